What follows belongs to an exercise in optimizing a design on an open flow for small area and a short achievable clock period; a production flow would make more cautious choices. Function was checked by simulation only, so behaviour that the tests miss may differ from the original. The runs stand in the order in which they began. Some may have run side by side, so a run need not build on the results above it, and the first need not be the original design. Not every run is shown, and edits may drop behaviour that the tests do not exercise.

<file path="design/flow/run.sh">
#!/bin/bash
# synth_recipe.tcl (not shown) runs the flow's synth.tcl, then flattens the netlist and writes it again
# the make line also repeats each setting of config.mk as NAME=value (left out here)
make -C /OpenROAD-flow-scripts/flow DESIGN_CONFIG=/design/flow/config.mk WORK_HOME=/design/flow/orfs CLKGATE_MAP_FILE= SYNTH_SCRIPT=/design/flow/synth_recipe.tcl finish
</file>
<file path="design/flow/config.mk">
export PLATFORM = sky130hd
export DESIGN_NAME = mul_pipe_unit
export DESIGN_NICKNAME = mul_pipe_unit
export VERILOG_FILES = /design/flow/design.v
export SDC_FILE = /design/flow/constraint.sdc
export NUM_CORES = 4
export LEC_CHECK = 0
export CAP_MARGIN = 20
export CORE_MARGIN = 2
export CORE_UTILIZATION = 40
export SLEW_MARGIN = 20
</file>
<file path="design/flow/constraint.sdc">
create_clock -name core_clock -period 11.0 [get_ports {clk}]
set_input_delay 2.2000 -clock core_clock [delete_from_list [all_inputs] [get_ports {clk}]]
set_output_delay 2.2000 -clock core_clock [all_outputs]
set_load 0.01 [all_outputs]
</file>
<file path="design/flow/design.v">
module mul_pipe_unit #(
   parameter int WIDTH   = 32,
   parameter int LATENCY = 4
) (
   input  logic               clk,
   input  logic               rst,
   input  logic               start,
   input  logic               is_signed,
   input  logic [WIDTH-1:0]   a,
   input  logic [WIDTH-1:0]   b,
   input  logic               flush,
   output logic               busy,
   output logic               done,
   output logic [2*WIDTH-1:0] result,
   output logic [1:0]         dbg_state
);
   logic              busy_r;
   logic              done_r;
   logic [1:0]        ph;
   logic [63:0]       result_r;
   logic [32:0]       a_r;      
   logic [35:0]       bl;       
   logic              bp;       
   logic [32:0]       acc;      
   logic [44:0]       sum;
   logic [44:0]       rx, ry;
   wire s1;
   wire c2;
   wire s3;
   wire c4;
   wire s5;
   wire c6;
   wire s7;
   wire c8;
   wire s9;
   wire c10;
   wire s11;
   wire c12;
   wire s13;
   wire c14;
   wire s15;
   wire c16;
   wire s17;
   wire c18;
   wire s19;
   wire c20;
   wire s21;
   wire c22;
   wire s23;
   wire c24;
   wire s25;
   wire c26;
   wire s27;
   wire c28;
   wire s29;
   wire c30;
   wire s31;
   wire c32;
   wire s33;
   wire c34;
   wire s35;
   wire c36;
   wire s37;
   wire c38;
   wire s39;
   wire c40;
   wire s41;
   wire c42;
   wire s43;
   wire c44;
   wire s45;
   wire c46;
   wire s47;
   wire c48;
   wire s49;
   wire c50;
   wire s51;
   wire c52;
   wire s53;
   wire c54;
   wire s55;
   wire c56;
   wire s57;
   wire c58;
   wire s59;
   wire c60;
   wire s61;
   wire c62;
   wire s63;
   wire c64;
   wire s65;
   wire c66;
   wire s67;
   wire c68;
   wire s69;
   wire c70;
   wire s71;
   wire c72;
   wire s73;
   wire c74;
   wire s75;
   wire c76;
   wire s77;
   wire c78;
   wire s79;
   wire c80;
   wire s81;
   wire c82;
   wire s83;
   wire c84;
   wire s85;
   wire c86;
   wire s87;
   wire c88;
   wire s89;
   wire c90;
   wire s91;
   wire c92;
   wire s93;
   wire c94;
   wire s95;
   wire c96;
   wire s97;
   wire c98;
   wire s99;
   wire c100;
   wire s101;
   wire c102;
   wire s103;
   wire c104;
   wire s105;
   wire c106;
   wire s107;
   wire c108;
   wire s109;
   wire c110;
   wire s111;
   wire c112;
   wire s113;
   wire c114;
   wire s115;
   wire c116;
   wire s117;
   wire c118;
   wire s119;
   wire c120;
   wire s121;
   wire c122;
   wire s123;
   wire c124;
   wire s125;
   wire c126;
   wire s127;
   wire c128;
   wire s129;
   wire c130;
   wire s131;
   wire c132;
   wire s133;
   wire c134;
   wire s135;
   wire c136;
   wire s137;
   wire c138;
   wire s139;
   wire c140;
   wire s141;
   wire c142;
   wire s143;
   wire c144;
   wire s145;
   wire c146;
   wire s147;
   wire c148;
   wire s149;
   wire c150;
   wire s151;
   wire c152;
   wire s153;
   wire c154;
   wire s155;
   wire c156;
   wire s157;
   wire c158;
   wire s159;
   wire c160;
   wire s161;
   wire c162;
   wire s163;
   wire c164;
   wire s165;
   wire c166;
   wire s167;
   wire c168;
   wire s169;
   wire c170;
   wire s171;
   wire c172;
   wire s173;
   wire c174;
   wire s175;
   wire c176;
   wire s177;
   wire c178;
   wire s179;
   wire c180;
   wire s181;
   wire c182;
   wire s183;
   wire c184;
   wire s185;
   wire c186;
   wire s187;
   wire c188;
   wire s189;
   wire c190;
   wire s191;
   wire c192;
   wire s193;
   wire c194;
   wire s195;
   wire c196;
   wire s197;
   wire c198;
   wire s199;
   wire c200;
   wire s201;
   wire c202;
   wire s203;
   wire c204;
   wire s205;
   wire c206;
   wire s207;
   wire c208;
   wire s209;
   wire c210;
   wire s211;
   wire c212;
   wire s213;
   wire c214;
   wire s215;
   wire c216;
   wire s217;
   wire c218;
   wire s219;
   wire c220;
   wire s221;
   wire c222;
   wire s223;
   wire c224;
   wire s225;
   wire c226;
   wire s227;
   wire c228;
   wire s229;
   wire c230;
   wire s231;
   wire c232;
   wire s233;
   wire c234;
   wire s235;
   wire c236;
   wire s237;
   wire c238;
   wire s239;
   wire c240;
   wire s241;
   wire c242;
   wire s243;
   wire c244;
   wire s245;
   wire c246;
   wire s247;
   wire c248;
   wire s249;
   wire c250;
   wire s251;
   wire c252;
   wire s253;
   wire c254;
   wire s255;
   wire c256;
   wire s257;
   wire c258;
   wire s259;
   wire c260;
   wire s261;
   wire c262;
   wire s263;
   wire c264;
   wire s265;
   wire c266;
   wire s267;
   wire c268;
   wire s269;
   wire c270;
   wire s271;
   wire c272;
   wire s273;
   wire c274;
   wire s275;
   wire c276;
   wire s277;
   wire c278;
   wire s279;
   wire c280;
   wire s281;
   wire c282;
   wire s283;
   wire c284;
   wire s285;
   wire c286;
   wire s287;
   wire c288;
   wire s289;
   wire c290;
   wire s291;
   wire c292;
   wire s293;
   wire c294;
   wire s295;
   wire c296;
   wire s297;
   wire c298;
   wire s299;
   wire c300;
   wire s301;
   wire c302;
   wire s303;
   wire c304;
   wire s305;
   wire c306;
   wire s307;
   wire c308;
   wire s309;
   wire c310;
   wire s311;
   wire c312;
   wire s313;
   wire c314;
   wire s315;
   wire c316;
   wire s317;
   wire c318;
   wire s319;
   wire c320;
   wire s321;
   wire c322;
   wire s323;
   wire c324;
   wire s325;
   wire c326;
   wire s327;
   wire c328;
   wire s329;
   wire c330;
   wire s331;
   wire c332;
   wire s333;
   wire c334;
   wire s335;
   wire c336;
   wire s337;
   wire c338;
   wire s339;
   wire c340;
   wire s341;
   wire c342;
   wire s343;
   wire c344;
   wire s345;
   wire c346;
   wire s347;
   wire c348;
   wire s349;
   wire c350;
   wire s351;
   wire c352;
   wire s353;
   wire c354;
   wire s355;
   wire c356;
   wire s357;
   wire c358;
   wire s359;
   wire c360;
   wire s361;
   wire c362;
   wire s363;
   wire c364;
   wire s365;
   wire c366;
   wire s367;
   wire c368;
   wire s369;
   wire c370;
   wire s371;
   wire c372;
   wire s373;
   wire c374;
   wire s375;
   wire c376;
   wire s377;
   wire c378;
   wire s379;
   wire c380;
   wire s381;
   wire c382;
   wire s383;
   wire c384;
   wire s385;
   wire c386;
   wire s387;
   wire c388;
   wire s389;
   wire c390;
   wire s391;
   wire c392;
   wire s393;
   wire c394;
   wire s395;
   wire c396;
   wire neg0 = bl[1];
   wire one0 = bl[0] ^ bp;
   wire two0 = (bl[1] & ~bl[0] & ~bp) | (~bl[1] & bl[0] & bp);
   wire [33:0] pp0;
   assign pp0[0] = ((one0 & a_r[0]) | (two0 & 1'b0)) ^ neg0;
   assign pp0[1] = ((one0 & a_r[1]) | (two0 & a_r[0])) ^ neg0;
   assign pp0[2] = ((one0 & a_r[2]) | (two0 & a_r[1])) ^ neg0;
   assign pp0[3] = ((one0 & a_r[3]) | (two0 & a_r[2])) ^ neg0;
   assign pp0[4] = ((one0 & a_r[4]) | (two0 & a_r[3])) ^ neg0;
   assign pp0[5] = ((one0 & a_r[5]) | (two0 & a_r[4])) ^ neg0;
   assign pp0[6] = ((one0 & a_r[6]) | (two0 & a_r[5])) ^ neg0;
   assign pp0[7] = ((one0 & a_r[7]) | (two0 & a_r[6])) ^ neg0;
   assign pp0[8] = ((one0 & a_r[8]) | (two0 & a_r[7])) ^ neg0;
   assign pp0[9] = ((one0 & a_r[9]) | (two0 & a_r[8])) ^ neg0;
   assign pp0[10] = ((one0 & a_r[10]) | (two0 & a_r[9])) ^ neg0;
   assign pp0[11] = ((one0 & a_r[11]) | (two0 & a_r[10])) ^ neg0;
   assign pp0[12] = ((one0 & a_r[12]) | (two0 & a_r[11])) ^ neg0;
   assign pp0[13] = ((one0 & a_r[13]) | (two0 & a_r[12])) ^ neg0;
   assign pp0[14] = ((one0 & a_r[14]) | (two0 & a_r[13])) ^ neg0;
   assign pp0[15] = ((one0 & a_r[15]) | (two0 & a_r[14])) ^ neg0;
   assign pp0[16] = ((one0 & a_r[16]) | (two0 & a_r[15])) ^ neg0;
   assign pp0[17] = ((one0 & a_r[17]) | (two0 & a_r[16])) ^ neg0;
   assign pp0[18] = ((one0 & a_r[18]) | (two0 & a_r[17])) ^ neg0;
   assign pp0[19] = ((one0 & a_r[19]) | (two0 & a_r[18])) ^ neg0;
   assign pp0[20] = ((one0 & a_r[20]) | (two0 & a_r[19])) ^ neg0;
   assign pp0[21] = ((one0 & a_r[21]) | (two0 & a_r[20])) ^ neg0;
   assign pp0[22] = ((one0 & a_r[22]) | (two0 & a_r[21])) ^ neg0;
   assign pp0[23] = ((one0 & a_r[23]) | (two0 & a_r[22])) ^ neg0;
   assign pp0[24] = ((one0 & a_r[24]) | (two0 & a_r[23])) ^ neg0;
   assign pp0[25] = ((one0 & a_r[25]) | (two0 & a_r[24])) ^ neg0;
   assign pp0[26] = ((one0 & a_r[26]) | (two0 & a_r[25])) ^ neg0;
   assign pp0[27] = ((one0 & a_r[27]) | (two0 & a_r[26])) ^ neg0;
   assign pp0[28] = ((one0 & a_r[28]) | (two0 & a_r[27])) ^ neg0;
   assign pp0[29] = ((one0 & a_r[29]) | (two0 & a_r[28])) ^ neg0;
   assign pp0[30] = ((one0 & a_r[30]) | (two0 & a_r[29])) ^ neg0;
   assign pp0[31] = ((one0 & a_r[31]) | (two0 & a_r[30])) ^ neg0;
   assign pp0[32] = ((one0 & a_r[32]) | (two0 & a_r[31])) ^ neg0;
   assign pp0[33] = ((one0 & a_r[32]) | (two0 & a_r[32])) ^ neg0;
   wire neg1 = bl[3];
   wire one1 = bl[2] ^ bl[1];
   wire two1 = (bl[3] & ~bl[2] & ~bl[1]) | (~bl[3] & bl[2] & bl[1]);
   wire [33:0] pp1;
   assign pp1[0] = ((one1 & a_r[0]) | (two1 & 1'b0)) ^ neg1;
   assign pp1[1] = ((one1 & a_r[1]) | (two1 & a_r[0])) ^ neg1;
   assign pp1[2] = ((one1 & a_r[2]) | (two1 & a_r[1])) ^ neg1;
   assign pp1[3] = ((one1 & a_r[3]) | (two1 & a_r[2])) ^ neg1;
   assign pp1[4] = ((one1 & a_r[4]) | (two1 & a_r[3])) ^ neg1;
   assign pp1[5] = ((one1 & a_r[5]) | (two1 & a_r[4])) ^ neg1;
   assign pp1[6] = ((one1 & a_r[6]) | (two1 & a_r[5])) ^ neg1;
   assign pp1[7] = ((one1 & a_r[7]) | (two1 & a_r[6])) ^ neg1;
   assign pp1[8] = ((one1 & a_r[8]) | (two1 & a_r[7])) ^ neg1;
   assign pp1[9] = ((one1 & a_r[9]) | (two1 & a_r[8])) ^ neg1;
   assign pp1[10] = ((one1 & a_r[10]) | (two1 & a_r[9])) ^ neg1;
   assign pp1[11] = ((one1 & a_r[11]) | (two1 & a_r[10])) ^ neg1;
   assign pp1[12] = ((one1 & a_r[12]) | (two1 & a_r[11])) ^ neg1;
   assign pp1[13] = ((one1 & a_r[13]) | (two1 & a_r[12])) ^ neg1;
   assign pp1[14] = ((one1 & a_r[14]) | (two1 & a_r[13])) ^ neg1;
   assign pp1[15] = ((one1 & a_r[15]) | (two1 & a_r[14])) ^ neg1;
   assign pp1[16] = ((one1 & a_r[16]) | (two1 & a_r[15])) ^ neg1;
   assign pp1[17] = ((one1 & a_r[17]) | (two1 & a_r[16])) ^ neg1;
   assign pp1[18] = ((one1 & a_r[18]) | (two1 & a_r[17])) ^ neg1;
   assign pp1[19] = ((one1 & a_r[19]) | (two1 & a_r[18])) ^ neg1;
   assign pp1[20] = ((one1 & a_r[20]) | (two1 & a_r[19])) ^ neg1;
   assign pp1[21] = ((one1 & a_r[21]) | (two1 & a_r[20])) ^ neg1;
   assign pp1[22] = ((one1 & a_r[22]) | (two1 & a_r[21])) ^ neg1;
   assign pp1[23] = ((one1 & a_r[23]) | (two1 & a_r[22])) ^ neg1;
   assign pp1[24] = ((one1 & a_r[24]) | (two1 & a_r[23])) ^ neg1;
   assign pp1[25] = ((one1 & a_r[25]) | (two1 & a_r[24])) ^ neg1;
   assign pp1[26] = ((one1 & a_r[26]) | (two1 & a_r[25])) ^ neg1;
   assign pp1[27] = ((one1 & a_r[27]) | (two1 & a_r[26])) ^ neg1;
   assign pp1[28] = ((one1 & a_r[28]) | (two1 & a_r[27])) ^ neg1;
   assign pp1[29] = ((one1 & a_r[29]) | (two1 & a_r[28])) ^ neg1;
   assign pp1[30] = ((one1 & a_r[30]) | (two1 & a_r[29])) ^ neg1;
   assign pp1[31] = ((one1 & a_r[31]) | (two1 & a_r[30])) ^ neg1;
   assign pp1[32] = ((one1 & a_r[32]) | (two1 & a_r[31])) ^ neg1;
   assign pp1[33] = ((one1 & a_r[32]) | (two1 & a_r[32])) ^ neg1;
   wire neg2 = bl[5];
   wire one2 = bl[4] ^ bl[3];
   wire two2 = (bl[5] & ~bl[4] & ~bl[3]) | (~bl[5] & bl[4] & bl[3]);
   wire [33:0] pp2;
   assign pp2[0] = ((one2 & a_r[0]) | (two2 & 1'b0)) ^ neg2;
   assign pp2[1] = ((one2 & a_r[1]) | (two2 & a_r[0])) ^ neg2;
   assign pp2[2] = ((one2 & a_r[2]) | (two2 & a_r[1])) ^ neg2;
   assign pp2[3] = ((one2 & a_r[3]) | (two2 & a_r[2])) ^ neg2;
   assign pp2[4] = ((one2 & a_r[4]) | (two2 & a_r[3])) ^ neg2;
   assign pp2[5] = ((one2 & a_r[5]) | (two2 & a_r[4])) ^ neg2;
   assign pp2[6] = ((one2 & a_r[6]) | (two2 & a_r[5])) ^ neg2;
   assign pp2[7] = ((one2 & a_r[7]) | (two2 & a_r[6])) ^ neg2;
   assign pp2[8] = ((one2 & a_r[8]) | (two2 & a_r[7])) ^ neg2;
   assign pp2[9] = ((one2 & a_r[9]) | (two2 & a_r[8])) ^ neg2;
   assign pp2[10] = ((one2 & a_r[10]) | (two2 & a_r[9])) ^ neg2;
   assign pp2[11] = ((one2 & a_r[11]) | (two2 & a_r[10])) ^ neg2;
   assign pp2[12] = ((one2 & a_r[12]) | (two2 & a_r[11])) ^ neg2;
   assign pp2[13] = ((one2 & a_r[13]) | (two2 & a_r[12])) ^ neg2;
   assign pp2[14] = ((one2 & a_r[14]) | (two2 & a_r[13])) ^ neg2;
   assign pp2[15] = ((one2 & a_r[15]) | (two2 & a_r[14])) ^ neg2;
   assign pp2[16] = ((one2 & a_r[16]) | (two2 & a_r[15])) ^ neg2;
   assign pp2[17] = ((one2 & a_r[17]) | (two2 & a_r[16])) ^ neg2;
   assign pp2[18] = ((one2 & a_r[18]) | (two2 & a_r[17])) ^ neg2;
   assign pp2[19] = ((one2 & a_r[19]) | (two2 & a_r[18])) ^ neg2;
   assign pp2[20] = ((one2 & a_r[20]) | (two2 & a_r[19])) ^ neg2;
   assign pp2[21] = ((one2 & a_r[21]) | (two2 & a_r[20])) ^ neg2;
   assign pp2[22] = ((one2 & a_r[22]) | (two2 & a_r[21])) ^ neg2;
   assign pp2[23] = ((one2 & a_r[23]) | (two2 & a_r[22])) ^ neg2;
   assign pp2[24] = ((one2 & a_r[24]) | (two2 & a_r[23])) ^ neg2;
   assign pp2[25] = ((one2 & a_r[25]) | (two2 & a_r[24])) ^ neg2;
   assign pp2[26] = ((one2 & a_r[26]) | (two2 & a_r[25])) ^ neg2;
   assign pp2[27] = ((one2 & a_r[27]) | (two2 & a_r[26])) ^ neg2;
   assign pp2[28] = ((one2 & a_r[28]) | (two2 & a_r[27])) ^ neg2;
   assign pp2[29] = ((one2 & a_r[29]) | (two2 & a_r[28])) ^ neg2;
   assign pp2[30] = ((one2 & a_r[30]) | (two2 & a_r[29])) ^ neg2;
   assign pp2[31] = ((one2 & a_r[31]) | (two2 & a_r[30])) ^ neg2;
   assign pp2[32] = ((one2 & a_r[32]) | (two2 & a_r[31])) ^ neg2;
   assign pp2[33] = ((one2 & a_r[32]) | (two2 & a_r[32])) ^ neg2;
   wire neg3 = bl[7];
   wire one3 = bl[6] ^ bl[5];
   wire two3 = (bl[7] & ~bl[6] & ~bl[5]) | (~bl[7] & bl[6] & bl[5]);
   wire [33:0] pp3;
   assign pp3[0] = ((one3 & a_r[0]) | (two3 & 1'b0)) ^ neg3;
   assign pp3[1] = ((one3 & a_r[1]) | (two3 & a_r[0])) ^ neg3;
   assign pp3[2] = ((one3 & a_r[2]) | (two3 & a_r[1])) ^ neg3;
   assign pp3[3] = ((one3 & a_r[3]) | (two3 & a_r[2])) ^ neg3;
   assign pp3[4] = ((one3 & a_r[4]) | (two3 & a_r[3])) ^ neg3;
   assign pp3[5] = ((one3 & a_r[5]) | (two3 & a_r[4])) ^ neg3;
   assign pp3[6] = ((one3 & a_r[6]) | (two3 & a_r[5])) ^ neg3;
   assign pp3[7] = ((one3 & a_r[7]) | (two3 & a_r[6])) ^ neg3;
   assign pp3[8] = ((one3 & a_r[8]) | (two3 & a_r[7])) ^ neg3;
   assign pp3[9] = ((one3 & a_r[9]) | (two3 & a_r[8])) ^ neg3;
   assign pp3[10] = ((one3 & a_r[10]) | (two3 & a_r[9])) ^ neg3;
   assign pp3[11] = ((one3 & a_r[11]) | (two3 & a_r[10])) ^ neg3;
   assign pp3[12] = ((one3 & a_r[12]) | (two3 & a_r[11])) ^ neg3;
   assign pp3[13] = ((one3 & a_r[13]) | (two3 & a_r[12])) ^ neg3;
   assign pp3[14] = ((one3 & a_r[14]) | (two3 & a_r[13])) ^ neg3;
   assign pp3[15] = ((one3 & a_r[15]) | (two3 & a_r[14])) ^ neg3;
   assign pp3[16] = ((one3 & a_r[16]) | (two3 & a_r[15])) ^ neg3;
   assign pp3[17] = ((one3 & a_r[17]) | (two3 & a_r[16])) ^ neg3;
   assign pp3[18] = ((one3 & a_r[18]) | (two3 & a_r[17])) ^ neg3;
   assign pp3[19] = ((one3 & a_r[19]) | (two3 & a_r[18])) ^ neg3;
   assign pp3[20] = ((one3 & a_r[20]) | (two3 & a_r[19])) ^ neg3;
   assign pp3[21] = ((one3 & a_r[21]) | (two3 & a_r[20])) ^ neg3;
   assign pp3[22] = ((one3 & a_r[22]) | (two3 & a_r[21])) ^ neg3;
   assign pp3[23] = ((one3 & a_r[23]) | (two3 & a_r[22])) ^ neg3;
   assign pp3[24] = ((one3 & a_r[24]) | (two3 & a_r[23])) ^ neg3;
   assign pp3[25] = ((one3 & a_r[25]) | (two3 & a_r[24])) ^ neg3;
   assign pp3[26] = ((one3 & a_r[26]) | (two3 & a_r[25])) ^ neg3;
   assign pp3[27] = ((one3 & a_r[27]) | (two3 & a_r[26])) ^ neg3;
   assign pp3[28] = ((one3 & a_r[28]) | (two3 & a_r[27])) ^ neg3;
   assign pp3[29] = ((one3 & a_r[29]) | (two3 & a_r[28])) ^ neg3;
   assign pp3[30] = ((one3 & a_r[30]) | (two3 & a_r[29])) ^ neg3;
   assign pp3[31] = ((one3 & a_r[31]) | (two3 & a_r[30])) ^ neg3;
   assign pp3[32] = ((one3 & a_r[32]) | (two3 & a_r[31])) ^ neg3;
   assign pp3[33] = ((one3 & a_r[32]) | (two3 & a_r[32])) ^ neg3;
   wire neg4 = bl[9];
   wire one4 = bl[8] ^ bl[7];
   wire two4 = (bl[9] & ~bl[8] & ~bl[7]) | (~bl[9] & bl[8] & bl[7]);
   wire [33:0] pp4;
   assign pp4[0] = ((one4 & a_r[0]) | (two4 & 1'b0)) ^ neg4;
   assign pp4[1] = ((one4 & a_r[1]) | (two4 & a_r[0])) ^ neg4;
   assign pp4[2] = ((one4 & a_r[2]) | (two4 & a_r[1])) ^ neg4;
   assign pp4[3] = ((one4 & a_r[3]) | (two4 & a_r[2])) ^ neg4;
   assign pp4[4] = ((one4 & a_r[4]) | (two4 & a_r[3])) ^ neg4;
   assign pp4[5] = ((one4 & a_r[5]) | (two4 & a_r[4])) ^ neg4;
   assign pp4[6] = ((one4 & a_r[6]) | (two4 & a_r[5])) ^ neg4;
   assign pp4[7] = ((one4 & a_r[7]) | (two4 & a_r[6])) ^ neg4;
   assign pp4[8] = ((one4 & a_r[8]) | (two4 & a_r[7])) ^ neg4;
   assign pp4[9] = ((one4 & a_r[9]) | (two4 & a_r[8])) ^ neg4;
   assign pp4[10] = ((one4 & a_r[10]) | (two4 & a_r[9])) ^ neg4;
   assign pp4[11] = ((one4 & a_r[11]) | (two4 & a_r[10])) ^ neg4;
   assign pp4[12] = ((one4 & a_r[12]) | (two4 & a_r[11])) ^ neg4;
   assign pp4[13] = ((one4 & a_r[13]) | (two4 & a_r[12])) ^ neg4;
   assign pp4[14] = ((one4 & a_r[14]) | (two4 & a_r[13])) ^ neg4;
   assign pp4[15] = ((one4 & a_r[15]) | (two4 & a_r[14])) ^ neg4;
   assign pp4[16] = ((one4 & a_r[16]) | (two4 & a_r[15])) ^ neg4;
   assign pp4[17] = ((one4 & a_r[17]) | (two4 & a_r[16])) ^ neg4;
   assign pp4[18] = ((one4 & a_r[18]) | (two4 & a_r[17])) ^ neg4;
   assign pp4[19] = ((one4 & a_r[19]) | (two4 & a_r[18])) ^ neg4;
   assign pp4[20] = ((one4 & a_r[20]) | (two4 & a_r[19])) ^ neg4;
   assign pp4[21] = ((one4 & a_r[21]) | (two4 & a_r[20])) ^ neg4;
   assign pp4[22] = ((one4 & a_r[22]) | (two4 & a_r[21])) ^ neg4;
   assign pp4[23] = ((one4 & a_r[23]) | (two4 & a_r[22])) ^ neg4;
   assign pp4[24] = ((one4 & a_r[24]) | (two4 & a_r[23])) ^ neg4;
   assign pp4[25] = ((one4 & a_r[25]) | (two4 & a_r[24])) ^ neg4;
   assign pp4[26] = ((one4 & a_r[26]) | (two4 & a_r[25])) ^ neg4;
   assign pp4[27] = ((one4 & a_r[27]) | (two4 & a_r[26])) ^ neg4;
   assign pp4[28] = ((one4 & a_r[28]) | (two4 & a_r[27])) ^ neg4;
   assign pp4[29] = ((one4 & a_r[29]) | (two4 & a_r[28])) ^ neg4;
   assign pp4[30] = ((one4 & a_r[30]) | (two4 & a_r[29])) ^ neg4;
   assign pp4[31] = ((one4 & a_r[31]) | (two4 & a_r[30])) ^ neg4;
   assign pp4[32] = ((one4 & a_r[32]) | (two4 & a_r[31])) ^ neg4;
   assign pp4[33] = ((one4 & a_r[32]) | (two4 & a_r[32])) ^ neg4;
   wire neg5 = bl[11];
   wire one5 = bl[10] ^ bl[9];
   wire two5 = (bl[11] & ~bl[10] & ~bl[9]) | (~bl[11] & bl[10] & bl[9]);
   wire [33:0] pp5;
   assign pp5[0] = ((one5 & a_r[0]) | (two5 & 1'b0)) ^ neg5;
   assign pp5[1] = ((one5 & a_r[1]) | (two5 & a_r[0])) ^ neg5;
   assign pp5[2] = ((one5 & a_r[2]) | (two5 & a_r[1])) ^ neg5;
   assign pp5[3] = ((one5 & a_r[3]) | (two5 & a_r[2])) ^ neg5;
   assign pp5[4] = ((one5 & a_r[4]) | (two5 & a_r[3])) ^ neg5;
   assign pp5[5] = ((one5 & a_r[5]) | (two5 & a_r[4])) ^ neg5;
   assign pp5[6] = ((one5 & a_r[6]) | (two5 & a_r[5])) ^ neg5;
   assign pp5[7] = ((one5 & a_r[7]) | (two5 & a_r[6])) ^ neg5;
   assign pp5[8] = ((one5 & a_r[8]) | (two5 & a_r[7])) ^ neg5;
   assign pp5[9] = ((one5 & a_r[9]) | (two5 & a_r[8])) ^ neg5;
   assign pp5[10] = ((one5 & a_r[10]) | (two5 & a_r[9])) ^ neg5;
   assign pp5[11] = ((one5 & a_r[11]) | (two5 & a_r[10])) ^ neg5;
   assign pp5[12] = ((one5 & a_r[12]) | (two5 & a_r[11])) ^ neg5;
   assign pp5[13] = ((one5 & a_r[13]) | (two5 & a_r[12])) ^ neg5;
   assign pp5[14] = ((one5 & a_r[14]) | (two5 & a_r[13])) ^ neg5;
   assign pp5[15] = ((one5 & a_r[15]) | (two5 & a_r[14])) ^ neg5;
   assign pp5[16] = ((one5 & a_r[16]) | (two5 & a_r[15])) ^ neg5;
   assign pp5[17] = ((one5 & a_r[17]) | (two5 & a_r[16])) ^ neg5;
   assign pp5[18] = ((one5 & a_r[18]) | (two5 & a_r[17])) ^ neg5;
   assign pp5[19] = ((one5 & a_r[19]) | (two5 & a_r[18])) ^ neg5;
   assign pp5[20] = ((one5 & a_r[20]) | (two5 & a_r[19])) ^ neg5;
   assign pp5[21] = ((one5 & a_r[21]) | (two5 & a_r[20])) ^ neg5;
   assign pp5[22] = ((one5 & a_r[22]) | (two5 & a_r[21])) ^ neg5;
   assign pp5[23] = ((one5 & a_r[23]) | (two5 & a_r[22])) ^ neg5;
   assign pp5[24] = ((one5 & a_r[24]) | (two5 & a_r[23])) ^ neg5;
   assign pp5[25] = ((one5 & a_r[25]) | (two5 & a_r[24])) ^ neg5;
   assign pp5[26] = ((one5 & a_r[26]) | (two5 & a_r[25])) ^ neg5;
   assign pp5[27] = ((one5 & a_r[27]) | (two5 & a_r[26])) ^ neg5;
   assign pp5[28] = ((one5 & a_r[28]) | (two5 & a_r[27])) ^ neg5;
   assign pp5[29] = ((one5 & a_r[29]) | (two5 & a_r[28])) ^ neg5;
   assign pp5[30] = ((one5 & a_r[30]) | (two5 & a_r[29])) ^ neg5;
   assign pp5[31] = ((one5 & a_r[31]) | (two5 & a_r[30])) ^ neg5;
   assign pp5[32] = ((one5 & a_r[32]) | (two5 & a_r[31])) ^ neg5;
   assign pp5[33] = ((one5 & a_r[32]) | (two5 & a_r[32])) ^ neg5;
   assign s1 = acc[8] ^ neg4;
   assign c2 = acc[8] & neg4;
   assign s3 = acc[9] ^ pp0[9];
   assign c4 = acc[9] & pp0[9];
   assign s5 = acc[10] ^ neg5 ^ pp0[10];
   assign c6 = (acc[10] & neg5) | (acc[10] & pp0[10]) | (neg5 & pp0[10]);
   assign s7 = pp1[8] ^ pp2[6];
   assign c8 = pp1[8] & pp2[6];
   assign s9 = acc[11] ^ pp0[11] ^ pp1[9];
   assign c10 = (acc[11] & pp0[11]) | (acc[11] & pp1[9]) | (pp0[11] & pp1[9]);
   assign s11 = pp2[7] ^ pp3[5];
   assign c12 = pp2[7] & pp3[5];
   assign s13 = acc[12] ^ pp0[12] ^ pp1[10];
   assign c14 = (acc[12] & pp0[12]) | (acc[12] & pp1[10]) | (pp0[12] & pp1[10]);
   assign s15 = pp2[8] ^ pp3[6];
   assign c16 = pp2[8] & pp3[6];
   assign s17 = acc[13] ^ pp0[13] ^ pp1[11];
   assign c18 = (acc[13] & pp0[13]) | (acc[13] & pp1[11]) | (pp0[13] & pp1[11]);
   assign s19 = pp2[9] ^ pp3[7];
   assign c20 = pp2[9] & pp3[7];
   assign s21 = acc[14] ^ pp0[14] ^ pp1[12];
   assign c22 = (acc[14] & pp0[14]) | (acc[14] & pp1[12]) | (pp0[14] & pp1[12]);
   assign s23 = pp2[10] ^ pp3[8];
   assign c24 = pp2[10] & pp3[8];
   assign s25 = acc[15] ^ pp0[15] ^ pp1[13];
   assign c26 = (acc[15] & pp0[15]) | (acc[15] & pp1[13]) | (pp0[15] & pp1[13]);
   assign s27 = pp2[11] ^ pp3[9];
   assign c28 = pp2[11] & pp3[9];
   assign s29 = acc[16] ^ pp0[16] ^ pp1[14];
   assign c30 = (acc[16] & pp0[16]) | (acc[16] & pp1[14]) | (pp0[16] & pp1[14]);
   assign s31 = pp2[12] ^ pp3[10];
   assign c32 = pp2[12] & pp3[10];
   assign s33 = acc[17] ^ pp0[17] ^ pp1[15];
   assign c34 = (acc[17] & pp0[17]) | (acc[17] & pp1[15]) | (pp0[17] & pp1[15]);
   assign s35 = pp2[13] ^ pp3[11];
   assign c36 = pp2[13] & pp3[11];
   assign s37 = acc[18] ^ pp0[18] ^ pp1[16];
   assign c38 = (acc[18] & pp0[18]) | (acc[18] & pp1[16]) | (pp0[18] & pp1[16]);
   assign s39 = pp2[14] ^ pp3[12];
   assign c40 = pp2[14] & pp3[12];
   assign s41 = acc[19] ^ pp0[19] ^ pp1[17];
   assign c42 = (acc[19] & pp0[19]) | (acc[19] & pp1[17]) | (pp0[19] & pp1[17]);
   assign s43 = pp2[15] ^ pp3[13];
   assign c44 = pp2[15] & pp3[13];
   assign s45 = acc[20] ^ pp0[20] ^ pp1[18];
   assign c46 = (acc[20] & pp0[20]) | (acc[20] & pp1[18]) | (pp0[20] & pp1[18]);
   assign s47 = pp2[16] ^ pp3[14];
   assign c48 = pp2[16] & pp3[14];
   assign s49 = acc[21] ^ pp0[21] ^ pp1[19];
   assign c50 = (acc[21] & pp0[21]) | (acc[21] & pp1[19]) | (pp0[21] & pp1[19]);
   assign s51 = pp2[17] ^ pp3[15];
   assign c52 = pp2[17] & pp3[15];
   assign s53 = acc[22] ^ pp0[22] ^ pp1[20];
   assign c54 = (acc[22] & pp0[22]) | (acc[22] & pp1[20]) | (pp0[22] & pp1[20]);
   assign s55 = pp2[18] ^ pp3[16];
   assign c56 = pp2[18] & pp3[16];
   assign s57 = acc[23] ^ pp0[23] ^ pp1[21];
   assign c58 = (acc[23] & pp0[23]) | (acc[23] & pp1[21]) | (pp0[23] & pp1[21]);
   assign s59 = pp2[19] ^ pp3[17];
   assign c60 = pp2[19] & pp3[17];
   assign s61 = acc[24] ^ pp0[24] ^ pp1[22];
   assign c62 = (acc[24] & pp0[24]) | (acc[24] & pp1[22]) | (pp0[24] & pp1[22]);
   assign s63 = pp2[20] ^ pp3[18];
   assign c64 = pp2[20] & pp3[18];
   assign s65 = acc[25] ^ pp0[25] ^ pp1[23];
   assign c66 = (acc[25] & pp0[25]) | (acc[25] & pp1[23]) | (pp0[25] & pp1[23]);
   assign s67 = pp2[21] ^ pp3[19];
   assign c68 = pp2[21] & pp3[19];
   assign s69 = acc[26] ^ pp0[26] ^ pp1[24];
   assign c70 = (acc[26] & pp0[26]) | (acc[26] & pp1[24]) | (pp0[26] & pp1[24]);
   assign s71 = pp2[22] ^ pp3[20];
   assign c72 = pp2[22] & pp3[20];
   assign s73 = acc[27] ^ pp0[27] ^ pp1[25];
   assign c74 = (acc[27] & pp0[27]) | (acc[27] & pp1[25]) | (pp0[27] & pp1[25]);
   assign s75 = pp2[23] ^ pp3[21];
   assign c76 = pp2[23] & pp3[21];
   assign s77 = acc[28] ^ pp0[28] ^ pp1[26];
   assign c78 = (acc[28] & pp0[28]) | (acc[28] & pp1[26]) | (pp0[28] & pp1[26]);
   assign s79 = pp2[24] ^ pp3[22];
   assign c80 = pp2[24] & pp3[22];
   assign s81 = acc[29] ^ pp0[29] ^ pp1[27];
   assign c82 = (acc[29] & pp0[29]) | (acc[29] & pp1[27]) | (pp0[29] & pp1[27]);
   assign s83 = pp2[25] ^ pp3[23];
   assign c84 = pp2[25] & pp3[23];
   assign s85 = acc[30] ^ pp0[30] ^ pp1[28];
   assign c86 = (acc[30] & pp0[30]) | (acc[30] & pp1[28]) | (pp0[30] & pp1[28]);
   assign s87 = pp2[26] ^ pp3[24];
   assign c88 = pp2[26] & pp3[24];
   assign s89 = acc[31] ^ pp0[31] ^ pp1[29];
   assign c90 = (acc[31] & pp0[31]) | (acc[31] & pp1[29]) | (pp0[31] & pp1[29]);
   assign s91 = pp2[27] ^ pp3[25];
   assign c92 = pp2[27] & pp3[25];
   assign s93 = 1'b1 ^ ~acc[32] ^ pp0[32];
   assign c94 = (1'b1 & ~acc[32]) | (1'b1 & pp0[32]) | (~acc[32] & pp0[32]);
   assign s95 = pp1[30] ^ pp2[28] ^ pp3[26];
   assign c96 = (pp1[30] & pp2[28]) | (pp1[30] & pp3[26]) | (pp2[28] & pp3[26]);
   assign s97 = ~pp0[33] ^ pp1[31] ^ pp2[29];
   assign c98 = (~pp0[33] & pp1[31]) | (~pp0[33] & pp2[29]) | (pp1[31] & pp2[29]);
   assign s99 = 1'b1 ^ pp1[32];
   assign c100 = 1'b1 & pp1[32];
   assign s101 = acc[4] ^ neg2;
   assign c102 = acc[4] & neg2;
   assign s103 = acc[5] ^ pp0[5];
   assign c104 = acc[5] & pp0[5];
   assign s105 = acc[6] ^ neg3 ^ pp0[6];
   assign c106 = (acc[6] & neg3) | (acc[6] & pp0[6]) | (neg3 & pp0[6]);
   assign s107 = pp1[4] ^ pp2[2];
   assign c108 = pp1[4] & pp2[2];
   assign s109 = acc[7] ^ pp0[7] ^ pp1[5];
   assign c110 = (acc[7] & pp0[7]) | (acc[7] & pp1[5]) | (pp0[7] & pp1[5]);
   assign s111 = pp2[3] ^ pp3[1];
   assign c112 = pp2[3] & pp3[1];
   assign s113 = pp0[8] ^ pp1[6] ^ pp2[4];
   assign c114 = (pp0[8] & pp1[6]) | (pp0[8] & pp2[4]) | (pp1[6] & pp2[4]);
   assign s115 = pp3[2] ^ pp4[0] ^ s1;
   assign c116 = (pp3[2] & pp4[0]) | (pp3[2] & s1) | (pp4[0] & s1);
   assign s117 = pp1[7] ^ pp2[5] ^ pp3[3];
   assign c118 = (pp1[7] & pp2[5]) | (pp1[7] & pp3[3]) | (pp2[5] & pp3[3]);
   assign s119 = pp4[1] ^ c2 ^ s3;
   assign c120 = (pp4[1] & c2) | (pp4[1] & s3) | (c2 & s3);
   assign s121 = pp3[4] ^ pp4[2] ^ pp5[0];
   assign c122 = (pp3[4] & pp4[2]) | (pp3[4] & pp5[0]) | (pp4[2] & pp5[0]);
   assign s123 = c4 ^ s5 ^ s7;
   assign c124 = (c4 & s5) | (c4 & s7) | (s5 & s7);
   assign s125 = pp4[3] ^ pp5[1] ^ c6;
   assign c126 = (pp4[3] & pp5[1]) | (pp4[3] & c6) | (pp5[1] & c6);
   assign s127 = c8 ^ s9 ^ s11;
   assign c128 = (c8 & s9) | (c8 & s11) | (s9 & s11);
   assign s129 = pp4[4] ^ pp5[2] ^ c10;
   assign c130 = (pp4[4] & pp5[2]) | (pp4[4] & c10) | (pp5[2] & c10);
   assign s131 = c12 ^ s13 ^ s15;
   assign c132 = (c12 & s13) | (c12 & s15) | (s13 & s15);
   assign s133 = pp4[5] ^ pp5[3] ^ c14;
   assign c134 = (pp4[5] & pp5[3]) | (pp4[5] & c14) | (pp5[3] & c14);
   assign s135 = c16 ^ s17 ^ s19;
   assign c136 = (c16 & s17) | (c16 & s19) | (s17 & s19);
   assign s137 = pp4[6] ^ pp5[4] ^ c18;
   assign c138 = (pp4[6] & pp5[4]) | (pp4[6] & c18) | (pp5[4] & c18);
   assign s139 = c20 ^ s21 ^ s23;
   assign c140 = (c20 & s21) | (c20 & s23) | (s21 & s23);
   assign s141 = pp4[7] ^ pp5[5] ^ c22;
   assign c142 = (pp4[7] & pp5[5]) | (pp4[7] & c22) | (pp5[5] & c22);
   assign s143 = c24 ^ s25 ^ s27;
   assign c144 = (c24 & s25) | (c24 & s27) | (s25 & s27);
   assign s145 = pp4[8] ^ pp5[6] ^ c26;
   assign c146 = (pp4[8] & pp5[6]) | (pp4[8] & c26) | (pp5[6] & c26);
   assign s147 = c28 ^ s29 ^ s31;
   assign c148 = (c28 & s29) | (c28 & s31) | (s29 & s31);
   assign s149 = pp4[9] ^ pp5[7] ^ c30;
   assign c150 = (pp4[9] & pp5[7]) | (pp4[9] & c30) | (pp5[7] & c30);
   assign s151 = c32 ^ s33 ^ s35;
   assign c152 = (c32 & s33) | (c32 & s35) | (s33 & s35);
   assign s153 = pp4[10] ^ pp5[8] ^ c34;
   assign c154 = (pp4[10] & pp5[8]) | (pp4[10] & c34) | (pp5[8] & c34);
   assign s155 = c36 ^ s37 ^ s39;
   assign c156 = (c36 & s37) | (c36 & s39) | (s37 & s39);
   assign s157 = pp4[11] ^ pp5[9] ^ c38;
   assign c158 = (pp4[11] & pp5[9]) | (pp4[11] & c38) | (pp5[9] & c38);
   assign s159 = c40 ^ s41 ^ s43;
   assign c160 = (c40 & s41) | (c40 & s43) | (s41 & s43);
   assign s161 = pp4[12] ^ pp5[10] ^ c42;
   assign c162 = (pp4[12] & pp5[10]) | (pp4[12] & c42) | (pp5[10] & c42);
   assign s163 = c44 ^ s45 ^ s47;
   assign c164 = (c44 & s45) | (c44 & s47) | (s45 & s47);
   assign s165 = pp4[13] ^ pp5[11] ^ c46;
   assign c166 = (pp4[13] & pp5[11]) | (pp4[13] & c46) | (pp5[11] & c46);
   assign s167 = c48 ^ s49 ^ s51;
   assign c168 = (c48 & s49) | (c48 & s51) | (s49 & s51);
   assign s169 = pp4[14] ^ pp5[12] ^ c50;
   assign c170 = (pp4[14] & pp5[12]) | (pp4[14] & c50) | (pp5[12] & c50);
   assign s171 = c52 ^ s53 ^ s55;
   assign c172 = (c52 & s53) | (c52 & s55) | (s53 & s55);
   assign s173 = pp4[15] ^ pp5[13] ^ c54;
   assign c174 = (pp4[15] & pp5[13]) | (pp4[15] & c54) | (pp5[13] & c54);
   assign s175 = c56 ^ s57 ^ s59;
   assign c176 = (c56 & s57) | (c56 & s59) | (s57 & s59);
   assign s177 = pp4[16] ^ pp5[14] ^ c58;
   assign c178 = (pp4[16] & pp5[14]) | (pp4[16] & c58) | (pp5[14] & c58);
   assign s179 = c60 ^ s61 ^ s63;
   assign c180 = (c60 & s61) | (c60 & s63) | (s61 & s63);
   assign s181 = pp4[17] ^ pp5[15] ^ c62;
   assign c182 = (pp4[17] & pp5[15]) | (pp4[17] & c62) | (pp5[15] & c62);
   assign s183 = c64 ^ s65 ^ s67;
   assign c184 = (c64 & s65) | (c64 & s67) | (s65 & s67);
   assign s185 = pp4[18] ^ pp5[16] ^ c66;
   assign c186 = (pp4[18] & pp5[16]) | (pp4[18] & c66) | (pp5[16] & c66);
   assign s187 = c68 ^ s69 ^ s71;
   assign c188 = (c68 & s69) | (c68 & s71) | (s69 & s71);
   assign s189 = pp4[19] ^ pp5[17] ^ c70;
   assign c190 = (pp4[19] & pp5[17]) | (pp4[19] & c70) | (pp5[17] & c70);
   assign s191 = c72 ^ s73 ^ s75;
   assign c192 = (c72 & s73) | (c72 & s75) | (s73 & s75);
   assign s193 = pp4[20] ^ pp5[18] ^ c74;
   assign c194 = (pp4[20] & pp5[18]) | (pp4[20] & c74) | (pp5[18] & c74);
   assign s195 = c76 ^ s77 ^ s79;
   assign c196 = (c76 & s77) | (c76 & s79) | (s77 & s79);
   assign s197 = pp4[21] ^ pp5[19] ^ c78;
   assign c198 = (pp4[21] & pp5[19]) | (pp4[21] & c78) | (pp5[19] & c78);
   assign s199 = c80 ^ s81 ^ s83;
   assign c200 = (c80 & s81) | (c80 & s83) | (s81 & s83);
   assign s201 = pp4[22] ^ pp5[20] ^ c82;
   assign c202 = (pp4[22] & pp5[20]) | (pp4[22] & c82) | (pp5[20] & c82);
   assign s203 = c84 ^ s85 ^ s87;
   assign c204 = (c84 & s85) | (c84 & s87) | (s85 & s87);
   assign s205 = pp4[23] ^ pp5[21] ^ c86;
   assign c206 = (pp4[23] & pp5[21]) | (pp4[23] & c86) | (pp5[21] & c86);
   assign s207 = c88 ^ s89 ^ s91;
   assign c208 = (c88 & s89) | (c88 & s91) | (s89 & s91);
   assign s209 = pp4[24] ^ pp5[22] ^ c90;
   assign c210 = (pp4[24] & pp5[22]) | (pp4[24] & c90) | (pp5[22] & c90);
   assign s211 = c92 ^ s93 ^ s95;
   assign c212 = (c92 & s93) | (c92 & s95) | (s93 & s95);
   assign s213 = pp3[27] ^ pp4[25] ^ pp5[23];
   assign c214 = (pp3[27] & pp4[25]) | (pp3[27] & pp5[23]) | (pp4[25] & pp5[23]);
   assign s215 = c94 ^ c96 ^ s97;
   assign c216 = (c94 & c96) | (c94 & s97) | (c96 & s97);
   assign s217 = pp2[30] ^ pp3[28] ^ pp4[26];
   assign c218 = (pp2[30] & pp3[28]) | (pp2[30] & pp4[26]) | (pp3[28] & pp4[26]);
   assign s219 = pp5[24] ^ c98 ^ s99;
   assign c220 = (pp5[24] & c98) | (pp5[24] & s99) | (c98 & s99);
   assign s221 = ~pp1[33] ^ pp2[31] ^ pp3[29];
   assign c222 = (~pp1[33] & pp2[31]) | (~pp1[33] & pp3[29]) | (pp2[31] & pp3[29]);
   assign s223 = pp4[27] ^ pp5[25] ^ c100;
   assign c224 = (pp4[27] & pp5[25]) | (pp4[27] & c100) | (pp5[25] & c100);
   assign s225 = 1'b1 ^ pp2[32] ^ pp3[30];
   assign c226 = (1'b1 & pp2[32]) | (1'b1 & pp3[30]) | (pp2[32] & pp3[30]);
   assign s227 = pp4[28] ^ pp5[26];
   assign c228 = pp4[28] & pp5[26];
   assign s229 = ~pp2[33] ^ pp3[31] ^ pp4[29];
   assign c230 = (~pp2[33] & pp3[31]) | (~pp2[33] & pp4[29]) | (pp3[31] & pp4[29]);
   assign s231 = 1'b1 ^ pp3[32];
   assign c232 = 1'b1 & pp3[32];
   assign s233 = acc[2] ^ neg1;
   assign c234 = acc[2] & neg1;
   assign s235 = acc[3] ^ pp0[3];
   assign c236 = acc[3] & pp0[3];
   assign s237 = pp0[4] ^ pp1[2] ^ pp2[0];
   assign c238 = (pp0[4] & pp1[2]) | (pp0[4] & pp2[0]) | (pp1[2] & pp2[0]);
   assign s239 = pp1[3] ^ pp2[1] ^ c102;
   assign c240 = (pp1[3] & pp2[1]) | (pp1[3] & c102) | (pp2[1] & c102);
   assign s241 = pp3[0] ^ c104 ^ s105;
   assign c242 = (pp3[0] & c104) | (pp3[0] & s105) | (c104 & s105);
   assign s243 = c106 ^ c108 ^ s109;
   assign c244 = (c106 & c108) | (c106 & s109) | (c108 & s109);
   assign s245 = c110 ^ c112 ^ s113;
   assign c246 = (c110 & c112) | (c110 & s113) | (c112 & s113);
   assign s247 = c114 ^ s117 ^ c116;
   assign c248 = (c114 & s117) | (c114 & c116) | (s117 & c116);
   assign s249 = c118 ^ s121 ^ c120;
   assign c250 = (c118 & s121) | (c118 & c120) | (s121 & c120);
   assign s251 = c122 ^ c124 ^ s125;
   assign c252 = (c122 & c124) | (c122 & s125) | (c124 & s125);
   assign s253 = c126 ^ c128 ^ s129;
   assign c254 = (c126 & c128) | (c126 & s129) | (c128 & s129);
   assign s255 = c130 ^ c132 ^ s133;
   assign c256 = (c130 & c132) | (c130 & s133) | (c132 & s133);
   assign s257 = c134 ^ c136 ^ s137;
   assign c258 = (c134 & c136) | (c134 & s137) | (c136 & s137);
   assign s259 = c138 ^ c140 ^ s141;
   assign c260 = (c138 & c140) | (c138 & s141) | (c140 & s141);
   assign s261 = c142 ^ c144 ^ s145;
   assign c262 = (c142 & c144) | (c142 & s145) | (c144 & s145);
   assign s263 = c146 ^ c148 ^ s149;
   assign c264 = (c146 & c148) | (c146 & s149) | (c148 & s149);
   assign s265 = c150 ^ c152 ^ s153;
   assign c266 = (c150 & c152) | (c150 & s153) | (c152 & s153);
   assign s267 = c154 ^ c156 ^ s157;
   assign c268 = (c154 & c156) | (c154 & s157) | (c156 & s157);
   assign s269 = c158 ^ c160 ^ s161;
   assign c270 = (c158 & c160) | (c158 & s161) | (c160 & s161);
   assign s271 = c162 ^ c164 ^ s165;
   assign c272 = (c162 & c164) | (c162 & s165) | (c164 & s165);
   assign s273 = c166 ^ c168 ^ s169;
   assign c274 = (c166 & c168) | (c166 & s169) | (c168 & s169);
   assign s275 = c170 ^ c172 ^ s173;
   assign c276 = (c170 & c172) | (c170 & s173) | (c172 & s173);
   assign s277 = c174 ^ c176 ^ s177;
   assign c278 = (c174 & c176) | (c174 & s177) | (c176 & s177);
   assign s279 = c178 ^ c180 ^ s181;
   assign c280 = (c178 & c180) | (c178 & s181) | (c180 & s181);
   assign s281 = c182 ^ c184 ^ s185;
   assign c282 = (c182 & c184) | (c182 & s185) | (c184 & s185);
   assign s283 = c186 ^ c188 ^ s189;
   assign c284 = (c186 & c188) | (c186 & s189) | (c188 & s189);
   assign s285 = c190 ^ c192 ^ s193;
   assign c286 = (c190 & c192) | (c190 & s193) | (c192 & s193);
   assign s287 = c194 ^ c196 ^ s197;
   assign c288 = (c194 & c196) | (c194 & s197) | (c196 & s197);
   assign s289 = c198 ^ c200 ^ s201;
   assign c290 = (c198 & c200) | (c198 & s201) | (c200 & s201);
   assign s291 = c202 ^ c204 ^ s205;
   assign c292 = (c202 & c204) | (c202 & s205) | (c204 & s205);
   assign s293 = c206 ^ c208 ^ s209;
   assign c294 = (c206 & c208) | (c206 & s209) | (c208 & s209);
   assign s295 = s213 ^ c210 ^ c212;
   assign c296 = (s213 & c210) | (s213 & c212) | (c210 & c212);
   assign s297 = c214 ^ s217 ^ c216;
   assign c298 = (c214 & s217) | (c214 & c216) | (s217 & c216);
   assign s299 = c218 ^ s221 ^ c220;
   assign c300 = (c218 & s221) | (c218 & c220) | (s221 & c220);
   assign s301 = c222 ^ s225 ^ s227;
   assign c302 = (c222 & s225) | (c222 & s227) | (s225 & s227);
   assign s303 = pp5[27] ^ c226 ^ c228;
   assign c304 = (pp5[27] & c226) | (pp5[27] & c228) | (c226 & c228);
   assign s305 = pp4[30] ^ pp5[28] ^ c230;
   assign c306 = (pp4[30] & pp5[28]) | (pp4[30] & c230) | (pp5[28] & c230);
   assign s307 = ~pp3[33] ^ pp4[31] ^ pp5[29];
   assign c308 = (~pp3[33] & pp4[31]) | (~pp3[33] & pp5[29]) | (pp4[31] & pp5[29]);
   assign s309 = 1'b1 ^ pp4[32];
   assign c310 = 1'b1 & pp4[32];
   assign s311 = acc[0] ^ neg0;
   assign c312 = acc[0] & neg0;
   assign s313 = acc[1] ^ pp0[1];
   assign c314 = acc[1] & pp0[1];
   assign s315 = pp0[2] ^ pp1[0] ^ s233;
   assign c316 = (pp0[2] & pp1[0]) | (pp0[2] & s233) | (pp1[0] & s233);
   assign s317 = pp1[1] ^ c234 ^ s235;
   assign c318 = (pp1[1] & c234) | (pp1[1] & s235) | (c234 & s235);
   assign s319 = s101 ^ c236 ^ s237;
   assign c320 = (s101 & c236) | (s101 & s237) | (c236 & s237);
   assign s321 = c238 ^ s103 ^ s239;
   assign c322 = (c238 & s103) | (c238 & s239) | (s103 & s239);
   assign s323 = s107 ^ c240 ^ s241;
   assign c324 = (s107 & c240) | (s107 & s241) | (c240 & s241);
   assign s325 = s111 ^ c242 ^ s243;
   assign c326 = (s111 & c242) | (s111 & s243) | (c242 & s243);
   assign s327 = s115 ^ c244 ^ s245;
   assign c328 = (s115 & c244) | (s115 & s245) | (c244 & s245);
   assign s329 = c246 ^ s119 ^ s247;
   assign c330 = (c246 & s119) | (c246 & s247) | (s119 & s247);
   assign s331 = s123 ^ c248 ^ s249;
   assign c332 = (s123 & c248) | (s123 & s249) | (c248 & s249);
   assign s333 = s127 ^ c250 ^ s251;
   assign c334 = (s127 & c250) | (s127 & s251) | (c250 & s251);
   assign s335 = s131 ^ c252 ^ s253;
   assign c336 = (s131 & c252) | (s131 & s253) | (c252 & s253);
   assign s337 = s135 ^ c254 ^ s255;
   assign c338 = (s135 & c254) | (s135 & s255) | (c254 & s255);
   assign s339 = s139 ^ c256 ^ s257;
   assign c340 = (s139 & c256) | (s139 & s257) | (c256 & s257);
   assign s341 = s143 ^ c258 ^ s259;
   assign c342 = (s143 & c258) | (s143 & s259) | (c258 & s259);
   assign s343 = s147 ^ c260 ^ s261;
   assign c344 = (s147 & c260) | (s147 & s261) | (c260 & s261);
   assign s345 = s151 ^ c262 ^ s263;
   assign c346 = (s151 & c262) | (s151 & s263) | (c262 & s263);
   assign s347 = s155 ^ c264 ^ s265;
   assign c348 = (s155 & c264) | (s155 & s265) | (c264 & s265);
   assign s349 = s159 ^ c266 ^ s267;
   assign c350 = (s159 & c266) | (s159 & s267) | (c266 & s267);
   assign s351 = s163 ^ c268 ^ s269;
   assign c352 = (s163 & c268) | (s163 & s269) | (c268 & s269);
   assign s353 = s167 ^ c270 ^ s271;
   assign c354 = (s167 & c270) | (s167 & s271) | (c270 & s271);
   assign s355 = s171 ^ c272 ^ s273;
   assign c356 = (s171 & c272) | (s171 & s273) | (c272 & s273);
   assign s357 = s175 ^ c274 ^ s275;
   assign c358 = (s175 & c274) | (s175 & s275) | (c274 & s275);
   assign s359 = s179 ^ c276 ^ s277;
   assign c360 = (s179 & c276) | (s179 & s277) | (c276 & s277);
   assign s361 = s183 ^ c278 ^ s279;
   assign c362 = (s183 & c278) | (s183 & s279) | (c278 & s279);
   assign s363 = s187 ^ c280 ^ s281;
   assign c364 = (s187 & c280) | (s187 & s281) | (c280 & s281);
   assign s365 = s191 ^ c282 ^ s283;
   assign c366 = (s191 & c282) | (s191 & s283) | (c282 & s283);
   assign s367 = s195 ^ c284 ^ s285;
   assign c368 = (s195 & c284) | (s195 & s285) | (c284 & s285);
   assign s369 = s199 ^ c286 ^ s287;
   assign c370 = (s199 & c286) | (s199 & s287) | (c286 & s287);
   assign s371 = s203 ^ c288 ^ s289;
   assign c372 = (s203 & c288) | (s203 & s289) | (c288 & s289);
   assign s373 = s207 ^ c290 ^ s291;
   assign c374 = (s207 & c290) | (s207 & s291) | (c290 & s291);
   assign s375 = s211 ^ c292 ^ s293;
   assign c376 = (s211 & c292) | (s211 & s293) | (c292 & s293);
   assign s377 = s215 ^ c294 ^ s295;
   assign c378 = (s215 & c294) | (s215 & s295) | (c294 & s295);
   assign s379 = s219 ^ c296 ^ s297;
   assign c380 = (s219 & c296) | (s219 & s297) | (c296 & s297);
   assign s381 = s223 ^ c298 ^ s299;
   assign c382 = (s223 & c298) | (s223 & s299) | (c298 & s299);
   assign s383 = c224 ^ s301 ^ c300;
   assign c384 = (c224 & s301) | (c224 & c300) | (s301 & c300);
   assign s385 = s229 ^ c302 ^ s303;
   assign c386 = (s229 & c302) | (s229 & s303) | (c302 & s303);
   assign s387 = s231 ^ c304 ^ s305;
   assign c388 = (s231 & c304) | (s231 & s305) | (c304 & s305);
   assign s389 = c232 ^ s307 ^ c306;
   assign c390 = (c232 & s307) | (c232 & c306) | (s307 & c306);
   assign s391 = pp5[30] ^ c308 ^ s309;
   assign c392 = (pp5[30] & c308) | (pp5[30] & s309) | (c308 & s309);
   assign s393 = ~pp4[33] ^ pp5[31] ^ c310;
   assign c394 = (~pp4[33] & pp5[31]) | (~pp4[33] & c310) | (pp5[31] & c310);
   assign s395 = 1'b1 ^ pp5[32];
   assign c396 = 1'b1 & pp5[32];
   assign rx  = {1'b1, c396, c394, c392, c390, c388, c386, c384, c382, c380, c378, c376, c374, c372, c370, c368, c366, c364, c362, c360, c358, c356, c354, c352, c350, c348, c346, c344, c342, c340, c338, c336, c334, c332, c330, c328, c326, c324, c322, c320, c318, c316, c314, c312, s311};
   assign ry  = {1'b0, ~pp5[33], s395, s393, s391, s389, s387, s385, s383, s381, s379, s377, s375, s373, s371, s369, s367, s365, s363, s361, s359, s357, s355, s353, s351, s349, s347, s345, s343, s341, s339, s337, s335, s333, s331, s329, s327, s325, s323, s321, s319, s317, s315, s313, pp0[0]};
   assign sum = rx + ry;
   always_ff @(posedge clk) begin
      if (!rst) begin
         busy_r   <= 1'b0;
         done_r   <= 1'b0;
         ph       <= 2'd0;
         result_r <= '0;
      end else begin
         done_r <= 1'b0;
         if (!busy_r) begin
            if (start && !flush) begin
               busy_r <= 1'b1;
               ph     <= 2'd0;
            end
         end else if (flush) begin
            busy_r <= 1'b0;
         end else if (ph == 2'd2) begin
            busy_r   <= 1'b0;
            done_r   <= 1'b1;
            result_r <= {sum[39:0], bl[35:12]};
         end else begin
            ph <= ph + 2'd1;
         end
      end
   end
   always_ff @(posedge clk) begin
      if (!busy_r) begin
         a_r <= {is_signed & a[31], a};
         bl  <= {{4{is_signed & b[31]}}, b};
         bp  <= 1'b0;
         acc <= '0;
      end else begin
         a_r <= a_r;
         bl  <= {sum[11:0], bl[35:12]};
         bp  <= bl[11];
         acc <= sum[44:12];
      end
   end
   assign busy      = busy_r;
   assign done      = done_r;
   assign result    = result_r;
   assign dbg_state = {1'b0, busy_r};
endmodule
</file>
==> flow_summary.json, run 1 <==
{
  "crit_path_end_kind": "register",
  "cp.required_ns": 11.35,
  "start_util": 0.405,
  "portBuffers": 135,
  "grtUsageMet2": 0.368,
  "grt_overflow": 0,
  "synthFlopType": "dfxtp_1",
  "fp.dieH_um": 229,
  "fp-row-count": 82,
  "drt_pre_antenna_iters": 6,
  "yosys.area.top_type_share": 0.158,
  "setup_tns_ns": 0,
  "vias": 19600,
  "synth-compound-area-share": 0.271,
  "ys_seq_area_frac": 0.185,
  "num_antenna_cells": 0,
  "clk_latency_ns": 0.50,
  "grt_pass1_wl_mm": 109,
  "crit_chain": "buf_4 -> nand2_1 -> buf_4 -> o22ai_1 -> nor2_1 -> o21ai_0 -> fa_1 -> inv_1 -> fa_1 -> inv_1 -> fa_1 -> inv_1 -> ha_1 -> a21oi_1 -> o21ai_0 -> a22oi_1 -> a2111oi_4 -> or4_2 -> nand3_1 -> a21oi_1",
  "synth_edf_count": 33,
  "ys_ff_latch": 171,
  "clockBufferDepth": 2,
  "setup_ws_ns": 4.11,
  "period_share": 0.627,
  "syn_nets": 3049,
  "wl_mm": 69.6,
  "synthTopCellsByArea": "fa_1 16%, dfxtp_1 14%, a21oi_1 7.1%, inv_1 6.0%, nand2_1 5.5%",
  "synthArstFlopShare": 0,
  "core_um2": 50200,
  "multi_input_area_um2": 14200,
  "met1_usage": 0.387,
  "drt-initial-drc-count": 2063,
  "synthCells": 2740,
  "clkTransAtPathRegs_ns": 0.07,
  "path_class": "reg2reg",
  "cts_tree": "built",
  "startpoint": "bl[9]",
  "ios": 137,
  "synth-xor-area-share": 0.0185,
  "grt_use_met3": 0.0869,
  "synthMostInstantiatedCell": "inv_1",
  "clockRootBuffer": "clkbuf_16",
  "skew_ns": 0.0187,
  "drc_errors": 0,
  "hold_ws_ns": 0.450,
  "slowest_stage": "dfxtp_4",
  "worstMarginPinSlew_ns": 1.10,
  "postCtsSetupBuffers": 0,
  "max_freq_mhz": 145,
  "syn_to_final_growth_pct": 9.67,
  "status": "finished clean",
  "start_kind": "register",
  "synth.area.mux_share": 0.0201,
  "synth_comb_area_leader": "compound AO/OA/AOI/OAI gates",
  "synth_fa_ha_area_frac": 0.233,
  "clock-sinks": 171,
  "min_from": "bl[16]",
  "ys_warn_count": 1,
  "finalSetupViolations": 0,
  "yosysTopAreaCell": "fa_1",
  "hold_path_class": "reg2reg",
  "ys_top_cells_by_count": "325 x inv_1, 297 x nand2_1, 290 x a21oi_1",
  "worst-path-max-fanout": 65,
  "max_slew_margin": 0.264,
  "grt_pass1_vias": 18100,
  "hold_buffers": 0,
  "numCtsBuffers": 17,
  "synth_area_per_cell_um2": 7.42,
  "nFillCells": 5067,
  "register_area_um2": 3780,
  "maxSlewViolCount": 0,
  "pre_cts_slack_ns": 4.15,
  "viasPerCell": 5.91,
  "period_minus_slack_ns": 6.89,
  "die_area_um2": 52600,
  "place_congestion": 0.917,
  "maxCapViolCount": 0,
  "busiest_layer": "met1",
  "antenna_found_initial": 0,
  "dpl.hpwl_mm": 48.9,
  "grt_setup_unrepaired": "false",
  "final_layout_size_suffix_gt1_frac": 0.0536,
  "synthSimpleGateAreaFrac": 0.153,
  "syn_area_um2": 20300,
  "post_cts_resized": 0,
  "post_drt_wl_per_cell_um": 21.0,
  "yosysUniqueCellTypes": 75,
  "cts_htree_levels": 4,
  "grt_start_max_net_pins": 83,
  "fin_nets": 2944,
  "r2r_start": "bl[9]",
  "crit_arrival_ns": 7.25,
  "final_hold_viol_count": 0,
  "drtAntennaViolNets": 0,
  "dieWidth_um": 229,
  "max_stage_delay_ns": 0.75,
  "track_usage": 0.264
}
[final cells by class]
cell class	count	share of cell area
Inverter	326	0.0549
Clock buffer	19	0.0199
Sequential cell	171	0.169
Clock inverter	13	0.00589
Tap cell	672	0.0377
Multi-Input combinational cell	1938	0.636
Timing Repair Buffer	181	0.0761
[cell families after synthesis]
family                   after synthesis
XOR/XNOR                              43
other                                  1
buffers and inverters                631
flip-flops                           171
multiplexers                          37
AND/OR/NAND/NOR                      719
AO/OA/AOI/OAI                        845
adder cells (fa/ha/maj)              293
[final timing paths]
path / to / cells past startpoint / slack, ns
min reg2reg: result_r[4] / 2 / 0.45
max reg2reg: result_r[60] / 20 / 4.11
min: result_r[4] / 2 / 0.45
max: result_r[60] / 20 / 4.11
[layer usage]
metal  part of all wire  wire length (um)
met5                  0                 0
met3               0.12              8010
met2               0.41             28500
met4              0.019              1340
met1               0.46             31700
[stage by stage]
step	utilization	cells	area [um2]
final	0.444	3320	22300
after global routing	0.444	3320	22300
after CTS	0.444	3320	22300
after detailed placement	0.433	3288	21700
after global placement	0.433	3288	21700
after floorplan	-	2740	20300
[layout by cell type (no fill, tap or decap), drive strengths merged, types with 19 or more instances in the layout]
master,n
inv,331
nand2,299
a21oi,291
nor2,250
fa,160
o22ai,141
dfxtp,138
clkdlybuf4s50,135
a221oi,102
o21ai,88
ha,80
maj3,53
a22oi,50
nor2b,47
buf,46
a211oi,36
and2,33
edfxtp,33
mux2,30
xnor2,27
o311a,26
o31ai,23
clkbuf,19
[sequential cells by signal (all words and copies together), names as in the netlist]
signal and flops:
result_r 64, busy_r 1, ph 2, done_r 1, a_r 33, acc 33
bl 36, bp 1
[critical path: cells and delay by family, from the launching register on]
kind | cells | cell delay, ns
fa+ha+maj | 4 | 1.70
compound gates | 7 | 1.69
simple gates | 4 | 1.30
buf+inv | 5 | 1.22
flops | 1 | 0.75
Power of run 1 is not shown: default switching activity piles up to over one toggle a cycle in this logic, so the estimate is an artifact.
==> inputs of run 2 (changes only) <==
--- a/design/flow/design.v
+++ b/design/flow/design.v
@@ -21,4 +21,7 @@
    logic [32:0]       a_r;      
-   logic [35:0]       bl;       
+   logic [23:0]       bl;       
    logic              bp;       
+   logic [5:0]        sel_neg, sel_one, sel_two;    
+   logic [5:0]        nx_neg, nx_one, nx_two;       
+   logic [12:0]       nb;       
    logic [32:0]       acc;      
@@ -422,5 +425,5 @@
    wire c396;
-   wire neg0 = bl[1];
-   wire one0 = bl[0] ^ bp;
-   wire two0 = (bl[1] & ~bl[0] & ~bp) | (~bl[1] & bl[0] & bp);
+   wire neg0 = sel_neg[0];
+   wire one0 = sel_one[0];
+   wire two0 = sel_two[0];
    wire [33:0] pp0;
@@ -460,5 +463,5 @@
    assign pp0[33] = ((one0 & a_r[32]) | (two0 & a_r[32])) ^ neg0;
-   wire neg1 = bl[3];
-   wire one1 = bl[2] ^ bl[1];
-   wire two1 = (bl[3] & ~bl[2] & ~bl[1]) | (~bl[3] & bl[2] & bl[1]);
+   wire neg1 = sel_neg[1];
+   wire one1 = sel_one[1];
+   wire two1 = sel_two[1];
    wire [33:0] pp1;
@@ -498,5 +501,5 @@
    assign pp1[33] = ((one1 & a_r[32]) | (two1 & a_r[32])) ^ neg1;
-   wire neg2 = bl[5];
-   wire one2 = bl[4] ^ bl[3];
-   wire two2 = (bl[5] & ~bl[4] & ~bl[3]) | (~bl[5] & bl[4] & bl[3]);
+   wire neg2 = sel_neg[2];
+   wire one2 = sel_one[2];
+   wire two2 = sel_two[2];
    wire [33:0] pp2;
@@ -536,5 +539,5 @@
    assign pp2[33] = ((one2 & a_r[32]) | (two2 & a_r[32])) ^ neg2;
-   wire neg3 = bl[7];
-   wire one3 = bl[6] ^ bl[5];
-   wire two3 = (bl[7] & ~bl[6] & ~bl[5]) | (~bl[7] & bl[6] & bl[5]);
+   wire neg3 = sel_neg[3];
+   wire one3 = sel_one[3];
+   wire two3 = sel_two[3];
    wire [33:0] pp3;
@@ -574,5 +577,5 @@
    assign pp3[33] = ((one3 & a_r[32]) | (two3 & a_r[32])) ^ neg3;
-   wire neg4 = bl[9];
-   wire one4 = bl[8] ^ bl[7];
-   wire two4 = (bl[9] & ~bl[8] & ~bl[7]) | (~bl[9] & bl[8] & bl[7]);
+   wire neg4 = sel_neg[4];
+   wire one4 = sel_one[4];
+   wire two4 = sel_two[4];
    wire [33:0] pp4;
@@ -612,5 +615,5 @@
    assign pp4[33] = ((one4 & a_r[32]) | (two4 & a_r[32])) ^ neg4;
-   wire neg5 = bl[11];
-   wire one5 = bl[10] ^ bl[9];
-   wire two5 = (bl[11] & ~bl[10] & ~bl[9]) | (~bl[11] & bl[10] & bl[9]);
+   wire neg5 = sel_neg[5];
+   wire one5 = sel_one[5];
+   wire two5 = sel_two[5];
    wire [33:0] pp5;
@@ -1049,2 +1052,10 @@
    assign sum = rx + ry;
+   assign nb = busy_r ? {bl[11:0], bp} : {b[11:0], 1'b0};
+   always_comb begin
+      for (int i = 0; i < 6; i++) begin
+         nx_neg[i] = nb[2*i+2];
+         nx_one[i] = nb[2*i+1] ^ nb[2*i];
+         nx_two[i] = (nb[2*i+2] & ~nb[2*i+1] & ~nb[2*i]) | (~nb[2*i+2] & nb[2*i+1] & nb[2*i]);
+      end
+   end
    always_ff @(posedge clk) begin
@@ -1067,3 +1078,3 @@
             done_r   <= 1'b1;
-            result_r <= {sum[39:0], bl[35:12]};
+            result_r <= {sum[39:0], bl};
          end else begin
@@ -1076,4 +1087,4 @@
          a_r <= {is_signed & a[31], a};
-         bl  <= {{4{is_signed & b[31]}}, b};
-         bp  <= 1'b0;
+         bl  <= {{4{is_signed & b[31]}}, b[31:12]};
+         bp  <= b[11];
          acc <= '0;
@@ -1081,3 +1092,3 @@
          a_r <= a_r;
-         bl  <= {sum[11:0], bl[35:12]};
+         bl  <= {sum[11:0], bl[23:12]};
          bp  <= bl[11];
@@ -1085,2 +1096,5 @@
       end
+      sel_neg <= nx_neg;
+      sel_one <= nx_one;
+      sel_two <= nx_two;
    end
==> flow_summary.json, run 2 <==
{
  "dpl.hpwl_mm": 37.1,
  "place_congestion": 0.956,
  "synth_area_per_cell_um2": 8.76,
  "num_antenna_cells": 0,
  "drc_errors": 0,
  "die_area_um2": 43200,
  "skew_ns": 0.0137,
  "utilization": 0.463,
  "worst-path-max-fanout": 20,
  "nFillCells": 4026,
  "crit_chain": "buf_4 -> xnor2_1 -> fa_1 -> inv_1 -> fa_1 -> inv_1 -> fa_1 -> inv_1 -> fa_1 -> inv_1 -> ha_1 -> a21oi_4 -> nand2_1 -> a21boi_0 -> o211ai_1 -> a21o_1 -> a21o_2 -> a21oi_2 -> nor3_1 -> or3b_1",
  "crit_path_end_kind": "register",
  "cts_tree": "built",
  "cp.required_ns": 11.36,
  "cts_htree_levels": 4,
  "grt_overflow": 0,
  "crit_arrival_ns": 6.16,
  "postCtsSetupBuffers": 0,
  "ys_top_cells_by_count": "328 x inv_1, 192 x a22oi_1, 167 x nand2_1",
  "clockRootBuffer": "clkbuf_16",
  "antenna_found_initial": 0,
  "placed_cell_area_um2": 18300,
  "synthArstFlopShare": 0,
  "drt-initial-drc-count": 1055,
  "max_freq_mhz": 172,
  "final_hold_viol_count": 0,
  "synthCells": 1897,
  "layout_commonest_cell": "inv_1",
  "worstMarginPinSlew_ns": 0.934,
  "period_share": 0.528,
  "hold_buffers": 0,
  "final_layout_size_suffix_gt1_frac": 0.0530,
  "track_usage": 0.250,
  "ys_warn_count": 1,
  "syn_area_um2": 16600,
  "setup_tns_ns": 0,
  "syn_nets": 2206,
  "post_drt_wl_per_cell_um": 21.3,
  "synthFlopType": "dfxtp_1",
  "fin_nets": 2241,
  "numCtsBuffers": 17,
  "multi_input_area_um2": 11000,
  "ios": 137,
  "final_cells": 2477,
  "fp.dieH_um": 208,
  "maxSlewViolCount": 0,
  "path_class": "reg2reg",
  "largest_reg_flops": 64,
  "core_um2": 40900,
  "yosys.area.top_type_share": 0.193,
  "fp-row-count": 74,
  "grt_setup_unrepaired": "false",
  "fin_area_um2": 18900,
  "clk_latency_ns": 0.48,
  "drt_pre_antenna_iters": 5,
  "ys_seq_area_frac": 0.232,
  "portBuffers": 135,
  "clockBufferDepth": 2,
  "clock-sinks": 176,
  "ys_ff_latch": 176,
  "synthMostInstantiatedCell": "inv_1",
  "dp_cells": 2445,
  "yosysUniqueCellTypes": 70,
  "drtAntennaViolNets": 0,
  "viasPerCell": 5.49,
  "post_cts_resized": 0,
  "hold_path_class": "reg2reg",
  "start_util": 0.406,
  "period_minus_slack_ns": 5.80,
  "start_kind": "register",
  "max_stage_delay_ns": 0.72,
  "final_cell_mix": "328 x inv_1, 192 x a22oi_1, 167 x nand2_1",
  "grt_pass1_vias": 14000,
  "dieWidth_um": 208,
  "largestRegisters": "result_r (64), a_r (33), acc (33)",
  "register_area_um2": 3860,
  "max_slew_margin": 0.377,
  "vias": 13600,
  "grt_start_max_net_pins": 71,
  "clkTransAtPathRegs_ns": 0.08,
  "synth_edf_count": 33,
  "finalSetupViolations": 0,
  "slowest_stage": "dfxtp_2",
  "largest-register": "result_r",
  "synthTopCellsByArea": "fa_1 19%, dfxtp_1 17%, a22oi_1 8.7%, xnor2_1 8.5%, inv_1 7.4%",
  "yosysTopAreaCell": "fa_1",
  "syn_to_final_growth_pct": 13.9,
  "wl_mm": 52.8,
  "maxCapViolCount": 0,
  "status": "finished clean",
  "grt_pass1_wl_mm": 82.8
}
## run 2: cell count changes after synthesis, moves of 111 or more
cell / delta
clkbuf_1: -111
a21oi_1: -185
nand2_1: -130
a22oi_1: +142
o22ai_1: -137
xnor2_1: +135
nor2_1: -209
## run 2: routing by layer
| layer | wire length (um) | part of all wire | GRT usage | vias to the layer above |
|---|---|---|---|---|
| met5 | 0 | 0 | 0 | - |
| met4 | 2240 | 0.042 | 0.118 | 0 |
| met3 | 4300 | 0.082 | 0.0576 | 111 |
| met2 | 23600 | 0.45 | 0.384 | 594 |
| met1 | 22700 | 0.43 | 0.334 | 6672 |
| li1 | - | - | - | 6216 |
## run 2: worst max-delay path: cells and delay by family (launching register included)
kind                       cells  cell delay, ns
xor gates and xnor gates       1            0.15
AOI/OAI and AO/OA              6            1.35
adders and majority gates      5            2.08
DFF                            1            0.72
and+or+nand+nor                3            0.58
buffers and inverters          5            0.78
## run 2: cell type report
cell class                      instances  share of cell area
Clock inverter                         13              0.0113
Clock buffer                           19              0.0234
Tap cell                              532              0.0352
Sequential cell                       176               0.204
Inverter                              330              0.0654
Timing Repair Buffer                  158              0.0805
Multi-Input combinational cell       1249               0.580
## run 2: worst paths after layout
| kind | cells after the start | start | endpoint | slack, ns |
|---|---|---|---|---|
| setup / recovery | 20 | sel_neg[0] | result_r[63] | 5.20 |
| hold / removal | 2 | result_r[51] | result_r[51] | 0.46 |
| setup reg to reg | 20 | sel_neg[0] | result_r[63] | 5.20 |
| hold reg to reg | 2 | result_r[51] | result_r[51] | 0.46 |
## run 2: cells by family (layout without fill, tap and decap cells)
kind of cell,after synthesis,after routing,synth area share
other cells,1,1,0.000226
xor+xnor,247,247,0.130
mux,32,32,0.0207
fa+ha+maj,240,240,0.253
simple gates,304,304,0.0827
buf+inv,472,520,0.108
flops,176,176,0.232
compound gates,425,425,0.174
## run 2: through the flow
stage | setup slack (ns) | hold slack [ns]
final | 5.20 | 0.457
after global routing | 4.87 | 0.469
after CTS | 5.24 | 0.457
after detailed placement | 5.26 | 0.444
after global placement | 5.30 | 0.441
after floorplan | 5.77 | 0.428
Power of run 2 is left out for the same reason.
==> inputs of run 3 (changes only) <==
--- a/design/flow/config.mk
+++ b/design/flow/config.mk
@@ -7,2 +7,3 @@
 export LEC_CHECK = 0
+export ABC_AREA = 1
 export CAP_MARGIN = 20
@@ -10,2 +11,3 @@
 export CORE_UTILIZATION = 40
+export SETUP_SLACK_MARGIN = 5
 export SLEW_MARGIN = 20
==> flow_summary.json, run 3 <==
{
  "post_cts_resized": 0,
  "crit_chain": "inv_1 -> o22ai_1 -> xor2_1 -> fa_1 -> inv_1 -> fa_1 -> inv_1 -> fa_1 -> inv_1 -> fa_1 -> inv_1 -> ha_1 -> nand2_1 -> nor2_1 -> inv_1 -> o21bai_1 -> inv_1 -> nand2_2 -> nand2_2 -> nand2_1 -> nand2_1 -> a21oi_1",
  "maxCapViolCount": 0,
  "vias": 15300,
  "grt_setup_unrepaired": "false",
  "drtAntennaViolNets": 0,
  "max_freq_mhz": 177,
  "min_from": "bl[23]",
  "worstMarginPinSlew_ns": 1.10,
  "max_slew_margin": 0.264,
  "start_util": 0.407,
  "cts_tree": "built",
  "fp.dieH_um": 214,
  "grt_pass1_vias": 15700,
  "grt_pass1_wl_mm": 92.3,
  "max_stage_delay_ns": 0.79,
  "cts_htree_levels": 4,
  "synthMostInstantiatedCell": "inv_1",
  "drc_errors": 0,
  "syn_area_um2": 17600,
  "start_kind": "register",
  "grtUsageMet2": 0.424,
  "synthCells": 2331,
  "period_share": 0.515,
  "drt_pre_antenna_iters": 5,
  "final_layout_size_suffix_gt1_frac": 0.0396,
  "place_congestion": 0.934,
  "largest-register": "result_r",
  "synth_area_per_cell_um2": 7.53,
  "synthFlopType": "dfxtp_1",
  "ys_warn_count": 1,
  "cp.required_ns": 11.33,
  "die_area_um2": 45600,
  "startpoint": "sel_two[0]",
  "status": "finished clean",
  "post_drt_wl_per_cell_um": 20.0,
  "portBuffers": 135,
  "ys_top_cells_by_count": "548 x inv_1, 368 x nand2_1, 218 x xor2_1",
  "numCtsBuffers": 17,
  "dieWidth_um": 214,
  "synthArstFlopShare": 0,
  "largest_reg_flops": 64,
  "synth_edf_count": 33,
  "postCtsSetupBuffers": 0,
  "finalSetupViolations": 0,
  "synthTopCellsByArea": "fa_1 18%, dfxtp_1 16%, inv_1 12%, xor2_1 11%, nand2_1 7.9%",
  "syn_nets": 2640,
  "fin_nets": 2692,
  "clockRootBuffer": "clkbuf_16",
  "crit_arrival_ns": 6.00,
  "period_minus_slack_ns": 5.67,
  "clockBufferDepth": 2,
  "antenna_found_initial": 1,
  "grt_start_max_net_pins": 74,
  "slowest_stage": "inv_1",
  "ios": 137,
  "setup_tns_ns": 0,
  "worst-path-max-fanout": 32,
  "cp_common_cell": "inv_1",
  "maxSlewViolCount": 0,
  "yosysTopAreaCell": "fa_1",
  "track_usage": 0.273,
  "clkTransAtPathRegs_ns": 0.09,
  "clk_latency_ns": 0.51,
  "hold_buffers": 0,
  "yosys.area.top_type_share": 0.182,
  "busiest_layer": "met2",
  "grt_overflow": 0,
  "yosysUniqueCellTypes": 39,
  "path_class": "reg2reg",
  "met1_usage": 0.366,
  "core_um2": 43200,
  "largestRegisters": "result_r (64), a_r (33), acc (33)",
  "wl_mm": 59.5,
  "skew_ns": 0.0263,
  "drt-initial-drc-count": 1200,
  "viasPerCell": 5.13,
  "fp-row-count": 76,
  "ys_seq_area_frac": 0.219,
  "grt_use_met3": 0.0658,
  "clock-sinks": 176,
  "crit_path_end_kind": "register",
  "final_cell_mix": "548 x inv_1, 368 x nand2_1, 218 x xor2_1",
  "syn_to_final_growth_pct": 13.3,
  "final_hold_viol_count": 0,
  "r2r_start": "sel_two[0]",
  "dpl.hpwl_mm": 45.0,
  "ys_ff_latch": 176,
  "hold_path_class": "reg2reg",
  "layout_commonest_cell": "inv_1"
}
==> run 3: worst max-delay path, delay by kind of cell (launching register included) <==
| kind | cells | cell delay, ns |
|---|---|---|
| adders and majority gates | 5 | 2.02 |
| buffers and inverters | 7 | 1.19 |
| AOI/OAI and AO/OA | 3 | 0.96 |
| and+or+nand+nor | 6 | 0.68 |
| DFF | 1 | 0.32 |
| xor gates and xnor gates | 1 | 0.30 |
==> run 3: layout make-up <==
cell class	count	area, um2
clock inverters	15	214
clock buffers	17	425
fillers	4435	23300
well taps	585	732
inverters	559	2100
multi-input cells	1477	11100
flip-flops and latches	176	3860
repair buffers	152	1480
diodes	1	2.50
==> run 3: cells by family (layout without fill, tap and decap cells) <==
kind of cell | Yosys count | count (layout) | share of synthesized area
buffers and inverters | 678 | 743 | 0.149
xor gates and xnor gates | 227 | 227 | 0.113
AOI/OAI and AO/OA | 375 | 375 | 0.129
muxes | 6 | 6 | 0.00342
other | 1 | 2 | 0.000214
and+or+nand+nor | 628 | 628 | 0.147
adders and majority gates | 240 | 240 | 0.239
DFF | 176 | 176 | 0.219
==> run 3: path summary, 6_finish.rpt <==
| check | endpoint | slack [ns] | cells after the start |
|---|---|---|---|
| worst max-delay path | acc[13] | 5.33 | 22 |
| worst min-delay path | bl[11] | 0.45 | 2 |
| worst max register to register | acc[13] | 5.33 | 22 |
| worst min register to register | bl[11] | 0.45 | 2 |
==> run 3: layer usage <==
layer | routed length (um) | vias up
li1 | - | 7286
met1 | 26000 | 7277
met2 | 26300 | 640
met3 | 5300 | 105
met4 | 1990 | 0
met5 | 0 | -
==> run 3: per-stage QoR <==
step,util,hold slack [ns],std cells,setup slack (ns),instance area [um2]
finish,0.461,0.449,2982,5.33,19900
global route,0.461,0.484,2981,5.01,19900
CTS,0.461,0.451,2981,5.42,19900
detailed placement,0.446,0.436,2949,5.45,19300
global placement,0.446,0.440,2949,5.40,19300
floorplan,-,0.422,2331,6.64,17600
Power of run 3 is left out for the same reason.
==> inputs of run 4 (changes only) <==
==> design/flow/flow/run.sh (new file) <==
#!/bin/bash
# Standard layout, with repair_timing aiming for extra setup slack beyond the clock period.
set -euo pipefail
bash standard.sh SETUP_SLACK_MARGIN=6.5 finish > flow_make.log 2>&1
==> design/flow/standard.sh (new file) <==
#!/bin/bash
# synth_recipe.tcl (not shown) runs the flow's synth.tcl, then flattens the netlist and writes it again
# the make line also repeats each setting of config.mk as NAME=value (left out here)
make -C /OpenROAD-flow-scripts/flow DESIGN_CONFIG=/design/flow/config.mk WORK_HOME=/design/flow/orfs CLKGATE_MAP_FILE= SYNTH_SCRIPT=/design/flow/synth_recipe.tcl "${@:-finish}"
--- a/design/flow/config.mk
+++ b/design/flow/config.mk
@@ -7,3 +7,2 @@
 export LEC_CHECK = 0
-export ABC_AREA = 1
 export CAP_MARGIN = 20
@@ -11,3 +10,2 @@
 export CORE_UTILIZATION = 40
-export SETUP_SLACK_MARGIN = 5
 export SLEW_MARGIN = 20
removed: design/flow/run.sh
==> flow_summary.json, run 4 <==
{
  "nFillCells": 3602,
  "ff2ff_path_depth": 19,
  "synth_area_per_cell_um2": 8.76,
  "holdPathEnd": "result_r[43]",
  "worst-path-max-fanout": 4,
  "yosysTopAreaCell": "fa_1",
  "wl_mm": 59.3,
  "critPathBufInv": 3,
  "viasPerCell": 5.56,
  "clk_latency_ns": 0.48,
  "maxCapViolCount": 0,
  "multi_input_area_um2": 12700,
  "max_slew_margin": 0.388,
  "final_cells": 2649,
  "place_congestion": 0.919,
  "synthMostInstantiatedCell": "inv_1",
  "crit_path_end_kind": "register",
  "critical_path_depth": 19,
  "grt_use_met3": 0.0666,
  "dp_cells": 2443,
  "busiest_layer": "met2",
  "drt-initial-drc-count": 1276,
  "synthTopCellsByArea": "fa_1 19%, dfxtp_1 17%, a22oi_1 8.7%, xnor2_1 8.5%, inv_1 7.4%",
  "core_um2": 40900,
  "ys_seq_area_frac": 0.232,
  "setup_tns_ns": 0,
  "ios": 137,
  "r2r_setup_slack_ns": 5.79,
  "skew_ns": 0.0280,
  "fin_nets": 2412,
  "numCtsBuffers": 17,
  "cpLargestDelayFamily": "adder cells",
  "grt_pass1_vias": 15600,
  "start_util": 0.406,
  "syn_to_final_growth_pct": 35.3,
  "grt_start_max_net_pins": 71,
  "yosysUniqueCellTypes": 70,
  "synth_edf_count": 33,
  "final_cell_mix": "280 x inv_1, 158 x a22oi_1, 155 x nand2_1",
  "antenna_found_initial": 1,
  "grt_overflow": 0,
  "die_area_um2": 43200,
  "cp.required_ns": 11.39,
  "syn_nets": 2206,
  "hold_ws_ns": 0.453,
  "synthCells": 1897,
  "met1_usage": 0.345,
  "max_stage_delay_ns": 0.53,
  "hold_path_class": "reg2reg",
  "drc_errors": 0,
  "clockRootBuffer": "clkbuf_16",
  "synthFlopType": "dfxtp_1",
  "yosys.area.top_type_share": 0.193,
  "ys_warn_count": 1,
  "final_hold_viol_count": 0,
  "largest_reg_flops": 64,
  "clkTransAtPathRegs_ns": 0.08,
  "crit_chain": "buf_6 -> a22oi_2 -> xnor2_2 -> fa_2 -> fa_2 -> fa_1 -> inv_2 -> fa_1 -> inv_2 -> ha_4 -> nand2_4 -> nor2_4 -> o211ai_1 -> o2bb2ai_4 -> a32oi_2 -> a41oi_2 -> o21a_1 -> o21ai_2 -> mux2i_1",
  "period_share": 0.474,
  "crit_arrival_ns": 5.61,
  "portBuffers": 135,
  "slowest_stage": "edfxtp_1",
  "r2r_start": "a_r[11]",
  "fp.dieH_um": 208,
  "largest-register": "result_r",
  "start_kind": "register",
  "synthArstFlopShare": 0,
  "max_freq_mhz": 192,
  "vias": 14700,
  "largestRegisters": "result_r (64), a_r (33), acc (33)",
  "maxSlewViolCount": 0,
  "grt_pass1_wl_mm": 90.8,
  "fp-row-count": 74,
  "status": "finished clean",
  "cts_tree": "built",
  "final_layout_size_suffix_gt1_frac": 0.263,
  "hold_buffers": 0,
  "utilization": 0.549,
  "grt_setup_unrepaired": "true",
  "cts_htree_levels": 4,
  "finalSetupViolations": 0,
  "register_area_um2": 3890,
  "drtAntennaViolNets": 0,
  "ys_ff_latch": 176,
  "post_drt_wl_per_cell_um": 22.4,
  "dieWidth_um": 208,
  "worstMarginPinSlew_ns": 0.919,
  "grtUsageMet2": 0.442,
  "layout_commonest_cell": "inv_1",
  "track_usage": 0.273,
  "min_from": "result_r[43]",
  "dpl.hpwl_mm": 37.2,
  "syn_area_um2": 16600,
  "drt_pre_antenna_iters": 5,
  "ys_top_cells_by_count": "328 x inv_1, 192 x a22oi_1, 167 x nand2_1",
  "hold_depth": 2,
  "clock-sinks": 176,
  "r2r-end": "acc[30]",
  "period_minus_slack_ns": 5.21,
  "path_class": "reg2reg",
  "clockBufferDepth": 2
}
-- run 4: cell types whose count changed in the layout (fill, tap and decap cells not counted), sizes merged, moves of 30 or more --
cell,before,now
a21oi,64,109
a22oi,0,192
buf,18,193
inv,566,337
nand2,380,168
nand3,68,18
nor2,154,41
o21ai,71,41
o22ai,192,4
xnor2,9,162
xor2,218,85
-- run 4: area by class of cell --
cell class / instances / area share
multi-input cells: 1249 / 0.563
flip-flops and latches: 176 / 0.173
repair buffers: 329 / 0.151
inverters: 330 / 0.0553
well taps: 532 / 0.0296
clock buffers: 17 / 0.0189
clock inverters: 15 / 0.00924
diodes: 1 / 0.000111
-- run 4: timing repair --
item | 4_1_cts | 5_1_grt
setup buffers | 119 | 51
setup endpoints to repair | 67 | 65
gates resized for setup | 224 | 143
pin swaps | 119 | 134
gates cloned | 3 | 0
hold endpoints to repair | 0 | 0
-- run 4: how the worst max path moves through the flow --
stage | from | to
floorplan | a_r[14] | result_r[63]
global placement | sel_one[5] | result_r[44]
detailed placement | sel_neg[1] | acc[30]
CTS | a_r[15] | acc[32]
global route | a_r[17] | acc[30]
finish | a_r[11] | acc[30]
-- run 4: worst register-to-register path: stages (launching register included) --
cell and delay [ns]:
edfxtp_1 0.53, buf_6 0.18, a22oi_2 0.19, xnor2_2 0.16, fa_2 0.47, fa_2 0.37, fa_1 0.50, inv_2 0.04
fa_1 0.52, inv_2 0.05, ha_4 0.29, nand2_4 0.06, nor2_4 0.10, o211ai_1 0.28, o2bb2ai_4 0.24, a32oi_2 0.28
a41oi_2 0.22, o21a_1 0.28, o21ai_2 0.16, mux2i_1 0.21
-- run 4: logic make-up after synthesis --
logic type	count (synthesis)	synth area share
buffers and inverters	472	0.108
other	1	0.000226
and+or+nand+nor	304	0.0827
adders and majority gates	240	0.253
muxes	32	0.0207
AOI/OAI and AO/OA	425	0.174
DFF	176	0.232
xor gates and xnor gates	247	0.130
-- run 4: metrics by stage --
stage	worst slack, ns	area [um2]
floorplan	6.31	17200
finish	5.79	22500
global route	5.68	22500
global placement	5.37	18600
CTS	6.00	21400
detailed placement	5.30	18600
-- run 4: per-layer routing --
layer	up-vias	routed length (um)
met5	-	13
met4	2	2770
met3	143	5000
met2	652	27400
met1	7362	24100
li1	6571	-
Power of run 4 is left out for the same reason.
==> inputs of run 5 (changes only) <==
==> design/flow/design.v (replaced) <==
module mul_pipe_unit #(
   parameter int WIDTH   = 32,
   parameter int LATENCY = 4
) (
   input  logic               clk,
   input  logic               rst,
   input  logic               start,
   input  logic               is_signed,
   input  logic [WIDTH-1:0]   a,
   input  logic [WIDTH-1:0]   b,
   input  logic               flush,
   output logic               busy,
   output logic               done,
   output logic [2*WIDTH-1:0] result,
   output logic [1:0]         dbg_state
);
   logic              busy_r;
   logic              done_r;
   logic [1:0]        ph;
   logic [63:0]       result_r;
   logic [32:0]       a_r;      
   logic [23:0]       bl;       
   logic              bp;       
   logic [5:0]        sel_neg, sel_one, sel_two;    
   logic [5:0]        sel_negn, sel_onen, sel_twon;  
   logic [5:0]        nx_neg, nx_one, nx_two;       
   logic [12:0]       nb;       
   logic [32:0]       acc;      
   logic [44:0]       sum;
   logic [44:0]       rx, ry;
   wire s1;
   wire c2;
   wire s3;
   wire c4;
   wire k5_p;
   wire k5_q;
   wire k5_t;
   wire k5_s;
   wire k5_c;
   wire k5_o;
   wire k6_p;
   wire k6_q;
   wire k6_t;
   wire k6_s;
   wire k6_c;
   wire k6_o;
   wire k7_p;
   wire k7_q;
   wire k7_t;
   wire k7_s;
   wire k7_c;
   wire k7_o;
   wire s8;
   wire c9;
   wire k10_p;
   wire k10_q;
   wire k10_t;
   wire k10_s;
   wire k10_c;
   wire k10_o;
   wire s11;
   wire c12;
   wire k13_p;
   wire k13_q;
   wire k13_t;
   wire k13_s;
   wire k13_c;
   wire k13_o;
   wire k14_p;
   wire k14_q;
   wire k14_t;
   wire k14_s;
   wire k14_c;
   wire k14_o;
   wire k15_p;
   wire k15_q;
   wire k15_t;
   wire k15_s;
   wire k15_c;
   wire k15_o;
   wire s16;
   wire c17;
   wire k18_p;
   wire k18_q;
   wire k18_t;
   wire k18_s;
   wire k18_c;
   wire k18_o;
   wire s19;
   wire c20;
   wire k21_p;
   wire k21_q;
   wire k21_t;
   wire k21_s;
   wire k21_c;
   wire k21_o;
   wire s22;
   wire c23;
   wire k24_p;
   wire k24_q;
   wire k24_t;
   wire k24_s;
   wire k24_c;
   wire k24_o;
   wire s25;
   wire c26;
   wire k27_p;
   wire k27_q;
   wire k27_t;
   wire k27_s;
   wire k27_c;
   wire k27_o;
   wire s28;
   wire c29;
   wire k30_p;
   wire k30_q;
   wire k30_t;
   wire k30_s;
   wire k30_c;
   wire k30_o;
   wire s31;
   wire c32;
   wire k33_p;
   wire k33_q;
   wire k33_t;
   wire k33_s;
   wire k33_c;
   wire k33_o;
   wire s34;
   wire c35;
   wire k36_p;
   wire k36_q;
   wire k36_t;
   wire k36_s;
   wire k36_c;
   wire k36_o;
   wire s37;
   wire c38;
   wire k39_p;
   wire k39_q;
   wire k39_t;
   wire k39_s;
   wire k39_c;
   wire k39_o;
   wire s40;
   wire c41;
   wire k42_p;
   wire k42_q;
   wire k42_t;
   wire k42_s;
   wire k42_c;
   wire k42_o;
   wire s43;
   wire c44;
   wire k45_p;
   wire k45_q;
   wire k45_t;
   wire k45_s;
   wire k45_c;
   wire k45_o;
   wire s46;
   wire c47;
   wire k48_p;
   wire k48_q;
   wire k48_t;
   wire k48_s;
   wire k48_c;
   wire k48_o;
   wire s49;
   wire c50;
   wire k51_p;
   wire k51_q;
   wire k51_t;
   wire k51_s;
   wire k51_c;
   wire k51_o;
   wire s52;
   wire c53;
   wire k54_p;
   wire k54_q;
   wire k54_t;
   wire k54_s;
   wire k54_c;
   wire k54_o;
   wire s55;
   wire c56;
   wire k57_p;
   wire k57_q;
   wire k57_t;
   wire k57_s;
   wire k57_c;
   wire k57_o;
   wire s58;
   wire c59;
   wire k60_p;
   wire k60_q;
   wire k60_t;
   wire k60_s;
   wire k60_c;
   wire k60_o;
   wire s61;
   wire c62;
   wire k63_p;
   wire k63_q;
   wire k63_t;
   wire k63_s;
   wire k63_c;
   wire k63_o;
   wire s64;
   wire c65;
   wire k66_p;
   wire k66_q;
   wire k66_t;
   wire k66_s;
   wire k66_c;
   wire k66_o;
   wire s67;
   wire c68;
   wire k69_p;
   wire k69_q;
   wire k69_t;
   wire k69_s;
   wire k69_c;
   wire k69_o;
   wire s70;
   wire c71;
   wire k72_p;
   wire k72_q;
   wire k72_t;
   wire k72_s;
   wire k72_c;
   wire k72_o;
   wire s73;
   wire c74;
   wire k75_p;
   wire k75_q;
   wire k75_t;
   wire k75_s;
   wire k75_c;
   wire k75_o;
   wire s76;
   wire c77;
   wire k78_p;
   wire k78_q;
   wire k78_t;
   wire k78_s;
   wire k78_c;
   wire k78_o;
   wire k79_p;
   wire k79_q;
   wire k79_t;
   wire k79_s;
   wire k79_c;
   wire k79_o;
   wire k80_p;
   wire k80_q;
   wire k80_t;
   wire k80_s;
   wire k80_c;
   wire k80_o;
   wire s81;
   wire c82;
   wire k83_p;
   wire k83_q;
   wire k83_t;
   wire k83_s;
   wire k83_c;
   wire k83_o;
   wire s84;
   wire c85;
   wire k86_p;
   wire k86_q;
   wire k86_t;
   wire k86_s;
   wire k86_c;
   wire k86_o;
   wire k87_p;
   wire k87_q;
   wire k87_t;
   wire k87_s;
   wire k87_c;
   wire k87_o;
   wire k88_p;
   wire k88_q;
   wire k88_t;
   wire k88_s;
   wire k88_c;
   wire k88_o;
   wire k89_p;
   wire k89_q;
   wire k89_t;
   wire k89_s;
   wire k89_c;
   wire k89_o;
   wire s90;
   wire c91;
   wire s92;
   wire c93;
   wire s94;
   wire c95;
   wire k96_p;
   wire k96_q;
   wire k96_t;
   wire k96_s;
   wire k96_c;
   wire k96_o;
   wire s97;
   wire c98;
   wire k99_p;
   wire k99_q;
   wire k99_t;
   wire k99_s;
   wire k99_c;
   wire k99_o;
   wire k100_p;
   wire k100_q;
   wire k100_t;
   wire k100_s;
   wire k100_c;
   wire k100_o;
   wire k101_p;
   wire k101_q;
   wire k101_t;
   wire k101_s;
   wire k101_c;
   wire k101_o;
   wire s102;
   wire c103;
   wire k104_p;
   wire k104_q;
   wire k104_t;
   wire k104_s;
   wire k104_c;
   wire k104_o;
   wire k105_p;
   wire k105_q;
   wire k105_t;
   wire k105_s;
   wire k105_c;
   wire k105_o;
   wire k106_p;
   wire k106_q;
   wire k106_t;
   wire k106_s;
   wire k106_c;
   wire k106_o;
   wire k107_p;
   wire k107_q;
   wire k107_t;
   wire k107_s;
   wire k107_c;
   wire k107_o;
   wire k108_p;
   wire k108_q;
   wire k108_t;
   wire k108_s;
   wire k108_c;
   wire k108_o;
   wire k109_p;
   wire k109_q;
   wire k109_t;
   wire k109_s;
   wire k109_c;
   wire k109_o;
   wire k110_p;
   wire k110_q;
   wire k110_t;
   wire k110_s;
   wire k110_c;
   wire k110_o;
   wire k111_p;
   wire k111_q;
   wire k111_t;
   wire k111_s;
   wire k111_c;
   wire k111_o;
   wire k112_p;
   wire k112_q;
   wire k112_t;
   wire k112_s;
   wire k112_c;
   wire k112_o;
   wire k113_p;
   wire k113_q;
   wire k113_t;
   wire k113_s;
   wire k113_c;
   wire k113_o;
   wire k114_p;
   wire k114_q;
   wire k114_t;
   wire k114_s;
   wire k114_c;
   wire k114_o;
   wire k115_p;
   wire k115_q;
   wire k115_t;
   wire k115_s;
   wire k115_c;
   wire k115_o;
   wire k116_p;
   wire k116_q;
   wire k116_t;
   wire k116_s;
   wire k116_c;
   wire k116_o;
   wire k117_p;
   wire k117_q;
   wire k117_t;
   wire k117_s;
   wire k117_c;
   wire k117_o;
   wire k118_p;
   wire k118_q;
   wire k118_t;
   wire k118_s;
   wire k118_c;
   wire k118_o;
   wire k119_p;
   wire k119_q;
   wire k119_t;
   wire k119_s;
   wire k119_c;
   wire k119_o;
   wire k120_p;
   wire k120_q;
   wire k120_t;
   wire k120_s;
   wire k120_c;
   wire k120_o;
   wire k121_p;
   wire k121_q;
   wire k121_t;
   wire k121_s;
   wire k121_c;
   wire k121_o;
   wire k122_p;
   wire k122_q;
   wire k122_t;
   wire k122_s;
   wire k122_c;
   wire k122_o;
   wire k123_p;
   wire k123_q;
   wire k123_t;
   wire k123_s;
   wire k123_c;
   wire k123_o;
   wire k124_p;
   wire k124_q;
   wire k124_t;
   wire k124_s;
   wire k124_c;
   wire k124_o;
   wire k125_p;
   wire k125_q;
   wire k125_t;
   wire k125_s;
   wire k125_c;
   wire k125_o;
   wire k126_p;
   wire k126_q;
   wire k126_t;
   wire k126_s;
   wire k126_c;
   wire k126_o;
   wire k127_p;
   wire k127_q;
   wire k127_t;
   wire k127_s;
   wire k127_c;
   wire k127_o;
   wire k128_p;
   wire k128_q;
   wire k128_t;
   wire k128_s;
   wire k128_c;
   wire k128_o;
   wire k129_p;
   wire k129_q;
   wire k129_t;
   wire k129_s;
   wire k129_c;
   wire k129_o;
   wire k130_p;
   wire k130_q;
   wire k130_t;
   wire k130_s;
   wire k130_c;
   wire k130_o;
   wire k131_p;
   wire k131_q;
   wire k131_t;
   wire k131_s;
   wire k131_c;
   wire k131_o;
   wire s132;
   wire c133;
   wire s134;
   wire c135;
   wire s136;
   wire c137;
   wire k138_p;
   wire k138_q;
   wire k138_t;
   wire k138_s;
   wire k138_c;
   wire k138_o;
   wire k139_p;
   wire k139_q;
   wire k139_t;
   wire k139_s;
   wire k139_c;
   wire k139_o;
   wire s140;
   wire c141;
   wire s142;
   wire c143;
   wire s144;
   wire c145;
   wire s146;
   wire c147;
   wire s148;
   wire c149;
   wire s150;
   wire c151;
   wire s152;
   wire c153;
   wire s154;
   wire c155;
   wire s156;
   wire c157;
   wire s158;
   wire c159;
   wire s160;
   wire c161;
   wire s162;
   wire c163;
   wire s164;
   wire c165;
   wire s166;
   wire c167;
   wire s168;
   wire c169;
   wire s170;
   wire c171;
   wire s172;
   wire c173;
   wire s174;
   wire c175;
   wire s176;
   wire c177;
   wire s178;
   wire c179;
   wire s180;
   wire c181;
   wire s182;
   wire c183;
   wire s184;
   wire c185;
   wire s186;
   wire c187;
   wire s188;
   wire c189;
   wire s190;
   wire c191;
   wire s192;
   wire c193;
   wire s194;
   wire c195;
   wire s196;
   wire c197;
   wire s198;
   wire c199;
   wire s200;
   wire c201;
   wire s202;
   wire c203;
   wire s204;
   wire c205;
   wire s206;
   wire c207;
   wire s208;
   wire c209;
   wire s210;
   wire c211;
   wire s212;
   wire c213;
   wire s214;
   wire c215;
   wire s216;
   wire c217;
   wire s218;
   wire c219;
   wire s220;
   wire c221;
   wire s222;
   wire c223;
   wire s224;
   wire c225;
   wire neg0 = sel_neg[0];
   wire one0 = sel_one[0];
   wire two0 = sel_two[0];
   wire negb0 = ~sel_negn[0];
   wire oneb0 = ~sel_onen[0];
   wire twob0 = ~sel_twon[0];
   wire [33:0] pp0;
   assign pp0[0] = ((one0 & a_r[0]) | (two0 & 1'b0)) ^ neg0;
   assign pp0[1] = ((one0 & a_r[1]) | (two0 & a_r[0])) ^ neg0;
   assign pp0[2] = ((one0 & a_r[2]) | (two0 & a_r[1])) ^ neg0;
   assign pp0[3] = ((one0 & a_r[3]) | (two0 & a_r[2])) ^ neg0;
   assign pp0[4] = ((one0 & a_r[4]) | (two0 & a_r[3])) ^ neg0;
   assign pp0[5] = ((one0 & a_r[5]) | (two0 & a_r[4])) ^ neg0;
   assign pp0[6] = ((one0 & a_r[6]) | (two0 & a_r[5])) ^ neg0;
   assign pp0[7] = ((one0 & a_r[7]) | (two0 & a_r[6])) ^ neg0;
   assign pp0[8] = ((one0 & a_r[8]) | (two0 & a_r[7])) ^ neg0;
   assign pp0[9] = ((one0 & a_r[9]) | (two0 & a_r[8])) ^ neg0;
   assign pp0[10] = ((one0 & a_r[10]) | (two0 & a_r[9])) ^ neg0;
   assign pp0[11] = ((one0 & a_r[11]) | (two0 & a_r[10])) ^ neg0;
   assign pp0[12] = ((one0 & a_r[12]) | (two0 & a_r[11])) ^ neg0;
   assign pp0[13] = ((one0 & a_r[13]) | (two0 & a_r[12])) ^ neg0;
   assign pp0[14] = ((one0 & a_r[14]) | (two0 & a_r[13])) ^ neg0;
   assign pp0[15] = ((one0 & a_r[15]) | (two0 & a_r[14])) ^ neg0;
   assign pp0[16] = ((one0 & a_r[16]) | (two0 & a_r[15])) ^ neg0;
   assign pp0[17] = ((oneb0 & a_r[17]) | (twob0 & a_r[16])) ^ negb0;
   assign pp0[18] = ((oneb0 & a_r[18]) | (twob0 & a_r[17])) ^ negb0;
   assign pp0[19] = ((oneb0 & a_r[19]) | (twob0 & a_r[18])) ^ negb0;
   assign pp0[20] = ((oneb0 & a_r[20]) | (twob0 & a_r[19])) ^ negb0;
   assign pp0[21] = ((oneb0 & a_r[21]) | (twob0 & a_r[20])) ^ negb0;
   assign pp0[22] = ((oneb0 & a_r[22]) | (twob0 & a_r[21])) ^ negb0;
   assign pp0[23] = ((oneb0 & a_r[23]) | (twob0 & a_r[22])) ^ negb0;
   assign pp0[24] = ((oneb0 & a_r[24]) | (twob0 & a_r[23])) ^ negb0;
   assign pp0[25] = ((oneb0 & a_r[25]) | (twob0 & a_r[24])) ^ negb0;
   assign pp0[26] = ((oneb0 & a_r[26]) | (twob0 & a_r[25])) ^ negb0;
   assign pp0[27] = ((oneb0 & a_r[27]) | (twob0 & a_r[26])) ^ negb0;
   assign pp0[28] = ((oneb0 & a_r[28]) | (twob0 & a_r[27])) ^ negb0;
   assign pp0[29] = ((oneb0 & a_r[29]) | (twob0 & a_r[28])) ^ negb0;
   assign pp0[30] = ((oneb0 & a_r[30]) | (twob0 & a_r[29])) ^ negb0;
   assign pp0[31] = ((oneb0 & a_r[31]) | (twob0 & a_r[30])) ^ negb0;
   assign pp0[32] = ((oneb0 & a_r[32]) | (twob0 & a_r[31])) ^ negb0;
   assign pp0[33] = ((oneb0 & a_r[32]) | (twob0 & a_r[32])) ^ negb0;
   wire neg1 = sel_neg[1];
   wire one1 = sel_one[1];
   wire two1 = sel_two[1];
   wire negb1 = ~sel_negn[1];
   wire oneb1 = ~sel_onen[1];
   wire twob1 = ~sel_twon[1];
   wire [33:0] pp1;
   assign pp1[0] = ((one1 & a_r[0]) | (two1 & 1'b0)) ^ neg1;
   assign pp1[1] = ((one1 & a_r[1]) | (two1 & a_r[0])) ^ neg1;
   assign pp1[2] = ((one1 & a_r[2]) | (two1 & a_r[1])) ^ neg1;
   assign pp1[3] = ((one1 & a_r[3]) | (two1 & a_r[2])) ^ neg1;
   assign pp1[4] = ((one1 & a_r[4]) | (two1 & a_r[3])) ^ neg1;
   assign pp1[5] = ((one1 & a_r[5]) | (two1 & a_r[4])) ^ neg1;
   assign pp1[6] = ((one1 & a_r[6]) | (two1 & a_r[5])) ^ neg1;
   assign pp1[7] = ((one1 & a_r[7]) | (two1 & a_r[6])) ^ neg1;
   assign pp1[8] = ((one1 & a_r[8]) | (two1 & a_r[7])) ^ neg1;
   assign pp1[9] = ((one1 & a_r[9]) | (two1 & a_r[8])) ^ neg1;
   assign pp1[10] = ((one1 & a_r[10]) | (two1 & a_r[9])) ^ neg1;
   assign pp1[11] = ((one1 & a_r[11]) | (two1 & a_r[10])) ^ neg1;
   assign pp1[12] = ((one1 & a_r[12]) | (two1 & a_r[11])) ^ neg1;
   assign pp1[13] = ((one1 & a_r[13]) | (two1 & a_r[12])) ^ neg1;
   assign pp1[14] = ((one1 & a_r[14]) | (two1 & a_r[13])) ^ neg1;
   assign pp1[15] = ((one1 & a_r[15]) | (two1 & a_r[14])) ^ neg1;
   assign pp1[16] = ((one1 & a_r[16]) | (two1 & a_r[15])) ^ neg1;
   assign pp1[17] = ((oneb1 & a_r[17]) | (twob1 & a_r[16])) ^ negb1;
   assign pp1[18] = ((oneb1 & a_r[18]) | (twob1 & a_r[17])) ^ negb1;
   assign pp1[19] = ((oneb1 & a_r[19]) | (twob1 & a_r[18])) ^ negb1;
   assign pp1[20] = ((oneb1 & a_r[20]) | (twob1 & a_r[19])) ^ negb1;
   assign pp1[21] = ((oneb1 & a_r[21]) | (twob1 & a_r[20])) ^ negb1;
   assign pp1[22] = ((oneb1 & a_r[22]) | (twob1 & a_r[21])) ^ negb1;
   assign pp1[23] = ((oneb1 & a_r[23]) | (twob1 & a_r[22])) ^ negb1;
   assign pp1[24] = ((oneb1 & a_r[24]) | (twob1 & a_r[23])) ^ negb1;
   assign pp1[25] = ((oneb1 & a_r[25]) | (twob1 & a_r[24])) ^ negb1;
   assign pp1[26] = ((oneb1 & a_r[26]) | (twob1 & a_r[25])) ^ negb1;
   assign pp1[27] = ((oneb1 & a_r[27]) | (twob1 & a_r[26])) ^ negb1;
   assign pp1[28] = ((oneb1 & a_r[28]) | (twob1 & a_r[27])) ^ negb1;
   assign pp1[29] = ((oneb1 & a_r[29]) | (twob1 & a_r[28])) ^ negb1;
   assign pp1[30] = ((oneb1 & a_r[30]) | (twob1 & a_r[29])) ^ negb1;
   assign pp1[31] = ((oneb1 & a_r[31]) | (twob1 & a_r[30])) ^ negb1;
   assign pp1[32] = ((oneb1 & a_r[32]) | (twob1 & a_r[31])) ^ negb1;
   assign pp1[33] = ((oneb1 & a_r[32]) | (twob1 & a_r[32])) ^ negb1;
   wire neg2 = sel_neg[2];
   wire one2 = sel_one[2];
   wire two2 = sel_two[2];
   wire negb2 = ~sel_negn[2];
   wire oneb2 = ~sel_onen[2];
   wire twob2 = ~sel_twon[2];
   wire [33:0] pp2;
   assign pp2[0] = ((one2 & a_r[0]) | (two2 & 1'b0)) ^ neg2;
   assign pp2[1] = ((one2 & a_r[1]) | (two2 & a_r[0])) ^ neg2;
   assign pp2[2] = ((one2 & a_r[2]) | (two2 & a_r[1])) ^ neg2;
   assign pp2[3] = ((one2 & a_r[3]) | (two2 & a_r[2])) ^ neg2;
   assign pp2[4] = ((one2 & a_r[4]) | (two2 & a_r[3])) ^ neg2;
   assign pp2[5] = ((one2 & a_r[5]) | (two2 & a_r[4])) ^ neg2;
   assign pp2[6] = ((one2 & a_r[6]) | (two2 & a_r[5])) ^ neg2;
   assign pp2[7] = ((one2 & a_r[7]) | (two2 & a_r[6])) ^ neg2;
   assign pp2[8] = ((one2 & a_r[8]) | (two2 & a_r[7])) ^ neg2;
   assign pp2[9] = ((one2 & a_r[9]) | (two2 & a_r[8])) ^ neg2;
   assign pp2[10] = ((one2 & a_r[10]) | (two2 & a_r[9])) ^ neg2;
   assign pp2[11] = ((one2 & a_r[11]) | (two2 & a_r[10])) ^ neg2;
   assign pp2[12] = ((one2 & a_r[12]) | (two2 & a_r[11])) ^ neg2;
   assign pp2[13] = ((one2 & a_r[13]) | (two2 & a_r[12])) ^ neg2;
   assign pp2[14] = ((one2 & a_r[14]) | (two2 & a_r[13])) ^ neg2;
   assign pp2[15] = ((one2 & a_r[15]) | (two2 & a_r[14])) ^ neg2;
   assign pp2[16] = ((one2 & a_r[16]) | (two2 & a_r[15])) ^ neg2;
   assign pp2[17] = ((oneb2 & a_r[17]) | (twob2 & a_r[16])) ^ negb2;
   assign pp2[18] = ((oneb2 & a_r[18]) | (twob2 & a_r[17])) ^ negb2;
   assign pp2[19] = ((oneb2 & a_r[19]) | (twob2 & a_r[18])) ^ negb2;
   assign pp2[20] = ((oneb2 & a_r[20]) | (twob2 & a_r[19])) ^ negb2;
   assign pp2[21] = ((oneb2 & a_r[21]) | (twob2 & a_r[20])) ^ negb2;
   assign pp2[22] = ((oneb2 & a_r[22]) | (twob2 & a_r[21])) ^ negb2;
   assign pp2[23] = ((oneb2 & a_r[23]) | (twob2 & a_r[22])) ^ negb2;
   assign pp2[24] = ((oneb2 & a_r[24]) | (twob2 & a_r[23])) ^ negb2;
   assign pp2[25] = ((oneb2 & a_r[25]) | (twob2 & a_r[24])) ^ negb2;
   assign pp2[26] = ((oneb2 & a_r[26]) | (twob2 & a_r[25])) ^ negb2;
   assign pp2[27] = ((oneb2 & a_r[27]) | (twob2 & a_r[26])) ^ negb2;
   assign pp2[28] = ((oneb2 & a_r[28]) | (twob2 & a_r[27])) ^ negb2;
   assign pp2[29] = ((oneb2 & a_r[29]) | (twob2 & a_r[28])) ^ negb2;
   assign pp2[30] = ((oneb2 & a_r[30]) | (twob2 & a_r[29])) ^ negb2;
   assign pp2[31] = ((oneb2 & a_r[31]) | (twob2 & a_r[30])) ^ negb2;
   assign pp2[32] = ((oneb2 & a_r[32]) | (twob2 & a_r[31])) ^ negb2;
   assign pp2[33] = ((oneb2 & a_r[32]) | (twob2 & a_r[32])) ^ negb2;
   wire neg3 = sel_neg[3];
   wire one3 = sel_one[3];
   wire two3 = sel_two[3];
   wire negb3 = ~sel_negn[3];
   wire oneb3 = ~sel_onen[3];
   wire twob3 = ~sel_twon[3];
   wire [33:0] pp3;
   assign pp3[0] = ((one3 & a_r[0]) | (two3 & 1'b0)) ^ neg3;
   assign pp3[1] = ((one3 & a_r[1]) | (two3 & a_r[0])) ^ neg3;
   assign pp3[2] = ((one3 & a_r[2]) | (two3 & a_r[1])) ^ neg3;
   assign pp3[3] = ((one3 & a_r[3]) | (two3 & a_r[2])) ^ neg3;
   assign pp3[4] = ((one3 & a_r[4]) | (two3 & a_r[3])) ^ neg3;
   assign pp3[5] = ((one3 & a_r[5]) | (two3 & a_r[4])) ^ neg3;
   assign pp3[6] = ((one3 & a_r[6]) | (two3 & a_r[5])) ^ neg3;
   assign pp3[7] = ((one3 & a_r[7]) | (two3 & a_r[6])) ^ neg3;
   assign pp3[8] = ((one3 & a_r[8]) | (two3 & a_r[7])) ^ neg3;
   assign pp3[9] = ((one3 & a_r[9]) | (two3 & a_r[8])) ^ neg3;
   assign pp3[10] = ((one3 & a_r[10]) | (two3 & a_r[9])) ^ neg3;
   assign pp3[11] = ((one3 & a_r[11]) | (two3 & a_r[10])) ^ neg3;
   assign pp3[12] = ((one3 & a_r[12]) | (two3 & a_r[11])) ^ neg3;
   assign pp3[13] = ((one3 & a_r[13]) | (two3 & a_r[12])) ^ neg3;
   assign pp3[14] = ((one3 & a_r[14]) | (two3 & a_r[13])) ^ neg3;
   assign pp3[15] = ((one3 & a_r[15]) | (two3 & a_r[14])) ^ neg3;
   assign pp3[16] = ((one3 & a_r[16]) | (two3 & a_r[15])) ^ neg3;
   assign pp3[17] = ((oneb3 & a_r[17]) | (twob3 & a_r[16])) ^ negb3;
   assign pp3[18] = ((oneb3 & a_r[18]) | (twob3 & a_r[17])) ^ negb3;
   assign pp3[19] = ((oneb3 & a_r[19]) | (twob3 & a_r[18])) ^ negb3;
   assign pp3[20] = ((oneb3 & a_r[20]) | (twob3 & a_r[19])) ^ negb3;
   assign pp3[21] = ((oneb3 & a_r[21]) | (twob3 & a_r[20])) ^ negb3;
   assign pp3[22] = ((oneb3 & a_r[22]) | (twob3 & a_r[21])) ^ negb3;
   assign pp3[23] = ((oneb3 & a_r[23]) | (twob3 & a_r[22])) ^ negb3;
   assign pp3[24] = ((oneb3 & a_r[24]) | (twob3 & a_r[23])) ^ negb3;
   assign pp3[25] = ((oneb3 & a_r[25]) | (twob3 & a_r[24])) ^ negb3;
   assign pp3[26] = ((oneb3 & a_r[26]) | (twob3 & a_r[25])) ^ negb3;
   assign pp3[27] = ((oneb3 & a_r[27]) | (twob3 & a_r[26])) ^ negb3;
   assign pp3[28] = ((oneb3 & a_r[28]) | (twob3 & a_r[27])) ^ negb3;
   assign pp3[29] = ((oneb3 & a_r[29]) | (twob3 & a_r[28])) ^ negb3;
   assign pp3[30] = ((oneb3 & a_r[30]) | (twob3 & a_r[29])) ^ negb3;
   assign pp3[31] = ((oneb3 & a_r[31]) | (twob3 & a_r[30])) ^ negb3;
   assign pp3[32] = ((oneb3 & a_r[32]) | (twob3 & a_r[31])) ^ negb3;
   assign pp3[33] = ((oneb3 & a_r[32]) | (twob3 & a_r[32])) ^ negb3;
   wire neg4 = sel_neg[4];
   wire one4 = sel_one[4];
   wire two4 = sel_two[4];
   wire negb4 = ~sel_negn[4];
   wire oneb4 = ~sel_onen[4];
   wire twob4 = ~sel_twon[4];
   wire [33:0] pp4;
   assign pp4[0] = ((one4 & a_r[0]) | (two4 & 1'b0)) ^ neg4;
   assign pp4[1] = ((one4 & a_r[1]) | (two4 & a_r[0])) ^ neg4;
   assign pp4[2] = ((one4 & a_r[2]) | (two4 & a_r[1])) ^ neg4;
   assign pp4[3] = ((one4 & a_r[3]) | (two4 & a_r[2])) ^ neg4;
   assign pp4[4] = ((one4 & a_r[4]) | (two4 & a_r[3])) ^ neg4;
   assign pp4[5] = ((one4 & a_r[5]) | (two4 & a_r[4])) ^ neg4;
   assign pp4[6] = ((one4 & a_r[6]) | (two4 & a_r[5])) ^ neg4;
   assign pp4[7] = ((one4 & a_r[7]) | (two4 & a_r[6])) ^ neg4;
   assign pp4[8] = ((one4 & a_r[8]) | (two4 & a_r[7])) ^ neg4;
   assign pp4[9] = ((one4 & a_r[9]) | (two4 & a_r[8])) ^ neg4;
   assign pp4[10] = ((one4 & a_r[10]) | (two4 & a_r[9])) ^ neg4;
   assign pp4[11] = ((one4 & a_r[11]) | (two4 & a_r[10])) ^ neg4;
   assign pp4[12] = ((one4 & a_r[12]) | (two4 & a_r[11])) ^ neg4;
   assign pp4[13] = ((one4 & a_r[13]) | (two4 & a_r[12])) ^ neg4;
   assign pp4[14] = ((one4 & a_r[14]) | (two4 & a_r[13])) ^ neg4;
   assign pp4[15] = ((one4 & a_r[15]) | (two4 & a_r[14])) ^ neg4;
   assign pp4[16] = ((one4 & a_r[16]) | (two4 & a_r[15])) ^ neg4;
   assign pp4[17] = ((oneb4 & a_r[17]) | (twob4 & a_r[16])) ^ negb4;
   assign pp4[18] = ((oneb4 & a_r[18]) | (twob4 & a_r[17])) ^ negb4;
   assign pp4[19] = ((oneb4 & a_r[19]) | (twob4 & a_r[18])) ^ negb4;
   assign pp4[20] = ((oneb4 & a_r[20]) | (twob4 & a_r[19])) ^ negb4;
   assign pp4[21] = ((oneb4 & a_r[21]) | (twob4 & a_r[20])) ^ negb4;
   assign pp4[22] = ((oneb4 & a_r[22]) | (twob4 & a_r[21])) ^ negb4;
   assign pp4[23] = ((oneb4 & a_r[23]) | (twob4 & a_r[22])) ^ negb4;
   assign pp4[24] = ((oneb4 & a_r[24]) | (twob4 & a_r[23])) ^ negb4;
   assign pp4[25] = ((oneb4 & a_r[25]) | (twob4 & a_r[24])) ^ negb4;
   assign pp4[26] = ((oneb4 & a_r[26]) | (twob4 & a_r[25])) ^ negb4;
   assign pp4[27] = ((oneb4 & a_r[27]) | (twob4 & a_r[26])) ^ negb4;
   assign pp4[28] = ((oneb4 & a_r[28]) | (twob4 & a_r[27])) ^ negb4;
   assign pp4[29] = ((oneb4 & a_r[29]) | (twob4 & a_r[28])) ^ negb4;
   assign pp4[30] = ((oneb4 & a_r[30]) | (twob4 & a_r[29])) ^ negb4;
   assign pp4[31] = ((oneb4 & a_r[31]) | (twob4 & a_r[30])) ^ negb4;
   assign pp4[32] = ((oneb4 & a_r[32]) | (twob4 & a_r[31])) ^ negb4;
   assign pp4[33] = ((oneb4 & a_r[32]) | (twob4 & a_r[32])) ^ negb4;
   wire neg5 = sel_neg[5];
   wire one5 = sel_one[5];
   wire two5 = sel_two[5];
   wire negb5 = ~sel_negn[5];
   wire oneb5 = ~sel_onen[5];
   wire twob5 = ~sel_twon[5];
   wire [33:0] pp5;
   assign pp5[0] = ((one5 & a_r[0]) | (two5 & 1'b0)) ^ neg5;
   assign pp5[1] = ((one5 & a_r[1]) | (two5 & a_r[0])) ^ neg5;
   assign pp5[2] = ((one5 & a_r[2]) | (two5 & a_r[1])) ^ neg5;
   assign pp5[3] = ((one5 & a_r[3]) | (two5 & a_r[2])) ^ neg5;
   assign pp5[4] = ((one5 & a_r[4]) | (two5 & a_r[3])) ^ neg5;
   assign pp5[5] = ((one5 & a_r[5]) | (two5 & a_r[4])) ^ neg5;
   assign pp5[6] = ((one5 & a_r[6]) | (two5 & a_r[5])) ^ neg5;
   assign pp5[7] = ((one5 & a_r[7]) | (two5 & a_r[6])) ^ neg5;
   assign pp5[8] = ((one5 & a_r[8]) | (two5 & a_r[7])) ^ neg5;
   assign pp5[9] = ((one5 & a_r[9]) | (two5 & a_r[8])) ^ neg5;
   assign pp5[10] = ((one5 & a_r[10]) | (two5 & a_r[9])) ^ neg5;
   assign pp5[11] = ((one5 & a_r[11]) | (two5 & a_r[10])) ^ neg5;
   assign pp5[12] = ((one5 & a_r[12]) | (two5 & a_r[11])) ^ neg5;
   assign pp5[13] = ((one5 & a_r[13]) | (two5 & a_r[12])) ^ neg5;
   assign pp5[14] = ((one5 & a_r[14]) | (two5 & a_r[13])) ^ neg5;
   assign pp5[15] = ((one5 & a_r[15]) | (two5 & a_r[14])) ^ neg5;
   assign pp5[16] = ((one5 & a_r[16]) | (two5 & a_r[15])) ^ neg5;
   assign pp5[17] = ((oneb5 & a_r[17]) | (twob5 & a_r[16])) ^ negb5;
   assign pp5[18] = ((oneb5 & a_r[18]) | (twob5 & a_r[17])) ^ negb5;
   assign pp5[19] = ((oneb5 & a_r[19]) | (twob5 & a_r[18])) ^ negb5;
   assign pp5[20] = ((oneb5 & a_r[20]) | (twob5 & a_r[19])) ^ negb5;
   assign pp5[21] = ((oneb5 & a_r[21]) | (twob5 & a_r[20])) ^ negb5;
   assign pp5[22] = ((oneb5 & a_r[22]) | (twob5 & a_r[21])) ^ negb5;
   assign pp5[23] = ((oneb5 & a_r[23]) | (twob5 & a_r[22])) ^ negb5;
   assign pp5[24] = ((oneb5 & a_r[24]) | (twob5 & a_r[23])) ^ negb5;
   assign pp5[25] = ((oneb5 & a_r[25]) | (twob5 & a_r[24])) ^ negb5;
   assign pp5[26] = ((oneb5 & a_r[26]) | (twob5 & a_r[25])) ^ negb5;
   assign pp5[27] = ((oneb5 & a_r[27]) | (twob5 & a_r[26])) ^ negb5;
   assign pp5[28] = ((oneb5 & a_r[28]) | (twob5 & a_r[27])) ^ negb5;
   assign pp5[29] = ((oneb5 & a_r[29]) | (twob5 & a_r[28])) ^ negb5;
   assign pp5[30] = ((oneb5 & a_r[30]) | (twob5 & a_r[29])) ^ negb5;
   assign pp5[31] = ((oneb5 & a_r[31]) | (twob5 & a_r[30])) ^ negb5;
   assign pp5[32] = ((oneb5 & a_r[32]) | (twob5 & a_r[31])) ^ negb5;
   assign pp5[33] = ((oneb5 & a_r[32]) | (twob5 & a_r[32])) ^ negb5;
   assign s1 = acc[4] ^ neg2;
   assign c2 = acc[4] & neg2;
   assign s3 = acc[5] ^ pp0[5];
   assign c4 = acc[5] & pp0[5];
   assign k5_p = acc[6] ^ neg3;
   assign k5_q = pp0[6] ^ pp1[4];
   assign k5_t = k5_p ^ k5_q;
   assign k5_o = (acc[6] & neg3) | (pp0[6] & k5_p);
   assign k5_s = k5_t ^ 1'b0;
   assign k5_c = k5_t ? 1'b0 : pp1[4];
   assign k6_p = acc[7] ^ pp0[7];
   assign k6_q = pp1[5] ^ pp2[3];
   assign k6_t = k6_p ^ k6_q;
   assign k6_o = (acc[7] & pp0[7]) | (pp1[5] & k6_p);
   assign k6_s = k6_t ^ k5_o;
   assign k6_c = k6_t ? k5_o : pp2[3];
   assign k7_p = acc[8] ^ neg4;
   assign k7_q = pp0[8] ^ pp1[6];
   assign k7_t = k7_p ^ k7_q;
   assign k7_o = (acc[8] & neg4) | (pp0[8] & k7_p);
   assign k7_s = k7_t ^ k6_o;
   assign k7_c = k7_t ? k6_o : pp1[6];
   assign s8 = pp2[4] ^ pp3[2];
   assign c9 = pp2[4] & pp3[2];
   assign k10_p = acc[9] ^ pp0[9];
   assign k10_q = pp1[7] ^ pp2[5];
   assign k10_t = k10_p ^ k10_q;
   assign k10_o = (acc[9] & pp0[9]) | (pp1[7] & k10_p);
   assign k10_s = k10_t ^ k7_o;
   assign k10_c = k10_t ? k7_o : pp2[5];
   assign s11 = pp3[3] ^ pp4[1];
   assign c12 = pp3[3] & pp4[1];
   assign k13_p = acc[10] ^ neg5;
   assign k13_q = pp0[10] ^ pp1[8];
   assign k13_t = k13_p ^ k13_q;
   assign k13_o = (acc[10] & neg5) | (pp0[10] & k13_p);
   assign k13_s = k13_t ^ k10_o;
   assign k13_c = k13_t ? k10_o : pp1[8];
   assign k14_p = pp2[6] ^ pp3[4];
   assign k14_q = pp4[2] ^ pp5[0];
   assign k14_t = k14_p ^ k14_q;
   assign k14_o = (pp2[6] & pp3[4]) | (pp4[2] & k14_p);
   assign k14_s = k14_t ^ 1'b0;
   assign k14_c = k14_t ? 1'b0 : pp5[0];
   assign k15_p = acc[11] ^ pp0[11];
   assign k15_q = pp1[9] ^ pp2[7];
   assign k15_t = k15_p ^ k15_q;
   assign k15_o = (acc[11] & pp0[11]) | (pp1[9] & k15_p);
   assign k15_s = k15_t ^ k13_o;
   assign k15_c = k15_t ? k13_o : pp2[7];
   assign s16 = pp3[5] ^ pp4[3] ^ pp5[1];
   assign c17 = (pp3[5] & pp4[3]) | (pp3[5] & pp5[1]) | (pp4[3] & pp5[1]);
   assign k18_p = acc[12] ^ pp0[12];
   assign k18_q = pp1[10] ^ pp2[8];
   assign k18_t = k18_p ^ k18_q;
   assign k18_o = (acc[12] & pp0[12]) | (pp1[10] & k18_p);
   assign k18_s = k18_t ^ k15_o;
   assign k18_c = k18_t ? k15_o : pp2[8];
   assign s19 = pp3[6] ^ pp4[4] ^ pp5[2];
   assign c20 = (pp3[6] & pp4[4]) | (pp3[6] & pp5[2]) | (pp4[4] & pp5[2]);
   assign k21_p = acc[13] ^ pp0[13];
   assign k21_q = pp1[11] ^ pp2[9];
   assign k21_t = k21_p ^ k21_q;
   assign k21_o = (acc[13] & pp0[13]) | (pp1[11] & k21_p);
   assign k21_s = k21_t ^ k18_o;
   assign k21_c = k21_t ? k18_o : pp2[9];
   assign s22 = pp3[7] ^ pp4[5] ^ pp5[3];
   assign c23 = (pp3[7] & pp4[5]) | (pp3[7] & pp5[3]) | (pp4[5] & pp5[3]);
   assign k24_p = acc[14] ^ pp0[14];
   assign k24_q = pp1[12] ^ pp2[10];
   assign k24_t = k24_p ^ k24_q;
   assign k24_o = (acc[14] & pp0[14]) | (pp1[12] & k24_p);
   assign k24_s = k24_t ^ k21_o;
   assign k24_c = k24_t ? k21_o : pp2[10];
   assign s25 = pp3[8] ^ pp4[6] ^ pp5[4];
   assign c26 = (pp3[8] & pp4[6]) | (pp3[8] & pp5[4]) | (pp4[6] & pp5[4]);
   assign k27_p = acc[15] ^ pp0[15];
   assign k27_q = pp1[13] ^ pp2[11];
   assign k27_t = k27_p ^ k27_q;
   assign k27_o = (acc[15] & pp0[15]) | (pp1[13] & k27_p);
   assign k27_s = k27_t ^ k24_o;
   assign k27_c = k27_t ? k24_o : pp2[11];
   assign s28 = pp3[9] ^ pp4[7] ^ pp5[5];
   assign c29 = (pp3[9] & pp4[7]) | (pp3[9] & pp5[5]) | (pp4[7] & pp5[5]);
   assign k30_p = acc[16] ^ pp0[16];
   assign k30_q = pp1[14] ^ pp2[12];
   assign k30_t = k30_p ^ k30_q;
   assign k30_o = (acc[16] & pp0[16]) | (pp1[14] & k30_p);
   assign k30_s = k30_t ^ k27_o;
   assign k30_c = k30_t ? k27_o : pp2[12];
   assign s31 = pp3[10] ^ pp4[8] ^ pp5[6];
   assign c32 = (pp3[10] & pp4[8]) | (pp3[10] & pp5[6]) | (pp4[8] & pp5[6]);
   assign k33_p = acc[17] ^ pp0[17];
   assign k33_q = pp1[15] ^ pp2[13];
   assign k33_t = k33_p ^ k33_q;
   assign k33_o = (acc[17] & pp0[17]) | (pp1[15] & k33_p);
   assign k33_s = k33_t ^ k30_o;
   assign k33_c = k33_t ? k30_o : pp2[13];
   assign s34 = pp3[11] ^ pp4[9] ^ pp5[7];
   assign c35 = (pp3[11] & pp4[9]) | (pp3[11] & pp5[7]) | (pp4[9] & pp5[7]);
   assign k36_p = acc[18] ^ pp0[18];
   assign k36_q = pp1[16] ^ pp2[14];
   assign k36_t = k36_p ^ k36_q;
   assign k36_o = (acc[18] & pp0[18]) | (pp1[16] & k36_p);
   assign k36_s = k36_t ^ k33_o;
   assign k36_c = k36_t ? k33_o : pp2[14];
   assign s37 = pp3[12] ^ pp4[10] ^ pp5[8];
   assign c38 = (pp3[12] & pp4[10]) | (pp3[12] & pp5[8]) | (pp4[10] & pp5[8]);
   assign k39_p = acc[19] ^ pp0[19];
   assign k39_q = pp1[17] ^ pp2[15];
   assign k39_t = k39_p ^ k39_q;
   assign k39_o = (acc[19] & pp0[19]) | (pp1[17] & k39_p);
   assign k39_s = k39_t ^ k36_o;
   assign k39_c = k39_t ? k36_o : pp2[15];
   assign s40 = pp3[13] ^ pp4[11] ^ pp5[9];
   assign c41 = (pp3[13] & pp4[11]) | (pp3[13] & pp5[9]) | (pp4[11] & pp5[9]);
   assign k42_p = acc[20] ^ pp0[20];
   assign k42_q = pp1[18] ^ pp2[16];
   assign k42_t = k42_p ^ k42_q;
   assign k42_o = (acc[20] & pp0[20]) | (pp1[18] & k42_p);
   assign k42_s = k42_t ^ k39_o;
   assign k42_c = k42_t ? k39_o : pp2[16];
   assign s43 = pp3[14] ^ pp4[12] ^ pp5[10];
   assign c44 = (pp3[14] & pp4[12]) | (pp3[14] & pp5[10]) | (pp4[12] & pp5[10]);
   assign k45_p = acc[21] ^ pp0[21];
   assign k45_q = pp1[19] ^ pp2[17];
   assign k45_t = k45_p ^ k45_q;
   assign k45_o = (acc[21] & pp0[21]) | (pp1[19] & k45_p);
   assign k45_s = k45_t ^ k42_o;
   assign k45_c = k45_t ? k42_o : pp2[17];
   assign s46 = pp3[15] ^ pp4[13] ^ pp5[11];
   assign c47 = (pp3[15] & pp4[13]) | (pp3[15] & pp5[11]) | (pp4[13] & pp5[11]);
   assign k48_p = acc[22] ^ pp0[22];
   assign k48_q = pp1[20] ^ pp2[18];
   assign k48_t = k48_p ^ k48_q;
   assign k48_o = (acc[22] & pp0[22]) | (pp1[20] & k48_p);
   assign k48_s = k48_t ^ k45_o;
   assign k48_c = k48_t ? k45_o : pp2[18];
   assign s49 = pp3[16] ^ pp4[14] ^ pp5[12];
   assign c50 = (pp3[16] & pp4[14]) | (pp3[16] & pp5[12]) | (pp4[14] & pp5[12]);
   assign k51_p = acc[23] ^ pp0[23];
   assign k51_q = pp1[21] ^ pp2[19];
   assign k51_t = k51_p ^ k51_q;
   assign k51_o = (acc[23] & pp0[23]) | (pp1[21] & k51_p);
   assign k51_s = k51_t ^ k48_o;
   assign k51_c = k51_t ? k48_o : pp2[19];
   assign s52 = pp3[17] ^ pp4[15] ^ pp5[13];
   assign c53 = (pp3[17] & pp4[15]) | (pp3[17] & pp5[13]) | (pp4[15] & pp5[13]);
   assign k54_p = acc[24] ^ pp0[24];
   assign k54_q = pp1[22] ^ pp2[20];
   assign k54_t = k54_p ^ k54_q;
   assign k54_o = (acc[24] & pp0[24]) | (pp1[22] & k54_p);
   assign k54_s = k54_t ^ k51_o;
   assign k54_c = k54_t ? k51_o : pp2[20];
   assign s55 = pp3[18] ^ pp4[16] ^ pp5[14];
   assign c56 = (pp3[18] & pp4[16]) | (pp3[18] & pp5[14]) | (pp4[16] & pp5[14]);
   assign k57_p = acc[25] ^ pp0[25];
   assign k57_q = pp1[23] ^ pp2[21];
   assign k57_t = k57_p ^ k57_q;
   assign k57_o = (acc[25] & pp0[25]) | (pp1[23] & k57_p);
   assign k57_s = k57_t ^ k54_o;
   assign k57_c = k57_t ? k54_o : pp2[21];
   assign s58 = pp3[19] ^ pp4[17] ^ pp5[15];
   assign c59 = (pp3[19] & pp4[17]) | (pp3[19] & pp5[15]) | (pp4[17] & pp5[15]);
   assign k60_p = acc[26] ^ pp0[26];
   assign k60_q = pp1[24] ^ pp2[22];
   assign k60_t = k60_p ^ k60_q;
   assign k60_o = (acc[26] & pp0[26]) | (pp1[24] & k60_p);
   assign k60_s = k60_t ^ k57_o;
   assign k60_c = k60_t ? k57_o : pp2[22];
   assign s61 = pp3[20] ^ pp4[18] ^ pp5[16];
   assign c62 = (pp3[20] & pp4[18]) | (pp3[20] & pp5[16]) | (pp4[18] & pp5[16]);
   assign k63_p = acc[27] ^ pp0[27];
   assign k63_q = pp1[25] ^ pp2[23];
   assign k63_t = k63_p ^ k63_q;
   assign k63_o = (acc[27] & pp0[27]) | (pp1[25] & k63_p);
   assign k63_s = k63_t ^ k60_o;
   assign k63_c = k63_t ? k60_o : pp2[23];
   assign s64 = pp3[21] ^ pp4[19] ^ pp5[17];
   assign c65 = (pp3[21] & pp4[19]) | (pp3[21] & pp5[17]) | (pp4[19] & pp5[17]);
   assign k66_p = acc[28] ^ pp0[28];
   assign k66_q = pp1[26] ^ pp2[24];
   assign k66_t = k66_p ^ k66_q;
   assign k66_o = (acc[28] & pp0[28]) | (pp1[26] & k66_p);
   assign k66_s = k66_t ^ k63_o;
   assign k66_c = k66_t ? k63_o : pp2[24];
   assign s67 = pp3[22] ^ pp4[20] ^ pp5[18];
   assign c68 = (pp3[22] & pp4[20]) | (pp3[22] & pp5[18]) | (pp4[20] & pp5[18]);
   assign k69_p = acc[29] ^ pp0[29];
   assign k69_q = pp1[27] ^ pp2[25];
   assign k69_t = k69_p ^ k69_q;
   assign k69_o = (acc[29] & pp0[29]) | (pp1[27] & k69_p);
   assign k69_s = k69_t ^ k66_o;
   assign k69_c = k69_t ? k66_o : pp2[25];
   assign s70 = pp3[23] ^ pp4[21] ^ pp5[19];
   assign c71 = (pp3[23] & pp4[21]) | (pp3[23] & pp5[19]) | (pp4[21] & pp5[19]);
   assign k72_p = acc[30] ^ pp0[30];
   assign k72_q = pp1[28] ^ pp2[26];
   assign k72_t = k72_p ^ k72_q;
   assign k72_o = (acc[30] & pp0[30]) | (pp1[28] & k72_p);
   assign k72_s = k72_t ^ k69_o;
   assign k72_c = k72_t ? k69_o : pp2[26];
   assign s73 = pp3[24] ^ pp4[22] ^ pp5[20];
   assign c74 = (pp3[24] & pp4[22]) | (pp3[24] & pp5[20]) | (pp4[22] & pp5[20]);
   assign k75_p = acc[31] ^ pp0[31];
   assign k75_q = pp1[29] ^ pp2[27];
   assign k75_t = k75_p ^ k75_q;
   assign k75_o = (acc[31] & pp0[31]) | (pp1[29] & k75_p);
   assign k75_s = k75_t ^ k72_o;
   assign k75_c = k75_t ? k72_o : pp2[27];
   assign s76 = pp3[25] ^ pp4[23] ^ pp5[21];
   assign c77 = (pp3[25] & pp4[23]) | (pp3[25] & pp5[21]) | (pp4[23] & pp5[21]);
   assign k78_p = 1'b1 ^ ~acc[32];
   assign k78_q = pp0[32] ^ pp1[30];
   assign k78_t = k78_p ^ k78_q;
   assign k78_o = (1'b1 & ~acc[32]) | (pp0[32] & k78_p);
   assign k78_s = k78_t ^ k75_o;
   assign k78_c = k78_t ? k75_o : pp1[30];
   assign k79_p = pp2[28] ^ pp3[26];
   assign k79_q = pp4[24] ^ pp5[22];
   assign k79_t = k79_p ^ k79_q;
   assign k79_o = (pp2[28] & pp3[26]) | (pp4[24] & k79_p);
   assign k79_s = k79_t ^ 1'b0;
   assign k79_c = k79_t ? 1'b0 : pp5[22];
   assign k80_p = ~pp0[33] ^ pp1[31];
   assign k80_q = pp2[29] ^ pp3[27];
   assign k80_t = k80_p ^ k80_q;
   assign k80_o = (~pp0[33] & pp1[31]) | (pp2[29] & k80_p);
   assign k80_s = k80_t ^ k78_o;
   assign k80_c = k80_t ? k78_o : pp3[27];
   assign s81 = pp4[25] ^ pp5[23] ^ k79_o;
   assign c82 = (pp4[25] & pp5[23]) | (pp4[25] & k79_o) | (pp5[23] & k79_o);
   assign k83_p = 1'b1 ^ pp1[32];
   assign k83_q = pp2[30] ^ pp3[28];
   assign k83_t = k83_p ^ k83_q;
   assign k83_o = (1'b1 & pp1[32]) | (pp2[30] & k83_p);
   assign k83_s = k83_t ^ k80_o;
   assign k83_c = k83_t ? k80_o : pp3[28];
   assign s84 = pp4[26] ^ pp5[24];
   assign c85 = pp4[26] & pp5[24];
   assign k86_p = ~pp1[33] ^ pp2[31];
   assign k86_q = pp3[29] ^ pp4[27];
   assign k86_t = k86_p ^ k86_q;
   assign k86_o = (~pp1[33] & pp2[31]) | (pp3[29] & k86_p);
   assign k86_s = k86_t ^ k83_o;
   assign k86_c = k86_t ? k83_o : pp4[27];
   assign k87_p = 1'b1 ^ pp2[32];
   assign k87_q = pp3[30] ^ pp4[28];
   assign k87_t = k87_p ^ k87_q;
   assign k87_o = (1'b1 & pp2[32]) | (pp3[30] & k87_p);
   assign k87_s = k87_t ^ k86_o;
   assign k87_c = k87_t ? k86_o : pp4[28];
   assign k88_p = ~pp2[33] ^ pp3[31];
   assign k88_q = pp4[29] ^ pp5[27];
   assign k88_t = k88_p ^ k88_q;
   assign k88_o = (~pp2[33] & pp3[31]) | (pp4[29] & k88_p);
   assign k88_s = k88_t ^ k87_o;
   assign k88_c = k88_t ? k87_o : pp5[27];
   assign k89_p = 1'b1 ^ pp3[32];
   assign k89_q = pp4[30] ^ pp5[28];
   assign k89_t = k89_p ^ k89_q;
   assign k89_o = (1'b1 & pp3[32]) | (pp4[30] & k89_p);
   assign k89_s = k89_t ^ k88_o;
   assign k89_c = k89_t ? k88_o : pp5[28];
   assign s90 = ~pp3[33] ^ pp4[31];
   assign c91 = ~pp3[33] & pp4[31];
   assign s92 = acc[0] ^ neg0;
   assign c93 = acc[0] & neg0;
   assign s94 = acc[1] ^ pp0[1];
   assign c95 = acc[1] & pp0[1];
   assign k96_p = acc[2] ^ neg1;
   assign k96_q = pp0[2] ^ pp1[0];
   assign k96_t = k96_p ^ k96_q;
   assign k96_o = (acc[2] & neg1) | (pp0[2] & k96_p);
   assign k96_s = k96_t ^ 1'b0;
   assign k96_c = k96_t ? 1'b0 : pp1[0];
   assign s97 = acc[3] ^ pp0[3] ^ pp1[1];
   assign c98 = (acc[3] & pp0[3]) | (acc[3] & pp1[1]) | (pp0[3] & pp1[1]);
   assign k99_p = pp0[4] ^ pp1[2];
   assign k99_q = pp2[0] ^ s1;
   assign k99_t = k99_p ^ k99_q;
   assign k99_o = (pp0[4] & pp1[2]) | (pp2[0] & k99_p);
   assign k99_s = k99_t ^ 1'b0;
   assign k99_c = k99_t ? 1'b0 : s1;
   assign k100_p = pp1[3] ^ pp2[1];
   assign k100_q = c2 ^ s3;
   assign k100_t = k100_p ^ k100_q;
   assign k100_o = (pp1[3] & pp2[1]) | (c2 & k100_p);
   assign k100_s = k100_t ^ k99_o;
   assign k100_c = k100_t ? k99_o : s3;
   assign k101_p = pp2[2] ^ pp3[0];
   assign k101_q = c4 ^ k5_s;
   assign k101_t = k101_p ^ k101_q;
   assign k101_o = (pp2[2] & pp3[0]) | (c4 & k101_p);
   assign k101_s = k101_t ^ k100_o;
   assign k101_c = k101_t ? k100_o : k5_s;
   assign s102 = pp3[1] ^ k5_c ^ k6_s;
   assign c103 = (pp3[1] & k5_c) | (pp3[1] & k6_s) | (k5_c & k6_s);
   assign k104_p = pp4[0] ^ s8;
   assign k104_q = k6_c ^ k7_s;
   assign k104_t = k104_p ^ k104_q;
   assign k104_o = (pp4[0] & s8) | (k6_c & k104_p);
   assign k104_s = k104_t ^ 1'b0;
   assign k104_c = k104_t ? 1'b0 : k7_s;
   assign k105_p = c9 ^ s11;
   assign k105_q = k7_c ^ k10_s;
   assign k105_t = k105_p ^ k105_q;
   assign k105_o = (c9 & s11) | (k7_c & k105_p);
   assign k105_s = k105_t ^ k104_o;
   assign k105_c = k105_t ? k104_o : k10_s;
   assign k106_p = c12 ^ k10_c;
   assign k106_q = k13_s ^ k14_s;
   assign k106_t = k106_p ^ k106_q;
   assign k106_o = (c12 & k10_c) | (k13_s & k106_p);
   assign k106_s = k106_t ^ k105_o;
   assign k106_c = k106_t ? k105_o : k14_s;
   assign k107_p = k14_o ^ s16;
   assign k107_q = k13_c ^ k14_c;
   assign k107_t = k107_p ^ k107_q;
   assign k107_o = (k14_o & s16) | (k13_c & k107_p);
   assign k107_s = k107_t ^ k106_o;
   assign k107_c = k107_t ? k106_o : k14_c;
   assign k108_p = c17 ^ s19;
   assign k108_q = k15_c ^ k18_s;
   assign k108_t = k108_p ^ k108_q;
   assign k108_o = (c17 & s19) | (k15_c & k108_p);
   assign k108_s = k108_t ^ k107_o;
   assign k108_c = k108_t ? k107_o : k18_s;
   assign k109_p = c20 ^ s22;
   assign k109_q = k18_c ^ k21_s;
   assign k109_t = k109_p ^ k109_q;
   assign k109_o = (c20 & s22) | (k18_c & k109_p);
   assign k109_s = k109_t ^ k108_o;
   assign k109_c = k109_t ? k108_o : k21_s;
   assign k110_p = c23 ^ s25;
   assign k110_q = k21_c ^ k24_s;
   assign k110_t = k110_p ^ k110_q;
   assign k110_o = (c23 & s25) | (k21_c & k110_p);
   assign k110_s = k110_t ^ k109_o;
   assign k110_c = k110_t ? k109_o : k24_s;
   assign k111_p = c26 ^ s28;
   assign k111_q = k24_c ^ k27_s;
   assign k111_t = k111_p ^ k111_q;
   assign k111_o = (c26 & s28) | (k24_c & k111_p);
   assign k111_s = k111_t ^ k110_o;
   assign k111_c = k111_t ? k110_o : k27_s;
   assign k112_p = c29 ^ s31;
   assign k112_q = k27_c ^ k30_s;
   assign k112_t = k112_p ^ k112_q;
   assign k112_o = (c29 & s31) | (k27_c & k112_p);
   assign k112_s = k112_t ^ k111_o;
   assign k112_c = k112_t ? k111_o : k30_s;
   assign k113_p = c32 ^ s34;
   assign k113_q = k30_c ^ k33_s;
   assign k113_t = k113_p ^ k113_q;
   assign k113_o = (c32 & s34) | (k30_c & k113_p);
   assign k113_s = k113_t ^ k112_o;
   assign k113_c = k113_t ? k112_o : k33_s;
   assign k114_p = c35 ^ s37;
   assign k114_q = k33_c ^ k36_s;
   assign k114_t = k114_p ^ k114_q;
   assign k114_o = (c35 & s37) | (k33_c & k114_p);
   assign k114_s = k114_t ^ k113_o;
   assign k114_c = k114_t ? k113_o : k36_s;
   assign k115_p = c38 ^ s40;
   assign k115_q = k36_c ^ k39_s;
   assign k115_t = k115_p ^ k115_q;
   assign k115_o = (c38 & s40) | (k36_c & k115_p);
   assign k115_s = k115_t ^ k114_o;
   assign k115_c = k115_t ? k114_o : k39_s;
   assign k116_p = c41 ^ s43;
   assign k116_q = k39_c ^ k42_s;
   assign k116_t = k116_p ^ k116_q;
   assign k116_o = (c41 & s43) | (k39_c & k116_p);
   assign k116_s = k116_t ^ k115_o;
   assign k116_c = k116_t ? k115_o : k42_s;
   assign k117_p = c44 ^ s46;
   assign k117_q = k42_c ^ k45_s;
   assign k117_t = k117_p ^ k117_q;
   assign k117_o = (c44 & s46) | (k42_c & k117_p);
   assign k117_s = k117_t ^ k116_o;
   assign k117_c = k117_t ? k116_o : k45_s;
   assign k118_p = c47 ^ s49;
   assign k118_q = k45_c ^ k48_s;
   assign k118_t = k118_p ^ k118_q;
   assign k118_o = (c47 & s49) | (k45_c & k118_p);
   assign k118_s = k118_t ^ k117_o;
   assign k118_c = k118_t ? k117_o : k48_s;
   assign k119_p = c50 ^ s52;
   assign k119_q = k48_c ^ k51_s;
   assign k119_t = k119_p ^ k119_q;
   assign k119_o = (c50 & s52) | (k48_c & k119_p);
   assign k119_s = k119_t ^ k118_o;
   assign k119_c = k119_t ? k118_o : k51_s;
   assign k120_p = c53 ^ s55;
   assign k120_q = k51_c ^ k54_s;
   assign k120_t = k120_p ^ k120_q;
   assign k120_o = (c53 & s55) | (k51_c & k120_p);
   assign k120_s = k120_t ^ k119_o;
   assign k120_c = k120_t ? k119_o : k54_s;
   assign k121_p = c56 ^ s58;
   assign k121_q = k54_c ^ k57_s;
   assign k121_t = k121_p ^ k121_q;
   assign k121_o = (c56 & s58) | (k54_c & k121_p);
   assign k121_s = k121_t ^ k120_o;
   assign k121_c = k121_t ? k120_o : k57_s;
   assign k122_p = c59 ^ s61;
   assign k122_q = k57_c ^ k60_s;
   assign k122_t = k122_p ^ k122_q;
   assign k122_o = (c59 & s61) | (k57_c & k122_p);
   assign k122_s = k122_t ^ k121_o;
   assign k122_c = k122_t ? k121_o : k60_s;
   assign k123_p = c62 ^ s64;
   assign k123_q = k60_c ^ k63_s;
   assign k123_t = k123_p ^ k123_q;
   assign k123_o = (c62 & s64) | (k60_c & k123_p);
   assign k123_s = k123_t ^ k122_o;
   assign k123_c = k123_t ? k122_o : k63_s;
   assign k124_p = c65 ^ s67;
   assign k124_q = k63_c ^ k66_s;
   assign k124_t = k124_p ^ k124_q;
   assign k124_o = (c65 & s67) | (k63_c & k124_p);
   assign k124_s = k124_t ^ k123_o;
   assign k124_c = k124_t ? k123_o : k66_s;
   assign k125_p = c68 ^ s70;
   assign k125_q = k66_c ^ k69_s;
   assign k125_t = k125_p ^ k125_q;
   assign k125_o = (c68 & s70) | (k66_c & k125_p);
   assign k125_s = k125_t ^ k124_o;
   assign k125_c = k125_t ? k124_o : k69_s;
   assign k126_p = c71 ^ s73;
   assign k126_q = k69_c ^ k72_s;
   assign k126_t = k126_p ^ k126_q;
   assign k126_o = (c71 & s73) | (k69_c & k126_p);
   assign k126_s = k126_t ^ k125_o;
   assign k126_c = k126_t ? k125_o : k72_s;
   assign k127_p = c74 ^ s76;
   assign k127_q = k72_c ^ k75_s;
   assign k127_t = k127_p ^ k127_q;
   assign k127_o = (c74 & s76) | (k72_c & k127_p);
   assign k127_s = k127_t ^ k126_o;
   assign k127_c = k127_t ? k126_o : k75_s;
   assign k128_p = c77 ^ k75_c;
   assign k128_q = k78_s ^ k79_s;
   assign k128_t = k128_p ^ k128_q;
   assign k128_o = (c77 & k75_c) | (k78_s & k128_p);
   assign k128_s = k128_t ^ k127_o;
   assign k128_c = k128_t ? k127_o : k79_s;
   assign k129_p = k78_c ^ k79_c;
   assign k129_q = k80_s ^ s81;
   assign k129_t = k129_p ^ k129_q;
   assign k129_o = (k78_c & k79_c) | (k80_s & k129_p);
   assign k129_s = k129_t ^ k128_o;
   assign k129_c = k129_t ? k128_o : s81;
   assign k130_p = s84 ^ k80_c;
   assign k130_q = k83_s ^ c82;
   assign k130_t = k130_p ^ k130_q;
   assign k130_o = (s84 & k80_c) | (k83_s & k130_p);
   assign k130_s = k130_t ^ k129_o;
   assign k130_c = k130_t ? k129_o : c82;
   assign k131_p = pp5[25] ^ c85;
   assign k131_q = k83_c ^ k86_s;
   assign k131_t = k131_p ^ k131_q;
   assign k131_o = (pp5[25] & c85) | (k83_c & k131_p);
   assign k131_s = k131_t ^ k130_o;
   assign k131_c = k131_t ? k130_o : k86_s;
   assign s132 = pp5[26] ^ k86_c ^ k87_s;
   assign c133 = (pp5[26] & k86_c) | (pp5[26] & k87_s) | (k86_c & k87_s);
   assign s134 = k87_c ^ k88_s;
   assign c135 = k87_c & k88_s;
   assign s136 = k88_c ^ k89_s;
   assign c137 = k88_c & k89_s;
   assign k138_p = pp5[29] ^ k89_o;
   assign k138_q = s90 ^ k89_c;
   assign k138_t = k138_p ^ k138_q;
   assign k138_o = (pp5[29] & k89_o) | (s90 & k138_p);
   assign k138_s = k138_t ^ 1'b0;
   assign k138_c = k138_t ? 1'b0 : k89_c;
   assign k139_p = 1'b1 ^ pp4[32];
   assign k139_q = pp5[30] ^ c91;
   assign k139_t = k139_p ^ k139_q;
   assign k139_o = (1'b1 & pp4[32]) | (pp5[30] & k139_p);
   assign k139_s = k139_t ^ k138_o;
   assign k139_c = k139_t ? k138_o : c91;
   assign s140 = ~pp4[33] ^ pp5[31] ^ k139_o;
   assign c141 = (~pp4[33] & pp5[31]) | (~pp4[33] & k139_o) | (pp5[31] & k139_o);
   assign s142 = 1'b1 ^ pp5[32];
   assign c143 = 1'b1 & pp5[32];
   assign s144 = k96_o ^ s97;
   assign c145 = k96_o & s97;
   assign s146 = c98 ^ k99_s;
   assign c147 = c98 & k99_s;
   assign s148 = k99_c ^ k100_s;
   assign c149 = k99_c & k100_s;
   assign s150 = k100_c ^ k101_s;
   assign c151 = k100_c & k101_s;
   assign s152 = k101_o ^ s102 ^ k101_c;
   assign c153 = (k101_o & s102) | (k101_o & k101_c) | (s102 & k101_c);
   assign s154 = c103 ^ k104_s;
   assign c155 = c103 & k104_s;
   assign s156 = k104_c ^ k105_s;
   assign c157 = k104_c & k105_s;
   assign s158 = k105_c ^ k106_s;
   assign c159 = k105_c & k106_s;
   assign s160 = k15_s ^ k106_c ^ k107_s;
   assign c161 = (k15_s & k106_c) | (k15_s & k107_s) | (k106_c & k107_s);
   assign s162 = k107_c ^ k108_s;
   assign c163 = k107_c & k108_s;
   assign s164 = k108_c ^ k109_s;
   assign c165 = k108_c & k109_s;
   assign s166 = k109_c ^ k110_s;
   assign c167 = k109_c & k110_s;
   assign s168 = k110_c ^ k111_s;
   assign c169 = k110_c & k111_s;
   assign s170 = k111_c ^ k112_s;
   assign c171 = k111_c & k112_s;
   assign s172 = k112_c ^ k113_s;
   assign c173 = k112_c & k113_s;
   assign s174 = k113_c ^ k114_s;
   assign c175 = k113_c & k114_s;
   assign s176 = k114_c ^ k115_s;
   assign c177 = k114_c & k115_s;
   assign s178 = k115_c ^ k116_s;
   assign c179 = k115_c & k116_s;
   assign s180 = k116_c ^ k117_s;
   assign c181 = k116_c & k117_s;
   assign s182 = k117_c ^ k118_s;
   assign c183 = k117_c & k118_s;
   assign s184 = k118_c ^ k119_s;
   assign c185 = k118_c & k119_s;
   assign s186 = k119_c ^ k120_s;
   assign c187 = k119_c & k120_s;
   assign s188 = k120_c ^ k121_s;
   assign c189 = k120_c & k121_s;
   assign s190 = k121_c ^ k122_s;
   assign c191 = k121_c & k122_s;
   assign s192 = k122_c ^ k123_s;
   assign c193 = k122_c & k123_s;
   assign s194 = k123_c ^ k124_s;
   assign c195 = k123_c & k124_s;
   assign s196 = k124_c ^ k125_s;
   assign c197 = k124_c & k125_s;
   assign s198 = k125_c ^ k126_s;
   assign c199 = k125_c & k126_s;
   assign s200 = k126_c ^ k127_s;
   assign c201 = k126_c & k127_s;
   assign s202 = k127_c ^ k128_s;
   assign c203 = k127_c & k128_s;
   assign s204 = k128_c ^ k129_s;
   assign c205 = k128_c & k129_s;
   assign s206 = k130_s ^ k129_c;
   assign c207 = k130_s & k129_c;
   assign s208 = k131_s ^ k130_c;
   assign c209 = k131_s & k130_c;
   assign s210 = k131_o ^ s132 ^ k131_c;
   assign c211 = (k131_o & s132) | (k131_o & k131_c) | (s132 & k131_c);
   assign s212 = c133 ^ s134;
   assign c213 = c133 & s134;
   assign s214 = c135 ^ s136;
   assign c215 = c135 & s136;
   assign s216 = c137 ^ k138_s;
   assign c217 = c137 & k138_s;
   assign s218 = k139_s ^ k138_c;
   assign c219 = k139_s & k138_c;
   assign s220 = s140 ^ k139_c;
   assign c221 = s140 & k139_c;
   assign s222 = s142 ^ c141;
   assign c223 = s142 & c141;
   assign s224 = ~pp5[33] ^ c143;
   assign c225 = ~pp5[33] & c143;
   assign rx  = {c225, c223, c221, c219, c217, c215, c213, c211, c209, c207, c205, c203, c201, c199, c197, c195, c193, c191, c189, c187, c185, c183, c181, c179, c177, c175, c173, c171, c169, c167, c165, c163, c161, c159, c157, c155, c153, c151, c149, c147, c145, s144, c95, c93, pp0[0]};
   assign ry  = {1'b1, s224, s222, s220, s218, s216, s214, s212, s210, s208, s206, s204, s202, s200, s198, s196, s194, s192, s190, s188, s186, s184, s182, s180, s178, s176, s174, s172, s170, s168, s166, s164, s162, s160, s158, s156, s154, s152, s150, s148, s146, k96_c, k96_s, s94, s92};
   assign sum = rx + ry;
   assign nb = busy_r ? {bl[11:0], bp} : {b[11:0], 1'b0};
   always_comb begin
      for (int i = 0; i < 6; i++) begin
         nx_neg[i] = nb[2*i+2];
         nx_one[i] = nb[2*i+1] ^ nb[2*i];
         nx_two[i] = (nb[2*i+2] & ~nb[2*i+1] & ~nb[2*i]) | (~nb[2*i+2] & nb[2*i+1] & nb[2*i]);
      end
   end
   always_ff @(posedge clk) begin
      if (!rst) begin
         busy_r   <= 1'b0;
         done_r   <= 1'b0;
         ph       <= 2'd0;
         result_r <= '0;
      end else begin
         done_r <= 1'b0;
         if (!busy_r) begin
            if (start && !flush) begin
               busy_r <= 1'b1;
               ph     <= 2'd0;
            end
         end else if (flush) begin
            busy_r <= 1'b0;
         end else if (ph == 2'd2) begin
            busy_r   <= 1'b0;
            done_r   <= 1'b1;
            result_r <= {sum[39:0], bl};
         end else begin
            ph <= ph + 2'd1;
         end
      end
   end
   always_ff @(posedge clk) begin
      if (!busy_r) begin
         a_r <= {is_signed & a[31], a};
         bl  <= {{4{is_signed & b[31]}}, b[31:12]};
         bp  <= b[11];
         acc <= '0;
      end else begin
         a_r <= a_r;
         bl  <= {sum[11:0], bl[23:12]};
         bp  <= bl[11];
         acc <= sum[44:12];
      end
      sel_neg <= nx_neg;
      sel_one <= nx_one;
      sel_two <= nx_two;
      sel_negn <= ~nx_neg;
      sel_onen <= ~nx_one;
      sel_twon <= ~nx_two;
   end
   assign busy      = busy_r;
   assign done      = done_r;
   assign result    = result_r;
   assign dbg_state = {1'b0, busy_r};
endmodule
==> design/flow/run.sh (new file) <==
#!/bin/bash
# synth_recipe.tcl (not shown) runs the flow's synth.tcl, then flattens the netlist and writes it again
# the make line also repeats each setting of config.mk as NAME=value (left out here)
make -C /OpenROAD-flow-scripts/flow DESIGN_CONFIG=/design/flow/config.mk WORK_HOME=/design/flow/orfs CLKGATE_MAP_FILE= SYNTH_SCRIPT=/design/flow/synth_recipe.tcl finish
removed: design/flow/flow/run.sh
removed: design/flow/standard.sh
==> flow_summary.json, run 5 <==
{
  "crit_path_end_kind": "register",
  "worst-path-max-fanout": 18,
  "fp-row-count": 77,
  "dpl.hpwl_mm": 38.9,
  "post_cts_resized": 0,
  "skew_ns": 0.0163,
  "post_drt_wl_per_cell_um": 19.4,
  "cts_tree": "built",
  "hold_path_class": "reg2reg",
  "fin_nets": 2327,
  "register_area_um2": 4220,
  "hold_buffers": 0,
  "syn_to_final_growth_pct": 11.7,
  "synthArstFlopShare": 0,
  "maxSlewViolCount": 0,
  "layout_commonest_cell": "xnor2_1",
  "grt_pass1_vias": 14400,
  "synthMostInstantiatedCell": "xnor2_1",
  "drtAntennaViolNets": 0,
  "grt_setup_unrepaired": "false",
  "path_class": "reg2reg",
  "nFillCells": 4418,
  "wl_mm": 52.0,
  "ys_ff_latch": 194,
  "dp_cells": 2643,
  "maxCapViolCount": 0,
  "synth_edf_count": 33,
  "cts_htree_levels": 4,
  "crit_arrival_ns": 6.53,
  "antenna_found_initial": 0,
  "synthFlopType": "dfxtp_1",
  "drc_errors": 0,
  "yosys.area.top_type_share": 0.182,
  "utilization": 0.450,
  "clock-sinks": 194,
  "setup_tns_ns": 0,
  "viasPerCell": 5.48,
  "worstMarginPinSlew_ns": 1.15,
  "ff2ff_path_depth": 20,
  "yosysUniqueCellTypes": 74,
  "place_congestion": 0.909,
  "postCtsSetupBuffers": 0,
  "largest_reg_flops": 64,
  "vias": 14700,
  "syn_area_um2": 17700,
  "ios": 137,
  "track_usage": 0.226,
  "period_minus_slack_ns": 6.13,
  "status": "finished clean",
  "synthTopCellsByArea": "dfxtp_1 18%, xnor2_1 11%, ha_1 11%, xor2_1 10%, edfxtp_1 5.6%",
  "synth_area_per_cell_um2": 8.62,
  "portBuffers": 135,
  "ys_seq_area_frac": 0.238,
  "final_layout_size_suffix_gt1_frac": 0.0403,
  "ys_warn_count": 1,
  "hold_depth": 2,
  "clockBufferDepth": 2,
  "dieWidth_um": 214,
  "fp.dieH_um": 214,
  "cp.required_ns": 11.40,
  "die_area_um2": 45900,
  "grt_overflow": 0,
  "clockRootBuffer": "clkbuf_16",
  "grt_pass1_wl_mm": 82.2,
  "core_um2": 43900,
  "final_cell_mix": "232 x xnor2_1, 207 x nand2_1, 205 x xor2_1",
  "num_antenna_cells": 0,
  "largest-register": "result_r",
  "numCtsBuffers": 17,
  "ys_top_cells_by_count": "232 x xnor2_1, 207 x nand2_1, 205 x xor2_1",
  "grt_start_max_net_pins": 71,
  "clk_latency_ns": 0.47,
  "start_kind": "register",
  "largestRegisters": "result_r (64), a_r (33), acc (33)",
  "multi_input_area_um2": 12300,
  "start_util": 0.402,
  "final_hold_viol_count": 0,
  "clkTransAtPathRegs_ns": 0.08,
  "synthCells": 2051,
  "finalSetupViolations": 0,
  "max_freq_mhz": 163,
  "syn_nets": 2308,
  "hold_ws_ns": 0.464,
  "drt_pre_antenna_iters": 6,
  "drt-initial-drc-count": 1187,
  "period_share": 0.557,
  "final_cells": 2674,
  "yosysTopAreaCell": "dfxtp_1",
  "max_slew_margin": 0.230
}
==> run 5: cell count changes after synthesis, moves of 41 or more <==
cell      before  now
a21boi_0       3   53
xnor2_1      162  232
ha_1          80  158
o22ai_1        4   96
inv_1        328  127
a22oi_1      192   96
maj3_1         0   41
xor2_1        85  205
fa_1         160   30
==> run 5: critical path, stage by stage, from the launching register on <==
cell	delay (ns)
dfxtp_1	0.99
xnor2_1	0.18
ha_1	0.34
xor2_1	0.28
nor2_1	0.07
o21ai_0	0.17
ha_1	0.28
xnor2_1	0.16
maj3_1	0.38
fa_1	0.52
inv_1	0.04
ha_1	0.43
a21oi_1	0.12
o21ai_0	0.24
a21oi_1	0.10
o21ai_0	0.19
a31oi_1	0.20
o311ai_1	0.78
a41oi_1	0.23
xor2_1	0.20
o21ai_0	0.17
==> run 5: final timing paths <==
| check | startpoint | endpoint | slack (ns) |
|---|---|---|---|
| worst min register to register | result_r[28] | result_r[28] | 0.46 |
| worst max-delay path | sel_neg[0] | result_r[62] | 4.87 |
| worst max register to register | sel_neg[0] | result_r[62] | 4.87 |
| worst min-delay path | result_r[28] | result_r[28] | 0.46 |
==> run 5: per-stage QoR <==
| step | cell area [um2] | setup slack, ns |
|---|---|---|
| 2_1_floorplan | 17700 | 5.41 |
| 3_3_place_gp | 19200 | 5.03 |
| 3_5_place_dp | 19200 | 5.03 |
| 4_1_cts | 19800 | 4.94 |
| 5_1_grt | 19800 | 4.56 |
| 6_report | 19800 | 4.87 |
==> run 5: final cells by class <==
type / count / area share
clock buffers: 18 / 0.0217
clock inverters: 13 / 0.00779
well taps: 592 / 0.0375
flip-flops and latches: 194 / 0.213
multi-input cells: 1580 / 0.622
inverters: 129 / 0.0245
repair buffers: 148 / 0.0731
==> run 5: routing by layer <==
metal  up-vias  routed length, um  GRT usage
li1       7038                  -          -
met1      6971              25100      0.333
met2       580              21600      0.329
met3        67               4230     0.0462
met4         0               1060     0.0653
met5         -                  0          0
==> run 5: kinds of logic (layout without fill, tap and decap cells) <==
| kind of cell | Yosys count | in the layout | share of synthesized area |
|---|---|---|---|
| AOI/OAI and AO/OA | 509 | 509 | 0.194 |
| xor gates and xnor gates | 441 | 441 | 0.222 |
| and+or+nand+nor | 372 | 372 | 0.0926 |
| buffers and inverters | 277 | 308 | 0.0668 |
| adders and majority gates | 229 | 229 | 0.169 |
| DFF | 194 | 194 | 0.238 |
| muxes | 28 | 28 | 0.0171 |
| other | 1 | 1 | 0.000212 |
Power of run 5 is left out for the same reason.
==> inputs of run 6 (changes only) <==
==> design/flow/design.v: back to that of run 2 <==
==> design/flow/flow/run.sh (new file) <==
#!/bin/bash
# Own layout flow: the standard flow, with two changes.
#  1. After the standard synthesis, flow/faflip.py re-chooses the polarity of each full-adder cell
#     (FA(~a,~b,~c) = ~FA(a,b,c)) so that most of the inverters Yosys's extract_fa leaves between
#     adders go away. Registers and all other cells are untouched.
#  2. Ports are buffered with sky130_fd_sc_hd__buf_1 instead of the flow's default pick.
# Each step's output goes to a log file of its own here; ORFS's own logs are under orfs/logs.
set -euo pipefail
R=orfs/results/sky130hd/mul_pipe_unit/base
bash standard.sh synth > log_synth.txt 2>&1
python3 flow/faflip.py $R/1_2_yosys.v $R/1_2_yosys.faflip.v > log_faflip.txt 2>&1
cp $R/1_2_yosys.v $R/1_2_yosys.orig.v
mv $R/1_2_yosys.faflip.v $R/1_2_yosys.v
rm -f $R/1_synth.odb
touch $R/1_2_yosys.v
bash standard.sh "BUFFER_PORTS_ARGS=-buffer_cell sky130_fd_sc_hd__buf_1" finish > log_finish.txt 2>&1
==> design/flow/flow/faflip.py (new file) <==
#!/usr/bin/env python3
"""Re-choose the polarity of full-adder cells in a Yosys netlist to drop inverters.

A full adder with all three inputs inverted gives both outputs inverted:
FA(~a,~b,~c) = (~sum, ~cout). Yosys's extract_fa often picks the inverted form, which leaves an
inv_1 between most pairs of adders. This pass looks through inv_1 cells, picks for each fa cell
whether to flip it so that the fewest inverters remain, and writes the netlist back with one
inverter per signal that some pin still needs in the other polarity. Flip-flops, ports and all
other cells are left as they are.

usage: faflip.py IN.v OUT.v
"""
import re
import sys

INV = "sky130_fd_sc_hd__inv_1"
FA_PREFIX = "sky130_fd_sc_hd__fa_"
OUT_PINS = {"X", "Y", "Q", "Q_N", "SUM", "COUT", "HI", "LO"}

src = open(sys.argv[1]).read()
m = re.search(r"^(module\s.*?;\n)(.*?)^endmodule", src, re.S | re.M)
head, body = m.group(1), m.group(2)
pre, post = src[: m.start()], src[m.end():]

# split body into declarations, cells and assigns
cell_re = re.compile(r"^\s*(sky130_fd_sc_hd__\w+)\s+(\S+)\s*\((.*?)\);\s*$", re.S | re.M)
decl_lines = []
cells = []
assigns = []
pos = 0
for cm in cell_re.finditer(body):
    chunk = body[pos:cm.start()]
    for ln in chunk.splitlines():
        if ln.strip().startswith("assign"):
            assigns.append(ln)
        elif ln.strip():
            decl_lines.append(ln)
    pins = [(p, s.strip()) for p, s in re.findall(r"\.(\w+)\(([^()]*)\)", cm.group(3))]
    cells.append([cm.group(1), cm.group(2), pins])
    pos = cm.end()
for ln in body[pos:].splitlines():
    if ln.strip().startswith("assign"):
        assigns.append(ln)
    elif ln.strip():
        decl_lines.append(ln)

ports = set()
for ln in head.split("(", 1)[1].split(")")[0].split(","):
    ports.add(ln.strip())


def base_name(net):
    n = net.strip()
    if n.startswith("\\"):
        n = n.split()[0]
    return re.sub(r"\[\d+\]$", "", n.lstrip("\\"))


assign_nets = set()
for a in assigns:
    for tok in re.findall(r"\\\S+|[A-Za-z_][\w$]*(?:\s*\[\d+\])?", a):
        assign_nets.add(base_name(tok))

fixed_net = lambda n: base_name(n) in ports or base_name(n) in assign_nets

# inverters we may absorb: inv_1 whose output is an internal net
inv_of = {}     # output net -> input net
inv_cells = set()
for i, (t, n, pins) in enumerate(cells):
    if t == INV:
        d = dict(pins)
        if not fixed_net(d["Y"]):
            inv_of[d["Y"]] = d["A"]
            inv_cells.add(i)


def resolve(net):
    """(base net, polarity) of a net, looking through absorbable inverters."""
    q = 0
    seen = 0
    while net in inv_of and seen < 8:
        net = inv_of[net]
        q ^= 1
        seen += 1
    return net, q


# drivers of base nets
driver = {}
for i, (t, n, pins) in enumerate(cells):
    if i in inv_cells:
        continue
    for p, s in pins:
        if p in OUT_PINS:
            driver[s] = (i, p)

fa_idx = [i for i, c in enumerate(cells) if c[0].startswith(FA_PREFIX)]
# an fa may flip only if none of its output nets is a port or used by an assign
can_flip = {}
for i in fa_idx:
    d = dict(cells[i][2])
    can_flip[i] = not any(fixed_net(d[p]) for p in ("SUM", "COUT") if p in d)

flip = {i: 0 for i in fa_idx}

# consumer pins: (cell index, pin, base, q0)
uses = {}
for i, (t, n, pins) in enumerate(cells):
    if i in inv_cells:
        continue
    for p, s in pins:
        if p in OUT_PINS:
            continue
        b, q = resolve(s)
        uses.setdefault(b, []).append((i, p, q))
# nets used by assigns or ports (outputs) need their own polarity
for b in list(inv_of.keys()):
    pass


def phys_pol(b):
    dv = driver.get(b)
    if dv and dv[0] in flip:
        return flip[dv[0]]
    return 0


def need(b):
    """(needs true copy, needs inverted copy) relative to the physical net of b."""
    pp = phys_pol(b)
    t = f = False
    for (i, p, q) in uses.get(b, []):
        want = q ^ (flip[i] if i in flip else 0)
        if want == pp:
            t = True
        else:
            f = True
    return t, f


def cost_of(b):
    t, f = need(b)
    return 1 if f else 0


def local_nets(i):
    d = dict(cells[i][2])
    nets = set()
    for p in ("A", "B", "CIN"):
        nets.add(resolve(d[p])[0])
    for p in ("SUM", "COUT"):
        if p in d:
            nets.add(d[p])
    return nets


total0 = sum(cost_of(b) for b in set(uses))
improved = True
rounds = 0
while improved and rounds < 20:
    improved = False
    rounds += 1
    for i in fa_idx:
        if not can_flip[i]:
            continue
        nets = local_nets(i)
        before = sum(cost_of(b) for b in nets)
        flip[i] ^= 1
        after = sum(cost_of(b) for b in nets)
        if after < before:
            improved = True
        else:
            flip[i] ^= 1
total1 = sum(cost_of(b) for b in set(uses))
sys.stderr.write(f"faflip: {len(inv_cells)} absorbable inverters, signals needing an inverter "
                 f"{total0} -> {total1}, flipped {sum(flip.values())} of {len(fa_idx)} adders\n")

# rebuild
new_decl = []
counter = [0]


def fresh(prefix):
    counter[0] += 1
    name = f"_faflip_{prefix}{counter[0]}_"
    new_decl.append(f"  wire {name};")
    return name


inv_net = {}   # base -> net carrying the complement of its physical net
phys_net = {}  # base -> physical net name (renamed when the driver flips)
for b in set(uses) | set(driver):
    phys_net[b] = b
for i in fa_idx:
    if flip[i]:
        d = dict(cells[i][2])
        for p in ("SUM", "COUT"):
            if p in d:
                phys_net[d[p]] = fresh("p")

new_cells = []
for b in sorted(set(uses)):
    t, f = need(b)
    if f:
        nm = fresh("n")
        inv_net[b] = nm
        new_cells.append((INV, f"_faflip_inv{counter[0]}_", [("A", phys_net[b]), ("Y", nm)]))

out_cells = []
for i, (t, n, pins) in enumerate(cells):
    if i in inv_cells:
        continue
    newpins = []
    for p, s in pins:
        if p in OUT_PINS:
            newpins.append((p, phys_net.get(s, s)))
            continue
        b, q = resolve(s)
        want = q ^ (flip[i] if i in flip else 0)
        if want == phys_pol(b):
            newpins.append((p, phys_net[b]))
        else:
            newpins.append((p, inv_net[b]))
    out_cells.append((t, n, newpins))
out_cells.extend(new_cells)

# a flipped adder's old output net may still be a consumer-free name: if some pin wanted the
# true value of a flipped signal it now reads the inverter, so the old name is simply unused.
lines = [head]
lines.extend(decl_lines)
lines.extend(new_decl)
for t, n, pins in out_cells:
    pl = ",\n".join(f"    .{p}({s}{' ' if s.startswith(chr(92)) else ''})" for p, s in pins)
    lines.append(f"  {t} {n} (\n{pl}\n  );")
lines.extend(assigns)
open(sys.argv[2], "w").write(pre + "\n".join(lines) + "\nendmodule" + post)
==> design/flow/standard.sh (new file) <==
#!/bin/bash
# synth_recipe.tcl (not shown) runs the flow's synth.tcl, then flattens the netlist and writes it again
# the make line also repeats each setting of config.mk as NAME=value (left out here)
make -C /OpenROAD-flow-scripts/flow DESIGN_CONFIG=/design/flow/config.mk WORK_HOME=/design/flow/orfs CLKGATE_MAP_FILE= SYNTH_SCRIPT=/design/flow/synth_recipe.tcl "${@:-finish}"
--- a/design/flow/config.mk
+++ b/design/flow/config.mk
@@ -9,3 +9,3 @@
 export CORE_MARGIN = 2
-export CORE_UTILIZATION = 40
+export CORE_UTILIZATION = 55
 export SLEW_MARGIN = 20
removed: design/flow/run.sh
==> flow_summary.json, run 6 <==
{
  "antenna_found_initial": 4,
  "viasPerCell": 6.09,
  "placed_cell_area_um2": 16400,
  "cts_htree_levels": 4,
  "ios": 137,
  "syn_nets": 1974,
  "cts_tree": "built",
  "fp.dieH_um": 173,
  "status": "finished clean",
  "die_area_um2": 30000,
  "ff2ff_path_depth": 17,
  "finalSetupViolations": 0,
  "largestRegisters": "result_r (64), a_r (33), acc (33)",
  "met1_usage": 0.439,
  "post_cts_resized": 0,
  "skew_ns": 0.0171,
  "busiest_layer": "met2",
  "r2r_setup_slack_ns": 4.75,
  "hold_depth": 2,
  "clk_latency_ns": 0.46,
  "drt-initial-drc-count": 1074,
  "maxSlewViolCount": 0,
  "fin_area_um2": 16900,
  "clkTransAtPathRegs_ns": 0.08,
  "vias": 12700,
  "drc_errors": 0,
  "worstMarginPinSlew_ns": 1.12,
  "clock-sinks": 176,
  "fin_nets": 2008,
  "grt_overflow": 0,
  "wl_mm": 48.3,
  "worst-path-max-fanout": 18,
  "hold_path_class": "reg2reg",
  "final_layout_size_suffix_gt1_frac": 0.0596,
  "max_freq_mhz": 160,
  "dpl.hpwl_mm": 34.5,
  "drtAntennaViolNets": 0,
  "ys_warn_count": 1,
  "multi_input_area_um2": 11000,
  "period_minus_slack_ns": 6.25,
  "start_kind": "register",
  "final_hold_viol_count": 0,
  "path_class": "reg2reg",
  "largest_reg_flops": 64,
  "hold_buffers": 0,
  "crit_path_end_kind": "register",
  "dieWidth_um": 173,
  "core_um2": 28000,
  "fp-row-count": 61,
  "largest-register": "result_r",
  "start_util": 0.562,
  "portBuffers": 135,
  "max_slew_margin": 0.254,
  "utilization": 0.604,
  "period_share": 0.568,
  "post_drt_wl_per_cell_um": 23.1,
  "final_cell_mix": "192 x a22oi_1, 167 x nand2_1, 162 x xnor2_1",
  "synthCells": 1665,
  "postCtsSetupBuffers": 0,
  "numCtsBuffers": 17,
  "maxCapViolCount": 0,
  "syn_area_um2": 15700,
  "syn_to_final_growth_pct": 7.36,
  "nFillCells": 2546,
  "synth_area_per_cell_um2": 9.46,
  "layout_commonest_cell": "a22oi_1",
  "grt_start_max_net_pins": 71,
  "cp.required_ns": 11.38,
  "track_usage": 0.325,
  "holdPathEnd": "result_r[17]",
  "clockBufferDepth": 2,
  "crit_arrival_ns": 6.63,
  "grt_pass1_vias": 12900,
  "min_from": "result_r[17]",
  "grt_use_met3": 0.0836,
  "grt_setup_unrepaired": "false",
  "setup_tns_ns": 0,
  "grt_pass1_wl_mm": 75.0,
  "r2r_start": "sel_one[2]",
  "grtUsageMet2": 0.513,
  "register_area_um2": 3870,
  "r2r-end": "result_r[56]",
  "place_congestion": 0.902,
  "clockRootBuffer": "clkbuf_16",
  "drt_pre_antenna_iters": 7,
  "startpoint": "sel_one[2]"
}
==> run 6: worst max-delay path by stage <==
| stage | end | slack (ns) | cells after the start |
|---|---|---|---|
| 4_1_cts | result_r[56] | 4.98 | 17 |
| 3_3_place_gp | result_r[56] | 5.02 | 17 |
| 6_report | result_r[56] | 4.75 | 17 |
| 5_1_grt | result_r[56] | 4.63 | 17 |
| 2_1_floorplan | result_r[60] | 5.78 | 17 |
| 3_5_place_dp | result_r[56] | 5.03 | 17 |
==> run 6: area by class of cell <==
class	count	area share
Clock inverter	11	0.00622
Tap cell	378	0.0280
Clock buffer	19	0.0256
Inverter	98	0.0218
Timing Repair Buffer	157	0.0397
Sequential cell	176	0.229
Multi-Input combinational cell	1249	0.650
Antenna cell	3	0.000444
==> run 6: through the flow <==
step,hold WS [ns],worst slack [ns],std cells
after global routing,0.474,4.63,2089
final,0.454,4.75,2091
after global placement,0.440,5.02,2058
after floorplan,0.428,5.78,1665
after detailed placement,0.446,5.03,2058
after CTS,0.456,4.98,2088
==> run 6: critical path, stage by stage (launching register included) <==
cell,delay (ns)
dfxtp_1,1.06
buf_4,0.43
a22oi_1,0.13
xnor2_1,0.17
ha_1,0.33
fa_1,0.47
fa_1,0.51
fa_1,0.54
ha_1,0.40
a21o_1,0.20
o21bai_1,0.21
or2_2,0.33
a311oi_2,0.31
a21oi_2,0.16
a21o_2,0.26
xor2_1,0.35
nand2_1,0.14
a21oi_1,0.16
==> run 6: layer usage <==
metal  part of all wire  up-vias
met2               0.46      602
met4              0.028        2
met5            0.00027        -
li1                   -     5747
met1               0.42     6299
met3              0.091       92
Power of run 6 is left out for the same reason.
==> inputs of run 7 (changes only) <==
--- a/design/flow/flow/run.sh
+++ b/design/flow/flow/run.sh
@@ -6,2 +6,3 @@
 #  2. Ports are buffered with sky130_fd_sc_hd__buf_1 instead of the flow's default pick.
+#  3. repair_timing aims 5.8 ns beyond the clock period on the worst path only (no TNS repair).
 # Each step's output goes to a log file of its own here; ORFS's own logs are under orfs/logs.
@@ -15,2 +16,2 @@
 touch $R/1_2_yosys.v
-bash standard.sh "BUFFER_PORTS_ARGS=-buffer_cell sky130_fd_sc_hd__buf_1" finish > log_finish.txt 2>&1
+bash standard.sh "BUFFER_PORTS_ARGS=-buffer_cell sky130_fd_sc_hd__buf_1" SETUP_SLACK_MARGIN=5.8 TNS_END_PERCENT=0 finish > log_finish.txt 2>&1
==> flow_summary.json, run 7 <==
{
  "crit_path_end_kind": "register",
  "final_hold_viol_count": 0,
  "grt_pass1_wl_mm": 77.7,
  "multi_input_area_um2": 11400,
  "pre_cts_slack_ns": 5.14,
  "worst-path-max-fanout": 17,
  "place_congestion": 0.899,
  "setup_tns_ns": 0,
  "grt_pass1_vias": 13100,
  "final_cell_mix": "177 x a22oi_1, 167 x nand2_1, 157 x xnor2_1",
  "ios": 137,
  "worstMarginPinSlew_ns": 0.916,
  "period_minus_slack_ns": 5.15,
  "numCtsBuffers": 17,
  "start_util": 0.562,
  "period_share": 0.468,
  "maxCapViolCount": 0,
  "fp.dieH_um": 173,
  "dpl.hpwl_mm": 34.5,
  "skew_ns": 0.0135,
  "clockBufferDepth": 2,
  "antenna_found_initial": 1,
  "dieWidth_um": 173,
  "largest_reg_flops": 64,
  "max_slew_margin": 0.389,
  "grt_start_max_net_pins": 69,
  "track_usage": 0.340,
  "post_drt_wl_per_cell_um": 24.0,
  "utilization": 0.652,
  "fin_area_um2": 18300,
  "final_layout_size_suffix_gt1_frac": 0.146,
  "setup_ws_ns": 5.85,
  "synthCells": 1665,
  "die_area_um2": 30000,
  "viasPerCell": 6.13,
  "drt-initial-drc-count": 1455,
  "crit_arrival_ns": 5.53,
  "finalSetupViolations": 0,
  "core_um2": 28000,
  "hold_path_class": "reg2reg",
  "cts_htree_levels": 4,
  "path_class": "reg2reg",
  "largest-register": "result_r",
  "drtAntennaViolNets": 0,
  "cts_tree": "built",
  "drc_errors": 0,
  "wl_mm": 52.1,
  "layout_commonest_cell": "a22oi_1",
  "nFillCells": 2420,
  "ys_warn_count": 1,
  "syn_area_um2": 15700,
  "fin_nets": 2092,
  "start_kind": "register",
  "clock-sinks": 176,
  "synth_area_per_cell_um2": 9.46,
  "vias": 13300,
  "grt_setup_unrepaired": "true",
  "max_freq_mhz": 194,
  "drt_pre_antenna_iters": 8,
  "syn_nets": 1974,
  "maxSlewViolCount": 0,
  "placed_cell_area_um2": 16300,
  "portBuffers": 135,
  "grt_overflow": 0,
  "clockRootBuffer": "clkbuf_16",
  "cp.required_ns": 11.38,
  "largestRegisters": "result_r (64), a_r (33), acc (33)",
  "r2r_setup_slack_ns": 5.85,
  "clk_latency_ns": 0.45,
  "syn_to_final_growth_pct": 16.0,
  "register_area_um2": 3910,
  "status": "finished clean",
  "fp-row-count": 61,
  "clkTransAtPathRegs_ns": 0.08
}
[run 7: critical path, stage by stage (launching register included)]
cell	delay (ns)
dfxtp_2	0.39
buf_12	0.20
a22oi_2	0.11
xnor2_1	0.16
fa_1	0.44
fa_1	0.53
fa_1	0.46
fa_1	0.59
ha_2	0.34
a21o_1	0.19
o21bai_1	0.22
or2_2	0.36
a311oi_4	0.26
a21oi_4	0.12
a21o_2	0.26
a31oi_2	0.20
o21ai_0	0.10
a21oi_1	0.12
[run 7: repair_timing]
action,CTS,global route
hold buffers,0,0
gates resized for setup,39,93
setup buffers,32,49
gates cloned,2,3
pin swaps,0,34
endpoints found under the setup margin,45,42
[run 7: area by class of cell]
class | instances | area share
tap | 378 | 0.0259
clock buffer | 17 | 0.0233
antenna | 2 | 0.000274
clock inverter | 15 | 0.0118
multi-input combinational | 1249 | 0.622
inverter | 98 | 0.0203
sequential | 176 | 0.214
timing repair buffer | 241 | 0.0824
[run 7: final timing paths]
kind / endpoint / depth (start not counted) / from
worst max-delay path: acc[32] / 17 / sel_one[1]
worst min-delay path: result_r[20] / 2 / result_r[20]
worst max register to register: acc[32] / 17 / sel_one[1]
worst min register to register: result_r[20] / 2 / result_r[20]
[run 7: per-stage QoR]
step	hold WS, ns	instances
3_5_place_dp	0.446	2056
3_3_place_gp	0.440	2056
4_1_cts	0.455	2122
2_1_floorplan	0.428	1665
5_1_grt	0.470	2174
6_report	0.455	2176
[run 7: routing by layer]
layer	wire length [um]	global-route usage	share of wire	vias to the layer above
met3	5200	0.0961	0.10	99
met1	21700	0.468	0.42	6628
met4	1660	0.121	0.032	0
li1	-	-	-	5923
met2	23600	0.516	0.45	693
met5	0	0	0	-
Power of run 7 is left out for the same reason.
==> inputs of run 8 (changes only) <==
==> design/flow/flow/run.sh (replaced) <==
#!/bin/bash
# Own layout flow: the standard flow, with these changes.
#  1. After the standard synthesis, flow/faflip.py re-chooses the polarity of each full-adder cell
#     (FA(~a,~b,~c) = ~FA(a,b,c)) so that most of the inverters Yosys's extract_fa leaves between
#     adders go away. Registers and all other cells are untouched.
#  2. Ports are buffered with sky130_fd_sc_hd__buf_1 instead of the flow's default pick.
#  3. Up to CTS, repair_timing aims 5.8 ns beyond the clock period on the worst path only (no TNS
#     repair); routing and the steps after it run with the standard margin.
# Each step's output goes to a log file of its own here; ORFS's own logs are under orfs/logs.
set -euo pipefail
R=orfs/results/sky130hd/mul_pipe_unit/base
PORTS="BUFFER_PORTS_ARGS=-buffer_cell sky130_fd_sc_hd__buf_1"
bash standard.sh synth > log_synth.txt 2>&1
python3 flow/faflip.py $R/1_2_yosys.v $R/1_2_yosys.faflip.v > log_faflip.txt 2>&1
cp $R/1_2_yosys.v $R/1_2_yosys.orig.v
mv $R/1_2_yosys.faflip.v $R/1_2_yosys.v
rm -f $R/1_synth.odb
touch $R/1_2_yosys.v
bash standard.sh "$PORTS" SETUP_SLACK_MARGIN=5.8 TNS_END_PERCENT=0 cts > log_cts.txt 2>&1
bash standard.sh "$PORTS" finish > log_finish.txt 2>&1
==> flow_summary.json, run 8 <==
{
  "crit_arrival_ns": 5.67,
  "crit_chain": "buf_8 -> xnor2_1 -> fa_1 -> fa_1 -> fa_1 -> fa_1 -> ha_2 -> a21o_1 -> o21bai_1 -> or2_2 -> a311oi_2 -> a21oi_2 -> o41ai_2 -> xnor2_1 -> nand2_1 -> a21oi_1",
  "skew_ns": 0.0136,
  "clockRootBuffer": "clkbuf_16",
  "die_area_um2": 30000,
  "vias": 13100,
  "final_hold_viol_count": 0,
  "cpLargestDelayFamily": "adder cells",
  "start_kind": "register",
  "wl_mm": 50.8,
  "layout_commonest_cell": "a22oi_1",
  "drt-initial-drc-count": 1363,
  "core_um2": 28000,
  "drtAntennaViolNets": 0,
  "syn_to_final_growth_pct": 10.6,
  "final_cell_mix": "192 x a22oi_1, 167 x nand2_1, 162 x xnor2_1",
  "fp.dieH_um": 173,
  "dieWidth_um": 173,
  "largestRegisters": "result_r (64), a_r (33), acc (33)",
  "clkTransAtPathRegs_ns": 0.08,
  "grt_pass1_vias": 13100,
  "worst-path-max-fanout": 35,
  "maxCapViolCount": 0,
  "maxSlewViolCount": 0,
  "largest_reg_flops": 64,
  "hold_path_class": "reg2reg",
  "setup_tns_ns": 0,
  "crit_path_end_kind": "register",
  "clock-sinks": 176,
  "syn_area_um2": 15700,
  "cp.required_ns": 11.38,
  "fp-row-count": 61,
  "status": "finished clean",
  "largest-register": "result_r",
  "slowest_stage": "fa_1",
  "place_congestion": 0.899,
  "grt_overflow": 0,
  "max_freq_mhz": 189,
  "drt_pre_antenna_iters": 6,
  "period_share": 0.482,
  "syn_nets": 1974,
  "ios": 137,
  "hold_buffers": 0,
  "grt_pass1_wl_mm": 77.7,
  "grt_start_max_net_pins": 69,
  "critPathBufInv": 1,
  "final_layout_size_suffix_gt1_frac": 0.0849,
  "max_stage_delay_ns": 0.59,
  "antenna_found_initial": 1,
  "synth_area_per_cell_um2": 9.46,
  "drc_errors": 0,
  "ys_warn_count": 1,
  "max_slew_margin": 0.382,
  "nFillCells": 2507,
  "clockBufferDepth": 2,
  "clk_latency_ns": 0.45,
  "dpl.hpwl_mm": 34.5,
  "cts_htree_levels": 4,
  "viasPerCell": 6.16,
  "cts_tree": "built",
  "worstMarginPinSlew_ns": 0.927,
  "portBuffers": 135,
  "path_class": "reg2reg",
  "numCtsBuffers": 17,
  "track_usage": 0.340,
  "fin_nets": 2040,
  "period_minus_slack_ns": 5.30,
  "start_util": 0.562,
  "grt_setup_unrepaired": "false",
  "synthCells": 1665,
  "finalSetupViolations": 0,
  "cp_common_cell": "fa_1",
  "post_drt_wl_per_cell_um": 23.9
}
[run 8: cell count changes in the layout (fill, tap and decap cells not counted), moves of 6 or more]
cell,change
fa_1,+7
a22oi_2,-15
o21ai_1,-6
buf_6,-6
ha_2,-8
buf_4,-42
ha_4,-9
o21ai_0,+7
a22oi_1,+15
ha_1,+17
a21oi_1,+7
fa_2,-7
[run 8: routing by layer]
| metal | up-vias | share of wire | track usage |
|---|---|---|---|
| met2 | 683 | 0.44 | 0.516 |
| li1 | 5811 | - | - |
| met1 | 6477 | 0.42 | 0.468 |
| met4 | 0 | 0.034 | 0.121 |
| met5 | - | 0 | 0 |
| met3 | 103 | 0.10 | 0.0961 |
[run 8: final cells by class]
type / count / area [um2] / area share
Multi-Input combinational cell: 1249 / 11000 / 0.632
Sequential cell: 176 / 3900 / 0.224
Timing Repair Buffer: 189 / 1030 / 0.0592
Tap cell: 378 / 473 / 0.0272
Clock buffer: 17 / 425 / 0.0244
Inverter: 98 / 368 / 0.0211
Clock inverter: 15 / 215 / 0.0124
Antenna cell: 1 / 2.50 / 0.000144
[run 8: final timing paths]
kind | endpoint | startpoint | slack [ns] | depth (start not counted)
max | result_r[60] | sel_neg[1] | 5.70 | 16
min | result_r[20] | result_r[20] | 0.45 | 2
max reg2reg | result_r[60] | sel_neg[1] | 5.70 | 16
min reg2reg | result_r[20] | result_r[20] | 0.45 | 2
[run 8: worst min-delay path, stage by stage (launching register included)]
cell     delay (ns)
dfxtp_1        0.31
nand2_1        0.05
a21oi_1        0.05
[run 8: repair_timing]
action,in CTS,in global routing
setup buffers,32,0
endpoints found under the setup margin,45,0
resized for setup,39,0
[run 8: per-stage QoR]
step                      cell area (um2)  setup slack [ns]   util  hold slack (ns)  instances
after floorplan                     15800              5.83      -            0.428       1665
after global placement              16300              5.14  0.584            0.440       2056
after global routing                17400              5.41  0.622            0.470       2122
final                               17400              5.70  0.622            0.454       2123
after detailed placement            16300              5.14  0.584            0.446       2056
after CTS                           17400              5.73  0.622            0.455       2122
Power of run 8 is left out for the same reason.
==> inputs of run 9 (changes only) <==
==> design/flow/flow/run.sh (replaced) <==
#!/bin/bash
# Own layout flow: the standard flow, with two changes.
#  1. After the standard synthesis, flow/faflip.py re-chooses the polarity of each full-adder cell
#     (FA(~a,~b,~c) = ~FA(a,b,c)) so that most of the inverters Yosys's extract_fa leaves between
#     adders go away. Registers and all other cells are untouched.
#  2. Ports are buffered with sky130_fd_sc_hd__buf_1 instead of the flow's default pick.
#  3. repair_timing aims 6.3 ns beyond the clock period on the worst path only (no TNS repair).
# Each step's output goes to a log file of its own here; ORFS's own logs are under orfs/logs.
set -euo pipefail
R=orfs/results/sky130hd/mul_pipe_unit/base
bash standard.sh synth > log_synth.txt 2>&1
python3 flow/faflip.py $R/1_2_yosys.v $R/1_2_yosys.faflip.v > log_faflip.txt 2>&1
cp $R/1_2_yosys.v $R/1_2_yosys.orig.v
mv $R/1_2_yosys.faflip.v $R/1_2_yosys.v
rm -f $R/1_synth.odb
touch $R/1_2_yosys.v
bash standard.sh "BUFFER_PORTS_ARGS=-buffer_cell sky130_fd_sc_hd__buf_1" SETUP_SLACK_MARGIN=6.3 TNS_END_PERCENT=0 finish > log_finish.txt 2>&1
==> flow_summary.json, run 9 <==
{
  "status": "finished clean",
  "cts_tree": "built",
  "clock-sinks": 176,
  "largestRegisters": "result_r (64), a_r (33), acc (33)",
  "placed_cell_area_um2": 16400,
  "grt_start_max_net_pins": 71,
  "grt_pass1_wl_mm": 80.8,
  "grt_setup_unrepaired": "true",
  "layout_commonest_cell": "a22oi_1",
  "syn_to_final_growth_pct": 20.1,
  "start_util": 0.562,
  "hold_path_class": "reg2reg",
  "die_area_um2": 30000,
  "post_drt_wl_per_cell_um": 24.2,
  "dpl.hpwl_mm": 34.5,
  "period_share": 0.458,
  "slowest_stage": "fa_1",
  "clk_latency_ns": 0.46,
  "cts_htree_levels": 4,
  "synthCells": 1665,
  "cpLargestDelayFamily": "adder cells",
  "final_hold_viol_count": 0,
  "place_congestion": 0.919,
  "vias": 13500,
  "pre_cts_slack_ns": 5.00,
  "r2r_start": "a_r[16]",
  "viasPerCell": 6.14,
  "period_minus_slack_ns": 5.04,
  "critPathBufInv": 1,
  "final_cell_mix": "169 x a22oi_1, 160 x nand2_1, 150 x xnor2_1",
  "ios": 137,
  "fp.dieH_um": 173,
  "drtAntennaViolNets": 0,
  "ys_warn_count": 1,
  "max_freq_mhz": 198,
  "ff2ff_path_depth": 16,
  "fp-row-count": 61,
  "crit_arrival_ns": 5.35,
  "syn_nets": 1974,
  "crit_path_end_kind": "register",
  "start_kind": "register",
  "worstMarginPinSlew_ns": 0.954,
  "core_um2": 28000,
  "maxCapViolCount": 0,
  "final_layout_size_suffix_gt1_frac": 0.190,
  "max_stage_delay_ns": 0.57,
  "cp-endpoint": "acc[28]",
  "synth_area_per_cell_um2": 9.46,
  "drc_errors": 0,
  "critical_path_depth": 16,
  "grt_pass1_vias": 13400,
  "hold_buffers": 0,
  "syn_area_um2": 15700,
  "worst-path-max-fanout": 6,
  "setup_tns_ns": 0,
  "clockRootBuffer": "clkbuf_16",
  "clkTransAtPathRegs_ns": 0.08,
  "crit_chain": "buf_4 -> a22oi_2 -> xnor2_2 -> fa_2 -> fa_2 -> fa_1 -> fa_1 -> ha_4 -> a21oi_4 -> o21ai_1 -> o2bb2ai_1 -> a32oi_2 -> a41oi_2 -> o21a_1 -> xor2_1 -> nor2_1",
  "setup_ws_ns": 5.96,
  "r2r-end": "acc[28]",
  "wl_mm": 53.1,
  "portBuffers": 135,
  "largest_reg_flops": 64,
  "dieWidth_um": 173,
  "startpoint": "a_r[16]",
  "max_slew_margin": 0.364,
  "drt-initial-drc-count": 1444,
  "antenna_found_initial": 3,
  "maxSlewViolCount": 0,
  "largest-register": "result_r",
  "fin_area_um2": 18900,
  "grt_overflow": 0,
  "cp.required_ns": 11.31,
  "track_usage": 0.354,
  "r2r_setup_slack_ns": 5.96,
  "drt_pre_antenna_iters": 5,
  "numCtsBuffers": 17,
  "skew_ns": 0.0168,
  "clockBufferDepth": 2,
  "path_class": "reg2reg",
  "finalSetupViolations": 0,
  "fin_nets": 2113
}
==> run 9: tightest hold or removal path, stage by stage (launching register included) <==
cell	delay, ns
dfxtp_1	0.31
nand2_1	0.05
a21oi_1	0.05
==> run 9: layer usage <==
layer | wire length (um) | share of wire | vias to the layer above | global-route usage
li1 | - | - | 5965 | -
met1 | 22100 | 0.42 | 6632 | 0.486
met2 | 23700 | 0.45 | 769 | 0.542
met3 | 5590 | 0.11 | 118 | 0.0945
met4 | 1820 | 0.034 | 2 | 0.123
met5 | 13 | 0.00024 | - | 0
==> run 9: worst min path at each step <==
| stage | endpoint | cells past startpoint | from | slack [ns] |
|---|---|---|---|---|
| after floorplan | result_r[12] | 2 | bl[12] | 0.43 |
| after detailed placement | result_r[6] | 2 | bl[6] | 0.44 |
| after CTS | result_r[4] | 2 | bl[4] | 0.46 |
| final | result_r[27] | 2 | result_r[27] | 0.45 |
| after global routing | result_r[16] | 2 | bl[16] | 0.47 |
| after global placement | result_r[11] | 2 | bl[11] | 0.44 |
==> run 9: final cells by class <==
cell class / count / area [um2]
fillers: 2325 / 9100
multi-input cells: 1249 / 11800
repair buffers: 262 / 1770
inverters: 98 / 372
flip-flops and latches: 176 / 3910
clock inverters: 13 / 163
well taps: 378 / 473
diodes: 2 / 5.00
clock buffers: 19 / 454
==> run 9: per-stage QoR <==
stage               hold slack, ns  utilization  instances
finish                       0.453        0.675       2197
global route                 0.472        0.675       2195
CTS                          0.455        0.660       2168
detailed placement           0.443        0.585       2055
global placement             0.439        0.585       2055
floorplan                    0.428            -       1665
==> run 9: what timing repair did <==
item / 4_1_cts / 5_1_grt
endpoints found under the setup margin: 67 / 55
cloned: 3 / 1
setup buffers: 78 / 26
gates resized for setup: 174 / 47
pin swaps: 78 / 39
Power of run 9 is left out for the same reason.
==> inputs of run 10 (changes only) <==
--- a/design/flow/design.v
+++ b/design/flow/design.v
@@ -24,2 +24,3 @@
    logic [5:0]        sel_neg, sel_one, sel_two;    
+   logic [5:0]        sel_negn, sel_onen, sel_twon;  
    logic [5:0]        nx_neg, nx_one, nx_two;       
@@ -428,2 +429,5 @@
    wire two0 = sel_two[0];
+   wire negb0 = ~sel_negn[0];
+   wire oneb0 = ~sel_onen[0];
+   wire twob0 = ~sel_twon[0];
    wire [33:0] pp0;
@@ -446,19 +450,19 @@
    assign pp0[16] = ((one0 & a_r[16]) | (two0 & a_r[15])) ^ neg0;
-   assign pp0[17] = ((one0 & a_r[17]) | (two0 & a_r[16])) ^ neg0;
-   assign pp0[18] = ((one0 & a_r[18]) | (two0 & a_r[17])) ^ neg0;
-   assign pp0[19] = ((one0 & a_r[19]) | (two0 & a_r[18])) ^ neg0;
-   assign pp0[20] = ((one0 & a_r[20]) | (two0 & a_r[19])) ^ neg0;
-   assign pp0[21] = ((one0 & a_r[21]) | (two0 & a_r[20])) ^ neg0;
-   assign pp0[22] = ((one0 & a_r[22]) | (two0 & a_r[21])) ^ neg0;
-   assign pp0[23] = ((one0 & a_r[23]) | (two0 & a_r[22])) ^ neg0;
-   assign pp0[24] = ((one0 & a_r[24]) | (two0 & a_r[23])) ^ neg0;
-   assign pp0[25] = ((one0 & a_r[25]) | (two0 & a_r[24])) ^ neg0;
-   assign pp0[26] = ((one0 & a_r[26]) | (two0 & a_r[25])) ^ neg0;
-   assign pp0[27] = ((one0 & a_r[27]) | (two0 & a_r[26])) ^ neg0;
-   assign pp0[28] = ((one0 & a_r[28]) | (two0 & a_r[27])) ^ neg0;
-   assign pp0[29] = ((one0 & a_r[29]) | (two0 & a_r[28])) ^ neg0;
-   assign pp0[30] = ((one0 & a_r[30]) | (two0 & a_r[29])) ^ neg0;
-   assign pp0[31] = ((one0 & a_r[31]) | (two0 & a_r[30])) ^ neg0;
-   assign pp0[32] = ((one0 & a_r[32]) | (two0 & a_r[31])) ^ neg0;
-   assign pp0[33] = ((one0 & a_r[32]) | (two0 & a_r[32])) ^ neg0;
+   assign pp0[17] = ((oneb0 & a_r[17]) | (twob0 & a_r[16])) ^ negb0;
+   assign pp0[18] = ((oneb0 & a_r[18]) | (twob0 & a_r[17])) ^ negb0;
+   assign pp0[19] = ((oneb0 & a_r[19]) | (twob0 & a_r[18])) ^ negb0;
+   assign pp0[20] = ((oneb0 & a_r[20]) | (twob0 & a_r[19])) ^ negb0;
+   assign pp0[21] = ((oneb0 & a_r[21]) | (twob0 & a_r[20])) ^ negb0;
+   assign pp0[22] = ((oneb0 & a_r[22]) | (twob0 & a_r[21])) ^ negb0;
+   assign pp0[23] = ((oneb0 & a_r[23]) | (twob0 & a_r[22])) ^ negb0;
+   assign pp0[24] = ((oneb0 & a_r[24]) | (twob0 & a_r[23])) ^ negb0;
+   assign pp0[25] = ((oneb0 & a_r[25]) | (twob0 & a_r[24])) ^ negb0;
+   assign pp0[26] = ((oneb0 & a_r[26]) | (twob0 & a_r[25])) ^ negb0;
+   assign pp0[27] = ((oneb0 & a_r[27]) | (twob0 & a_r[26])) ^ negb0;
+   assign pp0[28] = ((oneb0 & a_r[28]) | (twob0 & a_r[27])) ^ negb0;
+   assign pp0[29] = ((oneb0 & a_r[29]) | (twob0 & a_r[28])) ^ negb0;
+   assign pp0[30] = ((oneb0 & a_r[30]) | (twob0 & a_r[29])) ^ negb0;
+   assign pp0[31] = ((oneb0 & a_r[31]) | (twob0 & a_r[30])) ^ negb0;
+   assign pp0[32] = ((oneb0 & a_r[32]) | (twob0 & a_r[31])) ^ negb0;
+   assign pp0[33] = ((oneb0 & a_r[32]) | (twob0 & a_r[32])) ^ negb0;
    wire neg1 = sel_neg[1];
@@ -466,2 +470,5 @@
    wire two1 = sel_two[1];
+   wire negb1 = ~sel_negn[1];
+   wire oneb1 = ~sel_onen[1];
+   wire twob1 = ~sel_twon[1];
    wire [33:0] pp1;
@@ -484,19 +491,19 @@
    assign pp1[16] = ((one1 & a_r[16]) | (two1 & a_r[15])) ^ neg1;
-   assign pp1[17] = ((one1 & a_r[17]) | (two1 & a_r[16])) ^ neg1;
-   assign pp1[18] = ((one1 & a_r[18]) | (two1 & a_r[17])) ^ neg1;
-   assign pp1[19] = ((one1 & a_r[19]) | (two1 & a_r[18])) ^ neg1;
-   assign pp1[20] = ((one1 & a_r[20]) | (two1 & a_r[19])) ^ neg1;
-   assign pp1[21] = ((one1 & a_r[21]) | (two1 & a_r[20])) ^ neg1;
-   assign pp1[22] = ((one1 & a_r[22]) | (two1 & a_r[21])) ^ neg1;
-   assign pp1[23] = ((one1 & a_r[23]) | (two1 & a_r[22])) ^ neg1;
-   assign pp1[24] = ((one1 & a_r[24]) | (two1 & a_r[23])) ^ neg1;
-   assign pp1[25] = ((one1 & a_r[25]) | (two1 & a_r[24])) ^ neg1;
-   assign pp1[26] = ((one1 & a_r[26]) | (two1 & a_r[25])) ^ neg1;
-   assign pp1[27] = ((one1 & a_r[27]) | (two1 & a_r[26])) ^ neg1;
-   assign pp1[28] = ((one1 & a_r[28]) | (two1 & a_r[27])) ^ neg1;
-   assign pp1[29] = ((one1 & a_r[29]) | (two1 & a_r[28])) ^ neg1;
-   assign pp1[30] = ((one1 & a_r[30]) | (two1 & a_r[29])) ^ neg1;
-   assign pp1[31] = ((one1 & a_r[31]) | (two1 & a_r[30])) ^ neg1;
-   assign pp1[32] = ((one1 & a_r[32]) | (two1 & a_r[31])) ^ neg1;
-   assign pp1[33] = ((one1 & a_r[32]) | (two1 & a_r[32])) ^ neg1;
+   assign pp1[17] = ((oneb1 & a_r[17]) | (twob1 & a_r[16])) ^ negb1;
+   assign pp1[18] = ((oneb1 & a_r[18]) | (twob1 & a_r[17])) ^ negb1;
+   assign pp1[19] = ((oneb1 & a_r[19]) | (twob1 & a_r[18])) ^ negb1;
+   assign pp1[20] = ((oneb1 & a_r[20]) | (twob1 & a_r[19])) ^ negb1;
+   assign pp1[21] = ((oneb1 & a_r[21]) | (twob1 & a_r[20])) ^ negb1;
+   assign pp1[22] = ((oneb1 & a_r[22]) | (twob1 & a_r[21])) ^ negb1;
+   assign pp1[23] = ((oneb1 & a_r[23]) | (twob1 & a_r[22])) ^ negb1;
+   assign pp1[24] = ((oneb1 & a_r[24]) | (twob1 & a_r[23])) ^ negb1;
+   assign pp1[25] = ((oneb1 & a_r[25]) | (twob1 & a_r[24])) ^ negb1;
+   assign pp1[26] = ((oneb1 & a_r[26]) | (twob1 & a_r[25])) ^ negb1;
+   assign pp1[27] = ((oneb1 & a_r[27]) | (twob1 & a_r[26])) ^ negb1;
+   assign pp1[28] = ((oneb1 & a_r[28]) | (twob1 & a_r[27])) ^ negb1;
+   assign pp1[29] = ((oneb1 & a_r[29]) | (twob1 & a_r[28])) ^ negb1;
+   assign pp1[30] = ((oneb1 & a_r[30]) | (twob1 & a_r[29])) ^ negb1;
+   assign pp1[31] = ((oneb1 & a_r[31]) | (twob1 & a_r[30])) ^ negb1;
+   assign pp1[32] = ((oneb1 & a_r[32]) | (twob1 & a_r[31])) ^ negb1;
+   assign pp1[33] = ((oneb1 & a_r[32]) | (twob1 & a_r[32])) ^ negb1;
    wire neg2 = sel_neg[2];
@@ -504,2 +511,5 @@
    wire two2 = sel_two[2];
+   wire negb2 = ~sel_negn[2];
+   wire oneb2 = ~sel_onen[2];
+   wire twob2 = ~sel_twon[2];
    wire [33:0] pp2;
@@ -522,19 +532,19 @@
    assign pp2[16] = ((one2 & a_r[16]) | (two2 & a_r[15])) ^ neg2;
-   assign pp2[17] = ((one2 & a_r[17]) | (two2 & a_r[16])) ^ neg2;
-   assign pp2[18] = ((one2 & a_r[18]) | (two2 & a_r[17])) ^ neg2;
-   assign pp2[19] = ((one2 & a_r[19]) | (two2 & a_r[18])) ^ neg2;
-   assign pp2[20] = ((one2 & a_r[20]) | (two2 & a_r[19])) ^ neg2;
-   assign pp2[21] = ((one2 & a_r[21]) | (two2 & a_r[20])) ^ neg2;
-   assign pp2[22] = ((one2 & a_r[22]) | (two2 & a_r[21])) ^ neg2;
-   assign pp2[23] = ((one2 & a_r[23]) | (two2 & a_r[22])) ^ neg2;
-   assign pp2[24] = ((one2 & a_r[24]) | (two2 & a_r[23])) ^ neg2;
-   assign pp2[25] = ((one2 & a_r[25]) | (two2 & a_r[24])) ^ neg2;
-   assign pp2[26] = ((one2 & a_r[26]) | (two2 & a_r[25])) ^ neg2;
-   assign pp2[27] = ((one2 & a_r[27]) | (two2 & a_r[26])) ^ neg2;
-   assign pp2[28] = ((one2 & a_r[28]) | (two2 & a_r[27])) ^ neg2;
-   assign pp2[29] = ((one2 & a_r[29]) | (two2 & a_r[28])) ^ neg2;
-   assign pp2[30] = ((one2 & a_r[30]) | (two2 & a_r[29])) ^ neg2;
-   assign pp2[31] = ((one2 & a_r[31]) | (two2 & a_r[30])) ^ neg2;
-   assign pp2[32] = ((one2 & a_r[32]) | (two2 & a_r[31])) ^ neg2;
-   assign pp2[33] = ((one2 & a_r[32]) | (two2 & a_r[32])) ^ neg2;
+   assign pp2[17] = ((oneb2 & a_r[17]) | (twob2 & a_r[16])) ^ negb2;
+   assign pp2[18] = ((oneb2 & a_r[18]) | (twob2 & a_r[17])) ^ negb2;
+   assign pp2[19] = ((oneb2 & a_r[19]) | (twob2 & a_r[18])) ^ negb2;
+   assign pp2[20] = ((oneb2 & a_r[20]) | (twob2 & a_r[19])) ^ negb2;
+   assign pp2[21] = ((oneb2 & a_r[21]) | (twob2 & a_r[20])) ^ negb2;
+   assign pp2[22] = ((oneb2 & a_r[22]) | (twob2 & a_r[21])) ^ negb2;
+   assign pp2[23] = ((oneb2 & a_r[23]) | (twob2 & a_r[22])) ^ negb2;
+   assign pp2[24] = ((oneb2 & a_r[24]) | (twob2 & a_r[23])) ^ negb2;
+   assign pp2[25] = ((oneb2 & a_r[25]) | (twob2 & a_r[24])) ^ negb2;
+   assign pp2[26] = ((oneb2 & a_r[26]) | (twob2 & a_r[25])) ^ negb2;
+   assign pp2[27] = ((oneb2 & a_r[27]) | (twob2 & a_r[26])) ^ negb2;
+   assign pp2[28] = ((oneb2 & a_r[28]) | (twob2 & a_r[27])) ^ negb2;
+   assign pp2[29] = ((oneb2 & a_r[29]) | (twob2 & a_r[28])) ^ negb2;
+   assign pp2[30] = ((oneb2 & a_r[30]) | (twob2 & a_r[29])) ^ negb2;
+   assign pp2[31] = ((oneb2 & a_r[31]) | (twob2 & a_r[30])) ^ negb2;
+   assign pp2[32] = ((oneb2 & a_r[32]) | (twob2 & a_r[31])) ^ negb2;
+   assign pp2[33] = ((oneb2 & a_r[32]) | (twob2 & a_r[32])) ^ negb2;
    wire neg3 = sel_neg[3];
@@ -542,2 +552,5 @@
    wire two3 = sel_two[3];
+   wire negb3 = ~sel_negn[3];
+   wire oneb3 = ~sel_onen[3];
+   wire twob3 = ~sel_twon[3];
    wire [33:0] pp3;
@@ -560,19 +573,19 @@
    assign pp3[16] = ((one3 & a_r[16]) | (two3 & a_r[15])) ^ neg3;
-   assign pp3[17] = ((one3 & a_r[17]) | (two3 & a_r[16])) ^ neg3;
-   assign pp3[18] = ((one3 & a_r[18]) | (two3 & a_r[17])) ^ neg3;
-   assign pp3[19] = ((one3 & a_r[19]) | (two3 & a_r[18])) ^ neg3;
-   assign pp3[20] = ((one3 & a_r[20]) | (two3 & a_r[19])) ^ neg3;
-   assign pp3[21] = ((one3 & a_r[21]) | (two3 & a_r[20])) ^ neg3;
-   assign pp3[22] = ((one3 & a_r[22]) | (two3 & a_r[21])) ^ neg3;
-   assign pp3[23] = ((one3 & a_r[23]) | (two3 & a_r[22])) ^ neg3;
-   assign pp3[24] = ((one3 & a_r[24]) | (two3 & a_r[23])) ^ neg3;
-   assign pp3[25] = ((one3 & a_r[25]) | (two3 & a_r[24])) ^ neg3;
-   assign pp3[26] = ((one3 & a_r[26]) | (two3 & a_r[25])) ^ neg3;
-   assign pp3[27] = ((one3 & a_r[27]) | (two3 & a_r[26])) ^ neg3;
-   assign pp3[28] = ((one3 & a_r[28]) | (two3 & a_r[27])) ^ neg3;
-   assign pp3[29] = ((one3 & a_r[29]) | (two3 & a_r[28])) ^ neg3;
-   assign pp3[30] = ((one3 & a_r[30]) | (two3 & a_r[29])) ^ neg3;
-   assign pp3[31] = ((one3 & a_r[31]) | (two3 & a_r[30])) ^ neg3;
-   assign pp3[32] = ((one3 & a_r[32]) | (two3 & a_r[31])) ^ neg3;
-   assign pp3[33] = ((one3 & a_r[32]) | (two3 & a_r[32])) ^ neg3;
+   assign pp3[17] = ((oneb3 & a_r[17]) | (twob3 & a_r[16])) ^ negb3;
+   assign pp3[18] = ((oneb3 & a_r[18]) | (twob3 & a_r[17])) ^ negb3;
+   assign pp3[19] = ((oneb3 & a_r[19]) | (twob3 & a_r[18])) ^ negb3;
+   assign pp3[20] = ((oneb3 & a_r[20]) | (twob3 & a_r[19])) ^ negb3;
+   assign pp3[21] = ((oneb3 & a_r[21]) | (twob3 & a_r[20])) ^ negb3;
+   assign pp3[22] = ((oneb3 & a_r[22]) | (twob3 & a_r[21])) ^ negb3;
+   assign pp3[23] = ((oneb3 & a_r[23]) | (twob3 & a_r[22])) ^ negb3;
+   assign pp3[24] = ((oneb3 & a_r[24]) | (twob3 & a_r[23])) ^ negb3;
+   assign pp3[25] = ((oneb3 & a_r[25]) | (twob3 & a_r[24])) ^ negb3;
+   assign pp3[26] = ((oneb3 & a_r[26]) | (twob3 & a_r[25])) ^ negb3;
+   assign pp3[27] = ((oneb3 & a_r[27]) | (twob3 & a_r[26])) ^ negb3;
+   assign pp3[28] = ((oneb3 & a_r[28]) | (twob3 & a_r[27])) ^ negb3;
+   assign pp3[29] = ((oneb3 & a_r[29]) | (twob3 & a_r[28])) ^ negb3;
+   assign pp3[30] = ((oneb3 & a_r[30]) | (twob3 & a_r[29])) ^ negb3;
+   assign pp3[31] = ((oneb3 & a_r[31]) | (twob3 & a_r[30])) ^ negb3;
+   assign pp3[32] = ((oneb3 & a_r[32]) | (twob3 & a_r[31])) ^ negb3;
+   assign pp3[33] = ((oneb3 & a_r[32]) | (twob3 & a_r[32])) ^ negb3;
    wire neg4 = sel_neg[4];
@@ -580,2 +593,5 @@
    wire two4 = sel_two[4];
+   wire negb4 = ~sel_negn[4];
+   wire oneb4 = ~sel_onen[4];
+   wire twob4 = ~sel_twon[4];
    wire [33:0] pp4;
@@ -598,19 +614,19 @@
    assign pp4[16] = ((one4 & a_r[16]) | (two4 & a_r[15])) ^ neg4;
-   assign pp4[17] = ((one4 & a_r[17]) | (two4 & a_r[16])) ^ neg4;
-   assign pp4[18] = ((one4 & a_r[18]) | (two4 & a_r[17])) ^ neg4;
-   assign pp4[19] = ((one4 & a_r[19]) | (two4 & a_r[18])) ^ neg4;
-   assign pp4[20] = ((one4 & a_r[20]) | (two4 & a_r[19])) ^ neg4;
-   assign pp4[21] = ((one4 & a_r[21]) | (two4 & a_r[20])) ^ neg4;
-   assign pp4[22] = ((one4 & a_r[22]) | (two4 & a_r[21])) ^ neg4;
-   assign pp4[23] = ((one4 & a_r[23]) | (two4 & a_r[22])) ^ neg4;
-   assign pp4[24] = ((one4 & a_r[24]) | (two4 & a_r[23])) ^ neg4;
-   assign pp4[25] = ((one4 & a_r[25]) | (two4 & a_r[24])) ^ neg4;
-   assign pp4[26] = ((one4 & a_r[26]) | (two4 & a_r[25])) ^ neg4;
-   assign pp4[27] = ((one4 & a_r[27]) | (two4 & a_r[26])) ^ neg4;
-   assign pp4[28] = ((one4 & a_r[28]) | (two4 & a_r[27])) ^ neg4;
-   assign pp4[29] = ((one4 & a_r[29]) | (two4 & a_r[28])) ^ neg4;
-   assign pp4[30] = ((one4 & a_r[30]) | (two4 & a_r[29])) ^ neg4;
-   assign pp4[31] = ((one4 & a_r[31]) | (two4 & a_r[30])) ^ neg4;
-   assign pp4[32] = ((one4 & a_r[32]) | (two4 & a_r[31])) ^ neg4;
-   assign pp4[33] = ((one4 & a_r[32]) | (two4 & a_r[32])) ^ neg4;
+   assign pp4[17] = ((oneb4 & a_r[17]) | (twob4 & a_r[16])) ^ negb4;
+   assign pp4[18] = ((oneb4 & a_r[18]) | (twob4 & a_r[17])) ^ negb4;
+   assign pp4[19] = ((oneb4 & a_r[19]) | (twob4 & a_r[18])) ^ negb4;
+   assign pp4[20] = ((oneb4 & a_r[20]) | (twob4 & a_r[19])) ^ negb4;
+   assign pp4[21] = ((oneb4 & a_r[21]) | (twob4 & a_r[20])) ^ negb4;
+   assign pp4[22] = ((oneb4 & a_r[22]) | (twob4 & a_r[21])) ^ negb4;
+   assign pp4[23] = ((oneb4 & a_r[23]) | (twob4 & a_r[22])) ^ negb4;
+   assign pp4[24] = ((oneb4 & a_r[24]) | (twob4 & a_r[23])) ^ negb4;
+   assign pp4[25] = ((oneb4 & a_r[25]) | (twob4 & a_r[24])) ^ negb4;
+   assign pp4[26] = ((oneb4 & a_r[26]) | (twob4 & a_r[25])) ^ negb4;
+   assign pp4[27] = ((oneb4 & a_r[27]) | (twob4 & a_r[26])) ^ negb4;
+   assign pp4[28] = ((oneb4 & a_r[28]) | (twob4 & a_r[27])) ^ negb4;
+   assign pp4[29] = ((oneb4 & a_r[29]) | (twob4 & a_r[28])) ^ negb4;
+   assign pp4[30] = ((oneb4 & a_r[30]) | (twob4 & a_r[29])) ^ negb4;
+   assign pp4[31] = ((oneb4 & a_r[31]) | (twob4 & a_r[30])) ^ negb4;
+   assign pp4[32] = ((oneb4 & a_r[32]) | (twob4 & a_r[31])) ^ negb4;
+   assign pp4[33] = ((oneb4 & a_r[32]) | (twob4 & a_r[32])) ^ negb4;
    wire neg5 = sel_neg[5];
@@ -618,2 +634,5 @@
    wire two5 = sel_two[5];
+   wire negb5 = ~sel_negn[5];
+   wire oneb5 = ~sel_onen[5];
+   wire twob5 = ~sel_twon[5];
    wire [33:0] pp5;
@@ -636,19 +655,19 @@
    assign pp5[16] = ((one5 & a_r[16]) | (two5 & a_r[15])) ^ neg5;
-   assign pp5[17] = ((one5 & a_r[17]) | (two5 & a_r[16])) ^ neg5;
-   assign pp5[18] = ((one5 & a_r[18]) | (two5 & a_r[17])) ^ neg5;
-   assign pp5[19] = ((one5 & a_r[19]) | (two5 & a_r[18])) ^ neg5;
-   assign pp5[20] = ((one5 & a_r[20]) | (two5 & a_r[19])) ^ neg5;
-   assign pp5[21] = ((one5 & a_r[21]) | (two5 & a_r[20])) ^ neg5;
-   assign pp5[22] = ((one5 & a_r[22]) | (two5 & a_r[21])) ^ neg5;
-   assign pp5[23] = ((one5 & a_r[23]) | (two5 & a_r[22])) ^ neg5;
-   assign pp5[24] = ((one5 & a_r[24]) | (two5 & a_r[23])) ^ neg5;
-   assign pp5[25] = ((one5 & a_r[25]) | (two5 & a_r[24])) ^ neg5;
-   assign pp5[26] = ((one5 & a_r[26]) | (two5 & a_r[25])) ^ neg5;
-   assign pp5[27] = ((one5 & a_r[27]) | (two5 & a_r[26])) ^ neg5;
-   assign pp5[28] = ((one5 & a_r[28]) | (two5 & a_r[27])) ^ neg5;
-   assign pp5[29] = ((one5 & a_r[29]) | (two5 & a_r[28])) ^ neg5;
-   assign pp5[30] = ((one5 & a_r[30]) | (two5 & a_r[29])) ^ neg5;
-   assign pp5[31] = ((one5 & a_r[31]) | (two5 & a_r[30])) ^ neg5;
-   assign pp5[32] = ((one5 & a_r[32]) | (two5 & a_r[31])) ^ neg5;
-   assign pp5[33] = ((one5 & a_r[32]) | (two5 & a_r[32])) ^ neg5;
+   assign pp5[17] = ((oneb5 & a_r[17]) | (twob5 & a_r[16])) ^ negb5;
+   assign pp5[18] = ((oneb5 & a_r[18]) | (twob5 & a_r[17])) ^ negb5;
+   assign pp5[19] = ((oneb5 & a_r[19]) | (twob5 & a_r[18])) ^ negb5;
+   assign pp5[20] = ((oneb5 & a_r[20]) | (twob5 & a_r[19])) ^ negb5;
+   assign pp5[21] = ((oneb5 & a_r[21]) | (twob5 & a_r[20])) ^ negb5;
+   assign pp5[22] = ((oneb5 & a_r[22]) | (twob5 & a_r[21])) ^ negb5;
+   assign pp5[23] = ((oneb5 & a_r[23]) | (twob5 & a_r[22])) ^ negb5;
+   assign pp5[24] = ((oneb5 & a_r[24]) | (twob5 & a_r[23])) ^ negb5;
+   assign pp5[25] = ((oneb5 & a_r[25]) | (twob5 & a_r[24])) ^ negb5;
+   assign pp5[26] = ((oneb5 & a_r[26]) | (twob5 & a_r[25])) ^ negb5;
+   assign pp5[27] = ((oneb5 & a_r[27]) | (twob5 & a_r[26])) ^ negb5;
+   assign pp5[28] = ((oneb5 & a_r[28]) | (twob5 & a_r[27])) ^ negb5;
+   assign pp5[29] = ((oneb5 & a_r[29]) | (twob5 & a_r[28])) ^ negb5;
+   assign pp5[30] = ((oneb5 & a_r[30]) | (twob5 & a_r[29])) ^ negb5;
+   assign pp5[31] = ((oneb5 & a_r[31]) | (twob5 & a_r[30])) ^ negb5;
+   assign pp5[32] = ((oneb5 & a_r[32]) | (twob5 & a_r[31])) ^ negb5;
+   assign pp5[33] = ((oneb5 & a_r[32]) | (twob5 & a_r[32])) ^ negb5;
    assign s1 = acc[8] ^ neg4;
@@ -1099,2 +1118,5 @@
       sel_two <= nx_two;
+      sel_negn <= ~nx_neg;
+      sel_onen <= ~nx_one;
+      sel_twon <= ~nx_two;
    end
==> design/flow/flow/run.sh (replaced) <==
#!/bin/bash
# Own layout flow: the standard flow, with these changes.
#  1. After the standard synthesis, flow/faflip.py re-chooses the polarity of each full-adder cell
#     (FA(~a,~b,~c) = ~FA(a,b,c)) so that most of the inverters Yosys's extract_fa leaves between
#     adders go away. Registers and all other cells are untouched.
#  2. Ports are buffered with sky130_fd_sc_hd__buf_1 instead of the flow's default pick.
#  3. Up to CTS, repair_timing aims 5.8 ns beyond the clock period on the worst path only (no TNS
#     repair); routing and the steps after it run with the standard margin.
# Each step's output goes to a log file of its own here; ORFS's own logs are under orfs/logs.
set -euo pipefail
R=orfs/results/sky130hd/mul_pipe_unit/base
PORTS="BUFFER_PORTS_ARGS=-buffer_cell sky130_fd_sc_hd__buf_1"
bash standard.sh synth > log_synth.txt 2>&1
python3 flow/faflip.py $R/1_2_yosys.v $R/1_2_yosys.faflip.v > log_faflip.txt 2>&1
cp $R/1_2_yosys.v $R/1_2_yosys.orig.v
mv $R/1_2_yosys.faflip.v $R/1_2_yosys.v
rm -f $R/1_synth.odb
touch $R/1_2_yosys.v
bash standard.sh "$PORTS" SETUP_SLACK_MARGIN=5.8 TNS_END_PERCENT=0 cts > log_cts.txt 2>&1
bash standard.sh "$PORTS" finish > log_finish.txt 2>&1
==> flow_summary.json, run 10 <==
{
  "status": "finished clean",
  "final_cell_mix": "167 x nand2_1, 161 x xnor2_1, 160 x fa_1",
  "synth_area_per_cell_um2": 9.52,
  "crit_path_end_kind": "register",
  "grt_pass1_wl_mm": 76.3,
  "maxSlewViolCount": 0,
  "numCtsBuffers": 17,
  "final_hold_viol_count": 0,
  "start_kind": "register",
  "cp_common_cell": "fa_1",
  "cp.required_ns": 11.38,
  "start_util": 0.554,
  "post_drt_wl_per_cell_um": 22.7,
  "dieWidth_um": 176,
  "viasPerCell": 6.02,
  "period_minus_slack_ns": 5.29,
  "period_share": 0.481,
  "path_class": "reg2reg",
  "num_antenna_cells": 0,
  "hold_ws_ns": 0.467,
  "skew_ns": 0.0216,
  "place_congestion": 0.940,
  "fp-row-count": 63,
  "clockRootBuffer": "clkbuf_16",
  "slowest_stage": "fa_1",
  "setup_ws_ns": 5.71,
  "dpl.hpwl_mm": 35.5,
  "critPathBufInv": 1,
  "largest_reg_flops": 64,
  "grt_setup_unrepaired": "false",
  "largestRegisters": "result_r (64), a_r (33), acc (33)",
  "max_stage_delay_ns": 0.54,
  "grt_overflow": 0,
  "setup_tns_ns": 0,
  "clock-sinks": 194,
  "syn_nets": 2020,
  "clkTransAtPathRegs_ns": 0.10,
  "wl_mm": 48.9,
  "portBuffers": 135,
  "pre_cts_slack_ns": 5.15,
  "ys_warn_count": 1,
  "hold_buffers": 0,
  "clk_latency_ns": 0.47,
  "cts_htree_levels": 4,
  "layout_commonest_cell": "nand2_1",
  "final_layout_size_suffix_gt1_frac": 0.0841,
  "drt-initial-drc-count": 1250,
  "max_slew_margin": 0.430,
  "grt_start_max_net_pins": 75,
  "synthCells": 1711,
  "syn_to_final_growth_pct": 8.66,
  "hold_path_class": "reg2reg",
  "grt_pass1_vias": 13000,
  "drtAntennaViolNets": 0,
  "crit_chain": "inv_1 -> o22ai_1 -> xnor2_1 -> fa_1 -> fa_1 -> fa_1 -> fa_1 -> ha_1 -> a21oi_1 -> o21ai_0 -> a21oi_1 -> nor2_1 -> nor3_1 -> and2_1 -> xnor2_1 -> nand2_1 -> a21boi_0",
  "max_freq_mhz": 189,
  "syn_area_um2": 16300,
  "worstMarginPinSlew_ns": 0.855,
  "drt_pre_antenna_iters": 5,
  "fp.dieH_um": 176,
  "largest-register": "result_r",
  "finalSetupViolations": 0,
  "cts_tree": "built",
  "vias": 13000,
  "nFillCells": 2620,
  "cpLargestDelayFamily": "adder cells",
  "antenna_found_initial": 0,
  "clockBufferDepth": 2,
  "core_um2": 29400,
  "maxCapViolCount": 0,
  "fin_nets": 2056,
  "ios": 137,
  "track_usage": 0.323,
  "die_area_um2": 31000,
  "worst-path-max-fanout": 12,
  "drc_errors": 0,
  "crit_arrival_ns": 5.67
}
## run 10: area by class of cell
class	count	area, um2	share of cell area
Sequential cell	194	4260	0.241
Clock inverter	15	220	0.0124
Tap cell	390	488	0.0276
Clock buffer	17	425	0.0240
Timing Repair Buffer	168	756	0.0427
Inverter	126	504	0.0285
Multi-Input combinational cell	1240	11100	0.624
## run 10: metal layers
| metal | track usage | share of wire |
|---|---|---|
| met2 | 0.526 | 0.47 |
| met3 | 0.0510 | 0.069 |
| met1 | 0.441 | 0.43 |
| met4 | 0.111 | 0.031 |
| met5 | 0 | 0 |
## run 10: tightest hold or removal path: cells and delay by family, from the launching register on
| family | cells | cell delay, ns |
|---|---|---|
| DFF | 1 | 0.32 |
| AOI/OAI and AO/OA | 1 | 0.06 |
| and+or+nand+nor | 1 | 0.04 |
## run 10: metrics by stage
step	instances	instance area, um2	util
2_1_floorplan	1711	16300	-
3_3_place_gp	2099	16800	0.572
3_5_place_dp	2099	16800	0.572
4_1_cts	2150	17700	0.602
5_1_grt	2150	17700	0.602
6_report	2150	17700	0.602
## run 10: timing repair
item	in CTS	in global routing
gates resized for setup	43	0
setup buffers	19	0
setup endpoints to repair	57	0
## run 10: worst paths after layout
path	from	endpoint	slack, ns	cells after the start
setup / recovery	a_r[21]	result_r[51]	5.71	17
hold / removal	result_r[28]	result_r[28]	0.47	2
setup reg to reg	a_r[21]	result_r[51]	5.71	17
hold reg to reg	result_r[28]	result_r[28]	0.47	2
Power of run 10 is left out for the same reason.
==> inputs of run 11 (changes only) <==
--- a/design/flow/design.v
+++ b/design/flow/design.v
@@ -30,2 +30,6 @@
    logic [44:0]       rx, ry;
+   logic [2:0]        dn;       
+   logic [2:0]        dc;       
+   logic [2:0]        rc;       
+   logic [39:0]       rhi;      
    wire s1;
@@ -426,2 +430,4 @@
    wire c396;
+   wire s397;
+   wire c398;
    wire neg0 = sel_neg[0];
@@ -684,6 +690,6 @@
    assign c12 = pp2[7] & pp3[5];
-   assign s13 = acc[12] ^ pp0[12] ^ pp1[10];
-   assign c14 = (acc[12] & pp0[12]) | (acc[12] & pp1[10]) | (pp0[12] & pp1[10]);
-   assign s15 = pp2[8] ^ pp3[6];
-   assign c16 = pp2[8] & pp3[6];
+   assign s13 = acc[12] ^ dc[1] ^ pp0[12];
+   assign c14 = (acc[12] & dc[1]) | (acc[12] & pp0[12]) | (dc[1] & pp0[12]);
+   assign s15 = pp1[10] ^ pp2[8] ^ pp3[6];
+   assign c16 = (pp1[10] & pp2[8]) | (pp1[10] & pp3[6]) | (pp2[8] & pp3[6]);
    assign s17 = acc[13] ^ pp0[13] ^ pp1[11];
@@ -732,6 +738,6 @@
    assign c60 = pp2[19] & pp3[17];
-   assign s61 = acc[24] ^ pp0[24] ^ pp1[22];
-   assign c62 = (acc[24] & pp0[24]) | (acc[24] & pp1[22]) | (pp0[24] & pp1[22]);
-   assign s63 = pp2[20] ^ pp3[18];
-   assign c64 = pp2[20] & pp3[18];
+   assign s61 = acc[24] ^ dc[2] ^ pp0[24];
+   assign c62 = (acc[24] & dc[2]) | (acc[24] & pp0[24]) | (dc[2] & pp0[24]);
+   assign s63 = pp1[22] ^ pp2[20] ^ pp3[18];
+   assign c64 = (pp1[22] & pp2[20]) | (pp1[22] & pp3[18]) | (pp2[20] & pp3[18]);
    assign s65 = acc[25] ^ pp0[25] ^ pp1[23];
@@ -904,169 +910,174 @@
    assign c232 = 1'b1 & pp3[32];
-   assign s233 = acc[2] ^ neg1;
-   assign c234 = acc[2] & neg1;
-   assign s235 = acc[3] ^ pp0[3];
-   assign c236 = acc[3] & pp0[3];
-   assign s237 = pp0[4] ^ pp1[2] ^ pp2[0];
-   assign c238 = (pp0[4] & pp1[2]) | (pp0[4] & pp2[0]) | (pp1[2] & pp2[0]);
-   assign s239 = pp1[3] ^ pp2[1] ^ c102;
-   assign c240 = (pp1[3] & pp2[1]) | (pp1[3] & c102) | (pp2[1] & c102);
-   assign s241 = pp3[0] ^ c104 ^ s105;
-   assign c242 = (pp3[0] & c104) | (pp3[0] & s105) | (c104 & s105);
-   assign s243 = c106 ^ c108 ^ s109;
-   assign c244 = (c106 & c108) | (c106 & s109) | (c108 & s109);
-   assign s245 = c110 ^ c112 ^ s113;
-   assign c246 = (c110 & c112) | (c110 & s113) | (c112 & s113);
-   assign s247 = c114 ^ s117 ^ c116;
-   assign c248 = (c114 & s117) | (c114 & c116) | (s117 & c116);
-   assign s249 = c118 ^ s121 ^ c120;
-   assign c250 = (c118 & s121) | (c118 & c120) | (s121 & c120);
-   assign s251 = c122 ^ c124 ^ s125;
-   assign c252 = (c122 & c124) | (c122 & s125) | (c124 & s125);
-   assign s253 = c126 ^ c128 ^ s129;
-   assign c254 = (c126 & c128) | (c126 & s129) | (c128 & s129);
-   assign s255 = c130 ^ c132 ^ s133;
-   assign c256 = (c130 & c132) | (c130 & s133) | (c132 & s133);
-   assign s257 = c134 ^ c136 ^ s137;
-   assign c258 = (c134 & c136) | (c134 & s137) | (c136 & s137);
-   assign s259 = c138 ^ c140 ^ s141;
-   assign c260 = (c138 & c140) | (c138 & s141) | (c140 & s141);
-   assign s261 = c142 ^ c144 ^ s145;
-   assign c262 = (c142 & c144) | (c142 & s145) | (c144 & s145);
-   assign s263 = c146 ^ c148 ^ s149;
-   assign c264 = (c146 & c148) | (c146 & s149) | (c148 & s149);
-   assign s265 = c150 ^ c152 ^ s153;
-   assign c266 = (c150 & c152) | (c150 & s153) | (c152 & s153);
-   assign s267 = c154 ^ c156 ^ s157;
-   assign c268 = (c154 & c156) | (c154 & s157) | (c156 & s157);
-   assign s269 = c158 ^ c160 ^ s161;
-   assign c270 = (c158 & c160) | (c158 & s161) | (c160 & s161);
-   assign s271 = c162 ^ c164 ^ s165;
-   assign c272 = (c162 & c164) | (c162 & s165) | (c164 & s165);
-   assign s273 = c166 ^ c168 ^ s169;
-   assign c274 = (c166 & c168) | (c166 & s169) | (c168 & s169);
-   assign s275 = c170 ^ c172 ^ s173;
-   assign c276 = (c170 & c172) | (c170 & s173) | (c172 & s173);
-   assign s277 = c174 ^ c176 ^ s177;
-   assign c278 = (c174 & c176) | (c174 & s177) | (c176 & s177);
-   assign s279 = c178 ^ c180 ^ s181;
-   assign c280 = (c178 & c180) | (c178 & s181) | (c180 & s181);
-   assign s281 = c182 ^ c184 ^ s185;
-   assign c282 = (c182 & c184) | (c182 & s185) | (c184 & s185);
-   assign s283 = c186 ^ c188 ^ s189;
-   assign c284 = (c186 & c188) | (c186 & s189) | (c188 & s189);
-   assign s285 = c190 ^ c192 ^ s193;
-   assign c286 = (c190 & c192) | (c190 & s193) | (c192 & s193);
-   assign s287 = c194 ^ c196 ^ s197;
-   assign c288 = (c194 & c196) | (c194 & s197) | (c196 & s197);
-   assign s289 = c198 ^ c200 ^ s201;
-   assign c290 = (c198 & c200) | (c198 & s201) | (c200 & s201);
-   assign s291 = c202 ^ c204 ^ s205;
-   assign c292 = (c202 & c204) | (c202 & s205) | (c204 & s205);
-   assign s293 = c206 ^ c208 ^ s209;
-   assign c294 = (c206 & c208) | (c206 & s209) | (c208 & s209);
-   assign s295 = s213 ^ c210 ^ c212;
-   assign c296 = (s213 & c210) | (s213 & c212) | (c210 & c212);
-   assign s297 = c214 ^ s217 ^ c216;
-   assign c298 = (c214 & s217) | (c214 & c216) | (s217 & c216);
-   assign s299 = c218 ^ s221 ^ c220;
-   assign c300 = (c218 & s221) | (c218 & c220) | (s221 & c220);
-   assign s301 = c222 ^ s225 ^ s227;
-   assign c302 = (c222 & s225) | (c222 & s227) | (s225 & s227);
-   assign s303 = pp5[27] ^ c226 ^ c228;
-   assign c304 = (pp5[27] & c226) | (pp5[27] & c228) | (c226 & c228);
-   assign s305 = pp4[30] ^ pp5[28] ^ c230;
-   assign c306 = (pp4[30] & pp5[28]) | (pp4[30] & c230) | (pp5[28] & c230);
-   assign s307 = ~pp3[33] ^ pp4[31] ^ pp5[29];
-   assign c308 = (~pp3[33] & pp4[31]) | (~pp3[33] & pp5[29]) | (pp4[31] & pp5[29]);
-   assign s309 = 1'b1 ^ pp4[32];
-   assign c310 = 1'b1 & pp4[32];
-   assign s311 = acc[0] ^ neg0;
-   assign c312 = acc[0] & neg0;
-   assign s313 = acc[1] ^ pp0[1];
-   assign c314 = acc[1] & pp0[1];
-   assign s315 = pp0[2] ^ pp1[0] ^ s233;
-   assign c316 = (pp0[2] & pp1[0]) | (pp0[2] & s233) | (pp1[0] & s233);
-   assign s317 = pp1[1] ^ c234 ^ s235;
-   assign c318 = (pp1[1] & c234) | (pp1[1] & s235) | (c234 & s235);
-   assign s319 = s101 ^ c236 ^ s237;
-   assign c320 = (s101 & c236) | (s101 & s237) | (c236 & s237);
-   assign s321 = c238 ^ s103 ^ s239;
-   assign c322 = (c238 & s103) | (c238 & s239) | (s103 & s239);
-   assign s323 = s107 ^ c240 ^ s241;
-   assign c324 = (s107 & c240) | (s107 & s241) | (c240 & s241);
-   assign s325 = s111 ^ c242 ^ s243;
-   assign c326 = (s111 & c242) | (s111 & s243) | (c242 & s243);
-   assign s327 = s115 ^ c244 ^ s245;
-   assign c328 = (s115 & c244) | (s115 & s245) | (c244 & s245);
-   assign s329 = c246 ^ s119 ^ s247;
-   assign c330 = (c246 & s119) | (c246 & s247) | (s119 & s247);
-   assign s331 = s123 ^ c248 ^ s249;
-   assign c332 = (s123 & c248) | (s123 & s249) | (c248 & s249);
-   assign s333 = s127 ^ c250 ^ s251;
-   assign c334 = (s127 & c250) | (s127 & s251) | (c250 & s251);
-   assign s335 = s131 ^ c252 ^ s253;
-   assign c336 = (s131 & c252) | (s131 & s253) | (c252 & s253);
-   assign s337 = s135 ^ c254 ^ s255;
-   assign c338 = (s135 & c254) | (s135 & s255) | (c254 & s255);
-   assign s339 = s139 ^ c256 ^ s257;
-   assign c340 = (s139 & c256) | (s139 & s257) | (c256 & s257);
-   assign s341 = s143 ^ c258 ^ s259;
-   assign c342 = (s143 & c258) | (s143 & s259) | (c258 & s259);
-   assign s343 = s147 ^ c260 ^ s261;
-   assign c344 = (s147 & c260) | (s147 & s261) | (c260 & s261);
-   assign s345 = s151 ^ c262 ^ s263;
-   assign c346 = (s151 & c262) | (s151 & s263) | (c262 & s263);
-   assign s347 = s155 ^ c264 ^ s265;
-   assign c348 = (s155 & c264) | (s155 & s265) | (c264 & s265);
-   assign s349 = s159 ^ c266 ^ s267;
-   assign c350 = (s159 & c266) | (s159 & s267) | (c266 & s267);
-   assign s351 = s163 ^ c268 ^ s269;
-   assign c352 = (s163 & c268) | (s163 & s269) | (c268 & s269);
-   assign s353 = s167 ^ c270 ^ s271;
-   assign c354 = (s167 & c270) | (s167 & s271) | (c270 & s271);
-   assign s355 = s171 ^ c272 ^ s273;
-   assign c356 = (s171 & c272) | (s171 & s273) | (c272 & s273);
-   assign s357 = s175 ^ c274 ^ s275;
-   assign c358 = (s175 & c274) | (s175 & s275) | (c274 & s275);
-   assign s359 = s179 ^ c276 ^ s277;
-   assign c360 = (s179 & c276) | (s179 & s277) | (c276 & s277);
-   assign s361 = s183 ^ c278 ^ s279;
-   assign c362 = (s183 & c278) | (s183 & s279) | (c278 & s279);
-   assign s363 = s187 ^ c280 ^ s281;
-   assign c364 = (s187 & c280) | (s187 & s281) | (c280 & s281);
-   assign s365 = s191 ^ c282 ^ s283;
-   assign c366 = (s191 & c282) | (s191 & s283) | (c282 & s283);
-   assign s367 = s195 ^ c284 ^ s285;
-   assign c368 = (s195 & c284) | (s195 & s285) | (c284 & s285);
-   assign s369 = s199 ^ c286 ^ s287;
-   assign c370 = (s199 & c286) | (s199 & s287) | (c286 & s287);
-   assign s371 = s203 ^ c288 ^ s289;
-   assign c372 = (s203 & c288) | (s203 & s289) | (c288 & s289);
-   assign s373 = s207 ^ c290 ^ s291;
-   assign c374 = (s207 & c290) | (s207 & s291) | (c290 & s291);
-   assign s375 = s211 ^ c292 ^ s293;
-   assign c376 = (s211 & c292) | (s211 & s293) | (c292 & s293);
-   assign s377 = s215 ^ c294 ^ s295;
-   assign c378 = (s215 & c294) | (s215 & s295) | (c294 & s295);
-   assign s379 = s219 ^ c296 ^ s297;
-   assign c380 = (s219 & c296) | (s219 & s297) | (c296 & s297);
-   assign s381 = s223 ^ c298 ^ s299;
-   assign c382 = (s223 & c298) | (s223 & s299) | (c298 & s299);
-   assign s383 = c224 ^ s301 ^ c300;
-   assign c384 = (c224 & s301) | (c224 & c300) | (s301 & c300);
-   assign s385 = s229 ^ c302 ^ s303;
-   assign c386 = (s229 & c302) | (s229 & s303) | (c302 & s303);
-   assign s387 = s231 ^ c304 ^ s305;
-   assign c388 = (s231 & c304) | (s231 & s305) | (c304 & s305);
-   assign s389 = c232 ^ s307 ^ c306;
-   assign c390 = (c232 & s307) | (c232 & c306) | (s307 & c306);
-   assign s391 = pp5[30] ^ c308 ^ s309;
-   assign c392 = (pp5[30] & c308) | (pp5[30] & s309) | (c308 & s309);
-   assign s393 = ~pp4[33] ^ pp5[31] ^ c310;
-   assign c394 = (~pp4[33] & pp5[31]) | (~pp4[33] & c310) | (pp5[31] & c310);
-   assign s395 = 1'b1 ^ pp5[32];
-   assign c396 = 1'b1 & pp5[32];
-   assign rx  = {1'b1, c396, c394, c392, c390, c388, c386, c384, c382, c380, c378, c376, c374, c372, c370, c368, c366, c364, c362, c360, c358, c356, c354, c352, c350, c348, c346, c344, c342, c340, c338, c336, c334, c332, c330, c328, c326, c324, c322, c320, c318, c316, c314, c312, s311};
-   assign ry  = {1'b0, ~pp5[33], s395, s393, s391, s389, s387, s385, s383, s381, s379, s377, s375, s373, s371, s369, s367, s365, s363, s361, s359, s357, s355, s353, s351, s349, s347, s345, s343, s341, s339, s337, s335, s333, s331, s329, s327, s325, s323, s321, s319, s317, s315, s313, pp0[0]};
-   assign sum = rx + ry;
+   assign s233 = acc[0] ^ dc[0];
+   assign c234 = acc[0] & dc[0];
+   assign s235 = acc[2] ^ neg1;
+   assign c236 = acc[2] & neg1;
+   assign s237 = acc[3] ^ pp0[3];
+   assign c238 = acc[3] & pp0[3];
+   assign s239 = pp0[4] ^ pp1[2] ^ pp2[0];
+   assign c240 = (pp0[4] & pp1[2]) | (pp0[4] & pp2[0]) | (pp1[2] & pp2[0]);
+   assign s241 = pp1[3] ^ pp2[1] ^ c102;
+   assign c242 = (pp1[3] & pp2[1]) | (pp1[3] & c102) | (pp2[1] & c102);
+   assign s243 = pp3[0] ^ c104 ^ s105;
+   assign c244 = (pp3[0] & c104) | (pp3[0] & s105) | (c104 & s105);
+   assign s245 = c106 ^ c108 ^ s109;
+   assign c246 = (c106 & c108) | (c106 & s109) | (c108 & s109);
+   assign s247 = c110 ^ c112 ^ s113;
+   assign c248 = (c110 & c112) | (c110 & s113) | (c112 & s113);
+   assign s249 = c114 ^ s117 ^ c116;
+   assign c250 = (c114 & s117) | (c114 & c116) | (s117 & c116);
+   assign s251 = c118 ^ s121 ^ c120;
+   assign c252 = (c118 & s121) | (c118 & c120) | (s121 & c120);
+   assign s253 = c122 ^ c124 ^ s125;
+   assign c254 = (c122 & c124) | (c122 & s125) | (c124 & s125);
+   assign s255 = c126 ^ c128 ^ s129;
+   assign c256 = (c126 & c128) | (c126 & s129) | (c128 & s129);
+   assign s257 = c130 ^ c132 ^ s133;
+   assign c258 = (c130 & c132) | (c130 & s133) | (c132 & s133);
+   assign s259 = c134 ^ c136 ^ s137;
+   assign c260 = (c134 & c136) | (c134 & s137) | (c136 & s137);
+   assign s261 = c138 ^ c140 ^ s141;
+   assign c262 = (c138 & c140) | (c138 & s141) | (c140 & s141);
+   assign s263 = c142 ^ c144 ^ s145;
+   assign c264 = (c142 & c144) | (c142 & s145) | (c144 & s145);
+   assign s265 = c146 ^ c148 ^ s149;
+   assign c266 = (c146 & c148) | (c146 & s149) | (c148 & s149);
+   assign s267 = c150 ^ c152 ^ s153;
+   assign c268 = (c150 & c152) | (c150 & s153) | (c152 & s153);
+   assign s269 = c154 ^ c156 ^ s157;
+   assign c270 = (c154 & c156) | (c154 & s157) | (c156 & s157);
+   assign s271 = c158 ^ c160 ^ s161;
+   assign c272 = (c158 & c160) | (c158 & s161) | (c160 & s161);
+   assign s273 = c162 ^ c164 ^ s165;
+   assign c274 = (c162 & c164) | (c162 & s165) | (c164 & s165);
+   assign s275 = c166 ^ c168 ^ s169;
+   assign c276 = (c166 & c168) | (c166 & s169) | (c168 & s169);
+   assign s277 = c170 ^ c172 ^ s173;
+   assign c278 = (c170 & c172) | (c170 & s173) | (c172 & s173);
+   assign s279 = c174 ^ c176 ^ s177;
+   assign c280 = (c174 & c176) | (c174 & s177) | (c176 & s177);
+   assign s281 = c178 ^ c180 ^ s181;
+   assign c282 = (c178 & c180) | (c178 & s181) | (c180 & s181);
+   assign s283 = c182 ^ c184 ^ s185;
+   assign c284 = (c182 & c184) | (c182 & s185) | (c184 & s185);
+   assign s285 = c186 ^ c188 ^ s189;
+   assign c286 = (c186 & c188) | (c186 & s189) | (c188 & s189);
+   assign s287 = c190 ^ c192 ^ s193;
+   assign c288 = (c190 & c192) | (c190 & s193) | (c192 & s193);
+   assign s289 = c194 ^ c196 ^ s197;
+   assign c290 = (c194 & c196) | (c194 & s197) | (c196 & s197);
+   assign s291 = c198 ^ c200 ^ s201;
+   assign c292 = (c198 & c200) | (c198 & s201) | (c200 & s201);
+   assign s293 = c202 ^ c204 ^ s205;
+   assign c294 = (c202 & c204) | (c202 & s205) | (c204 & s205);
+   assign s295 = c206 ^ c208 ^ s209;
+   assign c296 = (c206 & c208) | (c206 & s209) | (c208 & s209);
+   assign s297 = s213 ^ c210 ^ c212;
+   assign c298 = (s213 & c210) | (s213 & c212) | (c210 & c212);
+   assign s299 = c214 ^ s217 ^ c216;
+   assign c300 = (c214 & s217) | (c214 & c216) | (s217 & c216);
+   assign s301 = c218 ^ s221 ^ c220;
+   assign c302 = (c218 & s221) | (c218 & c220) | (s221 & c220);
+   assign s303 = c222 ^ s225 ^ s227;
+   assign c304 = (c222 & s225) | (c222 & s227) | (s225 & s227);
+   assign s305 = pp5[27] ^ c226 ^ c228;
+   assign c306 = (pp5[27] & c226) | (pp5[27] & c228) | (c226 & c228);
+   assign s307 = pp4[30] ^ pp5[28] ^ c230;
+   assign c308 = (pp4[30] & pp5[28]) | (pp4[30] & c230) | (pp5[28] & c230);
+   assign s309 = ~pp3[33] ^ pp4[31] ^ pp5[29];
+   assign c310 = (~pp3[33] & pp4[31]) | (~pp3[33] & pp5[29]) | (pp4[31] & pp5[29]);
+   assign s311 = 1'b1 ^ pp4[32];
+   assign c312 = 1'b1 & pp4[32];
+   assign s313 = neg0 ^ s233;
+   assign c314 = neg0 & s233;
+   assign s315 = acc[1] ^ c234 ^ pp0[1];
+   assign c316 = (acc[1] & c234) | (acc[1] & pp0[1]) | (c234 & pp0[1]);
+   assign s317 = pp0[2] ^ pp1[0] ^ s235;
+   assign c318 = (pp0[2] & pp1[0]) | (pp0[2] & s235) | (pp1[0] & s235);
+   assign s319 = pp1[1] ^ c236 ^ s237;
+   assign c320 = (pp1[1] & c236) | (pp1[1] & s237) | (c236 & s237);
+   assign s321 = s101 ^ c238 ^ s239;
+   assign c322 = (s101 & c238) | (s101 & s239) | (c238 & s239);
+   assign s323 = c240 ^ s103 ^ s241;
+   assign c324 = (c240 & s103) | (c240 & s241) | (s103 & s241);
+   assign s325 = s107 ^ c242 ^ s243;
+   assign c326 = (s107 & c242) | (s107 & s243) | (c242 & s243);
+   assign s327 = s111 ^ c244 ^ s245;
+   assign c328 = (s111 & c244) | (s111 & s245) | (c244 & s245);
+   assign s329 = s115 ^ c246 ^ s247;
+   assign c330 = (s115 & c246) | (s115 & s247) | (c246 & s247);
+   assign s331 = c248 ^ s119 ^ s249;
+   assign c332 = (c248 & s119) | (c248 & s249) | (s119 & s249);
+   assign s333 = s123 ^ c250 ^ s251;
+   assign c334 = (s123 & c250) | (s123 & s251) | (c250 & s251);
+   assign s335 = s127 ^ c252 ^ s253;
+   assign c336 = (s127 & c252) | (s127 & s253) | (c252 & s253);
+   assign s337 = s131 ^ c254 ^ s255;
+   assign c338 = (s131 & c254) | (s131 & s255) | (c254 & s255);
+   assign s339 = s135 ^ c256 ^ s257;
+   assign c340 = (s135 & c256) | (s135 & s257) | (c256 & s257);
+   assign s341 = s139 ^ c258 ^ s259;
+   assign c342 = (s139 & c258) | (s139 & s259) | (c258 & s259);
+   assign s343 = s143 ^ c260 ^ s261;
+   assign c344 = (s143 & c260) | (s143 & s261) | (c260 & s261);
+   assign s345 = s147 ^ c262 ^ s263;
+   assign c346 = (s147 & c262) | (s147 & s263) | (c262 & s263);
+   assign s347 = s151 ^ c264 ^ s265;
+   assign c348 = (s151 & c264) | (s151 & s265) | (c264 & s265);
+   assign s349 = s155 ^ c266 ^ s267;
+   assign c350 = (s155 & c266) | (s155 & s267) | (c266 & s267);
+   assign s351 = s159 ^ c268 ^ s269;
+   assign c352 = (s159 & c268) | (s159 & s269) | (c268 & s269);
+   assign s353 = s163 ^ c270 ^ s271;
+   assign c354 = (s163 & c270) | (s163 & s271) | (c270 & s271);
+   assign s355 = s167 ^ c272 ^ s273;
+   assign c356 = (s167 & c272) | (s167 & s273) | (c272 & s273);
+   assign s357 = s171 ^ c274 ^ s275;
+   assign c358 = (s171 & c274) | (s171 & s275) | (c274 & s275);
+   assign s359 = s175 ^ c276 ^ s277;
+   assign c360 = (s175 & c276) | (s175 & s277) | (c276 & s277);
+   assign s361 = s179 ^ c278 ^ s279;
+   assign c362 = (s179 & c278) | (s179 & s279) | (c278 & s279);
+   assign s363 = s183 ^ c280 ^ s281;
+   assign c364 = (s183 & c280) | (s183 & s281) | (c280 & s281);
+   assign s365 = s187 ^ c282 ^ s283;
+   assign c366 = (s187 & c282) | (s187 & s283) | (c282 & s283);
+   assign s367 = s191 ^ c284 ^ s285;
+   assign c368 = (s191 & c284) | (s191 & s285) | (c284 & s285);
+   assign s369 = s195 ^ c286 ^ s287;
+   assign c370 = (s195 & c286) | (s195 & s287) | (c286 & s287);
+   assign s371 = s199 ^ c288 ^ s289;
+   assign c372 = (s199 & c288) | (s199 & s289) | (c288 & s289);
+   assign s373 = s203 ^ c290 ^ s291;
+   assign c374 = (s203 & c290) | (s203 & s291) | (c290 & s291);
+   assign s375 = s207 ^ c292 ^ s293;
+   assign c376 = (s207 & c292) | (s207 & s293) | (c292 & s293);
+   assign s377 = s211 ^ c294 ^ s295;
+   assign c378 = (s211 & c294) | (s211 & s295) | (c294 & s295);
+   assign s379 = s215 ^ c296 ^ s297;
+   assign c380 = (s215 & c296) | (s215 & s297) | (c296 & s297);
+   assign s381 = s219 ^ c298 ^ s299;
+   assign c382 = (s219 & c298) | (s219 & s299) | (c298 & s299);
+   assign s383 = s223 ^ c300 ^ s301;
+   assign c384 = (s223 & c300) | (s223 & s301) | (c300 & s301);
+   assign s385 = c224 ^ s303 ^ c302;
+   assign c386 = (c224 & s303) | (c224 & c302) | (s303 & c302);
+   assign s387 = s229 ^ c304 ^ s305;
+   assign c388 = (s229 & c304) | (s229 & s305) | (c304 & s305);
+   assign s389 = s231 ^ c306 ^ s307;
+   assign c390 = (s231 & c306) | (s231 & s307) | (c306 & s307);
+   assign s391 = c232 ^ s309 ^ c308;
+   assign c392 = (c232 & s309) | (c232 & c308) | (s309 & c308);
+   assign s393 = pp5[30] ^ c310 ^ s311;
+   assign c394 = (pp5[30] & c310) | (pp5[30] & s311) | (c310 & s311);
+   assign s395 = ~pp4[33] ^ pp5[31] ^ c312;
+   assign c396 = (~pp4[33] & pp5[31]) | (~pp4[33] & c312) | (pp5[31] & c312);
+   assign s397 = 1'b1 ^ pp5[32];
+   assign c398 = 1'b1 & pp5[32];
+   assign rx  = {1'b1, c398, c396, c394, c392, c390, c388, c386, c384, c382, c380, c378, c376, c374, c372, c370, c368, c366, c364, c362, c360, c358, c356, c354, c352, c350, c348, c346, c344, c342, c340, c338, c336, c334, c332, c330, c328, c326, c324, c322, c320, c318, c316, c314, s313};
+   assign ry  = {1'b0, ~pp5[33], s397, s395, s393, s391, s389, s387, s385, s383, s381, s379, s377, s375, s373, s371, s369, s367, s365, s363, s361, s359, s357, s355, s353, s351, s349, s347, s345, s343, s341, s339, s337, s335, s333, s331, s329, s327, s325, s323, s321, s319, s317, s315, pp0[0]};
+   assign {dn[0], sum[11:0]} = {1'b0, rx[11:0]} + {1'b0, ry[11:0]};
+   assign {dn[1], sum[23:12]} = {1'b0, rx[23:12]} + {1'b0, ry[23:12]};
+   assign {dn[2], sum[35:24]} = {1'b0, rx[35:24]} + {1'b0, ry[35:24]};
+   assign sum[44:36] = rx[44:36] + ry[44:36];
    assign nb = busy_r ? {bl[11:0], bp} : {b[11:0], 1'b0};
@@ -1085,2 +1096,3 @@
          result_r <= '0;
+         rc       <= '0;
       end else begin
@@ -1098,2 +1110,3 @@
             result_r <= {sum[39:0], bl};
+            rc       <= dn;
          end else begin
@@ -1109,2 +1122,3 @@
          acc <= '0;
+         dc  <= '0;
       end else begin
@@ -1114,2 +1128,3 @@
          acc <= sum[44:12];
+         dc  <= dn;
       end
@@ -1124,3 +1139,4 @@
    assign done      = done_r;
-   assign result    = result_r;
+   assign rhi       = result_r[63:24] + ((40'(rc[0]) << 12) | (40'(rc[1]) << 24) | (40'(rc[2]) << 36));
+   assign result    = {rhi, result_r[23:0]};
    assign dbg_state = {1'b0, busy_r};
--- a/design/flow/flow/run.sh
+++ b/design/flow/flow/run.sh
@@ -6,3 +6,3 @@
 #  2. Ports are buffered with sky130_fd_sc_hd__buf_1 instead of the flow's default pick.
-#  3. Up to CTS, repair_timing aims 5.8 ns beyond the clock period on the worst path only (no TNS
+#  3. Up to CTS, repair_timing aims 6.3 ns beyond the clock period on the worst path only (no TNS
 #     repair); routing and the steps after it run with the standard margin.
@@ -18,3 +18,3 @@
 touch $R/1_2_yosys.v
-bash standard.sh "$PORTS" SETUP_SLACK_MARGIN=5.8 TNS_END_PERCENT=0 cts > log_cts.txt 2>&1
+bash standard.sh "$PORTS" SETUP_SLACK_MARGIN=6.3 TNS_END_PERCENT=0 cts > log_cts.txt 2>&1
 bash standard.sh "$PORTS" finish > log_finish.txt 2>&1
==> flow_summary.json, run 11 <==
{
  "status": "finished clean",
  "setup_tns_ns": 0,
  "core_um2": 29700,
  "cpLargestDelayFamily": "adder cells",
  "viasPerCell": 5.87,
  "maxSlewViolCount": 0,
  "track_usage": 0.314,
  "portBuffers": 135,
  "multi_input_area_um2": 10900,
  "grt_pass1_wl_mm": 73.8,
  "num_antenna_cells": 0,
  "largest-register": "result_r",
  "syn_nets": 2050,
  "critPathBufInv": 1,
  "ys_warn_count": 1,
  "clockBufferDepth": 2,
  "register_area_um2": 4370,
  "met1_usage": 0.390,
  "drt-initial-drc-count": 1005,
  "critical_path_depth": 15,
  "vias": 12600,
  "clockRootBuffer": "clkbuf_16",
  "crit_arrival_ns": 5.08,
  "max_freq_mhz": 210,
  "hold_buffers": 0,
  "final_hold_viol_count": 0,
  "period_minus_slack_ns": 4.77,
  "drc_errors": 0,
  "finalSetupViolations": 0,
  "numCtsBuffers": 17,
  "ff2ff_path_depth": 15,
  "largest_reg_flops": 64,
  "place_congestion": 0.919,
  "maxCapViolCount": 0,
  "r2r_setup_slack_ns": 6.23,
  "synth_area_per_cell_um2": 9.58,
  "fp-row-count": 63,
  "dieWidth_um": 178,
  "antenna_found_initial": 0,
  "grt_pass1_vias": 12700,
  "synthCells": 1733,
  "clock-sinks": 200,
  "wl_mm": 47.5,
  "crit_chain": "a22oi_1 -> xor2_1 -> inv_1 -> fa_1 -> fa_1 -> fa_1 -> fa_1 -> ha_1 -> fa_1 -> a21oi_1 -> o21ai_0 -> o22ai_1 -> o21ai_0 -> a21oi_1 -> a21oi_1",
  "final_layout_size_suffix_gt1_frac": 0.0770,
  "cts_htree_levels": 4,
  "skew_ns": 0.0149,
  "worst-path-max-fanout": 17,
  "slowest_stage": "dfxtp_2",
  "syn_to_final_growth_pct": 6.23,
  "cp_common_cell": "fa_1",
  "grtUsageMet2": 0.527,
  "dpl.hpwl_mm": 34.7,
  "start_kind": "register",
  "clk_latency_ns": 0.46,
  "ios": 137,
  "period_share": 0.434,
  "post_drt_wl_per_cell_um": 22.2,
  "max_slew_margin": 0.400,
  "grt_overflow": 0,
  "fin_nets": 2058,
  "drtAntennaViolNets": 0,
  "cp.required_ns": 11.30,
  "r2r-end": "rc[1]",
  "busiest_layer": "met2",
  "clkTransAtPathRegs_ns": 0.08,
  "final_cell_mix": "166 x fa_1, 163 x xnor2_1, 146 x dfxtp_1",
  "crit_path_end_kind": "register",
  "path_class": "reg2reg",
  "nFillCells": 2660,
  "drt_pre_antenna_iters": 5,
  "r2r_start": "sel_one[0]",
  "worstMarginPinSlew_ns": 0.898,
  "grt_setup_unrepaired": "false",
  "layout_commonest_cell": "fa_1",
  "grt_use_met3": 0.0518,
  "cts_tree": "built",
  "startpoint": "sel_one[0]",
  "start_util": 0.559,
  "fp.dieH_um": 178,
  "grt_start_max_net_pins": 75,
  "hold_path_class": "reg2reg",
  "max_stage_delay_ns": 0.56,
  "largestRegisters": "result_r (64), a_r (33), acc (33)",
  "die_area_um2": 31600,
  "cp-endpoint": "rc[1]",
  "syn_area_um2": 16600
}
[run 11: repair_timing]
item,4_1_cts,5_1_grt
resized for setup,35,0
setup buffers,15,0
endpoints found under the setup margin,38,0
[run 11: per-stage QoR]
step,cell area [um2],hold WS (ns),util,instances,worst slack (ns)
after floorplan,16600,0.428,-,1733,6.32
after global placement,16900,0.437,0.568,2097,5.81
after detailed placement,16900,0.445,0.568,2097,5.78
after CTS,17600,0.456,0.593,2144,6.26
after global routing,17600,0.478,0.593,2144,5.88
final,17600,0.452,0.593,2144,6.23
[run 11: metal layers]
metal / share of wire / wire (um)
met3: 0.053 / 2500
met1: 0.40 / 18800
met5: 0 / 0
met2: 0.50 / 23700
met4: 0.053 / 2510
[run 11: area by class of cell]
type	count	area share
sequential	200	0.248
tap	390	0.0277
multi-input combinational	1217	0.619
clock buffer	19	0.0257
timing repair buffer	167	0.0424
inverter	138	0.0311
clock inverter	13	0.00646
[run 11: tightest hold or removal path: stages, from the launching register on]
cell and delay, ns:
dfxtp_1 0.31, nand2_1 0.05, a21oi_1 0.05
[run 11: worst min path at each step]
stage | startpoint | to | slack, ns | cells past startpoint
2_1_floorplan | bl[12] | result_r[12] | 0.43 | 2
3_3_place_gp | bl[9] | result_r[9] | 0.44 | 2
3_5_place_dp | bl[14] | result_r[14] | 0.44 | 2
4_1_cts | bl[14] | result_r[14] | 0.46 | 2
5_1_grt | bl[14] | result_r[14] | 0.48 | 2
6_report | bl[14] | result_r[14] | 0.45 | 2
Power of run 11 is left out for the same reason.
--- run 12: outline of the changes from run 11 ---
design/flow/design.v: 1143 -> 1128 lines; modules unchanged: 0
  mul_pipe_unit: edited, 1143 -> 1128 lines, shown in part
==> module mul_pipe_unit, changes in run 12, first 37 of 1097 lines <==
@@ -24,3 +24,2 @@
    logic [5:0]        sel_neg, sel_one, sel_two;    
-   logic [5:0]        sel_negn, sel_onen, sel_twon;  
    logic [5:0]        nx_neg, nx_one, nx_two;       
@@ -30,5 +29,5 @@
    logic [44:0]       rx, ry;
-   logic [2:0]        dn;       
-   logic [2:0]        dc;       
-   logic [2:0]        rc;       
+   logic [5:0]        dn;       
+   logic [5:0]        dc;       
+   logic [5:0]        rc;       
    logic [39:0]       rhi;      
@@ -432,2 +431,4 @@
    wire c398;
+   wire s399;
+   wire c400;
    wire neg0 = sel_neg[0];
@@ -435,5 +436,2 @@
    wire two0 = sel_two[0];
-   wire negb0 = ~sel_negn[0];
-   wire oneb0 = ~sel_onen[0];
-   wire twob0 = ~sel_twon[0];
    wire [33:0] pp0;
@@ -456,19 +454,19 @@
    assign pp0[16] = ((one0 & a_r[16]) | (two0 & a_r[15])) ^ neg0;
-   assign pp0[17] = ((oneb0 & a_r[17]) | (twob0 & a_r[16])) ^ negb0;
-   assign pp0[18] = ((oneb0 & a_r[18]) | (twob0 & a_r[17])) ^ negb0;
-   assign pp0[19] = ((oneb0 & a_r[19]) | (twob0 & a_r[18])) ^ negb0;
-   assign pp0[20] = ((oneb0 & a_r[20]) | (twob0 & a_r[19])) ^ negb0;
-   assign pp0[21] = ((oneb0 & a_r[21]) | (twob0 & a_r[20])) ^ negb0;
-   assign pp0[22] = ((oneb0 & a_r[22]) | (twob0 & a_r[21])) ^ negb0;
-   assign pp0[23] = ((oneb0 & a_r[23]) | (twob0 & a_r[22])) ^ negb0;
-   assign pp0[24] = ((oneb0 & a_r[24]) | (twob0 & a_r[23])) ^ negb0;
-   assign pp0[25] = ((oneb0 & a_r[25]) | (twob0 & a_r[24])) ^ negb0;
-   assign pp0[26] = ((oneb0 & a_r[26]) | (twob0 & a_r[25])) ^ negb0;
-   assign pp0[27] = ((oneb0 & a_r[27]) | (twob0 & a_r[26])) ^ negb0;
==> flow_summary.json, run 12 <==
{
  "drt_pre_antenna_iters": 6,
  "grt_setup_unrepaired": "false",
  "drtAntennaViolNets": 0,
  "max_slew_margin": 0.387,
  "post_drt_wl_per_cell_um": 22.2,
  "max_stage_delay_ns": 0.55,
  "worst-path-max-fanout": 27,
  "die_area_um2": 30900,
  "crit_arrival_ns": 5.11,
  "start_kind": "register",
  "wl_mm": 45.7,
  "setup_tns_ns": 0,
  "cpLargestDelayFamily": "adder cells",
  "start_util": 0.563,
  "critPathBufInv": 2,
  "antenna_found_initial": 0,
  "synth_area_per_cell_um2": 9.74,
  "grt_start_max_net_pins": 75,
  "core_um2": 28900,
  "clockRootBuffer": "clkbuf_16",
  "maxCapViolCount": 0,
  "worstMarginPinSlew_ns": 0.920,
  "postCtsSetupBuffers": 0,
  "track_usage": 0.308,
  "ys_warn_count": 1,
  "syn_nets": 1989,
  "fin_area_um2": 17200,
  "max_freq_mhz": 208,
  "final_hold_viol_count": 0,
  "synthCells": 1667,
  "dieWidth_um": 176,
  "cp_common_cell": "fa_1",
  "finalSetupViolations": 0,
  "status": "finished clean",
  "clock-sinks": 187,
  "drt-initial-drc-count": 919,
  "portBuffers": 135,
  "hold_buffers": 0,
  "grt_pass1_vias": 12300,
  "fin_nets": 1982,
  "cts_htree_levels": 4,
  "syn_area_um2": 16200,
  "drc_errors": 0,
  "ios": 137,
  "final_layout_size_suffix_gt1_frac": 0.0574,
  "layout_commonest_cell": "a22oi_1",
  "largestRegisters": "result_r (64), a_r (33), acc (33)",
  "skew_ns": 0.0203,
  "period_minus_slack_ns": 4.81,
  "crit_chain": "buf_8 -> a22oi_1 -> xor2_1 -> fa_1 -> inv_1 -> fa_1 -> fa_1 -> fa_1 -> ha_1 -> fa_1 -> a21o_1 -> a21oi_1 -> o21bai_1 -> a21oi_1 -> a211oi_1",
  "cp.required_ns": 11.30,
  "fp-row-count": 62,
  "viasPerCell": 5.85,
  "placed_cell_area_um2": 16500,
  "nFillCells": 2565,
  "period_share": 0.437,
  "syn_to_final_growth_pct": 6.01,
  "clk_latency_ns": 0.47,
  "grt_pass1_wl_mm": 71.9,
  "clockBufferDepth": 2,
  "place_congestion": 0.862,
  "cts_tree": "built",
  "r2r_setup_slack_ns": 6.19,
  "crit_path_end_kind": "register",
  "clkTransAtPathRegs_ns": 0.10,
  "vias": 12000,
  "slowest_stage": "fa_1",
  "grt_overflow": 0,
  "dpl.hpwl_mm": 31.8,
  "largest_reg_flops": 64,
  "final_cell_mix": "192 x a22oi_1, 172 x fa_1, 150 x xnor2_1",
  "fp.dieH_um": 176,
  "numCtsBuffers": 17,
  "largest-register": "result_r",
  "path_class": "reg2reg",
  "hold_path_class": "reg2reg",
  "maxSlewViolCount": 0
}
## run 12: path summary, 6_finish.rpt
path	start	endpoint	cells past startpoint
worst max register to register	sel_two[0]	rc[2]	15
worst max-delay path	sel_two[0]	rc[2]	15
worst min register to register	result_r[18]	result_r[18]	2
worst min-delay path	result_r[18]	result_r[18]	2
## run 12: per-stage QoR
step / instances / setup WS [ns] / hold WS [ns] / util
3_3_place_gp: 2025 / 5.67 / 0.442 / 0.573
6_report: 2058 / 6.19 / 0.456 / 0.597
4_1_cts: 2057 / 6.22 / 0.457 / 0.597
5_1_grt: 2057 / 5.97 / 0.471 / 0.597
2_1_floorplan: 1667 / 6.52 / 0.428 / -
3_5_place_dp: 2025 / 5.52 / 0.446 / 0.573
## run 12: worst min-delay path, stage by stage, from the launching register on
cell,delay (ns)
dfxtp_1,0.31
nand2_1,0.05
a21oi_1,0.05
## run 12: timing repair
action | 4_1_cts | 5_1_grt
endpoints found under the hold margin | 0 | 0
gates resized for setup | 14 | 0
endpoints found under the setup margin | 55 | 0
## run 12: cell type report
| cell class | count | area [um2] | area share |
|---|---|---|---|
| clock buffers | 18 | 450 | 0.0262 |
| well taps | 384 | 480 | 0.0279 |
| diodes | 1 | 2.50 | 0.000145 |
| flip-flops and latches | 187 | 4110 | 0.239 |
| multi-input cells | 1177 | 10900 | 0.631 |
| inverters | 124 | 467 | 0.0271 |
| repair buffers | 153 | 657 | 0.0381 |
| clock inverters | 14 | 195 | 0.0113 |
## run 12: routing by layer
layer  vias to the layer above  wire, um  track usage
met5                         -         0            0
met4                         0       989       0.0809
met3                        57      3900       0.0745
met2                       506     21200        0.491
met1                      5932     19600        0.421
li1                       5552         -            -
Power of run 12 is not shown: the default activity estimate is doubtful for this run.
==> inputs of run 13 (changes only) <==
--- a/design/flow/flow/run.sh
+++ b/design/flow/flow/run.sh
@@ -6,3 +6,3 @@
 #  2. Ports are buffered with sky130_fd_sc_hd__buf_1 instead of the flow's default pick.
-#  3. Up to CTS, repair_timing aims 6.3 ns beyond the clock period on the worst path only (no TNS
+#  3. Up to CTS, repair_timing aims 6.6 ns beyond the clock period on the worst path only (no TNS
 #     repair); routing and the steps after it run with the standard margin.
@@ -18,3 +18,3 @@
 touch $R/1_2_yosys.v
-bash standard.sh "$PORTS" SETUP_SLACK_MARGIN=6.3 TNS_END_PERCENT=0 cts > log_cts.txt 2>&1
+bash standard.sh "$PORTS" SETUP_SLACK_MARGIN=6.6 TNS_END_PERCENT=0 cts > log_cts.txt 2>&1
 bash standard.sh "$PORTS" finish > log_finish.txt 2>&1
==> flow_summary.json, run 13 <==
{
  "status": "finished clean",
  "syn_to_final_growth_pct": 11.6,
  "largestRegisters": "result_r (64), a_r (33), acc (33)",
  "r2r_setup_slack_ns": 6.46,
  "viasPerCell": 5.87,
  "hold_path_class": "reg2reg",
  "track_usage": 0.324,
  "final_hold_viol_count": 0,
  "core_um2": 28900,
  "largest-register": "result_r",
  "final_layout_size_suffix_gt1_frac": 0.108,
  "drt-initial-drc-count": 1054,
  "startpoint": "sel_neg[0]",
  "largest_reg_flops": 64,
  "cpLargestDelayFamily": "adder cells",
  "dpl.hpwl_mm": 32.2,
  "skew_ns": 0.0159,
  "fp-row-count": 62,
  "crit_path_end_kind": "register",
  "finalSetupViolations": 0,
  "cts_htree_levels": 4,
  "critPathBufInv": 2,
  "clkTransAtPathRegs_ns": 0.08,
  "final_cells": 2137,
  "start_kind": "register",
  "cp.required_ns": 11.31,
  "drc_errors": 0,
  "synth_area_per_cell_um2": 9.74,
  "holdPathEnd": "result_r[18]",
  "max_stage_delay_ns": 0.51,
  "drtAntennaViolNets": 0,
  "cts_tree": "built",
  "path_class": "reg2reg",
  "synthCells": 1667,
  "slowest_stage": "fa_1",
  "clk_latency_ns": 0.46,
  "grt_setup_unrepaired": "false",
  "crit_arrival_ns": 4.84,
  "syn_nets": 1989,
  "worstMarginPinSlew_ns": 0.915,
  "min_from": "result_r[18]",
  "place_congestion": 0.821,
  "layout_commonest_cell": "a22oi_1",
  "period_share": 0.413,
  "vias": 12500,
  "grt_start_max_net_pins": 75,
  "period_minus_slack_ns": 4.54,
  "final_cell_mix": "192 x a22oi_1, 172 x fa_1, 149 x xnor2_1",
  "clock-sinks": 187,
  "post_drt_wl_per_cell_um": 22.4,
  "ys_warn_count": 1,
  "wl_mm": 47.9,
  "dieWidth_um": 176,
  "drt_pre_antenna_iters": 6,
  "start_util": 0.563,
  "setup_tns_ns": 0,
  "r2r-end": "rc[2]",
  "numCtsBuffers": 17,
  "hold_buffers": 0,
  "antenna_found_initial": 0,
  "maxCapViolCount": 0,
  "max_slew_margin": 0.385,
  "syn_area_um2": 16200,
  "crit_chain": "buf_12 -> xor2_1 -> inv_1 -> fa_1 -> fa_1 -> fa_1 -> fa_1 -> ha_1 -> fa_1 -> a21o_1 -> a21oi_1 -> o21bai_1 -> a21oi_1 -> a211oi_1",
  "fp.dieH_um": 176,
  "cp_common_cell": "fa_1",
  "ios": 137,
  "maxSlewViolCount": 0,
  "fin_nets": 2061,
  "r2r_start": "sel_neg[0]",
  "grt_pass1_vias": 13000,
  "clockBufferDepth": 2,
  "grt_overflow": 0,
  "worst-path-max-fanout": 29,
  "hold_depth": 2,
  "dp_cells": 2029,
  "die_area_um2": 30900,
  "ff2ff_path_depth": 14,
  "max_freq_mhz": 220,
  "clockRootBuffer": "clkbuf_16",
  "portBuffers": 135,
  "grt_pass1_wl_mm": 75.9
}
-- run 13: worst max-delay path by stage --
stage | cells past startpoint | endpoint
after detailed placement | 14 | rc[1]
after global routing | 14 | result_r[53]
after floorplan | 16 | dc[3]
after global placement | 14 | rc[1]
after CTS | 7 | result[63]
final | 14 | rc[2]
-- run 13: final cells by class --
class                           instances  area (um2)
Multi-Input combinational cell       1177       10900
Tap cell                              384         480
Antenna cell                            1        2.50
Fill cell                            2455       10700
Clock buffer                           18         450
Inverter                              124         470
Timing Repair Buffer                  232        1460
Sequential cell                       187        4120
Clock inverter                         14         200
-- run 13: per-layer routing --
layer	track usage	wire length, um
met5	0	0
met4	0.112	1440
met3	0.0606	3470
met2	0.533	22700
met1	0.431	20300
-- run 13: timing repair --
item	4_1_cts	5_1_grt
endpoints found under the setup margin	79	0
endpoints found under the hold margin	0	0
setup buffers	73	0
resized for setup	55	0
-- run 13: stage by stage --
step / util / setup WS, ns / hold slack, ns / area (um2)
floorplan: - / 6.60 / 0.428 / 16200
global placement: 0.574 / 5.74 / 0.441 / 16600
detailed placement: 0.574 / 5.61 / 0.447 / 16600
CTS: 0.628 / 6.50 / 0.458 / 18100
global route: 0.628 / 6.24 / 0.475 / 18100
finish: 0.628 / 6.46 / 0.453 / 18100
-- run 13: tightest hold or removal path: stages (launching register included) --
cell and delay, ns:
dfxtp_1 0.31, nand2_1 0.05, a21oi_1 0.05
Power of run 13 is not shown: default switching activity piles up to over one toggle a cycle in this logic, so the estimate is an artifact.
==> inputs of run 14 (changes only) <==
--- a/design/flow/flow/run.sh
+++ b/design/flow/flow/run.sh
@@ -6,3 +6,3 @@
 #  2. Ports are buffered with sky130_fd_sc_hd__buf_1 instead of the flow's default pick.
-#  3. Up to CTS, repair_timing aims 6.6 ns beyond the clock period on the worst path only (no TNS
+#  3. Up to CTS, repair_timing aims 6.3 ns beyond the clock period on the worst path only (no TNS
 #     repair); routing and the steps after it run with the standard margin.
@@ -18,3 +18,3 @@
 touch $R/1_2_yosys.v
-bash standard.sh "$PORTS" SETUP_SLACK_MARGIN=6.6 TNS_END_PERCENT=0 cts > log_cts.txt 2>&1
+bash standard.sh "$PORTS" SETUP_SLACK_MARGIN=6.3 TNS_END_PERCENT=0 cts > log_cts.txt 2>&1
 bash standard.sh "$PORTS" finish > log_finish.txt 2>&1
--- a/design/flow/config.mk
+++ b/design/flow/config.mk
@@ -9,3 +9,3 @@
 export CORE_MARGIN = 2
-export CORE_UTILIZATION = 55
+export CORE_UTILIZATION = 65
 export SLEW_MARGIN = 20
==> flow_summary.json, run 14 <==
{
  "status": "finished clean",
  "grt_pass1_vias": 12400,
  "track_usage": 0.353,
  "r2r_setup_slack_ns": 6.15,
  "syn_area_um2": 16200,
  "syn_nets": 1989,
  "fin_nets": 1987,
  "drt-initial-drc-count": 1137,
  "drt_pre_antenna_iters": 6,
  "ys_warn_count": 1,
  "dieWidth_um": 162,
  "grt_start_max_net_pins": 75,
  "max_freq_mhz": 206,
  "min_from": "bl[12]",
  "die_area_um2": 26300,
  "final_cell_mix": "192 x a22oi_1, 172 x fa_1, 150 x xnor2_1",
  "clk_latency_ns": 0.45,
  "dp_cells": 1969,
  "crit_path_end_kind": "register",
  "clkTransAtPathRegs_ns": 0.10,
  "hold_depth": 2,
  "core_um2": 24500,
  "cts_tree": "built",
  "antenna_found_initial": 0,
  "maxCapViolCount": 0,
  "drc_errors": 0,
  "cts_htree_levels": 4,
  "final_layout_size_suffix_gt1_frac": 0.0596,
  "layout_commonest_cell": "a22oi_1",
  "cp_common_cell": "fa_1",
  "maxSlewViolCount": 0,
  "register_area_um2": 4100,
  "fp-row-count": 57,
  "finalSetupViolations": 0,
  "final_hold_viol_count": 0,
  "start_util": 0.664,
  "portBuffers": 135,
  "syn_to_final_growth_pct": 5.75,
  "crit_arrival_ns": 5.18,
  "slowest_stage": "dfxtp_2",
  "cpLargestDelayFamily": "adder cells",
  "grt_pass1_wl_mm": 70.7,
  "numCtsBuffers": 17,
  "worstMarginPinSlew_ns": 0.924,
  "synthCells": 1667,
  "multi_input_area_um2": 10900,
  "clockRootBuffer": "clkbuf_16",
  "viasPerCell": 6.16,
  "drtAntennaViolNets": 0,
  "critPathBufInv": 2,
  "period_share": 0.441,
  "period_minus_slack_ns": 4.85,
  "start_kind": "register",
  "num_antenna_cells": 0,
  "hold_ws_ns": 0.451,
  "largest-register": "result_r",
  "ios": 137,
  "hold_buffers": 0,
  "place_congestion": 0.897,
  "wl_mm": 44.9,
  "cp.required_ns": 11.33,
  "dpl.hpwl_mm": 31.3,
  "max_slew_margin": 0.384,
  "largest_reg_flops": 64,
  "grt_setup_unrepaired": "false",
  "clock-sinks": 187,
  "vias": 12300,
  "synth_area_per_cell_um2": 9.74,
  "largestRegisters": "result_r (64), a_r (33), acc (33)",
  "ff2ff_path_depth": 14,
  "r2r-end": "result_r[59]",
  "worst-path-max-fanout": 18,
  "skew_ns": 0.0244,
  "path_class": "reg2reg",
  "r2r_start": "sel_two[2]",
  "grt_overflow": 0,
  "holdPathEnd": "result_r[12]",
  "post_drt_wl_per_cell_um": 22.4,
  "nFillCells": 2018,
  "crit_chain": "buf_4 -> a22oi_1 -> xor2_1 -> fa_1 -> inv_1 -> fa_1 -> fa_1 -> fa_1 -> ha_1 -> a21o_1 -> a311o_1 -> a21oi_1 -> xor2_1 -> o21ai_0",
  "fp.dieH_um": 162,
  "hold_path_class": "reg2reg",
  "max_stage_delay_ns": 0.65,
  "setup_tns_ns": 0,
  "final_cells": 2002,
  "clockBufferDepth": 2
}
==> run 14: what timing repair did <==
action,CTS,global route
gates resized for setup,17,0
setup endpoints to repair,62,0
setup buffers,0,0
==> run 14: per-stage QoR <==
stage | util | instance area, um2 | worst slack (ns)
6_report | 0.702 | 17200 | 6.15
5_1_grt | 0.702 | 17200 | 5.92
4_1_cts | 0.702 | 17200 | 6.21
3_5_place_dp | 0.674 | 16500 | 5.29
3_3_place_gp | 0.674 | 16500 | 5.50
2_1_floorplan | - | 16200 | 6.52
==> run 14: worst max path at each step <==
stage	from	endpoint	slack, ns	cells past startpoint
floorplan	sel_one[1]	dc[3]	6.52	16
global placement	bp	rc[1]	5.50	14
detailed placement	bp	rc[1]	5.29	14
CTS	a_r[16]	rc[2]	6.21	14
global route	sel_one[0]	result_r[52]	5.92	15
finish	sel_two[2]	result_r[59]	6.15	14
==> run 14: cell type report <==
cell class	count	share of cell area
inverter	124	0.0274
sequential	187	0.238
tap	324	0.0236
clock inverter	15	0.0117
multi-input combinational	1177	0.633
timing repair buffer	158	0.0415
clock buffer	17	0.0248
==> run 14: metal layers <==
metal / up-vias / part of all wire / global-route usage
met3: 88 / 0.092 / 0.0838
li1: 5564 / - / -
met4: 0 / 0.026 / 0.107
met5: - / 0 / 0
met2: 606 / 0.47 / 0.561
met1: 6076 / 0.41 / 0.483
==> run 14: worst min-delay path: cells and delay by family (launching register included) <==
family	cells	cell delay, ns
compound gates	1	0.05
simple gates	1	0.05
flops	1	0.32
Power of run 14 is left out for the same reason.
==> inputs of run 15 (changes only) <==
--- a/design/flow/design.v
+++ b/design/flow/design.v
@@ -29,5 +29,5 @@
    logic [44:0]       rx, ry;
-   logic [5:0]        dn;       
-   logic [5:0]        dc;       
-   logic [5:0]        rc;       
+   logic [10:0]        dn;       
+   logic [10:0]        dc;       
+   logic [10:0]        rc;       
    logic [39:0]       rhi;      
@@ -661,8 +661,8 @@
    assign pp5[33] = ((one5 & a_r[32]) | (two5 & a_r[32])) ^ neg5;
-   assign s1 = acc[6] ^ dc[1];
-   assign c2 = acc[6] & dc[1];
+   assign s1 = acc[6] ^ dc[2];
+   assign c2 = acc[6] & dc[2];
    assign s3 = acc[8] ^ neg4;
    assign c4 = acc[8] & neg4;
-   assign s5 = acc[9] ^ pp0[9];
-   assign c6 = acc[9] & pp0[9];
+   assign s5 = acc[9] ^ dc[3] ^ pp0[9];
+   assign c6 = (acc[9] & dc[3]) | (acc[9] & pp0[9]) | (dc[3] & pp0[9]);
    assign s7 = acc[10] ^ neg5 ^ pp0[10];
@@ -675,4 +675,4 @@
    assign c14 = pp2[7] & pp3[5];
-   assign s15 = acc[12] ^ dc[2] ^ pp0[12];
-   assign c16 = (acc[12] & dc[2]) | (acc[12] & pp0[12]) | (dc[2] & pp0[12]);
+   assign s15 = acc[12] ^ dc[4] ^ pp0[12];
+   assign c16 = (acc[12] & dc[4]) | (acc[12] & pp0[12]) | (dc[4] & pp0[12]);
    assign s17 = pp1[10] ^ pp2[8] ^ pp3[6];
@@ -687,6 +687,6 @@
    assign c26 = pp2[10] & pp3[8];
-   assign s27 = acc[15] ^ pp0[15] ^ pp1[13];
-   assign c28 = (acc[15] & pp0[15]) | (acc[15] & pp1[13]) | (pp0[15] & pp1[13]);
-   assign s29 = pp2[11] ^ pp3[9];
-   assign c30 = pp2[11] & pp3[9];
+   assign s27 = acc[15] ^ dc[5] ^ pp0[15];
+   assign c28 = (acc[15] & dc[5]) | (acc[15] & pp0[15]) | (dc[5] & pp0[15]);
+   assign s29 = pp1[13] ^ pp2[11] ^ pp3[9];
+   assign c30 = (pp1[13] & pp2[11]) | (pp1[13] & pp3[9]) | (pp2[11] & pp3[9]);
    assign s31 = acc[16] ^ pp0[16] ^ pp1[14];
@@ -699,4 +699,4 @@
    assign c38 = pp2[13] & pp3[11];
-   assign s39 = acc[18] ^ dc[3] ^ pp0[18];
-   assign c40 = (acc[18] & dc[3]) | (acc[18] & pp0[18]) | (dc[3] & pp0[18]);
+   assign s39 = acc[18] ^ dc[6] ^ pp0[18];
+   assign c40 = (acc[18] & dc[6]) | (acc[18] & pp0[18]) | (dc[6] & pp0[18]);
    assign s41 = pp1[16] ^ pp2[14] ^ pp3[12];
@@ -711,6 +711,6 @@
    assign c50 = pp2[16] & pp3[14];
-   assign s51 = acc[21] ^ pp0[21] ^ pp1[19];
-   assign c52 = (acc[21] & pp0[21]) | (acc[21] & pp1[19]) | (pp0[21] & pp1[19]);
-   assign s53 = pp2[17] ^ pp3[15];
-   assign c54 = pp2[17] & pp3[15];
+   assign s51 = acc[21] ^ dc[7] ^ pp0[21];
+   assign c52 = (acc[21] & dc[7]) | (acc[21] & pp0[21]) | (dc[7] & pp0[21]);
+   assign s53 = pp1[19] ^ pp2[17] ^ pp3[15];
+   assign c54 = (pp1[19] & pp2[17]) | (pp1[19] & pp3[15]) | (pp2[17] & pp3[15]);
    assign s55 = acc[22] ^ pp0[22] ^ pp1[20];
@@ -723,4 +723,4 @@
    assign c62 = pp2[19] & pp3[17];
-   assign s63 = acc[24] ^ dc[4] ^ pp0[24];
-   assign c64 = (acc[24] & dc[4]) | (acc[24] & pp0[24]) | (dc[4] & pp0[24]);
+   assign s63 = acc[24] ^ dc[8] ^ pp0[24];
+   assign c64 = (acc[24] & dc[8]) | (acc[24] & pp0[24]) | (dc[8] & pp0[24]);
    assign s65 = pp1[22] ^ pp2[20] ^ pp3[18];
@@ -735,6 +735,6 @@
    assign c74 = pp2[22] & pp3[20];
-   assign s75 = acc[27] ^ pp0[27] ^ pp1[25];
-   assign c76 = (acc[27] & pp0[27]) | (acc[27] & pp1[25]) | (pp0[27] & pp1[25]);
-   assign s77 = pp2[23] ^ pp3[21];
-   assign c78 = pp2[23] & pp3[21];
+   assign s75 = acc[27] ^ dc[9] ^ pp0[27];
+   assign c76 = (acc[27] & dc[9]) | (acc[27] & pp0[27]) | (dc[9] & pp0[27]);
+   assign s77 = pp1[25] ^ pp2[23] ^ pp3[21];
+   assign c78 = (pp1[25] & pp2[23]) | (pp1[25] & pp3[21]) | (pp2[23] & pp3[21]);
    assign s79 = acc[28] ^ pp0[28] ^ pp1[26];
@@ -747,4 +747,4 @@
    assign c86 = pp2[25] & pp3[23];
-   assign s87 = acc[30] ^ dc[5] ^ pp0[30];
-   assign c88 = (acc[30] & dc[5]) | (acc[30] & pp0[30]) | (dc[5] & pp0[30]);
+   assign s87 = acc[30] ^ dc[10] ^ pp0[30];
+   assign c88 = (acc[30] & dc[10]) | (acc[30] & pp0[30]) | (dc[10] & pp0[30]);
    assign s89 = pp1[28] ^ pp2[26] ^ pp3[24];
@@ -899,4 +899,4 @@
    assign c238 = acc[2] & neg1;
-   assign s239 = acc[3] ^ pp0[3];
-   assign c240 = acc[3] & pp0[3];
+   assign s239 = acc[3] ^ dc[1] ^ pp0[3];
+   assign c240 = (acc[3] & dc[1]) | (acc[3] & pp0[3]) | (dc[1] & pp0[3]);
    assign s241 = pp0[4] ^ pp1[2] ^ pp2[0];
@@ -1064,7 +1064,12 @@
    assign {dn[0], sum[11:0]} = {1'b0, rx[11:0]} + {1'b0, ry[11:0]};
-   assign {dn[1], sum[17:12]} = {1'b0, rx[17:12]} + {1'b0, ry[17:12]};
-   assign {dn[2], sum[23:18]} = {1'b0, rx[23:18]} + {1'b0, ry[23:18]};
-   assign {dn[3], sum[29:24]} = {1'b0, rx[29:24]} + {1'b0, ry[29:24]};
-   assign {dn[4], sum[35:30]} = {1'b0, rx[35:30]} + {1'b0, ry[35:30]};
-   assign {dn[5], sum[41:36]} = {1'b0, rx[41:36]} + {1'b0, ry[41:36]};
+   assign {dn[1], sum[14:12]} = {1'b0, rx[14:12]} + {1'b0, ry[14:12]};
+   assign {dn[2], sum[17:15]} = {1'b0, rx[17:15]} + {1'b0, ry[17:15]};
+   assign {dn[3], sum[20:18]} = {1'b0, rx[20:18]} + {1'b0, ry[20:18]};
+   assign {dn[4], sum[23:21]} = {1'b0, rx[23:21]} + {1'b0, ry[23:21]};
+   assign {dn[5], sum[26:24]} = {1'b0, rx[26:24]} + {1'b0, ry[26:24]};
+   assign {dn[6], sum[29:27]} = {1'b0, rx[29:27]} + {1'b0, ry[29:27]};
+   assign {dn[7], sum[32:30]} = {1'b0, rx[32:30]} + {1'b0, ry[32:30]};
+   assign {dn[8], sum[35:33]} = {1'b0, rx[35:33]} + {1'b0, ry[35:33]};
+   assign {dn[9], sum[38:36]} = {1'b0, rx[38:36]} + {1'b0, ry[38:36]};
+   assign {dn[10], sum[41:39]} = {1'b0, rx[41:39]} + {1'b0, ry[41:39]};
    assign sum[44:42] = rx[44:42] + ry[44:42];
@@ -1124,3 +1129,3 @@
    assign done      = done_r;
-   assign rhi       = result_r[63:24] + ((40'(rc[0]) << 12) | (40'(rc[1]) << 18) | (40'(rc[2]) << 24) | (40'(rc[3]) << 30) | (40'(rc[4]) << 36));
+   assign rhi       = result_r[63:24] + ((40'(rc[0]) << 12) | (40'(rc[1]) << 15) | (40'(rc[2]) << 18) | (40'(rc[3]) << 21) | (40'(rc[4]) << 24) | (40'(rc[5]) << 27) | (40'(rc[6]) << 30) | (40'(rc[7]) << 33) | (40'(rc[8]) << 36) | (40'(rc[9]) << 39));
    assign result    = {rhi, result_r[23:0]};
--- a/design/flow/flow/run.sh
+++ b/design/flow/flow/run.sh
@@ -6,3 +6,3 @@
 #  2. Ports are buffered with sky130_fd_sc_hd__buf_1 instead of the flow's default pick.
-#  3. Up to CTS, repair_timing aims 6.3 ns beyond the clock period on the worst path only (no TNS
+#  3. Up to CTS, repair_timing aims 6.6 ns beyond the clock period on the worst path only (no TNS
 #     repair); routing and the steps after it run with the standard margin.
@@ -18,3 +18,3 @@
 touch $R/1_2_yosys.v
-bash standard.sh "$PORTS" SETUP_SLACK_MARGIN=6.3 TNS_END_PERCENT=0 cts > log_cts.txt 2>&1
+bash standard.sh "$PORTS" SETUP_SLACK_MARGIN=6.6 TNS_END_PERCENT=0 cts > log_cts.txt 2>&1
 bash standard.sh "$PORTS" finish > log_finish.txt 2>&1
--- a/design/flow/config.mk
+++ b/design/flow/config.mk
@@ -9,3 +9,3 @@
 export CORE_MARGIN = 2
-export CORE_UTILIZATION = 65
+export CORE_UTILIZATION = 55
 export SLEW_MARGIN = 20
==> flow_summary.json, run 15 <==
{
  "clockRootBuffer": "clkbuf_16",
  "core_um2": 29600,
  "maxCapViolCount": 0,
  "final_cells": 2105,
  "r2r_start": "sel_neg[3]",
  "vias": 12300,
  "final_cell_mix": "192 x a22oi_1, 187 x xnor2_1, 182 x fa_1",
  "maxSlewViolCount": 0,
  "final_hold_viol_count": 0,
  "setup_ws_ns": 6.32,
  "pre_cts_slack_ns": 6.25,
  "cp.required_ns": 8.80,
  "dp_cells": 2071,
  "clockBufferDepth": 2,
  "track_usage": 0.305,
  "clock-sinks": 197,
  "grt_pass1_wl_mm": 72.2,
  "syn_nets": 2034,
  "grt_start_max_net_pins": 65,
  "dpl.hpwl_mm": 32.9,
  "drt_pre_antenna_iters": 6,
  "wl_met2_mm": 21.3,
  "antenna_found_initial": 0,
  "fin_nets": 2033,
  "holdPathEnd": "result_r[8]",
  "largest-register": "result_r",
  "grt_pass1_vias": 12400,
  "period_share": 0.426,
  "num_antenna_cells": 0,
  "crit_arrival_ns": 2.48,
  "grt_overflow": 0,
  "clk_latency_ns": 0.48,
  "worst-path-max-fanout": 4,
  "period_minus_slack_ns": 4.68,
  "wl_mm": 45.7,
  "synth_area_per_cell_um2": 9.73,
  "r2r-end": "bl[20]",
  "drc_errors": 0,
  "drt-met1-wl_mm": 19.9,
  "largest_reg_flops": 64,
  "finalSetupViolations": 0,
  "drtAntennaViolNets": 0,
  "final_layout_size_suffix_gt1_frac": 0.0659,
  "ios": 137,
  "status": "finished clean",
  "ff2ff_path_depth": 13,
  "grt_setup_unrepaired": "false",
  "cts_tree": "built",
  "min_from": "bl[8]",
  "syn_to_final_growth_pct": 6.23,
  "fp-row-count": 63,
  "start_kind": "register",
  "top_layer_used": "met4",
  "hold_buffers": 0,
  "drt-initial-drc-count": 1164,
  "worstMarginPinSlew_ns": 1.10,
  "hold_path_class": "reg2reg",
  "die_area_um2": 31500,
  "numCtsBuffers": 17,
  "place_congestion": 0.899,
  "max_freq_mhz": 214,
  "path_class": "reg2out",
  "max_slew_margin": 0.266,
  "largestRegisters": "result_r (64), a_r (33), acc (33)",
  "synthCells": 1703,
  "hold_depth": 2,
  "cts_htree_levels": 4,
  "fp.dieH_um": 178,
  "met3_length_mm": 3.36,
  "crit_path_end_kind": "output port",
  "skew_ns": 0.0236,
  "post_drt_wl_per_cell_um": 21.7,
  "setup_tns_ns": 0,
  "clkTransAtPathRegs_ns": 0.08,
  "viasPerCell": 5.82,
  "syn_area_um2": 16600,
  "layout_commonest_cell": "a22oi_1",
  "r2r_setup_slack_ns": 6.39,
  "ys_warn_count": 1,
  "portBuffers": 135,
  "start_util": 0.559,
  "dieWidth_um": 178
}
==> run 15: changes by cell type in the layout (fill, tap and decap cells not counted), moves of 9 or more <==
cell,change
xor2_1,-40
xnor2_1,+37
inv_1,+35
dfxtp_1,+17
nor2_1,+17
nand3_1,-11
fa_1,+10
buf_4,+9
==> run 15: layout make-up <==
cell class / count / area, um2
Fill cell: 2629 / 12000
Sequential cell: 197 / 4280
Multi-Input combinational cell: 1167 / 10900
Clock buffer: 17 / 425
Inverter: 159 / 601
Timing Repair Buffer: 160 / 697
Clock inverter: 15 / 174
Tap cell: 390 / 488
==> run 15: what timing repair did <==
| item | 4_1_cts | 5_1_grt |
|---|---|---|
| endpoints found under the hold margin | 0 | 0 |
| resized for setup | 19 | 0 |
| setup endpoints to repair | 74 | 0 |
| setup buffers | 2 | 0 |
==> run 15: stage by stage <==
stage / utilization / cell area [um2] / hold slack [ns]
finish: 0.594 / 17600 / 0.455
global route: 0.594 / 17600 / 0.480
CTS: 0.594 / 17600 / 0.460
detailed placement: 0.570 / 16900 / 0.447
global placement: 0.570 / 16900 / 0.443
floorplan: - / 16600 / 0.428
==> run 15: metal layers <==
metal / vias up / GRT usage
met1: 6125 / 0.423
met3: 66 / 0.0636
met5: - / 0
li1: 5596 / -
met4: 0 / 0.0844
met2: 473 / 0.485
==> run 15: how the worst max path moves through the flow <==
| stage | start | cells past startpoint | endpoint | slack (ns) |
|---|---|---|---|---|
| finish | result_r[36] | 9 | result[62] | 6.32 |
| detailed placement | sel_two[3] | 13 | result_r[59] | 6.25 |
| global route | sel_neg[3] | 14 | result_r[59] | 6.05 |
| CTS | result_r[36] | 9 | result[62] | 6.33 |
| floorplan | result_r[36] | 8 | result[62] | 6.96 |
| global placement | sel_two[3] | 13 | result_r[59] | 6.41 |
==> run 15: critical path: stages (launching register included) <==
cell and delay, ns:
dfxtp_1 0.32, ha_1 0.22, ha_1 0.27, a311oi_4 0.40
o41ai_4 0.12, a21oi_2 0.19, o21ai_2 0.10, nand2_1 0.11
xnor2_1 0.12, buf_1 0.17
Power of run 15 is not shown: the default activity estimate is doubtful for this run.
## Run 16: large edit since run 15, in outline
design/flow/design.v: 1133 -> 1135 lines; modules unchanged: 0
  mul_pipe_unit: edited, 1133 -> 1135 lines, shown in part
==> module mul_pipe_unit, changes in run 16, first 39 of 845 lines <==
@@ -29,5 +29,5 @@
    logic [44:0]       rx, ry;
-   logic [10:0]        dn;       
-   logic [10:0]        dc;       
-   logic [10:0]        rc;       
+   logic [8:0]        dn;       
+   logic [8:0]        dc;       
+   logic [8:0]        rc;       
    logic [39:0]       rhi;      
@@ -433,2 +433,4 @@
    wire c400;
+   wire s401;
+   wire c402;
    wire neg0 = sel_neg[0];
@@ -661,416 +663,416 @@
    assign pp5[33] = ((one5 & a_r[32]) | (two5 & a_r[32])) ^ neg5;
-   assign s1 = acc[6] ^ dc[2];
-   assign c2 = acc[6] & dc[2];
-   assign s3 = acc[8] ^ neg4;
-   assign c4 = acc[8] & neg4;
-   assign s5 = acc[9] ^ dc[3] ^ pp0[9];
-   assign c6 = (acc[9] & dc[3]) | (acc[9] & pp0[9]) | (dc[3] & pp0[9]);
-   assign s7 = acc[10] ^ neg5 ^ pp0[10];
-   assign c8 = (acc[10] & neg5) | (acc[10] & pp0[10]) | (neg5 & pp0[10]);
-   assign s9 = pp1[8] ^ pp2[6];
-   assign c10 = pp1[8] & pp2[6];
-   assign s11 = acc[11] ^ pp0[11] ^ pp1[9];
-   assign c12 = (acc[11] & pp0[11]) | (acc[11] & pp1[9]) | (pp0[11] & pp1[9]);
-   assign s13 = pp2[7] ^ pp3[5];
-   assign c14 = pp2[7] & pp3[5];
-   assign s15 = acc[12] ^ dc[4] ^ pp0[12];
-   assign c16 = (acc[12] & dc[4]) | (acc[12] & pp0[12]) | (dc[4] & pp0[12]);
-   assign s17 = pp1[10] ^ pp2[8] ^ pp3[6];
-   assign c18 = (pp1[10] & pp2[8]) | (pp1[10] & pp3[6]) | (pp2[8] & pp3[6]);
-   assign s19 = acc[13] ^ pp0[13] ^ pp1[11];
-   assign c20 = (acc[13] & pp0[13]) | (acc[13] & pp1[11]) | (pp0[13] & pp1[11]);
-   assign s21 = pp2[9] ^ pp3[7];
-   assign c22 = pp2[9] & pp3[7];
-   assign s23 = acc[14] ^ pp0[14] ^ pp1[12];
==> flow_summary.json, run 16 <==
{
  "ys_warn_count": 1,
  "max_freq_mhz": 214,
  "dpl.hpwl_mm": 31.5,
  "final_layout_size_suffix_gt1_frac": 0.0625,
  "crit_arrival_ns": 2.48,
  "final_hold_viol_count": 0,
  "synth_area_per_cell_um2": 9.77,
  "syn_to_final_growth_pct": 6.38,
  "period_minus_slack_ns": 4.68,
  "cts_tree": "built",
  "finalSetupViolations": 0,
  "numCtsBuffers": 17,
  "fp-row-count": 63,
  "period_share": 0.426,
  "largest-register": "result_r",
  "max_stage_delay_ns": 0.50,
  "portBuffers": 135,
  "grt_setup_unrepaired": "false",
  "cp_common_cell": "ha_4",
  "drc_errors": 0,
  "hold_buffers": 0,
  "start_util": 0.557,
  "worst-path-max-fanout": 4,
  "grt_pass1_vias": 12400,
  "largest_reg_flops": 64,
  "layout_commonest_cell": "xnor2_1",
  "cp.required_ns": 8.80,
  "place_congestion": 0.879,
  "fp.dieH_um": 177,
  "drtAntennaViolNets": 0,
  "drt-initial-drc-count": 1234,
  "syn_nets": 2013,
  "worstMarginPinSlew_ns": 0.921,
  "dieWidth_um": 177,
  "final_cell_mix": "202 x xnor2_1, 192 x a22oi_1, 176 x fa_1",
  "core_um2": 29600,
  "ios": 137,
  "antenna_found_initial": 1,
  "clock-sinks": 192,
  "start_kind": "register",
  "fin_nets": 2013,
  "viasPerCell": 5.90,
  "grt_pass1_wl_mm": 70.2,
  "skew_ns": 0.0156,
  "num_antenna_cells": 0,
  "status": "finished clean",
  "drt_pre_antenna_iters": 6,
  "clockBufferDepth": 2,
  "clkTransAtPathRegs_ns": 0.08,
  "crit_path_end_kind": "output port",
  "wl_mm": 44.6,
  "vias": 12300,
  "max_slew_margin": 0.386,
  "clockRootBuffer": "clkbuf_16",
  "cts_htree_levels": 4,
  "post_drt_wl_per_cell_um": 21.4,
  "clk_latency_ns": 0.48,
  "largestRegisters": "result_r (64), a_r (33), acc (33)",
  "grt_start_max_net_pins": 69,
  "hold_path_class": "reg2reg",
  "maxSlewViolCount": 0,
  "track_usage": 0.295,
  "path_class": "reg2out",
  "setup_tns_ns": 0,
  "grt_overflow": 0,
  "crit_chain": "ha_4 -> ha_4 -> nand4_1 -> a2111o_1 -> a21oi_2 -> o2111ai_2 -> xnor2_1 -> buf_2",
  "maxCapViolCount": 0,
  "die_area_um2": 31300,
  "slowest_stage": "a2111o_1",
  "syn_area_um2": 16500,
  "synthCells": 1684
}
[run 16: critical path, delay by kind of cell, from the launching register on]
| family | cells | cell delay [ns] |
|---|---|---|
| AOI/OAI and AO/OA | 3 | 0.88 |
| DFF | 1 | 0.36 |
| adders and majority gates | 2 | 0.29 |
| xor gates and xnor gates | 1 | 0.20 |
| and+or+nand+nor | 1 | 0.15 |
| buffers and inverters | 1 | 0.15 |
[run 16: area by class of cell]
type,count,area (um2)
clock inverters,15,200
repair buffers,160,697
clock buffers,17,425
multi-input cells,1198,11100
fillers,2682,12000
inverters,115,432
flip-flops and latches,192,4180
well taps,390,488
[run 16: final timing paths]
check | startpoint | to | slack [ns] | cells past startpoint
worst max register to register | sel_neg[4] | rc[0] | 6.44 | 13
worst min register to register | result_r[23] | result_r[23] | 0.46 | 2
worst min-delay path | result_r[23] | result_r[23] | 0.46 | 2
worst max-delay path | rc[0] | result[60] | 6.32 | 8
[run 16: routing by layer]
metal	part of all wire	track usage
met1	0.46	0.439
met5	0	0
met4	0.017	0.0799
met2	0.45	0.447
met3	0.067	0.0473
[run 16: metrics by stage]
stage,setup slack [ns],hold slack (ns),cells,area (um2),util
final,6.32,0.456,2087,17500,0.592
after CTS,6.29,0.458,2087,17500,0.592
after detailed placement,6.50,0.443,2054,16800,0.569
after global routing,6.14,0.477,2087,17500,0.592
after floorplan,6.74,0.428,1684,16500,-
after global placement,6.52,0.437,2054,16800,0.569
[run 16: what timing repair did]
action | 4_1_cts | 5_1_grt
endpoints found under the setup margin | 23 | 0
resized for setup | 14 | 0
setup buffers | 1 | 0
Power of run 16 is not shown: the default activity estimate is doubtful for this run.
==> run 17: too many edits to list; what changed since run 16 <==
design/flow/design.v: 1135 -> 1224 lines; modules unchanged: 0
  mul_pipe_unit: edited, 1135 -> 1224 lines, shown in part
==> module mul_pipe_unit, changes in run 17, first 40 of 940 lines <==
@@ -29,6 +29,7 @@
    logic [44:0]       rx, ry;
-   logic [8:0]        dn;       
-   logic [8:0]        dc;       
-   logic [8:0]        rc;       
+   logic [10:0]        dn;       
+   logic [10:0]        dc;       
+   logic [10:0]        rc;       
    logic [39:0]       rhi;      
+   logic [8:0]        pn, pf;   
    wire s1;
@@ -433,4 +434,2 @@
    wire c400;
-   wire s401;
-   wire c402;
    wire neg0 = sel_neg[0];
@@ -663,416 +662,416 @@
    assign pp5[33] = ((one5 & a_r[32]) | (two5 & a_r[32])) ^ neg5;
-   assign s1 = acc[8] ^ dc[2] ^ neg4;
-   assign c2 = (acc[8] & dc[2]) | (acc[8] & neg4) | (dc[2] & neg4);
-   assign s3 = acc[9] ^ pp0[9];
-   assign c4 = acc[9] & pp0[9];
-   assign s5 = acc[10] ^ neg5 ^ pp0[10];
-   assign c6 = (acc[10] & neg5) | (acc[10] & pp0[10]) | (neg5 & pp0[10]);
-   assign s7 = pp1[8] ^ pp2[6];
-   assign c8 = pp1[8] & pp2[6];
-   assign s9 = acc[11] ^ pp0[11] ^ pp1[9];
-   assign c10 = (acc[11] & pp0[11]) | (acc[11] & pp1[9]) | (pp0[11] & pp1[9]);
-   assign s11 = pp2[7] ^ pp3[5];
-   assign c12 = pp2[7] & pp3[5];
-   assign s13 = acc[12] ^ dc[3] ^ pp0[12];
-   assign c14 = (acc[12] & dc[3]) | (acc[12] & pp0[12]) | (dc[3] & pp0[12]);
-   assign s15 = pp1[10] ^ pp2[8] ^ pp3[6];
-   assign c16 = (pp1[10] & pp2[8]) | (pp1[10] & pp3[6]) | (pp2[8] & pp3[6]);
-   assign s17 = acc[13] ^ pp0[13] ^ pp1[11];
-   assign c18 = (acc[13] & pp0[13]) | (acc[13] & pp1[11]) | (pp0[13] & pp1[11]);
-   assign s19 = pp2[9] ^ pp3[7];
-   assign c20 = pp2[9] & pp3[7];
-   assign s21 = acc[14] ^ pp0[14] ^ pp1[12];
-   assign c22 = (acc[14] & pp0[14]) | (acc[14] & pp1[12]) | (pp0[14] & pp1[12]);
==> flow_summary.json, run 17 <==
{
  "max_slew_margin": 0.296,
  "viasPerCell": 5.77,
  "ys_warn_count": 1,
  "hold_path_class": "reg2reg",
  "grt_start_max_net_pins": 68,
  "core_um2": 30400,
  "cts_tree": "built",
  "syn_nets": 2025,
  "layout_commonest_cell": "a22oi_1",
  "clockBufferDepth": 3,
  "path_class": "reg2out",
  "maxCapViolCount": 0,
  "final_cell_mix": "192 x a22oi_1, 182 x fa_1, 157 x dfxtp_1",
  "dieWidth_um": 179,
  "period_share": 0.416,
  "start_util": 0.556,
  "max_freq_mhz": 218,
  "largestRegisters": "result_r (64), a_r (33), acc (33)",
  "syn_to_final_growth_pct": 7.31,
  "cts_htree_levels": 1,
  "r2r_setup_slack_ns": 6.47,
  "dpl.hpwl_mm": 32.6,
  "maxSlewViolCount": 0,
  "final_layout_size_suffix_gt1_frac": 0.0704,
  "place_congestion": 0.870,
  "largest-register": "result_r",
  "grt_overflow": 0,
  "largest_reg_flops": 64,
  "track_usage": 0.285,
  "period_minus_slack_ns": 4.58,
  "crit_arrival_ns": 2.38,
  "setup_tns_ns": 0,
  "die_area_um2": 32200,
  "fp-row-count": 64,
  "post_drt_wl_per_cell_um": 21.6,
  "start_kind": "register",
  "clkTransAtPathRegs_ns": 0.06,
  "grt_pass1_vias": 12100,
  "fin_nets": 2039,
  "skew_ns": 0.0229,
  "drtAntennaViolNets": 0,
  "crit_path_end_kind": "output port",
  "synth_area_per_cell_um2": 10.0,
  "ios": 137,
  "syn_area_um2": 16900,
  "cp.required_ns": 8.80,
  "grt_pass1_wl_mm": 72.1,
  "nFillCells": 2712,
  "drc_errors": 0,
  "drt-initial-drc-count": 1069,
  "worst-path-max-fanout": 3,
  "hold_buffers": 0,
  "final_hold_viol_count": 0,
  "drt_pre_antenna_iters": 6,
  "grt_setup_unrepaired": "false",
  "wl_mm": 45.6,
  "numCtsBuffers": 24,
  "worstMarginPinSlew_ns": 1.05,
  "synthCells": 1686,
  "clk_latency_ns": 0.54,
  "finalSetupViolations": 0,
  "vias": 12200,
  "portBuffers": 135,
  "clock-sinks": 206,
  "antenna_found_initial": 1,
  "status": "finished clean",
  "fp.dieH_um": 179,
  "clockRootBuffer": "clkbuf_16"
}
-- run 17: timing repair --
item,in CTS,in global routing
setup buffers,9,0
resized for setup,16,0
endpoints found under the setup margin,90,0
-- run 17: per-layer routing --
layer	track usage	routed length (um)
met5	0	13
met1	0.438	21400
met3	0.0600	3940
met4	0.0605	862
met2	0.413	19400
-- run 17: critical path, stage by stage (launching register included) --
cell and delay [ns]:
edfxtp_1 0.39, a21o_1 0.20, a21oi_2 0.21, nand2_2 0.09
a21o_1 0.18, a21o_1 0.16, ha_1 0.18, ha_2 0.17
xor2_1 0.13, buf_2 0.14
-- run 17: final timing paths --
check,start,to,depth (start not counted)
max,pf[2],result[56],9
min,result_r[54],result_r[54],2
max reg2reg,sel_one[4],result_r[35],13
min reg2reg,result_r[54],result_r[54],2
-- run 17: cell type report --
class	instances	area, um2	share of cell area
Sequential cell	206	4560	0.251
Timing Repair Buffer	168	761	0.0419
Clock buffer	29	619	0.0341
Antenna cell	1	2.50	0.000138
Multi-Input combinational cell	1147	11000	0.605
Inverter	153	578	0.0318
Tap cell	396	495	0.0273
Clock inverter	15	165	0.00910
-- run 17: metrics by stage --
step           instances  hold WS (ns)  area (um2)   util  setup WS (ns)
2_1_floorplan       1686         0.437       16900      -           6.86
3_3_place_gp        2061         0.442       17300  0.567           6.05
3_5_place_dp        2061         0.453       17300  0.567           6.00
4_1_cts             2114         0.463       18200  0.597           6.41
5_1_grt             2114         0.482       18200  0.597           6.27
6_report            2115         0.459       18200  0.597           6.42
Power of run 17 is not shown: the default activity estimate is doubtful for this run.
==> inputs of run 18 (changes only) <==
==> design/flow/design.v: back to that of run 16 <==
--- a/design/flow/flow/run.sh
+++ b/design/flow/flow/run.sh
@@ -4,3 +4,4 @@
 #     (FA(~a,~b,~c) = ~FA(a,b,c)) so that most of the inverters Yosys's extract_fa leaves between
-#     adders go away. Registers and all other cells are untouched.
+#     adders go away; it also looks through the larger inverters and reuses them as inverted
+#     copies. Registers and all other cells are untouched.
 #  2. Ports are buffered with sky130_fd_sc_hd__buf_1 instead of the flow's default pick.
--- a/design/flow/flow/faflip.py
+++ b/design/flow/flow/faflip.py
@@ -65,11 +65,18 @@
 
-# inverters we may absorb: inv_1 whose output is an internal net
+# inverters we may absorb: inv_1 whose output is an internal net. Larger inverters stay (they
+# were sized for their fanout) but are looked through too, and can serve as a signal's inverted copy.
+INV_RE = re.compile(r"sky130_fd_sc_hd__(clk)?inv_\d+$")
 inv_of = {}     # output net -> input net
 inv_cells = set()
-for i, (t, n, pins) in enumerate(cells):
-    if t == INV:
+kept_inv = set()
+for i, (t, n, pins) in enumerate(cells):
+    if INV_RE.match(t):
         d = dict(pins)
-        if not fixed_net(d["Y"]):
-            inv_of[d["Y"]] = d["A"]
+        if fixed_net(d["Y"]):
+            continue
+        inv_of[d["Y"]] = d["A"]
+        if t == INV:
             inv_cells.add(i)
+        else:
+            kept_inv.add(i)
 
@@ -90,3 +97,3 @@
 for i, (t, n, pins) in enumerate(cells):
-    if i in inv_cells:
+    if i in inv_cells or i in kept_inv:
         continue
@@ -201,2 +208,9 @@
 new_cells = []
+# a kept inverter whose input reads the physical net of b already gives b's inverted copy
+kept_copy = {}
+for i in sorted(kept_inv):
+    d = dict(cells[i][2])
+    b, q = resolve(d["A"])
+    if q == phys_pol(b) and b not in kept_copy:
+        kept_copy[b] = d["Y"]
 for b in sorted(set(uses)):
@@ -204,2 +218,5 @@
     if f:
+        if b in kept_copy:
+            inv_net[b] = kept_copy[b]
+            continue
         nm = fresh("n")
@@ -216,2 +233,5 @@
             newpins.append((p, phys_net.get(s, s)))
+            continue
+        if i in kept_inv and kept_copy.get(resolve(s)[0]) == dict(pins)["Y"]:
+            newpins.append((p, phys_net[resolve(s)[0]]))
             continue
==> flow_summary.json, run 18 <==
{
  "numCtsBuffers": 17,
  "drt_pre_antenna_iters": 6,
  "cts_htree_levels": 4,
  "start_util": 0.557,
  "ios": 137,
  "fp-row-count": 63,
  "crit_path_end_kind": "output port",
  "syn_area_um2": 16500,
  "largestRegisters": "result_r (64), a_r (33), acc (33)",
  "clk_latency_ns": 0.47,
  "clockBufferDepth": 2,
  "layout_commonest_cell": "xnor2_1",
  "hold_path_class": "reg2reg",
  "fin_nets": 2010,
  "grt_overflow": 0,
  "hold_buffers": 0,
  "period_share": 0.424,
  "clockRootBuffer": "clkbuf_16",
  "die_area_um2": 31300,
  "dieWidth_um": 177,
  "syn_to_final_growth_pct": 6.58,
  "drc_errors": 0,
  "start_kind": "register",
  "worst-path-max-fanout": 4,
  "post_drt_wl_per_cell_um": 21.6,
  "grt_pass1_wl_mm": 70.9,
  "drtAntennaViolNets": 0,
  "setup_tns_ns": 0,
  "worstMarginPinSlew_ns": 0.953,
  "portBuffers": 135,
  "maxSlewViolCount": 0,
  "drt-initial-drc-count": 1484,
  "grt_start_max_net_pins": 88,
  "status": "finished clean",
  "synthCells": 1683,
  "final_hold_viol_count": 0,
  "max_freq_mhz": 215,
  "core_um2": 29600,
  "final_cells": 2086,
  "cp.required_ns": 8.80,
  "final_cell_mix": "202 x xnor2_1, 192 x a22oi_1, 176 x fa_1",
  "clkTransAtPathRegs_ns": 0.09,
  "final_layout_size_suffix_gt1_frac": 0.0620,
  "vias": 12300,
  "ys_warn_count": 1,
  "crit_arrival_ns": 2.46,
  "dpl.hpwl_mm": 31.4,
  "wl_mm": 45.1,
  "synth_area_per_cell_um2": 9.78,
  "max_slew_margin": 0.364,
  "syn_nets": 2012,
  "largest-register": "result_r",
  "skew_ns": 0.0227,
  "clock-sinks": 192,
  "largest_reg_flops": 64,
  "place_congestion": 0.881,
  "grt_setup_unrepaired": "false",
  "cts_tree": "built",
  "viasPerCell": 5.89,
  "grt_pass1_vias": 12300,
  "antenna_found_initial": 3,
  "maxCapViolCount": 0,
  "fp.dieH_um": 177,
  "path_class": "reg2out",
  "dp_cells": 2052,
  "finalSetupViolations": 0,
  "period_minus_slack_ns": 4.66,
  "track_usage": 0.297
}
run 18: cell types whose count changed in the layout (fill, tap and decap cells not counted), moves of 10 or more:
cell	change
xnor2_1	+49
inv_1	-41
o211a_1	-19
xor2_1	-30
a21boi_0	-41
nor2_1	+12
a21oi_1	+57
a211oi_1	+12
nand2_1	-10
buf_4	-10
run 18: timing repair:
item                       in CTS  in global routing
setup buffers                   0                  0
setup endpoints to repair      57                  0
resized for setup              17                  0
hold endpoints to repair        0                  0
run 18: path summary, 6_finish.rpt:
path                                    from            to  slack, ns  cells after the start
worst max register to register    sel_neg[4]         rc[0]       6.36                     13
worst min-delay path                  bl[12]  result_r[12]       0.45                      2
worst min register to register        bl[12]  result_r[12]       0.45                      2
worst max-delay path            result_r[36]    result[60]       6.34                      8
run 18: per-layer routing:
metal	global-route usage	vias up	part of all wire
li1	-	5676	-
met1	0.444	6049	0.47
met2	0.448	505	0.44
met3	0.0563	54	0.076
met4	0.0658	0	0.015
met5	0	-	0
run 18: metrics by stage:
step	instance area, um2	worst slack (ns)	util	hold WS (ns)
floorplan	16500	6.74	-	0.428
global placement	16800	6.38	0.568	0.436
finish	17500	6.34	0.593	0.453
detailed placement	16800	6.34	0.568	0.441
global route	17500	6.17	0.593	0.477
CTS	17500	6.35	0.593	0.454
run 18: worst max-delay path, cell delays in order, from the launching register on:
cell and delay (ns):
dfxtp_2 0.36, ha_4 0.16, ha_4 0.14, nand4_1 0.15
a2111o_1 0.50, a21oi_2 0.22, o2111ai_1 0.15, xnor2_1 0.17
buf_2 0.15
run 18: area by class of cell:
class                   instances  area [um2]
diodes                          2        5.00
clock buffers                  17         425
clock inverters                15         226
fillers                      2620       12000
inverters                     114         428
multi-input cells            1198       11100
flip-flops and latches        192        4190
well taps                     390         488
repair buffers                158         682
Power of run 18 is not shown: the default activity estimate is doubtful for this run.
==> inputs of run 19 (changes only) <==
--- a/design/flow/flow/run.sh
+++ b/design/flow/flow/run.sh
@@ -5,3 +5,3 @@
 #     adders go away; it also looks through the larger inverters and reuses them as inverted
-#     copies. Registers and all other cells are untouched.
+#     copies, and folds inverters into the xor2/xnor2 gates that feed them. Registers are untouched.
 #  2. Ports are buffered with sky130_fd_sc_hd__buf_1 instead of the flow's default pick.
--- a/design/flow/flow/faflip.py
+++ b/design/flow/flow/faflip.py
@@ -7,4 +7,6 @@
 whether to flip it so that the fewest inverters remain, and writes the netlist back with one
-inverter per signal that some pin still needs in the other polarity. Flip-flops, ports and all
-other cells are left as they are.
+inverter per signal that some pin still needs in the other polarity. Larger inverters are looked
+through as well and reused as a signal's inverted copy, and an inverter fed only by an xor2/xnor2
+is absorbed by swapping that gate for its complement. Flip-flops, ports and all other cells are
+left as they are.
 
@@ -164,18 +166,38 @@
 total0 = sum(cost_of(b) for b in set(uses))
-improved = True
-rounds = 0
-while improved and rounds < 20:
-    improved = False
-    rounds += 1
+
+
+def greedy():
+    improved = True
+    rounds = 0
+    while improved and rounds < 20:
+        improved = False
+        rounds += 1
+        for i in fa_idx:
+            if not can_flip[i]:
+                continue
+            nets = local_nets(i)
+            before = sum(cost_of(b) for b in nets)
+            flip[i] ^= 1
+            after = sum(cost_of(b) for b in nets)
+            if after < before:
+                improved = True
+            else:
+                flip[i] ^= 1
+
+
+import random
+rng = random.Random(1)
+greedy()
+best = (sum(cost_of(b) for b in set(uses)), dict(flip))
+for trial in range(40):
+    # perturb the best assignment a little and descend again
     for i in fa_idx:
-        if not can_flip[i]:
-            continue
-        nets = local_nets(i)
-        before = sum(cost_of(b) for b in nets)
-        flip[i] ^= 1
-        after = sum(cost_of(b) for b in nets)
-        if after < before:
-            improved = True
-        else:
+        flip[i] = best[1][i]
+        if can_flip[i] and rng.random() < 0.15:
             flip[i] ^= 1
+    greedy()
+    c = sum(cost_of(b) for b in set(uses))
+    if c < best[0]:
+        best = (c, dict(flip))
+flip.update(best[1])
 total1 = sum(cost_of(b) for b in set(uses))
@@ -246,2 +268,33 @@
 
+# absorb an inverter into the xor2/xnor2 that alone feeds it: swap the gate for its complement
+SWAP = {"sky130_fd_sc_hd__xor2_1": ("sky130_fd_sc_hd__xnor2_1", "X", "Y"),
+        "sky130_fd_sc_hd__xnor2_1": ("sky130_fd_sc_hd__xor2_1", "Y", "X")}
+fanout = {}
+drv_at = {}
+for k, (t, n, pins) in enumerate(out_cells):
+    for p, s_ in pins:
+        if p in OUT_PINS:
+            drv_at[s_] = k
+        else:
+            fanout[s_] = fanout.get(s_, 0) + 1
+dead = set()
+swapped = 0
+for k, (t, n, pins) in enumerate(out_cells):
+    if t != INV:
+        continue
+    d = dict(pins)
+    a, y = d["A"], d["Y"]
+    j = drv_at.get(a)
+    if j is None or j in dead or fanout.get(a, 0) != 1 or fixed_net(a):
+        continue
+    tj, nj, pj = out_cells[j]
+    if tj not in SWAP:
+        continue
+    newt, op, np_ = SWAP[tj]
+    out_cells[j] = (newt, nj, [(np_ if p == op else p, y if p == op else s_) for p, s_ in pj])
+    dead.add(k)
+    swapped += 1
+out_cells = [c for k, c in enumerate(out_cells) if k not in dead]
+sys.stderr.write(f"faflip: absorbed {swapped} inverters into xor/xnor gates\n")
+
 # a flipped adder's old output net may still be a consumer-free name: if some pin wanted the
==> flow_summary.json, run 19 <==
{
  "hold_depth": 2,
  "drtAntennaViolNets": 0,
  "grt_setup_unrepaired": "false",
  "numCtsBuffers": 17,
  "finalSetupViolations": 0,
  "max_slew_margin": 0.366,
  "worstMarginPinSlew_ns": 0.951,
  "ys_warn_count": 1,
  "cp.required_ns": 8.80,
  "ff2ff_path_depth": 13,
  "cp_common_cell": "ha_4",
  "clockBufferDepth": 2,
  "holdPathEnd": "result_r[15]",
  "synth_area_per_cell_um2": 9.91,
  "status": "finished clean",
  "crit_chain": "ha_4 -> ha_4 -> nand4_1 -> a2111o_1 -> a21oi_2 -> and4bb_2 -> o2bb2ai_1 -> buf_2",
  "hold_path_class": "reg2reg",
  "layout_commonest_cell": "xnor2_1",
  "period_share": 0.421,
  "syn_to_final_growth_pct": 6.56,
  "grt_overflow": 0,
  "final_hold_viol_count": 0,
  "cts_tree": "built",
  "portBuffers": 135,
  "antenna_found_initial": 1,
  "place_congestion": 0.850,
  "final_layout_size_suffix_gt1_frac": 0.0657,
  "worst-path-max-fanout": 4,
  "clockRootBuffer": "clkbuf_16",
  "maxCapViolCount": 0,
  "synthCells": 1646,
  "num_antenna_cells": 0,
  "crit_arrival_ns": 2.43,
  "critical_path_depth": 8,
  "max_freq_mhz": 216,
  "wl_mm": 44.6,
  "grt_pass1_wl_mm": 70.8,
  "path_class": "reg2out",
  "cpLargestDelayFamily": "compound AO/OA/AOI/OAI gates",
  "period_minus_slack_ns": 4.63,
  "fin_nets": 1974,
  "vias": 12100,
  "crit_path_end_kind": "output port",
  "final_cell_mix": "204 x xnor2_1, 192 x a22oi_1, 176 x fa_1",
  "cts_htree_levels": 4,
  "track_usage": 0.297,
  "fp-row-count": 63,
  "drc_errors": 0,
  "hold_buffers": 0,
  "post_drt_wl_per_cell_um": 21.8,
  "grt_pass1_vias": 12300,
  "max_stage_delay_ns": 0.50,
  "dieWidth_um": 176,
  "syn_area_um2": 16300,
  "clkTransAtPathRegs_ns": 0.08,
  "start_util": 0.555,
  "skew_ns": 0.0211,
  "slowest_stage": "a2111o_1",
  "drt_pre_antenna_iters": 7,
  "core_um2": 29400,
  "syn_nets": 1975,
  "ios": 137,
  "drt-initial-drc-count": 1101,
  "largestRegisters": "result_r (64), a_r (33), acc (33)",
  "min_from": "result_r[15]",
  "viasPerCell": 5.93,
  "dpl.hpwl_mm": 31.1,
  "start_kind": "register",
  "r2r_start": "sel_neg[4]",
  "r2r_setup_slack_ns": 6.40,
  "largest_reg_flops": 64,
  "fp.dieH_um": 176,
  "setup_tns_ns": 0,
  "r2r-end": "rc[0]",
  "die_area_um2": 31100,
  "clock-sinks": 192,
  "grt_start_max_net_pins": 88,
  "maxSlewViolCount": 0,
  "largest-register": "result_r",
  "critPathBufInv": 1,
  "clk_latency_ns": 0.46
}
==> run 19: final cells by class <==
| cell class | count | area, um2 |
|---|---|---|
| Clock inverter | 13 | 175 |
| Fill cell | 2624 | 12000 |
| Sequential cell | 192 | 4190 |
| Clock buffer | 19 | 454 |
| Tap cell | 390 | 488 |
| Inverter | 77 | 289 |
| Multi-Input combinational cell | 1198 | 11100 |
| Timing Repair Buffer | 159 | 691 |
==> run 19: tightest hold or removal path, cell delays in order, from the launching register on <==
cell	delay, ns
dfxtp_1	0.31
nand2_1	0.05
a21oi_1	0.05
==> run 19: worst max-delay path by stage <==
stage | from | endpoint | slack, ns
2_1_floorplan | sel_neg[4] | rc[0] | 6.75
3_3_place_gp | sel_neg[1] | result_r[35] | 6.42
3_5_place_dp | sel_neg[1] | result_r[35] | 6.38
4_1_cts | rc[0] | result[62] | 6.35
5_1_grt | sel_neg[4] | rc[0] | 6.10
6_report | rc[0] | result[62] | 6.37
==> run 19: what timing repair did <==
item                                    in CTS  in global routing
setup buffers                                3                  0
endpoints found under the hold margin        0                  0
endpoints found under the setup margin      49                  0
resized for setup                           20                  0
==> run 19: routing by layer <==
metal,routed length (um),GRT usage,vias up
met5,0,0,-
met4,892,0.0840,0
met3,3250,0.0607,58
met2,19500,0.439,455
met1,21000,0.442,6027
li1,-,-,5598
==> run 19: stage by stage <==
stage | setup slack (ns) | instance area [um2] | cells | hold slack, ns | util
6_report | 6.37 | 17400 | 2048 | 0.457 | 0.591
3_5_place_dp | 6.38 | 16600 | 2013 | 0.444 | 0.566
5_1_grt | 6.10 | 17400 | 2048 | 0.477 | 0.591
4_1_cts | 6.35 | 17400 | 2048 | 0.456 | 0.591
3_3_place_gp | 6.42 | 16600 | 2013 | 0.437 | 0.566
2_1_floorplan | 6.75 | 16300 | 1646 | 0.428 | -
Power of run 19 is not shown: the default activity estimate is doubtful for this run.
==> inputs of run 20 (changes only) <==
--- a/design/flow/flow/faflip.py
+++ b/design/flow/flow/faflip.py
@@ -7,6 +7,4 @@
 whether to flip it so that the fewest inverters remain, and writes the netlist back with one
-inverter per signal that some pin still needs in the other polarity. Larger inverters are looked
-through as well and reused as a signal's inverted copy, and an inverter fed only by an xor2/xnor2
-is absorbed by swapping that gate for its complement. Flip-flops, ports and all other cells are
-left as they are.
+inverter per signal that some pin still needs in the other polarity. Flip-flops, ports and all
+other cells are left as they are.
 
@@ -70,13 +68,18 @@
 INV_RE = re.compile(r"sky130_fd_sc_hd__(clk)?inv_\d+$")
-inv_of = {}     # output net -> input net
+BUF_RE = re.compile(r"sky130_fd_sc_hd__(clk)?buf_\d+$")
+inv_of = {}     # output net -> (input net, inverts)
 inv_cells = set()
 kept_inv = set()
+kept_buf = set()
 for i, (t, n, pins) in enumerate(cells):
-    if INV_RE.match(t):
+    if INV_RE.match(t) or BUF_RE.match(t):
         d = dict(pins)
-        if fixed_net(d["Y"]):
+        y = d.get("Y", d.get("X"))
+        if fixed_net(y):
             continue
-        inv_of[d["Y"]] = d["A"]
+        inv_of[y] = (d["A"], 0 if BUF_RE.match(t) else 1)
         if t == INV:
             inv_cells.add(i)
+        elif BUF_RE.match(t):
+            kept_buf.add(i)
         else:
@@ -89,5 +92,5 @@
     seen = 0
-    while net in inv_of and seen < 8:
-        net = inv_of[net]
-        q ^= 1
+    while net in inv_of and seen < 16:
+        net, v = inv_of[net]
+        q ^= v
         seen += 1
@@ -99,3 +102,3 @@
 for i, (t, n, pins) in enumerate(cells):
-    if i in inv_cells or i in kept_inv:
+    if i in inv_cells or i in kept_inv or i in kept_buf:
         continue
@@ -268,2 +271,22 @@
 
+# drop kept buffers and inverters that no longer drive anything
+while True:
+    used = set()
+    for t, n, pins in out_cells:
+        for p, s_ in pins:
+            if p not in OUT_PINS:
+                used.add(s_)
+    keep = []
+    removed = 0
+    for t, n, pins in out_cells:
+        if (INV_RE.match(t) or BUF_RE.match(t)) and t != INV or (t == INV and not n.startswith("_faflip_")):
+            y = dict(pins).get("Y", dict(pins).get("X"))
+            if y not in used and not fixed_net(y):
+                removed += 1
+                continue
+        keep.append((t, n, pins))
+    out_cells = keep
+    if not removed:
+        break
+
 # absorb an inverter into the xor2/xnor2 that alone feeds it: swap the gate for its complement
==> flow_summary.json, run 20 <==
{
  "fin_nets": 1973,
  "track_usage": 0.306,
  "clk_latency_ns": 0.46,
  "synth_area_per_cell_um2": 10.5,
  "grt_pass1_wl_mm": 71.4,
  "min_from": "bl[15]",
  "portBuffers": 135,
  "clock-sinks": 192,
  "slowest_stage": "a2bb2oi_1",
  "grt_setup_unrepaired": "false",
  "r2r_setup_slack_ns": 6.40,
  "nFillCells": 2384,
  "cp.required_ns": 8.80,
  "finalSetupViolations": 0,
  "drc_errors": 0,
  "crit_path_end_kind": "output port",
  "critical_path_depth": 7,
  "hold_path_class": "reg2reg",
  "final_cells": 2035,
  "fp-row-count": 61,
  "ff2ff_path_depth": 12,
  "core_um2": 28000,
  "worst-path-max-fanout": 4,
  "max_freq_mhz": 211,
  "clkTransAtPathRegs_ns": 0.08,
  "cpLargestDelayFamily": "compound AO/OA/AOI/OAI gates",
  "clockRootBuffer": "clkbuf_16",
  "layout_commonest_cell": "xnor2_1",
  "final_hold_viol_count": 0,
  "die_area_um2": 30000,
  "num_antenna_cells": 0,
  "largest-register": "result_r",
  "utilization": 0.619,
  "final_cell_mix": "204 x xnor2_1, 192 x a22oi_1, 176 x fa_1",
  "wl_mm": 44.7,
  "period_minus_slack_ns": 4.75,
  "final_layout_size_suffix_gt1_frac": 0.0652,
  "cts_tree": "built",
  "max_stage_delay_ns": 0.36,
  "setup_tns_ns": 0,
  "grt_start_max_net_pins": 77,
  "worstMarginPinSlew_ns": 0.943,
  "syn_area_um2": 15800,
  "dieWidth_um": 173,
  "r2r-end": "result_r[35]",
  "grt_pass1_vias": 12700,
  "post_drt_wl_per_cell_um": 22.0,
  "hold_buffers": 0,
  "holdPathEnd": "result_r[15]",
  "dpl.hpwl_mm": 30.3,
  "largest_reg_flops": 64,
  "crit_arrival_ns": 2.55,
  "largestRegisters": "result_r (64), a_r (33), acc (33)",
  "viasPerCell": 6.03,
  "ys_warn_count": 1,
  "hold_depth": 2,
  "max_slew_margin": 0.372,
  "maxSlewViolCount": 0,
  "status": "finished clean",
  "ios": 137,
  "skew_ns": 0.0188,
  "start_util": 0.563,
  "drt_pre_antenna_iters": 6,
  "dp_cells": 1998,
  "period_share": 0.431,
  "hold_ws_ns": 0.451,
  "grt_overflow": 0,
  "syn_nets": 1832,
  "vias": 12300,
  "place_congestion": 0.862,
  "clockBufferDepth": 2,
  "drt-initial-drc-count": 989,
  "r2r_start": "sel_neg[4]",
  "syn_to_final_growth_pct": 9.96,
  "synthCells": 1503,
  "antenna_found_initial": 0,
  "numCtsBuffers": 17,
  "drtAntennaViolNets": 0,
  "start_kind": "register",
  "cts_htree_levels": 4,
  "crit_chain": "ha_1 -> and4_1 -> a2bb2oi_1 -> a31oi_2 -> o31ai_1 -> xor2_1 -> buf_1",
  "critPathBufInv": 1,
  "maxCapViolCount": 0,
  "path_class": "reg2out",
  "fp.dieH_um": 173
}
==> run 20: layout make-up <==
class | count | area [um2] | area share
inverter | 75 | 282 | 0.0162
timing repair buffer | 160 | 697 | 0.0402
tap | 378 | 473 | 0.0273
clock buffer | 18 | 429 | 0.0248
clock inverter | 14 | 164 | 0.00946
sequential | 192 | 4190 | 0.242
multi-input combinational | 1198 | 11100 | 0.640
==> run 20: tightest hold or removal path, delay by kind of cell, from the launching register on <==
family | cells | cell delay [ns]
DFF | 1 | 0.31
and+or+nand+nor | 1 | 0.05
AOI/OAI and AO/OA | 1 | 0.05
==> run 20: worst max-delay path by stage <==
stage,endpoint,start
2_1_floorplan,result_r[35],sel_neg[0]
3_3_place_gp,result_r[35],sel_one[0]
3_5_place_dp,result[60],rc[0]
4_1_cts,result[60],rc[0]
5_1_grt,result[61],rc[3]
6_report,result[61],rc[3]
==> run 20: metal layers <==
metal / up-vias / global-route usage / part of all wire
li1: 5593 / - / -
met1: 6037 / 0.389 / 0.40
met2: 544 / 0.508 / 0.48
met3: 102 / 0.0511 / 0.071
met4: 0 / 0.149 / 0.044
met5: - / 0 / 0
==> run 20: what timing repair did <==
item	CTS	global route
gates resized for setup	15	0
setup endpoints to repair	29	0
setup buffers	5	0
==> run 20: metrics by stage <==
step | setup WS (ns) | area, um2
after floorplan | 6.33 | 15800
after global placement | 6.05 | 16600
after detailed placement | 6.40 | 16600
after CTS | 6.27 | 17300
after global routing | 6.02 | 17300
final | 6.25 | 17300
Power of run 20 is not shown: the default activity estimate is doubtful for this run.
==> inputs of run 21 (changes only) <==
==> design/flow/design.v: back to that of run 12 <==
--- a/design/flow/flow/faflip.py
+++ b/design/flow/flow/faflip.py
@@ -7,4 +7,7 @@
 whether to flip it so that the fewest inverters remain, and writes the netlist back with one
-inverter per signal that some pin still needs in the other polarity. Flip-flops, ports and all
-other cells are left as they are.
+inverter per signal that some pin still needs in the other polarity. Buffers and larger inverters
+are looked through as well (a larger inverter is reused as a signal's inverted copy, and those left
+driving nothing are dropped; the layout flow buffers the nets again), and an inverter fed only by
+an xor2/xnor2 is absorbed by swapping that gate for its complement. Flip-flops, ports and all other
+cells are left as they are.
 
==> flow_summary.json, run 21 <==
{
  "start_util": 0.560,
  "largest-register": "result_r",
  "drc_errors": 0,
  "clk_latency_ns": 0.47,
  "die_area_um2": 29700,
  "max_stage_delay_ns": 0.68,
  "drt_pre_antenna_iters": 5,
  "slowest_stage": "dfxtp_4",
  "final_layout_size_suffix_gt1_frac": 0.0735,
  "worst-path-max-fanout": 34,
  "drtAntennaViolNets": 0,
  "utilization": 0.621,
  "setup_tns_ns": 0,
  "grt_setup_unrepaired": "false",
  "antenna_found_initial": 0,
  "crit_arrival_ns": 4.97,
  "track_usage": 0.315,
  "r2r_setup_slack_ns": 6.34,
  "maxCapViolCount": 0,
  "place_congestion": 0.886,
  "ys_warn_count": 1,
  "grt_overflow": 0,
  "fin_nets": 1969,
  "fp.dieH_um": 172,
  "final_cell_mix": "192 x a22oi_1, 172 x fa_1, 161 x xnor2_1",
  "path_class": "reg2reg",
  "hold_path_class": "reg2reg",
  "grt_start_max_net_pins": 69,
  "syn_area_um2": 15600,
  "ios": 137,
  "num_antenna_cells": 0,
  "hold_buffers": 0,
  "dieWidth_um": 172,
  "period_share": 0.424,
  "start_kind": "register",
  "grt_pass1_wl_mm": 69.3,
  "cp.required_ns": 11.31,
  "synthCells": 1503,
  "viasPerCell": 5.96,
  "worstMarginPinSlew_ns": 1.01,
  "clock-sinks": 187,
  "maxSlewViolCount": 0,
  "syn_nets": 1825,
  "crit_chain": "a22oi_1 -> xor2_1 -> fa_1 -> inv_1 -> fa_1 -> fa_1 -> fa_1 -> ha_1 -> fa_1 -> a21o_1 -> a21oi_1 -> o21bai_1 -> a21oi_1 -> a211oi_1",
  "largestRegisters": "result_r (64), a_r (33), acc (33)",
  "drt-initial-drc-count": 1088,
  "max_freq_mhz": 214,
  "fp-row-count": 61,
  "layout_commonest_cell": "a22oi_1",
  "portBuffers": 135,
  "cts_tree": "built",
  "vias": 12100,
  "cts_htree_levels": 4,
  "period_minus_slack_ns": 4.66,
  "final_hold_viol_count": 0,
  "numCtsBuffers": 17,
  "core_um2": 27900,
  "synth_area_per_cell_um2": 10.4,
  "grt_pass1_vias": 11900,
  "clockBufferDepth": 2,
  "nFillCells": 2393,
  "largest_reg_flops": 64,
  "wl_mm": 45.4,
  "cp_common_cell": "fa_1",
  "crit_path_end_kind": "register",
  "dpl.hpwl_mm": 30.9,
  "clockRootBuffer": "clkbuf_16",
  "max_slew_margin": 0.324,
  "finalSetupViolations": 0,
  "post_drt_wl_per_cell_um": 22.3,
  "skew_ns": 0.0170,
  "status": "finished clean",
  "syn_to_final_growth_pct": 10.9,
  "clkTransAtPathRegs_ns": 0.08
}
[run 21: routing by layer]
layer	share of wire	routed length (um)	up-vias	GRT usage
met5	0	0	-	0
met4	0.029	1300	0	0.118
met3	0.067	3060	72	0.0575
met2	0.47	21500	474	0.501
met1	0.43	19600	6079	0.430
li1	-	-	5524	-
[run 21: stage by stage]
stage          cell area, um2  worst slack (ns)  hold WS (ns)  instances
6_report                17300              6.34         0.453       2038
5_1_grt                 17300              6.15         0.474       2038
3_3_place_gp            16400              6.05         0.436       1994
4_1_cts                 17300              6.38         0.456       2038
3_5_place_dp            16400              6.00         0.445       1994
2_1_floorplan           15600              6.47         0.428       1503
[run 21: path summary, 6_finish.rpt]
check	startpoint	end	cells past startpoint
min	result_r[8]	result_r[8]	2
max	sel_one[0]	rc[4]	14
max reg2reg	sel_one[0]	rc[4]	14
min reg2reg	result_r[8]	result_r[8]	2
[run 21: cell type report]
class | count | area, um2 | area share
clock buffer | 18 | 429 | 0.0248
clock inverter | 14 | 169 | 0.00976
inverter | 101 | 384 | 0.0222
multi-input combinational | 1177 | 11000 | 0.635
sequential | 187 | 4110 | 0.238
tap | 378 | 473 | 0.0273
timing repair buffer | 163 | 749 | 0.0433
[run 21: repair_timing]
action	in CTS	in global routing
gates resized for setup	36	0
endpoints found under the setup margin	70	0
setup buffers	12	0
[run 21: critical path: cells and delay by family (launching register included)]
| kind | cells | cell delay, ns |
|---|---|---|
| compound gates | 6 | 1.00 |
| xor+xnor | 1 | 0.20 |
| fa+ha+maj | 6 | 2.53 |
| buf+inv | 1 | 0.06 |
| flops | 1 | 0.68 |
Power of run 21 is not shown: the default activity estimate is doubtful for this run.
==> run 22: too many edits to list; what changed since run 21 <==
design/flow/design.v: 1128 -> 1199 lines; modules unchanged: 0
  mul_pipe_unit: edited, 1128 -> 1199 lines, shown in part
==> module mul_pipe_unit, changes in run 22, first 39 of 904 lines <==
@@ -29,5 +29,5 @@
    logic [44:0]       rx, ry;
-   logic [5:0]        dn;       
-   logic [5:0]        dc;       
-   logic [5:0]        rc;       
+   logic [8:0]        dn;       
+   logic [8:0]        dc;       
+   logic [8:0]        rc;       
    logic [39:0]       rhi;      
@@ -433,2 +433,4 @@
    wire c400;
+   wire s401;
+   wire c402;
    wire neg0 = sel_neg[0];
@@ -661,411 +663,416 @@
    assign pp5[33] = ((one5 & a_r[32]) | (two5 & a_r[32])) ^ neg5;
-   assign s1 = acc[6] ^ dc[1];
-   assign c2 = acc[6] & dc[1];
-   assign s3 = acc[8] ^ neg4;
-   assign c4 = acc[8] & neg4;
-   assign s5 = acc[9] ^ pp0[9];
-   assign c6 = acc[9] & pp0[9];
-   assign s7 = acc[10] ^ neg5 ^ pp0[10];
-   assign c8 = (acc[10] & neg5) | (acc[10] & pp0[10]) | (neg5 & pp0[10]);
-   assign s9 = pp1[8] ^ pp2[6];
-   assign c10 = pp1[8] & pp2[6];
-   assign s11 = acc[11] ^ pp0[11] ^ pp1[9];
-   assign c12 = (acc[11] & pp0[11]) | (acc[11] & pp1[9]) | (pp0[11] & pp1[9]);
-   assign s13 = pp2[7] ^ pp3[5];
-   assign c14 = pp2[7] & pp3[5];
-   assign s15 = acc[12] ^ dc[2] ^ pp0[12];
-   assign c16 = (acc[12] & dc[2]) | (acc[12] & pp0[12]) | (dc[2] & pp0[12]);
-   assign s17 = pp1[10] ^ pp2[8] ^ pp3[6];
-   assign c18 = (pp1[10] & pp2[8]) | (pp1[10] & pp3[6]) | (pp2[8] & pp3[6]);
-   assign s19 = acc[13] ^ pp0[13] ^ pp1[11];
-   assign c20 = (acc[13] & pp0[13]) | (acc[13] & pp1[11]) | (pp0[13] & pp1[11]);
-   assign s21 = pp2[9] ^ pp3[7];
-   assign c22 = pp2[9] & pp3[7];
-   assign s23 = acc[14] ^ pp0[14] ^ pp1[12];
==> design/flow/flow/faflip.py: back to that of run 19 <==
==> flow_summary.json, run 22 <==
{
  "fin_nets": 1935,
  "grt_setup_unrepaired": "false",
  "drt-initial-drc-count": 1207,
  "dieWidth_um": 174,
  "dpl.hpwl_mm": 30.6,
  "drc_errors": 0,
  "hold_depth": 2,
  "syn_nets": 1929,
  "numCtsBuffers": 17,
  "setup_ws_ns": 6.54,
  "status": "finished clean",
  "worstMarginPinSlew_ns": 0.955,
  "skew_ns": 0.0179,
  "final_cell_mix": "196 x xnor2_1, 192 x a22oi_1, 176 x fa_1",
  "period_share": 0.406,
  "cts_htree_levels": 4,
  "drt_pre_antenna_iters": 6,
  "final_layout_size_suffix_gt1_frac": 0.0707,
  "ios": 137,
  "hold_path_class": "reg2reg",
  "clk_latency_ns": 0.46,
  "clockBufferDepth": 2,
  "grt_overflow": 0,
  "grt_use_met3": 0.0580,
  "grt_start_max_net_pins": 80,
  "worst-path-max-fanout": 12,
  "met1_usage": 0.435,
  "syn_area_um2": 16000,
  "post_drt_wl_per_cell_um": 21.7,
  "largestRegisters": "result_r (64), a_r (33), acc (33)",
  "drtAntennaViolNets": 0,
  "maxSlewViolCount": 0,
  "setup_tns_ns": 0,
  "crit_arrival_ns": 4.77,
  "clockRootBuffer": "clkbuf_16",
  "largest-register": "result_r",
  "vias": 11800,
  "ff2ff_path_depth": 12,
  "antenna_found_initial": 1,
  "viasPerCell": 5.87,
  "clock-sinks": 192,
  "max_freq_mhz": 224,
  "fp-row-count": 62,
  "final_hold_viol_count": 0,
  "finalSetupViolations": 0,
  "die_area_um2": 30400,
  "max_slew_margin": 0.364,
  "pre_cts_slack_ns": 6.56,
  "synth_area_per_cell_um2": 9.94,
  "grt_pass1_wl_mm": 68.3,
  "clkTransAtPathRegs_ns": 0.09,
  "grtUsageMet2": 0.431,
  "crit_path_end_kind": "register",
  "hold_buffers": 0,
  "path_class": "reg2reg",
  "ys_warn_count": 1,
  "start_util": 0.558,
  "cp.required_ns": 11.30,
  "largest_reg_flops": 64,
  "track_usage": 0.294,
  "synthCells": 1608,
  "start_kind": "register",
  "period_minus_slack_ns": 4.46,
  "fp.dieH_um": 174,
  "cts_tree": "built",
  "wl_mm": 43.6,
  "busiest_layer": "met1",
  "hold_ws_ns": 0.453,
  "portBuffers": 135,
  "syn_to_final_growth_pct": 6.51,
  "core_um2": 28600,
  "place_congestion": 0.859,
  "grt_pass1_vias": 11800,
  "maxCapViolCount": 0,
  "layout_commonest_cell": "xnor2_1"
}
## run 22: worst paths after layout
path | startpoint | slack [ns] | endpoint
max | a_r[13] | 6.54 | rc[2]
min reg2reg | result_r[27] | 0.45 | result_r[27]
max reg2reg | a_r[13] | 6.54 | rc[2]
min | result_r[27] | 0.45 | result_r[27]
## run 22: what timing repair did
action                                  4_1_cts  5_1_grt
setup buffers                                12        0
endpoints found under the setup margin       18        0
resized for setup                            17        0
## run 22: final cells by class
cell class / instances / area [um2]
inverters: 82 / 308
well taps: 384 / 480
fillers: 2553 / 11600
repair buffers: 164 / 729
flip-flops and latches: 192 / 4210
clock inverters: 14 / 138
clock buffers: 18 / 429
multi-input cells: 1157 / 10700
diodes: 1 / 2.50
## run 22: routing by layer
| metal | vias to the layer above | wire (um) |
|---|---|---|
| met5 | - | 0 |
| met4 | 0 | 1250 |
| met3 | 86 | 3140 |
| met2 | 474 | 19100 |
| met1 | 5855 | 20100 |
| li1 | 5402 | - |
## run 22: critical path, cell delays in order, from the launching register on
cell,delay [ns]
edfxtp_1,0.71
a22oi_1,0.19
xnor2_1,0.18
fa_1,0.45
fa_1,0.51
fa_1,0.55
fa_1,0.50
ha_1,0.25
fa_1,0.42
inv_1,0.09
nor2b_1,0.05
o21ai_0,0.26
a311oi_1,0.13
## run 22: metrics by stage
step	util	instance area, um2	instances
2_1_floorplan	-	16000	1608
3_3_place_gp	0.570	16300	1967
3_5_place_dp	0.570	16300	1967
4_1_cts	0.594	17000	2011
5_1_grt	0.594	17000	2011
6_report	0.594	17000	2012
Power of run 22 is not shown: the default activity estimate is doubtful for this run.
==> inputs of run 23 (changes only) <==
==> design/flow/design.v: back to that of run 16 <==
--- a/design/flow/flow/run.sh
+++ b/design/flow/flow/run.sh
@@ -7,3 +7,6 @@
 #  2. Ports are buffered with sky130_fd_sc_hd__buf_1 instead of the flow's default pick.
-#  3. Up to CTS, repair_timing aims 6.6 ns beyond the clock period on the worst path only (no TNS
+#  3. Synthesis and every later step also leave out the platform's slow complex gates (four-input
+#     and-or cells and the like) and its weakest (_0) cells: flow/dont_use.txt lists the platform's own
+#     don't-use cells followed by these.
+#  4. Up to CTS, repair_timing aims 6.6 ns beyond the clock period on the worst path only (no TNS
 #     repair); routing and the steps after it run with the standard margin.
@@ -13,3 +16,4 @@
 PORTS="BUFFER_PORTS_ARGS=-buffer_cell sky130_fd_sc_hd__buf_1"
-bash standard.sh synth > log_synth.txt 2>&1
+DU="DONT_USE_CELLS=$(cat flow/dont_use.txt)"
+bash standard.sh "$DU" synth > log_synth.txt 2>&1
 python3 flow/faflip.py $R/1_2_yosys.v $R/1_2_yosys.faflip.v > log_faflip.txt 2>&1
@@ -19,3 +23,3 @@
 touch $R/1_2_yosys.v
-bash standard.sh "$PORTS" SETUP_SLACK_MARGIN=6.6 TNS_END_PERCENT=0 cts > log_cts.txt 2>&1
-bash standard.sh "$PORTS" finish > log_finish.txt 2>&1
+bash standard.sh "$DU" "$PORTS" SETUP_SLACK_MARGIN=6.6 TNS_END_PERCENT=0 cts > log_cts.txt 2>&1
+bash standard.sh "$DU" "$PORTS" finish > log_finish.txt 2>&1
==> design/flow/flow/dont_use.txt (new file) <==
sky130_fd_sc_hd__probe_p_8 sky130_fd_sc_hd__probec_p_8 sky130_fd_sc_hd__lpflow_bleeder_1 sky130_fd_sc_hd__lpflow_clkbufkapwr_1 sky130_fd_sc_hd__lpflow_clkbufkapwr_16 sky130_fd_sc_hd__lpflow_clkbufkapwr_2 sky130_fd_sc_hd__lpflow_clkbufkapwr_4 sky130_fd_sc_hd__lpflow_clkbufkapwr_8 sky130_fd_sc_hd__lpflow_clkinvkapwr_1 sky130_fd_sc_hd__lpflow_clkinvkapwr_16 sky130_fd_sc_hd__lpflow_clkinvkapwr_2 sky130_fd_sc_hd__lpflow_clkinvkapwr_4 sky130_fd_sc_hd__lpflow_clkinvkapwr_8 sky130_fd_sc_hd__lpflow_decapkapwr_12 sky130_fd_sc_hd__lpflow_decapkapwr_3 sky130_fd_sc_hd__lpflow_decapkapwr_4 sky130_fd_sc_hd__lpflow_decapkapwr_6 sky130_fd_sc_hd__lpflow_decapkapwr_8 sky130_fd_sc_hd__lpflow_inputiso0n_1 sky130_fd_sc_hd__lpflow_inputiso0p_1 sky130_fd_sc_hd__lpflow_inputiso1n_1 sky130_fd_sc_hd__lpflow_inputiso1p_1 sky130_fd_sc_hd__lpflow_inputisolatch_1 sky130_fd_sc_hd__lpflow_isobufsrc_1 sky130_fd_sc_hd__lpflow_isobufsrc_16 sky130_fd_sc_hd__lpflow_isobufsrc_2 sky130_fd_sc_hd__lpflow_isobufsrc_4 sky130_fd_sc_hd__lpflow_isobufsrc_8 sky130_fd_sc_hd__lpflow_isobufsrckapwr_16 sky130_fd_sc_hd__lpflow_lsbuf_lh_hl_isowell_tap_1 sky130_fd_sc_hd__lpflow_lsbuf_lh_hl_isowell_tap_2 sky130_fd_sc_hd__lpflow_lsbuf_lh_hl_isowell_tap_4 sky130_fd_sc_hd__lpflow_lsbuf_lh_isowell_4 sky130_fd_sc_hd__lpflow_lsbuf_lh_isowell_tap_1 sky130_fd_sc_hd__lpflow_lsbuf_lh_isowell_tap_2 sky130_fd_sc_hd__lpflow_lsbuf_lh_isowell_tap_4  sky130_fd_sc_hd__a2111o_1 sky130_fd_sc_hd__a2111o_2 sky130_fd_sc_hd__a2111o_4 sky130_fd_sc_hd__a2111oi_0 sky130_fd_sc_hd__a2111oi_1 sky130_fd_sc_hd__a2111oi_2 sky130_fd_sc_hd__a2111oi_4 sky130_fd_sc_hd__a211o_1 sky130_fd_sc_hd__a211o_2 sky130_fd_sc_hd__a211o_4 sky130_fd_sc_hd__a21boi_0 sky130_fd_sc_hd__a221o_1 sky130_fd_sc_hd__a221o_2 sky130_fd_sc_hd__a221o_4 sky130_fd_sc_hd__a221oi_1 sky130_fd_sc_hd__a221oi_2 sky130_fd_sc_hd__a221oi_4 sky130_fd_sc_hd__a222oi_1 sky130_fd_sc_hd__a2bb2o_1 sky130_fd_sc_hd__a2bb2o_2 sky130_fd_sc_hd__a2bb2o_4 sky130_fd_sc_hd__a2bb2oi_1 sky130_fd_sc_hd__a2bb2oi_2 sky130_fd_sc_hd__a2bb2oi_4 sky130_fd_sc_hd__a311o_1 sky130_fd_sc_hd__a311o_2 sky130_fd_sc_hd__a311o_4 sky130_fd_sc_hd__a311oi_1 sky130_fd_sc_hd__a311oi_2 sky130_fd_sc_hd__a311oi_4 sky130_fd_sc_hd__a31o_1 sky130_fd_sc_hd__a31o_2 sky130_fd_sc_hd__a31o_4 sky130_fd_sc_hd__a32o_1 sky130_fd_sc_hd__a32o_2 sky130_fd_sc_hd__a32o_4 sky130_fd_sc_hd__a32oi_1 sky130_fd_sc_hd__a32oi_2 sky130_fd_sc_hd__a32oi_4 sky130_fd_sc_hd__a41o_1 sky130_fd_sc_hd__a41o_2 sky130_fd_sc_hd__a41o_4 sky130_fd_sc_hd__a41oi_1 sky130_fd_sc_hd__a41oi_2 sky130_fd_sc_hd__a41oi_4 sky130_fd_sc_hd__and2_0 sky130_fd_sc_hd__and4_1 sky130_fd_sc_hd__and4_2 sky130_fd_sc_hd__and4_4 sky130_fd_sc_hd__and4b_1 sky130_fd_sc_hd__and4b_2 sky130_fd_sc_hd__and4b_4 sky130_fd_sc_hd__and4bb_1 sky130_fd_sc_hd__and4bb_2 sky130_fd_sc_hd__and4bb_4 sky130_fd_sc_hd__einvn_0 sky130_fd_sc_hd__nand4b_1 sky130_fd_sc_hd__nand4b_2 sky130_fd_sc_hd__nand4b_4 sky130_fd_sc_hd__nand4bb_1 sky130_fd_sc_hd__nand4bb_2 sky130_fd_sc_hd__nand4bb_4 sky130_fd_sc_hd__nor4_1 sky130_fd_sc_hd__nor4_2 sky130_fd_sc_hd__nor4_4 sky130_fd_sc_hd__nor4b_1 sky130_fd_sc_hd__nor4b_2 sky130_fd_sc_hd__nor4b_4 sky130_fd_sc_hd__nor4bb_1 sky130_fd_sc_hd__nor4bb_2 sky130_fd_sc_hd__nor4bb_4 sky130_fd_sc_hd__o2111a_1 sky130_fd_sc_hd__o2111a_2 sky130_fd_sc_hd__o2111a_4 sky130_fd_sc_hd__o2111ai_1 sky130_fd_sc_hd__o2111ai_2 sky130_fd_sc_hd__o2111ai_4 sky130_fd_sc_hd__o211a_1 sky130_fd_sc_hd__o211a_2 sky130_fd_sc_hd__o211a_4 sky130_fd_sc_hd__o21ai_0 sky130_fd_sc_hd__o221a_1 sky130_fd_sc_hd__o221a_2 sky130_fd_sc_hd__o221a_4 sky130_fd_sc_hd__o221ai_1 sky130_fd_sc_hd__o221ai_2 sky130_fd_sc_hd__o221ai_4 sky130_fd_sc_hd__o2bb2a_1 sky130_fd_sc_hd__o2bb2a_2 sky130_fd_sc_hd__o2bb2a_4 sky130_fd_sc_hd__o2bb2ai_1 sky130_fd_sc_hd__o2bb2ai_2 sky130_fd_sc_hd__o2bb2ai_4 sky130_fd_sc_hd__o311a_1 sky130_fd_sc_hd__o311a_2 sky130_fd_sc_hd__o311a_4 sky130_fd_sc_hd__o311ai_0 sky130_fd_sc_hd__o311ai_1 sky130_fd_sc_hd__o311ai_2 sky130_fd_sc_hd__o311ai_4 sky130_fd_sc_hd__o31a_1 sky130_fd_sc_hd__o31a_2 sky130_fd_sc_hd__o31a_4 sky130_fd_sc_hd__o32a_1 sky130_fd_sc_hd__o32a_2 sky130_fd_sc_hd__o32a_4 sky130_fd_sc_hd__o32ai_1 sky130_fd_sc_hd__o32ai_2 sky130_fd_sc_hd__o32ai_4 sky130_fd_sc_hd__o41a_1 sky130_fd_sc_hd__o41a_2 sky130_fd_sc_hd__o41a_4 sky130_fd_sc_hd__o41ai_1 sky130_fd_sc_hd__o41ai_2 sky130_fd_sc_hd__o41ai_4 sky130_fd_sc_hd__or2_0 sky130_fd_sc_hd__or4_1 sky130_fd_sc_hd__or4_2 sky130_fd_sc_hd__or4_4 sky130_fd_sc_hd__or4b_1 sky130_fd_sc_hd__or4b_2 sky130_fd_sc_hd__or4b_4 sky130_fd_sc_hd__or4bb_1 sky130_fd_sc_hd__or4bb_2 sky130_fd_sc_hd__or4bb_4
==> flow_summary.json, run 23 <==
{
  "grt_start_max_net_pins": 77,
  "cp.required_ns": 8.80,
  "wl_mm": 45.9,
  "worst-path-max-fanout": 8,
  "clockRootBuffer": "clkbuf_16",
  "antenna_found_initial": 0,
  "ys_warn_count": 1,
  "portBuffers": 135,
  "hold_ws_ns": 0.457,
  "crit_chain": "ha_4 -> nand4_4 -> or3_4 -> o22ai_4 -> o21a_1 -> o22a_1 -> buf_2",
  "fp-row-count": 63,
  "finalSetupViolations": 0,
  "clock-sinks": 192,
  "final_hold_viol_count": 0,
  "syn_nets": 2002,
  "max_freq_mhz": 220,
  "dpl.hpwl_mm": 32.2,
  "syn_area_um2": 16500,
  "crit_arrival_ns": 2.34,
  "start_util": 0.557,
  "fin_nets": 2004,
  "grt_pass1_wl_mm": 72.5,
  "grt_setup_unrepaired": "false",
  "slowest_stage": "or3_4",
  "hold_path_class": "reg2reg",
  "setup_tns_ns": 0,
  "fp.dieH_um": 177,
  "drt-initial-drc-count": 1117,
  "hold_buffers": 0,
  "track_usage": 0.306,
  "final_layout_size_suffix_gt1_frac": 0.0764,
  "clkTransAtPathRegs_ns": 0.08,
  "place_congestion": 0.909,
  "drc_errors": 0,
  "synth_area_per_cell_um2": 9.84,
  "final_cell_mix": "207 x xnor2_1, 196 x a22oi_1, 176 x fa_1",
  "dieWidth_um": 177,
  "path_class": "reg2out",
  "largest_reg_flops": 64,
  "maxSlewViolCount": 0,
  "clockBufferDepth": 2,
  "die_area_um2": 31300,
  "placed_cell_area_um2": 16800,
  "setup_ws_ns": 6.46,
  "num_antenna_cells": 0,
  "start_kind": "register",
  "period_share": 0.412,
  "period_minus_slack_ns": 4.54,
  "critPathBufInv": 1,
  "layout_commonest_cell": "xnor2_1",
  "largestRegisters": "result_r (64), a_r (33), acc (33)",
  "clk_latency_ns": 0.47,
  "grt_pass1_vias": 12600,
  "numCtsBuffers": 17,
  "maxCapViolCount": 0,
  "largest-register": "result_r",
  "max_slew_margin": 0.403,
  "syn_to_final_growth_pct": 6.53,
  "ios": 137,
  "crit_path_end_kind": "output port",
  "vias": 12400,
  "pre_cts_slack_ns": 6.45,
  "cts_htree_levels": 4,
  "cpLargestDelayFamily": "simple AND/OR/NAND/NOR gates",
  "drtAntennaViolNets": 0,
  "skew_ns": 0.0164,
  "fin_area_um2": 17500,
  "core_um2": 29600,
  "post_drt_wl_per_cell_um": 22.1,
  "max_stage_delay_ns": 0.40,
  "cts_tree": "built",
  "viasPerCell": 5.95,
  "synthCells": 1673,
  "worstMarginPinSlew_ns": 0.896,
  "status": "finished clean",
  "drt_pre_antenna_iters": 5,
  "grt_overflow": 0
}
## run 23: final cells by class
class                      instances  area (um2)
fill                            2649       12000
multi-input combinational       1219       11200
sequential                       192        4190
timing repair buffer             164         732
tap                              390         488
clock buffer                      18         439
inverter                          81         307
clock inverter                    14         141
## run 23: final timing paths
kind | slack [ns] | endpoint | start | cells after the start
hold reg to reg | 0.46 | result_r[15] | result_r[15] | 2
hold / removal | 0.46 | result_r[15] | result_r[15] | 2
setup / recovery | 6.46 | result[58] | rc[5] | 7
setup reg to reg | 6.47 | result_r[59] | a_r[27] | 13
## run 23: what timing repair did
item,in CTS,in global routing
resized for setup,29,0
setup buffers,6,0
endpoints found under the setup margin,25,0
## run 23: layer usage
layer  track usage  wire [um]
met1         0.429      20400
met2         0.485      21500
met3        0.0610       3040
met4        0.0785        940
met5             0          0
## run 23: worst register-to-register path: stages, from the launching register on
cell and delay [ns]:
edfxtp_1 0.75, a22oi_1 0.20, xor2_1 0.20, fa_1 0.48
fa_1 0.56, inv_1 0.05, fa_1 0.51, fa_1 0.47
ha_1 0.31, a21o_1 0.11, a21oi_1 0.07, xnor2_1 0.48
nand2_1 0.12, a21oi_1 0.15
## run 23: per-stage QoR
stage | util | instances
2_1_floorplan | - | 1673
3_3_place_gp | 0.568 | 2040
3_5_place_dp | 0.568 | 2040
4_1_cts | 0.593 | 2078
5_1_grt | 0.593 | 2078
6_report | 0.593 | 2078
Power of run 23 is not shown: the default activity estimate is doubtful for this run.
==> inputs of run 24 (changes only) <==
==> design/flow/design.v: back to that of run 22 <==
==> flow_summary.json, run 24 <==
{
  "status": "finished clean",
  "hold_path_class": "reg2reg",
  "drtAntennaViolNets": 0,
  "core_um2": 28700,
  "cts_tree": "built",
  "clockRootBuffer": "clkbuf_16",
  "synthCells": 1626,
  "clock-sinks": 192,
  "cp.required_ns": 11.31,
  "skew_ns": 0.0139,
  "maxSlewViolCount": 0,
  "final_cell_mix": "197 x xnor2_1, 193 x a22oi_1, 176 x fa_1",
  "drt-initial-drc-count": 963,
  "ys_warn_count": 1,
  "period_share": 0.401,
  "drc_errors": 0,
  "max_slew_margin": 0.388,
  "crit_path_end_kind": "register",
  "hold_buffers": 0,
  "worstMarginPinSlew_ns": 0.918,
  "grt_pass1_vias": 11700,
  "post_drt_wl_per_cell_um": 20.8,
  "place_congestion": 0.850,
  "final_hold_viol_count": 0,
  "crit_arrival_ns": 4.72,
  "ios": 137,
  "largest_reg_flops": 64,
  "min_from": "bl[13]",
  "dpl.hpwl_mm": 30.3,
  "track_usage": 0.285,
  "cts_htree_levels": 4,
  "fp.dieH_um": 175,
  "dieWidth_um": 175,
  "period_minus_slack_ns": 4.41,
  "wl_mm": 42.0,
  "synth_area_per_cell_um2": 9.86,
  "r2r_start": "sel_two[0]",
  "grt_pass1_wl_mm": 67.2,
  "max_freq_mhz": 227,
  "maxCapViolCount": 0,
  "die_area_um2": 30500,
  "r2r_setup_slack_ns": 6.59,
  "syn_area_um2": 16000,
  "largest-register": "result_r",
  "grt_overflow": 0,
  "fp-row-count": 62,
  "clkTransAtPathRegs_ns": 0.09,
  "antenna_found_initial": 2,
  "worst-path-max-fanout": 33,
  "finalSetupViolations": 0,
  "vias": 11600,
  "hold_ws_ns": 0.452,
  "numCtsBuffers": 17,
  "fin_nets": 1945,
  "start_util": 0.559,
  "portBuffers": 135,
  "path_class": "reg2reg",
  "start_kind": "register",
  "drt_pre_antenna_iters": 6,
  "layout_commonest_cell": "xnor2_1",
  "viasPerCell": 5.74,
  "clockBufferDepth": 2,
  "startpoint": "sel_two[0]",
  "setup_tns_ns": 0,
  "clk_latency_ns": 0.46,
  "grt_start_max_net_pins": 81,
  "nFillCells": 2564,
  "syn_to_final_growth_pct": 5.87,
  "largestRegisters": "result_r (64), a_r (33), acc (33)",
  "grt_setup_unrepaired": "false",
  "syn_nets": 1947,
  "final_layout_size_suffix_gt1_frac": 0.0635
}
-- run 24: layer usage --
metal | track usage | vias to the layer above | wire length [um]
met1 | 0.438 | 5702 | 20400
met4 | 0.0497 | 0 | 397
met3 | 0.0494 | 29 | 2950
met5 | 0 | - | 0
met2 | 0.427 | 451 | 18300
li1 | - | 5423 | -
-- run 24: area by class of cell --
class | instances | area [um2] | area share
multi-input combinational | 1176 | 10700 | 0.633
sequential | 192 | 4200 | 0.247
timing repair buffer | 156 | 667 | 0.0393
tap | 384 | 480 | 0.0283
clock buffer | 18 | 429 | 0.0253
inverter | 81 | 304 | 0.0179
clock inverter | 14 | 159 | 0.00936
antenna | 1 | 2.50 | 0.000147
-- run 24: final timing paths --
kind                  endpoint  cells after the start
setup / recovery         rc[5]                     15
hold / removal    result_r[13]                      2
setup reg to reg         rc[5]                     15
hold reg to reg   result_r[13]                      2
-- run 24: repair_timing --
| item | CTS | global route |
|---|---|---|
| resized for setup | 9 | 0 |
| hold endpoints to repair | 0 | 0 |
| setup endpoints to repair | 11 | 0 |
| setup buffers | 1 | 0 |
-- run 24: worst max-delay path: stages (launching register included) --
cell     delay, ns
dfxtp_1       0.32
buf_4         0.37
a22oi_1       0.18
xor2_1        0.18
fa_1          0.43
fa_1          0.55
inv_1         0.05
fa_1          0.50
fa_1          0.49
ha_1          0.25
fa_1          0.43
inv_1         0.09
nor2b_1       0.05
o21ai_1       0.13
and3_1        0.17
nor3_1        0.05
-- run 24: metrics by stage --
stage | instances | instance area [um2] | setup slack, ns | util
final | 2022 | 17000 | 6.59 | 0.592
after global routing | 2021 | 17000 | 6.43 | 0.592
after CTS | 2021 | 17000 | 6.59 | 0.592
after detailed placement | 1988 | 16400 | 6.63 | 0.570
after global placement | 1988 | 16400 | 6.70 | 0.570
after floorplan | 1626 | 16000 | 6.63 | -
Power of run 24 is not shown: the default activity estimate is doubtful for this run.
## Run 25: large edit since run 24, in outline
design/flow/design.v: 1199 -> 1176 lines; modules unchanged: 0
  mul_pipe_unit: edited, 1199 -> 1176 lines, shown in part
==> module mul_pipe_unit as of run 25, first 77 of 1176 lines <==
module mul_pipe_unit #(
   parameter int WIDTH   = 32,
   parameter int LATENCY = 4
) (
   input  logic               clk,
   input  logic               rst,
   input  logic               start,
   input  logic               is_signed,
   input  logic [WIDTH-1:0]   a,
   input  logic [WIDTH-1:0]   b,
   input  logic               flush,
   output logic               busy,
   output logic               done,
   output logic [2*WIDTH-1:0] result,
   output logic [1:0]         dbg_state
);
   logic              busy_r;
   logic              done_r;
   logic [1:0]        ph;
   logic [63:0]       result_r;
   logic [32:0]       a_r;      
   logic [23:0]       bl;       
   logic              bp;       
   logic [5:0]        sel_neg, sel_one, sel_two;    
   logic [5:0]        nx_neg, nx_one, nx_two;       
   logic [12:0]       nb;       
   logic [32:0]       acc;      
   logic [44:0]       sum;
   logic [44:0]       rx, ry;
   logic [5:0]        dn;       
   logic [5:0]        dc;       
   logic [5:0]        rc;       
   logic [39:0]       rhi;      
   wire s1;
   wire c2;
   wire s3;
   wire c4;
   wire s5;
   wire c6;
   wire s7;
   wire c8;
   wire s9;
   wire c10;
   wire s11;
   wire c12;
   wire s13;
   wire c14;
   wire s15;
   wire c16;
   wire s17;
   wire c18;
   wire s19;
   wire c20;
   wire s21;
   wire c22;
   wire s23;
   wire c24;
   wire s25;
   wire c26;
   wire s27;
   wire c28;
   wire s29;
   wire c30;
   wire s31;
   wire c32;
   wire s33;
   wire c34;
   wire s35;
   wire c36;
   wire s37;
   wire c38;
   wire s39;
   wire c40;
   wire s41;
   wire c42;
   wire s43;
   wire c44;
==> flow_summary.json, run 25 <==
{
  "status": "finished clean",
  "dpl.hpwl_mm": 30.5,
  "ys_warn_count": 1,
  "core_um2": 28600,
  "final_layout_size_suffix_gt1_frac": 0.104,
  "fp.dieH_um": 174,
  "synthCells": 1637,
  "period_minus_slack_ns": 4.48,
  "met1_usage": 0.435,
  "largestRegisters": "result_r (64), a_r (33), acc (33)",
  "clockBufferDepth": 2,
  "period_share": 0.407,
  "fin_nets": 2011,
  "clkTransAtPathRegs_ns": 0.08,
  "antenna_found_initial": 1,
  "cts_tree": "built",
  "syn_nets": 1953,
  "drt-initial-drc-count": 1189,
  "max_freq_mhz": 223,
  "worstMarginPinSlew_ns": 0.975,
  "hold_buffers": 0,
  "dieWidth_um": 174,
  "fp-row-count": 62,
  "wl_mm": 46.5,
  "cts_htree_levels": 4,
  "crit_arrival_ns": 4.87,
  "maxCapViolCount": 0,
  "grtUsageMet2": 0.490,
  "pre_cts_slack_ns": 6.05,
  "drt_pre_antenna_iters": 6,
  "setup_tns_ns": 0,
  "viasPerCell": 5.82,
  "clockRootBuffer": "clkbuf_16",
  "worst-path-max-fanout": 33,
  "final_hold_viol_count": 0,
  "die_area_um2": 30400,
  "hold_path_class": "reg2reg",
  "skew_ns": 0.0154,
  "grt_pass1_wl_mm": 72.3,
  "final_cell_mix": "188 x a22oi_1, 167 x fa_1, 166 x xnor2_1",
  "portBuffers": 135,
  "track_usage": 0.314,
  "setup_ws_ns": 6.52,
  "largest-register": "result_r",
  "drc_errors": 0,
  "drtAntennaViolNets": 0,
  "vias": 12200,
  "clk_latency_ns": 0.46,
  "hold_ws_ns": 0.452,
  "start_util": 0.558,
  "utilization": 0.619,
  "largest_reg_flops": 64,
  "grt_setup_unrepaired": "false",
  "synth_area_per_cell_um2": 9.76,
  "place_congestion": 0.873,
  "finalSetupViolations": 0,
  "syn_to_final_growth_pct": 10.9,
  "numCtsBuffers": 17,
  "path_class": "reg2reg",
  "busiest_layer": "met2",
  "crit_path_end_kind": "register",
  "syn_area_um2": 16000,
  "grt_overflow": 0,
  "ios": 137,
  "grt_use_met3": 0.0593,
  "grt_start_max_net_pins": 74,
  "nFillCells": 2518,
  "grt_pass1_vias": 12400,
  "maxSlewViolCount": 0,
  "layout_commonest_cell": "a22oi_1",
  "clock-sinks": 187,
  "max_slew_margin": 0.345,
  "start_kind": "register",
  "cp.required_ns": 11.40,
  "post_drt_wl_per_cell_um": 22.2
}
[run 25: layout make-up]
type | instances | area, um2 | share of cell area
Sequential cell | 187 | 4110 | 0.232
Tap cell | 384 | 480 | 0.0271
Multi-Input combinational cell | 1166 | 10700 | 0.606
Inverter | 108 | 409 | 0.0231
Timing Repair Buffer | 215 | 1370 | 0.0773
Antenna cell | 1 | 2.50 | 0.000141
Clock buffer | 18 | 450 | 0.0254
Clock inverter | 14 | 160 | 0.00904
[run 25: final timing paths]
| path | start | end | slack (ns) | cells past startpoint |
|---|---|---|---|---|
| setup reg to reg | sel_two[3] | acc[17] | 6.52 | 15 |
| setup / recovery | sel_two[3] | acc[17] | 6.52 | 15 |
| hold reg to reg | bl[20] | result_r[20] | 0.45 | 2 |
| hold / removal | bl[20] | result_r[20] | 0.45 | 2 |
[run 25: through the flow]
| stage | instances | cell area, um2 |
|---|---|---|
| after floorplan | 1637 | 16000 |
| after detailed placement | 2000 | 16300 |
| after global routing | 2092 | 17700 |
| final | 2093 | 17700 |
| after CTS | 2092 | 17700 |
| after global placement | 2000 | 16300 |
[run 25: critical path, cell delays in order (launching register included)]
cell	delay [ns]
dfxtp_1	0.33
buf_6	0.28
a22oi_1	0.15
xnor2_1	0.18
fa_1	0.55
inv_1	0.06
fa_1	0.47
fa_1	0.50
fa_1	0.54
ha_1	0.31
a21o_1	0.17
a21oi_1	0.22
o21bai_1	0.09
a21oi_1	0.19
xnor2_1	0.20
and2_1	0.16
[run 25: repair_timing]
action,CTS,global route
setup endpoints to repair,50,0
resized for setup,54,0
setup buffers,55,0
[run 25: metal layers]
| metal | wire length [um] | part of all wire |
|---|---|---|
| met5 | 0 | 0 |
| met4 | 1520 | 0.033 |
| met1 | 20300 | 0.44 |
| met3 | 3740 | 0.080 |
| met2 | 21000 | 0.45 |
Power of run 25 is not shown: the default activity estimate is doubtful for this run.
--- run 26: outline of the changes from run 25 ---
design/flow/design.v: 1176 -> 1221 lines; modules unchanged: 0
  mul_pipe_unit: edited, 1176 -> 1221 lines, shown in part
==> module mul_pipe_unit, changes in run 26, first 38 of 1190 lines <==
@@ -24,2 +24,3 @@
    logic [5:0]        sel_neg, sel_one, sel_two;    
+   logic [5:0]        sel_negn, sel_onen, sel_twon;  
    logic [5:0]        nx_neg, nx_one, nx_two;       
@@ -29,5 +30,5 @@
    logic [44:0]       rx, ry;
-   logic [5:0]        dn;       
-   logic [5:0]        dc;       
-   logic [5:0]        rc;       
+   logic [8:0]        dn;       
+   logic [8:0]        dc;       
+   logic [8:0]        rc;       
    logic [39:0]       rhi;      
@@ -433,2 +434,4 @@
    wire c400;
+   wire s401;
+   wire c402;
    wire neg0 = sel_neg[0];
@@ -436,2 +439,5 @@
    wire two0 = sel_two[0];
+   wire negb0 = ~sel_negn[0];
+   wire oneb0 = ~sel_onen[0];
+   wire twob0 = ~sel_twon[0];
    wire [33:0] pp0;
@@ -454,19 +460,19 @@
    assign pp0[16] = ((one0 & a_r[16]) | (two0 & a_r[15])) ^ neg0;
-   assign pp0[17] = ((one0 & a_r[17]) | (two0 & a_r[16])) ^ neg0;
-   assign pp0[18] = ((one0 & a_r[18]) | (two0 & a_r[17])) ^ neg0;
-   assign pp0[19] = ((one0 & a_r[19]) | (two0 & a_r[18])) ^ neg0;
-   assign pp0[20] = ((one0 & a_r[20]) | (two0 & a_r[19])) ^ neg0;
-   assign pp0[21] = ((one0 & a_r[21]) | (two0 & a_r[20])) ^ neg0;
-   assign pp0[22] = ((one0 & a_r[22]) | (two0 & a_r[21])) ^ neg0;
-   assign pp0[23] = ((one0 & a_r[23]) | (two0 & a_r[22])) ^ neg0;
-   assign pp0[24] = ((one0 & a_r[24]) | (two0 & a_r[23])) ^ neg0;
-   assign pp0[25] = ((one0 & a_r[25]) | (two0 & a_r[24])) ^ neg0;
-   assign pp0[26] = ((one0 & a_r[26]) | (two0 & a_r[25])) ^ neg0;
-   assign pp0[27] = ((one0 & a_r[27]) | (two0 & a_r[26])) ^ neg0;
-   assign pp0[28] = ((one0 & a_r[28]) | (two0 & a_r[27])) ^ neg0;
==> flow_summary.json, run 26 <==
{
  "multi_input_area_um2": 10700,
  "final_layout_size_suffix_gt1_frac": 0.0731,
  "die_area_um2": 31400,
  "skew_ns": 0.0104,
  "crit_arrival_ns": 2.34,
  "syn_nets": 1994,
  "track_usage": 0.299,
  "drt_pre_antenna_iters": 5,
  "largestRegisters": "result_r (64), a_r (33), acc (33)",
  "dpl.hpwl_mm": 33.3,
  "synth_area_per_cell_um2": 9.85,
  "clockRootBuffer": "clkbuf_16",
  "max_freq_mhz": 220,
  "dieWidth_um": 177,
  "period_minus_slack_ns": 4.54,
  "start_kind": "register",
  "ios": 137,
  "clk_latency_ns": 0.54,
  "finalSetupViolations": 0,
  "ff2ff_path_depth": 14,
  "cts_tree": "built",
  "vias": 12100,
  "final_hold_viol_count": 0,
  "worst-path-max-fanout": 4,
  "syn_to_final_growth_pct": 7.41,
  "grt_start_max_net_pins": 72,
  "fp.dieH_um": 177,
  "wl_mm": 45.5,
  "place_congestion": 0.880,
  "layout_commonest_cell": "xnor2_1",
  "grt_pass1_wl_mm": 71.0,
  "final_cell_mix": "201 x xnor2_1, 176 x fa_1, 157 x dfxtp_1",
  "status": "finished clean",
  "hold_path_class": "reg2reg",
  "period_share": 0.413,
  "syn_area_um2": 16500,
  "numCtsBuffers": 25,
  "fin_nets": 1999,
  "cp.required_ns": 8.80,
  "core_um2": 29600,
  "largest-register": "result_r",
  "post_drt_wl_per_cell_um": 21.8,
  "ys_warn_count": 1,
  "crit_path_end_kind": "output port",
  "maxSlewViolCount": 0,
  "antenna_found_initial": 2,
  "grt_pass1_vias": 12500,
  "setup_tns_ns": 0,
  "fp-row-count": 63,
  "synthCells": 1673,
  "worstMarginPinSlew_ns": 1.16,
  "drc_errors": 0,
  "hold_depth": 2,
  "max_slew_margin": 0.223,
  "drt-initial-drc-count": 858,
  "clockBufferDepth": 3,
  "clkTransAtPathRegs_ns": 0.06,
  "path_class": "reg2out",
  "grt_setup_unrepaired": "false",
  "drtAntennaViolNets": 0,
  "nFillCells": 2630,
  "clock-sinks": 210,
  "portBuffers": 135,
  "grt_overflow": 0,
  "cts_htree_levels": 1,
  "register_area_um2": 4570,
  "start_util": 0.557,
  "largest_reg_flops": 64,
  "viasPerCell": 5.79,
  "maxCapViolCount": 0,
  "hold_buffers": 0,
  "num_antenna_cells": 0
}
==> run 26: stage by stage <==
| stage | util | cell area (um2) | hold slack [ns] | worst slack (ns) | instances |
|---|---|---|---|---|---|
| 2_1_floorplan | - | 16500 | 0.428 | 6.69 | 1673 |
| 3_3_place_gp | 0.565 | 16700 | 0.440 | 6.40 | 2034 |
| 3_5_place_dp | 0.565 | 16700 | 0.447 | 6.36 | 2034 |
| 4_1_cts | 0.599 | 17700 | 0.455 | 6.46 | 2086 |
| 5_1_grt | 0.599 | 17700 | 0.467 | 6.25 | 2086 |
| 6_report | 0.599 | 17700 | 0.453 | 6.46 | 2086 |
==> run 26: final cells by class <==
type,instances,area share
inverters,112,0.0238
clock buffers,31,0.0383
clock inverters,14,0.00799
repair buffers,154,0.0372
well taps,390,0.0276
multi-input cells,1175,0.607
flip-flops and latches,210,0.258
==> run 26: critical path, stage by stage (launching register included) <==
cell and delay (ns):
dfxtp_4 0.37, nand4_1 0.17, buf_4 0.19, nor2_4 0.23
or3_4 0.20, nand3_2 0.12, a21boi_2 0.18, xor2_1 0.17
buf_1 0.17
==> run 26: final timing paths <==
path                                   start     endpoint  slack, ns
worst min-delay path             result_r[4]  result_r[4]       0.45
worst max-delay path            result_r[43]   result[62]       6.46
worst min register to register   result_r[4]  result_r[4]       0.45
worst max register to register   sel_onen[1]        rc[5]       6.47
==> run 26: layer usage <==
layer	GRT usage	wire [um]	part of all wire
met1	0.376	18500	0.41
met2	0.520	22900	0.50
met3	0.0359	2270	0.050
met4	0.121	1860	0.041
met5	0	0	0
==> run 26: timing repair <==
item | in CTS | in global routing
setup endpoints to repair | 50 | 0
setup buffers | 7 | 0
gates resized for setup | 42 | 0
Power of run 26 is not shown: the default activity estimate is doubtful for this run.
--- run 27: outline of the changes from run 26 ---
design/flow/design.v: 1221 -> 1223 lines; modules unchanged: 0
  mul_pipe_unit: edited, 1221 -> 1223 lines, shown in part
==> module mul_pipe_unit as of run 27, first 77 of 1223 lines <==
module mul_pipe_unit #(
   parameter int WIDTH   = 32,
   parameter int LATENCY = 4
) (
   input  logic               clk,
   input  logic               rst,
   input  logic               start,
   input  logic               is_signed,
   input  logic [WIDTH-1:0]   a,
   input  logic [WIDTH-1:0]   b,
   input  logic               flush,
   output logic               busy,
   output logic               done,
   output logic [2*WIDTH-1:0] result,
   output logic [1:0]         dbg_state
);
   logic              busy_r;
   logic              done_r;
   logic [1:0]        ph;
   logic [63:0]       result_r;
   logic [32:0]       a_r;      
   logic [23:0]       bl;       
   logic              bp;       
   logic [5:0]        sel_neg, sel_one, sel_two;    
   logic [5:0]        nx_neg, nx_one, nx_two;       
   logic [12:0]       nb;       
   logic [32:0]       acc;      
   logic [44:0]       sum;
   logic [44:0]       rx, ry;
   logic [10:0]        dn;       
   logic [10:0]        dc;       
   logic [10:0]        rc;       
   logic [39:0]       rhi;      
   wire s1;
   wire c2;
   wire s3;
   wire c4;
   wire s5;
   wire c6;
   wire s7;
   wire c8;
   wire s9;
   wire c10;
   wire s11;
   wire c12;
   wire s13;
   wire c14;
   wire s15;
   wire c16;
   wire s17;
   wire c18;
   wire s19;
   wire c20;
   wire s21;
   wire c22;
   wire s23;
   wire c24;
   wire s25;
   wire c26;
   wire s27;
   wire c28;
   wire s29;
   wire c30;
   wire s31;
   wire c32;
   wire s33;
   wire c34;
   wire s35;
   wire c36;
   wire s37;
   wire c38;
   wire s39;
   wire c40;
   wire s41;
   wire c42;
   wire s43;
   wire c44;
==> flow_summary.json, run 27 <==
{
  "clockRootBuffer": "clkbuf_16",
  "period_share": 0.403,
  "dpl.hpwl_mm": 30.4,
  "max_freq_mhz": 225,
  "ios": 137,
  "path_class": "reg2reg",
  "largest_reg_flops": 64,
  "cts_htree_levels": 4,
  "drc_errors": 0,
  "grt_setup_unrepaired": "false",
  "synthCells": 1615,
  "fin_nets": 1936,
  "vias": 11600,
  "track_usage": 0.288,
  "antenna_found_initial": 0,
  "post_drt_wl_per_cell_um": 21.2,
  "final_layout_size_suffix_gt1_frac": 0.0584,
  "hold_path_class": "reg2reg",
  "syn_area_um2": 16100,
  "start_kind": "register",
  "drt_pre_antenna_iters": 7,
  "syn_nets": 1936,
  "num_antenna_cells": 0,
  "drtAntennaViolNets": 0,
  "largestRegisters": "result_r (64), a_r (33), acc (33)",
  "period_minus_slack_ns": 4.44,
  "maxSlewViolCount": 0,
  "hold_buffers": 0,
  "maxCapViolCount": 0,
  "slowest_stage": "fa_1",
  "place_congestion": 0.852,
  "viasPerCell": 5.79,
  "cp_common_cell": "fa_1",
  "core_um2": 28800,
  "status": "finished clean",
  "grt_overflow": 0,
  "final_cell_mix": "193 x a22oi_1, 182 x fa_1, 181 x xnor2_1",
  "crit_arrival_ns": 4.76,
  "clk_latency_ns": 0.47,
  "worst-path-max-fanout": 19,
  "fp-row-count": 62,
  "grt_pass1_wl_mm": 67.4,
  "crit_chain": "inv_1 -> buf_4 -> fa_1 -> fa_1 -> inv_1 -> fa_1 -> fa_1 -> ha_1 -> fa_1 -> inv_1 -> nor2_1 -> a21oi_1 -> nor2_1",
  "crit_path_end_kind": "register",
  "worstMarginPinSlew_ns": 0.839,
  "synth_area_per_cell_um2": 9.98,
  "wl_mm": 42.8,
  "setup_tns_ns": 0,
  "start_util": 0.560,
  "finalSetupViolations": 0,
  "clkTransAtPathRegs_ns": 0.09,
  "max_slew_margin": 0.441,
  "grt_pass1_vias": 11400,
  "skew_ns": 0.0205,
  "cp.required_ns": 11.32,
  "cts_tree": "built",
  "grt_start_max_net_pins": 68,
  "final_hold_viol_count": 0,
  "drt-initial-drc-count": 1218,
  "dieWidth_um": 175,
  "die_area_um2": 30700,
  "largest-register": "result_r",
  "fp.dieH_um": 175,
  "max_stage_delay_ns": 0.54,
  "clockBufferDepth": 2,
  "portBuffers": 135,
  "ys_warn_count": 1,
  "clock-sinks": 197,
  "nFillCells": 2604,
  "layout_commonest_cell": "a22oi_1",
  "syn_to_final_growth_pct": 5.89,
  "numCtsBuffers": 17
}
-- run 27: final timing paths --
check	depth (start not counted)	end	slack, ns	from
min reg2reg	2	result_r[2]	0.45	bl[2]
min	2	result_r[2]	0.45	bl[2]
max reg2reg	13	result_r[37]	6.56	bp
max	13	result_r[37]	6.56	bp
-- run 27: metal layers --
metal	global-route usage	wire length [um]	up-vias
met5	0	0	-
met3	0.0561	3490	53
met4	0.0701	687	0
met2	0.404	18100	498
met1	0.453	20500	5717
li1	-	-	5377
-- run 27: what timing repair did --
action,in CTS,in global routing
setup buffers,0,0
setup endpoints to repair,75,0
gates resized for setup,4,0
-- run 27: final cells by class --
class	count	area [um2]	share of cell area
inverter	86	323	0.0189
sequential	197	4290	0.251
clock inverter	15	179	0.0105
timing repair buffer	158	679	0.0398
multi-input combinational	1155	10700	0.626
tap	384	480	0.0282
clock buffer	17	425	0.0249
-- run 27: metrics by stage --
stage / area, um2 / hold slack (ns) / setup WS [ns] / utilization / cells
6_report: 17100 / 0.454 / 6.56 / 0.593 / 2012
5_1_grt: 17100 / 0.479 / 6.37 / 0.593 / 2012
4_1_cts: 17100 / 0.458 / 6.53 / 0.593 / 2012
3_5_place_dp: 16500 / 0.446 / 5.98 / 0.572 / 1980
3_3_place_gp: 16500 / 0.440 / 6.07 / 0.572 / 1980
2_1_floorplan: 16100 / 0.428 / 6.81 / - / 1615
-- run 27: worst max-delay path, delay by kind of cell (launching register included) --
family | cells | cell delay, ns
adder cells (fa/ha/maj) | 6 | 2.68
buffers and inverters | 4 | 0.87
AND/OR/NAND/NOR | 2 | 0.10
flip-flops | 1 | 0.51
AO/OA/AOI/OAI | 1 | 0.12
Power of run 27 is not shown: the default activity estimate is doubtful for this run.
==> inputs of run 28 (changes only) <==
==> design/flow/design.v: back to that of run 22 <==
--- a/design/flow/flow/run.sh
+++ b/design/flow/flow/run.sh
@@ -10,3 +10,3 @@
 #     don't-use cells followed by these.
-#  4. Up to CTS, repair_timing aims 6.6 ns beyond the clock period on the worst path only (no TNS
+#  4. Up to CTS, repair_timing aims 6.9 ns beyond the clock period on the worst path only (no TNS
 #     repair); routing and the steps after it run with the standard margin.
@@ -23,3 +23,3 @@
 touch $R/1_2_yosys.v
-bash standard.sh "$DU" "$PORTS" SETUP_SLACK_MARGIN=6.6 TNS_END_PERCENT=0 cts > log_cts.txt 2>&1
+bash standard.sh "$DU" "$PORTS" SETUP_SLACK_MARGIN=6.9 TNS_END_PERCENT=0 cts > log_cts.txt 2>&1
 bash standard.sh "$DU" "$PORTS" finish > log_finish.txt 2>&1
==> flow_summary.json, run 28 <==
{
  "status": "finished clean",
  "dieWidth_um": 175,
  "max_freq_mhz": 229,
  "cts_tree": "built",
  "grt_pass1_vias": 12100,
  "syn_nets": 1947,
  "drtAntennaViolNets": 0,
  "numCtsBuffers": 17,
  "ios": 137,
  "skew_ns": 0.0145,
  "antenna_found_initial": 2,
  "r2r_start": "sel_neg[0]",
  "final_cells": 2054,
  "viasPerCell": 5.83,
  "final_layout_size_suffix_gt1_frac": 0.0851,
  "placed_cell_area_um2": 16400,
  "hold_buffers": 0,
  "synth_area_per_cell_um2": 9.86,
  "clkTransAtPathRegs_ns": 0.09,
  "die_area_um2": 30500,
  "fin_area_um2": 17300,
  "grt_start_max_net_pins": 86,
  "worst-path-max-fanout": 35,
  "setup_ws_ns": 6.63,
  "layout_commonest_cell": "xnor2_1",
  "setup_tns_ns": 0,
  "syn_area_um2": 16000,
  "vias": 12000,
  "max_slew_margin": 0.365,
  "largest_reg_flops": 64,
  "fp.dieH_um": 175,
  "fp-row-count": 62,
  "synthCells": 1626,
  "maxSlewViolCount": 0,
  "largestRegisters": "result_r (64), a_r (33), acc (33)",
  "largest-register": "result_r",
  "crit_path_end_kind": "register",
  "dp_cells": 1988,
  "portBuffers": 135,
  "cts_htree_levels": 4,
  "hold_path_class": "reg2reg",
  "start_util": 0.559,
  "drc_errors": 0,
  "cp.required_ns": 11.32,
  "worstMarginPinSlew_ns": 0.953,
  "drt_pre_antenna_iters": 6,
  "nFillCells": 2575,
  "min_from": "bl[13]",
  "path_class": "reg2reg",
  "ys_warn_count": 1,
  "dpl.hpwl_mm": 30.2,
  "fin_nets": 1977,
  "wl_mm": 44.0,
  "syn_to_final_growth_pct": 7.82,
  "maxCapViolCount": 0,
  "period_minus_slack_ns": 4.37,
  "track_usage": 0.295,
  "finalSetupViolations": 0,
  "drt-initial-drc-count": 1167,
  "crit_arrival_ns": 4.69,
  "place_congestion": 0.852,
  "clk_latency_ns": 0.45,
  "clock-sinks": 192,
  "clockRootBuffer": "clkbuf_16",
  "core_um2": 28700,
  "final_cell_mix": "197 x xnor2_1, 193 x a22oi_1, 176 x fa_1",
  "pre_cts_slack_ns": 6.60,
  "clockBufferDepth": 2,
  "grt_pass1_wl_mm": 69.0,
  "startpoint": "sel_neg[0]",
  "period_share": 0.398,
  "start_kind": "register",
  "grt_overflow": 0,
  "post_drt_wl_per_cell_um": 21.4,
  "final_hold_viol_count": 0,
  "grt_setup_unrepaired": "false"
}
[run 28: cell types whose count changed in the layout (fill, tap and decap cells not counted), sizes merged, moves of 11 or more]
cell and change:
nor2b +11, nor3 +12, nor2 -14, buf +30, xor2 -15, a211oi -11, xnor2 +16
[run 28: cell type report]
class                   count  area [um2]  share of cell area
diodes                      1        2.50            0.000145
flip-flops and latches    192        4210               0.243
inverters                  81         304              0.0176
repair buffers            188         941              0.0544
clock inverters            14         179              0.0103
multi-input cells        1176       10800               0.622
clock buffers              18         429              0.0248
well taps                 384         480              0.0278
[run 28: critical path: stages, from the launching register on]
cell     delay [ns]
dfxtp_4        0.81
xor2_1         0.19
fa_1           0.43
fa_1           0.55
inv_1          0.06
fa_1           0.50
fa_1           0.49
ha_1           0.25
fa_1           0.44
inv_1          0.09
nor2b_1        0.05
o21ai_1        0.15
and3_1         0.17
nor3_1         0.04
[run 28: metal layers]
metal | routed length, um | vias to the layer above | part of all wire | global-route usage
met5 | 0 | - | 0 | 0
met1 | 19700 | 5871 | 0.45 | 0.423
li1 | - | 5492 | - | -
met3 | 4000 | 73 | 0.091 | 0.0725
met4 | 1010 | 0 | 0.023 | 0.0969
met2 | 19300 | 545 | 0.44 | 0.438
[run 28: through the flow]
stage / util / hold WS [ns]
after floorplan: - / 0.404
after detailed placement: 0.570 / 0.447
final: 0.603 / 0.447
after CTS: 0.602 / 0.450
after global routing: 0.602 / 0.477
after global placement: 0.570 / 0.443
[run 28: what timing repair did]
item	in CTS	in global routing
hold endpoints to repair	0	0
endpoints found under the setup margin	73	0
resized for setup	23	0
setup buffers	33	0
[run 28: path summary, 6_finish.rpt]
kind                                     end  slack [ns]  depth (start not counted)
worst max register to register         rc[5]        6.63                         13
worst min-delay path            result_r[13]        0.45                          2
worst max-delay path                   rc[5]        6.63                         13
worst min register to register  result_r[13]        0.45                          2
Power of run 28 is not shown: the default activity estimate is doubtful for this run.
==> inputs of run 29 (changes only) <==
--- a/design/flow/flow/run.sh
+++ b/design/flow/flow/run.sh
@@ -10,3 +10,3 @@
 #     don't-use cells followed by these.
-#  4. Up to CTS, repair_timing aims 6.9 ns beyond the clock period on the worst path only (no TNS
+#  4. Up to CTS, repair_timing aims 6.3 ns beyond the clock period on the worst path only (no TNS
 #     repair); routing and the steps after it run with the standard margin.
@@ -23,3 +23,3 @@
 touch $R/1_2_yosys.v
-bash standard.sh "$DU" "$PORTS" SETUP_SLACK_MARGIN=6.9 TNS_END_PERCENT=0 cts > log_cts.txt 2>&1
+bash standard.sh "$DU" "$PORTS" SETUP_SLACK_MARGIN=6.3 TNS_END_PERCENT=0 cts > log_cts.txt 2>&1
 bash standard.sh "$DU" "$PORTS" finish > log_finish.txt 2>&1
==> flow_summary.json, run 29 <==
{
  "grt_pass1_wl_mm": 67.1,
  "r2r_start": "sel_two[0]",
  "crit_chain": "nand4_4 -> o21a_4 -> o21ai_4 -> a21bo_4 -> a21oi_2 -> nor3_1 -> o22ai_1 -> buf_1",
  "cts_tree": "built",
  "max_slew_margin": 0.386,
  "syn_nets": 1947,
  "path_class": "reg2out",
  "drc_errors": 0,
  "syn_area_um2": 16000,
  "final_layout_size_suffix_gt1_frac": 0.0581,
  "post_drt_wl_per_cell_um": 20.8,
  "status": "finished clean",
  "final_hold_viol_count": 0,
  "cts_htree_levels": 4,
  "dpl.hpwl_mm": 30.3,
  "max_freq_mhz": 221,
  "final_cell_mix": "197 x xnor2_1, 193 x a22oi_1, 176 x fa_1",
  "clockRootBuffer": "clkbuf_16",
  "portBuffers": 135,
  "crit_arrival_ns": 2.32,
  "synthCells": 1626,
  "clockBufferDepth": 2,
  "skew_ns": 0.0144,
  "max_stage_delay_ns": 0.47,
  "drt_pre_antenna_iters": 6,
  "dp_cells": 1988,
  "crit_path_end_kind": "output port",
  "antenna_found_initial": 2,
  "met3_length_mm": 2.85,
  "largest_reg_flops": 64,
  "maxSlewViolCount": 0,
  "clk_latency_ns": 0.46,
  "start_kind": "register",
  "slowest_stage": "dfxtp_1",
  "min_from": "bl[13]",
  "wl_mm": 42.0,
  "die_area_um2": 30500,
  "drt-initial-drc-count": 984,
  "drtAntennaViolNets": 0,
  "fp.dieH_um": 175,
  "r2r-end": "rc[5]",
  "ff2ff_path_depth": 15,
  "wl_met2_mm": 18.4,
  "vias": 11600,
  "holdPathEnd": "result_r[13]",
  "final_cells": 2021,
  "ys_warn_count": 1,
  "fp-row-count": 62,
  "start_util": 0.559,
  "viasPerCell": 5.74,
  "post_cts_resized": 0,
  "track_usage": 0.285,
  "layout_commonest_cell": "xnor2_1",
  "hold_buffers": 0,
  "clkTransAtPathRegs_ns": 0.09,
  "r2r_setup_slack_ns": 6.60,
  "setup_tns_ns": 0,
  "worstMarginPinSlew_ns": 0.921,
  "dieWidth_um": 175,
  "fin_nets": 1944,
  "numCtsBuffers": 17,
  "drt-met1-wl_mm": 20.4,
  "grt_pass1_vias": 11700,
  "grt_setup_unrepaired": "false",
  "worst-path-max-fanout": 5,
  "period_share": 0.411,
  "place_congestion": 0.850,
  "syn_to_final_growth_pct": 5.74,
  "largestRegisters": "result_r (64), a_r (33), acc (33)",
  "critPathBufInv": 1,
  "grt_overflow": 0,
  "hold_depth": 2,
  "period_minus_slack_ns": 4.52,
  "top_layer_used": "met4",
  "postCtsSetupBuffers": 0,
  "synth_area_per_cell_um2": 9.86,
  "largest-register": "result_r",
  "cp.required_ns": 8.80,
  "finalSetupViolations": 0,
  "hold_path_class": "reg2reg",
  "ios": 137,
  "maxCapViolCount": 0,
  "grt_start_max_net_pins": 81,
  "cpLargestDelayFamily": "compound AO/OA/AOI/OAI gates",
  "core_um2": 28700,
  "clock-sinks": 192
}
run 29: cell types whose count changed in the layout (fill, tap and decap cells not counted), sizes merged:
cell,before,now
buf,188,155
clkinv,5,6
clkinvlp,1,0
run 29: per-layer routing:
metal,track usage,vias to the layer above
li1,-,5422
met1,0.438,5698
met2,0.426,443
met3,0.0494,31
met4,0.0497,0
met5,0,-
run 29: worst max-delay path by stage:
stage,start,to,slack (ns),cells after the start
2_1_floorplan,sel_neg[1],rc[4],6.63,14
3_3_place_gp,sel_two[0],rc[5],6.70,15
3_5_place_dp,sel_two[0],rc[5],6.63,15
4_1_cts,rc[0],result[59],6.44,8
5_1_grt,rc[0],result[59],6.29,8
6_report,rc[0],result[63],6.48,8
run 29: stage by stage:
step | instance area [um2] | setup slack (ns) | util | hold slack (ns)
3_3_place_gp | 16400 | 6.70 | 0.570 | 0.441
2_1_floorplan | 16000 | 6.63 | - | 0.404
6_report | 17000 | 6.48 | 0.591 | 0.452
3_5_place_dp | 16400 | 6.63 | 0.570 | 0.446
5_1_grt | 17000 | 6.29 | 0.591 | 0.474
4_1_cts | 17000 | 6.44 | 0.591 | 0.456
run 29: area by class of cell:
cell class / instances / area, um2
Timing Repair Buffer: 155 / 657
Clock buffer: 18 / 429
Sequential cell: 192 / 4190
Multi-Input combinational cell: 1176 / 10700
Inverter: 81 / 304
Clock inverter: 14 / 159
Fill cell: 2562 / 11700
Tap cell: 384 / 480
Antenna cell: 1 / 2.50
run 29: worst min-delay path: stages (launching register included):
cell and delay [ns]:
dfxtp_1 0.31, nand2_1 0.05, a21oi_1 0.05
Power of run 29 is not shown: the default activity estimate is doubtful for this run.
==> inputs of run 30 (changes only) <==
--- a/design/flow/flow/run.sh
+++ b/design/flow/flow/run.sh
@@ -10,3 +10,3 @@
 #     don't-use cells followed by these.
-#  4. Up to CTS, repair_timing aims 6.3 ns beyond the clock period on the worst path only (no TNS
+#  4. Up to CTS, repair_timing aims 6.6 ns beyond the clock period on the worst path only (no TNS
 #     repair); routing and the steps after it run with the standard margin.
@@ -23,3 +23,3 @@
 touch $R/1_2_yosys.v
-bash standard.sh "$DU" "$PORTS" SETUP_SLACK_MARGIN=6.3 TNS_END_PERCENT=0 cts > log_cts.txt 2>&1
+bash standard.sh "$DU" "$PORTS" SETUP_SLACK_MARGIN=6.6 TNS_END_PERCENT=0 cts > log_cts.txt 2>&1
 bash standard.sh "$DU" "$PORTS" finish > log_finish.txt 2>&1
--- a/design/flow/config.mk
+++ b/design/flow/config.mk
@@ -10,2 +10,3 @@
 export CORE_UTILIZATION = 55
+export PLACE_DENSITY = 0.8
 export SLEW_MARGIN = 20
==> flow_summary.json, run 30 <==
{
  "status": "finished clean",
  "clock-sinks": 192,
  "crit_arrival_ns": 4.82,
  "hold_path_class": "reg2reg",
  "met1_usage": 0.382,
  "syn_to_final_growth_pct": 6.19,
  "skew_ns": 0.0154,
  "wl_mm": 41.6,
  "num_antenna_cells": 0,
  "drt-initial-drc-count": 1462,
  "die_area_um2": 30500,
  "busiest_layer": "met2",
  "vias": 12200,
  "worst-path-max-fanout": 12,
  "viasPerCell": 6.01,
  "grt_pass1_vias": 12200,
  "drt_pre_antenna_iters": 6,
  "cts_htree_levels": 4,
  "syn_nets": 1947,
  "ys_warn_count": 1,
  "nFillCells": 2375,
  "finalSetupViolations": 0,
  "grt_pass1_wl_mm": 66.0,
  "grtUsageMet2": 0.428,
  "antenna_found_initial": 0,
  "track_usage": 0.276,
  "ios": 137,
  "largest-register": "result_r",
  "maxSlewViolCount": 0,
  "worstMarginPinSlew_ns": 0.877,
  "period_minus_slack_ns": 4.50,
  "grt_setup_unrepaired": "false",
  "maxCapViolCount": 0,
  "largestRegisters": "result_r (64), a_r (33), acc (33)",
  "final_hold_viol_count": 0,
  "dieWidth_um": 175,
  "period_share": 0.409,
  "clockRootBuffer": "clkbuf_16",
  "grt_use_met3": 0.0566,
  "dpl.hpwl_mm": 29.5,
  "clockBufferDepth": 2,
  "synthCells": 1626,
  "place_congestion": 0.938,
  "cts_tree": "built",
  "clk_latency_ns": 0.46,
  "fp-row-count": 62,
  "core_um2": 28700,
  "numCtsBuffers": 17,
  "drtAntennaViolNets": 0,
  "final_layout_size_suffix_gt1_frac": 0.0652,
  "syn_area_um2": 16000,
  "cp.required_ns": 11.32,
  "path_class": "reg2reg",
  "synth_area_per_cell_um2": 9.86,
  "max_freq_mhz": 222,
  "max_slew_margin": 0.416,
  "clkTransAtPathRegs_ns": 0.08,
  "start_util": 0.559,
  "grt_start_max_net_pins": 72,
  "final_cell_mix": "197 x xnor2_1, 193 x a22oi_1, 176 x fa_1",
  "fp.dieH_um": 175,
  "setup_tns_ns": 0,
  "fin_nets": 1949,
  "portBuffers": 135,
  "crit_path_end_kind": "register",
  "drc_errors": 0,
  "post_drt_wl_per_cell_um": 20.5,
  "largest_reg_flops": 64,
  "grt_overflow": 0,
  "layout_commonest_cell": "xnor2_1",
  "start_kind": "register"
}
## run 30: metrics by stage
stage | hold WS, ns | area (um2) | utilization | setup WS, ns | instances
global placement | 0.436 | 16400 | 0.571 | 6.74 | 1992
finish | 0.455 | 17000 | 0.593 | 6.50 | 2025
floorplan | 0.404 | 16000 | - | 6.63 | 1626
detailed placement | 0.444 | 16400 | 0.571 | 6.63 | 1992
global route | 0.471 | 17000 | 0.593 | 6.39 | 2025
CTS | 0.457 | 17000 | 0.593 | 6.56 | 2025
## run 30: worst paths after layout
kind	startpoint	endpoint	slack, ns	cells past startpoint
max	a_r[21]	rc[4]	6.50	13
min reg2reg	result_r[16]	result_r[16]	0.45	2
min	result_r[16]	result_r[16]	0.45	2
max reg2reg	a_r[21]	rc[4]	6.50	13
## run 30: metal layers
layer	up-vias	wire length (um)
met5	-	0
met4	0	1200
met3	92	4120
met2	700	19200
met1	5956	17100
li1	5425	-
## run 30: area by class of cell
class                   instances  area (um2)  area share
clock buffers                  17         425      0.0250
clock inverters                15         186      0.0109
inverters                      81         304      0.0178
multi-input cells            1176       10700       0.631
flip-flops and latches        192        4190       0.246
well taps                     384         480      0.0282
repair buffers                160         697      0.0409
## run 30: what timing repair did
item | CTS | global route
setup endpoints to repair | 12 | 0
setup buffers | 1 | 0
hold buffers | 0 | 0
resized for setup | 10 | 0
## run 30: critical path, stage by stage (launching register included)
cell and delay, ns:
edfxtp_1 0.67, a22oi_1 0.19, xnor2_1 0.19, fa_1 0.48
fa_1 0.55, fa_1 0.52, fa_1 0.49, ha_1 0.25
fa_1 0.45, inv_1 0.12, nor2b_1 0.06, o21ai_1 0.17
and3_1 0.18, nor3_1 0.05
Power of run 30 is not shown: the default activity estimate is doubtful for this run.
==> inputs of run 31 (changes only) <==
--- a/design/flow/config.mk
+++ b/design/flow/config.mk
@@ -9,4 +9,3 @@
 export CORE_MARGIN = 2
-export CORE_UTILIZATION = 55
-export PLACE_DENSITY = 0.8
+export CORE_UTILIZATION = 45
 export SLEW_MARGIN = 20
==> flow_summary.json, run 31 <==
{
  "register_area_um2": 4210,
  "critPathBufInv": 1,
  "start_kind": "register",
  "portBuffers": 135,
  "crit_chain": "nand4_1 -> o21a_4 -> o21ai_4 -> a21bo_4 -> a21o_4 -> a22oi_2 -> xnor2_1 -> buf_2",
  "grt_pass1_wl_mm": 67.5,
  "period_share": 0.400,
  "dieWidth_um": 193,
  "setup_ws_ns": 6.60,
  "final_layout_size_suffix_gt1_frac": 0.0741,
  "final_hold_viol_count": 0,
  "clockBufferDepth": 2,
  "placed_cell_area_um2": 16500,
  "cpLargestDelayFamily": "compound AO/OA/AOI/OAI gates",
  "ys_warn_count": 1,
  "drt-initial-drc-count": 1116,
  "core_um2": 35300,
  "syn_to_final_growth_pct": 7.19,
  "grt_overflow": 0,
  "place_congestion": 0.855,
  "clock-sinks": 192,
  "max_stage_delay_ns": 0.33,
  "ios": 137,
  "final_cell_mix": "197 x xnor2_1, 193 x a22oi_1, 176 x fa_1",
  "largestRegisters": "result_r (64), a_r (33), acc (33)",
  "syn_area_um2": 16000,
  "maxCapViolCount": 0,
  "numCtsBuffers": 17,
  "r2r-end": "rc[6]",
  "maxSlewViolCount": 0,
  "fp-row-count": 69,
  "nFillCells": 3281,
  "final_cells": 2109,
  "worst-path-max-fanout": 5,
  "drtAntennaViolNets": 0,
  "cts_htree_levels": 4,
  "slowest_stage": "dfxtp_2",
  "period_minus_slack_ns": 4.40,
  "clkTransAtPathRegs_ns": 0.08,
  "fin_nets": 1955,
  "max_freq_mhz": 227,
  "fin_area_um2": 17200,
  "post_drt_wl_per_cell_um": 20.7,
  "holdPathEnd": "result_r[7]",
  "r2r_start": "a_r[28]",
  "drc_errors": 0,
  "vias": 11800,
  "clk_latency_ns": 0.47,
  "dpl.hpwl_mm": 31.7,
  "fp.dieH_um": 193,
  "clockRootBuffer": "clkbuf_16",
  "largest-register": "result_r",
  "layout_commonest_cell": "xnor2_1",
  "synth_area_per_cell_um2": 9.86,
  "status": "finished clean",
  "syn_nets": 1947,
  "multi_input_area_um2": 10800,
  "cts_tree": "built",
  "synthCells": 1626,
  "finalSetupViolations": 0,
  "cp.required_ns": 8.80,
  "dp_cells": 2066,
  "grt_setup_unrepaired": "false",
  "wl_mm": 43.6,
  "die_area_um2": 37200,
  "drt_pre_antenna_iters": 5,
  "hold_path_class": "reg2reg",
  "largest_reg_flops": 64,
  "pre_cts_slack_ns": 6.64,
  "setup_tns_ns": 0,
  "grt_pass1_vias": 11600,
  "start_util": 0.454,
  "hold_buffers": 0,
  "skew_ns": 0.0179,
  "r2r_setup_slack_ns": 6.62,
  "antenna_found_initial": 1,
  "crit_path_end_kind": "output port",
  "hold_depth": 2,
  "crit_arrival_ns": 2.20,
  "ff2ff_path_depth": 13,
  "worstMarginPinSlew_ns": 0.889,
  "max_slew_margin": 0.407,
  "path_class": "reg2out",
  "viasPerCell": 5.59,
  "min_from": "bl[7]",
  "track_usage": 0.242,
  "grt_start_max_net_pins": 65
}
[run 31: area by class of cell]
| class | count | share of cell area |
|---|---|---|
| multi-input combinational | 1176 | 0.626 |
| sequential | 192 | 0.245 |
| timing repair buffer | 166 | 0.0432 |
| tap | 461 | 0.0335 |
| clock buffer | 18 | 0.0250 |
| inverter | 81 | 0.0177 |
| clock inverter | 14 | 0.00975 |
| antenna | 1 | 0.000146 |
[run 31: worst max path at each step]
stage,start,end,slack (ns),cells after the start
after floorplan,sel_neg[1],rc[4],6.63,14
after global placement,a_r[28],rc[6],6.67,13
after detailed placement,a_r[28],rc[6],6.64,13
after CTS,result_r[39],result[61],6.58,8
after global routing,a_r[28],rc[6],6.39,13
final,result_r[39],result[61],6.60,8
[run 31: timing repair]
item / 4_1_cts / 5_1_grt
setup buffers: 10 / 0
gates resized for setup: 21 / 0
setup endpoints to repair: 13 / 0
endpoints found under the hold margin: 0 / 0
[run 31: tightest hold or removal path, delay by kind of cell, from the launching register on]
family	cells	cell delay, ns
DFF	1	0.31
AOI/OAI and AO/OA	1	0.05
and+or+nand+nor	1	0.05
[run 31: per-stage QoR]
stage	hold slack, ns	util
after floorplan	0.404	-
after global placement	0.437	0.467
after detailed placement	0.447	0.467
after CTS	0.456	0.487
after global routing	0.476	0.487
final	0.451	0.487
[run 31: per-layer routing]
| metal | wire [um] | up-vias | GRT usage |
|---|---|---|---|
| li1 | - | 5453 | - |
| met1 | 20500 | 5907 | 0.351 |
| met2 | 19300 | 367 | 0.359 |
| met3 | 2800 | 56 | 0.0516 |
| met4 | 898 | 2 | 0.0769 |
| met5 | 15 | - | 0 |
Power of run 31 is not shown: the default activity estimate is doubtful for this run.
==> inputs of run 32 (changes only) <==
--- a/design/flow/flow/run.sh
+++ b/design/flow/flow/run.sh
@@ -10,4 +10,4 @@
 #     don't-use cells followed by these.
-#  4. Up to CTS, repair_timing aims 6.6 ns beyond the clock period on the worst path only (no TNS
-#     repair); routing and the steps after it run with the standard margin.
+#  4. Up to CTS, repair_timing aims 6.6 ns beyond the clock period on the worst path and the worst
+#     10% of the failing endpoints; routing and the steps after it run with the standard margin.
 # Each step's output goes to a log file of its own here; ORFS's own logs are under orfs/logs.
@@ -23,3 +23,3 @@
 touch $R/1_2_yosys.v
-bash standard.sh "$DU" "$PORTS" SETUP_SLACK_MARGIN=6.6 TNS_END_PERCENT=0 cts > log_cts.txt 2>&1
+bash standard.sh "$DU" "$PORTS" SETUP_SLACK_MARGIN=6.6 TNS_END_PERCENT=10 cts > log_cts.txt 2>&1
 bash standard.sh "$DU" "$PORTS" finish > log_finish.txt 2>&1
--- a/design/flow/config.mk
+++ b/design/flow/config.mk
@@ -9,3 +9,3 @@
 export CORE_MARGIN = 2
-export CORE_UTILIZATION = 45
+export CORE_UTILIZATION = 55
 export SLEW_MARGIN = 20
==> flow_summary.json, run 32 <==
{
  "synthCells": 1626,
  "period_minus_slack_ns": 4.41,
  "cts_htree_levels": 4,
  "post_drt_wl_per_cell_um": 20.8,
  "ios": 137,
  "drc_errors": 0,
  "max_slew_margin": 0.388,
  "dieWidth_um": 175,
  "cpLargestDelayFamily": "adder cells",
  "critPathBufInv": 3,
  "r2r-end": "rc[5]",
  "ff2ff_path_depth": 15,
  "clk_latency_ns": 0.46,
  "clkTransAtPathRegs_ns": 0.09,
  "numCtsBuffers": 17,
  "grt_start_max_net_pins": 81,
  "wl_mm": 42.0,
  "syn_nets": 1947,
  "largest-register": "result_r",
  "syn_to_final_growth_pct": 5.87,
  "max_stage_delay_ns": 0.55,
  "hold_path_class": "reg2reg",
  "syn_area_um2": 16000,
  "grt_pass1_vias": 11700,
  "fin_nets": 1945,
  "fp-row-count": 62,
  "layout_commonest_cell": "xnor2_1",
  "vias": 11600,
  "crit_arrival_ns": 4.72,
  "period_share": 0.401,
  "crit_chain": "buf_4 -> a22oi_1 -> xor2_1 -> fa_1 -> fa_1 -> inv_1 -> fa_1 -> fa_1 -> ha_1 -> fa_1 -> inv_1 -> nor2b_1 -> o21ai_1 -> and3_1 -> nor3_1",
  "startpoint": "sel_two[0]",
  "cp-endpoint": "rc[5]",
  "status": "finished clean",
  "final_cell_mix": "197 x xnor2_1, 193 x a22oi_1, 176 x fa_1",
  "cts_tree": "built",
  "path_class": "reg2reg",
  "portBuffers": 135,
  "finalSetupViolations": 0,
  "grt_overflow": 0,
  "start_kind": "register",
  "start_util": 0.559,
  "maxCapViolCount": 0,
  "grt_pass1_wl_mm": 67.2,
  "crit_path_end_kind": "register",
  "die_area_um2": 30500,
  "drt_pre_antenna_iters": 6,
  "nFillCells": 2564,
  "setup_tns_ns": 0,
  "utilization": 0.592,
  "clockBufferDepth": 2,
  "cp.required_ns": 11.31,
  "synth_area_per_cell_um2": 9.86,
  "dpl.hpwl_mm": 30.3,
  "maxSlewViolCount": 0,
  "worst-path-max-fanout": 33,
  "track_usage": 0.285,
  "core_um2": 28700,
  "ys_warn_count": 1,
  "largestRegisters": "result_r (64), a_r (33), acc (33)",
  "critical_path_depth": 15,
  "antenna_found_initial": 2,
  "worstMarginPinSlew_ns": 0.918,
  "largest_reg_flops": 64,
  "clock-sinks": 192,
  "clockRootBuffer": "clkbuf_16",
  "drt-initial-drc-count": 963,
  "max_freq_mhz": 227,
  "hold_ws_ns": 0.452,
  "fp.dieH_um": 175,
  "grt_setup_unrepaired": "false",
  "cp_common_cell": "fa_1",
  "place_congestion": 0.850,
  "drtAntennaViolNets": 0,
  "slowest_stage": "fa_1",
  "skew_ns": 0.0139,
  "r2r_setup_slack_ns": 6.59,
  "final_layout_size_suffix_gt1_frac": 0.0635,
  "r2r_start": "sel_two[0]",
  "final_hold_viol_count": 0,
  "viasPerCell": 5.74
}
run 32: cell count changes in the layout (fill, tap and decap cells not counted), moves of 2 or more:
| cell | change |
|---|---|
| dfxtp_1 | +6 |
| buf_4 | -10 |
| inv_8 | -2 |
| clkinvlp_4 | -2 |
| inv_6 | +3 |
| dfxtp_2 | -3 |
| dfxtp_4 | -3 |
run 32: worst min path at each step:
| stage | to | cells after the start | from |
|---|---|---|---|
| after detailed placement | result_r[25] | 2 | result_r[25] |
| after floorplan | acc[32] | 0 | busy_r |
| after global routing | result_r[16] | 2 | result_r[16] |
| after global placement | result_r[13] | 2 | bl[13] |
| final | result_r[13] | 2 | bl[13] |
| after CTS | result_r[25] | 2 | result_r[25] |
run 32: tightest hold or removal path, stage by stage (launching register included):
cell and delay, ns:
dfxtp_1 0.32, nand2_1 0.05, a21oi_1 0.05
run 32: timing repair:
action	in CTS	in global routing
setup buffers	1	0
endpoints found under the setup margin	11	0
hold buffers	0	0
gates resized for setup	9	0
run 32: final cells by class:
cell class                 count  area [um2]  area share
antenna                        1        2.50    0.000147
clock buffer                  18         429      0.0253
clock inverter                14         159     0.00936
inverter                      81         304      0.0179
multi-input combinational   1176       10700       0.633
sequential                   192        4200       0.247
tap                          384         480      0.0283
timing repair buffer         156         667      0.0393
run 32: metal layers:
layer,up-vias,GRT usage,routed length [um]
li1,5423,-,-
met1,5702,0.438,20400
met2,451,0.427,18300
met3,29,0.0494,2950
met4,0,0.0497,397
met5,-,0,0
run 32: stage by stage:
stage	setup WS (ns)	std cells	instance area, um2
after global routing	6.43	2021	17000
after global placement	6.70	1988	16400
final	6.59	2022	17000
after CTS	6.59	2021	17000
after detailed placement	6.63	1988	16400
after floorplan	6.63	1626	16000
Power of run 32 is not shown: the default activity estimate is doubtful for this run.

-- re-timing with driven ports --
No port has a modelled driver above. Below, the same layouts with a new extraction and two added sets of constraints. Step 1: set_driving_cell puts a clkbuf_16 on clk and a buf_2 on each other input, an assumption about the parent block. Step 2 moves the port delays by t, midway between the first and last clock arrival at a register: inputs arrive t later, outputs are due t later. That takes back most of the time a late clock gives input paths. a / b / c = ideal / step 1 / step 2; a / b = the first two.
| run | shift t [ns] | setup slack, ns | clock arrival spread, ns |
|---|---|---|---|
| run 1 | 0.547 | 4.106 / 4.106 / 4.106 | 0.019 / 0.018 |
| run 2 | 0.527 | 5.197 / 5.197 / 5.197 | 0.014 / 0.014 |
| run 3 | 0.551 | 5.335 / 5.335 / 5.335 | 0.029 / 0.030 |
| run 4 | 0.523 | 5.786 / 5.786 / 5.786 | 0.028 / 0.028 |
| run 5 | 0.519 | 4.868 / 4.868 / 4.868 | 0.016 / 0.016 |
| run 6 | 0.502 | 4.749 / 4.749 / 4.749 | 0.017 / 0.017 |
| run 7 | 0.500 | 5.851 / 5.851 / 5.851 | 0.014 / 0.014 |
| run 8 | 0.498 | 5.701 / 5.701 / 5.701 | 0.015 / 0.015 |
| run 9 | 0.506 | 5.959 / 5.959 / 5.959 | 0.017 / 0.017 |
| run 10 | 0.511 | 5.709 / 5.709 / 5.709 | 0.022 / 0.022 |
| run 11 | 0.508 | 6.227 / 6.227 / 6.227 | 0.015 / 0.015 |
| run 12 | 0.518 | 6.188 / 6.188 / 6.188 | 0.021 / 0.021 |
| run 13 | 0.506 | 6.461 / 6.461 / 6.461 | 0.016 / 0.016 |
| run 14 | 0.494 | 6.151 / 6.151 / 6.151 | 0.025 / 0.025 |
| run 15 | 0.517 | 6.319 / 6.268 / 6.388 | 0.023 / 0.024 |
| run 16 | 0.522 | 6.319 / 6.263 / 6.440 | 0.016 / 0.015 |
| run 17 | 0.585 | 6.421 / 6.370 / 6.471 | 0.023 / 0.023 |
| run 18 | 0.512 | 6.341 / 6.286 / 6.361 | 0.023 / 0.023 |
| run 19 | 0.502 | 6.373 / 6.319 / 6.401 | 0.022 / 0.021 |
| run 20 | 0.498 | 6.255 / 6.203 / 6.402 | 0.018 / 0.019 |
| run 21 | 0.516 | 6.336 / 6.321 / 6.270 | 0.017 / 0.017 |
| run 22 | 0.502 | 6.536 / 6.515 / 6.536 | 0.018 / 0.018 |
| run 23 | 0.514 | 6.464 / 6.410 / 6.466 | 0.017 / 0.017 |
| run 24 | 0.500 | 6.593 / 6.566 / 6.593 | 0.015 / 0.015 |
| run 25 | 0.497 | 6.523 / 6.511 / 6.523 | 0.016 / 0.015 |
| run 26 | 0.585 | 6.459 / 6.405 / 6.474 | 0.012 / 0.012 |
| run 27 | 0.509 | 6.563 / 6.522 / 6.563 | 0.020 / 0.020 |
| run 28 | 0.495 | 6.626 / 6.611 / 6.626 | 0.016 / 0.016 |
| run 29 | 0.499 | 6.478 / 6.427 / 6.601 | 0.014 / 0.014 |
| run 30 | 0.500 | 6.502 / 6.502 / 6.502 | 0.016 / 0.017 |
| run 31 | 0.522 | 6.599 / 6.542 / 6.621 | 0.018 / 0.017 |
| run 32 | 0.500 | 6.593 / 6.566 / 6.593 | 0.015 / 0.015 |
After both steps every run listed still meets setup and hold. For run 21, which loses most, drivers alone change the setup slack by -0.015 ns; drivers and shift together by -0.066 ns.
